From an optimization exercise on the open Yosys and OpenROAD flow, aimed at small area, a short achievable clock period and few clock cycles per item; shortcuts taken in it are not production practice.
Where RTL was checked, it was by simulation tests only, not by an equivalence proof against the original.
Runs are listed by start time; runs that overlapped did not see each other's results, and the first one shown may already differ from the original design.
Not every run is shown, and edits may drop behaviour that the tests do not exercise.
No functional check of the RTL was part of runs 8 to 15, 23, 27, 28, 35 and 36.

--- design.v ---
module ex_muldiv_unit #(
   parameter int width   = 32,
   parameter int rsWidth = 5,
   parameter int mulBits = 4
) (
   input  logic               clk,
   input  logic               resetN,
   input  logic               startIn,
   input  logic [2:0]         func3,
   input  logic [width-1:0]   reg1Value,
   input  logic [width-1:0]   reg2Value,
   input  logic [rsWidth-1:0] rd,
   input  logic               killIn,
   input  logic               stallIn,
   output logic               busyOut,
   output logic               doneOut,
   output logic [width-1:0]   resultOut,
   output logic [rsWidth-1:0] rdOut
);
   localparam int CW = $clog2(width) + 1;
   localparam logic [CW-1:0] MUL_ITERS = CW'(width / mulBits);
   localparam logic [CW-1:0] DIV_ITERS = CW'(width);
   typedef enum logic [1:0] {IDLE, MUL, DIV, DONE} state_t;
   state_t               state;
   logic [CW-1:0]        cnt;
   logic [2*width-1:0]   prod;
   logic [2*width-1:0]   mcand;
   logic [width-1:0]     mplier;
   logic [width-1:0]     quo;
   logic [width-1:0]     rem;
   logic [width-1:0]     divisor;
   logic [1:0]           op;
   logic                 neg;
   logic                 negRem;
   logic                 spec;
   logic [rsWidth-1:0]   rdq;
   logic                 sgn1, sgn2;
   logic [width-1:0]     mag1, mag2;
   logic                 isSpecial;
   logic [width-1:0]     specVal;
   logic [2*width-1:0]   digit, mulStep, pfin;
   logic [width:0]       divTrial;
   logic                 divGe;
   logic [width:0]       divDiff;
   logic [width-1:0]     qfin, rfin;
   always_comb begin
      sgn1 = 1'b0;
      sgn2 = 1'b0;
      case (func3)
         3'd0, 3'd1, 3'd4, 3'd6: begin
            sgn1 = reg1Value[width-1];
            sgn2 = reg2Value[width-1];
         end
         3'd2:    sgn1 = reg1Value[width-1];
         default: ;
      endcase
      mag1 = sgn1 ? -reg1Value : reg1Value;
      mag2 = sgn2 ? -reg2Value : reg2Value;
      isSpecial = 1'b0;
      specVal   = '0;
      if (func3[2]) begin
         if (reg2Value == '0) begin
            isSpecial = 1'b1;
            specVal   = func3[1] ? reg1Value : '1;
         end else if (!func3[0] && reg2Value == '1 &&
                      reg1Value == {1'b1, {(width-1){1'b0}}}) begin
            isSpecial = 1'b1;
            specVal   = func3[1] ? '0 : reg1Value;
         end
      end
   end
   always_comb begin
      digit    = {{(2*width-mulBits){1'b0}}, mplier[mulBits-1:0]};
      mulStep  = prod + mcand * digit;
      divTrial = {rem, quo[width-1]};
      divGe    = divTrial >= {1'b0, divisor};
      divDiff  = divTrial - {1'b0, divisor};
      pfin     = neg ? -prod : prod;
      qfin     = neg ? -quo : quo;
      rfin     = negRem ? -rem : rem;
   end
   always_ff @(posedge clk) begin
      if (!resetN) begin
         state     <= IDLE;
         cnt       <= '0;
         prod      <= '0;
         mcand     <= '0;
         mplier    <= '0;
         quo       <= '0;
         rem       <= '0;
         divisor   <= '0;
         op        <= '0;
         neg       <= 1'b0;
         negRem    <= 1'b0;
         spec      <= 1'b0;
         rdq       <= '0;
         busyOut   <= 1'b0;
         doneOut   <= 1'b0;
         resultOut <= '0;
         rdOut     <= '0;
      end else if (killIn) begin
         state   <= IDLE;
         busyOut <= 1'b0;
         doneOut <= 1'b0;
      end else begin
         case (state)
            IDLE: begin
               if (startIn) begin
                  cnt     <= '0;
                  op      <= func3[1:0];
                  rdq     <= rd;
                  neg     <= sgn1 ^ sgn2;
                  negRem  <= sgn1;
                  busyOut <= 1'b1;
                  if (!func3[2]) begin
                     state  <= MUL;
                     prod   <= '0;
                     mcand  <= {{width{1'b0}}, mag1};
                     mplier <= mag2;
                  end else begin
                     state   <= DIV;
                     spec    <= isSpecial;
                     quo     <= isSpecial ? specVal : mag1;
                     rem     <= '0;
                     divisor <= mag2;
                  end
               end
            end
            MUL: begin
               if (cnt == MUL_ITERS) begin
                  state     <= DONE;
                  busyOut   <= 1'b0;
                  doneOut   <= 1'b1;
                  rdOut     <= rdq;
                  resultOut <= (op == 2'd0) ? pfin[width-1:0] : pfin[2*width-1:width];
               end else begin
                  prod   <= mulStep;
                  mcand  <= mcand << mulBits;
                  mplier <= mplier >> mulBits;
                  cnt    <= cnt + CW'(1);
               end
            end
            DIV: begin
               if (spec || cnt == DIV_ITERS) begin
                  state     <= DONE;
                  busyOut   <= 1'b0;
                  doneOut   <= 1'b1;
                  rdOut     <= rdq;
                  spec      <= 1'b0;
                  resultOut <= spec ? quo : (op[1] ? rfin : qfin);
               end else begin
                  rem <= divGe ? divDiff[width-1:0] : divTrial[width-1:0];
                  quo <= {quo[width-2:0], divGe};
                  cnt <= cnt + CW'(1);
               end
            end
            DONE: begin
               if (!stallIn) begin
                  state   <= IDLE;
                  doneOut <= 1'b0;
               end
            end
            default: state <= IDLE;
         endcase
      end
   end
endmodule
--- run.sh ---
#!/bin/bash
# synth_recipe.tcl (not shown) runs the flow's synth.tcl, then flattens the netlist and writes it again
# the make line also repeats each setting of config.mk as NAME=value (left out here)
make -C /OpenROAD-flow-scripts/flow DESIGN_CONFIG=/design/flow/config.mk WORK_HOME=/design/flow/orfs CLKGATE_MAP_FILE= SYNTH_SCRIPT=/design/flow/synth_recipe.tcl finish
--- config.mk ---
export PLATFORM = sky130hd
export DESIGN_NAME = ex_muldiv_unit
export DESIGN_NICKNAME = ex_muldiv_unit
export VERILOG_FILES = /design/flow/design.v
export SDC_FILE = /design/flow/constraint.sdc
export NUM_CORES = 4
export LEC_CHECK = 0
export CAP_MARGIN = 20
export CORE_MARGIN = 2
export CORE_UTILIZATION = 40
export PLACE_DENSITY = 0.6
export SLEW_MARGIN = 20
--- constraint.sdc ---
create_clock -name core_clock -period 6.0 [get_ports {clk}]
set_input_delay 1.2000 -clock core_clock [delete_from_list [all_inputs] [get_ports {clk}]]
set_output_delay 1.2000 -clock core_clock [all_outputs]
set_load 0.01 [all_outputs]
==> reports/qor.csv, run 1 <==
metric;value;unit
dpl-instance-area;31700;µm²
status;complete, no violations;
cp_max_fo;36;
worst-path-buf-inv;5;
arrival;6.03;ns
ys_top_cells_by_count;nand2_1, inv_1, a21oi_1;
crit_family;adder cells;
yosys.area.top_type_share;21.0;%
ctsHtreeMaxLevel;2;
endpoint_kind;flip-flop;
finClkSkew;0.0252;ns
overflow;0;
ys_ff_latch;313;
worst_slack;0.405;ns
worst_pin_slew;1.02;ns
core_region_area;74200;µm²
r2r-end;prod[60];
min_to;mplier[4];
tns;0;ns
maxSlewHeadroom;31.6;%
hp-start;mplier[4];
cts_resized;0;
syn-num-nets;4413;
grt.total_usage;25.2;%
hold_path_class;flip-flop to flip-flop;
clockBufferDepth;3;
drv_cap;0;
start_util;40.2;%
clock_latency;0.59;ns
diodes;0;
rr_startpoint;mplier[1];
gp_congestion;0.936;
ant_nets;0;
hold_viol;0;
dp.cells;4928;
slowest_delay;0.55;ns
grt_setup_unrepaired;false;
synth_top_flop_cell;dfxtp_1;
setup_viol;0;
period_share;93.2;%
fmax;179;MHz
synth.avg_cell_area;7.38;µm²
vias_per_cell;5.70;
grt_pass1_vias;26100;
die_w;277;µm
antenna_found_initial;0;
cts_buffers;41;
wl_per_cell;19.8;µm
cp_slowest_cell;nor4_1;
reg2reg_slack;0.41;ns
root_buffer;clkbuf_16;
fillerInstances;7579;
yosysMostFrequentCell;nand2_1;
yosys-top-cells-area;dfxtp_1, fa_1, nand2_1;
vias;28500;
clkTransAtPathRegs;0.06;ns
die_area;76800;µm²
cts_tree;built;
required;6.43;ns
drt-initial-drc-count;2932;
critical_path_class;flip-flop to flip-flop;
fin_nets;4373;
drive_gt1_share;4.24;%
netlist_area;29800;µm²
dpl_worst_slack;0.518;ns
min_delay_path_depth;2;
wl;99100;µm
first_pass_iters;6;
area_growth;10.9;%
fp-row-count;100;
ioPinCount;116;
reg2reg_depth;20;
synth_edf_count;0;
postCtsSetupBuffers;0;
design_area;33100;µm²
io_buffers;115;
yosys_warnings;1;
grt_pass1_wl;154000;µm
cts_sinks;313;
synth_cells;4042;
async_flop_share;0;%
maxSlewViolCount;0;
synth_top_cell_by_area;dfxtp_1;
drcViolationCount;0;
fin_crit;5.59;ns
cp_cell_sequence;buf_4, buf_4, and2_1, fa_1, fa_1, inv_1, fa_1, inv_1, ha_1, a21o_1, a21o_1, a21oi_1, o21ai_0, nor4_1, a2111oi_0, buf_4, or3_1, nand2_1, mux2i_1, o21ai_0;
stdcell_count;5001;
yosysSeqAreaShare;21.0;%
worstSetupStartpointType;flip-flop;
cts_hold_repair.buffers;0;
synth_cell_types;90;
hpwlAfterDp;76500;µm
die_h;277;µm
grt_max_degree;127;
[final cells by class]
class	instances	area [µm²]	area share (%)
well taps	969	1210	3.66
flip-flops and latches	313	6270	18.9
inverters	387	1460	4.40
clock inverters	20	230	0.695
clock buffers	53	1120	3.39
multi-input cells	3089	21200	64.1
repair buffers	170	1600	4.84
[how the worst max path moves through the flow]
stage               from        to  slack, ns  depth (start not counted)
2_1_floorplan  mplier[2]  prod[57]       1.10                         18
3_3_place_gp   mplier[2]  prod[58]       0.62                         19
3_5_place_dp   mplier[1]  prod[60]       0.52                         20
4_1_cts        mplier[1]  prod[60]       0.50                         20
5_1_grt        mplier[1]  prod[60]       0.12                         20
6_report       mplier[1]  prod[60]       0.41                         20
[through the flow]
stage	hold slack, ns	util, %
2_1_floorplan	0.432	-
3_3_place_gp	0.436	42.8
3_5_place_dp	0.444	42.8
4_1_cts	0.451	44.6
5_1_grt	0.457	44.6
6_report	0.451	44.6
[metal layers]
layer	track usage [%]	part of all wire, %	vias up
met2	37.1	42	977
met3	4.40	8.0	77
li1	-	-	13700
met1	38.7	49	13700
met5	0	0	-
met4	3.82	1.2	0
[flip-flops by register name, summed over array words and instances (netlist names)]
signal and count:
mcand 64, cnt 6, neg 1, doneOut 1
mplier 32, resultOut 32, rem 32, divisor 32
rdOut 5, state 2, busyOut 1, spec 1
prod 64, op 2, negRem 1, rdq 5
quo 32
[kinds of logic (layout without fill, tap and decap cells)]
kind of cell / count (synthesis) / count (layout) / synth area share (%)
flops: 313 / 313 / 21.0
fa+ha+maj: 294 / 294 / 16.9
simple gates: 1435 / 1435 / 23.1
mux: 39 / 39 / 1.34
compound gates: 1120 / 1120 / 23.6
xor+xnor: 201 / 201 / 5.90
buf+inv: 640 / 630 / 8.20
[worst reg2reg max path, delay by kind of cell (launching register included)]
family	cells	cell delay (ns)
AO/OA/AOI/OAI	6	0.89
adder cells (fa/ha/maj)	4	1.87
buffers and inverters	5	0.92
flip-flops	1	0.33
multiplexers	1	0.17
AND/OR/NAND/NOR	4	1.28
[cells in the final DEF, fill, tap and decap left out, types with 18 or more instances in the layout]
cell type        Yosys  routed
a211oi_1            50      50
a21o_1              51      51
a21oi_1            339     338
a22o_1              32      32
a22oi_1             79      79
a31oi_1             36      36
and2_1             245     244
and3_1              25      25
buf_4                3      52
clkbuf_16            0      41
clkdlybuf4s50_1      0     115
dfxtp_1            313     312
fa_1               183     183
ha_1               111     109
inv_1              386     386
mux2i_1             31      31
nand2_1            525     525
nand2b_1            23      23
nand3_1             68      68
nand4_1             36      36
nor2_1             313     309
nor2b_1             18      18
nor3_1              68      67
nor4_1              23      22
o211ai_1            26      26
o21ai_0            240     240
o21ai_1             44      44
o21bai_1            21      21
o221ai_1            24      24
o31ai_1             41      41
o41ai_1             20      20
or3_1               27      27
or4_1               20      20
xnor2_1            114     114
xor2_1              87      87
Testbench counts, summed over its fixed seeds: cycles 62,664, items 3,200.
Power of run 1 is not shown: the default activity estimate is doubtful for this run.
==> run 2, diff against run 1 <==
==> design.v (replaced) <==
module ex_muldiv_unit (
   input  logic        clk,
   input  logic        resetN,
   input  logic        startIn,
   input  logic [2:0]  func3,
   input  logic [31:0] reg1Value,
   input  logic [31:0] reg2Value,
   input  logic [4:0]  rd,
   input  logic        killIn,
   input  logic        stallIn,
   output logic        busyOut,
   output logic        doneOut,
   output logic [31:0] resultOut,
   output logic [4:0]  rdOut
);
   localparam logic [2:0] S_MUL = 3'd0, S_DPREP = 3'd1, S_DIV = 3'd2, S_FIX = 3'd3;
   logic [2:0]  state;
   logic [2:0]  op;
   logic [32:0] M;       
   logic [31:0] B;       
   logic [63:0] acc;     
   logic [4:0]  cnt;     
   logic        negq, negr;
   logic        s1, s2, sgn1, sgn2;
   logic [32:0] a_ext, b_ext, na, nb;
   logic [5:0]  len1, len2;
   logic        swap;
   logic [5:0]  lenm;
   logic [32:0] mLoad;
   logic [31:0] bLoad;
   logic        isSpecial;
   logic [31:0] specVal;
   function automatic logic [5:0] blen(input logic [31:0] x);
      blen = 6'd0;
      for (int i = 0; i < 32; i++)
         if (x[i]) blen = 6'(i + 1);
   endfunction
   always_comb begin
      s1 = (func3 != 3'd3) && (func3 != 3'd5) && (func3 != 3'd7);
      s2 = (func3 == 3'd0) || (func3 == 3'd1) || (func3 == 3'd4) || (func3 == 3'd6);
      sgn1 = s1 & reg1Value[31];
      sgn2 = s2 & reg2Value[31];
      a_ext = {s1 & reg1Value[31], reg1Value};
      b_ext = {s2 & reg2Value[31], reg2Value};
      na = -a_ext;
      nb = -b_ext;
      len1 = sgn1 ? blen(~reg1Value) + 6'd1 : blen(reg1Value);
      len2 = sgn2 ? blen(~reg2Value) + 6'd1 : blen(reg2Value);
      swap = !func3[2] && (len1 < len2);
      lenm = swap ? len1 : len2;
      if (func3[2]) begin
         mLoad = sgn1 ? na : a_ext;
         bLoad = sgn2 ? nb[31:0] : reg2Value;
      end else if (swap) begin
         mLoad = sgn1 ? nb : b_ext;
         bLoad = sgn1 ? na[31:0] : reg1Value;
      end else begin
         mLoad = sgn2 ? na : a_ext;
         bLoad = sgn2 ? nb[31:0] : reg2Value;
      end
      isSpecial = 1'b0;
      specVal   = '0;
      if (func3[2]) begin
         if (reg2Value == '0) begin
            isSpecial = 1'b1;
            specVal   = func3[1] ? reg1Value : '1;
         end else if (!func3[0] && reg2Value == '1 && reg1Value == 32'h8000_0000) begin
            isSpecial = 1'b1;
            specVal   = func3[1] ? '0 : reg1Value;
         end
      end
   end
   logic [3:0]  digit;
   logic [36:0] pp;
   logic [63:0] mulNext;
   logic [32:0] diff;
   logic        ge;
   logic [31:0] remNext, quoNext;
   logic [5:0]  la, lb;
   logic [5:0]  sh;
   logic [31:0] negIn, negOut;
   always_comb begin
      digit   = B[{cnt[2:0], 2'b00} +: 4];
      pp      = {{4{M[32]}}, M} * {33'b0, digit};
      mulNext = {acc[59:0], 4'b0} + {{27{pp[36]}}, pp};
      diff    = {1'b0, M[31:0]} - {1'b0, B};
      ge      = !diff[32];
      remNext = ge ? diff[31:0] : M[31:0];
      quoNext = {acc[30:0], ge};
      la      = blen(M[31:0]);
      lb      = blen(B);
      sh      = la - lb;
      negIn   = (state == S_FIX && !op[1]) ? acc[31:0] : M[31:0];
      negOut  = -negIn;
   end
   always_ff @(posedge clk) begin
      if (!resetN) begin
         busyOut <= 1'b0;
         doneOut <= 1'b0;
      end else if (killIn) begin
         busyOut <= 1'b0;
         doneOut <= 1'b0;
      end else if (!busyOut && !doneOut) begin
         if (startIn) begin
            op    <= func3;
            rdOut <= rd;
            M     <= mLoad;
            B     <= bLoad;
            acc   <= '0;
            negq  <= sgn1 ^ sgn2;
            negr  <= sgn1;
            cnt   <= (lenm == 6'd0) ? 5'd0 : 5'((lenm - 6'd1) >> 2);
            if (isSpecial) begin
               doneOut   <= 1'b1;
               resultOut <= specVal;
            end else begin
               busyOut <= 1'b1;
               state   <= func3[2] ? S_DPREP : S_MUL;
            end
         end
      end else if (doneOut) begin
         if (!stallIn) doneOut <= 1'b0;
      end else begin
         case (state)
            S_MUL: begin
               acc <= mulNext;
               cnt <= cnt - 5'd1;
               if (cnt[2:0] == 3'd0) begin
                  busyOut   <= 1'b0;
                  doneOut   <= 1'b1;
                  resultOut <= (op[1:0] == 2'd0) ? mulNext[31:0] : mulNext[63:32];
               end
            end
            S_DPREP: begin
               acc[31:0] <= '0;
               if (la < lb) begin
                  busyOut   <= 1'b0;
                  doneOut   <= 1'b1;
                  resultOut <= !op[1] ? '0 : (negr ? negOut : M[31:0]);
               end else begin
                  B     <= B << sh[4:0];
                  cnt   <= sh[4:0];
                  state <= S_DIV;
               end
            end
            S_DIV: begin
               M[31:0]   <= remNext;
               acc[31:0] <= quoNext;
               B         <= B >> 1;
               cnt       <= cnt - 5'd1;
               if (cnt == 5'd0) begin
                  if (op[1] ? negr : negq) begin
                     state <= S_FIX;
                  end else begin
                     busyOut   <= 1'b0;
                     doneOut   <= 1'b1;
                     resultOut <= op[1] ? remNext : quoNext;
                  end
               end
            end
            default: begin  
               busyOut   <= 1'b0;
               doneOut   <= 1'b1;
               resultOut <= negOut;
            end
         endcase
      end
   end
endmodule
==> run 2 against run 1 <==
Against the previous run: the layout now fails its checks (setup timing); hold slack better by 0.26 ns; clock-buffer cell count down 36; clock skew down 0.0064 ns; cell count up 7.9%; area after synthesis down 5.6%; wire length up 36%; via count up 17%; synthesized cell count down 5.9%; register-to-register slack worse by 2.2 ns; critical endpoint is now resultOut[31].
==> reports/qor.csv, run 2 <==
metric;value;unit;change
min_delay_path_depth;2;;unchanged
final_cell_mix;buf_4, nand2_1, nor2_1;;
worst_slack;-1.79;ns;-2.20 ns
gp_congestion;1.03;;+10%
drt-initial-drc-count;4034;;+38%
grt_pass1_wl;197000;µm;+28%
grt_pass1_vias;31100;;+19%
worstSetupStartpointType;flip-flop;;
status;failed layout checks;;
root_buffer;clkbuf_16;;
critical_path_class;flip-flop to flip-flop;;
drv_cap;0;;unchanged
fin_nets;4745;;+8.5%
cp_slowest_cell;mux4_2;;
yosysSeqAreaShare;18.6;%;-2.4 points
regArea;5240;µm²;-17%
fmax;128;MHz;-28%
syn-num-nets;4108;;-6.9%
die_w;269;µm;-2.8%
finish.utilization;55.8;%;+11 points
yosys-top-cells-area;edfxtp_1, ha_1, a21oi_1;;
synth_comb_area_leader;compound AO/OA/AOI/OAI gates;;
ys_ff_latch;175;;-44%
synth_top_cell_by_area;edfxtp_1;;
dpl-instance-area;35300;µm²;+11%
overflow;0;;unchanged
grt_max_degree;166;;+31%
synth_cell_types;86;;-4.4%
yosysMostFrequentCell;nand2_1;;
muxShareOfSynthArea;6.08;%;+4.7 points
yosys.area.top_type_share;18.4;%;-2.6 points
maxSlewHeadroom;10.9;%;-21 points
maxSlewViolCount;0;;unchanged
fillerInstances;6514;;-14%
synthSimpleGateAreaFrac;22.1;%;-1.0 points
grt.total_usage;35.6;%;+10 points
hold_viol;0;;unchanged
largest_reg_flops;60;;
io_buffers;115;;unchanged
antenna_found_initial;3;;+3
hpwlAfterDp;105000;µm;+37%
cts_tree;built;;
first_pass_iters;6;;unchanged
clkTransAtPathRegs;0.09;ns;+0.03 ns
clockBufferDepth;2;;-1
min_to;busyOut;;
worst-path-buf-inv;5;;unchanged
synth_top_flop_cell;edfxtp_1;;
synth.avg_cell_area;7.41;µm²;+0.33%
grt_setup_unrepaired;true;;
area_growth;38.3;%;
crit_family;compound AO/OA/AOI/OAI gates;;
wl;135000;µm;+36%
cts_sinks;175;;-44%
reg2reg_depth;34;;+70%
netlist_area;28200;µm²;-5.6%
core_region_area;69900;µm²;-5.8%
yosys_warnings;1;;unchanged
drive_gt1_share;27.5;%;+23 points
synth_compound_area_share;26.4;%;+2.8 points
dpl_worst_slack;-2.33;ns;-2.85 ns
drcViolationCount;0;;unchanged
finClkSkew;0.0188;ns;-0.00639 ns
reg2reg_slack;-1.79;ns;-2.20 ns
violations;setup timing;;
vias;33300;;+17%
vias_per_cell;6.17;;+8.2%
multi_input_area;23700;µm²;+12%
hold_path_class;flip-flop to flip-flop;;
cp_max_fo;5;;-86%
synthAdderAreaFrac;11.9;%;-5.0 points
clock_latency;0.52;ns;-0.07 ns
die_h;269;µm;-2.8%
rr_startpoint;cnt[0];;
synth_edf_count;173;;+173
ys_top_cells_by_count;nand2_1, nor2_1, a21oi_1;;
fp-row-count;97;;-3.0%
stdcell_count;5396;;+7.9%
async_flop_share;0;%;unchanged
fin_crit;7.79;ns;+2.20 ns
ctsHtreeMaxLevel;4;;+2
top_register;acc;;
cts_buffers;17;;-59%
cts_hold_repair.buffers;0;;unchanged
hp-start;busyOut;;
arrival;8.06;ns;+2.03 ns
required;6.27;ns;-0.16 ns
die_area;72600;µm²;-5.5%
synth_cells;3805;;-5.9%
layout_commonest_cell;buf_4;;
wl_per_cell;25.1;µm;+26%
design_area;39000;µm²;+18%
worst_pin_slew;1.33;ns;+0.309 ns
period_share;130;%;+37 points
endpoint_kind;flip-flop;;
slowest_delay;0.57;ns;+0.02 ns
setup_viol;80;;+80
ioPinCount;116;;unchanged
ant_nets;0;;unchanged
dp.cells;5289;;+7.3%
synthXorXnorAreaFrac;8.39;%;+2.5 points
r2r-end;resultOut[31];;
start_util;40.3;%;+0.097 points
## run 2: cell types whose count changed after synthesis, sizes merged, moves of 70 or more
cell    change
inv       -201
nand2      -70
fa        -113
edfxtp    +173
xnor2      +73
mux2i      +76
nor2      +100
and2      -202
dfxtp     -311
## run 2: final cells by class
class | instances | area share [%]
Antenna cell | 1 | 0.00642
Clock buffer | 17 | 1.09
Clock inverter | 15 | 0.478
Inverter | 190 | 1.84
Multi-Input combinational cell | 3148 | 60.7
Sequential cell | 175 | 13.4
Tap cell | 940 | 3.02
Timing Repair Buffer | 910 | 19.4
## run 2: cells by family after synthesis
group           after synthesis
flops                       175
xor+xnor                    270
compound gates             1148
buf+inv                     483
mux                         145
simple gates               1358
fa+ha+maj                   226
## run 2: worst register-to-register path, delay by kind of cell, from the launching register on
kind                     cells  cell delay (ns)
AO/OA/AOI/OAI               16             3.04
XOR/XNOR                     1             0.12
adder cells (fa/ha/maj)      4             1.62
buffers and inverters        5             0.62
flip-flops                   1             0.48
multiplexers                 1             0.57
AND/OR/NAND/NOR              7             1.08
## run 2: worst max-delay path by stage
stage,cells after the start,to,slack (ns),start
finish,34,resultOut[31],-1.79,cnt[0]
global route,33,resultOut[16],-2.07,cnt[0]
CTS,32,resultOut[24],-1.66,cnt[1]
detailed placement,32,resultOut[18],-2.33,cnt[1]
global placement,32,resultOut[18],-2.29,cnt[1]
floorplan,32,resultOut[24],-1.35,cnt[1]
## run 2: repair_timing
item                                    CTS  global route
cloned                                    1             0
setup buffers                            44            53
pin swaps                                88           165
endpoints found under the hold margin     0             0
endpoints found under the setup margin   80            82
gates resized for setup                 237           255
## run 2: stage by stage
step                hold slack (ns)  TNS, ns
detailed placement            0.673  -108.19
finish                        0.711  -105.80
CTS                           0.692   -93.54
floorplan                     0.580   -55.63
global route                  0.744  -125.35
global placement              0.677  -100.71
## run 2: per-layer routing
metal  GRT usage [%]  vias to the layer above  routed length, µm
met5               0                        -                 11
met4            16.2                        2               7130
met3            8.04                      341              14900
met2            54.4                     1907              58600
met1            47.8                    16000              54600
li1                -                    15000                  -
Testbench counts for the RTL of run 2, summed over its fixed seeds: cycles 20,487, items 3,200.
Power of run 2 is not shown: the default activity estimate is doubtful for this run.
==> run 3, diff against run 2 <==
--- a/design.v
+++ b/design.v
@@ -14,6 +14,6 @@
    output logic [4:0]  rdOut
 );
-   localparam logic [2:0] S_MUL = 3'd0, S_DPREP = 3'd1, S_DIV = 3'd2, S_FIX = 3'd3;
-   logic [2:0]  state;
+   localparam logic [1:0] S_MUL = 2'd0, S_DPREP = 2'd1, S_DIV = 2'd2, S_FIX = 2'd3;
+   logic [1:0]  state;
    logic [2:0]  op;
    logic [32:0] M;       
@@ -22,18 +22,34 @@
    logic [4:0]  cnt;     
    logic        negq, negr;
+   function automatic logic [32:0] neg33(input logic [32:0] x);
+      neg33[0] = x[0];
+      for (int i = 1; i < 33; i++)
+         neg33[i] = x[i] ^ (|(x & ((33'd1 << i) - 33'd1)));
+   endfunction
+   function automatic logic [5:0] blen(input logic [31:0] x);
+      logic [31:0] y;
+      logic [4:0]  p;
+      y = x;
+      p[4] = |y[31:16]; if (p[4]) y[15:0] = y[31:16];
+      p[3] = |y[15:8];  if (p[3]) y[7:0]  = y[15:8];
+      p[2] = |y[7:4];   if (p[2]) y[3:0]  = y[7:4];
+      p[1] = |y[3:2];   if (p[1]) y[1:0]  = y[3:2];
+      p[0] = y[1];
+      blen = (x == '0) ? 6'd0 : {1'b0, p} + 6'd1;
+   endfunction
+   function automatic logic [3:0] topdig(input logic [31:0] x);
+      logic [15:0] f;
+      for (int i = 0; i < 16; i++) f[i] = |x[2*i +: 2];
+      topdig = 4'd0;
+      for (int i = 1; i < 16; i++) if (f[i]) topdig = 4'(i);
+   endfunction
    logic        s1, s2, sgn1, sgn2;
    logic [32:0] a_ext, b_ext, na, nb;
-   logic [5:0]  len1, len2;
+   logic [3:0]  t1, t2;
    logic        swap;
-   logic [5:0]  lenm;
    logic [32:0] mLoad;
    logic [31:0] bLoad;
    logic        isSpecial;
    logic [31:0] specVal;
-   function automatic logic [5:0] blen(input logic [31:0] x);
-      blen = 6'd0;
-      for (int i = 0; i < 32; i++)
-         if (x[i]) blen = 6'(i + 1);
-   endfunction
    always_comb begin
       s1 = (func3 != 3'd3) && (func3 != 3'd5) && (func3 != 3'd7);
@@ -41,12 +57,11 @@
       sgn1 = s1 & reg1Value[31];
       sgn2 = s2 & reg2Value[31];
-      a_ext = {s1 & reg1Value[31], reg1Value};
-      b_ext = {s2 & reg2Value[31], reg2Value};
-      na = -a_ext;
-      nb = -b_ext;
-      len1 = sgn1 ? blen(~reg1Value) + 6'd1 : blen(reg1Value);
-      len2 = sgn2 ? blen(~reg2Value) + 6'd1 : blen(reg2Value);
-      swap = !func3[2] && (len1 < len2);
-      lenm = swap ? len1 : len2;
+      a_ext = {sgn1, reg1Value};
+      b_ext = {sgn2, reg2Value};
+      na = neg33(a_ext);
+      nb = neg33(b_ext);
+      t1 = topdig(sgn1 ? {~reg1Value[30:0], 1'b1} : reg1Value);
+      t2 = topdig(sgn2 ? {~reg2Value[30:0], 1'b1} : reg2Value);
+      swap = !func3[2] && (t1 < t2);
       if (func3[2]) begin
          mLoad = sgn1 ? na : a_ext;
@@ -71,17 +86,27 @@
       end
    end
-   logic [3:0]  digit;
-   logic [36:0] pp;
+   logic [1:0]  digit;
+   logic [34:0] mx, pp0, pp1;
+   logic [36:0] lowSum;
+   logic [28:0] up, upInc, upDec, upNext;
    logic [63:0] mulNext;
    logic [32:0] diff;
    logic        ge;
    logic [31:0] remNext, quoNext;
-   logic [5:0]  la, lb;
-   logic [5:0]  sh;
-   logic [31:0] negIn, negOut;
+   logic [5:0]  la, lb, sh;
+   logic [32:0] negIn, negOut;
    always_comb begin
-      digit   = B[{cnt[2:0], 2'b00} +: 4];
-      pp      = {{4{M[32]}}, M} * {33'b0, digit};
-      mulNext = {acc[59:0], 4'b0} + {{27{pp[36]}}, pp};
+      digit   = B[{cnt[3:0], 1'b0} +: 2];
+      mx      = {{2{M[32]}}, M};
+      pp0     = digit[0] ? mx : '0;
+      pp1     = digit[1] ? {mx[33:0], 1'b0} : '0;
+      lowSum  = {2'b00, acc[32:0], 2'b00} + {{2{pp0[34]}}, pp0} + {{2{pp1[34]}}, pp1};
+      up      = acc[61:33];
+      for (int i = 0; i < 29; i++) begin
+         upInc[i] = up[i] ^ (&(up | ~((29'd1 << i) - 29'd1)));
+         upDec[i] = up[i] ^ ~(|(up & ((29'd1 << i) - 29'd1)));
+      end
+      upNext  = (lowSum[36:35] == 2'b01) ? upInc : (lowSum[36:35] == 2'b11) ? upDec : up;
+      mulNext = {upNext, lowSum[34:0]};
       diff    = {1'b0, M[31:0]} - {1'b0, B};
       ge      = !diff[32];
@@ -91,6 +116,6 @@
       lb      = blen(B);
       sh      = la - lb;
-      negIn   = (state == S_FIX && !op[1]) ? acc[31:0] : M[31:0];
-      negOut  = -negIn;
+      negIn   = {1'b0, (state == S_FIX && !op[1]) ? acc[31:0] : M[31:0]};
+      negOut  = neg33(negIn);
    end
    always_ff @(posedge clk) begin
@@ -110,5 +135,5 @@
             negq  <= sgn1 ^ sgn2;
             negr  <= sgn1;
-            cnt   <= (lenm == 6'd0) ? 5'd0 : 5'((lenm - 6'd1) >> 2);
+            cnt   <= {1'b0, swap ? t1 : t2};
             if (isSpecial) begin
                doneOut   <= 1'b1;
@@ -126,5 +151,5 @@
                acc <= mulNext;
                cnt <= cnt - 5'd1;
-               if (cnt[2:0] == 3'd0) begin
+               if (cnt[3:0] == 4'd0) begin
                   busyOut   <= 1'b0;
                   doneOut   <= 1'b1;
@@ -137,5 +162,5 @@
                   busyOut   <= 1'b0;
                   doneOut   <= 1'b1;
-                  resultOut <= !op[1] ? '0 : (negr ? negOut : M[31:0]);
+                  resultOut <= !op[1] ? '0 : (negr ? negOut[31:0] : M[31:0]);
                end else begin
                   B     <= B << sh[4:0];
@@ -162,5 +187,5 @@
                busyOut   <= 1'b0;
                doneOut   <= 1'b1;
-               resultOut <= negOut;
+               resultOut <= negOut[31:0];
             end
          endcase
==> run 3 against run 2 <==
Against the previous run: the run now finishes clean; via count shrank 19%; synthesized cell count is 17% lower; area after synthesis shrank 15%; first-iteration DRC count increased by 1.7%; setup slack gained 1.9 ns; utilization down 8.3 points; wire length decreased by 12%; critical path depth fell by 16; hold slack got worse by 0.0021 ns; cell area fell by 28%; critical endpoint is now resultOut[18].
==> reports/qor.csv, run 3 <==
metric;value;unit;change
drive_gt1_share;12.6;%;-15 points
top_register;acc;;
hp-start;busyOut;;
first_pass_iters;6;;unchanged
drv_cap;0;;unchanged
synth.avg_cell_area;7.55;µm²;+1.9%
critical_path_class;flip-flop to flip-flop;;
vias_per_cell;6.62;;+7.4%
reg2reg_slack;0.12;ns;+1.91 ns
hold_viol;0;;unchanged
required;6.22;ns;-0.05 ns
maxSlewHeadroom;21.5;%;+11 points
ys_top_cells_by_count;nor2_1, nand2_1, a21oi_1;;
die_area;61700;µm²;-15%
fin_crit;5.88;ns;-1.91 ns
antenna_found_initial;3;;unchanged
clock_latency;0.50;ns;-0.02 ns
setup_viol;0;;-100%
arrival;6.10;ns;-1.96 ns
drcViolationCount;0;;unchanged
reg2reg_depth;18;;-47%
r2r-end;resultOut[18];;
cp_slowest_cell;mux4_2;;
maxSlewViolCount;0;;unchanged
syn-num-nets;3387;;-18%
cts_tree;built;;
min_delay_path_depth;3;;+1
ant_nets;0;;unchanged
synth_top_flop_cell;edfxtp_1;;
rr_startpoint;cnt[0];;
die_w;248;µm;-7.8%
synth_edf_count;175;;+1.2%
yosysSeqAreaShare;22.2;%;+3.6 points
stdcell_count;4095;;-24%
worst_pin_slew;1.14;ns;-0.188 ns
final_cell_mix;nor2_1, nand2_1, a21oi_1;;
yosys.area.top_type_share;22.0;%;+3.6 points
drt-initial-drc-count;4102;;+1.7%
dp.cells;4060;;-23%
grt.total_usage;37.8;%;+2.2 points
synth_top_cell_by_area;edfxtp_1;;
wl;119000;µm;-12%
yosys_warnings;1;;unchanged
yosysMostFrequentCell;nor2_1;;
cp_cell_sequence;buf_12, mux4_2, mux4_2, buf_8, and2_1, fa_1, ha_2, a21oi_2, nor2_1, a211o_1, a2111o_1, o221a_4, buf_4, a211oi_1, o21bai_1, xnor2_2, a221oi_2, a32oi_2;;
fin_nets;3532;;-26%
area_growth;17.2;%;
hold_path_class;flip-flop to flip-flop;;
core_region_area;59000;µm²;-16%
ioPinCount;116;;unchanged
async_flop_share;0;%;unchanged
cp_max_fo;32;;+27
min_to;busyOut;;
gp_congestion;1.01;;-2.0%
wl_per_cell;29.1;µm;+16%
grt_pass1_wl;170000;µm;-14%
layout_commonest_cell;nor2_1;;
cts_sinks;177;;+1.1%
fmax;170;MHz;+32%
synth_cell_types;93;;+8.1%
die_h;248;µm;-7.8%
worst-path-buf-inv;3;;-2
ctsHtreeMaxLevel;4;;unchanged
ys_ff_latch;177;;+1.1%
timing.hold.ws;0.709;ns;-0.00211 ns
critical_path_depth;18;;-47%
grt_max_degree;72;;-57%
grt_pass1_vias;24600;;-21%
hpwlAfterDp;91700;µm;-12%
netlist_area;23900;µm²;-15%
cts_hold_repair.buffers;0;;unchanged
overflow;0;;unchanged
period_share;98.1;%;-32 points
status;complete, no violations;;
synth_cells;3163;;-17%
vias;27100;;-19%
root_buffer;clkbuf_16;;
crit_family;compound AO/OA/AOI/OAI gates;;
endpoint_kind;flip-flop;;
cts_buffers;17;;unchanged
clkTransAtPathRegs;0.08;ns;about the same
yosys-top-cells-area;edfxtp_1, nor2_1, ha_1;;
start_util;40.5;%;+0.15 points
clockBufferDepth;2;;unchanged
fp-row-count;89;;-8.2%
finClkSkew;0.0253;ns;+0.00651 ns
slowest_delay;0.56;ns;about the same
io_buffers;115;;unchanged
worstSetupStartpointType;flip-flop;;
cpMostUsedCell;mux4_2;;
largest_reg_flops;62;;+3.3%
[run 3: changes by cell type after synthesis, moves of 29 or more]
| cell | before | now |
|---|---|---|
| nand2_1 | 456 | 323 |
| inv_1 | 185 | 101 |
| a21oi_1 | 342 | 270 |
| xnor2_1 | 187 | 119 |
| and2_1 | 43 | 97 |
| clkbuf_1 | 259 | 208 |
| ha_1 | 156 | 110 |
| nor2b_1 | 52 | 13 |
| nor3_1 | 105 | 71 |
| fa_1 | 70 | 37 |
| nor2_1 | 412 | 383 |
| o211a_1 | 35 | 6 |
[run 3: per-stage QoR]
stage / setup WS [ns] / util (%) / setup TNS, ns / area (µm²)
floorplan: 0.255 / - / 0 / 23900
global placement: -0.143 / 46.0 / -0.218 / 27200
detailed placement: -0.160 / 46.0 / -0.228 / 27200
CTS: 0.0235 / 47.1 / 0 / 27800
global route: -0.00681 / 47.4 / -0.00681 / 28000
finish: 0.116 / 47.4 / 0 / 28000
[run 3: worst max-delay path by stage]
stage / start / to / slack [ns]
6_report: cnt[0] / resultOut[18] / 0.12
5_1_grt: cnt[0] / resultOut[18] / -0.007
4_1_cts: cnt[0] / resultOut[4] / 0.02
3_5_place_dp: cnt[0] / resultOut[4] / -0.16
3_3_place_gp: cnt[0] / resultOut[4] / -0.14
2_1_floorplan: cnt[0] / resultOut[15] / 0.25
[run 3: layer usage]
metal / GRT usage [%] / wire [µm] / vias up
li1: - / - / 11900
met1: 54.4 / 50300 / 13000
met2: 52.6 / 47600 / 1963
met3: 11.4 / 16200 / 253
met4: 14.5 / 5200 / 2
met5: 0 / 8 / -
[run 3: layout make-up]
class / count / area [µm²]
Sequential cell: 177 / 5300
Clock inverter: 14 / 165
Multi-Input combinational cell: 2624 / 17400
Fill cell: 5828 / 31000
Clock buffer: 18 / 429
Antenna cell: 1 / 2.50
Timing Repair Buffer: 387 / 3310
Inverter: 101 / 379
Tap cell: 773 / 967
[run 3: what timing repair did]
action / CTS / global route
pin swaps: 0 / 5
gates resized for setup: 4 / 43
setup buffers: 0 / 1
setup endpoints to repair: 3 / 136
gates cloned: 0 / 1
[run 3: cell families after synthesis]
kind of cell,share of synthesized area (%)
XOR/XNOR,8.03
multiplexers,6.04
AND/OR/NAND/NOR,23.1
adder cells (fa/ha/maj),8.86
flip-flops,22.2
AO/OA/AOI/OAI,25.8
buffers and inverters,5.95
[run 3: worst min-delay path, stage by stage, from the launching register on]
cell     delay, ns
dfxtp_1       0.43
nand2_1       0.10
o21a_1        0.11
nor2_1        0.03
Testbench counts for the RTL of run 3, summed over its fixed seeds: cycles 25,504, items 3,200.
Power of run 3 is not shown: the default activity estimate is doubtful for this run.
==> run 4, diff against run 3 <==
==> design.v (replaced) <==
module ex_muldiv_unit (
   input  logic        clk,
   input  logic        resetN,
   input  logic        startIn,
   input  logic [2:0]  func3,
   input  logic [31:0] reg1Value,
   input  logic [31:0] reg2Value,
   input  logic [4:0]  rd,
   input  logic        killIn,
   input  logic        stallIn,
   output logic        busyOut,
   output logic        doneOut,
   output logic [31:0] resultOut,
   output logic [4:0]  rdOut
);
   localparam logic [1:0] S_MUL = 2'd0, S_DPREP = 2'd1, S_DIV = 2'd2, S_FIX = 2'd3;
   logic [1:0]  state;
   logic [2:0]  op;
   logic [32:0] M;       
   logic [32:0] B;       
   logic [63:0] acc;     
   logic [4:0]  cnt;     
   logic        negq, negr;
   assign resultOut = acc[31:0];
   function automatic logic [32:0] neg33(input logic [32:0] x);
      neg33[0] = x[0];
      for (int i = 1; i < 33; i++)
         neg33[i] = x[i] ^ (|(x & ((33'd1 << i) - 33'd1)));
   endfunction
   function automatic logic [5:0] blen(input logic [31:0] x);
      logic [31:0] y;
      logic [4:0]  p;
      y = x;
      p[4] = |y[31:16]; if (p[4]) y[15:0] = y[31:16];
      p[3] = |y[15:8];  if (p[3]) y[7:0]  = y[15:8];
      p[2] = |y[7:4];   if (p[2]) y[3:0]  = y[7:4];
      p[1] = |y[3:2];   if (p[1]) y[1:0]  = y[3:2];
      p[0] = y[1];
      blen = (x == '0) ? 6'd0 : {1'b0, p} + 6'd1;
   endfunction
   function automatic logic [4:0] topdig(input logic [32:0] x);
      logic [34:0] w;
      w = {x[32], x, 1'b0};
      topdig = 5'd0;
      for (int i = 1; i < 17; i++)
         if (w[2*i +: 3] != 3'b000 && w[2*i +: 3] != 3'b111)
            topdig = 5'(i);
   endfunction
   logic        s1, s2, sgn1, sgn2;
   logic [32:0] a_ext, b_ext, na, nb;
   logic [4:0]  t1, t2;
   logic        swap;
   logic [32:0] mLoad, bLoad;
   logic        isSpecial;
   logic [31:0] specVal;
   always_comb begin
      s1 = (func3 != 3'd3) && (func3 != 3'd5) && (func3 != 3'd7);
      s2 = (func3 == 3'd0) || (func3 == 3'd1) || (func3 == 3'd4) || (func3 == 3'd6);
      sgn1 = s1 & reg1Value[31];
      sgn2 = s2 & reg2Value[31];
      a_ext = {sgn1, reg1Value};
      b_ext = {sgn2, reg2Value};
      na = neg33(a_ext);
      nb = neg33(b_ext);
      t1 = topdig(a_ext);
      t2 = topdig(b_ext);
      swap = t1 < t2;
      if (func3[2]) begin
         mLoad = sgn1 ? na : a_ext;
         bLoad = sgn2 ? nb : b_ext;
      end else begin
         mLoad = swap ? b_ext : a_ext;
         bLoad = swap ? a_ext : b_ext;
      end
      isSpecial = 1'b0;
      specVal   = '0;
      if (func3[2]) begin
         if (reg2Value == '0) begin
            isSpecial = 1'b1;
            specVal   = func3[1] ? reg1Value : '1;
         end else if (!func3[0] && reg2Value == '1 && reg1Value == 32'h8000_0000) begin
            isSpecial = 1'b1;
            specVal   = func3[1] ? '0 : reg1Value;
         end
      end
   end
   logic [36:0] Bw;
   logic [4:0]  win;
   logic        nLo, tLo, zLo, nHi, tHi, zHi;
   logic [34:0] ppLo, ppHi;
   logic [38:0] lowSum;
   logic [26:0] up, upInc, upDec, upNext;
   logic [63:0] mulNext;
   logic [32:0] diff;
   logic        ge;
   logic [31:0] remNext, quoNext;
   logic [5:0]  la, lb, sh;
   logic [32:0] negOut;
   always_comb begin
      Bw      = {{3{B[32]}}, B, 1'b0};
      win     = Bw[{cnt[3:0], 2'b00} +: 5];
      nLo     = win[2] & ~(win[1] & win[0]);
      tLo     = (win[2:0] == 3'b011) || (win[2:0] == 3'b100);
      zLo     = (win[2:0] == 3'b000) || (win[2:0] == 3'b111);
      nHi     = win[4] & ~(win[3] & win[2]);
      tHi     = (win[4:2] == 3'b011) || (win[4:2] == 3'b100);
      zHi     = (win[4:2] == 3'b000) || (win[4:2] == 3'b111);
      ppLo    = zLo ? '0 : ((tLo ? {M[32], M, 1'b0} : {{2{M[32]}}, M}) ^ {35{nLo}});
      ppHi    = zHi ? '0 : ((tHi ? {M[32], M, 1'b0} : {{2{M[32]}}, M}) ^ {35{nHi}});
      lowSum  = {2'b00, acc[32:0], 1'b0, nHi & ~zHi, 1'b0, nLo & ~zLo}
              + {{2{ppHi[34]}}, ppHi, 2'b00} + {{4{ppLo[34]}}, ppLo};
      up      = acc[59:33];
      for (int i = 0; i < 27; i++) begin
         upInc[i] = up[i] ^ (&(up | ~((27'd1 << i) - 27'd1)));
         upDec[i] = up[i] ^ ~(|(up & ((27'd1 << i) - 27'd1)));
      end
      upNext  = (lowSum[38:37] == 2'b01) ? upInc : (lowSum[38:37] == 2'b11) ? upDec : up;
      mulNext = {upNext, lowSum[36:0]};
      diff    = {1'b0, M[31:0]} - {1'b0, B[31:0]};
      ge      = !diff[32];
      remNext = ge ? diff[31:0] : M[31:0];
      quoNext = {acc[30:0], ge};
      la      = blen(M[31:0]);
      lb      = blen(B[31:0]);
      sh      = la - lb;
      negOut  = neg33({1'b0, acc[31:0]});
   end
   logic [4:0] MUL_START;
   assign MUL_START = (swap ? t1 : t2) >> 1;
   always_ff @(posedge clk) begin
      if (!resetN) begin
         busyOut <= 1'b0;
         doneOut <= 1'b0;
      end else if (killIn) begin
         busyOut <= 1'b0;
         doneOut <= 1'b0;
      end else if (!busyOut && !doneOut) begin
         if (startIn) begin
            op    <= func3;
            rdOut <= rd;
            M     <= mLoad;
            B     <= bLoad;
            acc   <= {32'd0, specVal};
            negq  <= sgn1 ^ sgn2;
            negr  <= sgn1;
            cnt   <= MUL_START;
            if (isSpecial) begin
               doneOut <= 1'b1;
            end else begin
               busyOut <= 1'b1;
               state   <= func3[2] ? S_DPREP : S_MUL;
            end
         end
      end else if (doneOut) begin
         if (!stallIn) doneOut <= 1'b0;
      end else begin
         case (state)
            S_MUL: begin
               acc <= mulNext;
               cnt <= cnt - 5'd1;
               if (cnt == 5'd0) begin
                  busyOut <= 1'b0;
                  doneOut <= 1'b1;
                  if (op[1:0] != 2'd0) acc[31:0] <= mulNext[63:32];
               end
            end
            S_DPREP: begin
               B[31:0] <= B[31:0] << sh[4:0];
               cnt     <= sh[4:0];
               if (la < lb) begin
                  acc[31:0] <= op[1] ? M[31:0] : 32'd0;
                  if (op[1] && negr) begin
                     state <= S_FIX;
                  end else begin
                     busyOut <= 1'b0;
                     doneOut <= 1'b1;
                  end
               end else begin
                  acc[31:0] <= '0;
                  state     <= S_DIV;
               end
            end
            S_DIV: begin
               M[31:0]   <= remNext;
               acc[31:0] <= quoNext;
               B[31:0]   <= B[31:0] >> 1;
               cnt       <= cnt - 5'd1;
               if (cnt == 5'd0) begin
                  if (op[1]) acc[31:0] <= remNext;
                  if (op[1] ? negr : negq) begin
                     state <= S_FIX;
                  end else begin
                     busyOut <= 1'b0;
                     doneOut <= 1'b1;
                  end
               end
            end
            default: begin  
               busyOut   <= 1'b0;
               doneOut   <= 1'b1;
               acc[31:0] <= negOut[31:0];
            end
         endcase
      end
   end
endmodule
==> run 4 against run 3 <==
Against the previous run: the layout now fails its checks (setup timing); area after synthesis decreased by 6.8%; critical path depth rose by 4; synthesized cell count down 7.1%; largest cell class unchanged.
==> reports/qor.csv, run 4 <==
metric;value;unit;change
area_growth;36.5;%;
hold_viol;0;;unchanged
synth_edf_count;142;;-19%
syn-num-nets;3164;;-6.6%
setup_viol;14;;+14
slowest_delay;0.57;ns;about the same
cp_max_fo;9;;-72%
async_flop_share;0;%;unchanged
fillerInstances;5205;;-11%
maxSlewHeadroom;19.0;%;-2.5 points
worst_slack;-0.145;ns;-0.262 ns
synthXorXnorAreaFrac;8.30;%;+0.27 points
fmax;163;MHz;-4.3%
grt_max_degree;58;;-19%
clock_latency;0.46;ns;-0.04 ns
muxShareOfSynthArea;6.44;%;+0.40 points
critical_path_class;flip-flop to flip-flop;;
die_h;240;µm;-3.4%
synth_cells;2940;;-7.1%
start_util;40.4;%;-0.045 points
cp_slowest_cell;fa_1;;
cts_buffers;17;;unchanged
yosysMostFrequentCell;nand2_1;;
status;failed layout checks;;
crit_family;compound AO/OA/AOI/OAI gates;;
cts_sinks;144;;-19%
synth.avg_cell_area;7.58;µm²;+0.32%
fin_nets;3593;;+1.7%
vias;27400;;+0.94%
grt_pass1_wl;171000;µm;+0.48%
drcViolationCount;0;;unchanged
die_area;57600;µm²;-6.6%
worst-path-buf-inv;5;;+2
drv_cap;0;;unchanged
clockBufferDepth;2;;unchanged
vias_per_cell;6.62;;about the same
arrival;6.34;ns;+0.24 ns
synth_cell_types;105;;+13%
antenna_found_initial;3;;unchanged
grt.total_usage;40.8;%;+2.9 points
design_area;30400;µm²;+8.6%
wl;122000;µm;+2.1%
ctsHtreeMaxLevel;4;;unchanged
synthSimpleGateAreaFrac;19.7;%;-3.4 points
maxSlewViolCount;0;;unchanged
drive_gt1_share;27.1;%;+15 points
synth_top_flop_cell;edfxtp_1;;
fin_crit;6.15;ns;+0.262 ns
synth_top_cell_by_area;edfxtp_1;;
fp-row-count;86;;-3.4%
synth_comb_area_leader;compound AO/OA/AOI/OAI gates;;
gp_congestion;1.07;;+5.6%
ys_top_cells_by_count;nand2_1, nor2_1, a21oi_1;;
layout_commonest_cell;buf_4;;
drt-initial-drc-count;3970;;-3.2%
dpl-instance-area;27200;µm²;about the same
yosys_warnings;1;;unchanged
finish.utilization;55.2;%;+7.7 points
synth_compound_area_share;29.2;%;+3.4 points
overflow;0;;unchanged
worstSetupStartpointType;flip-flop;;
grt_pass1_vias;24900;;+1.3%
hold_path_class;flip-flop to flip-flop;;
grt_setup_unrepaired;true;;
cpMostUsedCell;buf_6;;
netlist_area;22300;µm²;-6.8%
cts_hold_repair.buffers;0;;unchanged
worst_pin_slew;1.20;ns;+0.0573 ns
yosys.area.top_type_share;19.1;%;-2.9 points
wl_per_cell;29.5;µm;+1.1%
synthAdderAreaFrac;9.50;%;+0.64 points
die_w;240;µm;-3.4%
core_region_area;55100;µm²;-6.7%
ioPinCount;116;;unchanged
first_pass_iters;6;;unchanged
io_buffers;115;;unchanged
ys_ff_latch;144;;-19%
violations;setup timing;;
yosys-top-cells-area;edfxtp_1, ha_1, a21oi_1;;
finClkSkew;0.0117;ns;-0.0136 ns
cp_cell_sequence;buf_6, mux4_2, mux2i_4, o21ai_4, buf_6, buf_16, buf_6, xor2_1, a221o_1, fa_1, ha_4, a211oi_4, o21ai_1, a221o_1, o2bb2ai_4, or4_4, buf_6, a2111oi_4, o211ai_2, xor2_2, o221a_1, o22ai_2;;
final_cell_mix;buf_4, nand2_1, nor2_1;;
cts_tree;built;;
yosysSeqAreaShare;19.3;%;-2.8 points
endpoint_kind;flip-flop;;
clkTransAtPathRegs;0.07;ns;about the same
ant_nets;0;;unchanged
required;6.20;ns;-0.02 ns
root_buffer;clkbuf_16;;
timing.hold.ws;0.614;ns;-0.0946 ns
period_share;102;%;+4.4 points
hpwlAfterDp;93100;µm;+1.5%
## run 4: cell count changes after synthesis, sizes merged, moves of 25 or more
cell    before  now
nand2      323  296
nor2       385  282
nand4       46   20
xnor2      119   85
o211ai      54   28
a221o       17   44
xor2       100  126
and2        98   22
edfxtp     175  142
a22oi       17   42
## run 4: final cells by class
class / count / area, µm² / area share [%]
well taps: 748 / 936 / 3.08
clock buffers: 17 / 425 / 1.40
diodes: 2 / 5.00 / 0.0165
multi-input cells: 2400 / 18100 / 59.4
clock inverters: 15 / 189 / 0.622
flip-flops and latches: 144 / 4300 / 14.2
repair buffers: 688 / 6030 / 19.8
inverters: 118 / 447 / 1.47
## run 4: timing repair
action	4_1_cts	5_1_grt
cloned	6	3
endpoints found under the setup margin	77	84
resized for setup	156	249
setup buffers	27	46
pin swaps	58	128
## run 4: cells by family after synthesis
logic type	after synthesis
mux	115
buf+inv	397
simple gates	939
compound gates	987
flops	144
xor+xnor	211
fa+ha+maj	147
## run 4: through the flow
stage               setup TNS [ns]  cells  setup slack [ns]
floorplan                        0   2940            0.0594
global placement            -31.86   4026            -0.832
detailed placement          -34.60   4026            -0.892
CTS                         -0.363   4086            -0.111
global route                 -4.45   4130            -0.290
finish                      -0.844   4132            -0.145
## run 4: worst paths after layout
kind	slack, ns	startpoint	endpoint	cells after the start
setup / recovery	-0.15	cnt[0]	resultOut[17]	22
hold / removal	0.61	busyOut	busyOut	2
setup reg to reg	-0.15	cnt[0]	resultOut[17]	22
hold reg to reg	0.61	busyOut	busyOut	2
## run 4: tightest hold or removal path, cell delays in order (launching register included)
cell and delay, ns:
dfxtp_1 0.39, nor2_1 0.13, nor3_1 0.05
## run 4: metal layers
layer	part of all wire [%]	wire length (µm)	GRT usage (%)
met4	5.0	6100	17.6
met1	42	50500	58.1
met2	41	49500	57.7
met5	0.020	24	0
met3	13	15600	10.4
Testbench counts for the RTL of run 4, summed over its fixed seeds: cycles 20,820, items 3,200.
Power of run 4 is not shown: the default activity estimate is doubtful for this run.
==> run 5, diff against run 4 <==
--- a/design.v
+++ b/design.v
@@ -14,5 +14,5 @@
    output logic [4:0]  rdOut
 );
-   localparam logic [1:0] S_MUL = 2'd0, S_DPREP = 2'd1, S_DIV = 2'd2, S_FIX = 2'd3;
+   localparam logic [1:0] S_MUL = 2'd0, S_DIV = 2'd1, S_FIX = 2'd2;
    logic [1:0]  state;
    logic [2:0]  op;
@@ -21,4 +21,5 @@
    logic [63:0] acc;     
    logic [4:0]  cnt;     
+   logic [4:0]  win;     
    logic        negq, negr;
    assign resultOut = acc[31:0];
@@ -28,22 +29,34 @@
          neg33[i] = x[i] ^ (|(x & ((33'd1 << i) - 33'd1)));
    endfunction
-   function automatic logic [5:0] blen(input logic [31:0] x);
-      logic [31:0] y;
-      logic [4:0]  p;
-      y = x;
-      p[4] = |y[31:16]; if (p[4]) y[15:0] = y[31:16];
-      p[3] = |y[15:8];  if (p[3]) y[7:0]  = y[15:8];
-      p[2] = |y[7:4];   if (p[2]) y[3:0]  = y[7:4];
-      p[1] = |y[3:2];   if (p[1]) y[1:0]  = y[3:2];
-      p[0] = y[1];
-      blen = (x == '0) ? 6'd0 : {1'b0, p} + 6'd1;
+   function automatic logic [4:0] tpos(input logic [31:0] x);
+      logic [31:0] v;
+      logic [4:0]  q [32];
+      for (int i = 0; i < 32; i++) begin v[i] = x[i]; q[i] = 5'd0; end
+      for (int l = 0; l < 5; l++)
+         for (int g = 0; g < (16 >> l); g++) begin
+            q[g] = v[2*g+1] ? (q[2*g+1] | 5'(1 << l)) : q[2*g];
+            v[g] = v[2*g+1] | v[2*g];
+         end
+      tpos = q[0];
+   endfunction
+   function automatic logic [31:0] lowmask(input logic [31:0] x);
+      logic [31:0] m;
+      m = x;
+      for (int k = 1; k < 32; k = k * 2) m = m | (m >> k);
+      lowmask = m;
    endfunction
    function automatic logic [4:0] topdig(input logic [32:0] x);
       logic [34:0] w;
+      logic [31:0] f;
       w = {x[32], x, 1'b0};
-      topdig = 5'd0;
+      f = '0;
       for (int i = 1; i < 17; i++)
-         if (w[2*i +: 3] != 3'b000 && w[2*i +: 3] != 3'b111)
-            topdig = 5'(i);
+         f[i] = (w[2*i +: 3] != 3'b000) && (w[2*i +: 3] != 3'b111);
+      topdig = tpos(f);
+   endfunction
+   function automatic logic [4:0] pairwin(input logic [32:0] x, input logic [3:0] p);
+      logic [36:0] w;
+      w = {{3{x[32]}}, x, 1'b0};
+      pairwin = w[{p, 2'b00} +: 5];
    endfunction
    logic        s1, s2, sgn1, sgn2;
@@ -51,7 +64,11 @@
    logic [4:0]  t1, t2;
    logic        swap;
+   logic [3:0]  pStart;
    logic [32:0] mLoad, bLoad;
-   logic        isSpecial;
-   logic [31:0] specVal;
+   logic [31:0] aDiv, bDiv;
+   logic [4:0]  shDiv;
+   logic        divLt;
+   logic        early;
+   logic [31:0] earlyVal;
    always_comb begin
       s1 = (func3 != 3'd3) && (func3 != 3'd5) && (func3 != 3'd7);
@@ -66,4 +83,9 @@
       t2 = topdig(b_ext);
       swap = t1 < t2;
+      pStart = 4'((swap ? t1 : t2) >> 1);
+      aDiv  = sgn1 ? {~reg1Value[30:0], 1'b1} : reg1Value;
+      bDiv  = sgn2 ? ~reg2Value : reg2Value;
+      divLt = |(lowmask(bDiv) & ~lowmask(aDiv));
+      shDiv = tpos(aDiv) - tpos(bDiv);
       if (func3[2]) begin
          mLoad = sgn1 ? na : a_ext;
@@ -73,18 +95,19 @@
          bLoad = swap ? a_ext : b_ext;
       end
-      isSpecial = 1'b0;
-      specVal   = '0;
+      early    = 1'b0;
+      earlyVal = '0;
       if (func3[2]) begin
          if (reg2Value == '0) begin
-            isSpecial = 1'b1;
-            specVal   = func3[1] ? reg1Value : '1;
+            early    = 1'b1;
+            earlyVal = func3[1] ? reg1Value : '1;
          end else if (!func3[0] && reg2Value == '1 && reg1Value == 32'h8000_0000) begin
-            isSpecial = 1'b1;
-            specVal   = func3[1] ? '0 : reg1Value;
+            early    = 1'b1;
+            earlyVal = func3[1] ? '0 : reg1Value;
+         end else if (divLt) begin
+            early    = 1'b1;
+            earlyVal = func3[1] ? reg1Value : '0;
          end
       end
    end
-   logic [36:0] Bw;
-   logic [4:0]  win;
    logic        nLo, tLo, zLo, nHi, tHi, zHi;
    logic [34:0] ppLo, ppHi;
@@ -92,12 +115,10 @@
    logic [26:0] up, upInc, upDec, upNext;
    logic [63:0] mulNext;
-   logic [32:0] diff;
+   logic [32:0] bAl;
+   logic [33:0] diff;
    logic        ge;
    logic [31:0] remNext, quoNext;
-   logic [5:0]  la, lb, sh;
    logic [32:0] negOut;
    always_comb begin
-      Bw      = {{3{B[32]}}, B, 1'b0};
-      win     = Bw[{cnt[3:0], 2'b00} +: 5];
       nLo     = win[2] & ~(win[1] & win[0]);
       tLo     = (win[2:0] == 3'b011) || (win[2:0] == 3'b100);
@@ -117,15 +138,11 @@
       upNext  = (lowSum[38:37] == 2'b01) ? upInc : (lowSum[38:37] == 2'b11) ? upDec : up;
       mulNext = {upNext, lowSum[36:0]};
-      diff    = {1'b0, M[31:0]} - {1'b0, B[31:0]};
-      ge      = !diff[32];
+      bAl     = B << cnt;
+      diff    = {2'b00, M[31:0]} - {1'b0, bAl};
+      ge      = !diff[33];
       remNext = ge ? diff[31:0] : M[31:0];
       quoNext = {acc[30:0], ge};
-      la      = blen(M[31:0]);
-      lb      = blen(B[31:0]);
-      sh      = la - lb;
       negOut  = neg33({1'b0, acc[31:0]});
    end
-   logic [4:0] MUL_START;
-   assign MUL_START = (swap ? t1 : t2) >> 1;
    always_ff @(posedge clk) begin
       if (!resetN) begin
@@ -141,13 +158,14 @@
             M     <= mLoad;
             B     <= bLoad;
-            acc   <= {32'd0, specVal};
+            acc   <= {32'd0, earlyVal};
             negq  <= sgn1 ^ sgn2;
             negr  <= sgn1;
-            cnt   <= MUL_START;
-            if (isSpecial) begin
+            cnt   <= func3[2] ? shDiv : {1'b0, pStart};
+            win   <= pairwin(bLoad, pStart);
+            if (early) begin
                doneOut <= 1'b1;
             end else begin
                busyOut <= 1'b1;
-               state   <= func3[2] ? S_DPREP : S_MUL;
+               state   <= func3[2] ? S_DIV : S_MUL;
             end
          end
@@ -159,4 +177,5 @@
                acc <= mulNext;
                cnt <= cnt - 5'd1;
+               win <= pairwin(B, cnt[3:0] - 4'd1);
                if (cnt == 5'd0) begin
                   busyOut <= 1'b0;
@@ -165,24 +184,7 @@
                end
             end
-            S_DPREP: begin
-               B[31:0] <= B[31:0] << sh[4:0];
-               cnt     <= sh[4:0];
-               if (la < lb) begin
-                  acc[31:0] <= op[1] ? M[31:0] : 32'd0;
-                  if (op[1] && negr) begin
-                     state <= S_FIX;
-                  end else begin
-                     busyOut <= 1'b0;
-                     doneOut <= 1'b1;
-                  end
-               end else begin
-                  acc[31:0] <= '0;
-                  state     <= S_DIV;
-               end
-            end
             S_DIV: begin
                M[31:0]   <= remNext;
                acc[31:0] <= quoNext;
-               B[31:0]   <= B[31:0] >> 1;
                cnt       <= cnt - 5'd1;
                if (cnt == 5'd0) begin
--- a/config.mk
+++ b/config.mk
@@ -10,3 +10,4 @@
 export CORE_UTILIZATION = 40
 export PLACE_DENSITY = 0.6
+export SETUP_SLACK_MARGIN = 0.2
 export SLEW_MARGIN = 20
==> run 5 against run 4 <==
Against the previous run: fmax is 7.7% higher; critical path type unchanged; cell count down 0.82%; now clean on timing, DRC and antenna; setup slack gained 0.44 ns; die area up 5.2%; non-clock buffer count down 131.
==> reports/qor.csv, run 5 <==
metric;value;unit;change
status;complete, no violations;;
fin_nets;3543;;-1.4%
tns;0;ns;+0.844 ns
maxSlewHeadroom;25.5;%;+6.5 points
fmax;175;MHz;+7.7%
area_growth;23.4;%;
synth_cells;3036;;+3.3%
grt_max_degree;78;;+34%
required;6.19;ns;about the same
die_h;246;µm;+2.6%
io_buffers;115;;unchanged
yosysSeqAreaShare;19.0;%;-0.33 points
wl_per_cell;27.1;µm;-8.0%
grt_pass1_wl;161000;µm;-5.8%
cts_sinks;149;;+3.5%
die_w;246;µm;+2.6%
drt-initial-drc-count;3389;;-15%
wl;111000;µm;-8.7%
cts_hold_repair.buffers;0;;unchanged
async_flop_share;0;%;unchanged
slowest_delay;0.60;ns;+0.03 ns
ant_nets;0;;unchanged
worst_pin_slew;1.11;ns;-0.0878 ns
min_delay_path_depth;3;;+1
die_area;60600;µm²;+5.2%
ys_top_cells_by_count;nor2_1, nand2_1, o21ai_0;;
clock_latency;0.46;ns;about the same
finClkSkew;0.0111;ns;-0.000550 ns
synth_top_cell_by_area;edfxtp_1;;
yosys.area.top_type_share;18.8;%;-0.32 points
regArea;4450;µm²;+3.5%
netlist_area;23500;µm²;+5.3%
reg2reg_slack;0.29;ns;+0.44 ns
root_buffer;clkbuf_16;;
core_region_area;57800;µm²;+4.9%
r2r-end;resultOut[31];;
rr_startpoint;win[3];;
arrival;5.89;ns;-0.45 ns
critical_path_depth;18;;-18%
crit_end;resultOut[31];;
fillerInstances;5683;;+9.2%
synth_edf_count;147;;+3.5%
fp-row-count;88;;+2.3%
stdcell_count;4098;;-0.82%
fin_crit;5.71;ns;-0.440 ns
maxSlewViolCount;0;;unchanged
ys_ff_latch;149;;+3.5%
syn-num-nets;3259;;+3.0%
worst-path-buf-inv;4;;-1
overflow;0;;unchanged
final_cell_mix;buf_4, nor2_1, nand2_1;;
cp_slowest_cell;a2111oi_4;;
vias;26300;;-3.8%
cts_buffers;17;;unchanged
cp_max_fo;11;;+2
first_pass_iters;9;;+3
ctsHtreeMaxLevel;4;;unchanged
yosys_warnings;5;;+4
diodes;0;;-2
layout_commonest_cell;buf_4;;
cp_cell_sequence;buf_6, and3b_2, buf_6, buf_6, a221o_1, fa_1, ha_4, and3_1, a221o_1, a31o_4, a2111oi_4, nor3_4, buf_4, or4_4, a21oi_4, xnor2_2, nor2_2, a2111o_1;;
antenna_found_initial;4;;+1
clkTransAtPathRegs;0.07;ns;about the same
yosysMostFrequentCell;nor2_1;;
drive_gt1_share;20.5;%;-6.6 points
cpMostUsedCell;buf_6;;
grt_pass1_vias;24400;;-2.3%
start_util;40.6;%;+0.14 points
dp.cells;4045;;+0.47%
period_share;95.1;%;-7.3 points
synth.avg_cell_area;7.72;µm²;+2.0%
gp_congestion;1.04;;-2.3%
synth_top_flop_cell;edfxtp_1;;
clockBufferDepth;2;;unchanged
reg2reg_depth;18;;-18%
crit_family;compound AO/OA/AOI/OAI gates;;
vias_per_cell;6.43;;-3.0%
hold_path_class;flip-flop to flip-flop;;
worstSetupStartpointType;flip-flop;;
endpoint_kind;flip-flop;;
multi_input_area;17800;µm²;-1.3%
drcViolationCount;0;;unchanged
ioPinCount;116;;unchanged
yosys-top-cells-area;edfxtp_1, ha_1, o21ai_0;;
drv_cap;0;;unchanged
grt_setup_unrepaired;true;;
setup.worst_path.start;win[3];;
setup_viol;0;;-14
synth_cell_types;116;;+10%
grt.total_usage;35.7;%;-5.1 points
hold_viol;0;;unchanged
hpwlAfterDp;89800;µm;-3.6%
cts_tree;built;;
critical_path_class;flip-flop to flip-flop;;
[run 5: cell families after synthesis]
group                      Yosys count  share of synthesized area [%]
DFF                                149                           19.0
buffers and inverters              399                           7.39
AOI/OAI and AO/OA                  985                           28.0
xor gates and xnor gates           212                           7.92
and+or+nand+nor                    986                           20.4
muxes                              159                           8.25
adders and majority gates          146                           8.97
[run 5: final cells by class]
type / instances / share of cell area [%]
multi-input combinational: 2489 / 61.6
timing repair buffer: 557 / 16.2
sequential: 149 / 15.4
tap: 765 / 3.31
clock buffer: 17 / 1.47
inverter: 106 / 1.38
clock inverter: 15 / 0.627
[run 5: layer usage]
| layer | track usage, % | vias up | wire length, µm |
|---|---|---|---|
| li1 | - | 11800 | - |
| met4 | 13.1 | 2 | 4560 |
| met2 | 51.7 | 1641 | 46300 |
| met1 | 52.7 | 12600 | 48300 |
| met5 | 0 | - | 10 |
| met3 | 5.49 | 251 | 12000 |
[run 5: worst min-delay path by stage]
stage / startpoint / endpoint / slack (ns)
floorplan: acc[34] / acc[38] / 0.61
detailed placement: doneOut / doneOut / 0.72
CTS: doneOut / doneOut / 0.73
global placement: acc[57] / resultOut[29] / 0.71
finish: doneOut / doneOut / 0.74
global route: acc[57] / resultOut[29] / 0.79
[run 5: worst min-delay path: stages (launching register included)]
cell	delay (ns)
dfxtp_1	0.40
nand2_1	0.09
a21oi_1	0.06
a21o_1	0.14
[run 5: through the flow]
step / hold WS [ns] / setup WS, ns / instance area (µm²) / utilization [%]
floorplan: 0.613 / 0.525 / 23500 / -
global placement: 0.708 / -0.184 / 27600 / 47.8
detailed placement: 0.719 / -0.263 / 27600 / 47.8
CTS: 0.735 / 0.202 / 28400 / 49.2
global route: 0.789 / 0.159 / 28900 / 50.1
finish: 0.740 / 0.295 / 28900 / 50.1
[run 5: repair_timing]
| item | 4_1_cts | 5_1_grt |
|---|---|---|
| resized for setup | 21 | 98 |
| pin swaps | 6 | 36 |
| gates cloned | 1 | 0 |
| setup buffers | 8 | 10 |
| setup endpoints to repair | 27 | 57 |
Testbench counts for the RTL of run 5, summed over its fixed seeds: cycles 19,758, items 3,200.
Power of run 5 is not shown: the default activity estimate is doubtful for this run.
==> run 6, diff against run 5 <==
--- a/config.mk
+++ b/config.mk
@@ -10,4 +10,4 @@
 export CORE_UTILIZATION = 40
 export PLACE_DENSITY = 0.6
-export SETUP_SLACK_MARGIN = 0.2
+export SETUP_SLACK_MARGIN = 0.8
 export SLEW_MARGIN = 20
==> run 6 against run 5 <==
Against the previous run: via count up 2.1%; fmax up 4.9%; die area is the same; hold slack got worse by 0.015 ns; wire length increased by 1.7%; sequential share of layout area down 0.82 points; register-to-register slack gained 0.27 ns.
==> reports/qor.csv, run 6 <==
metric;value;unit;change
grt_pass1_wl;161000;µm;-0.19%
min_delay_path_depth;3;;unchanged
io_buffers;115;;unchanged
hpwlAfterDp;87200;µm;-2.8%
fp-row-count;88;;unchanged
cp_cell_sequence;buf_6, buf_6, xor2_4, buf_12, buf_12, a221o_1, fa_1, ha_4, and3_4, a221o_1, a31o_4, a221o_1, nor3_4, buf_4, buf_6, buf_6, nand4_1, a21oi_4, xnor2_4, o22ai_1, or3_1;;
first_pass_iters;10;;+1
grt_max_degree;82;;+5.1%
crit_family;compound AO/OA/AOI/OAI gates;;
antenna_found_initial;5;;+1
cts_buffers;17;;unchanged
clock_latency;0.46;ns;about the same
grt_setup_unrepaired;true;;
clkTransAtPathRegs;0.08;ns;about the same
hold_path_class;flip-flop to flip-flop;;
ys_top_cells_by_count;nor2_1, nand2_1, o21ai_0;;
layout_commonest_cell;buf_4;;
drcViolationCount;0;;unchanged
area_growth;30.3;%;
worst_slack;0.561;ns;+0.267 ns
cts_sinks;149;;unchanged
worst-path-buf-inv;7;;+3
cts_tree;built;;
finClkSkew;0.0169;ns;+0.00581 ns
vias_per_cell;6.53;;+1.6%
gp_congestion;1.06;;+1.4%
cp_max_fo;7;;-4
yosys.area.top_type_share;18.8;%;unchanged
worst_pin_slew;1.12;ns;+0.00342 ns
vias;26900;;+2.1%
fin_crit;5.44;ns;-0.267 ns
cp_slowest_cell;fa_1;;
synth_top_cell_by_area;edfxtp_1;;
drt-initial-drc-count;3627;;+7.0%
die_w;246;µm;unchanged
async_flop_share;0;%;unchanged
dpl_worst_slack;-0.0242;ns;+0.238 ns
synth.avg_cell_area;7.72;µm²;unchanged
netlist_area;23500;µm²;unchanged
wl_per_cell;27.4;µm;+1.2%
grt_pass1_vias;24500;;+0.66%
fin_nets;3562;;+0.54%
grt.total_usage;35.5;%;-0.12 points
synth_edf_count;147;;unchanged
period_share;90.6;%;-4.4 points
ys_ff_latch;149;;unchanged
ant_nets;0;;unchanged
overflow;0;;unchanged
reg2reg_depth;21;;+3
status;complete, no violations;;
clockBufferDepth;2;;unchanged
critical_path_class;flip-flop to flip-flop;;
arrival;5.64;ns;-0.25 ns
fillerInstances;5418;;-4.7%
endpoint_kind;flip-flop;;
critical_path_depth;21;;+3
synth_top_flop_cell;edfxtp_1;;
yosysSeqAreaShare;19.0;%;unchanged
ctsHtreeMaxLevel;4;;unchanged
timing.hold.ws;0.725;ns;-0.0150 ns
final_cell_mix;buf_4, nor2_1, nand2_1;;
yosys_warnings;5;;unchanged
cpMostUsedCell;buf_6;;
wl;113000;µm;+1.7%
setup_viol;0;;unchanged
drive_gt1_share;24.9;%;+4.4 points
design_area;30600;µm²;+5.6%
hold_viol;0;;unchanged
dpl-instance-area;27100;µm²;-2.0%
stdcell_count;4119;;+0.51%
die_h;246;µm;unchanged
ioPinCount;116;;unchanged
dp.cells;3973;;-1.8%
cts_hold_repair.buffers;0;;unchanged
syn-num-nets;3259;;unchanged
core_region_area;57800;µm²;unchanged
root_buffer;clkbuf_16;;
yosysMostFrequentCell;nor2_1;;
slowest_delay;0.55;ns;-0.05 ns
maxSlewHeadroom;25.3;%;-0.23 points
fmax;184;MHz;+4.9%
start_util;40.6;%;unchanged
drv_cap;0;;unchanged
die_area;60600;µm²;unchanged
maxSlewViolCount;0;;unchanged
required;6.20;ns;about the same
synth_cell_types;116;;unchanged
synth_cells;3036;;unchanged
worstSetupStartpointType;flip-flop;;
yosys-top-cells-area;edfxtp_1, ha_1, o21ai_0;;
## run 6: path summary, 6_finish.rpt
kind | from | end | slack (ns)
worst max-delay path | win[3] | resultOut[25] | 0.56
worst min-delay path | doneOut | doneOut | 0.72
worst max register to register | win[3] | resultOut[25] | 0.56
worst min register to register | doneOut | doneOut | 0.72
## run 6: cell type report
class	count	area [µm²]	share of cell area, %
Antenna cell	2	5.00	0.0164
Clock buffer	17	425	1.39
Clock inverter	15	180	0.589
Inverter	106	405	1.33
Multi-Input combinational cell	2490	18800	61.5
Sequential cell	149	4450	14.6
Tap cell	765	957	3.13
Timing Repair Buffer	575	5350	17.5
## run 6: layer usage
metal | routed length (µm) | vias up | global-route usage (%) | share of wire, %
li1 | - | 11800 | - | -
met1 | 47400 | 13100 | 50.5 | 42
met2 | 47800 | 1688 | 52.6 | 42
met3 | 12600 | 275 | 6.85 | 11
met4 | 5130 | 2 | 14.0 | 4.5
met5 | 13 | - | 0 | 0.012
## run 6: worst min-delay path: stages, from the launching register on
cell and delay [ns]:
dfxtp_1 0.39, nand2_1 0.09, a21oi_1 0.06, a21o_1 0.14
## run 6: through the flow
stage               TNS (ns)  utilization (%)
floorplan                  0                -
global placement           0             46.8
detailed placement   -0.0471             46.8
CTS                        0             50.1
global route               0             52.9
finish                     0             52.9
## run 6: kinds of logic (layout without fill, tap and decap cells)
group | Yosys count | after routing | share of synthesized area (%)
XOR/XNOR | 212 | 212 | 7.92
adder cells (fa/ha/maj) | 146 | 146 | 8.97
AO/OA/AOI/OAI | 985 | 985 | 28.0
flip-flops | 149 | 149 | 19.0
AND/OR/NAND/NOR | 986 | 988 | 20.4
other | 0 | 2 | 0
buffers and inverters | 399 | 713 | 7.39
multiplexers | 159 | 159 | 8.25
## run 6: repair_timing
action,in CTS,in global routing
endpoints found under the hold margin,0,0
gates resized for setup,149,282
cloned,8,4
setup buffers,58,42
pin swaps,42,99
setup endpoints to repair,91,95
Power of run 6 is not shown: the default activity estimate is doubtful for this run.
==> run 7, diff against run 6 <==
--- a/config.mk
+++ b/config.mk
@@ -9,5 +9,6 @@
 export CORE_MARGIN = 2
 export CORE_UTILIZATION = 40
+export GPL_TIMING_DRIVEN = 0
 export PLACE_DENSITY = 0.6
-export SETUP_SLACK_MARGIN = 0.8
+export SETUP_SLACK_MARGIN = 0.2
 export SLEW_MARGIN = 20
==> run 7 against run 6 <==
Against the previous run: register-to-register slack got worse by 0.27 ns; setup slack got worse by 0.30 ns; wire length rose by 2.7%; area after synthesis did not move; synthesized cell count did not move; critical path depth did not move; hold slack got worse by 0.013 ns; non-clock buffer count fell by 129; utilization fell by 4.9 points; critical endpoint is now M[11]; largest cell class unchanged.
==> reports/qor.csv, run 7 <==
metric;value;unit;change
status;complete, no violations;;
netlist_area;23500;µm²;unchanged
worst_pin_slew;1.13;ns;+0.0123 ns
cts_sinks;149;;unchanged
maxSlewHeadroom;24.7;%;-0.65 points
drive_gt1_share;15.4;%;-9.5 points
critical_path_class;input pin to flip-flop;;
maxSlewViolCount;0;;unchanged
fin_crit;5.74;ns;+0.303 ns
wl_per_cell;29.1;µm;+6.1%
vias;26400;;-1.9%
drt-initial-drc-count;3803;;+4.9%
period_share;95.7;%;+5.1 points
worstSetupStartpointType;input pin;;
finish.utilization;48.0;%;-4.9 points
grt_pass1_wl;166000;µm;+3.2%
yosys_warnings;5;;unchanged
layout_commonest_cell;nor2_1;;
ys_top_cells_by_count;nor2_1, nand2_1, o21ai_0;;
synth_cell_types;116;;unchanged
grt_max_degree;37;;-55%
gp_congestion;1.05;;-0.43%
setup_viol;0;;unchanged
syn-num-nets;3259;;unchanged
ant_nets;0;;unchanged
ioPinCount;116;;unchanged
antenna_found_initial;3;;-2
reg2reg_slack;0.29;ns;-0.27 ns
core_region_area;57800;µm²;unchanged
cp_max_fo;10;;+3
m1WireLength;48800;µm;+2.9%
highest_layer;met4;;
ys_ff_latch;149;;unchanged
root_buffer;clkbuf_16;;
cts_tree;built;;
hpwlAfterDp;93300;µm;+6.9%
wl_met2;49200;µm;+2.9%
yosysMostFrequentCell;nor2_1;;
wl_met3;12900;µm;+2.3%
yosys.area.top_type_share;18.8;%;unchanged
vias_per_cell;6.62;;+1.4%
cts_hold_repair.buffers;0;;unchanged
start_util;40.6;%;unchanged
drcViolationCount;0;;unchanged
first_pass_iters;7;;-3
final_cell_mix;nor2_1, nand2_1, a21oi_1;;
clockBufferDepth;2;;unchanged
grt_pass1_vias;24300;;-0.82%
synth_cells;3036;;unchanged
required;6.16;ns;-0.04 ns
hold_viol;0;;unchanged
hold_path_class;flip-flop to flip-flop;;
ctsHtreeMaxLevel;4;;unchanged
synth_top_flop_cell;edfxtp_1;;
cts_buffers;17;;unchanged
synth.avg_cell_area;7.72;µm²;unchanged
synth_edf_count;147;;unchanged
grt.total_usage;37.3;%;+1.7 points
yosysSeqAreaShare;19.0;%;unchanged
finClkSkew;0.0167;ns;-0.000296 ns
fmax;174;MHz;-5.3%
arrival;5.91;ns;+0.27 ns
area_growth;18.4;%;
io_buffers;99;;-14%
endpoint_kind;flip-flop;;
yosys-top-cells-area;edfxtp_1, ha_1, o21ai_0;;
tns;0;ns;unchanged
wl;116000;µm;+2.7%
drv_cap;0;;unchanged
overflow;0;;unchanged
clkTransAtPathRegs;0.06;ns;-0.02 ns
grt_setup_unrepaired;true;;
fp-row-count;88;;unchanged
die_w;246;µm;unchanged
synth_top_cell_by_area;edfxtp_1;;
async_flop_share;0;%;unchanged
clock_latency;0.47;ns;about the same
diodes;0;;-2
die_area;60600;µm²;unchanged
die_h;246;µm;unchanged
fin_nets;3431;;-3.7%
==> run 7: cell counts after synthesis <==
No cell type changed its count.
==> run 7: cell type report <==
class                      instances  area (µm²)
clock inverter                    14         116
buffer                           293        1730
timing repair buffer             153        1500
inverter                         106         402
fill                            5810       30000
clock buffer                      18         429
multi-input combinational       2488       18200
sequential                       149        4450
tap                              765         957
==> run 7: final timing paths <==
check                                   from            end  cells after the start
worst max-delay path            reg1Value[5]          M[11]                     21
worst min-delay path                 doneOut        doneOut                      3
worst max register to register        win[3]  resultOut[13]                     21
worst min register to register       doneOut        doneOut                      3
==> run 7: repair_timing <==
item                       CTS  global route
gates resized for setup    237           233
gates cloned                 0             0
pin swaps                   19            35
setup buffers               14            36
setup endpoints to repair  129            77
==> run 7: metrics by stage <==
| step | cells | cell area (µm²) | setup slack, ns | hold slack, ns |
|---|---|---|---|---|
| floorplan | 3036 | 23500 | 0.525 | 0.613 |
| global placement | 3900 | 25400 | -1.49 | 0.685 |
| detailed placement | 3904 | 25500 | -1.60 | 0.695 |
| CTS | 3950 | 26900 | 0.213 | 0.710 |
| global route | 3986 | 27800 | 0.169 | 0.746 |
| finish | 3986 | 27800 | 0.258 | 0.712 |
==> run 7: logic make-up (layout without fill, tap and decap cells) <==
family	count (synthesis)	in the layout	share of synthesized area [%]
compound gates	985	985	28.0
xor+xnor	212	212	7.92
fa+ha+maj	146	146	8.97
buf+inv	399	584	7.39
flops	149	149	19.0
mux	159	159	8.25
simple gates	986	986	20.4
==> run 7: worst max-delay path: stages <==
cell and delay, ns:
clkdlybuf4s50_1 0.48, clkbuf_4 0.26, nor3_2 0.29, nand2_1 0.10, o211a_1 0.14, o211ai_1 0.28
a21oi_2 0.18, ha_1 0.21, a21o_1 0.18, a211oi_4 0.29, o311ai_2 0.16, a21o_2 0.25
o31ai_4 0.27, buf_6 0.20, buf_8 0.17, buf_6 0.16, buf_6 0.16, buf_4 0.18
o21ai_0 0.10, o211ai_1 0.38, o21ai_1 0.24
==> run 7: per-layer routing <==
metal,track usage (%),vias to the layer above
met5,0,-
met1,52.4,12800
met3,8.03,293
li1,-,11600
met2,55.3,1693
met4,14.4,0
Power of run 7 is not shown: the default activity estimate is doubtful for this run.
==> run 8, diff against run 7 <==
--- a/design.v
+++ b/design.v
@@ -21,5 +21,5 @@
    logic [63:0] acc;     
    logic [4:0]  cnt;     
-   logic [4:0]  win;     
+   logic [5:0]  bsel;    
    logic        negq, negr;
    assign resultOut = acc[31:0];
@@ -59,4 +59,11 @@
       w = {{3{x[32]}}, x, 1'b0};
       pairwin = w[{p, 2'b00} +: 5];
+   endfunction
+   function automatic logic [5:0] bdec(input logic [4:0] w);
+      logic [2:0] lo, hi;
+      lo = w[2:0];
+      hi = w[4:2];
+      bdec = {hi[2] & ~(hi[1] & hi[0]), (hi == 3'b011) || (hi == 3'b100), hi[1] ^ hi[0],
+              lo[2] & ~(lo[1] & lo[0]), (lo == 3'b011) || (lo == 3'b100), lo[1] ^ lo[0]};
    endfunction
    logic        s1, s2, sgn1, sgn2;
@@ -110,5 +117,5 @@
       end
    end
-   logic        nLo, tLo, zLo, nHi, tHi, zHi;
+   logic        nLo, tLo, oLo, nHi, tHi, oHi;
    logic [34:0] ppLo, ppHi;
    logic [38:0] lowSum;
@@ -121,13 +128,8 @@
    logic [32:0] negOut;
    always_comb begin
-      nLo     = win[2] & ~(win[1] & win[0]);
-      tLo     = (win[2:0] == 3'b011) || (win[2:0] == 3'b100);
-      zLo     = (win[2:0] == 3'b000) || (win[2:0] == 3'b111);
-      nHi     = win[4] & ~(win[3] & win[2]);
-      tHi     = (win[4:2] == 3'b011) || (win[4:2] == 3'b100);
-      zHi     = (win[4:2] == 3'b000) || (win[4:2] == 3'b111);
-      ppLo    = zLo ? '0 : ((tLo ? {M[32], M, 1'b0} : {{2{M[32]}}, M}) ^ {35{nLo}});
-      ppHi    = zHi ? '0 : ((tHi ? {M[32], M, 1'b0} : {{2{M[32]}}, M}) ^ {35{nHi}});
-      lowSum  = {2'b00, acc[32:0], 1'b0, nHi & ~zHi, 1'b0, nLo & ~zLo}
+      {nHi, tHi, oHi, nLo, tLo, oLo} = bsel;
+      ppLo    = (({35{tLo}} & {M[32], M, 1'b0}) | ({35{oLo}} & {{2{M[32]}}, M})) ^ {35{nLo}};
+      ppHi    = (({35{tHi}} & {M[32], M, 1'b0}) | ({35{oHi}} & {{2{M[32]}}, M})) ^ {35{nHi}};
+      lowSum  = {2'b00, acc[32:0], 1'b0, nHi, 1'b0, nLo}
               + {{2{ppHi[34]}}, ppHi, 2'b00} + {{4{ppLo[34]}}, ppLo};
       up      = acc[59:33];
@@ -162,5 +164,5 @@
             negr  <= sgn1;
             cnt   <= func3[2] ? shDiv : {1'b0, pStart};
-            win   <= pairwin(bLoad, pStart);
+            bsel  <= swap ? bdec(pairwin(a_ext, 4'(t1 >> 1))) : bdec(pairwin(b_ext, 4'(t2 >> 1)));
             if (early) begin
                doneOut <= 1'b1;
@@ -177,5 +179,5 @@
                acc <= mulNext;
                cnt <= cnt - 5'd1;
-               win <= pairwin(B, cnt[3:0] - 4'd1);
+               bsel <= bdec(pairwin(B, cnt[3:0] - 4'd1));
                if (cnt == 5'd0) begin
                   busyOut <= 1'b0;
==> run 8 against run 7 <==
Against the previous run: synthesized cell count grew 1.6%; sequential share of layout area grew 0.20 points; clock skew shrank 0.0027 ns; non-clock buffer count shrank 38.
==> reports/qor.csv, run 8 <==
metric;value;unit;change
status;complete, no violations;;
synth_top_flop_cell;edfxtp_1;;
required;6.20;ns;+0.04 ns
critical_path_class;input pin to flip-flop;;
yosysSeqAreaShare;18.7;%;-0.31 points
clkTransAtPathRegs;0.07;ns;about the same
drt-initial-drc-count;3961;;+4.2%
fmax;173;MHz;-0.71%
worst_slack;0.217;ns;-0.0408 ns
synth_edf_count;148;;+0.68%
crit_family;buffers and inverters;;
worst_pin_slew;1.17;ns;+0.0432 ns
ctsHtreeMaxLevel;4;;unchanged
final_cell_mix;nand2_1, nor2_1, o21ai_0;;
min_to;resultOut[31];;
synth.avg_cell_area;7.78;µm²;+0.69%
ioPinCount;116;;unchanged
syn-num-nets;3320;;+1.9%
hpwlAfterDp;99200;µm;+6.4%
clock_latency;0.48;ns;about the same
clockBufferDepth;2;;unchanged
cp_cell_sequence;clkdlybuf4s50_1, clkbuf_1, nor2_1, a211oi_1, o21ai_0, a31oi_4, clkbuf_4, ha_1, nand4_1, o41ai_1, nor2_1, a21o_1, clkbuf_2, buf_4, a211oi_1, o31ai_1;;
root_buffer;clkbuf_16;;
synthXorXnorAreaFrac;7.78;%;-0.14 points
min_delay_path_depth;2;;-1
die_w;249;µm;+1.1%
maxSlewHeadroom;21.8;%;-2.9 points
synth_comb_area_leader;compound AO/OA/AOI/OAI gates;;
area_growth;15.0;%;
yosysMostFrequentCell;nand2_1;;
die_area;62000;µm²;+2.3%
yosys-top-cells-area;edfxtp_1, ha_1, mux2i_1;;
period_share;96.4;%;+0.68 points
setup_viol;0;;unchanged
slowest_delay;0.90;ns;+0.42 ns
antenna_found_initial;2;;-1
fin_crit;5.78;ns;+0.0408 ns
finClkSkew;0.0140;ns;-0.00266 ns
cts_buffers;17;;unchanged
core_region_area;59100;µm²;+2.3%
drcViolationCount;0;;unchanged
overflow;0;;unchanged
hp-start;acc[59];;
synth_top_cell_by_area;edfxtp_1;;
wl_per_cell;30.9;µm;+6.3%
arrival;5.99;ns;+0.08 ns
endpoint_kind;flip-flop;;
hold_path_class;flip-flop to flip-flop;;
grt_max_degree;32;;-14%
worstSetupStartpointType;input pin;;
layout_commonest_cell;nand2_1;;
grt_pass1_wl;176000;µm;+6.2%
wl;125000;µm;+7.3%
netlist_area;24000;µm²;+2.4%
yosys_warnings;5;;unchanged
grt_pass1_vias;25000;;+2.9%
async_flop_share;0;%;unchanged
maxSlewViolCount;0;;unchanged
hold_viol;0;;unchanged
worst-path-buf-inv;5;;-2
drive_gt1_share;12.0;%;-3.5 points
synth_compound_area_share;26.4;%;-1.6 points
gp_congestion;1.06;;+0.67%
grt_setup_unrepaired;true;;
synth_cells;3086;;+1.6%
muxShareOfSynthArea;10.2;%;+2.0 points
ys_top_cells_by_count;nand2_1, nor2_1, o21ai_0;;
dpl_worst_slack;-1.46;ns;+0.139 ns
drv_cap;0;;unchanged
ys_ff_latch;150;;+0.67%
fp-row-count;89;;+1.1%
vias;27200;;+3.1%
die_h;249;µm;+1.1%
io_buffers;100;;+1.0%
first_pass_iters;6;;-1
cts_sinks;150;;+0.67%
synth_cell_types;98;;-16%
rr_startpoint;bsel[1];;
reg2reg_slack;0.32;ns;+0.03 ns
start_util;40.6;%;about the same
finish.utilization;46.7;%;-1.3 points
cp_slowest_cell;clkbuf_1;;
yosys.area.top_type_share;18.5;%;-0.31 points
timing.hold.ws;0.686;ns;-0.0255 ns
r2r-end;resultOut[30];;
synthSimpleGateAreaFrac;19.7;%;-0.73 points
reg2reg_depth;18;;-14%
cts_tree;built;;
synthAdderAreaFrac;9.31;%;+0.34 points
cp_max_fo;10;;unchanged
ant_nets;0;;unchanged
vias_per_cell;6.76;;+2.1%
fin_nets;3470;;+1.1%
grt.total_usage;38.7;%;+1.5 points
critical_path_depth;16;;-24%
[run 8: cell count changes after synthesis, sizes merged, moves of 17 or more]
cell | before | now
a21oi | 211 | 189
inv | 106 | 179
nor2 | 310 | 254
a221o | 36 | 9
nand4 | 26 | 45
o21ai | 248 | 196
a22oi | 49 | 86
xor2 | 118 | 101
mux2i | 101 | 132
[run 8: logic make-up (layout without fill, tap and decap cells)]
kind of cell	Yosys count	count (layout)
xor gates and xnor gates	210	210
DFF	150	150
buffers and inverters	457	620
adders and majority gates	157	157
other	0	2
muxes	191	191
AOI/OAI and AO/OA	943	943
and+or+nand+nor	978	978
[run 8: per-stage QoR]
step / TNS (ns) / instance area (µm²) / instances
floorplan: 0 / 24000 / 3086
global placement: -99.58 / 26000 / 3959
detailed placement: -111.82 / 26100 / 3962
CTS: 0 / 27000 / 3999
global route: 0 / 27600 / 4023
finish: 0 / 27600 / 4024
[run 8: worst max-delay path by stage]
stage                 startpoint  slack [ns]            end
floorplan                 cnt[0]        0.66   resultOut[0]
global placement          cnt[0]       -1.42  resultOut[23]
detailed placement        cnt[0]       -1.46  resultOut[23]
CTS                       cnt[0]        0.17  resultOut[23]
global route             bsel[4]        0.17  resultOut[11]
finish              reg1Value[3]        0.22          M[18]
[run 8: worst min-delay path: stages, from the launching register on]
cell and delay [ns]:
edfxtp_1 0.34, xnor2_1 0.13, a211o_1 0.12
[run 8: area by class of cell]
| class | instances | area [µm²] |
|---|---|---|
| fillers | 5946 | 31500 |
| multi-input cells | 2479 | 18200 |
| flip-flops and latches | 150 | 4480 |
| plain buffers | 275 | 1370 |
| repair buffers | 133 | 1300 |
| well taps | 773 | 967 |
| inverters | 180 | 678 |
| clock buffers | 17 | 425 |
| clock inverters | 15 | 183 |
| diodes | 2 | 5.00 |
[run 8: what timing repair did]
action / 4_1_cts / 5_1_grt
setup endpoints to repair: 131 / 129
resized for setup: 102 / 140
gates cloned: 0 / 0
hold buffers: 0 / 0
setup buffers: 7 / 22
pin swaps: 3 / 12
[run 8: metal layers]
| metal | GRT usage [%] | vias up | part of all wire, % |
|---|---|---|---|
| li1 | - | 11800 | - |
| met1 | 54.8 | 13300 | 42 |
| met2 | 56.3 | 1839 | 41 |
| met3 | 8.96 | 306 | 12 |
| met4 | 16.3 | 0 | 4.9 |
| met5 | 0 | - | 0 |
Power of run 8 is not shown: the default activity estimate is doubtful for this run.
==> run 9, diff against run 8 <==
--- a/design.v
+++ b/design.v
@@ -18,5 +18,6 @@
    logic [2:0]  op;
    logic [32:0] M;       
-   logic [32:0] B;       
+   logic [33:0] B;       
+   logic        sb;      
    logic [63:0] acc;     
    logic [4:0]  cnt;     
@@ -68,5 +69,6 @@
    endfunction
    logic        s1, s2, sgn1, sgn2;
-   logic [32:0] a_ext, b_ext, na, nb;
+   logic [32:0] a_ext, b_ext, na;
+   logic [33:0] bDivAl;
    logic [4:0]  t1, t2;
    logic        swap;
@@ -86,5 +88,4 @@
       b_ext = {sgn2, reg2Value};
       na = neg33(a_ext);
-      nb = neg33(b_ext);
       t1 = topdig(a_ext);
       t2 = topdig(b_ext);
@@ -95,7 +96,8 @@
       divLt = |(lowmask(bDiv) & ~lowmask(aDiv));
       shDiv = tpos(aDiv) - tpos(bDiv);
+      bDivAl = {b_ext[32], b_ext} << shDiv;
       if (func3[2]) begin
          mLoad = sgn1 ? na : a_ext;
-         bLoad = sgn2 ? nb : b_ext;
+         bLoad = bDivAl[32:0];
       end else begin
          mLoad = swap ? b_ext : a_ext;
@@ -122,5 +124,4 @@
    logic [26:0] up, upInc, upDec, upNext;
    logic [63:0] mulNext;
-   logic [32:0] bAl;
    logic [33:0] diff;
    logic        ge;
@@ -140,6 +141,5 @@
       upNext  = (lowSum[38:37] == 2'b01) ? upInc : (lowSum[38:37] == 2'b11) ? upDec : up;
       mulNext = {upNext, lowSum[36:0]};
-      bAl     = B << cnt;
-      diff    = {2'b00, M[31:0]} - {1'b0, bAl};
+      diff    = {2'b00, M[31:0]} + (B ^ {34{~sb}}) + {33'd0, ~sb};
       ge      = !diff[33];
       remNext = ge ? diff[31:0] : M[31:0];
@@ -159,5 +159,6 @@
             rdOut <= rd;
             M     <= mLoad;
-            B     <= bLoad;
+            B     <= {func3[2] ? bDivAl[33] : bLoad[32], bLoad};
+            sb    <= sgn2;
             acc   <= {32'd0, earlyVal};
             negq  <= sgn1 ^ sgn2;
@@ -189,4 +190,5 @@
                M[31:0]   <= remNext;
                acc[31:0] <= quoNext;
+               B         <= {B[33], B[33:1]};
                cnt       <= cnt - 5'd1;
                if (cnt == 5'd0) begin
==> run 9 against run 8 <==
Against the previous run: still clean on timing, DRC and antenna; clock skew is 0.0059 ns higher; sequential share of layout area is 0.28 points higher; hold slack worse by 0.059 ns; cell count is 2.5% lower; wire length is 3.6% lower; sequential cell count is 2 higher; critical path depth is 6 higher; first-iteration DRC count is 18% lower; global-route usage is 0.13 points lower; critical endpoint is now B[23].
==> reports/qor.csv, run 9 <==
metric;value;unit;change
ioPinCount;116;;unchanged
worst_pin_slew;1.11;ns;-0.0664 ns
antenna_found_initial;1;;-1
crit_family;compound AO/OA/AOI/OAI gates;;
wl_met3;10800;µm;-25%
gp_congestion;1.07;;+0.61%
die_area;60500;µm²;-2.3%
syn-num-nets;3217;;-3.1%
largest_reg_flops;34;;
yosys.area.top_type_share;19.2;%;+0.71 points
setup_viol;0;;unchanged
drt-initial-drc-count;3241;;-18%
clkTransAtPathRegs;0.07;ns;about the same
yosys-top-cells-area;edfxtp_1, ha_1, mux2i_1;;
required;6.20;ns;about the same
cp_max_fo;10;;unchanged
final_cell_mix;nand2_1, nor2_1, o21ai_0;;
hpwlAfterDp;96000;µm;-3.2%
finClkSkew;0.0198;ns;+0.00586 ns
die_h;246;µm;-1.2%
die_w;246;µm;-1.2%
fin_crit;5.78;ns;-0.00452 ns
drcViolationCount;0;;unchanged
grt_setup_unrepaired;true;;
wl_per_cell;30.6;µm;-1.1%
grt.total_usage;38.6;%;-0.13 points
synth_cells;2991;;-3.1%
layout_commonest_cell;nand2_1;;
design_area;27500;µm²;-0.38%
fmax;173;MHz;about the same
dp.cells;3856;;-2.7%
wl;120000;µm;-3.6%
maxSlewHeadroom;25.6;%;+3.9 points
highest_layer;met4;;
worstSetupStartpointType;input pin;;
drive_gt1_share;14.7;%;+2.8 points
hold_path_class;flip-flop to flip-flop;;
drv_cap;0;;unchanged
ctsHtreeMaxLevel;4;;unchanged
cts_tree;built;;
overflow;0;;unchanged
ys_ff_latch;152;;+1.3%
first_pass_iters;6;;unchanged
top_register;B;;
tns;0;ns;unchanged
endpoint_kind;flip-flop;;
vias;26500;;-2.7%
cts_buffers;17;;unchanged
worst-path-buf-inv;7;;+2
dpl-instance-area;25500;µm²;-2.0%
fp-row-count;88;;-1.1%
ys_top_cells_by_count;nand2_1, o21ai_0, a21oi_1;;
netlist_area;23400;µm²;-2.4%
vias_per_cell;6.75;;-0.19%
io_buffers;95;;-5.0%
wl_met2;53700;µm;+4.5%
grt_max_degree;32;;unchanged
status;complete, no violations;;
stdcell_count;3925;;-2.5%
maxSlewViolCount;0;;unchanged
fin_nets;3371;;-2.9%
synth_top_cell_by_area;edfxtp_1;;
slowest_delay;0.58;ns;-0.32 ns
synth_cell_types;103;;+5.1%
grt_pass1_wl;170000;µm;-3.2%
grt_pass1_vias;24900;;-0.38%
ant_nets;0;;unchanged
root_buffer;clkbuf_16;;
cp_slowest_cell;fa_2;;
hold_viol;0;;unchanged
period_share;96.3;%;about the same
yosys_warnings;5;;unchanged
yosysMostFrequentCell;nand2_1;;
start_util;40.5;%;-0.056 points
m1WireLength;45300;µm;-14%
synth_top_flop_cell;edfxtp_1;;
synth.avg_cell_area;7.83;µm²;+0.72%
cts_sinks;152;;+1.3%
arrival;5.98;ns;about the same
cp_cell_sequence;clkdlybuf4s50_1, clkbuf_2, clkbuf_2, a32o_1, o21ai_0, a21oi_2, o21ai_0, a21oi_1, mux2i_1, a32oi_1, ha_2, inv_2, fa_2, buf_8, clkbuf_16, buf_12, mux4_2, mux2i_2, nand2_1, a32o_2, a21oi_2, o21ai_1;;
area_growth;17.3;%;
clock_latency;0.47;ns;about the same
critical_path_class;input pin to flip-flop;;
async_flop_share;0;%;unchanged
core_region_area;57800;µm²;-2.2%
yosysSeqAreaShare;19.4;%;+0.71 points
synth_edf_count;150;;+1.4%
clockBufferDepth;2;;unchanged
==> run 9: cell types whose count changed after synthesis, moves of 12 or more <==
| cell | delta |
|---|---|
| inv_1 | -13 |
| or2_2 | -12 |
| nor3_1 | -16 |
| a32oi_1 | +12 |
| o21ai_0 | +29 |
| nand2_1 | -34 |
| clkbuf_1 | +15 |
| xnor2_1 | +17 |
| nor2_1 | -38 |
| o22ai_1 | -13 |
| a21oi_1 | +33 |
==> run 9: what timing repair did <==
item | 4_1_cts | 5_1_grt
pin swaps | 23 | 28
gates cloned | 1 | 0
endpoints found under the setup margin | 124 | 119
setup buffers | 17 | 17
gates resized for setup | 226 | 207
hold buffers | 0 | 0
==> run 9: kinds of logic (layout without fill, tap and decap cells) <==
logic type               after synthesis  after routing  synth area share [%]
AND/OR/NAND/NOR                      851            851                  17.8
flip-flops                           152            152                  19.4
multiplexers                         182            182                  9.55
buffers and inverters                461            628                  8.21
AO/OA/AOI/OAI                        976            976                  27.6
XOR/XNOR                             220            220                  8.28
other                                  0              2                     0
adder cells (fa/ha/maj)              149            149                  9.11
==> run 9: per-stage QoR <==
stage	worst slack, ns	hold WS, ns	util [%]
floorplan	0.207	0.544	-
global placement	-2.65	0.594	43.9
detailed placement	-2.59	0.607	44.2
CTS	0.202	0.623	46.7
global route	0.0989	0.634	47.6
finish	0.222	0.627	47.6
==> run 9: worst paths after layout <==
check	from	end	slack (ns)	depth (start not counted)
worst min-delay path	doneOut	doneOut	0.63	2
worst max-delay path	reg2Value[9]	B[23]	0.22	22
worst max register to register	bsel[4]	resultOut[10]	0.40	21
worst min register to register	doneOut	doneOut	0.63	2
==> run 9: worst register-to-register path: cells and delay by family (launching register included) <==
kind / cells / cell delay [ns]
AO/OA/AOI/OAI: 7 / 1.79
multiplexers: 1 / 0.20
AND/OR/NAND/NOR: 3 / 0.59
XOR/XNOR: 2 / 0.42
adder cells (fa/ha/maj): 2 / 0.78
flip-flops: 1 / 0.32
buffers and inverters: 6 / 1.24
==> run 9: metal layers <==
metal | vias to the layer above | global-route usage, %
met5 | - | 0
met2 | 1802 | 61.9
met4 | 0 | 27.4
met3 | 436 | 6.41
li1 | 11400 | -
met1 | 12800 | 47.0
==> run 9: area by class of cell <==
type                       count  area (µm²)
timing repair buffer         135        1350
inverter                     172         662
clock inverter                14         150
sequential                   152        4540
antenna                        2        5.00
fill                        5764       30300
buffer                       289        1760
clock buffer                  18         429
tap                          765         957
multi-input combinational   2378       17600
Power of run 9 is not shown: the default activity estimate is doubtful for this run.
==> run 10, diff against run 9 <==
--- a/design.v
+++ b/design.v
@@ -14,5 +14,5 @@
    output logic [4:0]  rdOut
 );
-   localparam logic [1:0] S_MUL = 2'd0, S_DIV = 2'd1, S_FIX = 2'd2;
+   localparam logic [1:0] S_MUL = 2'd0, S_DIV = 2'd1, S_FIX = 2'd2, S_DPREP = 2'd3;
    logic [1:0]  state;
    logic [2:0]  op;
@@ -70,5 +70,4 @@
    logic        s1, s2, sgn1, sgn2;
    logic [32:0] a_ext, b_ext, na;
-   logic [33:0] bDivAl;
    logic [4:0]  t1, t2;
    logic        swap;
@@ -96,8 +95,7 @@
       divLt = |(lowmask(bDiv) & ~lowmask(aDiv));
       shDiv = tpos(aDiv) - tpos(bDiv);
-      bDivAl = {b_ext[32], b_ext} << shDiv;
       if (func3[2]) begin
          mLoad = sgn1 ? na : a_ext;
-         bLoad = bDivAl[32:0];
+         bLoad = b_ext;
       end else begin
          mLoad = swap ? b_ext : a_ext;
@@ -159,5 +157,5 @@
             rdOut <= rd;
             M     <= mLoad;
-            B     <= {func3[2] ? bDivAl[33] : bLoad[32], bLoad};
+            B     <= {bLoad[32], bLoad};
             sb    <= sgn2;
             acc   <= {32'd0, earlyVal};
@@ -170,5 +168,5 @@
             end else begin
                busyOut <= 1'b1;
-               state   <= func3[2] ? S_DIV : S_MUL;
+               state   <= func3[2] ? S_DPREP : S_MUL;
             end
          end
@@ -202,4 +200,8 @@
                end
             end
+            S_DPREP: begin
+               B     <= B << cnt;
+               state <= S_DIV;
+            end
             default: begin  
                busyOut   <= 1'b0;
==> run 10 against run 9 <==
Against the previous run: still clean; global-route usage is 0.81 points higher; non-clock buffer count is 31 lower; area after synthesis is 2.0% higher; cell count is 1.5% higher; sequential share of layout area is 0.17 points higher; cell area is 0.99% lower; wire length is 5.9% higher; critical endpoint is now resultOut[11].
==> reports/qor.csv, run 10 <==
metric;value;unit;change
status;complete, no violations;;
die_h;248;µm;+0.99%
m1WireLength;48100;µm;+6.2%
maxSlewHeadroom;15.9;%;-9.7 points
ant_nets;0;;unchanged
ys_ff_latch;152;;unchanged
yosys-top-cells-area;edfxtp_1, ha_1, o21ai_0;;
synth.avg_cell_area;7.81;µm²;-0.27%
fmax;171;MHz;-0.98%
antenna_found_initial;8;;+7
cp_slowest_cell;mux2i_1;;
grt_setup_unrepaired;true;;
start_util;40.5;%;about the same
die_w;248;µm;+0.99%
syn-num-nets;3287;;+2.2%
gp_congestion;1.07;;about the same
yosys_warnings;5;;unchanged
yosys.area.top_type_share;18.8;%;-0.38 points
synth_cell_types;104;;+0.97%
synth_cells;3060;;+2.3%
maxSlewViolCount;0;;unchanged
setup_viol;0;;unchanged
fp-row-count;89;;+1.1%
hp-start;doneOut;;
grt_pass1_vias;25400;;+2.0%
cts_tree;built;;
netlist_area;23900;µm²;+2.0%
final_cell_mix;nand2_1, nor2_1, o21ai_0;;
cts_sinks;152;;unchanged
vias_per_cell;6.85;;+1.6%
drt-initial-drc-count;3767;;+16%
cts_hold_repair.buffers;0;;unchanged
drcViolationCount;0;;unchanged
async_flop_share;0;%;unchanged
finClkSkew;0.0176;ns;-0.00222 ns
cp_cell_sequence;clkbuf_1, clkbuf_2, xnor2_1, ha_1, and3_1, a31o_2, o31ai_2, o22ai_1, or3_1, o211ai_1, buf_2, buf_2, mux2i_1, nand2_1, o211ai_1, o2111ai_1;;
ctsHtreeMaxLevel;4;;unchanged
synth_top_flop_cell;edfxtp_1;;
fin_nets;3423;;+1.5%
period_share;97.3;%;+0.95 points
slowest_delay;0.84;ns;+0.26 ns
worst-path-buf-inv;4;;-3
first_pass_iters;8;;+2
hpwlAfterDp;101000;µm;+5.2%
wl;127000;µm;+5.9%
yosysMostFrequentCell;o21ai_0;;
worst_pin_slew;1.26;ns;+0.154 ns
required;6.23;ns;+0.03 ns
hold_viol;0;;unchanged
io_buffers;102;;+7.4%
die_area;61700;µm²;+2.0%
ys_top_cells_by_count;o21ai_0, nand2_1, nor2_1;;
area_growth;13.9;%;
drv_cap;0;;unchanged
ioPinCount;116;;unchanged
clock_latency;0.51;ns;+0.04 ns
tns;0;ns;unchanged
wl_per_cell;31.9;µm;+4.3%
top_register;B;;
arrival;6.07;ns;+0.09 ns
grt_pass1_wl;179000;µm;+5.5%
crit_end;resultOut[11];;
dp.cells;3940;;+2.2%
drive_gt1_share;10.8;%;-4.0 points
endpoint_kind;flip-flop;;
highest_layer;met5;;
hold_path_class;flip-flop to flip-flop;;
cp_max_fo;10;;unchanged
layout_commonest_cell;nand2_1;;
core_region_area;59000;µm²;+2.1%
grt_max_degree;27;;-16%
rr_startpoint;sb;;
cts_buffers;17;;unchanged
setup.worst_path.start;sb;;
clockBufferDepth;2;;unchanged
yosysSeqAreaShare;19.0;%;-0.39 points
reg2reg_depth;16;;-24%
critical_path_depth;16;;-27%
root_buffer;clkbuf_16;;
overflow;0;;unchanged
fin_crit;5.84;ns;+0.0570 ns
largest_reg_flops;34;;unchanged
grt.total_usage;39.4;%;+0.81 points
synth_top_cell_by_area;edfxtp_1;;
crit_family;buffers and inverters;;
clkTransAtPathRegs;0.08;ns;about the same
r2r-end;resultOut[11];;
stdcell_count;3985;;+1.5%
reg2reg_slack;0.16;ns;-0.24 ns
wl_met3;13400;µm;+24%
critical_path_class;flip-flop to flip-flop;;
vias;27300;;+3.1%
wl_met2;56600;µm;+5.3%
worstSetupStartpointType;flip-flop;;
synth_edf_count;150;;unchanged
==> run 10: cell count changes in the layout (fill, tap and decap cells not counted), moves of 20 or more <==
cell,delta
mux2_2,+21
mux2i_2,-20
o21ai_0,+21
clkbuf_2,-31
a21oi_1,+21
buf_4,-25
clkbuf_1,+40
nor2_1,+23
==> run 10: tightest hold or removal path, delay by kind of cell, from the launching register on <==
family,cells,cell delay (ns)
flip-flops,1,0.42
AO/OA/AOI/OAI,2,0.25
==> run 10: cell families after synthesis <==
family          after synthesis  synth area share (%)
buf+inv                     446                  7.81
fa+ha+maj                   150                  8.98
mux                         189                  10.2
compound gates             1016                  27.9
xor+xnor                    217                  8.01
simple gates                890                  18.1
flops                       152                  19.0
==> run 10: metal layers <==
| layer | up-vias | global-route usage, % |
|---|---|---|
| li1 | 11700 | - |
| met1 | 13200 | 48.6 |
| met2 | 1920 | 63.5 |
| met3 | 464 | 8.72 |
| met4 | 4 | 22.4 |
| met5 | - | 0 |
==> run 10: how the worst min path moves through the flow <==
| stage | endpoint | slack (ns) | cells after the start |
|---|---|---|---|
| 3_3_place_gp | doneOut | 0.66 | 2 |
| 6_report | doneOut | 0.72 | 2 |
| 3_5_place_dp | doneOut | 0.69 | 2 |
| 5_1_grt | doneOut | 0.75 | 2 |
| 2_1_floorplan | doneOut | 0.62 | 2 |
| 4_1_cts | doneOut | 0.71 | 2 |
==> run 10: stage by stage <==
step	util, %	hold WS (ns)	instance area (µm²)	setup slack, ns
final	46.1	0.723	27200	0.165
after detailed placement	44.2	0.693	26100	-2.30
after global routing	46.1	0.751	27200	0.117
after global placement	43.9	0.663	25900	-2.45
after CTS	45.7	0.705	27000	0.192
after floorplan	-	0.617	23900	0.819
==> run 10: repair_timing <==
action | 4_1_cts | 5_1_grt
setup buffers | 5 | 5
pin swaps | 5 | 4
setup endpoints to repair | 131 | 124
hold endpoints to repair | 0 | 0
cloned | 0 | 0
resized for setup | 105 | 79
==> run 10: cell type report <==
class,count,area [µm²]
Fill cell,5975,31800
Multi-Input combinational cell,2462,17900
Sequential cell,152,4540
Buffer,276,1370
Timing Repair Buffer,117,1210
Tap cell,773,967
Inverter,170,641
Clock buffer,18,439
Clock inverter,14,169
Antenna cell,3,7.51
Power of run 10 is not shown: the default activity estimate is doubtful for this run.
==> run 11, diff against run 10 <==
--- a/design.v
+++ b/design.v
@@ -56,4 +56,11 @@
       topdig = tpos(f);
    endfunction
+   function automatic logic [16:0] digflags(input logic [32:0] x);
+      logic [34:0] w;
+      w = {x[32], x, 1'b0};
+      digflags = '0;
+      for (int i = 1; i < 17; i++)
+         digflags[i] = (w[2*i +: 3] != 3'b000) && (w[2*i +: 3] != 3'b111);
+   endfunction
    function automatic logic [4:0] pairwin(input logic [32:0] x, input logic [3:0] p);
       logic [36:0] w;
@@ -75,5 +82,5 @@
    logic [32:0] mLoad, bLoad;
    logic [31:0] aDiv, bDiv;
-   logic [4:0]  shDiv;
+   logic [4:0]  posA, posB;
    logic        divLt;
    logic        early;
@@ -89,10 +96,11 @@
       t1 = topdig(a_ext);
       t2 = topdig(b_ext);
-      swap = t1 < t2;
+      swap = |(lowmask({15'd0, digflags(b_ext)}) & ~lowmask({15'd0, digflags(a_ext)}));
       pStart = 4'((swap ? t1 : t2) >> 1);
       aDiv  = sgn1 ? {~reg1Value[30:0], 1'b1} : reg1Value;
       bDiv  = sgn2 ? ~reg2Value : reg2Value;
       divLt = |(lowmask(bDiv) & ~lowmask(aDiv));
-      shDiv = tpos(aDiv) - tpos(bDiv);
+      posA  = tpos(aDiv);
+      posB  = tpos(bDiv);
       if (func3[2]) begin
          mLoad = sgn1 ? na : a_ext;
@@ -162,6 +170,7 @@
             negq  <= sgn1 ^ sgn2;
             negr  <= sgn1;
-            cnt   <= func3[2] ? shDiv : {1'b0, pStart};
-            bsel  <= swap ? bdec(pairwin(a_ext, 4'(t1 >> 1))) : bdec(pairwin(b_ext, 4'(t2 >> 1)));
+            cnt   <= func3[2] ? posA : {1'b0, pStart};
+            bsel  <= func3[2] ? {1'b0, posB} :
+                     swap ? bdec(pairwin(a_ext, 4'(t1 >> 1))) : bdec(pairwin(b_ext, 4'(t2 >> 1)));
             if (early) begin
                doneOut <= 1'b1;
@@ -201,5 +210,6 @@
             end
             S_DPREP: begin
-               B     <= B << cnt;
+               B     <= B << (cnt - bsel[4:0]);
+               cnt   <= cnt - bsel[4:0];
                state <= S_DIV;
             end
==> run 11 against run 10 <==
Against the previous run: sequential share of layout area rose by 0.59 points; die area fell by 2.7%; highest routed layer unchanged; still clean on timing, DRC and antenna; wire length rose by 1.9%; largest cell class unchanged; sequential cell count did not move; utilization fell by 0.46 points; clock skew fell by 0.0060 ns; non-clock buffer count fell by 19; fmax rose by 0.90%; area after synthesis fell by 2.8%.
==> reports/qor.csv, run 11 <==
metric;value;unit;change
area_growth;13.1;%;
die_h;245;µm;-1.4%
start_util;40.4;%;-0.13 points
cp_slowest_cell;a2111oi_4;;
grt_setup_unrepaired;true;;
yosys_warnings;5;;unchanged
maxSlewViolCount;0;;unchanged
die_area;60100;µm²;-2.7%
ys_top_cells_by_count;nand2_1, nor2_1, a21oi_1;;
clockBufferDepth;2;;unchanged
die_w;245;µm;-1.4%
synth_cell_types;92;;-12%
hold_path_class;flip-flop to flip-flop;;
dpl-instance-area;25300;µm²;-2.8%
grt_pass1_wl;181000;µm;+0.73%
cts_hold_repair.buffers;0;;unchanged
synth_top_cell_by_area;edfxtp_1;;
min_delay_path_depth;2;;unchanged
wl_per_cell;33.0;µm;+3.6%
drv_cap;0;;unchanged
critical_path_class;input pin to flip-flop;;
io_buffers;99;;-2.9%
tns;0;ns;unchanged
async_flop_share;0;%;unchanged
synth_cells;3013;;-1.5%
grt_max_degree;33;;+22%
largest_reg_flops;34;;unchanged
cts_tree;built;;
antenna_found_initial;2;;-6
yosys-top-cells-area;edfxtp_1, mux2i_1, ha_1;;
grt_pass1_vias;25100;;-1.3%
ant_nets;0;;unchanged
cts_sinks;152;;unchanged
slowest_delay;0.64;ns;-0.20 ns
hpwlAfterDp;103000;µm;+2.3%
fp-row-count;88;;-1.1%
yosysMostFrequentCell;nand2_1;;
maxSlewHeadroom;18.9;%;+3.0 points
root_buffer;clkbuf_16;;
status;complete, no violations;;
top_register;B;;
first_pass_iters;7;;-1
vias;26900;;-1.4%
arrival;6.04;ns;-0.03 ns
grt.total_usage;42.1;%;+2.7 points
endpoint_kind;flip-flop;;
ctsHtreeMaxLevel;4;;unchanged
setup_viol;0;;unchanged
yosys.area.top_type_share;19.4;%;+0.53 points
netlist_area;23300;µm²;-2.8%
synth_top_flop_cell;edfxtp_1;;
drive_gt1_share;8.75;%;-2.0 points
yosysSeqAreaShare;19.5;%;+0.54 points
fin_nets;3362;;-1.8%
drcViolationCount;0;;unchanged
reg2reg_depth;22;;+6
vias_per_cell;6.87;;+0.20%
ys_ff_latch;152;;unchanged
wl;130000;µm;+1.9%
syn-num-nets;3234;;-1.6%
gp_congestion;1.04;;-2.8%
final_cell_mix;nand2_1, nor2_1, a21oi_1;;
ioPinCount;116;;unchanged
core_region_area;57600;µm²;-2.4%
clkTransAtPathRegs;0.07;ns;about the same
worst_pin_slew;1.22;ns;-0.0447 ns
required;6.26;ns;+0.03 ns
finClkSkew;0.0117;ns;-0.00597 ns
fin_crit;5.78;ns;-0.0519 ns
layout_commonest_cell;nand2_1;;
cts_buffers;17;;unchanged
cp_cell_sequence;clkdlybuf4s50_1, clkbuf_1, nand3_1, a2bb2oi_1, a2111oi_4, nand2_2, o311ai_1, a41oi_1, o41ai_2, a31oi_1, buf_2, o21ai_0, o31ai_4, a211o_1;;
period_share;96.4;%;-0.86 points
clock_latency;0.51;ns;about the same
design_area;26300;µm²;-3.4%
overflow;0;;unchanged
hold_viol;0;;unchanged
synth.avg_cell_area;7.72;µm²;-1.2%
fmax;173;MHz;+0.90%
drt-initial-drc-count;4236;;+12%
worstSetupStartpointType;input pin;;
fillerInstances;5954;;-0.35%
cp_max_fo;10;;unchanged
synth_edf_count;150;;unchanged
[run 11: cell count changes after synthesis, sizes merged, moves of 19 or more]
| cell | delta |
|---|---|
| o21ai | -33 |
| nand2 | +30 |
| mux2i | +29 |
| xnor2 | +27 |
| xor2 | -23 |
| mux2 | -20 |
| o221ai | +19 |
[run 11: worst max-delay path: cells and delay by family]
family,cells,cell delay [ns]
buf+inv,3,1.29
compound gates,9,2.93
simple gates,2,0.62
[run 11: through the flow]
stage | util (%) | std cells | setup slack [ns] | hold WS, ns
6_report | 45.7 | 3920 | 0.217 | 0.677
5_1_grt | 45.7 | 3919 | 0.139 | 0.686
4_1_cts | 45.3 | 3915 | 0.179 | 0.656
3_5_place_dp | 44.0 | 3881 | -0.599 | 0.644
3_3_place_gp | 43.8 | 3877 | -0.538 | 0.624
2_1_floorplan | - | 3013 | 1.09 | 0.590
[run 11: worst paths after layout]
kind,from,endpoint,slack (ns)
max,reg2Value[26],resultOut[6],0.22
min,acc[59],resultOut[31],0.68
max reg2reg,bsel[0],resultOut[20],0.28
min reg2reg,acc[59],resultOut[31],0.68
[run 11: metal layers]
layer | global-route usage, % | vias to the layer above | wire length [µm]
li1 | - | 11400 | -
met1 | 53.9 | 13100 | 49700
met5 | 0 | - | 12
met4 | 29.1 | 2 | 10600
met2 | 63.7 | 1963 | 55700
met3 | 8.19 | 421 | 13600
[run 11: final cells by class]
| cell class | instances | area (µm²) | share of cell area, % |
|---|---|---|---|
| multi-input combinational | 2422 | 17200 | 65.4 |
| sequential | 152 | 4540 | 17.3 |
| buffer | 265 | 1230 | 4.67 |
| timing repair buffer | 109 | 1130 | 4.31 |
| tap | 765 | 957 | 3.64 |
| inverter | 174 | 653 | 2.48 |
| clock buffer | 17 | 425 | 1.62 |
| clock inverter | 14 | 154 | 0.585 |
| antenna | 2 | 5.00 | 0.0190 |
[run 11: cells by family after synthesis]
kind of cell    Yosys count  share of synthesized area, %
xor+xnor                221                          8.38
mux                     180                          9.00
simple gates            915                          18.7
buf+inv                 439                          7.86
flops                   152                          19.5
fa+ha+maj               144                          8.91
compound gates          962                          27.6
[run 11: what timing repair did]
action | in CTS | in global routing
pin swaps | 2 | 4
gates resized for setup | 45 | 52
setup endpoints to repair | 54 | 68
setup buffers | 3 | 3
Power of run 11 is not shown: the default activity estimate is doubtful for this run.
==> run 12, diff against run 11 <==
--- a/design.v
+++ b/design.v
@@ -14,6 +14,6 @@
    output logic [4:0]  rdOut
 );
-   localparam logic [1:0] S_MUL = 2'd0, S_DIV = 2'd1, S_FIX = 2'd2, S_DPREP = 2'd3;
-   logic [1:0]  state;
+   localparam logic [2:0] S_MUL = 3'd0, S_DIV = 3'd1, S_FIX = 3'd2, S_DPREP = 3'd3, S_MOVE = 3'd4;
+   logic [2:0]  state;
    logic [2:0]  op;
    logic [32:0] M;       
@@ -21,4 +21,5 @@
    logic        sb;      
    logic [63:0] acc;     
+   logic [1:0]  adj;     
    logic [4:0]  cnt;     
    logic [5:0]  bsel;    
@@ -140,11 +141,11 @@
       lowSum  = {2'b00, acc[32:0], 1'b0, nHi, 1'b0, nLo}
               + {{2{ppHi[34]}}, ppHi, 2'b00} + {{4{ppLo[34]}}, ppLo};
-      up      = acc[59:33];
+      up      = acc[63:37];
       for (int i = 0; i < 27; i++) begin
          upInc[i] = up[i] ^ (&(up | ~((27'd1 << i) - 27'd1)));
          upDec[i] = up[i] ^ ~(|(up & ((27'd1 << i) - 27'd1)));
       end
-      upNext  = (lowSum[38:37] == 2'b01) ? upInc : (lowSum[38:37] == 2'b11) ? upDec : up;
-      mulNext = {upNext, lowSum[36:0]};
+      upNext  = (adj == 2'b01) ? upInc : (adj == 2'b11) ? upDec : up;
+      mulNext = {upNext[22:0], acc[36:33], lowSum[36:0]};
       diff    = {2'b00, M[31:0]} + (B ^ {34{~sb}}) + {33'd0, ~sb};
       ge      = !diff[33];
@@ -168,4 +169,5 @@
             sb    <= sgn2;
             acc   <= {32'd0, earlyVal};
+            adj   <= 2'b00;
             negq  <= sgn1 ^ sgn2;
             negr  <= sgn1;
@@ -185,11 +187,15 @@
          case (state)
             S_MUL: begin
-               acc <= mulNext;
-               cnt <= cnt - 5'd1;
+               acc  <= mulNext;
+               adj  <= lowSum[38:37];
+               cnt  <= cnt - 5'd1;
                bsel <= bdec(pairwin(B, cnt[3:0] - 4'd1));
                if (cnt == 5'd0) begin
-                  busyOut <= 1'b0;
-                  doneOut <= 1'b1;
-                  if (op[1:0] != 2'd0) acc[31:0] <= mulNext[63:32];
+                  if (op[1:0] == 2'd0) begin
+                     busyOut <= 1'b0;
+                     doneOut <= 1'b1;
+                  end else begin
+                     state <= S_MOVE;
+                  end
                end
             end
@@ -214,4 +220,9 @@
                state <= S_DIV;
             end
+            S_MOVE: begin
+               busyOut   <= 1'b0;
+               doneOut   <= 1'b1;
+               acc[31:0] <= {upNext, acc[36:32]};
+            end
             default: begin  
                busyOut   <= 1'b0;
--- a/config.mk
+++ b/config.mk
@@ -11,4 +11,4 @@
 export GPL_TIMING_DRIVEN = 0
 export PLACE_DENSITY = 0.6
-export SETUP_SLACK_MARGIN = 0.2
+export SETUP_SLACK_MARGIN = 1.5
 export SLEW_MARGIN = 20
==> run 12 against run 11 <==
Against the previous run: still clean on timing, DRC and antenna; via count is 1.9% higher; fmax is 25% higher; wire length is 2.9% higher; sequential cell count is 7 higher.
==> reports/qor.csv, run 12 <==
metric;value;unit;change
yosys_warnings;5;;unchanged
clockBufferDepth;2;;unchanged
highest_layer;met5;;
hpwlAfterDp;104000;µm;+0.52%
grt_setup_unrepaired;true;;
ys_ff_latch;159;;+4.6%
grt_max_degree;24;;-27%
synth_top_cell_by_area;edfxtp_1;;
largest_reg_flops;64;;+88%
fin_crit;4.62;ns;-1.16 ns
arrival;4.89;ns;-1.15 ns
grt_pass1_wl;185000;µm;+2.5%
synth_cell_types;100;;+8.7%
worst_pin_slew;1.18;ns;-0.0338 ns
antenna_found_initial;2;;unchanged
gp_congestion;1.07;;+3.1%
io_buffers;102;;+3.0%
yosys.area.top_type_share;20.0;%;+0.63 points
die_area;60900;µm²;+1.3%
top_register;acc;;
maxSlewHeadroom;20.9;%;+2.0 points
endpoint_kind;flip-flop;;
dp.cells;3849;;-0.82%
wl_per_cell;33.8;µm;+2.2%
drcViolationCount;0;;unchanged
worstSetupStartpointType;input pin;;
cts_hold_repair.buffers;0;;unchanged
worst_slack;1.38;ns;+1.16 ns
start_util;40.6;%;+0.23 points
ys_top_cells_by_count;nand2_1, nor2_1, a21oi_1;;
cts_tree;built;;
drive_gt1_share;18.6;%;+9.9 points
vias_per_cell;6.95;;+1.2%
synth_edf_count;157;;+4.7%
cts_buffers;17;;unchanged
synth_top_flop_cell;edfxtp_1;;
clock_latency;0.48;ns;-0.03 ns
layout_commonest_cell;nand2_1;;
fp-row-count;88;;unchanged
netlist_area;23600;µm²;+1.4%
first_pass_iters;6;;-1
ctsHtreeMaxLevel;4;;unchanged
grt.total_usage;42.5;%;+0.46 points
syn-num-nets;3197;;-1.1%
finClkSkew;0.0169;ns;+0.00520 ns
cp_max_fo;10;;unchanged
critical_path_class;input pin to flip-flop;;
yosys-top-cells-area;edfxtp_1, xnor2_1, ha_1;;
synth_cells;2975;;-1.3%
grt_pass1_vias;25400;;+1.3%
overflow;0;;unchanged
wl;133000;µm;+2.9%
drv_cap;0;;unchanged
maxSlewViolCount;0;;unchanged
setup_viol;0;;unchanged
wl_met3;16600;µm;+22%
wl_met2;53800;µm;-3.3%
dpl_worst_slack;-0.780;ns;-0.181 ns
synth.avg_cell_area;7.92;µm²;+2.6%
fin_nets;3389;;+0.80%
vias;27400;;+1.9%
status;complete, no violations;;
fmax;216;MHz;+25%
die_h;247;µm;+0.66%
async_flop_share;0;%;unchanged
core_region_area;58000;µm²;+0.76%
die_w;247;µm;+0.66%
final_cell_mix;nand2_1, nor2_1, a21oi_1;;
root_buffer;clkbuf_16;;
yosysMostFrequentCell;nand2_1;;
ioPinCount;116;;unchanged
clkTransAtPathRegs;0.06;ns;about the same
period_share;77.0;%;-19 points
hold_path_class;flip-flop to flip-flop;;
drt-initial-drc-count;4092;;-3.4%
finish.utilization;49.9;%;+4.2 points
cts_sinks;159;;+4.6%
ant_nets;0;;unchanged
stdcell_count;3947;;+0.69%
required;6.27;ns;about the same
area_growth;22.8;%;
hold_viol;0;;unchanged
yosysSeqAreaShare;20.2;%;+0.63 points
m1WireLength;52900;µm;+6.6%
[run 12: cell count changes in the layout (fill, tap and decap cells not counted), sizes merged, moves of 17 or more]
cell / previous run / this run
or2: 29 / 11
buf: 88 / 167
clkbuf: 204 / 182
o21ai: 220 / 192
o22ai: 15 / 57
xnor2: 149 / 168
a21oi: 226 / 209
clkdlybuf4s50: 98 / 69
inv: 175 / 126
[run 12: routing by layer]
layer  track usage (%)  vias up
met5                 0        -
met4              24.8        2
met3              11.5      532
met2              61.0     2109
met1              57.1    13300
li1                  -    11500
[run 12: final timing paths]
path / startpoint / endpoint / slack, ns / cells past startpoint
hold reg to reg: acc[35] / acc[39] / 0.64 / 1
setup reg to reg: bsel[0] / acc[29] / 1.45 / 16
setup / recovery: reg1Value[4] / acc[31] / 1.38 / 12
hold / removal: acc[35] / acc[39] / 0.64 / 1
[run 12: cell type report]
class / count / area, µm²
Clock inverter: 15 / 135
Fill cell: 5672 / 29100
Clock buffer: 17 / 425
Timing Repair Buffer: 173 / 1740
Tap cell: 765 / 957
Inverter: 122 / 470
Multi-Input combinational cell: 2436 / 18800
Buffer: 258 / 1620
Sequential cell: 159 / 4750
Antenna cell: 2 / 5.00
[run 12: cell families (layout without fill, tap and decap cells)]
group | count (synthesis) | count (layout) | share of synthesized area (%)
AO/OA/AOI/OAI | 949 | 949 | 26.8
XOR/XNOR | 230 | 230 | 8.61
adder cells (fa/ha/maj) | 145 | 145 | 8.85
buffers and inverters | 380 | 585 | 6.81
flip-flops | 159 | 159 | 20.2
multiplexers | 195 | 195 | 9.88
other | 0 | 2 | 0
AND/OR/NAND/NOR | 917 | 917 | 18.9
[run 12: what timing repair did]
item                                    CTS  global route
setup buffers                            43            19
gates resized for setup                 367           252
endpoints found under the setup margin  124           117
cloned                                    1             1
pin swaps                                37            74
[run 12: metrics by stage]
step           setup TNS [ns]  hold WS, ns  cell area (µm²)
2_1_floorplan               0        0.518            23600
3_3_place_gp           -66.43        0.629            25600
3_5_place_dp           -37.33        0.615            25800
4_1_cts                     0        0.647            27900
5_1_grt                     0        0.681            28900
6_report                    0        0.639            28900
[run 12: worst max-delay path: stages]
cell,delay (ns)
clkdlybuf4s50_1,0.74
clkbuf_2,0.46
inv_1,0.22
or2_2,0.34
a222oi_1,0.32
o31ai_1,0.16
a311o_1,0.41
nand4b_1,0.19
o211ai_4,0.16
buf_4,0.21
clkbuf_4,0.20
o221ai_1,0.26
Power of run 12 is not shown: the default activity estimate is doubtful for this run.
==> run 13, diff against run 12 <==
--- a/config.mk
+++ b/config.mk
@@ -9,5 +9,5 @@
 export CORE_MARGIN = 2
 export CORE_UTILIZATION = 40
-export GPL_TIMING_DRIVEN = 0
+export GPL_TIMING_DRIVEN = 1
 export PLACE_DENSITY = 0.6
 export SETUP_SLACK_MARGIN = 1.5
==> run 13 against run 12 <==
Against the previous run: die area is the same; cell area shrank 1.3%; utilization shrank 0.65 points; via count shrank 3.0%; setup slack gained 0.14 ns; clock skew grew 0.0060 ns; first-iteration DRC count shrank 16%; critical path type is now flip-flop to flip-flop; register-to-register slack gained 0.07 ns; wire length shrank 5.4%; hold slack gained 0.081 ns; synthesized cell count is the same; still clean; global-route usage shrank 2.0 points; largest cell class unchanged.
==> reports/qor.csv, run 13 <==
metric;value;unit;change
finClkSkew;0.0229;ns;+0.00605 ns
arrival;4.67;ns;-0.22 ns
ys_top_cells_by_count;nand2_1, nor2_1, a21oi_1;;
tns;0;ns;unchanged
vias_per_cell;6.80;;-2.1%
cts_hold_repair.buffers;0;;unchanged
fin_nets;3353;;-1.1%
endpoint_kind;flip-flop;;
antenna_found_initial;2;;unchanged
cts_tree;built;;
synth_top_flop_cell;edfxtp_1;;
netlist_area;23600;µm²;unchanged
yosysSeqAreaShare;20.2;%;unchanged
grt_pass1_vias;25200;;-0.93%
hold_path_class;flip-flop to flip-flop;;
drv_cap;0;;unchanged
worstSetupStartpointType;flip-flop;;
clock_latency;0.48;ns;about the same
period_share;74.7;%;-2.3 points
cts_sinks;159;;unchanged
syn-num-nets;3197;;unchanged
core_region_area;58000;µm²;unchanged
area_growth;21.2;%;
die_h;247;µm;unchanged
ioPinCount;116;;unchanged
ys_ff_latch;159;;unchanged
root_buffer;clkbuf_16;;
synth.avg_cell_area;7.92;µm²;unchanged
yosysMostFrequentCell;nand2_1;;
clockBufferDepth;2;;unchanged
worst_pin_slew;1.12;ns;-0.0621 ns
grt_pass1_wl;179000;µm;-3.6%
hold_viol;0;;unchanged
start_util;40.6;%;unchanged
ant_nets;0;;unchanged
die_area;60900;µm²;unchanged
overflow;0;;unchanged
gp_congestion;1.02;;-4.3%
fin_crit;4.48;ns;-0.137 ns
cp_slowest_cell;fa_1;;
wl;126000;µm;-5.4%
cts_buffers;17;;unchanged
cp_max_fo;16;;+6
hpwlAfterDp;98400;µm;-5.3%
setup_viol;0;;unchanged
first_pass_iters;6;;unchanged
ctsHtreeMaxLevel;4;;unchanged
required;6.19;ns;-0.08 ns
dpl_worst_slack;0.185;ns;+0.965 ns
drt-initial-drc-count;3448;;-16%
grt.total_usage;40.5;%;-2.0 points
io_buffers;115;;+13%
yosys_warnings;5;;unchanged
synth_cells;2975;;unchanged
synth_edf_count;157;;unchanged
yosys-top-cells-area;edfxtp_1, xnor2_1, ha_1;;
fp-row-count;88;;unchanged
clkTransAtPathRegs;0.08;ns;+0.02 ns
vias;26600;;-3.0%
finish.utilization;49.2;%;-0.65 points
worst_slack;1.52;ns;+0.137 ns
multi_input_area;18100;µm²;-3.7%
drcViolationCount;0;;unchanged
fmax;223;MHz;+3.1%
status;complete, no violations;;
die_w;247;µm;unchanged
yosys.area.top_type_share;20.0;%;unchanged
synth_cell_types;100;;unchanged
worst-path-buf-inv;3;;-2
timing.hold.ws;0.720;ns;+0.0813 ns
grt_setup_unrepaired;false;;
layout_commonest_cell;nand2_1;;
final_cell_mix;nand2_1, nor2_1, buf_4;;
maxSlewHeadroom;24.9;%;+4.1 points
largest_reg_flops;64;;unchanged
critical_path_class;flip-flop to flip-flop;;
maxSlewViolCount;0;;unchanged
top_register;acc;;
wl_per_cell;32.2;µm;-4.6%
grt_max_degree;63;;+160%
cp_cell_sequence;buf_12, buf_4, buf_4, a22oi_1, xnor2_1, fa_1, ha_1, and4_1, nand2_1, o2bb2ai_2, a41oi_4, or3_1, a21boi_0, nor4b_1, o221ai_1, o221ai_1;;
slowest_delay;0.47;ns;-0.27 ns
async_flop_share;0;%;unchanged
fillerInstances;5698;;+0.46%
drive_gt1_share;17.9;%;-0.74 points
synth_top_cell_by_area;edfxtp_1;;
regArea;4750;µm²;unchanged
crit_family;compound AO/OA/AOI/OAI gates;;
-- run 13: cell counts after synthesis --
No cell type changed its count.
-- run 13: layout make-up --
cell class / count / share of cell area [%]
Multi-Input combinational cell: 2436 / 63.5
Sequential cell: 159 / 16.6
Timing Repair Buffer: 395 / 12.5
Tap cell: 765 / 3.35
Inverter: 122 / 1.63
Clock buffer: 18 / 1.50
Clock inverter: 14 / 0.775
Antenna cell: 2 / 0.0175
-- run 13: timing repair --
| item | 4_1_cts | 5_1_grt |
|---|---|---|
| setup buffers | 48 | 30 |
| gates resized for setup | 135 | 157 |
| setup endpoints to repair | 120 | 95 |
| gates cloned | 2 | 0 |
| pin swaps | 24 | 62 |
-- run 13: kinds of logic (layout without fill, tap and decap cells) --
| group | Yosys count | after routing | synth area share, % |
|---|---|---|---|
| adder cells (fa/ha/maj) | 145 | 145 | 8.85 |
| XOR/XNOR | 230 | 230 | 8.61 |
| AND/OR/NAND/NOR | 917 | 917 | 18.9 |
| AO/OA/AOI/OAI | 949 | 949 | 26.8 |
| flip-flops | 159 | 159 | 20.2 |
| buffers and inverters | 380 | 549 | 6.81 |
| other | 0 | 2 | 0 |
| multiplexers | 195 | 195 | 9.88 |
-- run 13: stage by stage --
step                      instances  instance area [µm²]
after floorplan                2975                23600
after detailed placement       3797                26200
after CTS                      3879                27800
after global placement         3796                26200
after global routing           3909                28600
final                          3911                28600
-- run 13: worst paths after layout --
check	startpoint	endpoint	slack (ns)	cells after the start
max reg2reg	bsel[0]	acc[29]	1.52	16
max	bsel[0]	acc[29]	1.52	16
min reg2reg	acc[35]	acc[39]	0.72	1
min	acc[35]	acc[39]	0.72	1
-- run 13: metal layers --
layer  up-vias  GRT usage (%)  wire, µm
met5         -              0        13
met2      1814           63.4     55600
li1      11400              -         -
met4         2           26.2      9760
met1     12900           51.6     49000
met3       435           6.98     11800
Power of run 13 is not shown: the default activity estimate is doubtful for this run.
==> run 14, diff against run 13 <==
--- a/config.mk
+++ b/config.mk
@@ -9,6 +9,6 @@
 export CORE_MARGIN = 2
 export CORE_UTILIZATION = 40
-export GPL_TIMING_DRIVEN = 1
+export GPL_TIMING_DRIVEN = 0
 export PLACE_DENSITY = 0.6
-export SETUP_SLACK_MARGIN = 1.5
+export SETUP_SLACK_MARGIN = 2.2
 export SLEW_MARGIN = 20
==> run 14 against run 13 <==
Against the previous run: setup slack better by 0.0027 ns; via count up 7.5%; wire length up 9.2%; first-iteration DRC count up 23%.
==> reports/qor.csv, run 14 <==
metric;value;unit;change
io_buffers;102;;-11%
die_h;247;µm;unchanged
cts_tree;built;;
maxSlewHeadroom;13.4;%;-11 points
ctsHtreeMaxLevel;4;;unchanged
hold_viol;0;;unchanged
die_area;60900;µm²;unchanged
largest_reg_flops;64;;unchanged
cts_hold_repair.buffers;0;;unchanged
finish.utilization;58.3;%;+9.0 points
yosys_warnings;5;;unchanged
grt_pass1_vias;26600;;+5.7%
syn-num-nets;3197;;unchanged
maxSlewViolCount;0;;unchanged
first_pass_iters;8;;+2
overflow;0;;unchanged
start_util;40.6;%;unchanged
worstSetupStartpointType;flip-flop;;
cp_cell_sequence;clkbuf_2, inv_2, buf_8, xnor2_2, fa_1, inv_2, ha_4, a211oi_2, o21bai_1, a21o_1, a221o_2, a41oi_4, o21ai_4, a311oi_2, nor4b_2, o221ai_2, o221ai_2;;
dpl-instance-area;26200;µm²;about the same
wl_per_cell;33.2;µm;+3.0%
cp_slowest_cell;fa_1;;
top_register;acc;;
synth.avg_cell_area;7.92;µm²;unchanged
vias;28600;;+7.5%
vias_per_cell;6.90;;+1.4%
synth_top_cell_by_area;edfxtp_1;;
crit_family;compound AO/OA/AOI/OAI gates;;
grt_pass1_wl;191000;µm;+7.0%
hold_path_class;flip-flop to flip-flop;;
grt_setup_unrepaired;true;;
drcViolationCount;0;;unchanged
async_flop_share;0;%;unchanged
endpoint_kind;flip-flop;;
cts_buffers;17;;unchanged
core_region_area;58000;µm²;unchanged
synth_edf_count;157;;unchanged
antenna_found_initial;9;;+7
gp_congestion;1.05;;+2.5%
root_buffer;clkbuf_16;;
drv_cap;0;;unchanged
fin_crit;4.48;ns;-0.00271 ns
fin_nets;3588;;+7.0%
clock_latency;0.48;ns;about the same
period_share;74.7;%;about the same
clockBufferDepth;2;;unchanged
ant_nets;0;;unchanged
setup_viol;0;;unchanged
worst_pin_slew;1.29;ns;+0.173 ns
synth_cells;2975;;unchanged
design_area;33800;µm²;+18%
drive_gt1_share;34.0;%;+16 points
finClkSkew;0.0188;ns;-0.00414 ns
cp_max_fo;10;;-6
synth_top_flop_cell;edfxtp_1;;
slowest_delay;0.52;ns;+0.05 ns
yosysMostFrequentCell;nand2_1;;
netlist_area;23600;µm²;unchanged
hpwlAfterDp;104000;µm;+5.8%
critical_path_class;flip-flop to flip-flop;;
required;6.18;ns;about the same
ys_ff_latch;159;;unchanged
grt_max_degree;25;;-60%
yosysSeqAreaShare;20.2;%;unchanged
reg2reg_slack;1.52;ns;about the same
fmax;223;MHz;about the same
yosys-top-cells-area;edfxtp_1, xnor2_1, ha_1;;
final_cell_mix;buf_4, nand2_1, nor2_1;;
die_w;247;µm;unchanged
arrival;4.66;ns;about the same
clkTransAtPathRegs;0.07;ns;about the same
drt-initial-drc-count;4249;;+23%
ys_top_cells_by_count;nand2_1, nor2_1, a21oi_1;;
fp-row-count;88;;unchanged
synth_cell_types;100;;unchanged
grt.total_usage;43.8;%;+3.2 points
ioPinCount;116;;unchanged
cts_sinks;159;;unchanged
status;complete, no violations;;
wl;138000;µm;+9.2%
worst-path-buf-inv;4;;+1
area_growth;43.4;%;
yosys.area.top_type_share;20.0;%;unchanged
run 14: stage by stage:
step                      setup WS [ns]  TNS (ns)  hold slack [ns]  cells
after floorplan                    1.80         0            0.518   2975
after global placement           -0.332     -2.08            0.668   3842
after detailed placement         -0.118    -0.367            0.676   3850
after CTS                          1.60         0            0.702   4063
after global routing               1.47         0            0.724   4144
final                              1.52         0            0.694   4146
run 14: final timing paths:
kind,start,to,cells past startpoint
setup / recovery,bsel[2],acc[29],17
setup reg to reg,bsel[2],acc[29],17
hold / removal,acc[56],acc[60],2
hold reg to reg,acc[56],acc[60],2
run 14: logic make-up after synthesis:
kind of cell    count (synthesis)  share of synthesized area, %
compound gates                949                          26.8
simple gates                  917                          18.9
buf+inv                       380                          6.81
xor+xnor                      230                          8.61
mux                           195                          9.88
flops                         159                          20.2
fa+ha+maj                     145                          8.85
run 14: worst register-to-register path, stage by stage, from the launching register on:
cell and delay [ns]:
edfxtp_1 0.48, clkbuf_2 0.24, inv_2 0.15, buf_8 0.19
xnor2_2 0.10, fa_1 0.52, inv_2 0.05, ha_4 0.22
a211oi_2 0.17, o21bai_1 0.11, a21o_1 0.20, a221o_2 0.42
a41oi_4 0.30, o21ai_4 0.12, a311oi_2 0.29, nor4b_2 0.09
o221ai_2 0.32, o221ai_2 0.21
run 14: final cells by class:
cell class                 instances  area, µm²
fill                            5097      24200
multi-input combinational       2437      21200
sequential                       159       4750
timing repair buffer             371       3600
buffer                           258       2160
tap                              765        957
inverter                         122        492
clock buffer                      17        425
clock inverter                    15        208
antenna                            2       5.00
run 14: timing repair:
action                                  4_1_cts  5_1_grt
setup buffers                               174       77
cloned                                        7        4
gates resized for setup                     992      306
pin swaps                                   176      129
endpoints found under the setup margin      126      122
run 14: routing by layer:
layer  vias to the layer above  global-route usage (%)  routed length (µm)
met5                         -                   0.163                  27
met4                         4                    22.4                9390
met3                       479                    8.93               16700
met2                      2226                    64.0               56700
met1                     13900                    60.7               54800
li1                      11900                       -                   -
Power of run 14 is not shown: the default activity estimate is doubtful for this run.
==> run 15, diff against run 14 <==
--- a/config.mk
+++ b/config.mk
@@ -9,5 +9,5 @@
 export CORE_MARGIN = 2
 export CORE_UTILIZATION = 40
-export GPL_TIMING_DRIVEN = 0
+export GPL_TIMING_DRIVEN = 1
 export PLACE_DENSITY = 0.6
 export SETUP_SLACK_MARGIN = 2.2
==> run 15 against run 14 <==
Against the previous run: via count decreased by 1.2%; global-route usage decreased by 0.66 points; first-iteration DRC count up 3.6%; synthesized cell count stayed put; hold slack better by 0.026 ns; critical path depth unchanged; non-clock buffer count down 67; sequential cell count is the same; clock-buffer cell count is 1 higher; area after synthesis is the same; die area is the same; utilization shrank 1.8 points.
==> reports/qor.csv, run 15 <==
metric;value;unit;change
final_cell_mix;buf_4, nand2_1, nor2_1;;
synth_top_cell_by_area;edfxtp_1;;
synth_cells;2975;;unchanged
antenna_found_initial;7;;-2
clkTransAtPathRegs;0.07;ns;about the same
grt.total_usage;43.1;%;-0.66 points
ioPinCount;116;;unchanged
async_flop_share;0;%;unchanged
cts_buffers;17;;unchanged
cp_slowest_cell;edfxtp_1;;
required;6.23;ns;+0.05 ns
wl;135000;µm;-2.3%
yosysMostFrequentCell;nand2_1;;
drt-initial-drc-count;4403;;+3.6%
die_w;247;µm;unchanged
fin_crit;4.38;ns;-0.105 ns
status;complete, no violations;;
area_growth;39.0;%;
synth_top_flop_cell;edfxtp_1;;
gp_congestion;1.04;;-0.77%
first_pass_iters;8;;unchanged
clock_latency;0.51;ns;+0.03 ns
maxSlewViolCount;0;;unchanged
reg2reg_depth;17;;unchanged
min_to;acc[46];;
drv_cap;0;;unchanged
yosys_warnings;5;;unchanged
crit_family;compound AO/OA/AOI/OAI gates;;
design_area;32800;µm²;-3.1%
synth.avg_cell_area;7.92;µm²;unchanged
ant_nets;0;;unchanged
drive_gt1_share;32.1;%;-1.9 points
yosys-top-cells-area;edfxtp_1, xnor2_1, ha_1;;
rr_startpoint;bsel[3];;
setup_viol;0;;unchanged
arrival;4.61;ns;-0.05 ns
dpl-instance-area;26500;µm²;+1.0%
root_buffer;clkbuf_16;;
min_delay_path_depth;2;;unchanged
die_area;60900;µm²;unchanged
fp-row-count;88;;unchanged
io_buffers;115;;+13%
drcViolationCount;0;;unchanged
ys_ff_latch;159;;unchanged
fmax;229;MHz;+2.4%
vias_per_cell;6.92;;+0.28%
cp_cell_sequence;buf_6, buf_4, a22oi_2, xor2_2, fa_1, inv_2, ha_4, a211oi_2, o21bai_1, a21o_1, a221o_2, a41oi_4, o21ai_4, a311oi_2, nor4b_1, o221ai_1, o221ai_1;;
overflow;0;;unchanged
vias;28200;;-1.2%
yosysSeqAreaShare;20.2;%;unchanged
worst_pin_slew;1.13;ns;-0.166 ns
endpoint_kind;flip-flop;;
top_register;acc;;
wl_per_cell;32.9;µm;-0.81%
cpMostUsedCell;o221ai_1;;
netlist_area;23600;µm²;unchanged
r2r-end;acc[29];;
grt_setup_unrepaired;true;;
hp-start;acc[42];;
grt_max_degree;51;;+100%
ctsHtreeMaxLevel;4;;unchanged
core_region_area;58000;µm²;unchanged
hold_viol;0;;unchanged
die_h;247;µm;unchanged
synth_edf_count;157;;unchanged
critical_path_class;flip-flop to flip-flop;;
reg2reg_slack;1.62;ns;+0.11 ns
worst-path-buf-inv;3;;-1
hpwlAfterDp;98000;µm;-5.9%
clockBufferDepth;2;;unchanged
cts_sinks;159;;unchanged
yosys.area.top_type_share;20.0;%;unchanged
period_share;72.9;%;-1.8 points
fillerInstances;5242;;+2.8%
grt_pass1_wl;189000;µm;-1.1%
fin_nets;3522;;-1.8%
layout_commonest_cell;buf_4;;
cts_hold_repair.buffers;0;;unchanged
largest_reg_flops;64;;unchanged
synth_cell_types;100;;unchanged
syn-num-nets;3197;;unchanged
ys_top_cells_by_count;nand2_1, nor2_1, a21oi_1;;
maxSlewHeadroom;24.6;%;+11 points
grt_pass1_vias;26500;;-0.37%
hold_path_class;flip-flop to flip-flop;;
slowest_delay;0.47;ns;-0.05 ns
start_util;40.6;%;unchanged
cp_max_fo;6;;-4
cts_tree;built;;
worstSetupStartpointType;flip-flop;;
finClkSkew;0.0158;ns;-0.00296 ns
tns;0;ns;unchanged
run 15: cell counts after synthesis:
Identical to the previous run, type by type.
run 15: kinds of logic (layout without fill, tap and decap cells):
family,count (synthesis),count (layout),synth area share [%]
AND/OR/NAND/NOR,917,917,18.9
AO/OA/AOI/OAI,949,951,26.8
other,0,6,0
adder cells (fa/ha/maj),145,145,8.85
XOR/XNOR,230,230,8.61
flip-flops,159,159,20.2
buffers and inverters,380,716,6.81
multiplexers,195,195,9.88
run 15: how the worst max path moves through the flow:
| stage | start | endpoint | slack (ns) | cells past startpoint |
|---|---|---|---|---|
| final | bsel[3] | acc[29] | 1.62 | 17 |
| after global routing | bsel[4] | adj[0] | 1.54 | 18 |
| after CTS | bsel[4] | acc[29] | 1.69 | 15 |
| after detailed placement | reg1Value[5] | B[5] | 0.10 | 13 |
| after global placement | reg1Value[5] | B[5] | 0.09 | 13 |
| after floorplan | reg1Value[22] | bsel[0] | 1.80 | 14 |
run 15: stage by stage:
| step | hold slack [ns] | setup slack (ns) | cells | utilization [%] |
|---|---|---|---|---|
| 2_1_floorplan | 0.518 | 1.80 | 2975 | - |
| 3_3_place_gp | 0.690 | 0.0948 | 3799 | 45.6 |
| 3_5_place_dp | 0.688 | 0.104 | 3799 | 45.6 |
| 4_1_cts | 0.723 | 1.69 | 4027 | 53.7 |
| 5_1_grt | 0.757 | 1.54 | 4078 | 56.4 |
| 6_report | 0.720 | 1.62 | 4084 | 56.5 |
run 15: final cells by class:
type                    count  area [µm²]  area share, %
diodes                      6        15.0         0.0458
clock buffers              18         439           1.34
clock inverters            14         173          0.527
inverters                 122         474           1.45
multi-input cells        2438       20400           62.2
flip-flops and latches    159        4750           14.5
well taps                 765         957           2.92
repair buffers            562        5590           17.1
run 15: tightest hold or removal path, cell delays in order, from the launching register on:
cell and delay [ns]:
edfxtp_1 0.40, xor2_1 0.12, nor2_1 0.09
run 15: repair_timing:
action                     CTS  global route
pin swaps                  180           100
setup buffers              183            48
cloned                      13             2
setup endpoints to repair  121           122
gates resized for setup    730           261
run 15: metal layers:
layer	vias up	part of all wire (%)	GRT usage [%]	routed length, µm
met5	-	0.087	0	117
met4	6	6.7	24.0	9040
met3	471	13	11.5	17400
met2	2291	41	61.7	55100
met1	13700	39	58.5	52900
li1	11800	-	-	-
Power of run 15 is not shown: the default activity estimate is doubtful for this run.
==> run 16, diff against run 15 <==
--- a/design.v
+++ b/design.v
@@ -48,13 +48,4 @@
       lowmask = m;
    endfunction
-   function automatic logic [4:0] topdig(input logic [32:0] x);
-      logic [34:0] w;
-      logic [31:0] f;
-      w = {x[32], x, 1'b0};
-      f = '0;
-      for (int i = 1; i < 17; i++)
-         f[i] = (w[2*i +: 3] != 3'b000) && (w[2*i +: 3] != 3'b111);
-      topdig = tpos(f);
-   endfunction
    function automatic logic [16:0] digflags(input logic [32:0] x);
       logic [34:0] w;
@@ -64,4 +55,26 @@
          digflags[i] = (w[2*i +: 3] != 3'b000) && (w[2*i +: 3] != 3'b111);
    endfunction
+   function automatic logic [8:0] toppair(input logic [32:0] x);
+      logic [17:0] f;
+      logic [8:0]  pf, pm;
+      f = {1'b0, digflags(x)};
+      f[0] = 1'b1;
+      for (int p = 0; p < 9; p++) pf[p] = f[2*p] | f[2*p+1];
+      pm = pf;
+      for (int k = 1; k < 9; k = k * 2) pm = pm | (pm >> k);
+      toppair = pm & ~(pm >> 1);
+   endfunction
+   function automatic logic [4:0] onehotwin(input logic [32:0] x, input logic [8:0] oh);
+      logic [36:0] w;
+      w = {{3{x[32]}}, x, 1'b0};
+      onehotwin = '0;
+      for (int p = 0; p < 9; p++)
+         if (oh[p]) onehotwin = onehotwin | w[4*p +: 5];
+   endfunction
+   function automatic logic [3:0] ohenc(input logic [8:0] oh);
+      ohenc = '0;
+      for (int p = 0; p < 9; p++)
+         if (oh[p]) ohenc = ohenc | 4'(p);
+   endfunction
    function automatic logic [4:0] pairwin(input logic [32:0] x, input logic [3:0] p);
       logic [36:0] w;
@@ -78,5 +91,5 @@
    logic        s1, s2, sgn1, sgn2;
    logic [32:0] a_ext, b_ext, na;
-   logic [4:0]  t1, t2;
+   logic [8:0]  o1, o2;
    logic        swap;
    logic [3:0]  pStart;
@@ -85,5 +98,5 @@
    logic [4:0]  posA, posB;
    logic        divLt;
-   logic        early;
+   logic        early, bz, ovf;
    logic [31:0] earlyVal;
    always_comb begin
@@ -95,8 +108,8 @@
       b_ext = {sgn2, reg2Value};
       na = neg33(a_ext);
-      t1 = topdig(a_ext);
-      t2 = topdig(b_ext);
+      o1 = toppair(a_ext);
+      o2 = toppair(b_ext);
       swap = |(lowmask({15'd0, digflags(b_ext)}) & ~lowmask({15'd0, digflags(a_ext)}));
-      pStart = 4'((swap ? t1 : t2) >> 1);
+      pStart = swap ? ohenc(o1) : ohenc(o2);
       aDiv  = sgn1 ? {~reg1Value[30:0], 1'b1} : reg1Value;
       bDiv  = sgn2 ? ~reg2Value : reg2Value;
@@ -111,18 +124,9 @@
          bLoad = swap ? a_ext : b_ext;
       end
-      early    = 1'b0;
-      earlyVal = '0;
-      if (func3[2]) begin
-         if (reg2Value == '0) begin
-            early    = 1'b1;
-            earlyVal = func3[1] ? reg1Value : '1;
-         end else if (!func3[0] && reg2Value == '1 && reg1Value == 32'h8000_0000) begin
-            early    = 1'b1;
-            earlyVal = func3[1] ? '0 : reg1Value;
-         end else if (divLt) begin
-            early    = 1'b1;
-            earlyVal = func3[1] ? reg1Value : '0;
-         end
-      end
+      bz    = reg2Value == '0;
+      ovf   = !func3[0] && reg2Value == '1 && reg1Value == 32'h8000_0000;
+      early = func3[2] && (bz || ovf || divLt);
+      earlyVal[30:0] = func3[2] ? (func3[1] ? reg1Value[30:0] : {31{bz}}) : 31'd0;
+      earlyVal[31]   = func3[2] && (func3[1] ? (reg1Value[31] && !ovf) : (bz || ovf));
    end
    logic        nLo, tLo, oLo, nHi, tHi, oHi;
@@ -148,5 +152,5 @@
       upNext  = (adj == 2'b01) ? upInc : (adj == 2'b11) ? upDec : up;
       mulNext = {upNext[22:0], acc[36:33], lowSum[36:0]};
-      diff    = {2'b00, M[31:0]} + (B ^ {34{~sb}}) + {33'd0, ~sb};
+      diff    = {2'b00, M[31:0]} + B + {33'd0, ~sb};
       ge      = !diff[33];
       remNext = ge ? diff[31:0] : M[31:0];
@@ -174,5 +178,5 @@
             cnt   <= func3[2] ? posA : {1'b0, pStart};
             bsel  <= func3[2] ? {1'b0, posB} :
-                     swap ? bdec(pairwin(a_ext, 4'(t1 >> 1))) : bdec(pairwin(b_ext, 4'(t2 >> 1)));
+                     swap ? bdec(onehotwin(a_ext, o1)) : bdec(onehotwin(b_ext, o2));
             if (early) begin
                doneOut <= 1'b1;
@@ -216,5 +220,5 @@
             end
             S_DPREP: begin
-               B     <= B << (cnt - bsel[4:0]);
+               B     <= (B << (cnt - bsel[4:0])) ^ {34{~sb}};
                cnt   <= cnt - bsel[4:0];
                state <= S_DIV;
--- a/config.mk
+++ b/config.mk
@@ -11,4 +11,4 @@
 export GPL_TIMING_DRIVEN = 1
 export PLACE_DENSITY = 0.6
-export SETUP_SLACK_MARGIN = 2.2
+export SETUP_SLACK_MARGIN = 1.5
 export SLEW_MARGIN = 20
==> run 16 against run 15 <==
Against the previous run: still clean; utilization down 9.3 points; wire length is 12% lower; synthesized cell count grew 3.6%; non-clock buffer count down 247; setup slack got worse by 0.12 ns; via count shrank 6.3%; largest cell class unchanged.
==> reports/qor.csv, run 16 <==
metric;value;unit;change
hold_path_class;flip-flop to flip-flop;;
wl;119000;µm;-12%
grt_setup_unrepaired;true;;
status;complete, no violations;;
regArea;4750;µm²;unchanged
die_w;248;µm;+0.64%
yosys.area.top_type_share;19.7;%;-0.26 points
cts_tree;built;;
fp-row-count;89;;+1.1%
io_buffers;115;;unchanged
drive_gt1_share;14.2;%;-18 points
grt_pass1_wl;170000;µm;-10%
gp_congestion;1.05;;+1.0%
rr_startpoint;bsel[1];;
die_h;248;µm;+0.64%
cts_sinks;159;;unchanged
core_region_area;59000;µm²;+1.7%
layout_commonest_cell;nand2_1;;
top_register;acc;;
largest_reg_flops;64;;unchanged
first_pass_iters;9;;+1
reg2reg_slack;1.53;ns;-0.09 ns
multi_input_area;18200;µm²;-10%
endpoint_kind;flip-flop;;
synth_edf_count;157;;unchanged
grt.total_usage;37.6;%;-5.5 points
maxSlewViolCount;0;;unchanged
stdcell_count;3921;;-4.0%
required;6.22;ns;about the same
dpl_worst_slack;0.202;ns;+0.0978 ns
yosys-top-cells-area;edfxtp_1, xnor2_1, ha_1;;
cts_buffers;17;;unchanged
synth_cell_types;106;;+6.0%
vias_per_cell;6.75;;-2.4%
tns;0;ns;unchanged
drt-initial-drc-count;3301;;-25%
root_buffer;clkbuf_16;;
synth_top_flop_cell;edfxtp_1;;
clock_latency;0.51;ns;about the same
yosysSeqAreaShare;19.9;%;-0.26 points
synth.avg_cell_area;7.74;µm²;-2.2%
syn-num-nets;3306;;+3.4%
wl_per_cell;30.3;µm;-8.0%
overflow;0;;unchanged
timing.hold.ws;0.688;ns;-0.0325 ns
hold_viol;0;;unchanged
setup_viol;0;;unchanged
hp-start;acc[36];;
netlist_area;23900;µm²;+1.3%
synth_top_cell_by_area;edfxtp_1;;
hpwlAfterDp;90800;µm;-7.3%
final_cell_mix;nand2_1, a21oi_1, nor2_1;;
worstSetupStartpointType;input pin;;
fin_nets;3357;;-4.7%
die_area;61700;µm²;+1.3%
clkTransAtPathRegs;0.08;ns;about the same
ant_nets;0;;unchanged
start_util;40.5;%;-0.16 points
yosys_warnings;3;;-2
finClkSkew;0.0244;ns;+0.00864 ns
dp.cells;3836;;+0.97%
reg2reg_depth;15;;-2
synth_cells;3083;;+3.6%
min_to;acc[40];;
r2r-end;acc[15];;
grt_max_degree;71;;+39%
cp_max_fo;11;;+5
cts_hold_repair.buffers;0;;unchanged
arrival;4.72;ns;+0.11 ns
drv_cap;0;;unchanged
vias;26500;;-6.3%
ioPinCount;116;;unchanged
yosysMostFrequentCell;nand2_1;;
clockBufferDepth;2;;unchanged
critical_path_class;input pin to flip-flop;;
worst_slack;1.51;ns;-0.117 ns
area_growth;16.5;%;
drcViolationCount;0;;unchanged
maxSlewHeadroom;37.0;%;+12 points
ys_ff_latch;159;;unchanged
grt_pass1_vias;24800;;-6.3%
async_flop_share;0;%;unchanged
ctsHtreeMaxLevel;4;;unchanged
min_delay_path_depth;1;;-1
fin_crit;4.49;ns;+0.117 ns
ys_top_cells_by_count;nand2_1, a21oi_1, nor2_1;;
antenna_found_initial;4;;-3
worst_pin_slew;0.943;ns;-0.184 ns
period_share;74.9;%;+2.0 points
fmax;223;MHz;-2.6%
fillerInstances;5913;;+13%
[run 16: cell count changes in the layout (fill, tap and decap cells not counted), sizes merged, moves of 21 or more]
cell	delta
mux2i	-26
a211oi	+28
o21ai	+72
inv	-23
a21oi	+55
buf	-286
o22ai	-33
clkdlybuf4s50	+45
a31oi	+21
[run 16: per-layer routing]
layer	GRT usage, %	up-vias	share of wire (%)
met5	0.0795	-	0.032
met2	59.3	1687	45
met4	22.7	6	6.9
met1	47.5	12900	39
met3	7.29	364	9.4
li1	-	11600	-
[run 16: through the flow]
stage	util [%]	instance area [µm²]
after floorplan	-	23900
after global placement	43.8	25900
after CTS	45.8	27000
after global routing	47.1	27800
after detailed placement	43.9	25900
final	47.1	27800
[run 16: critical path, stage by stage]
cell and delay [ns]:
clkdlybuf4s50_1 0.69, nor3_1 0.49, o22ai_1 0.15, a311o_1 0.34
a32o_1 0.27, a31o_4 0.27, nand4_4 0.18, buf_12 0.17
buf_4 0.14, mux2_2 0.33, o21ai_1 0.34, o21ai_1 0.12
[run 16: cell families (layout without fill, tap and decap cells)]
group           after synthesis  count (layout)  synth area share [%]
compound gates             1057            1057                  28.5
simple gates                955             955                  19.3
buf+inv                     380             444                  7.17
xor+xnor                    231             231                  8.53
flops                       159             159                  19.9
mux                         155             155                  7.75
fa+ha+maj                   146             146                  8.81
other cells                   0               1                     0
[run 16: layout make-up]
class	instances	share of cell area, %
Multi-Input combinational cell	2544	65.6
Sequential cell	159	17.1
Timing Repair Buffer	315	10.3
Tap cell	773	3.48
Clock buffer	17	1.53
Inverter	97	1.31
Clock inverter	15	0.684
Antenna cell	1	0.00900
[run 16: worst max-delay path by stage]
| stage | from | end | slack (ns) | cells after the start |
|---|---|---|---|---|
| 3_5_place_dp | reg1Value[23] | bsel[1] | 0.20 | 13 |
| 4_1_cts | reg2Value[6] | bsel[1] | 1.37 | 13 |
| 3_3_place_gp | reg2Value[16] | M[11] | 0.13 | 13 |
| 6_report | reg1Value[3] | M[12] | 1.51 | 12 |
| 5_1_grt | bsel[1] | acc[15] | 1.40 | 15 |
| 2_1_floorplan | bsel[5] | acc[24] | 1.72 | 15 |
[run 16: timing repair]
item / 4_1_cts / 5_1_grt
setup endpoints to repair: 101 / 64
gates cloned: 1 / 2
pin swaps: 4 / 24
gates resized for setup: 71 / 116
setup buffers: 20 / 29
Testbench counts for the RTL of run 16, summed over its fixed seeds: cycles 21,081, items 3,200.
Power of run 16 is not shown: the default activity estimate is doubtful for this run.
==> run 17, diff against run 16 <==
--- a/config.mk
+++ b/config.mk
@@ -11,4 +11,4 @@
 export GPL_TIMING_DRIVEN = 1
 export PLACE_DENSITY = 0.6
-export SETUP_SLACK_MARGIN = 1.5
+export SETUP_SLACK_MARGIN = 1.8
 export SLEW_MARGIN = 20
==> run 17 against run 16 <==
Against the previous run: still clean; wire length rose by 0.98%; clock-buffer cell count is 1 higher; die area unchanged; fmax is 2.1% higher; utilization rose by 1.5 points; synthesized cell count unchanged; clock skew is 0.0019 ns lower; sequential cell count is the same; sequential share of layout area shrank 0.51 points; hold slack lost 0.036 ns; critical path depth up 4; critical path type is now flip-flop to flip-flop.
==> reports/qor.csv, run 17 <==
metric;value;unit;change
status;complete, no violations;;
async_flop_share;0;%;unchanged
cp_max_fo;34;;+23
largest_reg_flops;64;;unchanged
hold_viol;0;;unchanged
arrival;4.70;ns;-0.02 ns
grt_max_degree;73;;+2.8%
cts_sinks;159;;unchanged
tns;0;ns;unchanged
yosys-top-cells-area;edfxtp_1, xnor2_1, ha_1;;
drive_gt1_share;17.3;%;+3.1 points
fillerInstances;5838;;-1.3%
gp_congestion;1.04;;-1.5%
grt.total_usage;38.0;%;+0.41 points
period_share;73.3;%;-1.5 points
maxSlewHeadroom;34.7;%;-2.3 points
die_area;61700;µm²;unchanged
fp-row-count;89;;unchanged
io_buffers;115;;unchanged
core_region_area;59000;µm²;unchanged
fin_nets;3399;;+1.3%
min_to;acc[38];;
hold_path_class;flip-flop to flip-flop;;
endpoint_kind;flip-flop;;
fmax;227;MHz;+2.1%
root_buffer;clkbuf_16;;
fin_crit;4.40;ns;-0.0929 ns
first_pass_iters;6;;-3
antenna_found_initial;2;;-2
overflow;0;;unchanged
syn-num-nets;3306;;unchanged
synth.avg_cell_area;7.74;µm²;unchanged
reg2reg_depth;16;;+1
grt_pass1_wl;172000;µm;+1.1%
cts_buffers;17;;unchanged
drt-initial-drc-count;3636;;+10%
synth_top_cell_by_area;edfxtp_1;;
design_area;28700;µm²;+3.1%
grt_setup_unrepaired;true;;
wl_per_cell;30.3;µm;about the same
synth_edf_count;157;;unchanged
required;6.29;ns;+0.07 ns
die_h;248;µm;unchanged
dpl-instance-area;25800;µm²;-0.34%
yosysSeqAreaShare;19.9;%;unchanged
ioPinCount;116;;unchanged
vias;26700;;+0.88%
drv_cap;0;;unchanged
clkTransAtPathRegs;0.08;ns;about the same
synth_cell_types;106;;unchanged
worst_pin_slew;0.979;ns;+0.0363 ns
vias_per_cell;6.74;;-0.19%
hpwlAfterDp;90600;µm;-0.28%
clock_latency;0.50;ns;about the same
synth_top_flop_cell;edfxtp_1;;
die_w;248;µm;unchanged
top_register;acc;;
setup_viol;0;;unchanged
ys_top_cells_by_count;nand2_1, a21oi_1, nor2_1;;
yosys.area.top_type_share;19.7;%;unchanged
wl;120000;µm;+0.98%
ctsHtreeMaxLevel;4;;unchanged
grt_pass1_vias;25000;;+0.62%
ys_ff_latch;159;;unchanged
cts_tree;built;;
yosys_warnings;3;;unchanged
yosysMostFrequentCell;nand2_1;;
critical_path_class;flip-flop to flip-flop;;
worstSetupStartpointType;flip-flop;;
finClkSkew;0.0226;ns;-0.00187 ns
r2r-end;acc[27];;
ant_nets;0;;unchanged
netlist_area;23900;µm²;unchanged
drcViolationCount;0;;unchanged
reg2reg_slack;1.60;ns;+0.07 ns
rr_startpoint;bsel[1];;
synth_cells;3083;;unchanged
layout_commonest_cell;nand2_1;;
min_delay_path_depth;1;;unchanged
start_util;40.5;%;unchanged
area_growth;20.1;%;
final_cell_mix;nand2_1, a21oi_1, nor2_1;;
hp-start;acc[34];;
clockBufferDepth;2;;unchanged
maxSlewViolCount;0;;unchanged
run 17: cell count changes in the layout (fill, tap and decap cells not counted), sizes merged, moves of 2 or more:
cell	previous run	this run
clkbuf	23	33
clkdlybuf4s15	0	2
buf	198	241
dlygate4sd2	4	19
inv	103	105
clkinv	8	5
clkdlybuf4s50	93	59
dlymetal6s2s	13	19
run 17: what timing repair did:
item                                    in CTS  in global routing
hold buffers                                 0                  0
pin swaps                                   27                 63
gates cloned                                 5                  2
endpoints found under the setup margin     120                110
setup buffers                               49                 46
gates resized for setup                    206                155
run 17: per-layer routing:
layer	routed length (µm)	track usage [%]	vias up
met5	28	0	-
met4	8990	24.0	4
met3	11400	6.56	382
met2	53400	59.6	1749
met1	46100	48.5	12900
li1	-	-	11700
run 17: cells by family (layout without fill, tap and decap cells):
kind of cell / Yosys count / in the layout / share of synthesized area [%]
multiplexers: 155 / 155 / 7.75
flip-flops: 159 / 159 / 19.9
adder cells (fa/ha/maj): 146 / 146 / 8.81
XOR/XNOR: 231 / 231 / 8.53
buffers and inverters: 380 / 485 / 7.17
AND/OR/NAND/NOR: 955 / 956 / 19.3
other: 0 / 1 / 0
AO/OA/AOI/OAI: 1057 / 1057 / 28.5
run 17: critical path, stage by stage (launching register included):
cell	delay (ns)
edfxtp_1	0.42
buf_12	0.20
a22oi_2	0.20
xnor2_2	0.15
fa_1	0.50
ha_4	0.32
o21ai_1	0.09
o211ai_1	0.35
a31o_2	0.29
o311ai_2	0.10
o211ai_1	0.18
buf_4	0.20
o21ai_4	0.08
or3_1	0.33
a41o_1	0.19
a221o_1	0.41
o211ai_1	0.18
run 17: area by class of cell:
class                   count  area [µm²]  area share [%]
well taps                 773         967            3.37
clock inverters            14         149           0.519
clock buffers              18         429            1.50
flip-flops and latches    159        4750            16.6
multi-input cells        2545       18700            65.2
repair buffers            356        3300            11.5
inverters                  97         364            1.27
diodes                      1        2.50         0.00873
run 17: through the flow:
step | setup WS (ns) | utilization (%) | instances | hold WS [ns]
global route | 1.51 | 48.6 | 3962 | 0.672
global placement | 0.324 | 43.7 | 3826 | 0.647
finish | 1.60 | 48.6 | 3963 | 0.652
floorplan | 1.77 | - | 3083 | 0.525
CTS | 1.72 | 47.0 | 3912 | 0.671
detailed placement | 0.265 | 43.7 | 3826 | 0.663
run 17: worst max-delay path by stage:
stage	start	endpoint	slack [ns]	cells after the start
after global placement	reg2Value[28]	M[11]	0.32	12
after global routing	bsel[0]	acc[27]	1.51	16
after CTS	bsel[1]	acc[27]	1.72	16
after floorplan	bsel[2]	acc[24]	1.77	15
after detailed placement	reg1Value[31]	M[11]	0.27	12
final	bsel[1]	acc[27]	1.60	16
Power of run 17 is not shown: the default activity estimate is doubtful for this run.
==> run 18, diff against run 17 <==
--- a/config.mk
+++ b/config.mk
@@ -11,4 +11,4 @@
 export GPL_TIMING_DRIVEN = 1
 export PLACE_DENSITY = 0.6
-export SETUP_SLACK_MARGIN = 1.8
+export SETUP_SLACK_MARGIN = 1.2
 export SLEW_MARGIN = 20
==> run 18 against run 17 <==
Against the previous run: fmax shrank 11%; sequential share of layout area up 1.1 points; first-iteration DRC count fell by 10%; die area did not move; clock skew down 0.0020 ns; largest cell class unchanged.
==> reports/qor.csv, run 18 <==
metric;value;unit;change
yosys-top-cells-area;edfxtp_1, xnor2_1, ha_1;;
fin_nets;3324;;-2.2%
maxSlewViolCount;0;;unchanged
endpoint_kind;flip-flop;;
grt.total_usage;37.5;%;-0.57 points
drive_gt1_share;10.8;%;-6.5 points
diodes;0;;-1
die_w;248;µm;unchanged
grt_pass1_wl;169000;µm;-1.4%
synth_top_flop_cell;edfxtp_1;;
clock_latency;0.51;ns;about the same
ioPinCount;116;;unchanged
finClkSkew;0.0206;ns;-0.00200 ns
arrival;5.17;ns;+0.47 ns
clockBufferDepth;2;;unchanged
io_buffers;115;;unchanged
yosys.area.top_type_share;19.7;%;unchanged
wl;117000;µm;-2.1%
fmax;202;MHz;-11%
cts_tree;built;;
largest_reg_flops;64;;unchanged
root_buffer;clkbuf_16;;
worst-path-buf-inv;3;;+1
syn-num-nets;3306;;unchanged
clkTransAtPathRegs;0.08;ns;about the same
worst_pin_slew;0.958;ns;-0.0218 ns
synth_edf_count;157;;unchanged
regArea;4750;µm²;unchanged
grt_max_degree;71;;-2.7%
required;6.21;ns;-0.08 ns
die_area;61700;µm²;unchanged
ant_nets;0;;unchanged
tns;0;ns;unchanged
setup_viol;0;;unchanged
multi_input_area;17700;µm²;-5.6%
timing.hold.ws;0.686;ns;+0.0339 ns
cp_slowest_cell;clkdlybuf4s50_1;;
wl_per_cell;30.2;µm;-0.22%
ys_top_cells_by_count;nand2_1, a21oi_1, nor2_1;;
crit_family;compound AO/OA/AOI/OAI gates;;
maxSlewHeadroom;36.0;%;+1.3 points
period_share;82.6;%;+9.2 points
fin_crit;4.96;ns;+0.555 ns
ctsHtreeMaxLevel;4;;unchanged
area_growth;12.7;%;
vias;26100;;-2.2%
start_util;40.5;%;unchanged
status;complete, no violations;;
grt_pass1_vias;24800;;-0.90%
yosys_warnings;3;;unchanged
worstSetupStartpointType;input pin;;
top_register;acc;;
die_h;248;µm;unchanged
cp_cell_sequence;clkdlybuf4s50_1, nand3_1, o22ai_1, buf_4, and2b_1, a221o_1, a211oi_1, inv_1, ha_1, mux2i_1, a211oi_1, a2111oi_2, a31oi_1;;
synth_top_cell_by_area;edfxtp_1;;
gp_congestion;1.05;;+1.5%
antenna_found_initial;2;;unchanged
cts_buffers;17;;unchanged
fillerInstances;5973;;+2.3%
drcViolationCount;0;;unchanged
fp-row-count;89;;unchanged
slowest_delay;0.84;ns;+0.34 ns
final_cell_mix;nand2_1, a21oi_1, nor2_1;;
ys_ff_latch;159;;unchanged
hpwlAfterDp;90800;µm;+0.28%
async_flop_share;0;%;unchanged
cp_max_fo;8;;-76%
layout_commonest_cell;nand2_1;;
first_pass_iters;9;;+3
synth.avg_cell_area;7.74;µm²;unchanged
hold_viol;0;;unchanged
synth_cell_types;106;;unchanged
core_region_area;59000;µm²;unchanged
grt_setup_unrepaired;true;;
yosysSeqAreaShare;19.9;%;unchanged
vias_per_cell;6.72;;-0.27%
drt-initial-drc-count;3273;;-10%
netlist_area;23900;µm²;unchanged
overflow;0;;unchanged
critical_path_class;input pin to flip-flop;;
hold_path_class;flip-flop to flip-flop;;
yosysMostFrequentCell;nand2_1;;
cpMostUsedCell;a211oi_1;;
cts_sinks;159;;unchanged
drv_cap;0;;unchanged
synth_cells;3083;;unchanged
==> run 18: worst paths after layout <==
check | cells after the start | to | slack, ns | start
max | 13 | bsel[1] | 1.04 | reg1Value[15]
min | 1 | acc[39] | 0.69 | acc[35]
max reg2reg | 12 | acc[6] | 1.38 | sb
min reg2reg | 1 | acc[39] | 0.69 | acc[35]
==> run 18: cells by family (layout without fill, tap and decap cells) <==
family                     count (synthesis)  after routing  synth area share (%)
AOI/OAI and AO/OA                       1057           1057                  28.5
xor gates and xnor gates                 231            231                  8.53
adders and majority gates                146            146                  8.81
buffers and inverters                    380            411                  7.17
DFF                                      159            159                  19.9
muxes                                    155            155                  7.75
and+or+nand+nor                          955            955                  19.3
==> run 18: per-stage QoR <==
| stage | area (µm²) | instances | util [%] | worst slack, ns |
|---|---|---|---|---|
| detailed placement | 25900 | 3836 | 43.9 | 0.202 |
| finish | 26900 | 3887 | 45.6 | 1.04 |
| CTS | 26700 | 3882 | 45.3 | 1.07 |
| floorplan | 23900 | 3083 | - | 1.72 |
| global route | 26900 | 3887 | 45.6 | 1.02 |
| global placement | 25900 | 3835 | 43.8 | 0.133 |
==> run 18: repair_timing <==
item	CTS	global route
endpoints found under the hold margin	0	0
pin swaps	0	4
setup buffers	14	5
gates cloned	0	0
resized for setup	12	32
hold buffers	0	0
endpoints found under the setup margin	24	50
==> run 18: worst reg2reg max path, cell delays in order (launching register included) <==
cell,delay (ns)
edfxtp_1,0.60
fa_1,0.51
nor2b_1,0.18
o2111ai_1,0.20
a21oi_1,0.30
nor2_1,0.15
o41ai_2,0.47
o31ai_1,0.23
o21ai_2,0.71
buf_4,0.30
nand3_1,0.18
a311o_1,0.44
a22oi_1,0.18
==> run 18: layer usage <==
metal | vias to the layer above | share of wire (%) | track usage (%)
li1 | 11500 | - | -
met1 | 12700 | 39 | 47.2
met2 | 1618 | 45 | 59.6
met3 | 323 | 9.2 | 7.30
met4 | 4 | 6.5 | 21.8
met5 | - | 0.023 | 0
==> run 18: final cells by class <==
cell class / count / share of cell area [%]
Multi-Input combinational cell: 2544 / 65.7
Sequential cell: 159 / 17.7
Timing Repair Buffer: 282 / 9.44
Tap cell: 773 / 3.59
Clock buffer: 17 / 1.58
Inverter: 97 / 1.35
Clock inverter: 15 / 0.707
Power of run 18 is not shown: the default activity estimate is doubtful for this run.
==> run 19, diff against run 18 <==
--- a/config.mk
+++ b/config.mk
@@ -6,4 +6,5 @@
 export NUM_CORES = 4
 export LEC_CHECK = 0
+export ABC_AREA = 1
 export CAP_MARGIN = 20
 export CORE_MARGIN = 2
@@ -11,4 +12,4 @@
 export GPL_TIMING_DRIVEN = 1
 export PLACE_DENSITY = 0.6
-export SETUP_SLACK_MARGIN = 1.2
+export SETUP_SLACK_MARGIN = 1.8
 export SLEW_MARGIN = 20
==> run 19 against run 18 <==
Against the previous run: still clean; die area increased by 5.3%; via count up 14%; register-to-register slack improved by 0.51 ns; setup slack improved by 0.82 ns; cell count grew 28%; utilization is 0.63 points higher; largest cell class unchanged.
==> reports/qor.csv, run 19 <==
metric;value;unit;change
status;complete, no violations;;
clock_latency;0.49;ns;-0.02 ns
ys_top_cells_by_count;nand2_1, inv_1, nor2_1;;
netlist_area;25200;µm²;+5.4%
ys_ff_latch;159;;unchanged
overflow;0;;unchanged
ant_nets;0;;unchanged
drv_cap;0;;unchanged
cpMostUsedCell;nand2_1;;
hold_path_class;flip-flop to flip-flop;;
slowest_delay;0.57;ns;-0.27 ns
yosys-top-cells-area;edfxtp_1, nand2_1, o21ai_0;;
regArea;4750;µm²;unchanged
cp_max_fo;33;;+25
die_area;64900;µm²;+5.3%
yosys.area.top_type_share;18.7;%;-1.0 points
reg2reg_depth;19;;+7
synth_cell_types;64;;-40%
largest_reg_flops;64;;unchanged
yosys_warnings;3;;unchanged
die_h;255;µm;+2.6%
hpwlAfterDp;101000;µm;+11%
period_share;68.9;%;-14 points
dp.cells;4912;;+28%
core_region_area;61900;µm²;+4.9%
ioPinCount;116;;unchanged
ctsHtreeMaxLevel;4;;unchanged
fillerInstances;6762;;+13%
timing.hold.ws;0.551;ns;-0.135 ns
grt_pass1_wl;181000;µm;+7.2%
die_w;255;µm;+2.6%
drt-initial-drc-count;4059;;+24%
layout_commonest_cell;nand2_1;;
stdcell_count;4991;;+28%
finClkSkew;0.0149;ns;-0.00566 ns
wl;126000;µm;+7.5%
cts_hold_repair.buffers;0;;unchanged
gp_congestion;1.07;;+1.6%
fmax;242;MHz;+20%
yosysSeqAreaShare;18.9;%;-1.0 points
vias_per_cell;5.99;;-11%
final_cell_mix;nand2_1, inv_1, nor2_1;;
min_delay_path_depth;2;;+1
min_to;busyOut;;
setup_viol;0;;unchanged
area_growth;13.8;%;
rr_startpoint;bsel[4];;
syn-num-nets;4325;;+31%
synth.avg_cell_area;6.13;µm²;-21%
synth_top_flop_cell;edfxtp_1;;
maxSlewViolCount;0;;unchanged
tns;0;ns;unchanged
fp-row-count;91;;+2.2%
grt_pass1_vias;27400;;+11%
r2r-end;acc[27];;
drive_gt1_share;8.74;%;-2.0 points
cp_slowest_cell;clkdlybuf4s50_1;;
fin_nets;4362;;+31%
io_buffers;115;;unchanged
hp-start;busyOut;;
top_register;acc;;
synth_top_cell_by_area;edfxtp_1;;
hold_viol;0;;unchanged
async_flop_share;0;%;unchanged
worst_pin_slew;1.15;ns;+0.189 ns
grt.total_usage;38.1;%;+0.68 points
reg2reg_slack;1.89;ns;+0.51 ns
cts_sinks;159;;unchanged
endpoint_kind;flip-flop;;
clockBufferDepth;2;;unchanged
synth_edf_count;157;;unchanged
multi_input_area;18200;µm²;+3.2%
fin_crit;4.14;ns;-0.819 ns
cp_cell_sequence;clkdlybuf4s50_1, inv_2, nand3_1, o21ai_0, o21ai_1, nor2_2, inv_2, nor2_1, nand2_1, nand4_1, nand3_2, nor2_4, nand3_4, buf_6, nand2_1, inv_1, o21ai_0, nand2_1;;
root_buffer;clkbuf_16;;
arrival;4.36;ns;-0.81 ns
required;6.22;ns;about the same
maxSlewHeadroom;23.3;%;-13 points
first_pass_iters;6;;-3
cts_tree;built;;
setup.worst_path.start;reg2Value[14];;
cts_buffers;17;;unchanged
start_util;40.6;%;+0.16 points
grt_max_degree;73;;+2.8%
wl_per_cell;25.3;µm;-16%
grt_setup_unrepaired;true;;
antenna_found_initial;1;;-1
yosysMostFrequentCell;nand2_1;;
drcViolationCount;0;;unchanged
synth_cells;4102;;+33%
vias;29900;;+14%
critical_path_class;input pin to flip-flop;;
worstSetupStartpointType;input pin;;
clkTransAtPathRegs;0.07;ns;about the same
run 19: changes by cell type after synthesis, moves of 107 or more:
cell / before / now
inv_1: 94 / 446
xor2_1: 56 / 163
nand2_1: 276 / 1046
nor2_1: 253 / 416
o21ai_0: 218 / 402
nand3_1: 86 / 256
xnor2_1: 174 / 17
run 19: timing repair:
item / CTS / global route
cloned: 3 / 1
setup endpoints to repair: 105 / 121
setup buffers: 11 / 29
resized for setup: 61 / 158
pin swaps: 3 / 32
run 19: cell type report:
| class | instances | share of cell area [%] |
|---|---|---|
| Timing Repair inverter | 1 | 0.0175 |
| Antenna cell | 2 | 0.0175 |
| Clock buffer | 18 | 1.50 |
| Inverter | 481 | 6.48 |
| Sequential cell | 159 | 16.6 |
| Tap cell | 837 | 3.66 |
| Timing Repair Buffer | 234 | 7.57 |
| Multi-Input combinational cell | 3245 | 63.7 |
| Clock inverter | 14 | 0.455 |
run 19: per-layer routing:
metal  part of all wire (%)  GRT usage [%]
met4                    7.9           25.3
met3                    9.4           6.01
met2                     42           57.9
met1                     40           50.0
met5                      0              0
run 19: worst max-delay path, delay by kind of cell:
| kind | cells | cell delay [ns] |
|---|---|---|
| buffers and inverters | 5 | 1.11 |
| AND/OR/NAND/NOR | 10 | 1.37 |
| AO/OA/AOI/OAI | 3 | 0.65 |
run 19: kinds of logic after synthesis:
group | count (synthesis) | synth area share [%]
AO/OA/AOI/OAI | 955 | 21.4
AND/OR/NAND/NOR | 1940 | 32.9
buffers and inverters | 701 | 11.3
flip-flops | 159 | 18.9
multiplexers | 21 | 0.836
XOR/XNOR | 180 | 6.27
adder cells (fa/ha/maj) | 146 | 8.37
run 19: metrics by stage:
| step | util (%) | area [µm²] | setup WS, ns |
|---|---|---|---|
| floorplan | - | 25200 | 2.01 |
| global placement | 43.6 | 27000 | 0.883 |
| detailed placement | 43.6 | 27000 | 0.810 |
| CTS | 44.9 | 27800 | 1.71 |
| global route | 46.2 | 28600 | 1.75 |
| finish | 46.2 | 28600 | 1.86 |
run 19: worst max-delay path by stage:
| stage | slack (ns) | to | depth (start not counted) |
|---|---|---|---|
| CTS | 1.71 | acc[29] | 21 |
| finish | 1.86 | M[25] | 18 |
| global route | 1.75 | acc[27] | 19 |
| global placement | 0.88 | state[1] | 19 |
| detailed placement | 0.81 | state[0] | 18 |
| floorplan | 2.01 | acc[32] | 4 |
Power of run 19 is not shown: the default activity estimate is doubtful for this run.
==> run 20, diff against run 19 <==
==> flow/run.sh (new file) <==
#!/bin/bash
# The standard layout, with buf_2 cells as the port buffers in place of the
# default pick. Make's full output goes to flow_make.log here; each ORFS step
# keeps its own log under orfs/logs.
set -euo pipefail
bash standard.sh 'BUFFER_PORTS_ARGS=-buffer_cell sky130_fd_sc_hd__buf_2' finish > flow_make.log 2>&1
==> standard.sh (new file) <==
#!/bin/bash
# synth_recipe.tcl (not shown) runs the flow's synth.tcl, then flattens the netlist and writes it again
# the make line also repeats each setting of config.mk as NAME=value (left out here)
make -C /OpenROAD-flow-scripts/flow DESIGN_CONFIG=/design/flow/config.mk WORK_HOME=/design/flow/orfs CLKGATE_MAP_FILE= SYNTH_SCRIPT=/design/flow/synth_recipe.tcl "${@:-finish}"
--- a/config.mk
+++ b/config.mk
@@ -6,5 +6,4 @@
 export NUM_CORES = 4
 export LEC_CHECK = 0
-export ABC_AREA = 1
 export CAP_MARGIN = 20
 export CORE_MARGIN = 2
@@ -12,4 +11,4 @@
 export GPL_TIMING_DRIVEN = 1
 export PLACE_DENSITY = 0.6
-export SETUP_SLACK_MARGIN = 1.8
+export SETUP_SLACK_MARGIN = 1.5
 export SLEW_MARGIN = 20
removed: run.sh
==> run 20 against run 19 <==
Against the previous run: hold slack improved by 0.11 ns; synthesized cell count fell by 25%; critical path type unchanged; clock-buffer cell count fell by 1; still clean on timing, DRC and antenna; register-to-register slack got worse by 0.31 ns; non-clock buffer count fell by 21; wire length fell by 13%; die area fell by 5.0%; critical endpoint is now M[20].
==> reports/qor.csv, run 20 <==
metric;value;unit;change
status;complete, no violations;;
yosysSeqAreaShare;19.9;%;+1.0 points
clkTransAtPathRegs;0.08;ns;about the same
layout_commonest_cell;nand2_1;;
fin_crit;4.60;ns;+0.464 ns
io_buffers;115;;unchanged
root_buffer;clkbuf_16;;
drt-initial-drc-count;3629;;-11%
fp-row-count;89;;-2.2%
synth.avg_cell_area;7.74;µm²;+26%
drcViolationCount;0;;unchanged
vias;25800;;-14%
clock_latency;0.50;ns;about the same
die_area;61700;µm²;-5.0%
setup_viol;0;;unchanged
grt_pass1_wl;160000;µm;-12%
die_w;248;µm;-2.5%
synth_compound_area_share;28.5;%;+7.0 points
top_register;acc;;
hold_viol;0;;unchanged
netlist_area;23900;µm²;-5.1%
hpwlAfterDp;84900;µm;-16%
vias_per_cell;6.77;;+13%
grt.total_usage;35.0;%;-3.1 points
cp_cell_sequence;buf_2, or4_1, mux2_2, nor2_1, o21ai_0, a22oi_2, buf_4, nand4_4, buf_12, nand2_1, o21ai_0, o21ai_0, o21ai_0;;
wl;110000;µm;-13%
cp_slowest_cell;o21ai_0;;
async_flop_share;0;%;unchanged
drv_cap;0;;unchanged
syn-num-nets;3306;;-24%
drive_gt1_share;13.3;%;+4.5 points
worst_pin_slew;1.10;ns;-0.0455 ns
die_h;248;µm;-2.5%
cts_hold_repair.buffers;0;;unchanged
clockBufferDepth;2;;unchanged
cts_buffers;17;;unchanged
yosys.area.top_type_share;19.7;%;+1.0 points
cts_tree;built;;
grt_pass1_vias;24000;;-13%
wl_per_cell;28.8;µm;+14%
required;6.19;ns;-0.03 ns
synthSimpleGateAreaFrac;19.3;%;-14 points
synthXorXnorAreaFrac;8.53;%;+2.3 points
ioPinCount;116;;unchanged
yosys_warnings;3;;unchanged
slowest_delay;0.66;ns;+0.09 ns
crit_family;compound AO/OA/AOI/OAI gates;;
worst-path-buf-inv;3;;-2
first_pass_iters;6;;unchanged
cpMostUsedCell;o21ai_0;;
overflow;0;;unchanged
antenna_found_initial;3;;+2
period_share;76.7;%;+7.7 points
synth_edf_count;157;;unchanged
finClkSkew;0.0251;ns;+0.0101 ns
largest_reg_flops;64;;unchanged
yosys-top-cells-area;edfxtp_1, xnor2_1, ha_1;;
synthAdderAreaFrac;8.81;%;+0.45 points
synth_cell_types;106;;+66%
synth_top_cell_by_area;edfxtp_1;;
fin_nets;3255;;-25%
fillerInstances;6015;;-11%
ys_ff_latch;159;;unchanged
synth_comb_area_leader;compound AO/OA/AOI/OAI gates;;
grt_setup_unrepaired;true;;
area_growth;8.73;%;
muxShareOfSynthArea;7.75;%;+6.9 points
final_cell_mix;nand2_1, a21oi_1, nor2_1;;
ctsHtreeMaxLevel;4;;unchanged
arrival;4.80;ns;+0.44 ns
cts_sinks;159;;unchanged
gp_congestion;1.04;;-2.6%
start_util;40.5;%;-0.16 points
yosysMostFrequentCell;nand2_1;;
maxSlewViolCount;0;;unchanged
synth_cells;3083;;-25%
synth_top_flop_cell;edfxtp_1;;
maxSlewHeadroom;26.5;%;+3.3 points
fmax;217;MHz;-10%
grt_max_degree;127;;+74%
ys_top_cells_by_count;nand2_1, a21oi_1, nor2_1;;
hold_path_class;flip-flop to flip-flop;;
endpoint_kind;flip-flop;;
critical_path_class;input pin to flip-flop;;
core_region_area;59000;µm²;-4.7%
cp_max_fo;38;;+15%
worstSetupStartpointType;input pin;;
tns;0;ns;unchanged
ant_nets;0;;unchanged
-- run 20: changes by cell type in the layout (fill, tap and decap cells not counted), sizes merged, moves of 78 or more --
cell	before	now
mux2i	21	109
nand3	266	87
buf	120	213
xor2	163	56
nand2	1057	276
xnor2	17	174
nor2	434	255
o21ai	418	266
inv	472	104
a211oi	1	79
-- run 20: area by class of cell --
cell class | instances | area (µm²) | area share, %
repair buffers | 213 | 1420 | 5.48
inverters | 97 | 364 | 1.40
diodes | 1 | 2.50 | 0.00964
clock inverters | 15 | 190 | 0.733
well taps | 773 | 967 | 3.73
flip-flops and latches | 159 | 4750 | 18.3
multi-input cells | 2544 | 17800 | 68.7
clock buffers | 17 | 425 | 1.64
-- run 20: kinds of logic (layout without fill, tap and decap cells) --
kind of cell | after synthesis | after routing
AOI/OAI and AO/OA | 1057 | 1057
xor gates and xnor gates | 231 | 231
adders and majority gates | 146 | 146
buffers and inverters | 380 | 342
DFF | 159 | 159
muxes | 155 | 155
other | 0 | 1
and+or+nand+nor | 955 | 955
-- run 20: timing repair --
item | CTS | global route
pin swaps | 1 | 13
endpoints found under the setup margin | 32 | 35
gates resized for setup | 16 | 51
setup buffers | 11 | 4
-- run 20: per-stage QoR --
stage	area [µm²]	instances	hold WS (ns)	util, %	setup WS (ns)
6_report	26000	3819	0.664	44.0	1.40
2_1_floorplan	23900	3083	0.525	-	1.72
4_1_cts	25700	3814	0.674	43.5	1.40
3_3_place_gp	24800	3770	0.666	42.1	0.370
3_5_place_dp	24900	3771	0.655	42.1	0.588
5_1_grt	26000	3818	0.685	44.0	1.44
-- run 20: path summary, 6_finish.rpt --
path,startpoint,end,slack [ns],cells past startpoint
worst max-delay path,reg2Value[31],M[20],1.40,13
worst min register to register,acc[35],acc[39],0.66,1
worst min-delay path,acc[35],acc[39],0.66,1
worst max register to register,bsel[0],acc[22],1.58,16
-- run 20: worst reg2reg max path: stages, from the launching register on --
cell,delay [ns]
edfxtp_1,0.50
buf_6,0.21
a22oi_1,0.21
xnor2_1,0.16
fa_1,0.44
ha_1,0.37
and4_1,0.25
and3_1,0.20
a2bb2oi_2,0.26
a2111oi_2,0.11
buf_4,0.19
or2_1,0.25
a21oi_1,0.18
xor2_1,0.17
nor2_1,0.07
o31ai_2,0.39
o221ai_1,0.19
-- run 20: metal layers --
metal  part of all wire (%)  track usage [%]  wire [µm]
met2                     44             54.5      48700
met4                    6.4             19.2       7050
met5                  0.031                0         34
met3                    9.9             6.18      10900
met1                     39             45.9      43500
Power of run 20 is not shown: the default activity estimate is doubtful for this run.
==> run 21, diff against run 20 <==
--- a/design.v
+++ b/design.v
@@ -55,5 +55,5 @@
          digflags[i] = (w[2*i +: 3] != 3'b000) && (w[2*i +: 3] != 3'b111);
    endfunction
-   function automatic logic [8:0] toppair(input logic [32:0] x);
+   function automatic logic [8:0] pairmask(input logic [32:0] x);
       logic [17:0] f;
       logic [8:0]  pf, pm;
@@ -63,5 +63,5 @@
       pm = pf;
       for (int k = 1; k < 9; k = k * 2) pm = pm | (pm >> k);
-      toppair = pm & ~(pm >> 1);
+      pairmask = pm;
    endfunction
    function automatic logic [4:0] onehotwin(input logic [32:0] x, input logic [8:0] oh);
@@ -91,5 +91,5 @@
    logic        s1, s2, sgn1, sgn2;
    logic [32:0] a_ext, b_ext, na;
-   logic [8:0]  o1, o2;
+   logic [8:0]  m1, m2, o1, o2;
    logic        swap;
    logic [3:0]  pStart;
@@ -108,7 +108,9 @@
       b_ext = {sgn2, reg2Value};
       na = neg33(a_ext);
-      o1 = toppair(a_ext);
-      o2 = toppair(b_ext);
-      swap = |(lowmask({15'd0, digflags(b_ext)}) & ~lowmask({15'd0, digflags(a_ext)}));
+      m1 = pairmask(a_ext);
+      o1 = m1 & ~(m1 >> 1);
+      m2 = pairmask(b_ext);
+      o2 = m2 & ~(m2 >> 1);
+      swap = |(m2 & ~m1);
       pStart = swap ? ohenc(o1) : ohenc(o2);
       aDiv  = sgn1 ? {~reg1Value[30:0], 1'b1} : reg1Value;
--- a/config.mk
+++ b/config.mk
@@ -6,4 +6,5 @@
 export NUM_CORES = 4
 export LEC_CHECK = 0
+export ABC_AREA = 1
 export CAP_MARGIN = 20
 export CORE_MARGIN = 2
@@ -11,4 +12,4 @@
 export GPL_TIMING_DRIVEN = 1
 export PLACE_DENSITY = 0.6
-export SETUP_SLACK_MARGIN = 1.5
+export SETUP_SLACK_MARGIN = 2.1
 export SLEW_MARGIN = 20
==> run 21 against run 20 <==
Against the previous run: hold slack worse by 0.15 ns; critical path depth up 7; first-iteration DRC count grew 4.9%; cell area grew 5.1%; synthesized cell count rose by 24%; utilization is 2.1 points higher; cell count up 22%; area after synthesis up 0.83%; via count grew 10%.
==> reports/qor.csv, run 21 <==
metric;value;unit;change
period_share;69.9;%;-6.8 points
cpMostUsedCell;nand2_1;;
stdcell_count;4646;;+22%
core_region_area;59200;µm²;+0.38%
synth_cells;3817;;+24%
worstSetupStartpointType;flip-flop;;
netlist_area;24100;µm²;+0.83%
root_buffer;clkbuf_16;;
critical_path_class;flip-flop to flip-flop;;
dp.cells;4541;;+20%
vias_per_cell;6.12;;-9.5%
grt_pass1_vias;25200;;+5.3%
cp_max_fo;7;;-82%
cts_tree;built;;
finClkSkew;0.0208;ns;-0.00431 ns
cp_slowest_cell;fa_1;;
ctsHtreeMaxLevel;4;;unchanged
drcViolationCount;0;;unchanged
overflow;0;;unchanged
yosys_warnings;3;;unchanged
antenna_found_initial;3;;unchanged
die_area;62200;µm²;+0.82%
fin_nets;4079;;+25%
first_pass_iters;10;;+4
drive_gt1_share;12.6;%;-0.68 points
async_flop_share;0;%;unchanged
io_buffers;115;;unchanged
hpwlAfterDp;86500;µm;+1.8%
ys_top_cells_by_count;nand2_1, inv_1, nor2_1;;
fp-row-count;89;;unchanged
design_area;27300;µm²;+5.1%
worst_pin_slew;1.06;ns;-0.0395 ns
drv_cap;0;;unchanged
endpoint_kind;flip-flop;;
grt_max_degree;77;;-39%
yosysMostFrequentCell;nand2_1;;
yosys.area.top_type_share;19.6;%;-0.16 points
status;complete, no violations;;
tns;0;ns;unchanged
fin_crit;4.19;ns;-0.410 ns
clkTransAtPathRegs;0.08;ns;about the same
die_w;249;µm;+0.41%
dpl-instance-area;25000;µm²;+0.60%
maxSlewViolCount;0;;unchanged
drt-initial-drc-count;3806;;+4.9%
ioPinCount;116;;unchanged
ant_nets;0;;unchanged
final_cell_mix;nand2_1, inv_1, nor2_1;;
area_growth;13.3;%;
wl_per_cell;24.0;µm;-17%
synth.avg_cell_area;6.31;µm²;-19%
grt_setup_unrepaired;true;;
grt_pass1_wl;160000;µm;unchanged
fmax;239;MHz;+9.8%
cts_buffers;17;;unchanged
yosysSeqAreaShare;19.8;%;-0.16 points
syn-num-nets;4039;;+22%
arrival;4.45;ns;-0.35 ns
grt.total_usage;33.9;%;-1.1 points
crit_family;simple AND/OR/NAND/NOR gates;;
ys_ff_latch;159;;unchanged
start_util;40.6;%;+0.18 points
die_h;249;µm;+0.41%
largest_reg_flops;64;;unchanged
worst-path-buf-inv;3;;unchanged
wl;111000;µm;+1.0%
synth_top_flop_cell;edfxtp_1;;
hold_viol;0;;unchanged
vias;28400;;+10%
synth_cell_types;55;;-48%
required;6.26;ns;+0.07 ns
yosys-top-cells-area;edfxtp_1, nand2_1, o21ai_0;;
maxSlewHeadroom;28.5;%;+1.9 points
synth_edf_count;157;;unchanged
top_register;acc;;
synth_top_cell_by_area;edfxtp_1;;
clock_latency;0.51;ns;about the same
cp_cell_sequence;buf_6, clkinvlp_4, buf_12, o22ai_1, xor2_1, fa_1, ha_4, nand2_1, nor2_1, nand4_1, nand3_2, a21o_1, nand2_2, o21ai_1, xnor2_1, nor2_1, nor2_2, nand2_1, nand3_1, nand2_1;;
hold_path_class;flip-flop to flip-flop;;
gp_congestion;1.10;;+5.5%
layout_commonest_cell;nand2_1;;
cts_sinks;159;;unchanged
setup_viol;0;;unchanged
clockBufferDepth;2;;unchanged
slowest_delay;0.50;ns;-0.16 ns
-- run 21: cell types whose count changed after synthesis, sizes merged, moves of 58 or more --
cell    before  now
a211oi      79    3
nor2       255  409
xor2        56  155
nand2      276  896
mux2i      109   32
nand3       87  219
o22ai       24   82
inv         97  424
a22oi       79   10
o21ai      266  420
xnor2      174   28
-- run 21: logic make-up after synthesis --
logic type	Yosys count	synth area share (%)
compound gates	948	22.6
xor+xnor	183	6.66
fa+ha+maj	145	8.69
buf+inv	646	11.1
flops	159	19.8
mux	32	1.33
simple gates	1704	29.9
-- run 21: worst paths after layout --
check,start,slack [ns],cells past startpoint,endpoint
worst max register to register,bsel[4],1.81,20,acc[27]
worst min register to register,busyOut,0.51,2,busyOut
worst max-delay path,bsel[4],1.81,20,acc[27]
worst min-delay path,busyOut,0.51,2,busyOut
-- run 21: through the flow --
step | hold WS (ns) | utilization [%] | worst slack (ns)
after floorplan | 0.495 | - | 2.23
after global placement | 0.507 | 42.2 | 1.30
after detailed placement | 0.504 | 42.2 | 1.25
after CTS | 0.517 | 44.1 | 2.00
after global routing | 0.534 | 46.0 | 1.71
final | 0.513 | 46.1 | 1.81
-- run 21: tightest hold or removal path, stage by stage (launching register included) --
cell and delay, ns:
dfxtp_1 0.34, nand2_1 0.07, a21oi_1 0.05
-- run 21: layout make-up --
type                       instances  area [µm²]
fill                            6267       32000
sequential                       159        4750
clock buffer                      20         447
timing repair inverter             3        20.0
clock inverter                    12         100
antenna                            3        7.51
tap                              773         967
timing repair buffer             227        1710
multi-input combinational       3014       17600
inverter                         435        1670
-- run 21: metal layers --
layer,routed length [µm],GRT usage [%],vias to the layer above
li1,-,-,13000
met1,43900,44.5,13100
met2,46900,51.5,1917
met3,12000,5.90,356
met4,8410,21.6,2
met5,12,0,-
-- run 21: what timing repair did --
item	4_1_cts	5_1_grt
setup buffers	22	37
cloned	4	5
pin swaps	11	60
resized for setup	76	189
setup endpoints to repair	74	107
hold buffers	0	0
Testbench counts for the RTL of run 21, summed over its fixed seeds: cycles 21,081, items 3,200.
Power of run 21 is not shown: the default activity estimate is doubtful for this run.
==> run 22, diff against run 21 <==
--- a/config.mk
+++ b/config.mk
@@ -12,4 +12,4 @@
 export GPL_TIMING_DRIVEN = 1
 export PLACE_DENSITY = 0.6
-export SETUP_SLACK_MARGIN = 2.1
+export SETUP_SLACK_MARGIN = 1.8
 export SLEW_MARGIN = 20
==> run 22 against run 21 <==
Against the previous run: still clean; setup slack lost 0.090 ns; wire length rose by 0.15%; critical path depth fell by 9; synthesized cell count did not move; area after synthesis did not move; global-route usage up 0.85 points; clock-buffer cell count decreased by 2; hold slack gained 0.0048 ns; cell area is 4.4% lower; first-iteration DRC count shrank 8.9%; register-to-register slack gained 0.08 ns; highest routed layer is now met4.
==> reports/qor.csv, run 22 <==
metric;value;unit;change
status;complete, no violations;;
antenna_found_initial;3;;unchanged
fin_crit;4.28;ns;+0.0899 ns
clkTransAtPathRegs;0.08;ns;about the same
grt_pass1_vias;25000;;-0.97%
synth_edf_count;157;;unchanged
yosys_warnings;3;;unchanged
synth_top_flop_cell;edfxtp_1;;
synth_cell_types;55;;unchanged
yosys-top-cells-area;edfxtp_1, nand2_1, o21ai_0;;
reg2reg_depth;21;;+5.0%
clockBufferDepth;2;;unchanged
ctsHtreeMaxLevel;4;;unchanged
layout_commonest_cell;nand2_1;;
maxSlewHeadroom;22.3;%;-6.2 points
syn-num-nets;4039;;unchanged
critical_path_class;input pin to flip-flop;;
cts_buffers;17;;unchanged
tns;0;ns;unchanged
fin_nets;4022;;-1.4%
ioPinCount;116;;unchanged
ys_ff_latch;159;;unchanged
min_delay_path_depth;2;;unchanged
drcViolationCount;0;;unchanged
dp.cells;4542;;+0.022%
required;6.34;ns;+0.08 ns
synth_cells;3817;;unchanged
yosysMostFrequentCell;nand2_1;;
grt_max_degree;80;;+3.9%
yosys.area.top_type_share;19.6;%;unchanged
cts_tree;built;;
vias;27700;;-2.6%
worstSetupStartpointType;input pin;;
cp_max_fo;26;;+19
first_pass_iters;6;;-4
worst_pin_slew;1.17;ns;+0.104 ns
hpwlAfterDp;88700;µm;+2.5%
gp_congestion;1.08;;-1.6%
clock_latency;0.51;ns;about the same
grt_pass1_wl;163000;µm;+1.8%
netlist_area;24100;µm²;unchanged
top_register;acc;;
wl;111000;µm;+0.15%
io_buffers;115;;unchanged
async_flop_share;0;%;unchanged
wl_per_cell;24.3;µm;+1.4%
maxSlewViolCount;0;;unchanged
endpoint_kind;flip-flop;;
period_share;71.4;%;+1.5 points
final_cell_mix;nand2_1, inv_1, nor2_1;;
ant_nets;0;;unchanged
die_area;62200;µm²;unchanged
largest_reg_flops;64;;unchanged
setup_viol;0;;unchanged
vias_per_cell;6.04;;-1.3%
drv_cap;0;;unchanged
drive_gt1_share;9.00;%;-3.6 points
cts_hold_repair.buffers;0;;unchanged
core_region_area;59200;µm²;unchanged
grt.total_usage;34.8;%;+0.85 points
synth_top_cell_by_area;edfxtp_1;;
finClkSkew;0.0158;ns;-0.00491 ns
drt-initial-drc-count;3468;;-8.9%
start_util;40.6;%;unchanged
stdcell_count;4588;;-1.2%
area_growth;8.39;%;
fmax;234;MHz;-2.1%
arrival;4.63;ns;+0.18 ns
ys_top_cells_by_count;nand2_1, inv_1, nor2_1;;
grt_setup_unrepaired;true;;
fp-row-count;89;;unchanged
die_h;249;µm;unchanged
yosysSeqAreaShare;19.8;%;unchanged
hold_viol;0;;unchanged
root_buffer;clkbuf_16;;
hold_path_class;flip-flop to flip-flop;;
synth.avg_cell_area;6.31;µm²;unchanged
cts_sinks;159;;unchanged
overflow;0;;unchanged
finish.utilization;44.0;%;-2.0 points
die_w;249;µm;unchanged
run 22: cell type report:
type / count / area, µm²
clock inverters: 14 / 150
diodes: 2 / 5.00
repair buffers: 174 / 1080
inverters: 435 / 1640
flip-flops and latches: 159 / 4750
repair inverters: 1 / 7.51
clock buffers: 18 / 439
fillers: 6383 / 33100
multi-input cells: 3012 / 17000
well taps: 773 / 967
run 22: timing repair:
action,in CTS,in global routing
pin swaps,0,13
gates cloned,1,0
endpoints found under the setup margin,30,71
resized for setup,11,83
setup buffers,5,5
run 22: kinds of logic after synthesis:
family,Yosys count,synth area share [%]
adder cells (fa/ha/maj),145,8.69
flip-flops,159,19.8
XOR/XNOR,183,6.66
buffers and inverters,646,11.1
multiplexers,32,1.33
AO/OA/AOI/OAI,948,22.6
AND/OR/NAND/NOR,1704,29.9
run 22: stage by stage:
stage               hold WS [ns]  area (µm²)  setup slack (ns)
floorplan                  0.495       24100              1.96
finish                     0.517       26100              1.72
detailed placement         0.506       25000              1.12
CTS                        0.523       25700              1.79
global route               0.564       26100              1.66
global placement           0.508       25000              1.13
run 22: per-layer routing:
layer	vias up	part of all wire (%)	GRT usage, %
met4	0	7.6	22.4
met1	12800	40	46.1
li1	12900	-	-
met3	320	9.7	5.35
met5	-	0	0
met2	1700	42	52.6
run 22: final timing paths:
| check | start | end | slack, ns |
|---|---|---|---|
| max | reg2Value[31] | acc[5] | 1.72 |
| min reg2reg | busyOut | busyOut | 0.52 |
| max reg2reg | M[0] | acc[22] | 1.89 |
| min | busyOut | busyOut | 0.52 |
run 22: critical path: stages:
cell and delay (ns):
buf_2 0.25, buf_4 0.26, inv_1 0.31, nand4_1 0.16, nor2_1 0.17, nand3_1 0.09
nor2_1 0.42, nor2_1 0.16, nor2_2 0.80, o21ai_0 0.55, nand2_1 0.21
Power of run 22 is not shown: the default activity estimate is doubtful for this run.
==> run 23, diff against run 22 <==
--- a/design.v
+++ b/design.v
@@ -14,5 +14,5 @@
    output logic [4:0]  rdOut
 );
-   localparam logic [2:0] S_MUL = 3'd0, S_DIV = 3'd1, S_FIX = 3'd2, S_DPREP = 3'd3, S_MOVE = 3'd4;
+   localparam logic [2:0] S_MUL = 3'd0, S_DIV = 3'd1, S_FIX = 3'd2, S_MOVE = 3'd4;
    logic [2:0]  state;
    logic [2:0]  op;
@@ -97,4 +97,5 @@
    logic [31:0] aDiv, bDiv;
    logic [4:0]  posA, posB;
+   logic [5:0]  shDiv;
    logic        divLt;
    logic        early, bz, ovf;
@@ -119,4 +120,5 @@
       posA  = tpos(aDiv);
       posB  = tpos(bDiv);
+      shDiv = {1'b0, posA} - {1'b0, posB};
       if (func3[2]) begin
          mLoad = sgn1 ? na : a_ext;
@@ -137,5 +139,5 @@
    logic [26:0] up, upInc, upDec, upNext;
    logic [63:0] mulNext;
-   logic [33:0] diff;
+   logic [33:0] diff, bAl;
    logic        ge;
    logic [31:0] remNext, quoNext;
@@ -154,5 +156,7 @@
       upNext  = (adj == 2'b01) ? upInc : (adj == 2'b11) ? upDec : up;
       mulNext = {upNext[22:0], acc[36:33], lowSum[36:0]};
-      diff    = {2'b00, M[31:0]} + B + {33'd0, ~sb};
+      bAl     = B << cnt;
+      if (~sb) bAl = bAl | ~({34{1'b1}} << cnt);
+      diff    = {2'b00, M[31:0]} + bAl + {33'd0, ~sb};
       ge      = !diff[33];
       remNext = ge ? diff[31:0] : M[31:0];
@@ -172,5 +176,5 @@
             rdOut <= rd;
             M     <= mLoad;
-            B     <= {bLoad[32], bLoad};
+            B     <= {bLoad[32], bLoad} ^ {34{func3[2] & ~sgn2}};
             sb    <= sgn2;
             acc   <= {32'd0, earlyVal};
@@ -178,12 +182,11 @@
             negq  <= sgn1 ^ sgn2;
             negr  <= sgn1;
-            cnt   <= func3[2] ? posA : {1'b0, pStart};
-            bsel  <= func3[2] ? {1'b0, posB} :
-                     swap ? bdec(onehotwin(a_ext, o1)) : bdec(onehotwin(b_ext, o2));
+            cnt   <= func3[2] ? (shDiv[5] ? 5'd0 : shDiv[4:0]) : {1'b0, pStart};
+            bsel  <= swap ? bdec(onehotwin(a_ext, o1)) : bdec(onehotwin(b_ext, o2));
             if (early) begin
                doneOut <= 1'b1;
             end else begin
                busyOut <= 1'b1;
-               state   <= func3[2] ? S_DPREP : S_MUL;
+               state   <= func3[2] ? S_DIV : S_MUL;
             end
          end
@@ -209,5 +212,4 @@
                M[31:0]   <= remNext;
                acc[31:0] <= quoNext;
-               B         <= {B[33], B[33:1]};
                cnt       <= cnt - 5'd1;
                if (cnt == 5'd0) begin
@@ -221,9 +223,4 @@
                end
             end
-            S_DPREP: begin
-               B     <= (B << (cnt - bsel[4:0])) ^ {34{~sb}};
-               cnt   <= cnt - bsel[4:0];
-               state <= S_DIV;
-            end
             S_MOVE: begin
                busyOut   <= 1'b0;
--- a/config.mk
+++ b/config.mk
@@ -7,5 +7,5 @@
 export LEC_CHECK = 0
 export ABC_AREA = 1
-export CAP_MARGIN = 20
+export CAP_MARGIN = 0
 export CORE_MARGIN = 2
 export CORE_UTILIZATION = 40
@@ -13,3 +13,3 @@
 export PLACE_DENSITY = 0.6
 export SETUP_SLACK_MARGIN = 1.8
-export SLEW_MARGIN = 20
+export SLEW_MARGIN = 0
==> run 23 against run 22 <==
Against the previous run: synthesized cell count increased by 1.5%; non-clock buffer count increased by 164; sequential share of layout area decreased by 2.2 points; first-iteration DRC count increased by 10%; clock-buffer cell count unchanged; fmax decreased by 3.7%; cell count increased by 5.4%; highest routed layer unchanged.
==> reports/qor.csv, run 23 <==
metric;value;unit;change
yosys-top-cells-area;edfxtp_1, nand2_1, o21ai_0;;
overflow;0;;unchanged
required;6.23;ns;-0.11 ns
finClkSkew;0.0204;ns;+0.00452 ns
synth_top_flop_cell;edfxtp_1;;
synth_top_cell_by_area;edfxtp_1;;
hold_path_class;flip-flop to flip-flop;;
drv_cap;0;;unchanged
synth_edf_count;156;;-0.64%
syn-num-nets;4104;;+1.6%
hp-start;busyOut;;
grt_pass1_wl;171000;µm;+5.0%
stdcell_count;4834;;+5.4%
setup_viol;0;;unchanged
clkTransAtPathRegs;0.08;ns;about the same
cts_sinks;158;;-0.63%
ys_ff_latch;158;;-0.63%
multi_input_area;18500;µm²;+8.8%
worstSetupStartpointType;flip-flop;;
yosys.area.top_type_share;19.4;%;-0.13 points
ctsHtreeMaxLevel;4;;unchanged
wl_per_cell;24.7;µm;+1.8%
r2r-end;acc[23];;
synth.avg_cell_area;6.21;µm²;-1.5%
first_pass_iters;6;;unchanged
clock_latency;0.49;ns;-0.02 ns
die_area;62200;µm²;about the same
start_util;40.7;%;about the same
dp.cells;4633;;+2.0%
maxSlewViolCount;0;;unchanged
maxSlewHeadroom;23.3;%;+1.0 points
cpMostUsedCell;nand2_1;;
critical_path_class;flip-flop to flip-flop;;
grt_max_degree;60;;-25%
hold_viol;0;;unchanged
fin_nets;4271;;+6.2%
grt.total_usage;36.7;%;+1.9 points
final_cell_mix;nand2_1, inv_1, nor2_1;;
grt_setup_unrepaired;true;;
ys_top_cells_by_count;nand2_1, inv_1, nor2_1;;
io_buffers;115;;unchanged
yosys_warnings;3;;unchanged
die_h;249;µm;about the same
top_register;acc;;
ant_nets;0;;unchanged
cts_hold_repair.buffers;0;;unchanged
yosysSeqAreaShare;19.6;%;-0.13 points
regArea;4720;µm²;-0.63%
drcViolationCount;0;;unchanged
yosysMostFrequentCell;nand2_1;;
core_region_area;59200;µm²;unchanged
layout_commonest_cell;nand2_1;;
fmax;225;MHz;-3.7%
min_to;busyOut;;
vias_per_cell;5.99;;-0.75%
slowest_delay;0.40;ns;-0.40 ns
netlist_area;24100;µm²;about the same
cp_slowest_cell;edfxtp_1;;
drt-initial-drc-count;3819;;+10%
arrival;4.67;ns;+0.04 ns
min_delay_path_depth;4;;+2
fp-row-count;89;;unchanged
reg2reg_depth;34;;+62%
synth_cell_types;61;;+11%
dpl-instance-area;25200;µm²;+0.69%
clockBufferDepth;2;;unchanged
rr_startpoint;cnt[0];;
vias;29000;;+4.6%
endpoint_kind;flip-flop;;
wl;120000;µm;+7.3%
crit_family;simple AND/OR/NAND/NOR gates;;
reg2reg_slack;1.56;ns;-0.33 ns
area_growth;22.1;%;
largest_reg_flops;64;;unchanged
worst-path-buf-inv;10;;+7
fin_crit;4.44;ns;+0.163 ns
async_flop_share;0;%;unchanged
worst_pin_slew;1.14;ns;-0.0245 ns
period_share;74.1;%;+2.7 points
antenna_found_initial;4;;+1
cp_max_fo;6;;-77%
status;complete, no violations;;
cts_tree;built;;
drive_gt1_share;19.5;%;+11 points
ioPinCount;116;;unchanged
root_buffer;clkbuf_16;;
design_area;29400;µm²;+13%
cts_buffers;17;;unchanged
tns;0;ns;unchanged
fillerInstances;6209;;-2.7%
gp_congestion;1.12;;+3.8%
synth_cells;3876;;+1.5%
hpwlAfterDp;92300;µm;+4.1%
grt_pass1_vias;26500;;+6.1%
die_w;249;µm;about the same
[run 23: cell count changes after synthesis, sizes merged, moves of 15 or more]
| cell | previous run | this run |
|---|---|---|
| o211ai | 65 | 30 |
| o221ai | 40 | 16 |
| mux2i | 32 | 6 |
| nor2 | 409 | 393 |
| nand2 | 896 | 1046 |
| clkbuf | 113 | 84 |
| nand4 | 72 | 57 |
[run 23: tightest hold or removal path: stages, from the launching register on]
cell and delay (ns):
dfxtp_1 0.35, inv_1 0.08, nand2_1 0.05, inv_1 0.04, nor2_1 0.03
[run 23: kinds of logic (layout without fill, tap and decap cells)]
kind of cell | Yosys count | in the layout | share of synthesized area [%]
AO/OA/AOI/OAI | 916 | 916 | 21.6
XOR/XNOR | 183 | 183 | 6.65
adder cells (fa/ha/maj) | 151 | 151 | 9.00
buffers and inverters | 631 | 809 | 11.0
flip-flops | 158 | 158 | 19.6
multiplexers | 6 | 6 | 0.249
other | 0 | 5 | 0
AND/OR/NAND/NOR | 1831 | 1833 | 32.0
[run 23: area by class of cell]
type	instances	area share, %
clock inverter	14	0.579
tap	773	3.29
antenna	5	0.0426
inverter	437	5.71
clock buffer	18	1.46
timing repair buffer	338	9.69
sequential	158	16.1
multi-input combinational	3089	63.1
timing repair inverter	2	0.0681
[run 23: metrics by stage]
stage	hold WS [ns]	setup slack (ns)	utilization, %
after global placement	0.587	0.726	42.5
final	0.598	1.56	49.6
after global routing	0.669	1.36	49.6
after floorplan	0.531	1.84	-
after detailed placement	0.587	0.802	42.5
after CTS	0.601	1.66	46.4
[run 23: layer usage]
metal  vias to the layer above  routed length (µm)  part of all wire [%]  global-route usage [%]
li1                      13400                   -                     -                       -
met1                     13500               46300                    39                    46.5
met2                      1691               52900                    44                    58.4
met3                       413               11700                   9.8                    6.37
met4                         0                8670                   7.3                    21.8
met5                         -                   0                     0                       0
[run 23: repair_timing]
item                       in CTS  in global routing
pin swaps                      53                122
resized for setup             261                341
setup endpoints to repair      79                 96
setup buffers                  79                 68
gates cloned                   15                  2
[run 23: worst max path at each step]
stage                   from       to  cells past startpoint
detailed placement  func3[2]   cnt[0]                     23
floorplan             cnt[1]  acc[24]                     30
finish                cnt[0]  acc[23]                     34
global placement    func3[2]   cnt[0]                     23
global route          cnt[0]  acc[23]                     33
CTS                   cnt[0]   acc[1]                     29
Power of run 23 is not shown: the default activity estimate is doubtful for this run.
==> run 24, diff against run 23 <==
==> design.v: back to that of run 21 <==
--- a/config.mk
+++ b/config.mk
@@ -9,5 +9,5 @@
 export CAP_MARGIN = 0
 export CORE_MARGIN = 2
-export CORE_UTILIZATION = 40
+export CORE_UTILIZATION = 30
 export GPL_TIMING_DRIVEN = 1
 export PLACE_DENSITY = 0.6
==> run 24 against run 23 <==
Against the previous run: critical path type is now input pin to flip-flop; largest cell class unchanged; die area increased by 33%; cell count rose by 1.0%; critical endpoint is now cnt[0]; still clean on timing, DRC and antenna; synthesized cell count is 1.5% lower.
==> reports/qor.csv, run 24 <==
metric;value;unit;change
grt_pass1_wl;176000;µm;+2.7%
synth_top_flop_cell;edfxtp_1;;
first_pass_iters;7;;+1
wl_per_cell;25.0;µm;+1.2%
arrival;4.58;ns;-0.09 ns
gp_congestion;1.04;;-6.9%
multi_input_area;17400;µm²;-6.4%
yosysMostFrequentCell;nand2_1;;
start_util;30.4;%;-10 points
cts_tree;built;;
finClkSkew;0.0205;ns;+0.000141 ns
die_h;287;µm;+15%
ioPinCount;116;;unchanged
async_flop_share;0;%;unchanged
clkTransAtPathRegs;0.07;ns;about the same
r2r-end;acc[29];;
cpMostUsedCell;nand2_1;;
synth_edf_count;157;;+0.64%
tns;0;ns;unchanged
synth.avg_cell_area;6.31;µm²;+1.5%
endpoint_kind;flip-flop;;
cp_max_fo;40;;+34
grt_max_degree;74;;+23%
maxSlewHeadroom;23.6;%;+0.26 points
cts_sinks;159;;+0.63%
core_region_area;79300;µm²;+34%
worstSetupStartpointType;input pin;;
fin_nets;4040;;-5.4%
regArea;4750;µm²;+0.64%
crit_end;cnt[0];;
synth_top_cell_by_area;edfxtp_1;;
crit_family;compound AO/OA/AOI/OAI gates;;
required;6.35;ns;+0.12 ns
vias;28100;;-2.9%
setup.worst_path.start;func3[2];;
grt_pass1_vias;26100;;-1.7%
io_buffers;115;;unchanged
netlist_area;24100;µm²;about the same
dp.cells;4814;;+3.9%
clockBufferDepth;2;;unchanged
hold_path_class;flip-flop to flip-flop;;
cp_cell_sequence;clkbuf_4, o21ai_4, nand2_4, buf_4, nand2_1, o21ai_1, inv_1, nand2_1, nor2_1, inv_1, o211ai_1, a31oi_1, o21ai_0, nand2_1, nand3_1;;
grt.total_usage;28.8;%;-7.9 points
maxSlewViolCount;0;;unchanged
fp-row-count;103;;+16%
cts_buffers;17;;unchanged
wl;122000;µm;+2.2%
clock_latency;0.49;ns;about the same
die_w;287;µm;+15%
drcViolationCount;0;;unchanged
yosys.area.top_type_share;19.6;%;+0.13 points
slowest_delay;0.75;ns;+0.35 ns
status;complete, no violations;;
cts_hold_repair.buffers;0;;unchanged
hpwlAfterDp;97000;µm;+5.1%
hold_viol;0;;unchanged
synth_cells;3817;;-1.5%
ant_nets;0;;unchanged
fmax;237;MHz;+5.1%
final_cell_mix;nand2_1, inv_1, nor2_1;;
drv_cap;0;;unchanged
rr_startpoint;bsel[0];;
synth_cell_types;55;;-9.8%
reg2reg_depth;21;;-38%
overflow;0;;unchanged
root_buffer;clkbuf_16;;
area_growth;11.9;%;
syn-num-nets;4039;;-1.6%
stdcell_count;4883;;+1.0%
yosysSeqAreaShare;19.8;%;+0.13 points
period_share;70.5;%;-3.6 points
critical_path_depth;15;;-56%
setup_viol;0;;unchanged
drt-initial-drc-count;3375;;-12%
yosys_warnings;3;;unchanged
fillerInstances;8783;;+41%
ctsHtreeMaxLevel;4;;unchanged
vias_per_cell;5.76;;-3.8%
worst_pin_slew;1.13;ns;-0.0129 ns
ys_ff_latch;159;;+0.63%
critical_path_class;input pin to flip-flop;;
layout_commonest_cell;nand2_1;;
grt_setup_unrepaired;true;;
worst-path-buf-inv;4;;-6
largest_reg_flops;64;;unchanged
ys_top_cells_by_count;nand2_1, inv_1, nor2_1;;
drive_gt1_share;10.3;%;-9.2 points
top_register;acc;;
yosys-top-cells-area;edfxtp_1, nand2_1, o21ai_0;;
antenna_found_initial;12;;+8
reg2reg_slack;1.88;ns;+0.32 ns
cp_slowest_cell;o21ai_0;;
die_area;82500;µm²;+33%
fin_crit;4.23;ns;-0.217 ns
==> run 24: changes by cell type in the layout (fill, tap and decap cells not counted), moves of 33 or more <==
| cell | delta |
|---|---|
| o21ai_0 | +96 |
| o21ai_2 | -55 |
| o211ai_1 | +35 |
| nand2_2 | -51 |
| nand2_4 | -33 |
| nand2_1 | -65 |
| buf_4 | -106 |
| o21ai_1 | -36 |
| nor2_1 | +42 |
==> run 24: area by class of cell <==
class	count	share of cell area, %
flip-flops and latches	159	17.6
repair inverters	2	0.0557
clock inverters	13	0.483
repair buffers	190	4.63
diodes	3	0.0279
clock buffers	18	1.59
multi-input cells	3013	64.4
inverters	435	6.28
well taps	1050	4.88
==> run 24: cell families (layout without fill, tap and decap cells) <==
group                    after synthesis  in the layout  share of synthesized area, %
XOR/XNOR                             183            183                          6.66
multiplexers                          32             32                          1.33
AND/OR/NAND/NOR                     1704           1705                          29.9
adder cells (fa/ha/maj)              145            145                          8.69
flip-flops                           159            159                          19.8
other                                  0              3                             0
AO/OA/AOI/OAI                        948            948                          22.6
buffers and inverters                646            658                          11.1
==> run 24: worst min-delay path by stage <==
stage                  from       to  depth (start not counted)
floorplan           busyOut  busyOut                          2
global placement    busyOut  busyOut                          2
detailed placement  busyOut  busyOut                          2
CTS                 busyOut  busyOut                          2
global route        busyOut  busyOut                          2
finish              busyOut  busyOut                          2
==> run 24: worst reg2reg max path, cell delays in order, from the launching register on <==
cell and delay (ns):
edfxtp_1 0.48, clkinvlp_4 0.14, buf_8 0.17, buf_4 0.16, o22ai_2 0.13, xor2_1 0.24
fa_1 0.50, ha_4 0.29, a21oi_4 0.17, o21ai_1 0.08, a21oi_1 0.18, nand3_2 0.12
a21o_1 0.25, nand2_2 0.11, nand2_2 0.07, nand2_1 0.07, nand2_1 0.06, or2_2 0.27
nand3_1 0.07, nand3b_1 0.13, nand3_1 0.10, nand2_1 0.07
==> run 24: metal layers <==
| layer | track usage, % | part of all wire, % | up-vias |
|---|---|---|---|
| met5 | 0 | 0.077 | - |
| met4 | 17.0 | 6.9 | 14 |
| met3 | 5.04 | 9.7 | 357 |
| met2 | 43.9 | 42 | 1640 |
| met1 | 38.0 | 41 | 13200 |
| li1 | - | - | 13000 |
==> run 24: what timing repair did <==
action | CTS | global route
setup buffers | 11 | 20
setup endpoints to repair | 49 | 102
endpoints found under the hold margin | 0 | 0
pin swaps | 1 | 43
gates resized for setup | 19 | 165
gates cloned | 3 | 1
==> run 24: stage by stage <==
step                      utilization, %  instance area, µm²  setup WS, ns  hold WS, ns
after detailed placement            31.9               25300         0.835        0.497
after global routing                34.0               26900          1.68        0.554
final                               34.0               26900          1.77        0.508
after CTS                           32.8               26000          1.75        0.509
after global placement              31.9               25300         0.848        0.506
after floorplan                        -               24100          1.96        0.495
Testbench counts for the RTL of run 24, summed over its fixed seeds: cycles 21,081, items 3,200.
Power of run 24 is not shown: the default activity estimate is doubtful for this run.
==> run 25, diff against run 24 <==
--- a/config.mk
+++ b/config.mk
@@ -9,7 +9,7 @@
 export CAP_MARGIN = 0
 export CORE_MARGIN = 2
-export CORE_UTILIZATION = 30
+export CORE_UTILIZATION = 50
 export GPL_TIMING_DRIVEN = 1
-export PLACE_DENSITY = 0.6
+export PLACE_DENSITY = 0.7
 export SETUP_SLACK_MARGIN = 1.8
 export SLEW_MARGIN = 0
==> run 25 against run 24 <==
Against the previous run: clock skew shrank 0.0030 ns; fmax is essentially flat; critical endpoint is now acc[29]; sequential share of layout area grew 0.57 points; highest routed layer unchanged; wire length shrank 6.8%; still clean; clock-buffer cell count shrank 1; largest cell class unchanged; hold slack gained 0.0089 ns; via count grew 0.68%; synthesized cell count is the same; non-clock buffer count shrank 7; utilization grew 21 points.
==> reports/qor.csv, run 25 <==
metric;value;unit;change
status;complete, no violations;;
drv_cap;0;;unchanged
fin_nets;4031;;-0.22%
slowest_delay;0.50;ns;-0.25 ns
root_buffer;clkbuf_16;;
cp_cell_sequence;clkinvlp_4, buf_12, buf_4, o22ai_2, xor2_1, fa_1, ha_4, a21o_1, a21oi_1, nand2_1, nand2_1, nand3_2, a21o_1, nand2_2, nand2_1, nand2_1, nand2_1, or2_2, nand3_1, nand3b_1, nand3_1, nand2_1;;
ioPinCount;116;;unchanged
yosys_warnings;3;;unchanged
endpoint_kind;flip-flop;;
drcViolationCount;0;;unchanged
drive_gt1_share;9.81;%;-0.53 points
grt_setup_unrepaired;true;;
maxSlewViolCount;0;;unchanged
synth_cells;3817;;unchanged
clockBufferDepth;2;;unchanged
ant_nets;0;;unchanged
fmax;237;MHz;about the same
die_area;49900;µm²;-40%
yosys.area.top_type_share;19.6;%;unchanged
cts_tree;built;;
yosys-top-cells-area;edfxtp_1, nand2_1, o21ai_0;;
antenna_found_initial;5;;-7
hpwlAfterDp;90400;µm;-6.8%
synth_top_cell_by_area;edfxtp_1;;
synth_cell_types;55;;unchanged
grt.total_usage;44.6;%;+16 points
first_pass_iters;8;;+1
async_flop_share;0;%;unchanged
critical_path_class;flip-flop to flip-flop;;
yosysMostFrequentCell;nand2_1;;
io_buffers;115;;unchanged
maxSlewHeadroom;27.1;%;+3.5 points
yosysSeqAreaShare;19.8;%;unchanged
synth_comb_area_leader;simple AND/OR/NAND/NOR gates;;
cts_hold_repair.buffers;0;;unchanged
arrival;4.48;ns;-0.10 ns
core_region_area;47600;µm²;-40%
die_h;223;µm;-22%
syn-num-nets;4039;;unchanged
worstSetupStartpointType;flip-flop;;
synth_top_flop_cell;edfxtp_1;;
reg2reg_slack;1.77;ns;-0.11 ns
wl;114000;µm;-6.8%
die_w;223;µm;-22%
cpMostUsedCell;nand2_1;;
hold_viol;0;;unchanged
vias_per_cell;6.38;;+11%
grt_pass1_wl;166000;µm;-5.6%
synth_edf_count;157;;unchanged
finClkSkew;0.0175;ns;-0.00299 ns
clkTransAtPathRegs;0.07;ns;about the same
vias;28300;;+0.68%
synth.avg_cell_area;6.31;µm²;unchanged
synthXorXnorAreaFrac;6.66;%;unchanged
setup_viol;0;;unchanged
cp_slowest_cell;fa_1;;
netlist_area;24100;µm²;unchanged
ys_ff_latch;159;;unchanged
hold_path_class;flip-flop to flip-flop;;
ys_top_cells_by_count;nand2_1, inv_1, nor2_1;;
fp-row-count;80;;-22%
overflow;0;;unchanged
fillerInstances;4992;;-43%
drt-initial-drc-count;4034;;+20%
muxShareOfSynthArea;1.33;%;unchanged
synth_compound_area_share;22.6;%;unchanged
required;6.25;ns;-0.10 ns
grt_max_degree;65;;-12%
cts_sinks;159;;unchanged
wl_per_cell;25.7;µm;+2.5%
multi_input_area;17200;µm²;-1.0%
synthSimpleGateAreaFrac;29.9;%;unchanged
grt_pass1_vias;26300;;+0.99%
area_growth;8.44;%;
top_register;acc;;
synthAdderAreaFrac;8.69;%;unchanged
largest_reg_flops;64;;unchanged
period_share;70.5;%;about the same
clock_latency;0.51;ns;+0.02 ns
ctsHtreeMaxLevel;4;;unchanged
regArea;4750;µm²;unchanged
tns;0;ns;unchanged
layout_commonest_cell;nand2_1;;
cp_max_fo;9;;-78%
final_cell_mix;nand2_1, inv_1, nor2_1;;
worst_pin_slew;1.08;ns;-0.0480 ns
gp_congestion;1.10;;+5.5%
cts_buffers;17;;unchanged
start_util;50.5;%;+20 points
fin_crit;4.23;ns;+0.000400 ns
run 25: worst paths after layout:
kind,from,end,cells past startpoint
hold / removal,busyOut,busyOut,2
setup reg to reg,bsel[4],acc[29],22
hold reg to reg,busyOut,busyOut,2
setup / recovery,bsel[4],acc[29],22
run 25: layout make-up:
cell class              count  area share [%]
well taps                 615            2.95
inverters                 435            6.32
diodes                      5          0.0479
clock inverters            15           0.685
multi-input cells        3012            65.8
flip-flops and latches    159            18.2
clock buffers              17            1.63
repair buffers            183            4.34
repair inverters            1          0.0288
run 25: layer usage:
layer | vias to the layer above | track usage [%] | wire length [µm]
met5 | - | 0 | 13
met3 | 420 | 9.27 | 12600
li1 | 12900 | - | -
met1 | 13100 | 55.7 | 43000
met2 | 1894 | 70.0 | 50200
met4 | 2 | 28.5 | 8200
run 25: per-stage QoR:
step                setup slack (ns)  instances  area, µm²  utilization, %  hold slack (ns)
finish                          1.77       4442      26100            54.8            0.517
global route                    1.63       4438      26100            54.8            0.544
CTS                             1.81       4432      25600            53.7            0.523
detailed placement              1.24       4388      24800            52.1            0.511
global placement                1.27       4388      24800            52.1            0.506
floorplan                       1.96       3817      24100               -            0.495
run 25: critical path, delay by kind of cell (launching register included):
family	cells	cell delay, ns
buffers and inverters	3	0.54
adders and majority gates	2	0.77
and+or+nand+nor	12	1.20
DFF	1	0.49
AOI/OAI and AO/OA	4	0.76
xor gates and xnor gates	1	0.23
run 25: cell families (layout without fill, tap and decap cells):
logic type                 Yosys count  count (layout)
muxes                               32              32
other                                0               5
DFF                                159             159
adders and majority gates          145             145
buffers and inverters              646             651
xor gates and xnor gates           183             183
and+or+nand+nor                   1704            1704
AOI/OAI and AO/OA                  948             948
run 25: timing repair:
item,in CTS,in global routing
pin swaps,0,20
setup endpoints to repair,29,55
cloned,1,0
setup buffers,11,5
gates resized for setup,15,104
Power of run 25 is not shown: the default activity estimate is doubtful for this run.
==> run 26, diff against run 25 <==
--- a/config.mk
+++ b/config.mk
@@ -9,7 +9,7 @@
 export CAP_MARGIN = 0
 export CORE_MARGIN = 2
-export CORE_UTILIZATION = 50
+export CORE_UTILIZATION = 40
 export GPL_TIMING_DRIVEN = 1
-export PLACE_DENSITY = 0.7
+export PLACE_DENSITY = 0.6
 export SETUP_SLACK_MARGIN = 1.8
 export SLEW_MARGIN = 0
==> run 26 against run 25 <==
Against the previous run: global-route usage is 9.8 points lower; hold slack is essentially flat; register-to-register slack better by 0.14 ns; first-iteration DRC count down 10%; clock skew decreased by 0.0015 ns; setup slack lost 0.0076 ns; sequential share of layout area hardly changed; synthesized cell count is the same; cell area shrank 0.12%; wire length shrank 2.2%; critical path type is now input pin to flip-flop; largest cell class unchanged; highest routed layer is now met4.
==> reports/qor.csv, run 26 <==
metric;value;unit;change
status;complete, no violations;;
ys_ff_latch;159;;unchanged
reg2reg_depth;15;;-32%
dpl_worst_slack;1.12;ns;-0.124 ns
synth_cells;3817;;unchanged
synth_top_flop_cell;edfxtp_1;;
ctsHtreeMaxLevel;4;;unchanged
root_buffer;clkbuf_16;;
setup.worst_path.start;reg2Value[31];;
synth_edf_count;157;;unchanged
die_h;249;µm;+12%
synthAdderAreaFrac;8.69;%;unchanged
cts_tree;built;;
vias_per_cell;6.04;;-5.4%
hold_viol;0;;unchanged
required;6.35;ns;+0.10 ns
maxSlewHeadroom;23.5;%;-3.6 points
cts_sinks;159;;unchanged
cp_cell_sequence;buf_2, buf_4, inv_1, nand4_1, nor2_1, nand3_1, nor2_1, nor2_1, nor2_2, o21ai_0, nand2_1;;
vias;27700;;-2.3%
async_flop_share;0;%;unchanged
syn-num-nets;4039;;unchanged
first_pass_iters;6;;-2
fmax;236;MHz;-0.18%
synth_comb_area_leader;simple AND/OR/NAND/NOR gates;;
clockBufferDepth;2;;unchanged
top_register;acc;;
r2r-end;acc[14];;
tns;0;ns;unchanged
drive_gt1_share;8.97;%;-0.84 points
period_share;70.6;%;+0.13 points
critical_path_class;input pin to flip-flop;;
ant_nets;0;;unchanged
synthSimpleGateAreaFrac;29.9;%;unchanged
hold_path_class;flip-flop to flip-flop;;
fillerInstances;6385;;+28%
grt_pass1_vias;25000;;-5.1%
maxSlewViolCount;0;;unchanged
cpMostUsedCell;nor2_1;;
fin_nets;4021;;-0.25%
synth_top_cell_by_area;edfxtp_1;;
crit_end;acc[6];;
synth_compound_area_share;22.6;%;unchanged
gp_congestion;1.08;;-1.9%
core_region_area;59200;µm²;+24%
grt_setup_unrepaired;true;;
netlist_area;24100;µm²;unchanged
slowest_delay;0.79;ns;+0.29 ns
grt.total_usage;34.8;%;-9.8 points
clkTransAtPathRegs;0.08;ns;about the same
synthXorXnorAreaFrac;6.66;%;unchanged
fin_crit;4.24;ns;+0.00756 ns
arrival;4.59;ns;+0.11 ns
timing.hold.ws;0.517;ns;+0.000403 ns
cts_buffers;17;;unchanged
endpoint_kind;flip-flop;;
cp_max_fo;26;;+17
worst_slack;1.76;ns;-0.00756 ns
ys_top_cells_by_count;nand2_1, inv_1, nor2_1;;
die_w;249;µm;+12%
worst_pin_slew;1.15;ns;+0.0671 ns
setup_viol;0;;unchanged
yosys-top-cells-area;edfxtp_1, nand2_1, o21ai_0;;
drv_cap;0;;unchanged
yosysSeqAreaShare;19.8;%;unchanged
synth_cell_types;55;;unchanged
ioPinCount;116;;unchanged
wl_per_cell;24.3;µm;-5.3%
muxShareOfSynthArea;1.33;%;unchanged
wl;111000;µm;-2.2%
yosysMostFrequentCell;nand2_1;;
die_area;62200;µm²;+25%
finClkSkew;0.0160;ns;-0.00149 ns
overflow;0;;unchanged
hpwlAfterDp;88700;µm;-1.9%
yosys_warnings;3;;unchanged
clock_latency;0.51;ns;about the same
rr_startpoint;B[15];;
io_buffers;115;;unchanged
grt_max_degree;80;;+23%
drt-initial-drc-count;3612;;-10%
grt_pass1_wl;163000;µm;-1.7%
layout_commonest_cell;nand2_1;;
worstSetupStartpointType;input pin;;
synth.avg_cell_area;6.31;µm²;unchanged
antenna_found_initial;3;;-2
start_util;40.6;%;-9.9 points
final_cell_mix;nand2_1, inv_1, nor2_1;;
fp-row-count;89;;+11%
reg2reg_slack;1.91;ns;+0.14 ns
area_growth;8.31;%;
drcViolationCount;0;;unchanged
yosys.area.top_type_share;19.6;%;unchanged
largest_reg_flops;64;;unchanged
cp_slowest_cell;nor2_2;;
finish.utilization;44.0;%;-11 points
[run 26: layout make-up]
class | count | area, µm² | area share, %
sequential | 159 | 4750 | 18.2
antenna | 2 | 5.00 | 0.0192
tap | 773 | 967 | 3.71
timing repair buffer | 173 | 1060 | 4.06
inverter | 435 | 1640 | 6.30
clock buffer | 18 | 439 | 1.68
multi-input combinational | 3012 | 17000 | 65.4
timing repair inverter | 1 | 7.51 | 0.0288
clock inverter | 14 | 150 | 0.576
[run 26: logic make-up (layout without fill, tap and decap cells)]
logic type      count (synthesis)  after routing
simple gates                 1704           1704
compound gates                948            948
buf+inv                       646            641
xor+xnor                      183            183
flops                         159            159
fa+ha+maj                     145            145
mux                            32             32
other cells                     0              2
[run 26: worst min-delay path by stage]
stage / from / end / slack (ns) / depth (start not counted)
floorplan: busyOut / busyOut / 0.49 / 2
global placement: busyOut / busyOut / 0.51 / 2
detailed placement: busyOut / busyOut / 0.51 / 2
CTS: busyOut / busyOut / 0.52 / 2
global route: busyOut / busyOut / 0.56 / 2
finish: busyOut / busyOut / 0.52 / 2
[run 26: timing repair]
| item | CTS | global route |
|---|---|---|
| hold buffers | 0 | 0 |
| gates resized for setup | 11 | 83 |
| setup endpoints to repair | 30 | 71 |
| cloned | 1 | 0 |
| setup buffers | 5 | 5 |
| pin swaps | 0 | 13 |
[run 26: metrics by stage]
step | cell area (µm²) | cells
3_3_place_gp | 25000 | 4542
2_1_floorplan | 24100 | 3817
6_report | 26100 | 4587
4_1_cts | 25700 | 4580
3_5_place_dp | 25000 | 4542
5_1_grt | 26100 | 4586
[run 26: metal layers]
metal / wire length [µm] / up-vias / part of all wire (%) / global-route usage [%]
li1: - / 12900 / - / -
met1: 44800 / 12700 / 40 / 46.1
met2: 47000 / 1713 / 42 / 52.6
met3: 11000 / 325 / 9.9 / 5.35
met4: 8590 / 0 / 7.7 / 22.4
met5: 0 / - / 0 / 0
[run 26: critical path: cells and delay by family]
kind | cells | cell delay (ns)
simple gates | 7 | 1.96
buf+inv | 3 | 0.83
compound gates | 1 | 0.55
Power of run 26 is not shown: the default activity estimate is doubtful for this run.
==> run 27, diff against run 26 <==
--- a/design.v
+++ b/design.v
@@ -198,5 +198,6 @@
                bsel <= bdec(pairwin(B, cnt[3:0] - 4'd1));
                if (cnt == 5'd0) begin
-                  if (op[1:0] == 2'd0) begin
+                  if (op[1:0] != 2'd0) acc[31:0] <= mulNext[63:32];
+                  if (op[1:0] == 2'd0 || lowSum[38:37] == 2'b00) begin
                      busyOut <= 1'b0;
                      doneOut <= 1'b1;
==> run 27 against run 26 <==
Against the previous run: still clean on timing, DRC and antenna; sequential share of layout area down 1.3 points; synthesized cell count up 8.9%; non-clock buffer count up 24; critical endpoint is now acc[28]; largest cell class unchanged; highest routed layer is now met5.
==> reports/qor.csv, run 27 <==
metric;value;unit;change
period_share;69.5;%;-1.1 points
grt.total_usage;38.4;%;+3.6 points
hpwlAfterDp;104000;µm;+17%
cts_sinks;159;;unchanged
largest_reg_flops;64;;unchanged
async_flop_share;0;%;unchanged
cp_cell_sequence;buf_4, clkinvlp_4, buf_4, o22ai_1, xor2_1, fa_1, ha_4, nand2_1, nor2_1, inv_1, nor3_1, inv_1, o21bai_4, a21o_1, nand2_1, nand3_1, nand3_1, a21oi_2, nand2_1, nand2_1, nand2_1;;
synth_top_cell_by_area;edfxtp_1;;
setup_viol;0;;unchanged
netlist_area;25400;µm²;+5.6%
yosys_warnings;3;;unchanged
clockBufferDepth;2;;unchanged
synth_cell_types;61;;+11%
slowest_delay;0.48;ns;-0.31 ns
required;6.25;ns;-0.10 ns
ys_ff_latch;159;;unchanged
gp_congestion;1.08;;+0.46%
yosys.area.top_type_share;18.5;%;-1.0 points
worst_pin_slew;1.13;ns;-0.0186 ns
cts_tree;built;;
top_register;acc;;
finish.utilization;44.7;%;+0.65 points
antenna_found_initial;5;;+2
vias;30700;;+11%
arrival;4.41;ns;-0.18 ns
drive_gt1_share;10.7;%;+1.7 points
final_cell_mix;nand2_1, inv_1, nor2_1;;
layout_commonest_cell;nand2_1;;
die_area;65600;µm²;+5.5%
cp_slowest_cell;fa_1;;
yosys-top-cells-area;edfxtp_1, nand2_1, o21ai_0;;
drcViolationCount;0;;unchanged
fin_nets;4381;;+9.0%
reg2reg_slack;1.83;ns;-0.08 ns
cts_buffers;17;;unchanged
crit_family;simple AND/OR/NAND/NOR gates;;
hold_path_class;flip-flop to flip-flop;;
syn-num-nets;4379;;+8.4%
hold_viol;0;;unchanged
grt_pass1_wl;188000;µm;+15%
synth.avg_cell_area;6.12;µm²;-3.0%
drt-initial-drc-count;4388;;+21%
grt_pass1_vias;28200;;+13%
overflow;0;;unchanged
die_h;256;µm;+2.7%
worstSetupStartpointType;flip-flop;;
core_region_area;63000;µm²;+6.3%
ioPinCount;116;;unchanged
synth_edf_count;157;;unchanged
tns;0;ns;unchanged
ctsHtreeMaxLevel;4;;unchanged
die_w;256;µm;+2.7%
fp-row-count;92;;+3.4%
maxSlewViolCount;0;;unchanged
drv_cap;0;;unchanged
wl;131000;µm;+17%
yosysSeqAreaShare;18.7;%;-1.0 points
maxSlewHeadroom;24.6;%;+1.1 points
first_pass_iters;8;;+2
area_growth;10.6;%;
status;complete, no violations;;
yosysMostFrequentCell;nand2_1;;
clock_latency;0.51;ns;about the same
synth_top_flop_cell;edfxtp_1;;
fmax;240;MHz;+1.6%
vias_per_cell;6.12;;+1.4%
fin_crit;4.17;ns;-0.0678 ns
synth_cells;4157;;+8.9%
root_buffer;clkbuf_16;;
grt_setup_unrepaired;true;;
io_buffers;115;;unchanged
cts_hold_repair.buffers;0;;unchanged
cpMostUsedCell;nand2_1;;
clkTransAtPathRegs;0.07;ns;about the same
ys_top_cells_by_count;nand2_1, inv_1, nor2_1;;
ant_nets;0;;unchanged
wl_per_cell;26.0;µm;+7.0%
endpoint_kind;flip-flop;;
fillerInstances;6872;;+7.6%
finClkSkew;0.0233;ns;+0.00726 ns
worst-path-buf-inv;5;;+2
cp_max_fo;6;;-77%
critical_path_class;flip-flop to flip-flop;;
start_util;40.4;%;-0.26 points
grt_max_degree;81;;+1.3%
[run 27: metrics by stage]
step / hold WS [ns] / cell area, µm² / instances / setup WS (ns)
global route: 0.604 / 28100 / 5018 / 1.65
floorplan: 0.515 / 25400 / 4157 / 2.01
global placement: 0.545 / 26500 / 4955 / 0.862
finish: 0.553 / 28100 / 5020 / 1.83
CTS: 0.554 / 27300 / 5000 / 1.73
detailed placement: 0.540 / 26500 / 4955 / 0.882
[run 27: path summary, 6_finish.rpt]
path,startpoint,depth (start not counted),endpoint
hold reg to reg,busyOut,2,busyOut
setup / recovery,bsel[1],21,acc[28]
setup reg to reg,bsel[1],21,acc[28]
hold / removal,busyOut,2,busyOut
[run 27: cells by family after synthesis]
family / share of synthesized area (%)
simple gates: 32.7
mux: 0.866
flops: 18.7
buf+inv: 11.6
xor+xnor: 6.64
compound gates: 21.3
fa+ha+maj: 8.23
[run 27: cell type report]
| cell class | count | area [µm²] | share of cell area [%] |
|---|---|---|---|
| multi-input combinational | 3278 | 18500 | 65.9 |
| sequential | 159 | 4750 | 16.9 |
| inverter | 504 | 1950 | 6.95 |
| timing repair buffer | 197 | 1240 | 4.40 |
| tap | 846 | 1060 | 3.76 |
| clock buffer | 17 | 425 | 1.51 |
| clock inverter | 15 | 149 | 0.529 |
| timing repair inverter | 2 | 15.0 | 0.0534 |
| antenna | 2 | 5.00 | 0.0178 |
[run 27: timing repair]
item / in CTS / in global routing
pin swaps: 3 / 24
endpoints found under the setup margin: 49 / 98
gates resized for setup: 39 / 179
hold endpoints to repair: 0 / 0
gates cloned: 2 / 3
setup buffers: 11 / 15
[run 27: routing by layer]
layer	wire, µm	track usage (%)	vias to the layer above
li1	-	-	13900
met1	49500	49.0	14200
met2	56300	59.2	2092
met3	14000	6.41	483
met4	10700	26.3	2
met5	8	0	-
[run 27: worst reg2reg max path: cells and delay by family (launching register included)]
kind                       cells  cell delay (ns)
and+or+nand+nor                9             0.94
adders and majority gates      2             0.81
buffers and inverters          5             0.77
AOI/OAI and AO/OA              4             0.77
DFF                            1             0.43
xor gates and xnor gates       1             0.21
Power of run 27 is not shown: the default activity estimate is doubtful for this run.
==> run 28, diff against run 27 <==
--- a/config.mk
+++ b/config.mk
@@ -12,4 +12,4 @@
 export GPL_TIMING_DRIVEN = 1
 export PLACE_DENSITY = 0.6
-export SETUP_SLACK_MARGIN = 1.8
+export SETUP_SLACK_MARGIN = 1.6
 export SLEW_MARGIN = 0
==> run 28 against run 27 <==
Against the previous run: clock-buffer cell count did not move; sequential cell count unchanged; critical path type unchanged; non-clock buffer count decreased by 10; still clean on timing, DRC and antenna.
==> reports/qor.csv, run 28 <==
metric;value;unit;change
status;complete, no violations;;
gp_congestion;1.08;;unchanged
start_util;40.4;%;unchanged
wl;130000;µm;-0.65%
drt-initial-drc-count;4267;;-2.8%
grt_pass1_wl;187000;µm;-0.14%
final_cell_mix;nand2_1, inv_1, nor2_1;;
yosys-top-cells-area;edfxtp_1, nand2_1, o21ai_0;;
die_area;65600;µm²;unchanged
io_buffers;115;;unchanged
critical_path_class;flip-flop to flip-flop;;
use_met2;59.2;%;about the same
hold_viol;0;;unchanged
synth_top_cell_by_area;edfxtp_1;;
synth_cell_types;61;;unchanged
ys_top_cells_by_count;nand2_1, inv_1, nor2_1;;
root_buffer;clkbuf_16;;
use_met1;48.9;%;-0.10 points
syn-num-nets;4379;;unchanged
grt_max_degree;81;;unchanged
ctsHtreeMaxLevel;4;;unchanged
endpoint_kind;flip-flop;;
period_share;73.7;%;+4.3 points
drcViolationCount;0;;unchanged
wl_per_cell;25.9;µm;-0.39%
synth.avg_cell_area;6.12;µm²;unchanged
grt_setup_unrepaired;true;;
finClkSkew;0.0291;ns;+0.00585 ns
required;6.24;ns;about the same
diodes;0;;-2
yosysMostFrequentCell;nand2_1;;
fp-row-count;92;;unchanged
cts_tree;built;;
cts_hold_repair.buffers;0;;unchanged
tns;0;ns;unchanged
arrival;4.66;ns;+0.25 ns
drv_cap;0;;unchanged
top_usage_layer;met2;;
area_growth;8.14;%;
fin_crit;4.42;ns;+0.256 ns
yosys.area.top_type_share;18.5;%;unchanged
clockBufferDepth;2;;unchanged
hpwlAfterDp;104000;µm;unchanged
largest_reg_flops;64;;unchanged
yosysSeqAreaShare;18.7;%;unchanged
grt.total_usage;38.3;%;-0.060 points
core_region_area;63000;µm²;unchanged
fin_nets;4370;;-0.25%
grt_pass1_vias;28200;;+0.099%
vias_per_cell;6.11;;-0.14%
ioPinCount;116;;unchanged
layout_commonest_cell;nand2_1;;
first_pass_iters;8;;unchanged
grt_use_met3;6.30;%;-0.11 points
clock_latency;0.51;ns;about the same
die_w;256;µm;unchanged
synth_cells;4157;;unchanged
setup_viol;0;;unchanged
dpl_worst_slack;0.882;ns;unchanged
ys_ff_latch;159;;unchanged
netlist_area;25400;µm²;unchanged
yosys_warnings;3;;unchanged
worst_pin_slew;1.14;ns;+0.0124 ns
maxSlewViolCount;0;;unchanged
die_h;256;µm;unchanged
worst_slack;1.58;ns;-0.256 ns
maxSlewHeadroom;23.8;%;-0.83 points
fmax;226;MHz;-5.8%
synth_edf_count;157;;unchanged
async_flop_share;0;%;unchanged
clkTransAtPathRegs;0.07;ns;about the same
overflow;0;;unchanged
cts_sinks;159;;unchanged
vias;30600;;-0.40%
ant_nets;0;;unchanged
top_register;acc;;
synth_top_flop_cell;edfxtp_1;;
worstSetupStartpointType;flip-flop;;
cp_max_fo;6;;unchanged
drive_gt1_share;8.29;%;-2.4 points
hold_path_class;flip-flop to flip-flop;;
antenna_found_initial;5;;unchanged
cts_buffers;17;;unchanged
## run 28: per-layer routing
layer  up-vias  part of all wire, %
li1      13900                    -
met1     14100                   38
met2      2108                   43
met3       495                   11
met4         4                  8.3
met5         -                0.017
## run 28: path summary, 6_finish.rpt
| path | start | endpoint | slack [ns] | depth (start not counted) |
|---|---|---|---|---|
| min | busyOut | busyOut | 0.55 | 2 |
| min reg2reg | busyOut | busyOut | 0.55 | 2 |
| max reg2reg | bsel[0] | acc[16] | 1.58 | 18 |
| max | bsel[0] | acc[16] | 1.58 | 18 |
## run 28: what timing repair did
| action | in CTS | in global routing |
|---|---|---|
| setup buffers | 9 | 8 |
| pin swaps | 1 | 7 |
| gates resized for setup | 17 | 60 |
| setup endpoints to repair | 26 | 57 |
| cloned | 2 | 1 |
## run 28: area by class of cell
cell class | count | area, µm²
well taps | 846 | 1060
multi-input cells | 3277 | 18000
repair buffers | 187 | 1140
inverters | 504 | 1930
flip-flops and latches | 159 | 4750
clock buffers | 17 | 425
fillers | 6955 | 35500
clock inverters | 15 | 149
repair inverters | 2 | 15.0
## run 28: worst max-delay path, cell delays in order, from the launching register on
cell and delay, ns:
edfxtp_1 0.47, clkinvlp_4 0.22, buf_4 0.18, o22ai_1 0.15, xor2_1 0.30, fa_1 0.52
ha_4 0.26, a21oi_1 0.22, o21ai_0 0.19, a21oi_1 0.33, nand2_1 0.16, nand2_1 0.08
nand2_1 0.17, xnor2_1 0.40, nand2_1 0.13, o211ai_1 0.16, nand3_1 0.11, nand2_1 0.09
nand2_1 0.05
## run 28: stage by stage
stage | instance area, µm² | hold WS (ns) | utilization, % | std cells
3_5_place_dp | 26500 | 0.540 | 42.1 | 4955
3_3_place_gp | 26500 | 0.545 | 42.1 | 4955
6_report | 27500 | 0.555 | 43.7 | 5007
4_1_cts | 27200 | 0.554 | 43.2 | 4998
5_1_grt | 27500 | 0.604 | 43.7 | 5007
2_1_floorplan | 25400 | 0.515 | - | 4157
## run 28: logic make-up after synthesis
family	synth area share [%]
mux	0.866
flops	18.7
compound gates	21.3
buf+inv	11.6
xor+xnor	6.64
fa+ha+maj	8.23
simple gates	32.7
Power of run 28 is not shown: the default activity estimate is doubtful for this run.
==> run 29, diff against run 28 <==
--- a/design.v
+++ b/design.v
@@ -198,6 +198,5 @@
                bsel <= bdec(pairwin(B, cnt[3:0] - 4'd1));
                if (cnt == 5'd0) begin
-                  if (op[1:0] != 2'd0) acc[31:0] <= mulNext[63:32];
-                  if (op[1:0] == 2'd0 || lowSum[38:37] == 2'b00) begin
+                  if (op[1:0] == 2'd0) begin
                      busyOut <= 1'b0;
                      doneOut <= 1'b1;
--- a/config.mk
+++ b/config.mk
@@ -10,6 +10,7 @@
 export CORE_MARGIN = 2
 export CORE_UTILIZATION = 40
+export CTS_BUF_LIST = sky130_fd_sc_hd__clkbuf_8
 export GPL_TIMING_DRIVEN = 1
 export PLACE_DENSITY = 0.6
-export SETUP_SLACK_MARGIN = 1.6
+export SETUP_SLACK_MARGIN = 1.8
 export SLEW_MARGIN = 0
==> run 29 against run 28 <==
Against the previous run: highest routed layer unchanged; cell area shrank 5.7%; global-route usage is 3.5 points lower; critical endpoint is now acc[6]; area after synthesis is 5.3% lower; wire length down 14%; still clean on timing, DRC and antenna; cell count is 8.3% lower; non-clock buffer count shrank 14; critical path type is now input pin to flip-flop; critical path depth fell by 7.
==> reports/qor.csv, run 29 <==
metric;value;unit;change
synth_cell_types;55;;-9.8%
clockBufferDepth;2;;unchanged
cts_buffers;17;;unchanged
grt_pass1_wl;163000;µm;-13%
hp-start;busyOut;;
drt-initial-drc-count;3914;;-8.3%
fp-row-count;89;;-3.3%
ys_ff_latch;159;;unchanged
hold_path_class;flip-flop to flip-flop;;
cts_sinks;159;;unchanged
yosys_warnings;3;;unchanged
design_area;25900;µm²;-5.7%
drv_cap;0;;unchanged
final_cell_mix;nand2_1, inv_1, nor2_1;;
tns;0;ns;unchanged
period_share;69.2;%;-4.5 points
root_buffer;clkbuf_8;;
area_growth;7.66;%;
synth_top_cell_by_area;edfxtp_1;;
drcViolationCount;0;;unchanged
fmax;241;MHz;+6.5%
cts_tree;built;;
yosys.area.top_type_share;19.6;%;+1.0 points
cpMostUsedCell;nor2_1;;
maxSlewViolCount;0;;unchanged
cp_slowest_cell;nor2_2;;
netlist_area;24100;µm²;-5.3%
synth_cells;3817;;-8.2%
ant_nets;0;;unchanged
slowest_delay;0.81;ns;+0.29 ns
min_delay_path_depth;2;;unchanged
required;6.44;ns;+0.20 ns
endpoint_kind;flip-flop;;
hold_viol;0;;unchanged
grt_max_degree;80;;-1.2%
grt_pass1_vias;25000;;-12%
gp_congestion;1.08;;-0.46%
vias;27700;;-9.3%
antenna_found_initial;5;;unchanged
fillerInstances;6414;;-7.8%
cp_max_fo;26;;+20
worstSetupStartpointType;input pin;;
finClkSkew;0.0279;ns;-0.00127 ns
io_buffers;115;;unchanged
maxSlewHeadroom;21.2;%;-2.6 points
top_register;acc;;
synth_top_flop_cell;edfxtp_1;;
overflow;0;;unchanged
setup.worst_path.start;reg2Value[31];;
layout_commonest_cell;nand2_1;;
clkTransAtPathRegs;0.12;ns;+0.05 ns
worst_pin_slew;1.18;ns;+0.0411 ns
core_region_area;59200;µm²;-5.9%
syn-num-nets;4039;;-7.8%
start_util;40.6;%;+0.26 points
cp_cell_sequence;buf_2, buf_4, inv_1, nand4_1, nor2_1, nand3_1, nor2_1, nor2_1, nor2_2, o21ai_0, nand2_1;;
fin_nets;4021;;-8.0%
ioPinCount;116;;unchanged
drive_gt1_share;8.89;%;+0.60 points
async_flop_share;0;%;unchanged
reg2reg_depth;21;;+3
rr_startpoint;M[0];;
wl;112000;µm;-14%
status;complete, no violations;;
timing.hold.ws;0.523;ns;-0.0312 ns
arrival;4.59;ns;-0.07 ns
first_pass_iters;8;;unchanged
setup_viol;0;;unchanged
yosys-top-cells-area;edfxtp_1, nand2_1, o21ai_0;;
yosysMostFrequentCell;nand2_1;;
hpwlAfterDp;88700;µm;-14%
cts_hold_repair.buffers;0;;unchanged
dpl-instance-area;25000;µm²;-5.6%
critical_path_class;input pin to flip-flop;;
die_w;249;µm;-2.6%
grt.total_usage;34.9;%;-3.5 points
die_area;62200;µm²;-5.2%
yosysSeqAreaShare;19.8;%;+1.0 points
grt_setup_unrepaired;true;;
synth.avg_cell_area;6.31;µm²;+3.1%
largest_reg_flops;64;;unchanged
ctsHtreeMaxLevel;4;;unchanged
wl_per_cell;24.4;µm;-5.8%
die_h;249;µm;-2.6%
ys_top_cells_by_count;nand2_1, inv_1, nor2_1;;
clock_latency;0.60;ns;+0.09 ns
vias_per_cell;6.04;;-1.1%
fin_crit;4.15;ns;-0.270 ns
synth_edf_count;157;;unchanged
-- run 29: cell count changes after synthesis, moves of 7 or more --
| cell | change |
|---|---|
| o21ai_1 | +42 |
| mux2i_1 | +10 |
| clkbuf_1 | -8 |
| a21oi_1 | -13 |
| buf_4 | -8 |
| nand3_1 | -59 |
| inv_2 | +7 |
| nor2_1 | -36 |
| o21ai_0 | -11 |
| inv_1 | -76 |
| nand2_1 | -193 |
| a31oi_1 | -7 |
-- run 29: cells by family (layout without fill, tap and decap cells) --
logic type / after synthesis / count (layout) / synth area share [%]
and+or+nand+nor: 1704 / 1704 / 29.9
DFF: 159 / 159 / 19.8
AOI/OAI and AO/OA: 948 / 948 / 22.6
muxes: 32 / 32 / 1.33
xor gates and xnor gates: 183 / 183 / 6.66
buffers and inverters: 646 / 641 / 11.1
other: 0 / 4 / 0
adders and majority gates: 145 / 145 / 8.69
-- run 29: layout make-up --
cell class,instances,area (µm²),area share (%)
Inverter,435,1640,6.33
Sequential cell,159,4750,18.3
Clock inverter,14,150,0.579
Tap cell,773,967,3.73
Antenna cell,4,10.0,0.0386
Multi-Input combinational cell,3012,17100,65.9
Timing Repair Buffer,173,1050,4.07
Timing Repair inverter,1,7.51,0.0290
Clock buffer,18,248,0.956
-- run 29: path summary, 6_finish.rpt --
check                 end  slack, ns
setup / recovery   acc[6]       1.85
hold / removal    busyOut       0.52
setup reg to reg  acc[22]       1.86
hold reg to reg   busyOut       0.52
-- run 29: metrics by stage --
stage                     util, %  setup WS, ns  cells
after CTS                    43.0          1.81   4578
final                        43.7          1.85   4589
after detailed placement     42.2          1.12   4542
after global routing         43.7          1.75   4588
after global placement       42.2          1.13   4542
after floorplan                 -          1.96   3817
-- run 29: what timing repair did --
action / in CTS / in global routing
resized for setup: 11 / 82
pin swaps: 1 / 11
cloned: 1 / 0
endpoints found under the setup margin: 26 / 72
setup buffers: 3 / 7
-- run 29: routing by layer --
metal	global-route usage (%)	vias up	part of all wire, %
li1	-	12900	-
met5	0	-	0.013
met1	46.9	12800	41
met3	4.49	300	9.5
met4	21.8	2	7.0
met2	52.9	1735	43
-- run 29: worst max-delay path: cells and delay by family --
family,cells,cell delay (ns)
AOI/OAI and AO/OA,1,0.57
and+or+nand+nor,7,1.95
buffers and inverters,3,0.85
Testbench counts for the RTL of run 29, summed over its fixed seeds: cycles 21,081, items 3,200.
Power of run 29 is not shown: the default activity estimate is doubtful for this run.
==> run 30, diff against run 29 <==
--- a/config.mk
+++ b/config.mk
@@ -10,7 +10,6 @@
 export CORE_MARGIN = 2
 export CORE_UTILIZATION = 40
-export CTS_BUF_LIST = sky130_fd_sc_hd__clkbuf_8
 export GPL_TIMING_DRIVEN = 1
 export PLACE_DENSITY = 0.6
-export SETUP_SLACK_MARGIN = 1.8
+export SETUP_SLACK_MARGIN = 1.7
 export SLEW_MARGIN = 0
==> run 30 against run 29 <==
Against the previous run: first-iteration DRC count fell by 12%; largest cell class unchanged; critical path type is now flip-flop to flip-flop; cell area down 0.32%; cell count is essentially flat; highest routed layer is now met4; still clean; setup slack got worse by 0.17 ns.
==> reports/qor.csv, run 30 <==
metric;value;unit;change
ys_ff_latch;159;;unchanged
drt-initial-drc-count;3443;;-12%
setup_viol;0;;unchanged
final_cell_mix;nand2_1, inv_1, nor2_1;;
clockBufferDepth;2;;unchanged
overflow;0;;unchanged
fp-row-count;89;;unchanged
crit_end;adj[0];;
grt_pass1_vias;24900;;-0.048%
synth_cell_types;55;;unchanged
die_h;249;µm;unchanged
ant_nets;0;;unchanged
grt_max_degree;80;;unchanged
wl;111000;µm;-0.56%
vias;27600;;-0.37%
yosysSeqAreaShare;19.8;%;unchanged
synth_top_flop_cell;edfxtp_1;;
layout_commonest_cell;nand2_1;;
maxSlewViolCount;0;;unchanged
maxSlewHeadroom;21.7;%;+0.49 points
drive_gt1_share;8.16;%;-0.73 points
clkTransAtPathRegs;0.08;ns;-0.04 ns
setup.worst_path.start;bsel[4];;
finClkSkew;0.0162;ns;-0.0117 ns
reg2reg_slack;1.68;ns;-0.18 ns
clock_latency;0.51;ns;-0.09 ns
cp_max_fo;6;;-77%
timing.hold.ws;0.521;ns;-0.00208 ns
die_area;62200;µm²;unchanged
synth_top_cell_by_area;edfxtp_1;;
top_register;acc;;
hold_viol;0;;unchanged
cts_sinks;159;;unchanged
cts_hold_repair.buffers;0;;unchanged
largest_reg_flops;64;;unchanged
fin_nets;4020;;-0.025%
required;6.32;ns;-0.12 ns
hpwlAfterDp;88700;µm;unchanged
cts_tree;built;;
grt_pass1_wl;163000;µm;-0.19%
critical_path_class;flip-flop to flip-flop;;
fin_crit;4.32;ns;+0.166 ns
die_w;249;µm;unchanged
first_pass_iters;6;;-2
synth.avg_cell_area;6.31;µm²;unchanged
finish.utilization;43.6;%;-0.14 points
ioPinCount;116;;unchanged
grt_setup_unrepaired;true;;
drv_cap;0;;unchanged
wl_per_cell;24.3;µm;-0.51%
synth_edf_count;157;;unchanged
hold_path_class;flip-flop to flip-flop;;
yosys_warnings;3;;unchanged
reg2reg_depth;20;;-4.8%
syn-num-nets;4039;;unchanged
ctsHtreeMaxLevel;4;;unchanged
core_region_area;59200;µm²;unchanged
cts_buffers;17;;unchanged
gp_congestion;1.08;;unchanged
area_growth;7.32;%;
arrival;4.64;ns;+0.05 ns
start_util;40.6;%;unchanged
endpoint_kind;flip-flop;;
antenna_found_initial;3;;-2
rr_startpoint;bsel[4];;
synth_cells;3817;;unchanged
root_buffer;clkbuf_16;;
worst_pin_slew;1.17;ns;-0.00735 ns
netlist_area;24100;µm²;unchanged
worstSetupStartpointType;flip-flop;;
fmax;232;MHz;-3.8%
ys_top_cells_by_count;nand2_1, inv_1, nor2_1;;
yosys-top-cells-area;edfxtp_1, nand2_1, o21ai_0;;
period_share;72.0;%;+2.8 points
async_flop_share;0;%;unchanged
tns;0;ns;unchanged
drcViolationCount;0;;unchanged
status;complete, no violations;;
grt.total_usage;34.7;%;-0.13 points
yosysMostFrequentCell;nand2_1;;
r2r-end;adj[0];;
vias_per_cell;6.02;;-0.32%
yosys.area.top_type_share;19.6;%;unchanged
io_buffers;115;;unchanged
run 30: critical path, cell delays in order, from the launching register on:
cell and delay (ns):
edfxtp_1 0.32, buf_4 0.18, clkinvlp_4 0.15, buf_4 0.18, buf_12 0.13, o22ai_1 0.20
xor2_1 0.22, fa_1 0.45, ha_1 0.37, nand2_1 0.11, nor2_1 0.20, nand2_1 0.13
nor4_1 0.34, nand3_1 0.18, o2111ai_1 0.19, nand2_1 0.08, inv_1 0.12, nor2_1 0.05
o21bai_1 0.14, o21ai_0 0.09, a21oi_1 0.26
run 30: cell type report:
type | instances | area, µm²
fillers | 6433 | 33400
multi-input cells | 3013 | 16800
flip-flops and latches | 159 | 4750
inverters | 435 | 1640
repair buffers | 171 | 1050
well taps | 773 | 967
clock buffers | 18 | 439
clock inverters | 14 | 150
repair inverters | 1 | 7.51
diodes | 3 | 7.51
run 30: how the worst min path moves through the flow:
stage	startpoint	end	slack [ns]	cells after the start
detailed placement	busyOut	busyOut	0.51	2
CTS	busyOut	busyOut	0.52	2
global route	busyOut	busyOut	0.56	2
global placement	busyOut	busyOut	0.51	2
finish	busyOut	busyOut	0.52	2
floorplan	busyOut	busyOut	0.49	2
run 30: stage by stage:
step,setup WS [ns],cell area [µm²],instances
floorplan,1.96,24100,3817
global placement,1.13,25000,4542
detailed placement,1.12,25000,4542
CTS,1.71,25700,4579
global route,1.48,25800,4585
finish,1.68,25800,4587
run 30: what timing repair did:
item,in CTS,in global routing
gates cloned,1,1
resized for setup,4,46
setup buffers,4,4
pin swaps,0,2
setup endpoints to repair,24,58
endpoints found under the hold margin,0,0
run 30: cells by family after synthesis:
logic type	share of synthesized area [%]
flip-flops	19.8
AND/OR/NAND/NOR	29.9
AO/OA/AOI/OAI	22.6
adder cells (fa/ha/maj)	8.69
multiplexers	1.33
buffers and inverters	11.1
XOR/XNOR	6.66
run 30: metal layers:
metal / vias up / track usage, % / routed length [µm]
met5: - / 0 / 0
met4: 0 / 22.6 / 8390
met3: 322 / 4.96 / 10500
met2: 1629 / 52.6 / 47300
met1: 12800 / 46.2 / 45000
li1: 12900 / - / -
Power of run 30 is not shown: the default activity estimate is doubtful for this run.
==> run 31, diff against run 30 <==
--- a/config.mk
+++ b/config.mk
@@ -12,4 +12,4 @@
 export GPL_TIMING_DRIVEN = 1
 export PLACE_DENSITY = 0.6
-export SETUP_SLACK_MARGIN = 1.7
+export SETUP_SLACK_MARGIN = 1.95
 export SLEW_MARGIN = 0
==> run 31 against run 30 <==
Against the previous run: global-route usage up 0.099 points; first-iteration DRC count about the same; synthesized cell count unchanged; critical path depth up 2; wire length up 1.7%; hold slack worse by 0.0033 ns; via count up 1.5%; cell count up 0.57%; area after synthesis unchanged; register-to-register slack better by 0.38 ns; fmax up 8.8%; die area unchanged; largest cell class unchanged.
==> reports/qor.csv, run 31 <==
metric;value;unit;change
drv_cap;0;;unchanged
area_growth;11.6;%;
hold_path_class;flip-flop to flip-flop;;
period_share;66.2;%;-5.8 points
arrival;4.23;ns;-0.41 ns
cts_hold_repair.buffers;0;;unchanged
die_area;62200;µm²;unchanged
yosys_warnings;3;;unchanged
clock_latency;0.51;ns;about the same
wl_per_cell;24.5;µm;+1.1%
maxSlewViolCount;0;;unchanged
regArea;4750;µm²;unchanged
die_h;249;µm;unchanged
die_w;249;µm;unchanged
fp-row-count;89;;unchanged
stdcell_count;4613;;+0.57%
top_register;acc;;
drive_gt1_share;11.2;%;+3.0 points
hp-start;busyOut;;
worstSetupStartpointType;input pin;;
netlist_area;24100;µm²;unchanged
fmax;252;MHz;+8.8%
yosys-top-cells-area;edfxtp_1, nand2_1, o21ai_0;;
antenna_found_initial;2;;-1
fin_nets;4048;;+0.70%
io_buffers;115;;unchanged
design_area;26900;µm²;+4.0%
setup_viol;0;;unchanged
status;complete, no violations;;
crit_end;bsel[4];;
cts_sinks;159;;unchanged
wl;113000;µm;+1.7%
largest_reg_flops;64;;unchanged
cts_buffers;17;;unchanged
ioPinCount;116;;unchanged
ctsHtreeMaxLevel;4;;unchanged
vias;28000;;+1.5%
dpl-instance-area;25000;µm²;unchanged
synth_cell_types;55;;unchanged
vias_per_cell;6.08;;+0.92%
clkTransAtPathRegs;0.08;ns;about the same
yosysMostFrequentCell;nand2_1;;
root_buffer;clkbuf_16;;
required;6.26;ns;-0.06 ns
multi_input_area;17500;µm²;+4.2%
start_util;40.6;%;unchanged
ys_top_cells_by_count;nand2_1, inv_1, nor2_1;;
first_pass_iters;7;;+1
endpoint_kind;flip-flop;;
async_flop_share;0;%;unchanged
grt.total_usage;34.8;%;+0.099 points
r2r-end;acc[28];;
final_cell_mix;nand2_1, inv_1, nor2_1;;
yosysSeqAreaShare;19.8;%;unchanged
fillerInstances;6337;;-1.5%
synth_top_cell_by_area;edfxtp_1;;
rr_startpoint;bsel[4];;
synth_cells;3817;;unchanged
overflow;0;;unchanged
cts_tree;built;;
ys_ff_latch;159;;unchanged
layout_commonest_cell;nand2_1;;
reg2reg_depth;23;;+15%
reg2reg_slack;2.06;ns;+0.38 ns
finClkSkew;0.0169;ns;+0.000748 ns
core_region_area;59200;µm²;unchanged
grt_pass1_vias;25100;;+0.65%
critical_path_class;input pin to flip-flop;;
synth_edf_count;157;;unchanged
worst_pin_slew;1.20;ns;+0.0284 ns
synth.avg_cell_area;6.31;µm²;unchanged
setup.worst_path.start;reg1Value[27];;
grt_pass1_wl;163000;µm;+0.28%
fin_crit;3.97;ns;-0.348 ns
gp_congestion;1.08;;unchanged
hold_viol;0;;unchanged
grt_setup_unrepaired;true;;
clockBufferDepth;2;;unchanged
grt_max_degree;80;;unchanged
tns;0;ns;unchanged
synth_top_flop_cell;edfxtp_1;;
maxSlewHeadroom;19.8;%;-1.9 points
dp.cells;4542;;unchanged
drt-initial-drc-count;3442;;-0.029%
cp_max_fo;8;;+2
yosys.area.top_type_share;19.6;%;unchanged
drcViolationCount;0;;unchanged
ant_nets;0;;unchanged
hpwlAfterDp;88700;µm;unchanged
syn-num-nets;4039;;unchanged
run 31: cells by family (layout without fill, tap and decap cells):
| group | Yosys count | after routing | synth area share (%) |
|---|---|---|---|
| multiplexers | 32 | 32 | 1.33 |
| XOR/XNOR | 183 | 183 | 6.66 |
| flip-flops | 159 | 159 | 19.8 |
| other | 0 | 1 | 0 |
| AO/OA/AOI/OAI | 948 | 948 | 22.6 |
| buffers and inverters | 646 | 667 | 11.1 |
| adder cells (fa/ha/maj) | 145 | 145 | 8.69 |
| AND/OR/NAND/NOR | 1704 | 1705 | 29.9 |
run 31: area by class of cell:
class,instances,share of cell area [%]
sequential,159,17.7
multi-input combinational,3013,65.3
clock buffer,18,1.64
timing repair buffer,199,5.02
timing repair inverter,1,0.0280
clock inverter,14,0.559
tap,773,3.60
antenna,1,0.00932
inverter,435,6.17
run 31: critical path, stage by stage:
cell	delay [ns]
buf_2	0.18
inv_1	0.21
nand2_1	0.10
a21o_1	0.21
nor2_2	0.16
nand2_2	0.15
nor2_4	0.15
nand2_2	0.13
nor2_4	0.18
nand2_1	0.07
o21ai_1	0.15
a21oi_1	0.06
o21ai_0	0.11
nor2_1	0.08
o21ai_0	0.13
nor3_2	0.11
ha_1	0.20
or2_2	0.28
o211ai_1	0.09
nand3_1	0.11
nand3_1	0.09
nand2_1	0.05
run 31: worst min-delay path by stage:
stage,to,slack [ns],depth (start not counted)
detailed placement,busyOut,0.51,2
global placement,busyOut,0.51,2
global route,busyOut,0.56,2
floorplan,busyOut,0.49,2
finish,busyOut,0.52,2
CTS,busyOut,0.52,2
run 31: what timing repair did:
action,CTS,global route
setup buffers,7,27
cloned,1,3
pin swaps,2,51
setup endpoints to repair,51,84
resized for setup,38,168
run 31: through the flow:
step	hold slack, ns	util, %	worst slack (ns)
5_1_grt	0.564	45.3	1.83
3_3_place_gp	0.508	42.2	1.13
2_1_floorplan	0.495	-	1.96
3_5_place_dp	0.506	42.2	1.12
4_1_cts	0.523	43.6	1.87
6_report	0.518	45.3	2.03
run 31: metal layers:
metal  share of wire (%)  routed length (µm)  up-vias  GRT usage, %
met2                  43               48300     1793          52.9
met5               0.013                  15        -             0
met1                  40               45400    12900          46.2
met3                 9.6               10900      325          5.09
li1                    -                   -    13000             -
met4                 7.6                8560        2          22.4
Power of run 31 is not shown: the default activity estimate is doubtful for this run.
==> run 32, diff against run 31 <==
--- a/config.mk
+++ b/config.mk
@@ -12,4 +12,4 @@
 export GPL_TIMING_DRIVEN = 1
 export PLACE_DENSITY = 0.6
-export SETUP_SLACK_MARGIN = 1.95
+export SETUP_SLACK_MARGIN = 2.1
 export SLEW_MARGIN = 0
==> run 32 against run 31 <==
Against the previous run: wire length fell by 1.6%; register-to-register slack got worse by 0.17 ns; largest cell class unchanged; first-iteration DRC count increased by 17%; still clean on timing, DRC and antenna; cell area grew 1.5%; fmax down 3.4%; hold slack lost 0.0047 ns; cell count is 0.63% higher; highest routed layer unchanged; critical endpoint is now acc[27]; setup slack worse by 0.14 ns; critical path depth down 2; utilization is 0.66 points higher.
==> reports/qor.csv, run 32 <==
metric;value;unit;change
drive_gt1_share;12.5;%;+1.3 points
die_w;249;µm;unchanged
core_region_area;59200;µm²;unchanged
slowest_delay;0.50;ns;+0.22 ns
maxSlewViolCount;0;;unchanged
netlist_area;24100;µm²;unchanged
fp-row-count;89;;unchanged
drt-initial-drc-count;4018;;+17%
finClkSkew;0.0229;ns;+0.00599 ns
required;6.26;ns;about the same
top_register;acc;;
status;complete, no violations;;
worst_pin_slew;1.16;ns;-0.0474 ns
fin_nets;4077;;+0.72%
clock_latency;0.51;ns;about the same
synth_top_flop_cell;edfxtp_1;;
wl;111000;µm;-1.6%
stdcell_count;4642;;+0.63%
synth_edf_count;157;;unchanged
layout_commonest_cell;nand2_1;;
gp_congestion;1.10;;+1.6%
maxSlewHeadroom;22.8;%;+3.0 points
wl_per_cell;24.0;µm;-2.2%
fmax;243;MHz;-3.4%
cts_tree;built;;
drv_cap;0;;unchanged
period_share;68.5;%;+2.3 points
setup_viol;0;;unchanged
final_cell_mix;nand2_1, inv_1, nor2_1;;
clkTransAtPathRegs;0.08;ns;about the same
worstSetupStartpointType;flip-flop;;
hold_viol;0;;unchanged
fin_crit;4.11;ns;+0.139 ns
ctsHtreeMaxLevel;4;;unchanged
syn-num-nets;4039;;unchanged
synth_cells;3817;;unchanged
grt_max_degree;77;;-3.8%
grt_pass1_vias;25200;;+0.49%
die_area;62200;µm²;unchanged
overflow;0;;unchanged
cp_slowest_cell;fa_1;;
multi_input_area;17600;µm²;+0.46%
clockBufferDepth;2;;unchanged
grt_pass1_wl;160000;µm;-1.9%
yosysMostFrequentCell;nand2_1;;
endpoint_kind;flip-flop;;
regArea;4750;µm²;unchanged
synth.avg_cell_area;6.31;µm²;unchanged
first_pass_iters;9;;+2
yosys-top-cells-area;edfxtp_1, nand2_1, o21ai_0;;
largest_reg_flops;64;;unchanged
cts_hold_repair.buffers;0;;unchanged
hpwlAfterDp;86500;µm;-2.4%
yosys_warnings;3;;unchanged
cpMostUsedCell;nand2_1;;
vias_per_cell;6.12;;+0.62%
ys_top_cells_by_count;nand2_1, inv_1, nor2_1;;
tns;0;ns;unchanged
cp_max_fo;7;;-1
hold_path_class;flip-flop to flip-flop;;
root_buffer;clkbuf_16;;
critical_path_class;flip-flop to flip-flop;;
area_growth;13.2;%;
cp_cell_sequence;buf_6, clkinvlp_4, buf_12, o22ai_1, xor2_1, fa_1, ha_4, nand2_1, nor2_1, nand4_1, nand3_2, a21o_1, nand2_2, o21ai_1, xnor2_1, nor2_1, nor2_2, nand2_1, nand3_1, nand2_1;;
yosys.area.top_type_share;19.6;%;unchanged
finish.utilization;46.0;%;+0.66 points
die_h;249;µm;unchanged
cts_buffers;17;;unchanged
arrival;4.37;ns;+0.14 ns
fillerInstances;6266;;-1.1%
grt.total_usage;33.9;%;-0.91 points
io_buffers;115;;unchanged
start_util;40.6;%;unchanged
synth_cell_types;55;;unchanged
ioPinCount;116;;unchanged
cts_sinks;159;;unchanged
synth_top_cell_by_area;edfxtp_1;;
ant_nets;0;;unchanged
antenna_found_initial;3;;+1
vias;28400;;+1.2%
yosysSeqAreaShare;19.8;%;unchanged
async_flop_share;0;%;unchanged
dp.cells;4541;;-0.022%
ys_ff_latch;159;;unchanged
grt_setup_unrepaired;true;;
drcViolationCount;0;;unchanged
## run 32: critical path, delay by kind of cell, from the launching register on
family                     cells  cell delay [ns]
AOI/OAI and AO/OA              3             0.57
xor gates and xnor gates       2             0.40
adders and majority gates      2             0.84
buffers and inverters          3             0.46
DFF                            1             0.42
and+or+nand+nor               10             1.18
## run 32: cells by family (layout without fill, tap and decap cells)
family	after synthesis	in the layout	synth area share [%]
buf+inv	646	695	11.1
compound gates	948	948	22.6
xor+xnor	183	183	6.66
mux	32	32	1.33
flops	159	159	19.8
simple gates	1704	1706	29.9
fa+ha+maj	145	145	8.69
other cells	0	1	0
## run 32: cell type report
cell class,count,share of cell area [%]
multi-input combinational,3014,64.6
sequential,159,17.4
inverter,435,6.14
timing repair buffer,225,6.13
tap,773,3.55
clock buffer,20,1.64
clock inverter,12,0.367
timing repair inverter,3,0.0826
antenna,1,0.00918
## run 32: repair_timing
| action | CTS | global route |
|---|---|---|
| setup buffers | 22 | 37 |
| gates resized for setup | 76 | 191 |
| endpoints found under the hold margin | 0 | 0 |
| pin swaps | 11 | 60 |
| gates cloned | 4 | 5 |
| endpoints found under the setup margin | 74 | 108 |
## run 32: path summary, 6_finish.rpt
path / start / to / slack, ns / depth (start not counted)
worst max-delay path: bsel[4] / acc[27] / 1.89 / 20
worst min-delay path: busyOut / busyOut / 0.51 / 2
worst max register to register: bsel[4] / acc[27] / 1.89 / 20
worst min register to register: busyOut / busyOut / 0.51 / 2
## run 32: per-layer routing
metal / wire [µm] / vias to the layer above / track usage (%)
met5: 12 / - / 0
met1: 44300 / 13100 / 44.5
li1: - / 13000 / -
met2: 46900 / 1847 / 51.5
met4: 8560 / 2 / 21.6
met3: 11500 / 365 / 5.90
## run 32: stage by stage
step | hold WS [ns] | setup WS (ns) | area [µm²]
2_1_floorplan | 0.495 | 2.23 | 24100
3_3_place_gp | 0.507 | 1.30 | 25000
3_5_place_dp | 0.504 | 1.25 | 25000
4_1_cts | 0.517 | 2.00 | 26100
5_1_grt | 0.534 | 1.71 | 27300
6_report | 0.513 | 1.89 | 27300
Power of run 32 is not shown: the default activity estimate is doubtful for this run.
==> run 33, diff against run 32 <==
--- a/config.mk
+++ b/config.mk
@@ -11,5 +11,5 @@
 export CORE_UTILIZATION = 40
 export GPL_TIMING_DRIVEN = 1
-export PLACE_DENSITY = 0.6
-export SETUP_SLACK_MARGIN = 2.1
+export PLACE_DENSITY = 0.7
+export SETUP_SLACK_MARGIN = 1.95
 export SLEW_MARGIN = 0
==> run 33 against run 32 <==
Against the previous run: register-to-register slack lost 0.02 ns; setup slack worse by 0.022 ns; clock skew down 0.012 ns; hold slack improved by 0.0083 ns; sequential share of layout area increased by 0.20 points; die area is the same; first-iteration DRC count is 4.1% higher; synthesized cell count did not move; critical path depth increased by 1; largest cell class unchanged.
==> reports/qor.csv, run 33 <==
metric;value;unit;change
yosysSeqAreaShare;19.8;%;unchanged
endpoint_kind;flip-flop;;
vias;28400;;-0.053%
cts_tree;built;;
fp-row-count;89;;unchanged
area_growth;11.9;%;
drt-initial-drc-count;4184;;+4.1%
hold_viol;0;;unchanged
yosys-top-cells-area;edfxtp_1, nand2_1, o21ai_0;;
tns;0;ns;unchanged
hpwlAfterDp;88000;µm;+1.8%
synth_comb_area_leader;simple AND/OR/NAND/NOR gates;;
cpMostUsedCell;nand2_1;;
synth_cells;3817;;unchanged
die_h;249;µm;unchanged
root_buffer;clkbuf_16;;
yosys_warnings;3;;unchanged
clock_latency;0.50;ns;about the same
ioPinCount;116;;unchanged
reg2reg_depth;21;;+5.0%
die_area;62200;µm²;unchanged
final_cell_mix;nand2_1, inv_1, nor2_1;;
finClkSkew;0.0106;ns;-0.0123 ns
top_register;acc;;
yosysMostFrequentCell;nand2_1;;
synthSimpleGateAreaFrac;29.9;%;unchanged
synthAdderAreaFrac;8.69;%;unchanged
clockBufferDepth;2;;unchanged
layout_commonest_cell;nand2_1;;
period_share;68.9;%;+0.36 points
gp_congestion;1.08;;-1.9%
maxSlewViolCount;0;;unchanged
io_buffers;115;;unchanged
status;complete, no violations;;
cp_slowest_cell;fa_1;;
critical_path_class;flip-flop to flip-flop;;
required;6.26;ns;about the same
synth.avg_cell_area;6.31;µm²;unchanged
cts_hold_repair.buffers;0;;unchanged
drive_gt1_share;11.5;%;-1.1 points
setup_viol;0;;unchanged
cp_max_fo;8;;+1
clkTransAtPathRegs;0.08;ns;about the same
worst_pin_slew;1.01;ns;-0.143 ns
maxSlewHeadroom;32.3;%;+9.5 points
cp_cell_sequence;clkinvlp_4, buf_12, buf_6, o22ai_2, xor2_1, fa_1, ha_4, a21oi_4, o21ai_0, a21oi_1, nand3_2, a21o_1, nand2_2, nand2_1, nand2_1, nand2_1, or2_2, nand3_1, nand3b_1, nand3_1, nand2_1;;
largest_reg_flops;64;;unchanged
synth_top_flop_cell;edfxtp_1;;
slowest_delay;0.49;ns;about the same
drcViolationCount;0;;unchanged
grt_pass1_wl;163000;µm;+1.6%
grt_setup_unrepaired;true;;
vias_per_cell;6.15;;+0.47%
ys_top_cells_by_count;nand2_1, inv_1, nor2_1;;
synth_top_cell_by_area;edfxtp_1;;
yosys.area.top_type_share;19.6;%;unchanged
grt.total_usage;34.7;%;+0.79 points
hold_path_class;flip-flop to flip-flop;;
async_flop_share;0;%;unchanged
ant_nets;0;;unchanged
arrival;4.39;ns;+0.02 ns
die_w;249;µm;unchanged
overflow;0;;unchanged
grt_max_degree;74;;-3.9%
antenna_found_initial;4;;+1
drv_cap;0;;unchanged
muxShareOfSynthArea;1.33;%;unchanged
first_pass_iters;7;;-2
netlist_area;24100;µm²;unchanged
syn-num-nets;4039;;unchanged
start_util;40.6;%;unchanged
wl_per_cell;24.6;µm;+2.6%
cts_buffers;17;;unchanged
synth_cell_types;55;;unchanged
cts_sinks;159;;unchanged
fmax;242;MHz;-0.52%
synthXorXnorAreaFrac;6.66;%;unchanged
min_delay_path_depth;2;;unchanged
fin_crit;4.13;ns;+0.0215 ns
synth_edf_count;157;;unchanged
core_region_area;59200;µm²;unchanged
ctsHtreeMaxLevel;4;;unchanged
grt_pass1_vias;25400;;+0.78%
ys_ff_latch;159;;unchanged
wl;114000;µm;+2.1%
fin_nets;4051;;-0.64%
synth_compound_area_share;22.6;%;unchanged
worstSetupStartpointType;flip-flop;;
-- run 33: worst paths after layout --
check | start | endpoint | slack (ns)
setup / recovery | bsel[0] | acc[29] | 1.87
hold / removal | busyOut | busyOut | 0.52
setup reg to reg | bsel[0] | acc[29] | 1.87
hold reg to reg | busyOut | busyOut | 0.52
-- run 33: repair_timing --
action,4_1_cts,5_1_grt
cloned,3,3
pin swaps,7,38
resized for setup,53,162
endpoints found under the setup margin,71,86
hold endpoints to repair,0,0
setup buffers,15,22
-- run 33: area by class of cell --
cell class	instances	area (µm²)
clock inverter	15	184
timing repair buffer	199	1360
inverter	435	1680
multi-input combinational	3014	17500
clock buffer	17	425
fill	6266	32300
sequential	159	4750
timing repair inverter	3	18.8
tap	773	967
antenna	3	7.51
-- run 33: worst max-delay path, delay by kind of cell (launching register included) --
family / cells / cell delay (ns)
simple gates: 10 / 1.08
flops: 1 / 0.47
buf+inv: 3 / 0.44
compound gates: 5 / 0.84
xor+xnor: 1 / 0.24
fa+ha+maj: 2 / 0.79
-- run 33: through the flow --
stage / hold WS, ns / instances / utilization [%] / setup WS, ns / instance area [µm²]
2_1_floorplan: 0.495 / 3817 / - / 1.96 / 24100
3_3_place_gp: 0.516 / 4540 / 42.2 / 1.00 / 25000
3_5_place_dp: 0.504 / 4540 / 42.2 / 0.973 / 25000
4_1_cts: 0.522 / 4590 / 43.8 / 1.90 / 26000
5_1_grt: 0.548 / 4615 / 45.5 / 1.71 / 26900
6_report: 0.522 / 4618 / 45.5 / 1.87 / 26900
-- run 33: cells by family (layout without fill, tap and decap cells) --
kind of cell               after synthesis  after routing
and+or+nand+nor                       1704           1706
AOI/OAI and AO/OA                      948            948
buffers and inverters                  646            669
xor gates and xnor gates               183            183
DFF                                    159            159
adders and majority gates              145            145
muxes                                   32             32
other                                    0              3
-- run 33: routing by layer --
metal  GRT usage (%)  routed length (µm)  up-vias
li1                -                   -    13000
met1            45.6               44500    13100
met2            51.9               47800     1889
met3            6.48               12800      397
met4            22.8                8520        4
met5               0                  25        -
Power of run 33 is not shown: the default activity estimate is doubtful for this run.
==> run 34, diff against run 33 <==
==> flow/run.sh (replaced) <==
#!/bin/bash
# The standard layout, with buf_4 cells as the port buffers in place of the
# default pick. Make's full output goes to flow_make.log here; each ORFS step
# keeps its own log under orfs/logs.
set -euo pipefail
bash standard.sh 'BUFFER_PORTS_ARGS=-buffer_cell sky130_fd_sc_hd__buf_4' finish > flow_make.log 2>&1
--- a/config.mk
+++ b/config.mk
@@ -11,5 +11,5 @@
 export CORE_UTILIZATION = 40
 export GPL_TIMING_DRIVEN = 1
-export PLACE_DENSITY = 0.7
+export PLACE_DENSITY = 0.6
 export SETUP_SLACK_MARGIN = 1.95
 export SLEW_MARGIN = 0
==> run 34 against run 33 <==
Against the previous run: clock skew increased by 0.0056 ns; register-to-register slack about the same; sequential cell count unchanged; non-clock buffer count decreased by 20; cell count decreased by 0.56%; area after synthesis unchanged; first-iteration DRC count decreased by 8.1%; wire length decreased by 3.0%; sequential share of layout area increased by 0.20 points; hold slack improved by 0.0031 ns; global-route usage decreased by 0.35 points; synthesized cell count unchanged; highest routed layer is now met4.
==> reports/qor.csv, run 34 <==
metric;value;unit;change
vias;27900;;-1.8%
fin_nets;4028;;-0.57%
ant_nets;0;;unchanged
ys_ff_latch;159;;unchanged
rr_startpoint;bsel[0];;
wl;110000;µm;-3.0%
synth_top_flop_cell;edfxtp_1;;
root_buffer;clkbuf_16;;
die_area;62200;µm²;unchanged
cts_sinks;159;;unchanged
synth.avg_cell_area;6.31;µm²;unchanged
wl_met2;46400;µm;-3.0%
cp_max_fo;14;;+6
area_growth;10.7;%;
tns;0;ns;unchanged
hold_viol;0;;unchanged
arrival;4.38;ns;about the same
drcViolationCount;0;;unchanged
maxSlewHeadroom;27.4;%;-4.9 points
yosys_warnings;3;;unchanged
cpMostUsedCell;nand2_1;;
status;complete, no violations;;
cp_slowest_cell;edfxtp_1;;
syn-num-nets;4039;;unchanged
overflow;0;;unchanged
maxSlewViolCount;0;;unchanged
setup_viol;0;;unchanged
largest_reg_flops;64;;unchanged
wl_met3;11200;µm;-12%
cp_cell_sequence;clkinvlp_4, buf_4, o22ai_2, xor2_1, fa_1, ha_4, a21oi_2, o21ai_0, a21oi_1, nand3_2, a21o_1, nand2_1, nand2_1, nand2_1, nand2_1, or2_2, nand3_1, nand3b_1, nand3_1, nand2_1;;
reg2reg_slack;1.86;ns;about the same
slowest_delay;0.48;ns;about the same
vias_per_cell;6.07;;-1.3%
clock_latency;0.50;ns;about the same
grt_max_degree;83;;+12%
grt_setup_unrepaired;true;;
timing.hold.ws;0.525;ns;+0.00305 ns
critical_path_class;flip-flop to flip-flop;;
core_region_area;59200;µm²;unchanged
fillerInstances;6422;;+2.5%
hpwlAfterDp;86900;µm;-1.3%
final_cell_mix;nand2_1, inv_1, nor2_1;;
clockBufferDepth;2;;unchanged
cts_buffers;17;;unchanged
ioPinCount;116;;unchanged
yosysSeqAreaShare;19.8;%;unchanged
grt_pass1_vias;25200;;-1.0%
layout_commonest_cell;nand2_1;;
drive_gt1_share;9.82;%;-1.7 points
cts_tree;built;;
clkTransAtPathRegs;0.08;ns;about the same
hp-start;busyOut;;
min_delay_path_depth;2;;unchanged
m1WireLength;45200;µm;+1.6%
start_util;40.6;%;unchanged
yosysMostFrequentCell;nand2_1;;
die_w;249;µm;unchanged
drt-initial-drc-count;3845;;-8.1%
diodes;0;;-3
crit_family;simple AND/OR/NAND/NOR gates;;
worst-path-buf-inv;2;;-1
async_flop_share;0;%;unchanged
synth_cells;3817;;unchanged
ctsHtreeMaxLevel;4;;unchanged
r2r-end;acc[29];;
worstSetupStartpointType;flip-flop;;
dpl_worst_slack;0.857;ns;-0.116 ns
drv_cap;0;;unchanged
die_h;249;µm;unchanged
antenna_found_initial;1;;-3
finClkSkew;0.0163;ns;+0.00564 ns
endpoint_kind;flip-flop;;
wl_per_cell;24.0;µm;-2.4%
io_buffers;115;;unchanged
fmax;242;MHz;-0.15%
first_pass_iters;7;;unchanged
grt.total_usage;34.4;%;-0.35 points
grt_pass1_wl;162000;µm;-0.42%
cts_hold_repair.buffers;0;;unchanged
yosys.area.top_type_share;19.6;%;unchanged
fin_crit;4.14;ns;+0.00626 ns
period_share;69.0;%;+0.10 points
ys_top_cells_by_count;nand2_1, inv_1, nor2_1;;
required;6.24;ns;-0.02 ns
finish.utilization;45.0;%;-0.50 points
top_register;acc;;
reg2reg_depth;20;;-4.8%
min_to;busyOut;;
synth_top_cell_by_area;edfxtp_1;;
gp_congestion;1.05;;-2.3%
worst_pin_slew;1.09;ns;+0.0733 ns
yosys-top-cells-area;edfxtp_1, nand2_1, o21ai_0;;
synth_edf_count;157;;unchanged
highest_layer;met4;;
hold_path_class;flip-flop to flip-flop;;
synth_cell_types;55;;unchanged
netlist_area;24100;µm²;unchanged
fp-row-count;89;;unchanged
worst_slack;1.86;ns;-0.00626 ns
## run 34: cell counts after synthesis
No cell type changed its count.
## run 34: metal layers
layer  track usage (%)  up-vias
met5                 0        -
met4              19.6        0
met3              5.40      295
met2              51.2     1729
met1              47.1    12900
li1                  -    12900
## run 34: worst reg2reg max path, delay by kind of cell (launching register included)
family / cells / cell delay (ns)
and+or+nand+nor: 10 / 1.09
AOI/OAI and AO/OA: 5 / 0.93
adders and majority gates: 2 / 0.74
DFF: 1 / 0.48
buffers and inverters: 2 / 0.42
xor gates and xnor gates: 1 / 0.21
## run 34: final cells by class
type                    count  area (µm²)  share of cell area [%]
clock buffers              18         429                    1.61
clock inverters            14         123                   0.460
inverters                 435        1670                    6.27
multi-input cells        3014       17300                    64.8
flip-flops and latches    159        4750                    17.8
well taps                 773         967                    3.63
repair buffers            179        1430                    5.38
## run 34: per-stage QoR
step           std cells  cell area, µm²
6_report            4592           26700
5_1_grt             4592           26700
4_1_cts             4576           26000
3_5_place_dp        4540           25300
3_3_place_gp        4540           25300
2_1_floorplan       3817           24100
## run 34: kinds of logic after synthesis
family,synth area share (%)
simple gates,29.9
compound gates,22.6
buf+inv,11.1
xor+xnor,6.66
flops,19.8
fa+ha+maj,8.69
mux,1.33
## run 34: worst max-delay path by stage
| stage | from | endpoint | slack (ns) | depth (start not counted) |
|---|---|---|---|---|
| 3_3_place_gp | func3[2] | state[0] | 0.94 | 19 |
| 4_1_cts | bsel[0] | adj[0] | 1.88 | 19 |
| 3_5_place_dp | func3[2] | state[2] | 0.86 | 19 |
| 5_1_grt | bsel[0] | acc[28] | 1.66 | 22 |
| 2_1_floorplan | startIn | acc[32] | 1.96 | 6 |
| 6_report | bsel[0] | acc[29] | 1.86 | 20 |
## run 34: repair_timing
item,CTS,global route
setup buffers,3,14
setup endpoints to repair,78,81
pin swaps,2,16
cloned,1,2
gates resized for setup,38,114
Power of run 34 is not shown: the default activity estimate is doubtful for this run.
==> run 35, diff against run 34 <==
--- a/design.v
+++ b/design.v
@@ -198,5 +198,6 @@
                bsel <= bdec(pairwin(B, cnt[3:0] - 4'd1));
                if (cnt == 5'd0) begin
-                  if (op[1:0] == 2'd0) begin
+                  if (op[1:0] != 2'd0) acc[31:0] <= mulNext[63:32];
+                  if (op[1:0] == 2'd0 || lowSum[38:37] == 2'b00) begin
                      busyOut <= 1'b0;
                      doneOut <= 1'b1;
==> flow/run.sh (replaced) <==
#!/bin/bash
# The standard layout, with buf_2 cells as the port buffers in place of the
# default pick. Make's full output goes to flow_make.log here; each ORFS step
# keeps its own log under orfs/logs.
set -euo pipefail
bash standard.sh 'BUFFER_PORTS_ARGS=-buffer_cell sky130_fd_sc_hd__buf_2' finish > flow_make.log 2>&1
==> run 35 against run 34 <==
Against the previous run: global-route usage is 4.2 points higher; clock skew is 0.013 ns higher; synthesized cell count rose by 8.9%; hold slack better by 0.026 ns; non-clock buffer count increased by 48; first-iteration DRC count increased by 14%; die area up 5.5%; sequential share of layout area is 1.6 points lower; fmax increased by 1.6%; still clean.
==> reports/qor.csv, run 35 <==
metric;value;unit;change
drv_cap;0;;unchanged
antenna_found_initial;6;;+5
start_util;40.4;%;-0.26 points
grt_pass1_wl;189000;µm;+16%
ioPinCount;116;;unchanged
grt_setup_unrepaired;true;;
synth_top_flop_cell;edfxtp_1;;
hp-start;busyOut;;
drt-initial-drc-count;4380;;+14%
yosys.area.top_type_share;18.5;%;-1.0 points
ant_nets;0;;unchanged
ys_top_cells_by_count;nand2_1, inv_1, nor2_1;;
status;complete, no violations;;
endpoint_kind;flip-flop;;
yosys_warnings;3;;unchanged
setup.worst_path.start;bsel[1];;
hold_viol;0;;unchanged
final_cell_mix;nand2_1, inv_1, nor2_1;;
io_buffers;115;;unchanged
gp_congestion;1.08;;+3.1%
netlist_area;25400;µm²;+5.6%
rr_startpoint;bsel[1];;
top_register;acc;;
synth_edf_count;157;;unchanged
hold_path_class;flip-flop to flip-flop;;
synth_cells;4157;;+8.9%
ys_ff_latch;159;;unchanged
setup_viol;0;;unchanged
grt_pass1_vias;28300;;+13%
first_pass_iters;7;;unchanged
synth_cell_types;61;;+11%
root_buffer;clkbuf_16;;
overflow;0;;unchanged
yosysSeqAreaShare;18.7;%;-1.0 points
clockBufferDepth;2;;unchanged
cts_buffers;17;;unchanged
reg2reg_depth;22;;+10%
grt.total_usage;38.5;%;+4.2 points
fmax;246;MHz;+1.6%
wl_per_cell;26.2;µm;+9.0%
maxSlewViolCount;0;;unchanged
required;6.24;ns;about the same
drcViolationCount;0;;unchanged
die_w;256;µm;+2.7%
cts_hold_repair.buffers;0;;unchanged
synth.avg_cell_area;6.12;µm²;-3.0%
grt_max_degree;81;;-2.4%
period_share;67.9;%;-1.1 points
worst_pin_slew;1.13;ns;+0.0447 ns
fp-row-count;92;;+3.4%
die_h;256;µm;+2.7%
wl;132000;µm;+20%
yosys-top-cells-area;edfxtp_1, nand2_1, o21ai_0;;
core_region_area;63000;µm²;+6.3%
clock_latency;0.51;ns;about the same
finClkSkew;0.0288;ns;+0.0125 ns
die_area;65600;µm²;+5.5%
layout_commonest_cell;nand2_1;;
fin_crit;4.07;ns;-0.0647 ns
largest_reg_flops;64;;unchanged
critical_path_class;flip-flop to flip-flop;;
worstSetupStartpointType;flip-flop;;
hpwlAfterDp;104000;µm;+19%
yosysMostFrequentCell;nand2_1;;
cp_max_fo;6;;-8
synth_top_cell_by_area;edfxtp_1;;
ctsHtreeMaxLevel;4;;unchanged
clkTransAtPathRegs;0.07;ns;about the same
vias;31100;;+12%
min_delay_path_depth;2;;unchanged
area_growth;15.4;%;
cts_sinks;159;;unchanged
maxSlewHeadroom;24.4;%;-3.0 points
vias_per_cell;6.16;;+1.4%
arrival;4.32;ns;-0.06 ns
drive_gt1_share;14.1;%;+4.3 points
async_flop_share;0;%;unchanged
syn-num-nets;4379;;+8.4%
tns;0;ns;unchanged
fin_nets;4413;;+9.6%
cts_tree;built;;
## run 35: metrics by stage
stage	util, %	hold WS (ns)	area, µm²	std cells	setup slack, ns
4_1_cts	43.7	0.554	27500	5007	1.91
6_report	46.6	0.551	29300	5053	1.93
3_3_place_gp	42.1	0.545	26500	4955	0.862
3_5_place_dp	42.1	0.540	26500	4955	0.882
5_1_grt	46.6	0.604	29300	5051	1.76
2_1_floorplan	-	0.515	25400	4157	2.01
## run 35: worst paths after layout
check,endpoint,slack (ns)
hold reg to reg,busyOut,0.55
setup / recovery,acc[20],1.93
hold / removal,busyOut,0.55
setup reg to reg,acc[20],1.93
## run 35: layer usage
layer | global-route usage, % | vias to the layer above | share of wire [%]
met5 | 0 | - | 0.032
li1 | - | 14000 | -
met3 | 6.33 | 492 | 11
met2 | 59.6 | 2124 | 43
met4 | 26.3 | 6 | 8.2
met1 | 49.2 | 14500 | 38
## run 35: cell families after synthesis
kind of cell / count (synthesis) / share of synthesized area [%]
fa+ha+maj: 145 / 8.23
simple gates: 1980 / 32.7
mux: 22 / 0.866
compound gates: 937 / 21.3
flops: 159 / 18.7
xor+xnor: 192 / 6.64
buf+inv: 722 / 11.6
## run 35: timing repair
item                                    4_1_cts  5_1_grt
setup buffers                                16       40
pin swaps                                     9       85
gates resized for setup                      86      328
endpoints found under the hold margin         0        0
cloned                                        4        3
endpoints found under the setup margin       77      106
## run 35: final cells by class
| cell class | instances | area (µm²) |
|---|---|---|
| antenna | 3 | 7.51 |
| clock buffer | 17 | 425 |
| clock inverter | 15 | 149 |
| fill | 6718 | 33600 |
| inverter | 504 | 1960 |
| multi-input combinational | 3279 | 19400 |
| sequential | 159 | 4750 |
| tap | 846 | 1060 |
| timing repair buffer | 227 | 1560 |
| timing repair inverter | 3 | 20.0 |
## run 35: worst max-delay path, cell delays in order, from the launching register on
cell,delay [ns]
edfxtp_1,0.44
buf_6,0.16
clkinvlp_4,0.15
buf_12,0.17
o22ai_2,0.17
xor2_1,0.21
fa_1,0.49
ha_4,0.31
buf_4,0.11
nand2_4,0.07
nor2_2,0.13
inv_2,0.07
nor3_1,0.16
inv_1,0.14
o21bai_4,0.17
a21o_1,0.12
buf_4,0.14
xnor2_4,0.13
a21oi_1,0.09
nor2_1,0.19
nand2_1,0.09
nand2_1,0.07
nand2_1,0.04
Power of run 35 is not shown: the default activity estimate is doubtful for this run.
==> run 36, diff against run 35 <==
--- a/design.v
+++ b/design.v
@@ -140,5 +140,4 @@
    logic        ge;
    logic [31:0] remNext, quoNext;
-   logic [32:0] negOut;
    always_comb begin
       {nHi, tHi, oHi, nLo, tLo, oLo} = bsel;
@@ -158,5 +157,4 @@
       remNext = ge ? diff[31:0] : M[31:0];
       quoNext = {acc[30:0], ge};
-      negOut  = neg33({1'b0, acc[31:0]});
    end
    always_ff @(posedge clk) begin
@@ -198,6 +196,5 @@
                bsel <= bdec(pairwin(B, cnt[3:0] - 4'd1));
                if (cnt == 5'd0) begin
-                  if (op[1:0] != 2'd0) acc[31:0] <= mulNext[63:32];
-                  if (op[1:0] == 2'd0 || lowSum[38:37] == 2'b00) begin
+                  if (op[1:0] == 2'd0) begin
                      busyOut <= 1'b0;
                      doneOut <= 1'b1;
@@ -215,5 +212,8 @@
                   if (op[1]) acc[31:0] <= remNext;
                   if (op[1] ? negr : negq) begin
-                     state <= S_FIX;
+                     state     <= S_FIX;
+                     acc[31:0] <= '0;
+                     bsel      <= 6'b000101;
+                     if (!op[1]) M[31:0] <= quoNext;
                   end else begin
                      busyOut <= 1'b0;
@@ -235,5 +235,5 @@
                busyOut   <= 1'b0;
                doneOut   <= 1'b1;
-               acc[31:0] <= negOut[31:0];
+               acc[31:0] <= lowSum[31:0];
             end
          endcase
==> run 36 against run 35 <==
Against the previous run: clock-buffer cell count did not move; cell area fell by 6.2%; via count fell by 3.8%; hold slack improved by 0.070 ns; critical path type unchanged; critical endpoint is now acc[27]; largest cell class unchanged.
==> reports/qor.csv, run 36 <==
metric;value;unit;change
final_cell_mix;nand2_1, nor2_1, inv_1;;
gp_congestion;1.07;;-1.5%
grt_pass1_vias;26700;;-5.9%
yosysMostFrequentCell;nand2_1;;
synth_top_cell_by_area;edfxtp_1;;
clock_latency;0.51;ns;about the same
synth_top_flop_cell;edfxtp_1;;
root_buffer;clkbuf_16;;
setup_viol;0;;unchanged
ctsHtreeMaxLevel;4;;unchanged
hold_viol;0;;unchanged
first_pass_iters;6;;-1
grt_setup_unrepaired;true;;
drive_gt1_share;11.0;%;-3.1 points
synth_cells;4012;;-3.5%
fp-row-count;90;;-2.2%
die_h;252;µm;-1.7%
critical_path_class;flip-flop to flip-flop;;
ys_top_cells_by_count;nand2_1, nor2_1, inv_1;;
netlist_area;24500;µm²;-3.4%
layout_commonest_cell;nand2_1;;
wl_per_cell;26.2;µm;about the same
required;6.25;ns;about the same
core_region_area;60500;µm²;-4.0%
grt_pass1_wl;178000;µm;-5.4%
synth_edf_count;157;;unchanged
fmax;246;MHz;about the same
ioPinCount;116;;unchanged
drcViolationCount;0;;unchanged
hpwlAfterDp;98200;µm;-5.3%
cts_sinks;159;;unchanged
cp_max_fo;8;;+2
yosys-top-cells-area;edfxtp_1, nand2_1, o21ai_0;;
synth.avg_cell_area;6.12;µm²;about the same
worstSetupStartpointType;flip-flop;;
vias;29900;;-3.8%
clkTransAtPathRegs;0.09;ns;+0.02 ns
maxSlewHeadroom;17.1;%;-7.3 points
wl;126000;µm;-4.8%
status;complete, no violations;;
vias_per_cell;6.21;;+0.97%
finClkSkew;0.0194;ns;-0.00946 ns
largest_reg_flops;64;;unchanged
start_util;40.6;%;+0.22 points
overflow;0;;unchanged
die_area;63400;µm²;-3.4%
worst_pin_slew;1.24;ns;+0.110 ns
grt_max_degree;66;;-19%
tns;0;ns;unchanged
synth_cell_types;61;;unchanged
drt-initial-drc-count;4603;;+5.1%
grt.total_usage;38.3;%;-0.27 points
period_share;67.8;%;about the same
syn-num-nets;4230;;-3.4%
yosysSeqAreaShare;19.4;%;+0.66 points
top_register;acc;;
arrival;4.32;ns;about the same
drv_cap;0;;unchanged
ys_ff_latch;159;;unchanged
ant_nets;0;;unchanged
async_flop_share;0;%;unchanged
io_buffers;115;;unchanged
cts_tree;built;;
yosys_warnings;3;;unchanged
die_w;252;µm;-1.7%
yosys.area.top_type_share;19.2;%;+0.66 points
fin_crit;4.07;ns;-0.00279 ns
cts_buffers;17;;unchanged
area_growth;12.1;%;
cts_hold_repair.buffers;0;;unchanged
hold_path_class;flip-flop to flip-flop;;
antenna_found_initial;8;;+2
fin_nets;4235;;-4.0%
endpoint_kind;flip-flop;;
maxSlewViolCount;0;;unchanged
clockBufferDepth;2;;unchanged
run 36: metal layers:
| layer | global-route usage, % | wire length, µm | vias up | part of all wire [%] |
|---|---|---|---|---|
| met4 | 18.9 | 7320 | 6 | 5.8 |
| li1 | - | - | 13500 | - |
| met5 | 0 | 42 | - | 0.033 |
| met1 | 52.6 | 51200 | 14000 | 41 |
| met3 | 9.00 | 15600 | 389 | 12 |
| met2 | 55.9 | 51900 | 2025 | 41 |
run 36: critical path, cell delays in order, from the launching register on:
cell	delay, ns
edfxtp_1	0.48
clkinvlp_4	0.20
buf_4	0.19
buf_12	0.13
o22ai_1	0.17
xor2_1	0.26
fa_1	0.50
ha_4	0.35
nand2_2	0.10
o21ai_1	0.18
a21oi_2	0.06
or2_2	0.30
nand3_1	0.11
nand2_1	0.08
nand2_2	0.09
a21oi_2	0.08
xor2_2	0.20
o21ai_1	0.09
nand2_1	0.14
nand3_1	0.10
run 36: layout make-up:
| cell class | instances | area (µm²) |
|---|---|---|
| Antenna cell | 2 | 5.00 |
| Clock buffer | 17 | 425 |
| Clock inverter | 15 | 214 |
| Fill cell | 6527 | 32900 |
| Inverter | 414 | 1600 |
| Multi-Input combinational cell | 3213 | 18000 |
| Sequential cell | 159 | 4750 |
| Tap cell | 782 | 978 |
| Timing Repair Buffer | 212 | 1530 |
run 36: repair_timing:
| action | CTS | global route |
|---|---|---|
| gates resized for setup | 57 | 161 |
| endpoints found under the setup margin | 94 | 104 |
| setup buffers | 15 | 26 |
| cloned | 2 | 8 |
| pin swaps | 4 | 31 |
run 36: cells by family after synthesis:
group | synth area share (%)
AO/OA/AOI/OAI | 21.5
XOR/XNOR | 6.17
adder cells (fa/ha/maj) | 8.32
buffers and inverters | 10.9
flip-flops | 19.4
multiplexers | 0.571
AND/OR/NAND/NOR | 33.2
run 36: per-stage QoR:
| stage | hold slack, ns | setup slack [ns] | util (%) | instances | cell area [µm²] |
|---|---|---|---|---|---|
| after floorplan | 0.528 | 2.12 | - | 4012 | 24500 |
| after global placement | 0.597 | 0.995 | 42.1 | 4729 | 25400 |
| after detailed placement | 0.613 | 0.927 | 42.1 | 4729 | 25400 |
| after CTS | 0.644 | 1.91 | 43.8 | 4778 | 26500 |
| after global routing | 0.666 | 1.72 | 45.5 | 4812 | 27500 |
| final | 0.621 | 1.93 | 45.5 | 4814 | 27500 |
run 36: worst paths after layout:
path	startpoint	to	slack [ns]	cells after the start
worst max-delay path	bsel[0]	acc[27]	1.93	19
worst min-delay path	acc[36]	acc[40]	0.62	2
worst max register to register	bsel[0]	acc[27]	1.93	19
worst min register to register	acc[36]	acc[40]	0.62	2
Power of run 36 is not shown: the default activity estimate is doubtful for this run.

## separate check: timing with driven ports
The flow's constraints put no driver on any port. The routed layouts listed below were extracted and timed again, unchanged, in two steps.
Step 1 assumes that a clkbuf_16 drives the clock port and a buf_2 every other input.
Step 2, shift: input delay + t, output delay - t, t = (earliest + latest rising clock arrival at the registers) / 2. This alone moves slack from input paths to output paths.
Slacks: ideal ports / drivers / drivers and shift; pairs: ideal ports / drivers.
run	t, ns	setup slack, ns	worst setup path at the end	clock arrival spread, ns	worst register clock-pin slew, ns
run 1	0.635	0.405 / 0.405 / 0.405	register to register	0.025 / 0.025	0.07 / 0.07
run 2	0.581	-1.792 / -1.792 / -1.792	register to register	0.018 / 0.018	0.09 / 0.09
run 3	0.553	0.116 / 0.116 / 0.087	input to register	0.026 / 0.026	0.09 / 0.09
run 4	0.506	-0.145 / -0.145 / -0.145	register to register	0.011 / 0.012	0.08 / 0.08
run 5	0.506	0.295 / 0.295 / -0.099	input to register	0.012 / 0.011	0.08 / 0.08
run 6	0.498	0.561 / 0.561 / 0.332	input to register	0.017 / 0.017	0.08 / 0.08
run 7	0.524	0.258 / 0.285 / -0.233	input to register	0.017 / 0.017	0.08 / 0.08
run 8	0.532	0.217 / 0.232 / -0.300	input to register	0.015 / 0.015	0.07 / 0.07
run 9	0.521	0.222 / 0.242 / -0.279	input to register	0.020 / 0.020	0.08 / 0.08
run 10	0.565	0.165 / 0.165 / -0.283	input to register	0.017 / 0.018	0.08 / 0.08
run 11	0.562	0.217 / 0.246 / -0.316	input to register	0.011 / 0.012	0.07 / 0.07
run 12	0.522	1.378 / 1.400 / 0.877	input to register	0.017 / 0.017	0.08 / 0.08
run 13	0.528	1.516 / 1.516 / 1.066	input to register	0.024 / 0.023	0.09 / 0.09
run 14	0.524	1.519 / 1.519 / 1.267	input to register	0.019 / 0.019	0.08 / 0.08
run 15	0.562	1.624 / 1.624 / 1.279	input to register	0.016 / 0.016	0.08 / 0.08
run 16	0.560	1.506 / 1.535 / 0.982	input to register	0.024 / 0.025	0.09 / 0.09
run 17	0.550	1.599 / 1.599 / 1.264	input to register	0.022 / 0.022	0.09 / 0.09
run 18	0.558	1.045 / 1.078 / 0.520	input to register	0.021 / 0.020	0.09 / 0.09
run 19	0.544	1.863 / 1.888 / 1.363	input to register	0.015 / 0.015	0.08 / 0.08
run 20	0.544	1.399 / 1.435 / 0.892	input to register	0.025 / 0.025	0.09 / 0.09
run 21	0.560	1.809 / 1.809 / 1.610	input to register	0.020 / 0.021	0.08 / 0.08
run 22	0.557	1.719 / 1.757 / 1.200	input to register	0.015 / 0.016	0.08 / 0.08
run 23	0.538	1.556 / 1.556 / 1.353	input to register	0.021 / 0.020	0.08 / 0.08
run 24	0.538	1.772 / 1.790 / 1.253	input to register	0.020 / 0.021	0.08 / 0.08
run 25	0.557	1.772 / 1.772 / 1.428	input to register	0.018 / 0.018	0.08 / 0.08
run 26	0.557	1.765 / 1.803 / 1.246	input to register	0.016 / 0.016	0.08 / 0.08
run 27	0.561	1.832 / 1.832 / 1.374	input to register	0.023 / 0.023	0.09 / 0.09
run 28	0.559	1.577 / 1.577 / 1.187	input to register	0.029 / 0.029	0.10 / 0.10
run 29	0.645	1.847 / 1.859 / 1.242	input to register	0.028 / 0.028	0.12 / 0.12
run 30	0.563	1.681 / 1.681 / 1.275	input to register	0.017 / 0.016	0.08 / 0.08
run 31	0.558	2.029 / 2.022 / 1.464	input to register	0.017 / 0.017	0.08 / 0.08
run 32	0.562	1.890 / 1.890 / 1.597	input to register	0.023 / 0.023	0.08 / 0.08
run 33	0.550	1.869 / 1.869 / 1.559	input to register	0.010 / 0.011	0.08 / 0.08
run 34	0.559	1.863 / 1.863 / 1.561	input to register	0.017 / 0.016	0.08 / 0.08
run 35	0.566	1.927 / 1.927 / 1.481	input to register	0.029 / 0.029	0.09 / 0.09
run 36	0.567	1.930 / 1.930 / 1.450	input to register	0.019 / 0.019	0.09 / 0.09
Met with ideal ports but missed after step 2: setup timing in 6 of these runs. For run 29, which loses most, drivers alone change the setup slack by +0.012 ns; drivers and shift together by -0.605 ns.
